This is an optimization exercise on Yosys and OpenROAD, whose aim is small area and a short achievable clock period, not a production implementation. RTL that was checked went through simulation tests only; none was proved equivalent to the original. The runs stand in the order in which they began. Some may have run side by side, so a run need not build on the results above it, and the first need not be the original design. The series may have gaps, and a smaller design here may also do less where the tests do not look. Only the layout flow was run in runs 3 to 5, 8 to 10, 12, 26 and 28; the RTL was not checked for function there. Power figures rest on the tool's default switching activity, not on a simulated workload.

## design.v

```verilog
package video_pkg;
	typedef logic [7:0] cam_byte_t;
	typedef struct packed {
		logic [4:0] r;     
		logic [5:0] g;     
		logic [4:0] b;     
	} rgb565_t;
	typedef struct packed {
		logic [7:0] r;
		logic [7:0] g;
		logic [7:0] b;
	} pixel_t;
endpackage
package mem_pkg;
	typedef logic [$clog2(64)-1:0] mem_addr_t;
	typedef enum logic [1:0] {
		req_cam1    = 2'd0,
		req_cam2    = 2'd1,
		req_display = 2'd2
	} req_id_t;
	typedef struct packed {
		mem_addr_t          addr;   
		logic [23:0]        data;   
	} mem_wr_t;
endpackage
module sync_fifo #(
	parameter int WIDTH = 8                      
) (
	input  logic                                  clk_25_2m,
	input  logic                                  reset,
	input  logic                                  push,
	input  logic [WIDTH-1:0]                            push_data,
	input  logic                                  pop,
	output logic [WIDTH-1:0]                            pop_data,
	output logic                                  empty,
	output logic                                  full,
	output logic [$clog2(8 + 1)-1:0]    count
);
	localparam int DEPTH = 8;
	localparam int AW = $clog2(DEPTH);           
	logic [WIDTH-1:0]     mem [DEPTH];
	logic [AW-1:0]  wr_ptr;
	logic [AW-1:0]  rd_ptr;
	always_ff @(posedge clk_25_2m) begin
		if (push)
			mem[wr_ptr] <= push_data;
	end
	always_ff @(posedge clk_25_2m) begin
		if (!reset) begin
			wr_ptr <= '0;
			rd_ptr <= '0;
			count  <= '0;
		end else begin
			if (push)
				wr_ptr <= wr_ptr + 1'b1;
			if (pop)
				rd_ptr <= rd_ptr + 1'b1;
			case ({push, pop})
				2'b10:   count <= count + 1'b1;
				2'b01:   count <= count - 1'b1;
				default: count <= count;   
			endcase
		end
	end
	assign pop_data = mem[rd_ptr];               
	assign empty    = (count == '0);
	assign full     = (count == ($bits(count))'(DEPTH));
endmodule
module cam_capture #(
	parameter mem_pkg::mem_addr_t BASE = '0   
) (
	input  logic                    clk_25_2m,
	input  logic                    reset,
	input  logic                    vsync,
	input  logic                    href,
	input  video_pkg::cam_byte_t    data,
	input  logic                    wr_ready,
	output logic                    wr_valid,
	output mem_pkg::mem_addr_t      wr_addr,
	output video_pkg::pixel_t       wr_data,
	output logic                    frame_done
);
	localparam int FRAME_PIX = 8 * 4;
	localparam int CW = $clog2(FRAME_PIX + 1);
	logic                   vsync_d;
	logic                   vs_rise;
	logic                   phase;       
	video_pkg::cam_byte_t   hi_byte;
	video_pkg::rgb565_t     px565;
	video_pkg::pixel_t      px888;
	mem_pkg::mem_addr_t     pix_cnt;     
	mem_pkg::mem_wr_t       entry;
	mem_pkg::mem_wr_t       head;
	logic                   push;
	logic                   empty;
	logic [CW-1:0]          wr_cnt;      
	assign vs_rise = vsync && !vsync_d;
	assign push    = href && phase;      
	always_ff @(posedge clk_25_2m) begin
		if (!reset) begin
			vsync_d <= 1'b0;
			phase   <= 1'b0;
			pix_cnt <= '0;
		end else begin
			vsync_d <= vsync;
			if (vs_rise) begin           
				phase   <= 1'b0;
				pix_cnt <= '0;
			end else if (href) begin
				phase <= !phase;
				if (phase)
					pix_cnt <= pix_cnt + 1'b1;
			end
		end
	end
	always_ff @(posedge clk_25_2m) begin
		if (href && !phase)
			hi_byte <= data;
	end
	always_comb begin
		px565      = video_pkg::rgb565_t'({hi_byte, data});
		px888.r    = {px565.r, px565.r[4:2]};
		px888.g    = {px565.g, px565.g[5:4]};
		px888.b    = {px565.b, px565.b[4:2]};
		entry.addr = BASE + pix_cnt;
		entry.data = px888;
	end
	sync_fifo #(.WIDTH($clog2(64) + 24)) wr_fifo (
		.clk_25_2m (clk_25_2m),
		.reset     (reset),
		.push      (push),
		.push_data (entry),
		.pop       (wr_valid && wr_ready),
		.pop_data  (head),
		.empty     (empty),
		.full      (),
		.count     ()
	);
	assign wr_valid = !empty;            
	assign wr_addr  = head.addr;
	assign wr_data  = head.data;
	always_ff @(posedge clk_25_2m) begin
		if (!reset) begin
			wr_cnt     <= '0;
			frame_done <= 1'b0;
		end else if (vs_rise) begin
			wr_cnt     <= '0;
			frame_done <= 1'b0;
		end else if (wr_valid && wr_ready) begin
			wr_cnt <= wr_cnt + 1'b1;
			if (wr_cnt == CW'(FRAME_PIX - 1))
				frame_done <= 1'b1;      
		end
	end
endmodule
module frame_mem_arbiter (
	input  logic                  clk_25_2m,
	input  logic                  reset,
	input  logic                  wr_valid_1,
	input  mem_pkg::mem_addr_t    wr_addr_1,
	input  video_pkg::pixel_t     wr_data_1,
	input  logic                  wr_valid_2,
	input  mem_pkg::mem_addr_t    wr_addr_2,
	input  video_pkg::pixel_t     wr_data_2,
	input  logic                  rd_req_valid,
	input  mem_pkg::mem_addr_t    rd_addr,
	output logic                  wr_ready_1,
	output logic                  wr_ready_2,
	output logic                  rd_req_ready,
	output logic                  rd_data_valid,
	output video_pkg::pixel_t     rd_data
);
	logic [23:0]        mem [64];    
	mem_pkg::req_id_t   last_grant;
	mem_pkg::req_id_t   grant;
	logic               grant_vld;
	logic [2:0]         req;             
	assign req = {rd_req_valid, wr_valid_2, wr_valid_1};
	always_comb begin
		int idx;
		grant     = mem_pkg::req_cam1;
		grant_vld = 1'b0;
		for (int i = 1; i <= 3; i++) begin
			idx = (int'(last_grant) + i) % 3;
			if (!grant_vld && req[idx]) begin
				grant     = mem_pkg::req_id_t'(idx);
				grant_vld = 1'b1;
			end
		end
	end
	assign wr_ready_1   = grant_vld && (grant == mem_pkg::req_cam1);
	assign wr_ready_2   = grant_vld && (grant == mem_pkg::req_cam2);
	assign rd_req_ready = grant_vld && (grant == mem_pkg::req_display);
	always_ff @(posedge clk_25_2m) begin
		if (!reset) begin
			last_grant    <= mem_pkg::req_display;   
			rd_data_valid <= 1'b0;
		end else begin
			if (grant_vld)
				last_grant <= grant;
			rd_data_valid <= rd_req_ready;           
		end
	end
	always_ff @(posedge clk_25_2m) begin
		if (wr_ready_1)
			mem[wr_addr_1] <= wr_data_1;
		if (wr_ready_2)
			mem[wr_addr_2] <= wr_data_2;
		if (rd_req_ready)
			rd_data <= mem[rd_addr];
	end
endmodule
module video_timing (
	input  logic clk_25_2m,
	input  logic reset,
	input  logic run,
	output logic de,
	output logic hs,
	output logic vs
);
	localparam int HW = $clog2(((8 * 2) + 2 + 4 + 2));
	localparam int VW = $clog2((4 + 1 + 2 + 1));
	localparam int HS_START = (8 * 2) + 2;
	localparam int HS_END   = HS_START + 4;
	localparam int VS_START = 4 + 1;
	localparam int VS_END   = VS_START + 2;
	logic [HW-1:0] x;
	logic [VW-1:0] y;
	logic          line_end;
	logic          frame_end;
	assign line_end  = (x == HW'(((8 * 2) + 2 + 4 + 2) - 1));
	assign frame_end = (y == VW'((4 + 1 + 2 + 1) - 1));
	always_ff @(posedge clk_25_2m) begin
		if (!reset || !run) begin        
			x <= '0;
			y <= '0;
		end else if (line_end) begin
			x <= '0;
			if (frame_end)
				y <= '0;
			else
				y <= y + 1'b1;
		end else begin
			x <= x + 1'b1;
		end
	end
	assign de = run
		&& (x < HW'((8 * 2)))
		&& (y < VW'(4));                
	assign hs = run
		&& (x >= HW'(HS_START))
		&& (x < HW'(HS_END));                
	assign vs = run
		&& (y >= VW'(VS_START))
		&& (y <= VW'(VS_END - 1));
endmodule
module display_reader (
	input  logic                  clk_25_2m,
	input  logic                  reset,
	input  logic                  cam1_done,
	input  logic                  cam2_done,
	input  logic                  rd_req_ready,
	input  logic                  rd_data_valid,
	input  video_pkg::pixel_t     rd_data,
	input  logic                  pixel_req,
	output logic                  rd_req_valid,
	output mem_pkg::mem_addr_t    rd_addr,
	output logic                  timing_run,
	output video_pkg::pixel_t     pixel
);
	localparam int XW = $clog2((8 * 2));
	localparam int YW = $clog2(4);
	localparam int CW = $clog2(8 + 1);
	logic            fetch_en;       
	logic            reads_done;     
	logic [XW-1:0]   rx;
	logic [YW-1:0]   ry;
	logic            rd_fire;
	logic            last_addr;
	logic            fifo_full;
	logic [CW-1:0]   fifo_count;
	always_comb begin
		if (rx < XW'(8))        
			rd_addr = mem_pkg::mem_addr_t'(0 + ry * 8 + rx);
		else                         
			rd_addr = mem_pkg::mem_addr_t'(32 + ry * 8 + rx - 8);
	end
	assign rd_req_valid = fetch_en
		&& ((int'(fifo_count) + int'(rd_data_valid)) < 8);
	assign rd_fire   = rd_req_valid && rd_req_ready;
	assign last_addr = (rx == XW'((8 * 2) - 1)) && (ry == YW'(4 - 1));
	always_ff @(posedge clk_25_2m) begin
		if (!reset) begin
			rx <= '0;
			ry <= '0;
		end else if (rd_fire) begin
			if (rx == XW'((8 * 2) - 1)) begin
				rx <= '0;
				ry <= ry + 1'b1;     
			end else begin
				rx <= rx + 1'b1;
			end
		end
	end
	always_ff @(posedge clk_25_2m) begin
		if (!reset) begin
			fetch_en   <= 1'b0;
			reads_done <= 1'b0;
			timing_run <= 1'b0;
		end else begin
			if (cam1_done && cam2_done)
				fetch_en <= 1'b1;
			if (rd_fire && last_addr)
				reads_done <= 1'b1;
			if (fetch_en && (fifo_full || reads_done))
				timing_run <= 1'b1;  
		end
	end
	sync_fifo #(.WIDTH(24)) pix_fifo (
		.clk_25_2m (clk_25_2m),
		.reset     (reset),
		.push      (rd_data_valid),
		.push_data (rd_data),
		.pop       (pixel_req),
		.pop_data  (pixel),
		.empty     (),
		.full      (fifo_full),
		.count     (fifo_count)
	);
endmodule
module stereo_cap_top (
	input  logic                    clk_25_2m,
	input  logic                    reset,
	input  logic                    cam1_vsync,
	input  logic                    cam1_href,
	input  video_pkg::cam_byte_t    cam1_data,
	input  logic                    cam2_vsync,
	input  logic                    cam2_href,
	input  video_pkg::cam_byte_t    cam2_data,
	output logic                    hdmi_de,
	output logic                    hdmi_hs,
	output logic                    hdmi_vs,
	output video_pkg::pixel_t       hdmi_d
);
	logic                 wr_valid_1, wr_ready_1, wr_valid_2, wr_ready_2;
	mem_pkg::mem_addr_t   wr_addr_1, wr_addr_2, rd_addr;
	video_pkg::pixel_t    wr_data_1, wr_data_2, rd_data, pixel;
	logic                 cam1_done, cam2_done;
	logic                 rd_req_valid, rd_req_ready, rd_data_valid;
	logic                 timing_run, de, hs, vs;
	cam_capture #(.BASE(mem_pkg::mem_addr_t'(0))) capture_cam1 (
		.clk_25_2m (clk_25_2m), .reset (reset),
		.vsync (cam1_vsync), .href (cam1_href), .data (cam1_data),
		.wr_ready (wr_ready_1), .wr_valid (wr_valid_1),
		.wr_addr (wr_addr_1), .wr_data (wr_data_1), .frame_done (cam1_done)
	);
	cam_capture #(.BASE(mem_pkg::mem_addr_t'(32))) capture_cam2 (
		.clk_25_2m (clk_25_2m), .reset (reset),
		.vsync (cam2_vsync), .href (cam2_href), .data (cam2_data),
		.wr_ready (wr_ready_2), .wr_valid (wr_valid_2),
		.wr_addr (wr_addr_2), .wr_data (wr_data_2), .frame_done (cam2_done)
	);
	frame_mem_arbiter mem_arb (
		.clk_25_2m (clk_25_2m), .reset (reset),
		.wr_valid_1 (wr_valid_1), .wr_addr_1 (wr_addr_1), .wr_data_1 (wr_data_1),
		.wr_valid_2 (wr_valid_2), .wr_addr_2 (wr_addr_2), .wr_data_2 (wr_data_2),
		.rd_req_valid (rd_req_valid), .rd_addr (rd_addr),
		.wr_ready_1 (wr_ready_1), .wr_ready_2 (wr_ready_2), .rd_req_ready (rd_req_ready),
		.rd_data_valid (rd_data_valid), .rd_data (rd_data)
	);
	display_reader reader (
		.clk_25_2m (clk_25_2m), .reset (reset),
		.cam1_done (cam1_done), .cam2_done (cam2_done),
		.rd_req_ready (rd_req_ready), .rd_data_valid (rd_data_valid), .rd_data (rd_data),
		.pixel_req (de), .rd_req_valid (rd_req_valid), .rd_addr (rd_addr),
		.timing_run (timing_run), .pixel (pixel)
	);
	video_timing timing (
		.clk_25_2m (clk_25_2m), .reset (reset), .run (timing_run),
		.de (de), .hs (hs), .vs (vs)
	);
	always_ff @(posedge clk_25_2m) begin
		if (!reset) begin
			hdmi_de <= 1'b0;
			hdmi_hs <= 1'b0;
			hdmi_vs <= 1'b0;
			hdmi_d  <= '0;
		end else begin
			hdmi_de <= de;
			hdmi_hs <= hs;
			hdmi_vs <= vs;
			hdmi_d  <= de ? pixel : '0;    
		end
	end
endmodule
```

## run.sh

```bash
#!/bin/bash
# synth_recipe.tcl (not shown) runs the flow's synth.tcl, then flattens the netlist and writes it again
# the make line also repeats each setting of config.mk as NAME=value (left out here)
make -C /OpenROAD-flow-scripts/flow DESIGN_CONFIG=/design/flow/config.mk WORK_HOME=/design/flow/orfs CLKGATE_MAP_FILE= SYNTH_SCRIPT=/design/flow/synth_recipe.tcl finish
```

## config.mk

```make
export PLATFORM = sky130hd
export DESIGN_NAME = stereo_cap_top
export DESIGN_NICKNAME = stereo_cap_top
export VERILOG_FILES = /design/flow/design.v
export SDC_FILE = /design/flow/constraint.sdc
export NUM_CORES = 4
export LEC_CHECK = 0
export CAP_MARGIN = 20
export CORE_MARGIN = 2
export CORE_UTILIZATION = 40
export SLEW_MARGIN = 20
```

## constraint.sdc

```tcl
create_clock -name core_clock -period 8.0 [get_ports {clk_25_2m}]
set_input_delay 1.6000 -clock core_clock [delete_from_list [all_inputs] [get_ports {clk_25_2m}]]
set_output_delay 1.6000 -clock core_clock [all_outputs]
set_load 0.01 [all_outputs]
```

==> notes.md, run 1 <==
Seq cells post-synth=1641; die width=403.5 µm; # nets final=3589; hpwl dp=86.09 mm; crit path launch=mem_arb.last_grant[1]; DR vias/cell=5.619; Starting DRT DRC Count=3187; GRT Util Overall=18.27%; Unique masters post-synth=63; syn_area_per_cell=19.03 µm²; sw frac=28.78%; Sink Count=1641; gp weighted congestion=0.8624; VDD IR max=0.0003225 V; synth top area cells=edfxtp_1 (72%), mux4_2 (8.7%), mux2i_1 (5.1%); sequential share of power=49.7%; most frequent cells in the layout=edfxtp_1 (1536), mux2i_1 (316), mux4_2 (248); Syn-to-layout area delta=14.87%; Clock power frac=33.0%; CP Capture Type=flip-flop; core area=158400 µm²; Finished Layout Cells=5737; First-pass DRT Iterations=5; Slew @ Worst Pin=1.107 ns; Gate power share=17.4%; placed cells=5432; synthesized cell area=63850 µm²; Yosys warning total=8; Hold Crit Start=timing.x[0]; top_reg_cell synth=edfxtp_1; Post-synth EDFFs=1536; Max-Cap Viols=0; H-tree Lvls=4; share of cells above drive strength 1=21.18%; drt drc=0; Reg clk slew, reported paths=0.06 ns; cell mode on critical path=ha_1; Clk Latency, worst-skew pair=0.79 ns; PwrDens=309.4 nW/µm²; total gr overflow=0; DR vias=32238; CTS Buf Count=167; RSZ-0062 raised after global routing=false; crit path cell chain=inv_1, ha_1, o31ai_1, a221oi_2, o21ai_4, clkinv_2, buf_4, nor3_2, ha_1, ha_1, a21o_1, a21oi_1, xnor2_1, or3_1, a21oi_1; Initial Utilization=40.31%; WS Path Type=reg -> reg; setup TNS=0 ns; Period minus WS final=5.090 ns; largest area contributor in the netlist=edfxtp_1; Critical Path Start Type=flip-flop; switching power=6.532 mW; P_leak=21.70 nW; FP Rows=146; Synth top area share=72.24%; PostCTS Resize Cnt=0; postcts setup bufs=0; full die area=162800 µm²; largest net degree at the start of global routing=96; Synth async-reset ratio=0%; vias in the first global route=31851; Max clock buf depth=3; global-route wire length before repair=219.2 mm; Max stage delay on crit path=0.67 ns; final setup vio count=0; root buffer cell=clkbuf_16; Post-Synthesis Cells=3356; Relative slew margins=25.78%; Critical Path RT=8.69 ns; remaining antenna violation count=0; status=complete, no violations; worst slack, placed=2.891 ns; Final WS setup=2.910 ns; commonest non-fill, non-tap cell in the layout=edfxtp_1; CP delay by family, top=compound AO/OA/AOI/OAI gates; crit path DAT=5.78 ns; P_int=16.16 mW; WP buf/inv=3; Tot Pwr=22.69 mW; Die H=403.5 µm; reg2reg start=mem_arb.last_grant[1]; clk_skew=0.03166 ns; final core occ=46.31%; Routed WL=149.3 mm; initial antenna violation count=2; Hold Path Class=reg -> reg; IO Count=49; post-synth net total=3415; Crit-path slowest cell=o21ai_4; WL per Instance=26.02 µm; crit-path max FO=48; port bufs=48; fin. max-slew vios=0; Peak Freq=196.5 MHz; sequential area share after synthesis=75.53%; period utilisation layout=63.63%; Hold Buf Count CTS=0; CTS tree=built; Fin. Hold Viols=0
==> area by class of cell <==
| cell class | count | area (µm²) |
|---|---|---|
| Tap cell | 2072 | 2592 |
| Inverter | 30 | 113.9 |
| Antenna cell | 1 | 2.502 |
| Fill cell | 13130 | 85030 |
| Multi-Input combinational cell | 1483 | 15440 |
| Clock buffer | 213 | 4466 |
| Timing Repair Buffer | 207 | 1715 |
| Sequential cell | 1641 | 48250 |
| Clock inverter | 90 | 765.7 |
==> cell usage after synthesis, drive strengths merged, types with 13 or more instances <==
library cell / n
ha: 35
mux4: 248
nor2b: 27
nand2: 123
nor4: 72
mux2i: 325
nand2b: 18
xnor2: 15
nand3: 13
clkbuf: 120
o221ai: 128
o22ai: 66
nor2: 99
a21oi: 88
a211oi: 65
edfxtp: 1536
dfxtp: 105
o21ai: 48
buf: 82
xor2: 20
inv: 30
nor3: 20
==> power groups by stage <==
stage,clock network [mW],logic [mW],registers (mW)
after floorplan,0,1.76,11.5
after global placement,0,3.87,11.4
after detailed placement,0,3.96,11.4
after CTS,7.63,3.96,11.3
after global routing,7.96,4.18,11.3
final,7.48,3.95,11.3
==> metrics by stage <==
stage	hold WS, ns	instance area (µm²)
global route	0.4796	73350
CTS	0.4523	73330
finish	0.4478	73350
global placement	0.4334	68090
detailed placement	0.4444	68100
floorplan	0.4179	63850
==> sequential cells by signal, summed over array words and instances, names as in the netlist, 5 cells and up, named ones only <==
signal                    flops
capture_cam2.wr_cnt           6
capture_cam1.pix_cnt          6
capture_cam2.hi_byte          8
capture_cam2.wr_fifo.mem    176
mem_arb.rd_data              16
timing.x                      5
mem_arb.mem                1024
capture_cam2.pix_cnt          6
capture_cam1.wr_cnt           6
hdmi_d                       16
reader.pix_fifo.mem         128
capture_cam1.wr_fifo.mem    176
capture_cam1.hi_byte          8
==> routing by layer <==
layer / GRT usage [%] / up-vias / routed length [µm]
met5: 0 / - / 17
met4: 5.303 / 2 / 3320
li1: - / 14152 / -
met3: 3.339 / 202 / 9287
met1: 26.06 / 16896 / 65550
met2: 28.74 / 986 / 71090
==> path summary, 6_finish.rpt <==
| check | end | slack [ns] | cells after the start |
|---|---|---|---|
| max | capture_cam1.wr_fifo.count[3] | 2.91 | 15 |
| min | timing.x[0] | 0.45 | 1 |
| max reg2reg | capture_cam1.wr_fifo.count[3] | 2.91 | 15 |
| min reg2reg | timing.x[0] | 0.45 | 1 |
==> kinds of logic after synthesis <==
family	after synthesis	synth area share (%)
mux	578	13.95
fa+ha+maj	37	0.7486
buf+inv	232	1.495
compound gates	421	4.597
xor+xnor	35	0.4801
simple gates	412	3.200
flops	1641	75.53
==> run 2: changes to the inputs <==
==> design.v (replaced) <==
package video_pkg;
	typedef logic [7:0] cam_byte_t;
	typedef struct packed {
		logic [4:0] r;     
		logic [5:0] g;     
		logic [4:0] b;     
	} rgb565_t;
	typedef struct packed {
		logic [7:0] r;
		logic [7:0] g;
		logic [7:0] b;
	} pixel_t;
endpackage
package mem_pkg;
	typedef logic [$clog2(64)-1:0] mem_addr_t;
	typedef enum logic [1:0] {
		req_cam1    = 2'd0,
		req_cam2    = 2'd1,
		req_display = 2'd2
	} req_id_t;
	typedef struct packed {
		mem_addr_t          addr;   
		logic [23:0]        data;   
	} mem_wr_t;
endpackage
module cam_capture #(
	parameter logic [5:0] BASE = '0      
) (
	input  logic        clk_25_2m,
	input  logic        reset,
	input  logic        vsync,
	input  logic        href,
	input  logic [7:0]  data,
	input  logic        wr_ready,        
	output logic        wr_valid,
	output logic [5:0]  wr_addr,
	output logic [15:0] wr_data,
	output logic        frame_done
);
	logic        vsync_d;
	logic        vs_rise;
	logic        phase;                  
	logic [7:0]  hi_byte;
	logic [5:0]  wa;                     
	logic        push;
	logic        pop;
	logic [4:0]  wr_cnt;                 
	assign vs_rise = vsync && !vsync_d;
	assign push    = href && phase;
	assign pop     = wr_ready;
	always_ff @(posedge clk_25_2m) begin
		if (!reset) begin
			vsync_d <= 1'b0;
			phase   <= 1'b0;
			wa      <= BASE;
		end else begin
			vsync_d <= vsync;
			if (vs_rise) begin
				phase <= 1'b0;
				wa    <= BASE;
			end else if (href) begin
				phase <= !phase;
				if (phase)
					wa <= wa + 1'b1;
			end
		end
	end
	always_ff @(posedge clk_25_2m) begin
		if (href && !phase)
			hi_byte <= data;
	end
	logic [5:0]  fa [8];
	logic [15:0] fd [8];
	logic [2:0]  wp, rp;
	logic [3:0]  cnt, cnt_nx;
	always_ff @(posedge clk_25_2m) begin
		if (push) begin
			fa[wp] <= wa;
			fd[wp] <= {hi_byte, data};
		end
	end
	always_comb begin
		cnt_nx = cnt;
		if (push && !pop)
			cnt_nx = cnt + 1'b1;
		else if (!push && pop)
			cnt_nx = cnt - 1'b1;
	end
	always_ff @(posedge clk_25_2m) begin
		if (!reset) begin
			wp       <= '0;
			rp       <= '0;
			cnt      <= '0;
			wr_valid <= 1'b0;
		end else begin
			if (push)
				wp <= wp + 1'b1;
			if (pop)
				rp <= rp + 1'b1;
			cnt      <= cnt_nx;
			wr_valid <= (cnt_nx != '0);
		end
	end
	assign wr_addr = fa[rp];
	assign wr_data = fd[rp];
	always_ff @(posedge clk_25_2m) begin
		if (!reset) begin
			wr_cnt     <= '0;
			frame_done <= 1'b0;
		end else if (vs_rise) begin
			wr_cnt     <= '0;
			frame_done <= 1'b0;
		end else if (pop) begin
			wr_cnt <= wr_cnt + 1'b1;
			if (wr_cnt == 5'd31)
				frame_done <= 1'b1;
		end
	end
endmodule
module frame_mem_arbiter (
	input  logic        clk_25_2m,
	input  logic        reset,
	input  logic        wr_valid_1,
	input  logic [5:0]  wr_addr_1,
	input  logic [15:0] wr_data_1,
	input  logic        wr_valid_2,
	input  logic [5:0]  wr_addr_2,
	input  logic [15:0] wr_data_2,
	input  logic        rd_req_valid,
	input  logic [5:0]  rd_addr,
	output logic        wr_ready_1,
	output logic        wr_ready_2,
	output logic        rd_req_ready,
	output logic        rd_data_valid,
	output logic [15:0] rd_data
);
	logic [15:0] mem [64];
	logic [2:0]  last;                   
	logic        v1, v2, vd;
	logic        we;
	logic [5:0]  waddr;
	logic [15:0] wdata;
	assign v1 = wr_valid_1;
	assign v2 = wr_valid_2;
	assign vd = rd_req_valid;
	assign wr_ready_1   = v1 && (last[2] || (last[1] && !vd) || (last[0] && !v2 && !vd));
	assign wr_ready_2   = v2 && (last[0] || (last[2] && !v1) || (last[1] && !vd && !v1));
	assign rd_req_ready = vd && (last[1] || (last[0] && !v2) || (last[2] && !v1 && !v2));
	always_ff @(posedge clk_25_2m) begin
		if (!reset) begin
			last          <= 3'b100;         
			rd_data_valid <= 1'b0;
		end else begin
			if (v1 || v2 || vd)
				last <= {rd_req_ready, wr_ready_2, wr_ready_1};
			rd_data_valid <= rd_req_ready;
		end
	end
	assign we    = wr_ready_1 || wr_ready_2;
	assign waddr = wr_ready_1 ? wr_addr_1 : wr_addr_2;
	assign wdata = wr_ready_1 ? wr_data_1 : wr_data_2;
	always_ff @(posedge clk_25_2m) begin
		if (we)
			mem[waddr] <= wdata;
		if (rd_req_ready)
			rd_data <= mem[rd_addr];
	end
endmodule
module video_timing (
	input  logic clk_25_2m,
	input  logic reset,
	input  logic run,
	output logic de,
	output logic hs,
	output logic vs
);
	localparam int HW = $clog2(((8 * 2) + 2 + 4 + 2));
	localparam int VW = $clog2((4 + 1 + 2 + 1));
	localparam int HS_START = (8 * 2) + 2;
	localparam int HS_END   = HS_START + 4;
	localparam int VS_START = 4 + 1;
	localparam int VS_END   = VS_START + 2;
	logic [HW-1:0] x;
	logic [VW-1:0] y;
	logic          line_end;
	logic          frame_end;
	assign line_end  = (x == HW'(((8 * 2) + 2 + 4 + 2) - 1));
	assign frame_end = (y == VW'((4 + 1 + 2 + 1) - 1));
	always_ff @(posedge clk_25_2m) begin
		if (!reset || !run) begin        
			x <= '0;
			y <= '0;
		end else if (line_end) begin
			x <= '0;
			if (frame_end)
				y <= '0;
			else
				y <= y + 1'b1;
		end else begin
			x <= x + 1'b1;
		end
	end
	assign de = run
		&& (x < HW'((8 * 2)))
		&& (y < VW'(4));                
	assign hs = run
		&& (x >= HW'(HS_START))
		&& (x < HW'(HS_END));                
	assign vs = run
		&& (y >= VW'(VS_START))
		&& (y <= VW'(VS_END - 1));
endmodule
module display_reader (
	input  logic        clk_25_2m,
	input  logic        reset,
	input  logic        cam1_done,
	input  logic        cam2_done,
	input  logic        rd_req_ready,
	input  logic        rd_data_valid,
	input  logic [15:0] rd_data,
	input  logic        pixel_req,
	output logic        rd_req_valid,    
	output logic [5:0]  rd_addr,
	output logic        timing_run,
	output logic [15:0] pixel
);
	logic        fetch_en, fetch_nx;
	logic        reads_done;
	logic [3:0]  rx;
	logic [1:0]  ry;
	logic [2:0]  wp, rp;
	logic [3:0]  cnt, cnt_nx;
	logic [15:0] pd [8];
	assign rd_addr = {rx[3], ry, rx[2:0]};
	always_ff @(posedge clk_25_2m) begin
		if (!reset) begin
			rx <= '0;
			ry <= '0;
		end else if (rd_req_ready) begin
			rx <= rx + 1'b1;
			if (rx == 4'd15)
				ry <= ry + 1'b1;
		end
	end
	assign fetch_nx = fetch_en || (cam1_done && cam2_done);
	always_ff @(posedge clk_25_2m) begin
		if (!reset) begin
			fetch_en   <= 1'b0;
			reads_done <= 1'b0;
			timing_run <= 1'b0;
		end else begin
			fetch_en <= fetch_nx;
			if (rd_req_ready && rx == 4'd15 && ry == 2'd3)
				reads_done <= 1'b1;
			if (fetch_en && (cnt == 4'd8 || reads_done))
				timing_run <= 1'b1;
		end
	end
	always_ff @(posedge clk_25_2m) begin
		if (rd_data_valid)
			pd[wp] <= rd_data;
	end
	always_comb begin
		cnt_nx = cnt;
		if (rd_data_valid && !pixel_req)
			cnt_nx = cnt + 1'b1;
		else if (!rd_data_valid && pixel_req)
			cnt_nx = cnt - 1'b1;
	end
	always_ff @(posedge clk_25_2m) begin
		if (!reset) begin
			wp           <= '0;
			rp           <= '0;
			cnt          <= '0;
			rd_req_valid <= 1'b0;
		end else begin
			if (rd_data_valid)
				wp <= wp + 1'b1;
			if (pixel_req)
				rp <= rp + 1'b1;
			cnt <= cnt_nx;
			rd_req_valid <= fetch_nx && ({1'b0, cnt_nx} + {4'b0, rd_req_ready} < 5'd8);
		end
	end
	assign pixel = pd[rp];
endmodule
module stereo_cap_top (
	input  logic                    clk_25_2m,
	input  logic                    reset,
	input  logic                    cam1_vsync,
	input  logic                    cam1_href,
	input  video_pkg::cam_byte_t    cam1_data,
	input  logic                    cam2_vsync,
	input  logic                    cam2_href,
	input  video_pkg::cam_byte_t    cam2_data,
	output logic                    hdmi_de,
	output logic                    hdmi_hs,
	output logic                    hdmi_vs,
	output video_pkg::pixel_t       hdmi_d
);
	logic                 wr_valid_1, wr_ready_1, wr_valid_2, wr_ready_2;
	logic [5:0]           wr_addr_1, wr_addr_2, rd_addr;
	logic [15:0]          wr_data_1, wr_data_2, rd_data, pixel;
	logic                 cam1_done, cam2_done;
	logic                 rd_req_valid, rd_req_ready, rd_data_valid;
	logic                 timing_run, de, hs, vs;
	logic [15:0]          d565;              
	cam_capture #(.BASE(6'd0)) capture_cam1 (
		.clk_25_2m (clk_25_2m), .reset (reset),
		.vsync (cam1_vsync), .href (cam1_href), .data (cam1_data),
		.wr_ready (wr_ready_1), .wr_valid (wr_valid_1),
		.wr_addr (wr_addr_1), .wr_data (wr_data_1), .frame_done (cam1_done)
	);
	cam_capture #(.BASE(6'd32)) capture_cam2 (
		.clk_25_2m (clk_25_2m), .reset (reset),
		.vsync (cam2_vsync), .href (cam2_href), .data (cam2_data),
		.wr_ready (wr_ready_2), .wr_valid (wr_valid_2),
		.wr_addr (wr_addr_2), .wr_data (wr_data_2), .frame_done (cam2_done)
	);
	frame_mem_arbiter mem_arb (
		.clk_25_2m (clk_25_2m), .reset (reset),
		.wr_valid_1 (wr_valid_1), .wr_addr_1 (wr_addr_1), .wr_data_1 (wr_data_1),
		.wr_valid_2 (wr_valid_2), .wr_addr_2 (wr_addr_2), .wr_data_2 (wr_data_2),
		.rd_req_valid (rd_req_valid), .rd_addr (rd_addr),
		.wr_ready_1 (wr_ready_1), .wr_ready_2 (wr_ready_2), .rd_req_ready (rd_req_ready),
		.rd_data_valid (rd_data_valid), .rd_data (rd_data)
	);
	display_reader reader (
		.clk_25_2m (clk_25_2m), .reset (reset),
		.cam1_done (cam1_done), .cam2_done (cam2_done),
		.rd_req_ready (rd_req_ready), .rd_data_valid (rd_data_valid), .rd_data (rd_data),
		.pixel_req (de), .rd_req_valid (rd_req_valid), .rd_addr (rd_addr),
		.timing_run (timing_run), .pixel (pixel)
	);
	video_timing timing (
		.clk_25_2m (clk_25_2m), .reset (reset), .run (timing_run),
		.de (de), .hs (hs), .vs (vs)
	);
	always_ff @(posedge clk_25_2m) begin
		if (!reset) begin
			hdmi_de <= 1'b0;
			hdmi_hs <= 1'b0;
			hdmi_vs <= 1'b0;
			d565    <= '0;
		end else begin
			hdmi_de <= de;
			hdmi_hs <= hs;
			hdmi_vs <= vs;
			d565    <= de ? pixel : '0;    
		end
	end
	assign hdmi_d = {d565[15:11], d565[15:13],
	                 d565[10:5],  d565[10:9],
	                 d565[4:0],   d565[4:2]};
endmodule
==> run 2 against run 1 <==
  * Still clean on timing, DRC and antenna
  * Clock power down 2%
  * Critical path depth down 9
  * Clock skew up 0.012 ns
  * Critical path type unchanged
==> notes.md, run 2 <==
status=complete, no violations (unchanged); Critical Path Start Type=flip-flop (unchanged); FP Rows=145 (was 146); sw frac=25.40% (was 28.78%); Crit-path slowest cell=nor2_2 (was o21ai_4); Syn-to-layout area delta=13.62% (was 14.87%); core area=156800 µm² (was 158400 µm²); VDD IR max=0.0003618 V (was 0.0003225 V); CTS Buf Count=166 (was 167); Clk Latency, worst-skew pair=0.78 ns (was 0.79 ns); most frequent cells in the layout=edfxtp_1 (1536), mux4_2 (376), clkbuf_16 (168) (was edfxtp_1 (1536), mux2i_1 (316), mux4_2 (248)); First-pass DRT Iterations=5 (unchanged); largest net degree at the start of global routing=97 (was 96); Hold Buf Count CTS=0 (unchanged); Routed WL=140.3 mm (was 149.3 mm); root buffer cell=clkbuf_16 (unchanged); CTS tree=built (unchanged); Relative slew margins=28.41% (was 25.78%); PostCTS Resize Cnt=0 (unchanged); max reg flops=1024 (unchanged); IO Count=49 (unchanged); crit path cell chain=buf_4, mux4_2, nand2b_1, o21ai_0, a22oi_2, nor2_2 (was inv_1, ha_1, o31ai_1, a221oi_2, o21ai_4, clkinv_2, buf_4, nor3_2, ha_1, ha_1, a21o_1, a21oi_1, xnor2_1, or3_1, a21oi_1); port bufs=48 (unchanged); gp weighted congestion=0.7732 (was 0.8624); largest family of logic cells by synthesized area=multiplexers (unchanged); Synth top area share=72.88% (was 72.24%); Period minus WS final=4.113 ns (was 5.090 ns); period utilisation layout=51.42% (was 63.63%); top_reg_cell synth=edfxtp_1 (unchanged); Compound-Gate Fraction of Synth Area=3.491% (was 4.597%); Sink Count=1643 (was 1641); hpwl dp=80.79 mm (was 86.09 mm); Peak Freq=243.1 MHz (was 196.5 MHz); global-route wire length before repair=207.7 mm (was 219.2 mm); Clock power frac=35.7% (was 33.0%); Initial Utilization=40.37% (was 40.31%); setup TNS=0 ns (unchanged); postcts setup bufs=0 (unchanged); Fin. Hold Viols=0 (unchanged); commonest non-fill, non-tap cell in the layout=edfxtp_1 (unchanged); sequential area share after synthesis=76.27% (was 75.53%); switching power=5.215 mW (was 6.532 mW); share of cells above drive strength 1=24.93% (was 21.18%); fin. max-slew vios=0 (unchanged); placed cells=5113 (was 5432); Slew @ Worst Pin=1.073 ns (was 1.107 ns); Tot Pwr=20.53 mW (was 22.69 mW); cell with the most instances after synthesis=edfxtp_1 (unchanged); CP Capture Type=flip-flop (unchanged); Synth top cells by count=edfxtp_1 (1536), mux4_2 (376), nor2_1 (174) (was edfxtp_1 (1536), mux2i_1 (323), mux4_2 (248)); post-synth net total=3087 (was 3415); Post-synth EDFFs=1536 (unchanged); remaining antenna violation count=0 (unchanged); Die H=401.8 µm (was 403.5 µm); Max clock buf depth=3 (unchanged); drt drc=0 (unchanged); PwrDens=285.6 nW/µm² (was 309.4 nW/µm²); RSZ-0062 raised after global routing=false (unchanged); Reg clk slew, reported paths=0.06 ns (about the same); Gate power share=12.0% (was 17.4%); total gr overflow=0 (unchanged); Unique masters post-synth=76 (was 63); sequential share of power=52.3% (was 49.7%); H-tree Lvls=4 (unchanged); Starting DRT DRC Count=3014 (was 3187); WL per Instance=25.93 µm (was 26.02 µm); Critical Path RT=8.38 ns (was 8.69 ns); simple-gate share of the synthesized area=3.058% (was 3.200%); crit-path max FO=49 (was 48); final setup vio count=0 (unchanged); Hold Path Class=reg -> reg (unchanged); # nets final=3269 (was 3589); Max stage delay on crit path=0.91 ns (was 0.67 ns); P_int=15.32 mW (was 16.16 mW); Max-Cap Viols=0 (unchanged); Seq cells post-synth=1643 (was 1641); syn_area_per_cell=20.81 µm² (was 19.03 µm²); register with the most flip-flops=mem_arb.mem (unchanged); Post-Synthesis Cells=3041 (was 3356); largest area contributor in the netlist=edfxtp_1 (unchanged); DR vias/cell=5.557 (was 5.619); die width=401.8 µm (was 403.5 µm); Yosys warning total=6 (was 8); synthesized cell area=63290 µm² (was 63850 µm²); GRT Util Overall=17.42% (was 18.27%); initial antenna violation count=0 (was 2); vias in the first global route=30395 (was 31851); WS Path Type=reg -> reg (unchanged); clk_skew=0.04362 ns (was 0.03166 ns); Finished Layout Cells=5412 (was 5737); synth top area cells=edfxtp_1 (73%), mux4_2 (13%), dfxtp_1 (3.4%) (was edfxtp_1 (72%), mux4_2 (8.7%), mux2i_1 (5.1%)); P_leak=21.79 nW (was 21.70 nW); Synth async-reset ratio=0% (unchanged); DR vias=30077 (was 32238); fraction of synthesized cell area in xor and xnor cells=0.6504% (was 0.4801%); Ant. Diodes=0 (was 1); mux contribution to synthesized area=14.44% (was 13.95%); full die area=161400 µm² (was 162800 µm²); crit path DAT=4.50 ns (was 5.78 ns); Adder-Cell Fraction of Synth Area=0.4745% (was 0.7486%)
==> run 2: changes by cell type after synthesis, moves of 31 or more <==
cell | previous run | this run
mux2i_1 | 323 | 47
clkbuf_1 | 120 | 55
nor4_1 | 69 | 6
mux4_2 | 248 | 376
a21oi_1 | 88 | 56
nand2_1 | 123 | 73
a211oi_1 | 65 | 22
nor2_1 | 99 | 174
o221ai_1 | 128 | 5
a22o_1 | 1 | 32
o21ai_0 | 46 | 14
==> run 2: cell families after synthesis <==
family          after synthesis
mux                         441
flops                      1643
fa+ha+maj                    24
simple gates                410
buf+inv                     188
compound gates              288
xor+xnor                     47
==> run 2: worst paths after layout <==
kind	cells after the start	to	slack, ns	startpoint
min	2	reader.rp[1]	0.46	reader.rp[1]
max reg2reg	6	mem_arb.mem[17][8]	3.89	flip-flop
min reg2reg	2	reader.rp[1]	0.46	reader.rp[1]
max	6	mem_arb.mem[17][8]	3.89	flip-flop
==> run 2: power by group through the flow <==
stage | combinational [mW] | sequential, mW | clock (mW)
global route | 2.64 | 10.8 | 7.82
floorplan | 1.37 | 10.9 | 0
CTS | 2.49 | 10.7 | 7.49
detailed placement | 2.49 | 10.9 | 0
finish | 2.46 | 10.7 | 7.34
global placement | 2.43 | 10.9 | 0
==> run 2: final cells by class <==
class / instances / area [µm²]
fill: 13143 / 84840
clock inverter: 61 / 593.1
timing repair buffer: 180 / 1509
clock buffer: 238 / 4527
sequential: 1643 / 48290
inverter: 22 / 82.58
tap: 2058 / 2575
multi-input combinational: 1210 / 14330
==> run 2: worst max-delay path: cells and delay by family, from the launching register on <==
kind / cells / cell delay [ns]
AO/OA/AOI/OAI: 2 / 1.08
AND/OR/NAND/NOR: 2 / 1.07
multiplexers: 1 / 0.63
buffers and inverters: 1 / 0.57
flip-flops: 1 / 0.31
==> run 2: metrics by stage <==
step | setup WS [ns] | area, µm² | utilization [%] | hold WS (ns)
6_report | 3.887 | 71910 | 45.87 | 0.4599
5_1_grt | 3.697 | 71910 | 45.87 | 0.4782
4_1_cts | 3.831 | 71890 | 45.86 | 0.4569
3_5_place_dp | 3.863 | 66770 | 42.60 | 0.4492
3_3_place_gp | 3.915 | 66770 | 42.59 | 0.4444
2_1_floorplan | 3.639 | 63290 | - | 0.4319
==> run 2: layer usage <==
metal / GRT usage, % / share of wire, % / vias up
met5: 0 / 0 / -
met4: 4.637 / 2.1 / 0
met3: 2.933 / 6.3 / 196
met2: 27.79 / 48 / 978
met1: 24.94 / 43 / 15964
li1: - / - / 12939
==> run 3: changes to the inputs <==
--- a/design.v
+++ b/design.v
@@ -101,8 +101,14 @@
 			wr_valid <= (cnt_nx != '0);
 		end
 	end
-	assign wr_addr = fa[rp];
-	assign wr_data = fd[rp];
+	always_comb begin
+		wr_addr = '0;
+		wr_data = '0;
+		for (int i = 0; i < 8; i++) begin
+			wr_addr = wr_addr | ({6{rp == 3'(i)}} & fa[i]);
+			wr_data = wr_data | ({16{rp == 3'(i)}} & fd[i]);
+		end
+	end
 	always_ff @(posedge clk_25_2m) begin
 		if (!reset) begin
 			wr_cnt     <= '0;
@@ -162,8 +168,18 @@
 	always_ff @(posedge clk_25_2m) begin
 		if (we)
 			mem[waddr] <= wdata;
-		if (rd_req_ready)
-			rd_data <= mem[rd_addr];
+	end
+	logic [63:0] rsel;
+	logic [15:0] rdm;
+	always_comb begin
+		rdm = '0;
+		for (int i = 0; i < 64; i++) begin
+			rsel[i] = (rd_addr == 6'(i));
+			rdm     = rdm | ({16{rsel[i]}} & mem[i]);
+		end
+	end
+	always_ff @(posedge clk_25_2m) begin
+		rd_data <= rdm;
 	end
 endmodule
 module video_timing (
@@ -282,7 +298,11 @@
 			rd_req_valid <= fetch_nx && ({1'b0, cnt_nx} + {4'b0, rd_req_ready} < 5'd8);
 		end
 	end
-	assign pixel = pd[rp];
+	always_comb begin
+		pixel = '0;
+		for (int i = 0; i < 8; i++)
+			pixel = pixel | ({16{rp == 3'(i)}} & pd[i]);
+	end
 endmodule
 module stereo_cap_top (
 	input  logic                    clk_25_2m,
--- a/config.mk
+++ b/config.mk
@@ -7,5 +7,5 @@
 export LEC_CHECK = 0
 export CAP_MARGIN = 20
 export CORE_MARGIN = 2
-export CORE_UTILIZATION = 40
+export CORE_UTILIZATION = 65
 export SLEW_MARGIN = 20
==> run 3 against run 2 <==
  * Combinational power increased by 98%
  * Non-clock buffer count increased by 60
  * First-iteration DRC count grew to 2.8 times the previous value
  * Routed wire length is 56% higher
  * Cell area decreased by 4.2%
  * Power rose by 16%
  * Critical path type unchanged
==> notes.md, run 3 <==
crit path cell chain=inv_1, ha_1, buf_4, a22o_1, nor2_1, nand3b_1, and2_1, nor3_2, buf_4 (was buf_4, mux4_2, nand2b_1, o21ai_0, a22oi_2, nor2_2); Initial Utilization=65.74% (was 40.37%); largest net degree at the start of global routing=65 (was 97); end of the worst hold path=timing.x[0] (was reader.rp[1]); Critical Path RT=8.45 ns (was 8.38 ns); clk_skew=0.03207 ns (was 0.04362 ns); CTS Buf Count=159 (was 166); Hold Buf Count CTS=0 (unchanged); Area after DPL=63700 µm² (was 66770 µm²); cell with the most instances after synthesis=edfxtp_1 (unchanged); full die area=95440 µm² (was 161400 µm²); design area=68890 µm² (was 71910 µm²); drt drc=0 (unchanged); R2R Path End=mem_arb.mem[37][2] (was mem_arb.mem[17][8]); sequential area share after synthesis=79.40% (was 76.27%); core area=91940 µm² (was 156800 µm²); root buffer cell=clkbuf_16 (unchanged); FF-to-FF path depth=9 (was 6); Max clock buf depth=3 (unchanged); Sink Count=1637 (was 1643); DR vias/cell=7.633 (was 5.557); # nets final=3848 (was 3269); Period minus WS final=5.283 ns (was 4.113 ns); GRT Util Overall=46.60% (was 17.42%); Clk Latency, worst-skew pair=0.78 ns (about the same); Tot Pwr=23.81 mW (was 20.53 mW); First-pass DRT Iterations=8 (was 5); DR vias=39431 (was 30077); initial antenna violation count=21 (was 0); gp weighted congestion=1.084 (was 0.7732); Hold Path Class=reg -> reg (unchanged); cell mode on critical path=buf_4; Peak Freq=189.3 MHz (was 243.1 MHz); Post-synth EDFFs=1520 (was 1536); Starting DRT DRC Count=8359 (was 3014); final setup vio count=0 (unchanged); Post-Synthesis Cells=3568 (was 3041); Hold Crit Start=timing.x[0] (was reader.rp[1]); max reg flops=1024 (unchanged); synthesized cell area=60440 µm² (was 63290 µm²); Synth top cells by count=edfxtp_1 (1520), a22oi_1 (431), nand2_1 (215) (was edfxtp_1 (1536), mux4_2 (376), nor2_1 (174)); hpwl dp=135.6 mm (was 80.79 mm); most frequent cells in the layout=edfxtp_1 (1520), a22oi_1 (431), nand2_1 (215) (was edfxtp_1 (1536), mux4_2 (376), clkbuf_16 (168)); syn_area_per_cell=16.94 µm² (was 20.81 µm²); commonest non-fill, non-tap cell in the layout=edfxtp_1 (unchanged); Synth top area share=75.52% (was 72.88%); reg2reg start=capture_cam1.rp[2]; Relative slew margins=14.98% (was 28.41%); Final WS setup=2.717 ns (was 3.887 ns); die width=308.9 µm (was 401.8 µm); remaining antenna violation count=0 (unchanged); Synth async-reset ratio=0% (unchanged); Seq cells post-synth=1637 (was 1643); CP Capture Type=flip-flop (unchanged); hold slack=0.4470 ns (was 0.4599 ns); H-tree Lvls=4 (unchanged); CTS tree=built (unchanged); vias in the first global route=37114 (was 30395); Fin. Hold Viols=0 (unchanged); hold depth=1 (was 2); fin. max-slew vios=0 (unchanged); share of cells above drive strength 1=14.15% (was 24.93%); synth top area cells=edfxtp_1 (76%), a22oi_1 (5.4%), dfxtp_1 (3.9%) (was edfxtp_1 (73%), mux4_2 (13%), dfxtp_1 (3.4%)); Unique masters post-synth=70 (was 76); PostCTS Resize Cnt=0 (unchanged); largest area contributor in the netlist=edfxtp_1 (unchanged); Routed WL=219.3 mm (was 140.3 mm); Die H=308.9 µm (was 401.8 µm); Critical Path Start Type=flip-flop (unchanged); period utilisation layout=66.04% (was 51.42%); IO Count=49 (unchanged); r2r setup slk=2.72 ns (was 3.89 ns); worst slack, placed=2.922 ns (was 3.863 ns); total gr overflow=0 (unchanged); Max-Cap Viols=0 (unchanged); post-synth net total=3632 (was 3087); WS Path Type=reg -> reg (unchanged); postcts setup bufs=0 (unchanged); port bufs=48 (unchanged); Slew @ Worst Pin=1.266 ns (was 1.073 ns); top_reg_cell synth=edfxtp_1 (unchanged); FP Rows=111 (was 145); P_leak=22.39 nW (was 21.79 nW); Reg clk slew, reported paths=0.06 ns (about the same); status=complete, no violations (unchanged); global-route wire length before repair=297.0 mm (was 207.7 mm); crit-path max FO=25 (was 49); WL per Instance=42.45 µm (was 25.93 µm); register with the most flip-flops=mem_arb.mem (unchanged); crit path DAT=5.73 ns (was 4.50 ns); Crit-path slowest cell=dfxtp_1 (was nor2_2); setup TNS=0 ns (unchanged); Yosys warning total=6 (unchanged); VDD IR max=0.0004503 V (was 0.0003618 V); RSZ-0062 raised after global routing=false (unchanged); PwrDens=345.6 nW/µm² (was 285.6 nW/µm²); Syn-to-layout area delta=13.99% (was 13.62%); Max stage delay on crit path=1.02 ns (was 0.91 ns)
## run 3: kinds of logic after synthesis
group | synth area share [%]
xor+xnor | 0.6231
flops | 79.40
buf+inv | 1.524
mux | 0.8260
compound gates | 10.82
fa+ha+maj | 0.8695
simple gates | 5.939
## run 3: critical path: cells and delay by family, from the launching register on
kind	cells	cell delay (ns)
AND/OR/NAND/NOR	4	1.80
buffers and inverters	3	1.39
flip-flops	1	1.02
adder cells (fa/ha/maj)	1	0.45
AO/OA/AOI/OAI	1	0.26
## run 3: metal layers
metal	wire [µm]	up-vias	track usage (%)
li1	-	15073	-
met1	69220	19289	57.66
met3	36520	912	19.35
met5	173	-	0.3539
met4	20010	22	32.78
met2	93390	4135	66.97
## run 3: metrics by stage
step	cells	utilization, %
after global placement	4862	69.16
after global routing	5158	74.91
after CTS	5155	74.83
after floorplan	3568	-
final	5166	74.93
after detailed placement	4864	69.28
## run 3: final cells by class
type                       instances  area (µm²)
multi-input combinational       1716       12150
tap                             1243        1555
clock buffer                     220        4412
sequential                      1637       47990
antenna                            9       22.52
inverter                          30       112.6
clock inverter                    71       693.2
timing repair buffer             240        1964
fill                            5419       23050
## run 3: power by group
part           internal (mW)  leakage, nW  switching, mW
combinational          0.835         5.30           4.02
sequential              11.4         14.6          0.193
clock                   4.19         2.50           3.21
total                   16.4         22.4           7.42
## run 3: how the worst max path moves through the flow
stage | to | startpoint | slack, ns | cells after the start
3_5_place_dp | mem_arb.mem[21][14] | capture_cam1.rp[2] | 2.92 | 7
6_report | mem_arb.mem[37][2] | capture_cam1.rp[2] | 2.72 | 9
5_1_grt | mem_arb.mem[37][2] | capture_cam1.rp[2] | 2.57 | 9
4_1_cts | mem_arb.mem[21][10] | capture_cam1.rp[2] | 2.79 | 7
3_3_place_gp | mem_arb.mem[40][13] | capture_cam1.rp[2] | 2.90 | 10
2_1_floorplan | mem_arb.mem[0][5] | capture_cam2.rp[2] | 3.47 | 9
==> run 4: changes to the inputs <==
--- a/config.mk
+++ b/config.mk
@@ -7,5 +7,5 @@
 export LEC_CHECK = 0
 export CAP_MARGIN = 20
 export CORE_MARGIN = 2
-export CORE_UTILIZATION = 65
+export CORE_UTILIZATION = 40
 export SLEW_MARGIN = 20
==> run 4 against run 3 <==
  * Die area up 62%
  * Sequential power about the same
  * Area after synthesis unchanged
  * Highest routed layer unchanged
  * Final cell count up 15%
  * Via count down 3.7%
  * Non-clock buffer count up 3
  * Utilization down 28 points
  * Largest cell class unchanged
  * Cell area up 1.5%
==> notes.md, run 4 <==
largest area contributor in the netlist=edfxtp_1 (unchanged); total gr overflow=0 (unchanged); period utilisation layout=57.05% (was 66.04%); GRT Util Overall=28.13% (was 46.60%); final setup vio count=0 (unchanged); full die area=154200 µm² (was 95440 µm²); cell with the most instances after synthesis=edfxtp_1 (unchanged); Syn-to-layout area delta=15.65% (was 13.99%); post-synth net total=3632 (unchanged); core area=150000 µm² (was 91940 µm²); Max-Cap Viols=0 (unchanged); FP Rows=142 (was 111); fraction of synthesized cell area in xor and xnor cells=0.6231% (unchanged); WL per Instance=36.81 µm (was 42.45 µm); PwrDens=341.9 nW/µm² (was 345.6 nW/µm²); DR vias=37967 (was 39431); Synth top area share=75.52% (unchanged); global-route wire length before repair=295.2 mm (was 297.0 mm); PostCTS Resize Cnt=0 (unchanged); First-pass DRT Iterations=6 (was 8); Relative slew margins=8.688% (was 14.98%); Max clock buf depth=3 (unchanged); Post-synth EDFFs=1520 (unchanged); postcts setup bufs=0 (unchanged); most frequent cells in the layout=edfxtp_1 (1520), a22oi_1 (431), nand2_1 (215) (unchanged); RSZ-0062 raised after global routing=false (unchanged); VDD IR max=0.0003961 V (was 0.0004503 V); Slew @ Worst Pin=1.370 ns (was 1.266 ns); Peak Freq=219.1 MHz (was 189.3 MHz); setup TNS=0 ns (unchanged); simple-gate share of the synthesized area=5.939% (unchanged); Adder-Cell Fraction of Synth Area=0.8695% (unchanged); CTS Buf Count=163 (was 159); port bufs=48 (unchanged); Hold Path Class=reg -> reg (unchanged); hpwl dp=136.2 mm (was 135.6 mm); WS Path Type=reg -> reg (unchanged); root buffer cell=clkbuf_16 (unchanged); IO Count=49 (unchanged); CTS tree=built (unchanged); Yosys warning total=6 (unchanged); syn_area_per_cell=16.94 µm² (unchanged); Routed WL=218.7 mm (was 219.3 mm); Reg clk slew, reported paths=0.06 ns (about the same); Synth top cells by count=edfxtp_1 (1520), a22oi_1 (431), nand2_1 (215) (unchanged); Synth async-reset ratio=0% (unchanged); Compound-Gate Fraction of Synth Area=10.82% (unchanged); fin. max-slew vios=0 (unchanged); Die H=392.7 µm (was 308.9 µm); H-tree Lvls=4 (unchanged); clk_skew=0.04474 ns (was 0.03207 ns); die width=392.7 µm (was 308.9 µm); max reg flops=1024 (unchanged); Period minus WS final=4.564 ns (was 5.283 ns); initial antenna violation count=10 (was 21); worst slack, placed=3.460 ns (was 2.922 ns); Fin. Hold Viols=0 (unchanged); P_leak=22.42 nW (was 22.39 nW); DR vias/cell=6.392 (was 7.633); sequential area share after synthesis=79.40% (unchanged); # nets final=3855 (was 3848); status=complete, no violations (unchanged); Post-Synthesis Cells=3568 (unchanged); Critical Path Start Type=flip-flop (unchanged); crit path DAT=5.12 ns (was 5.73 ns); CP Capture Type=flip-flop (unchanged); Initial Utilization=40.30% (was 65.74%); largest family of logic cells by synthesized area=compound AO/OA/AOI/OAI gates (unchanged); crit-path max FO=27 (was 25); vias in the first global route=35539 (was 37114); synthesized cell area=60440 µm² (unchanged); Starting DRT DRC Count=7215 (was 8359); Unique masters post-synth=70 (unchanged); share of cells above drive strength 1=14.69% (was 14.15%); Final WS setup=3.436 ns (was 2.717 ns); commonest non-fill, non-tap cell in the layout=edfxtp_1 (unchanged); remaining antenna violation count=0 (unchanged); mux contribution to synthesized area=0.8260% (unchanged); drt drc=0 (unchanged); top_reg_cell synth=edfxtp_1 (unchanged); largest net degree at the start of global routing=65 (unchanged); gp weighted congestion=1.067 (was 1.084); Seq cells post-synth=1637 (unchanged); Hold Buf Count CTS=0 (unchanged); Critical Path RT=8.55 ns (was 8.45 ns); register with the most flip-flops=mem_arb.mem (unchanged); Clk Latency, worst-skew pair=0.82 ns (was 0.78 ns); synth top area cells=edfxtp_1 (76%), a22oi_1 (5.4%), dfxtp_1 (3.9%) (unchanged); Sink Count=1637 (unchanged)
run 4: layer usage:
layer  global-route usage, %  up-vias  wire length [µm]
met5                       0        -                40
met4                   16.68        4             15160
met3                   9.191      626             30940
met2                   41.04     3090             94010
met1                   36.60    19185             78510
li1                        -    15062                 -
run 4: area by class of cell:
| cell class | instances | area [µm²] |
|---|---|---|
| diodes | 2 | 5.005 |
| clock buffers | 210 | 4388 |
| clock inverters | 86 | 754.5 |
| fillers | 12898 | 80060 |
| inverters | 30 | 112.6 |
| multi-input cells | 1716 | 12180 |
| flip-flops and latches | 1637 | 47990 |
| well taps | 2016 | 2522 |
| repair buffers | 243 | 1952 |
run 4: final timing paths:
kind	depth (start not counted)	from	endpoint	slack, ns
min reg2reg	1	timing.x[0]	timing.x[0]	0.45
max	8	reader.rx[2]	mem_arb.rd_data[9]	3.44
min	1	timing.x[0]	timing.x[0]	0.45
max reg2reg	8	reader.rx[2]	mem_arb.rd_data[9]	3.44
run 4: critical path, cell delays in order, from the launching register on:
cell and delay [ns]:
dfxtp_2 0.81, buf_4 0.40, nor2b_2 0.08, buf_4 0.20
and2_1 0.23, a32oi_1 1.11, nand4_1 0.34, nor3_1 0.66
nand4_1 0.45
run 4: per-stage QoR:
step | cells | instance area, µm² | hold slack, ns | util, % | power, mW
3_3_place_gp | 5639 | 64640 | 0.4313 | 43.11 | 16.32
3_5_place_dp | 5641 | 64710 | 0.4426 | 43.15 | 16.41
2_1_floorplan | 3568 | 60440 | 0.4179 | - | 13.74
5_1_grt | 5938 | 69890 | 0.4874 | 46.61 | 24.35
6_report | 5940 | 69900 | 0.4470 | 46.61 | 23.90
4_1_cts | 5937 | 69850 | 0.4551 | 46.58 | 23.75
run 4: cells by family after synthesis:
logic type	after synthesis
buf+inv	215
compound gates	829
simple gates	753
flops	1637
xor+xnor	43
mux	49
fa+ha+maj	42
run 4: report_power, final:
part           switching (mW)  internal [mW]  total (mW)
logic                    4.09          0.804        4.90
clock network            3.28           4.20        7.48
registers               0.158           11.4        11.5
total                    7.53           16.4        23.9
==> run 5: changes to the inputs <==
--- a/config.mk
+++ b/config.mk
@@ -7,5 +7,6 @@
 export LEC_CHECK = 0
 export CAP_MARGIN = 20
 export CORE_MARGIN = 2
-export CORE_UTILIZATION = 40
+export CORE_UTILIZATION = 55
+export SETUP_SLACK_MARGIN = 4.5
 export SLEW_MARGIN = 20
==> run 5 against run 4 <==
  * Sequential share of layout area is 1.2 points lower
  * Power rose by 2.8%
  * Still clean on timing, DRC and antenna
  * Global-route usage rose by 12 points
  * Flip-flop and latch count unchanged
  * Combinational power grew 7.6%
  * Final cell count fell by 8.8%
  * Maximum frequency rose by 26%
  * Largest power group unchanged
  * Critical path depth grew 1
  * Via count is 2.4% higher
  * Register-to-register slack gained 0.93 ns
  * Die area down 27%
==> notes.md, run 5 <==
hpwl dp=140.7 mm (was 136.2 mm); cell with the most instances after synthesis=edfxtp_1 (unchanged); PwrDens=345.4 nW/µm² (was 341.9 nW/µm²); crit path DAT=4.25 ns (was 5.12 ns); DR vias/cell=7.174 (was 6.392); CTS Buf Count=166 (was 163); Hold Path Class=reg -> reg (unchanged); Critical Path Start Type=flip-flop (unchanged); post-synth net total=3632 (unchanged); gp weighted congestion=1.049 (was 1.067); Routed WL=223.0 mm (was 218.7 mm); Multi-input gate area=12810 µm² (was 12180 µm²); die width=335.5 µm (was 392.7 µm); largest net degree at the start of global routing=65 (unchanged); most frequent cells in the layout=edfxtp_1 (1520), a22oi_1 (411), nand2_1 (215) (was edfxtp_1 (1520), a22oi_1 (431), nand2_1 (215)); Starting DRT DRC Count=6656 (was 7215); WL per Instance=41.17 µm (was 36.81 µm); drt drc=0 (unchanged); syn_area_per_cell=16.94 µm² (unchanged); placed cells=5034 (was 5641); Synth async-reset ratio=0% (unchanged); Reg clk slew, reported paths=0.06 ns (about the same); Seq cells post-synth=1637 (unchanged); hold slack=0.4569 ns (was 0.4470 ns); sequential area share after synthesis=79.40% (unchanged); DR vias=38861 (was 37967); max reg flops=1024 (unchanged); remaining antenna violation count=0 (unchanged); Die H=335.5 µm (was 392.7 µm); VDD IR max=0.0004695 V (was 0.0003961 V); Peak Freq=275.1 MHz (was 219.1 MHz); core area=108900 µm² (was 150000 µm²); period utilisation layout=45.44% (was 57.05%); crit-path max FO=18 (was 27); CTS tree=built (unchanged); First-pass DRT Iterations=7 (was 6); Seq. cell area=48000 µm² (was 47990 µm²); Post-Synthesis Cells=3568 (unchanged); synth top area cells=edfxtp_1 (76%), a22oi_1 (5.4%), dfxtp_1 (3.9%) (unchanged); Syn-to-layout area delta=17.73% (was 15.65%); # nets final=3918 (was 3855); Initial Utilization=55.52% (was 40.30%); Fill cells=7535 (was 12898); status=complete, no violations (unchanged); Sink Count=1637 (unchanged); Fin. Hold Viols=0 (unchanged); full die area=112600 µm² (was 154200 µm²); final setup vio count=0 (unchanged); total gr overflow=0 (unchanged); port bufs=48 (unchanged); largest area contributor in the netlist=edfxtp_1 (unchanged); fin. max-slew vios=0 (unchanged); Finished Layout Cells=5417 (was 5940); vias in the first global route=36440 (was 35539); H-tree Lvls=4 (unchanged); IO Count=49 (unchanged); Clk Latency, worst-skew pair=0.78 ns (was 0.82 ns); FP Rows=121 (was 142); RSZ-0062 raised after global routing=true (was false); WS Path Type=reg -> reg (unchanged); share of cells above drive strength 1=17.86% (was 14.69%); register with the most flip-flops=mem_arb.mem (unchanged); root buffer cell=clkbuf_16 (unchanged); GRT Util Overall=39.66% (was 28.13%); CP Capture Type=flip-flop (unchanged); Yosys warning total=6 (unchanged); top_reg_cell synth=edfxtp_1 (unchanged); Max-Cap Viols=0 (unchanged); Slew @ Worst Pin=1.272 ns (was 1.370 ns); clk_skew=0.02978 ns (was 0.04474 ns); setup TNS=0 ns (unchanged); Period minus WS final=3.635 ns (was 4.564 ns); initial antenna violation count=11 (was 10); commonest non-fill, non-tap cell in the layout=edfxtp_1 (unchanged); Synth top cells by count=edfxtp_1 (1520), a22oi_1 (431), nand2_1 (215) (unchanged); Unique masters post-synth=70 (unchanged); Max clock buf depth=3 (unchanged); Relative slew margins=14.54% (was 8.688%); P_leak=23.17 nW (was 22.42 nW); global-route wire length before repair=300.0 mm (was 295.2 mm); Critical Path RT=8.62 ns (was 8.55 ns); Post-synth EDFFs=1520 (unchanged); Hold Buf Count CTS=0 (unchanged); synthesized cell area=60440 µm² (unchanged); Synth top area share=75.52% (unchanged)
==> run 5: cell count changes in the layout (fill, tap and decap cells not counted), moves of 13 or more <==
cell     before  now
a22oi_1     431  411
a22oi_2       0   20
nor3_4        1   22
buf_6         2   26
nor2_2       49   36
buf_12        0   35
==> run 5: where the power goes <==
| part | internal [mW] | switching (mW) | total [mW] |
|---|---|---|---|
| clock | 4.49 | 3.25 | 7.74 |
| combinational | 0.996 | 4.27 | 5.27 |
| sequential | 11.4 | 0.194 | 11.6 |
==> run 5: worst paths after layout <==
| check | start | end | slack [ns] | cells past startpoint |
|---|---|---|---|---|
| min | timing.x[0] | timing.x[0] | 0.46 | 1 |
| min reg2reg | timing.x[0] | timing.x[0] | 0.46 | 1 |
| max reg2reg | reader.rx[0] | mem_arb.rd_data[12] | 4.37 | 9 |
| max | reader.rx[0] | mem_arb.rd_data[12] | 4.37 | 9 |
==> run 5: kinds of logic after synthesis <==
| logic type | share of synthesized area (%) |
|---|---|
| AOI/OAI and AO/OA | 10.82 |
| adders and majority gates | 0.8695 |
| DFF | 79.40 |
| xor gates and xnor gates | 0.6231 |
| muxes | 0.8260 |
| buffers and inverters | 1.524 |
| and+or+nand+nor | 5.939 |
==> run 5: final cells by class <==
| cell class | count | share of cell area, % |
|---|---|---|
| antenna | 10 | 0.03517 |
| clock buffer | 226 | 6.520 |
| clock inverter | 81 | 1.122 |
| inverter | 30 | 0.1706 |
| multi-input combinational | 1716 | 18.01 |
| sequential | 1637 | 67.46 |
| tap | 1414 | 2.486 |
| timing repair buffer | 302 | 4.192 |
| timing repair inverter | 1 | 0.007034 |
==> run 5: timing repair <==
action / in CTS / in global routing
resized for setup: 86 / 59
endpoints found under the setup margin: 2059 / 751
pin swaps: 31 / 5
gates cloned: 1 / 0
endpoints found under the hold margin: 0 / 0
setup buffers: 55 / 9
==> run 5: layer usage <==
| metal | share of wire, % | routed length, µm | vias up | track usage, % |
|---|---|---|---|---|
| met5 | 0.035 | 77 | - | 0.2171 |
| met4 | 8.4 | 18730 | 12 | 27.37 |
| met3 | 13 | 29500 | 685 | 11.79 |
| met2 | 44 | 97870 | 3312 | 58.51 |
| met1 | 34 | 76860 | 19642 | 50.79 |
| li1 | - | - | 15210 | - |
==> run 5: worst max-delay path: stages, from the launching register on <==
cell and delay, ns:
dfxtp_1 0.41, ha_1 0.18, buf_4 0.40, or3b_2 0.70, nor2_1 0.51, buf_4 0.36
a22oi_1 0.15, nand4_1 0.21, nor2_1 0.15, nand4_1 0.38
==> run 5: stage by stage <==
step                util [%]  cell area [µm²]  total power [mW]  setup WS (ns)
CTS                    64.94            70690             24.32          4.301
detailed placement     58.89            64100             16.53          2.824
floorplan                  -            60810             13.84          3.994
global placement       58.73            63930             16.42          2.759
global route           65.35            71130             25.03          4.400
finish                 65.37            71160             24.58          4.365
==> run 6: changes to the inputs <==
--- a/design.v
+++ b/design.v
@@ -101,14 +101,8 @@
 			wr_valid <= (cnt_nx != '0);
 		end
 	end
-	always_comb begin
-		wr_addr = '0;
-		wr_data = '0;
-		for (int i = 0; i < 8; i++) begin
-			wr_addr = wr_addr | ({6{rp == 3'(i)}} & fa[i]);
-			wr_data = wr_data | ({16{rp == 3'(i)}} & fd[i]);
-		end
-	end
+	assign wr_addr = fa[rp];
+	assign wr_data = fd[rp];
 	always_ff @(posedge clk_25_2m) begin
 		if (!reset) begin
 			wr_cnt     <= '0;
@@ -168,18 +162,8 @@
 	always_ff @(posedge clk_25_2m) begin
 		if (we)
 			mem[waddr] <= wdata;
-	end
-	logic [63:0] rsel;
-	logic [15:0] rdm;
-	always_comb begin
-		rdm = '0;
-		for (int i = 0; i < 64; i++) begin
-			rsel[i] = (rd_addr == 6'(i));
-			rdm     = rdm | ({16{rsel[i]}} & mem[i]);
-		end
-	end
-	always_ff @(posedge clk_25_2m) begin
-		rd_data <= rdm;
+		if (rd_req_ready)
+			rd_data <= mem[rd_addr];
 	end
 endmodule
 module video_timing (
@@ -298,11 +282,7 @@
 			rd_req_valid <= fetch_nx && ({1'b0, cnt_nx} + {4'b0, rd_req_ready} < 5'd8);
 		end
 	end
-	always_comb begin
-		pixel = '0;
-		for (int i = 0; i < 8; i++)
-			pixel = pixel | ({16{rp == 3'(i)}} & pd[i]);
-	end
+	assign pixel = pd[rp];
 endmodule
 module stereo_cap_top (
 	input  logic                    clk_25_2m,
==> run 6 against run 5 <==
  * Still clean
  * Non-clock buffer count down 113
  * Global-route usage down 15 points
  * Register-to-register slack better by 0.26 ns
  * First-iteration DRC count down 50%
  * Die area up 4.7%
  * Combinational power down 53%
  * Worst hold slack better by 0.0041 ns
  * Sequential share of layout area up 0.27 points
  * Maximum frequency up 7.9%
  * Critical path depth down 2
  * Final cell count down 10%
  * Sequential power down 8%
  * Critical path type unchanged
  * Largest cell class unchanged
==> notes.md, run 6 <==
Critical Path Start Type=flip-flop (unchanged); Hold Path Class=reg -> reg (unchanged); CP delay by family, top=buffers and inverters (was simple AND/OR/NAND/NOR gates); hold depth=2 (was 1); IO Count=49 (unchanged); fin. max-slew vios=0 (unchanged); FF-to-FF path depth=7 (was 9); remaining antenna violation count=0 (unchanged); Max stage delay on crit path=0.63 ns (was 0.70 ns); Hold Buf Count CTS=0 (unchanged); Tot Pwr=20.21 mW (was 24.58 mW); Peak Freq=296.7 MHz (was 275.1 MHz); initial antenna violation count=2 (was 11); VDD IR max=0.0002588 V (was 0.0004695 V); commonest non-fill, non-tap cell in the layout=edfxtp_1 (unchanged); root buffer cell=clkbuf_16 (unchanged); Sink Count=1643 (was 1637); Synth async-reset ratio=0% (unchanged); sequential area share after synthesis=76.27% (was 79.40%); Hold Crit Start=reader.rp[1] (was timing.x[0]); post-synth net total=3087 (was 3632); final setup vio count=0 (unchanged); Reg clk slew, reported paths=0.06 ns (about the same); Critical Path RT=8.40 ns (was 8.62 ns); Synth top area share=72.88% (was 75.52%); core area=114200 µm² (was 108900 µm²); share of cells above drive strength 1=25.03% (was 17.86%); worst slack, placed=3.832 ns (was 2.824 ns); global-route wire length before repair=212.2 mm (was 300.0 mm); total gr overflow=0 (unchanged); P_leak=21.81 nW (was 23.17 nW); largest area contributor in the netlist=edfxtp_1 (unchanged); Crit-path slowest cell=mux4_2 (was or3b_2); top_reg_cell synth=edfxtp_1 (unchanged); synth top area cells=edfxtp_1 (73%), mux4_2 (13%), dfxtp_1 (3.4%) (was edfxtp_1 (76%), a22oi_1 (5.4%), dfxtp_1 (3.9%)); Max-Cap Viols=0 (unchanged); hpwl dp=82.65 mm (was 140.7 mm); GRT Util Overall=25.02% (was 39.66%); port bufs=48 (unchanged); syn_area_per_cell=20.81 µm² (was 16.94 µm²); WS Path Type=reg -> reg (unchanged); full die area=117800 µm² (was 112600 µm²); clk_skew=0.02685 ns (was 0.02978 ns); # nets final=3274 (was 3918); DR vias=30581 (was 38861); Yosys warning total=6 (unchanged); Unique masters post-synth=76 (was 70); most frequent cells in the layout=edfxtp_1 (1536), mux4_2 (376), clkbuf_16 (165) (was edfxtp_1 (1520), a22oi_1 (411), nand2_1 (215)); WL per Instance=29.67 µm (was 41.17 µm); synthesized cell area=63290 µm² (was 60440 µm²); register with the most flip-flops=mem_arb.mem (unchanged); Ant. Diodes=0 (was 10); Initial Utilization=55.42% (was 55.52%); crit path cell chain=buf_4, mux4_2, nand2b_1, o21ai_1, a22oi_2, nor2_1, buf_4 (was ha_1, buf_4, or3b_2, nor2_1, buf_4, a22oi_1, nand4_1, nor2_1, nand4_1); crit-path max FO=48 (was 18); Relative slew margins=35.30% (was 14.54%); cell with the most instances after synthesis=edfxtp_1 (unchanged); max reg flops=1024 (unchanged); drt drc=0 (unchanged); design area=71300 µm² (was 71160 µm²); PwrDens=283.5 nW/µm² (was 345.4 nW/µm²); Die H=343.2 µm (was 335.5 µm); r2r setup slk=4.63 ns (was 4.37 ns); cell mode on critical path=buf_4; First-pass DRT Iterations=5 (was 7); FP Rows=124 (was 121); Slew @ Worst Pin=0.9704 ns (was 1.272 ns); Syn-to-layout area delta=12.66% (was 17.73%); CP Capture Type=flip-flop (unchanged); CTS Buf Count=162 (was 166); setup TNS=0 ns (unchanged); Period minus WS final=3.370 ns (was 3.635 ns); Final WS setup=4.630 ns (was 4.365 ns); die width=343.2 µm (was 335.5 µm); Post-synth EDFFs=1536 (was 1520); largest net degree at the start of global routing=116 (was 65); Area after DPL=66160 µm² (was 64100 µm²); end of the worst hold path=reader.rp[1] (was timing.x[0]); Max clock buf depth=3 (unchanged); H-tree Lvls=4 (unchanged); CTS tree=built (unchanged); WP depth=7 (was 9); Starting DRT DRC Count=3340 (was 6656); gp weighted congestion=0.8381 (was 1.049); crit path DAT=3.77 ns (was 4.25 ns); Synth top cells by count=edfxtp_1 (1536), mux4_2 (376), nor2_1 (174) (was edfxtp_1 (1520), a22oi_1 (431), nand2_1 (215)); RSZ-0062 raised after global routing=false (was true); Clk Latency, worst-skew pair=0.76 ns (was 0.78 ns); DR vias/cell=6.287 (was 7.174); Fill cells=7858 (was 7535); vias in the first global route=31438 (was 36440); Routed WL=144.3 mm (was 223.0 mm); R2R Path End=mem_arb.mem[9][15] (was mem_arb.rd_data[12]); Fin. Hold Viols=0 (unchanged); Post-Synthesis Cells=3041 (was 3568); status=complete, no violations (unchanged); period utilisation layout=42.13% (was 45.44%); WP buf/inv=2 (unchanged); Seq cells post-synth=1643 (was 1637)
[run 6: per-layer routing]
layer,share of wire (%),global-route usage [%],wire length [µm]
met5,0,0,0
met4,2.2,6.741,3241
met3,6.2,3.885,8894
met2,50,41.06,72030
met1,42,35.59,60130
[run 6: cell families after synthesis]
kind of cell    synth area share [%]
compound gates                 3.491
xor+xnor                      0.6504
fa+ha+maj                     0.4745
buf+inv                        1.615
flops                          76.27
mux                            14.44
simple gates                   3.058
[run 6: tightest hold or removal path, cell delays in order, from the launching register on]
cell and delay, ns:
dfxtp_1 0.31, nand2_1 0.05, a21oi_1 0.05
[run 6: worst max path at each step]
stage / to
floorplan: mem_arb.mem[0][2]
global placement: capture_cam1.fd[4][5]
detailed placement: capture_cam1.fd[4][5]
CTS: mem_arb.rd_data[8]
global route: mem_arb.mem[18][7]
finish: mem_arb.mem[9][15]
[run 6: layout make-up]
cell class | instances | area, µm² | area share [%]
Tap cell | 1512 | 1892 | 2.653
Clock buffer | 206 | 4302 | 6.033
Sequential cell | 1643 | 48290 | 67.73
Inverter | 22 | 82.58 | 0.1158
Timing Repair Buffer | 189 | 1764 | 2.474
Clock inverter | 82 | 545.5 | 0.7651
Multi-Input combinational cell | 1210 | 14420 | 20.22
[run 6: timing repair]
action                     in CTS  in global routing
setup buffers                   1                  4
pin swaps                       0                  2
setup endpoints to repair     720                486
gates cloned                    2                  1
resized for setup              15                 13
[run 6: through the flow]
stage / utilization (%) / hold WS (ns) / instances
4_1_cts: 62.32 / 0.4658 / 4858
3_5_place_dp: 57.94 / 0.4576 / 4567
3_3_place_gp: 57.92 / 0.4417 / 4566
5_1_grt: 62.44 / 0.4915 / 4864
6_report: 62.44 / 0.4610 / 4864
2_1_floorplan: - / 0.4319 / 3041
[run 6: power breakdown]
group          leakage (nW)  internal [mW]  switching (mW)
Clock                  2.38           3.98            3.05
Combinational          4.79          0.596            1.91
Sequential             14.6           10.6           0.110
==> run 7: changes to the inputs <==
--- a/config.mk
+++ b/config.mk
@@ -8,5 +8,5 @@
 export CAP_MARGIN = 20
 export CORE_MARGIN = 2
 export CORE_UTILIZATION = 55
-export SETUP_SLACK_MARGIN = 4.5
+export SETUP_SLACK_MARGIN = 5.0
 export SLEW_MARGIN = 20
==> run 7 against run 6 <==
  * Non-clock buffer count grew 15
  * Synthesized cell count stayed put
  * Flip-flop and latch count stayed put
  * Critical path depth did not move
  * Register-to-register slack improved by 0.43 ns
  * Critical endpoint is now mem_arb.mem[9][8]
==> notes.md, run 7 <==
full die area=117800 µm² (unchanged); vias in the first global route=31394 (was 31438); Die H=343.2 µm (unchanged); remaining antenna violation count=0 (unchanged); Critical Path Start Type=flip-flop (unchanged); Max-Cap Viols=0 (unchanged); Clock power frac=35.4% (was 34.7%); total gr overflow=0 (unchanged); root buffer cell=clkbuf_16 (unchanged); crit-path max FO=24 (was 48); PwrDens=286.0 nW/µm² (was 283.5 nW/µm²); most frequent cells in the layout=edfxtp_1 (1536), mux4_2 (376), clkbuf_16 (173) (was edfxtp_1 (1536), mux4_2 (376), clkbuf_16 (165)); synth top area cells=edfxtp_1 (73%), mux4_2 (13%), dfxtp_1 (3.4%) (unchanged); core area=114200 µm² (unchanged); Period minus WS final=2.938 ns (was 3.370 ns); initial antenna violation count=5 (was 2); CTS tree=built (unchanged); share of cells above drive strength 1=26.59% (was 25.03%); Synth async-reset ratio=0% (unchanged); RSZ-0062 raised after global routing=false (unchanged); Initial Utilization=55.42% (unchanged); die width=343.2 µm (unchanged); design area=72210 µm² (was 71300 µm²); Post-Synthesis Cells=3041 (unchanged); # nets final=3293 (was 3274); final setup vio count=0 (unchanged); Syn-to-layout area delta=14.11% (was 12.66%); Sink Count=1643 (unchanged); Hold Path Class=reg -> reg (unchanged); gp weighted congestion=0.8210 (was 0.8381); FP Rows=124 (unchanged); Reg clk slew, reported paths=0.06 ns (about the same); crit path DAT=3.35 ns (was 3.77 ns); sequential area share after synthesis=76.27% (unchanged); syn_area_per_cell=20.81 µm² (unchanged); P_leak=22.23 nW (was 21.81 nW); CTS Buf Count=166 (was 162); WL per Instance=30.46 µm (was 29.67 µm); GRT Util Overall=25.83% (was 25.02%); status=complete, no violations (unchanged); largest net degree at the start of global routing=65 (was 116); Clk Latency, worst-skew pair=0.76 ns (about the same); WS Path Type=reg -> reg (unchanged); CP Capture Type=flip-flop (unchanged); top_reg_cell synth=edfxtp_1 (unchanged); sw frac=24.93% (was 25.06%); global-route wire length before repair=217.0 mm (was 212.2 mm); IO Count=49 (unchanged); Peak Freq=340.4 MHz (was 296.7 MHz); Yosys warning total=6 (unchanged); Seq cells post-synth=1643 (unchanged); P_int=15.50 mW (was 15.15 mW); register with the most flip-flops=mem_arb.mem (unchanged); Fin. Hold Viols=0 (unchanged); synthesized cell area=63290 µm² (unchanged); Routed WL=148.9 mm (was 144.3 mm); H-tree Lvls=4 (unchanged); Post-synth EDFFs=1536 (unchanged); Critical Path RT=8.41 ns (was 8.40 ns); max reg flops=1024 (unchanged); period utilisation layout=36.72% (was 42.13%); Max clock buf depth=3 (unchanged); First-pass DRT Iterations=5 (unchanged); largest area contributor in the netlist=edfxtp_1 (unchanged); post-synth net total=3087 (unchanged); Area after DPL=66130 µm² (was 66160 µm²); setup TNS=0 ns (unchanged); Slew @ Worst Pin=0.9980 ns (was 0.9704 ns); Starting DRT DRC Count=3618 (was 3340); Relative slew margins=33.25% (was 35.30%); Gate power share=12.8% (was 12.4%); fin. max-slew vios=0 (unchanged); hpwl dp=83.49 mm (was 82.65 mm); sequential share of power=51.7% (was 52.9%); cell with the most instances after synthesis=edfxtp_1 (unchanged); commonest non-fill, non-tap cell in the layout=edfxtp_1 (unchanged); Unique masters post-synth=76 (unchanged); clk_skew=0.03137 ns (was 0.02685 ns); switching power=5.148 mW (was 5.066 mW); drt drc=0 (unchanged); DR vias=30854 (was 30581); VDD IR max=0.0002071 V (was 0.0002588 V); port bufs=48 (unchanged); Synth top cells by count=edfxtp_1 (1536), mux4_2 (376), nor2_1 (174) (unchanged); DR vias/cell=6.310 (was 6.287); Synth top area share=72.88% (unchanged)
-- run 7: cell types whose count changed in the layout (fill, tap and decap cells not counted), sizes merged, moves of 3 or more --
cell / previous run / this run
clkbuf: 209 / 223
inv: 27 / 22
clkdlybuf4s15: 0 / 8
clkdlybuf4s50: 48 / 20
dlygate4sd2: 0 / 19
bufinv: 6 / 9
clkinv: 69 / 62
buf: 136 / 152
clkinvlp: 2 / 6
-- run 7: routing by layer --
layer	wire [µm]	share of wire, %	track usage [%]
met5	0	0	0
met4	4028	2.7	7.906
met3	10720	7.2	4.791
met2	73340	49	41.56
met1	60850	41	36.54
-- run 7: power groups by stage --
| stage | Clock [mW] | Sequential, mW | Combinational (mW) |
|---|---|---|---|
| after floorplan | 0 | 10.8 | 1.40 |
| after global placement | 0 | 10.9 | 2.33 |
| after detailed placement | 0 | 10.9 | 2.45 |
| after CTS | 7.45 | 10.7 | 2.64 |
| after global routing | 7.79 | 10.7 | 2.83 |
| final | 7.32 | 10.7 | 2.65 |
-- run 7: through the flow --
stage,utilization (%),setup WS (ns),power [mW],hold slack [ns],std cells
3_3_place_gp,57.91,4.063,13.23,0.4400,4560
6_report,63.24,5.062,20.65,0.4567,4890
5_1_grt,63.24,4.993,21.32,0.4986,4889
4_1_cts,62.98,4.997,20.76,0.4581,4883
3_5_place_dp,57.91,3.941,13.37,0.4499,4560
2_1_floorplan,-,4.149,12.24,0.4319,3041
-- run 7: path summary, 6_finish.rpt --
check	startpoint	end	slack (ns)	cells after the start
max reg2reg	flip-flop	mem_arb.mem[9][8]	5.06	7
min	reader.rp[1]	reader.rp[1]	0.46	2
min reg2reg	reader.rp[1]	reader.rp[1]	0.46	2
max	flip-flop	mem_arb.mem[9][8]	5.06	7
-- run 7: timing repair --
| action | CTS | global route |
|---|---|---|
| setup buffers | 22 | 4 |
| hold buffers | 0 | 0 |
| pin swaps | 4 | 3 |
| resized for setup | 89 | 53 |
| setup endpoints to repair | 2092 | 1035 |
| gates cloned | 3 | 1 |
-- run 7: logic make-up (layout without fill, tap and decap cells) --
| group | count (synthesis) | after routing | share of synthesized area (%) |
|---|---|---|---|
| buffers and inverters | 188 | 524 | 1.615 |
| DFF | 1643 | 1643 | 76.27 |
| adders and majority gates | 24 | 24 | 0.4745 |
| other | 0 | 1 | 0 |
| AOI/OAI and AO/OA | 288 | 288 | 3.491 |
| and+or+nand+nor | 410 | 410 | 3.058 |
| xor gates and xnor gates | 47 | 47 | 0.6504 |
| muxes | 441 | 441 | 14.44 |
-- run 7: area by class of cell --
cell class	count	area (µm²)
Inverter	22	86.33
Antenna cell	1	2.502
Sequential cell	1643	48300
Multi-Input combinational cell	1210	14660
Clock inverter	77	608.1
Clock buffer	221	4518
Tap cell	1512	1892
Timing Repair Buffer	204	2152
Fill cell	7802	41980
-- run 7: critical path: stages, from the launching register on --
cell	delay [ns]
dfxtp_2	0.43
buf_16	0.24
mux4_2	0.54
mux2i_2	0.32
and2_2	0.29
a22oi_2	0.19
nor2_1	0.20
buf_4	0.36
==> run 8: changes to the inputs <==
--- a/design.v
+++ b/design.v
@@ -32,8 +32,8 @@
 	input  logic        href,
 	input  logic [7:0]  data,
 	input  logic        wr_ready,        
-	output logic        wr_valid,
-	output logic [5:0]  wr_addr,
+	output logic        wr_valid,        
+	output logic [5:0]  wr_addr,         
 	output logic [15:0] wr_data,
 	output logic        frame_done
 );
@@ -71,8 +71,10 @@
 	end
 	logic [5:0]  fa [8];
 	logic [15:0] fd [8];
-	logic [2:0]  wp, rp;
+	logic [2:0]  wp, rp, rp1, rp_nx;
 	logic [3:0]  cnt, cnt_nx;
+	logic [5:0]  ha;                     
+	logic [5:0]  fa_rp1;
 	always_ff @(posedge clk_25_2m) begin
 		if (push) begin
 			fa[wp] <= wa;
@@ -86,6 +88,8 @@
 		else if (!push && pop)
 			cnt_nx = cnt - 1'b1;
 	end
+	assign rp1   = rp + 1'b1;
+	assign rp_nx = pop ? rp1 : rp;
 	always_ff @(posedge clk_25_2m) begin
 		if (!reset) begin
 			wp       <= '0;
@@ -95,13 +99,19 @@
 		end else begin
 			if (push)
 				wp <= wp + 1'b1;
-			if (pop)
-				rp <= rp + 1'b1;
+			rp       <= rp_nx;
 			cnt      <= cnt_nx;
 			wr_valid <= (cnt_nx != '0);
 		end
 	end
-	assign wr_addr = fa[rp];
+	assign fa_rp1 = fa[rp1];
+	always_ff @(posedge clk_25_2m) begin
+		if (push && wp == rp_nx)
+			ha <= wa;
+		else if (pop)
+			ha <= fa_rp1;
+	end
+	assign wr_addr = ha;
 	assign wr_data = fd[rp];
 	always_ff @(posedge clk_25_2m) begin
 		if (!reset) begin
==> run 8 against run 7 <==
  * Via count up 0.91%
  * Clock skew fell by 0.011 ns
  * Utilization is 0.20 points higher
  * Global-route usage is 0.21 points higher
  * Synthesized cell count rose by 2.6%
  * Critical path depth unchanged
  * Power increased by 3.7%
  * Non-clock buffer count grew 6
  * Cell area grew 0.46%
  * Largest power group unchanged
==> notes.md, run 8 <==
FP Rows=124 (unchanged); DR vias/cell=6.252 (was 6.310); Post-synth EDFFs=1548 (was 1536); reg2reg start=mem_arb.last[2]; commonest non-fill, non-tap cell in the layout=edfxtp_1 (unchanged); IO Count=49 (unchanged); die width=343.8 µm (was 343.2 µm); syn_area_per_cell=20.34 µm² (was 20.81 µm²); remaining antenna violation count=0 (unchanged); Adder-Cell Fraction of Synth Area=0.4729% (was 0.4745%); final setup vio count=0 (unchanged); H-tree Lvls=4 (unchanged); Slew @ Worst Pin=1.068 ns (was 0.9980 ns); period utilisation layout=37.87% (was 36.72%); sequential area share after synthesis=76.39% (was 76.27%); setup TNS=0 ns (unchanged); # nets final=3384 (was 3293); Tot Pwr=21.42 mW (was 20.65 mW); root buffer cell=clkbuf_16 (unchanged); Hold Crit Start=timing.x[0] (was reader.rp[1]); design area=72540 µm² (was 72210 µm²); Die H=343.8 µm (was 343.2 µm); placed cells=4647 (was 4560); total gr overflow=0 (unchanged); P_leak=22.31 nW (was 22.23 nW); Max clock buf depth=3 (unchanged); Critical Path Start Type=flip-flop (unchanged); Fill cells=7726 (was 7802); Synth top cells by count=edfxtp_1 (1548), mux4_2 (369), nor2_1 (171) (was edfxtp_1 (1536), mux4_2 (376), nor2_1 (174)); Max-Cap Viols=0 (unchanged); R2R Path End=mem_arb.mem[20][15] (was mem_arb.mem[9][8]); Hold Path Class=reg -> reg (unchanged); FF-to-FF path depth=7 (unchanged); crit-path max FO=16 (was 24); Seq. cell area=48530 µm² (was 48300 µm²); WS Path Type=reg -> reg (unchanged); hpwl dp=86.21 mm (was 83.49 mm); gp weighted congestion=0.8370 (was 0.8210); Clk Latency, worst-skew pair=0.76 ns (about the same); end of the worst hold path=timing.x[0] (was reader.rp[1]); synthesized cell area=63490 µm² (was 63290 µm²); port bufs=48 (unchanged); Post-Synthesis Cells=3121 (was 3041); Reg clk slew, reported paths=0.06 ns (about the same); synth top area cells=edfxtp_1 (73%), mux4_2 (13%), dfxtp_1 (3.2%) (was edfxtp_1 (73%), mux4_2 (13%), dfxtp_1 (3.4%)); Final WS setup=4.971 ns (was 5.062 ns); top_reg_cell synth=edfxtp_1 (unchanged); Area after DPL=66590 µm² (was 66130 µm²); Compound-Gate Fraction of Synth Area=2.621% (was 3.491%); Sink Count=1649 (was 1643); First-pass DRT Iterations=5 (unchanged); Routed WL=150.3 mm (was 148.9 mm); Peak Freq=330.1 MHz (was 340.4 MHz); global-route wire length before repair=219.2 mm (was 217.0 mm); Syn-to-layout area delta=14.25% (was 14.11%); vias in the first global route=31677 (was 31394); Finished Layout Cells=4980 (was 4890); most frequent cells in the layout=edfxtp_1 (1548), mux4_2 (369), clkbuf_16 (175) (was edfxtp_1 (1536), mux4_2 (376), clkbuf_16 (173)); Initial Utilization=55.53% (was 55.42%); Synth top area share=73.21% (was 72.88%); hold depth=1 (was 2); cell with the most instances after synthesis=edfxtp_1 (unchanged); drt drc=0 (unchanged); max reg flops=1024 (unchanged); largest family of logic cells by synthesized area=multiplexers (unchanged); simple-gate share of the synthesized area=3.622% (was 3.058%); crit path DAT=3.50 ns (was 3.35 ns); clk_skew=0.02058 ns (was 0.03137 ns); VDD IR max=0.0004192 V (was 0.0002071 V); Yosys warning total=6 (unchanged); post-synth net total=3167 (was 3087); core area=114300 µm² (was 114200 µm²); Critical Path RT=8.47 ns (was 8.41 ns); GRT Util Overall=26.04% (was 25.83%); initial antenna violation count=4 (was 5); PwrDens=295.3 nW/µm² (was 286.0 nW/µm²); worst slack, placed=3.810 ns (was 3.941 ns); largest area contributor in the netlist=edfxtp_1 (unchanged); CTS tree=built (unchanged); fraction of synthesized cell area in xor and xnor cells=0.7311% (was 0.6504%); WL per Instance=30.17 µm (was 30.46 µm); share of cells above drive strength 1=26.19% (was 26.59%); Starting DRT DRC Count=3516 (was 3618); Relative slew margins=28.47% (was 33.25%); register with the most flip-flops=mem_arb.mem (unchanged); fin. max-slew vios=0 (unchanged); largest net degree at the start of global routing=65 (unchanged); Hold Buf Count CTS=0 (unchanged); DR vias=31136 (was 30854); Period minus WS final=3.029 ns (was 2.938 ns); status=complete, no violations (unchanged); Seq cells post-synth=1649 (was 1643); CTS Buf Count=169 (was 166); full die area=118200 µm² (was 117800 µm²); Fin. Hold Viols=0 (unchanged); RSZ-0062 raised after global routing=true (was false); Unique masters post-synth=64 (was 76); Multi-input gate area=14740 µm² (was 14660 µm²); Synth async-reset ratio=0% (unchanged); mux contribution to synthesized area=14.87% (was 14.44%); r2r setup slk=4.97 ns (was 5.06 ns); CP Capture Type=flip-flop (unchanged)
run 8: cell types whose count changed after synthesis, sizes merged, moves of 13 or more:
cell	change
o21ai	+20
nand2	+37
mux2i	+29
clkbuf	+13
buf	-15
a22o	-31
o22ai	-15
a221oi	-32
and2	+23
mux2	+14
run 8: cells by family after synthesis:
group,after synthesis
mux,477
buf+inv,182
fa+ha+maj,24
simple gates,484
xor+xnor,53
flops,1649
compound gates,252
run 8: where the power goes:
group / leakage (nW) / internal, mW / switching (mW) / total, mW
sequential: 14.7 / 10.8 / 0.178 / 11.0
combinational: 5.02 / 0.805 / 2.15 / 2.96
clock: 2.59 / 4.33 / 3.14 / 7.47
run 8: final cells by class:
cell class / count / share of cell area (%)
Sequential cell: 1649 / 66.90
Multi-Input combinational cell: 1290 / 20.31
Clock buffer: 211 / 6.250
Timing Repair Buffer: 210 / 2.834
Tap cell: 1512 / 2.608
Clock inverter: 89 / 0.9986
Inverter: 18 / 0.09486
Antenna cell: 1 / 0.003449
run 8: how the worst max path moves through the flow:
stage                     from                    end  slack [ns]  cells after the start
3_5_place_dp      reader.ry[0]     mem_arb.rd_data[2]        3.81                      7
2_1_floorplan        cam1_href  capture_cam1.fa[1][0]        4.16                      3
4_1_cts        mem_arb.last[0]     mem_arb.mem[2][15]        4.91                      7
3_3_place_gp      reader.rx[2]     mem_arb.rd_data[5]        2.93                      7
5_1_grt        mem_arb.last[2]     capture_cam1.ha[0]        4.91                      9
6_report       mem_arb.last[2]    mem_arb.mem[20][15]        4.97                      7
run 8: stage by stage:
step / hold slack [ns] / util [%]
finish: 0.4725 / 63.44
global route: 0.4957 / 63.44
CTS: 0.4739 / 63.23
detailed placement: 0.4645 / 58.24
global placement: 0.4405 / 58.18
floorplan: 0.4319 / -
run 8: worst max-delay path: stages (launching register included):
cell,delay (ns)
dfxtp_1,0.35
or2_1,0.31
o211ai_4,0.37
nor3b_1,0.10
a31oi_1,0.79
nand2b_1,0.44
nor2_1,0.10
buf_4,0.25
run 8: metal layers:
metal  track usage [%]  vias up  routed length, µm
li1                  -    13196                  -
met5                 0        -                 13
met1             37.17    16599              61970
met3             4.421      216              10420
met2             42.12     1123              74090
met4             7.346        2               3775
run 8: what timing repair did:
action | 4_1_cts | 5_1_grt
setup buffers | 13 | 14
gates resized for setup | 87 | 32
setup endpoints to repair | 1663 | 1316
hold endpoints to repair | 0 | 0
pin swaps | 4 | 1
gates cloned | 4 | 0
==> run 9: changes to the inputs <==
--- a/config.mk
+++ b/config.mk
@@ -8,5 +8,7 @@
 export CAP_MARGIN = 20
 export CORE_MARGIN = 2
 export CORE_UTILIZATION = 55
+export CTS_BUF_LIST = sky130_fd_sc_hd__clkbuf_8
+export CTS_CLUSTER_SIZE = 20
 export SETUP_SLACK_MARGIN = 5.0
 export SLEW_MARGIN = 20
==> run 9 against run 8 <==
  * Still clean on timing, DRC and antenna
  * Maximum frequency shrank 2.2%
  * Count of clock-buffer cells in the layout grew 82
  * First-iteration DRC count shrank 5.9%
  * Clock power shrank 12%
  * Final cell count grew 3.4%
  * Setup slack lost 0.069 ns
  * Worst hold slack is essentially flat
  * Clock skew grew 0.033 ns
  * Via count grew 2.2%
  * Critical path type is now reg -> out
==> notes.md, run 9 <==
Routed WL=152.0 mm (was 150.3 mm); remaining antenna violation count=0 (unchanged); Max clock buf depth=4 (was 3); PwrDens=284.9 nW/µm² (was 295.3 nW/µm²); period utilisation layout=38.73% (was 37.87%); full die area=118200 µm² (unchanged); Seq cells post-synth=1649 (unchanged); fin. max-slew vios=0 (unchanged); FP Rows=124 (unchanged); hpwl dp=86.21 mm (unchanged); IO Count=49 (unchanged); r2r setup slk=5.07 ns (was 4.97 ns); WL per Instance=29.51 µm (was 30.17 µm); total gr overflow=0 (unchanged); Max-Cap Viols=0 (unchanged); cell with the most instances after synthesis=edfxtp_1 (unchanged); GRT Util Overall=26.27% (was 26.04%); P_leak=22.56 nW (was 22.31 nW); Sink Count=1649 (unchanged); Clk Latency, worst-skew pair=0.97 ns (was 0.76 ns); commonest non-fill, non-tap cell in the layout=edfxtp_1 (unchanged); CTS Buf Count=280 (was 169); RSZ-0062 raised after global routing=true (unchanged); Hold Buf Count CTS=0 (unchanged); FF-to-FF path depth=7 (unchanged); # nets final=3497 (was 3384); max reg flops=1024 (unchanged); root buffer cell=clkbuf_8 (was clkbuf_16); most frequent cells in the layout=edfxtp_1 (1548), mux4_2 (369), clkbuf_8 (293) (was edfxtp_1 (1548), mux4_2 (369), clkbuf_16 (175)); CP Capture Type=output port (was flip-flop); DR vias/cell=6.181 (was 6.252); First-pass DRT Iterations=5 (unchanged); Fin. Hold Viols=0 (unchanged); Synth async-reset ratio=0% (unchanged); setup TNS=0 ns (unchanged); register with the most flip-flops=mem_arb.mem (unchanged); Starting DRT DRC Count=3309 (was 3516); top_reg_cell synth=edfxtp_1 (unchanged); initial antenna violation count=6 (was 4); Final WS setup=4.902 ns (was 4.971 ns); syn_area_per_cell=20.34 µm² (unchanged); Syn-to-layout area delta=13.78% (was 14.25%); crit-path max FO=2 (was 16); Critical Path RT=6.40 ns (was 8.47 ns); hold slack=0.4724 ns (was 0.4725 ns); Critical Path Start Type=flip-flop (unchanged); synth top area cells=edfxtp_1 (73%), mux4_2 (13%), dfxtp_1 (3.2%) (unchanged); reg2reg start=mem_arb.last[2] (unchanged); Synth top area share=73.21% (unchanged); Finished Layout Cells=5150 (was 4980); Hold Path Class=reg -> reg (unchanged); clk_skew=0.05406 ns (was 0.02058 ns); Relative slew margins=30.07% (was 28.47%); Die H=343.8 µm (unchanged); Reg clk slew, reported paths=0.06 ns (about the same); hold depth=1 (unchanged); gp weighted congestion=0.8370 (unchanged); Peak Freq=322.7 MHz (was 330.1 MHz); synthesized cell area=63490 µm² (unchanged); H-tree Lvls=5 (was 4); final core occ=63.18% (was 63.44%); WS Path Type=reg -> out (was reg -> reg); Hold Crit Start=timing.x[0] (unchanged); VDD IR max=0.0003589 V (was 0.0004192 V); largest area contributor in the netlist=edfxtp_1 (unchanged); worst slack, placed=3.810 ns (unchanged); CTS tree=built (unchanged); sequential area share after synthesis=76.39% (unchanged); DR vias=31830 (was 31136); Yosys warning total=6 (unchanged); core area=114300 µm² (unchanged); Slew @ Worst Pin=1.046 ns (was 1.068 ns); status=complete, no violations (unchanged); Post-synth EDFFs=1548 (unchanged); share of cells above drive strength 1=28.36% (was 26.19%); end of the worst hold path=timing.x[0] (unchanged); largest net degree at the start of global routing=65 (unchanged); placed cells=4647 (unchanged); R2R Path End=mem_arb.mem[42][10] (was mem_arb.mem[20][15]); Post-Synthesis Cells=3121 (unchanged); Period minus WS final=3.098 ns (was 3.029 ns); port bufs=48 (unchanged); Initial Utilization=55.53% (unchanged); Synth top cells by count=edfxtp_1 (1548), mux4_2 (369), nor2_1 (171) (unchanged); global-route wire length before repair=221.1 mm (was 219.2 mm); crit path DAT=1.50 ns (was 3.50 ns); Unique masters post-synth=64 (unchanged); final setup vio count=0 (unchanged); post-synth net total=3167 (unchanged); drt drc=0 (unchanged); Fill cells=7848 (was 7726); vias in the first global route=32800 (was 31677); die width=343.8 µm (unchanged)
## run 9: cell count changes in the layout (fill, tap and decap cells not counted), moves of 12 or more
cell and delta:
clkbuf_1 -34, clkbuf_16 -175, clkinv_2 -20, buf_6 +25, clkinv_1 +26, dfxtp_2 +14, clkbuf_8 +291, inv_1 +95
dlygate4sd2_1 -12, dfxtp_1 -15, clkdlybuf4s15_1 -12
## run 9: metal layers
| metal | wire length, µm | global-route usage (%) |
|---|---|---|
| met5 | 27 | 0 |
| met4 | 3478 | 8.188 |
| met3 | 11600 | 5.576 |
| met1 | 62150 | 36.67 |
| met2 | 74740 | 42.17 |
## run 9: report_power, final
part	switching [mW]	internal [mW]
Clock	3.14	3.45
Sequential	0.184	10.8
Combinational	2.16	0.829
## run 9: how the worst max path moves through the flow
stage                       from  depth (start not counted)  slack [ns]                    end
global placement    reader.rx[2]                          7        2.93     mem_arb.rd_data[5]
detailed placement  reader.ry[0]                          7        3.81     mem_arb.rd_data[2]
finish                  d565[10]                          2        4.90             hdmi_d[15]
global route            d565[10]                          2        4.82             hdmi_d[15]
CTS                     d565[10]                          2        4.79             hdmi_d[15]
floorplan              cam1_href                          3        4.16  capture_cam1.fa[1][0]
## run 9: cells by family after synthesis
| family | share of synthesized area [%] |
|---|---|
| xor+xnor | 0.7311 |
| simple gates | 3.622 |
| compound gates | 2.621 |
| buf+inv | 1.285 |
| flops | 76.39 |
| fa+ha+maj | 0.4729 |
| mux | 14.87 |
## run 9: layout make-up
class	instances	area (µm²)	area share [%]
clock buffers	293	4033	5.582
multi-input cells	1291	14800	20.49
repair buffers	211	2115	2.927
clock inverters	174	774.5	1.072
inverters	18	68.82	0.09526
flip-flops and latches	1649	48550	67.21
diodes	2	5.005	0.006928
well taps	1512	1892	2.619
## run 9: timing repair
| item | 4_1_cts | 5_1_grt |
|---|---|---|
| hold endpoints to repair | 0 | 0 |
| setup buffers | 9 | 20 |
| pin swaps | 2 | 4 |
| cloned | 4 | 1 |
| setup endpoints to repair | 1603 | 1234 |
| resized for setup | 192 | 39 |
## run 9: per-stage QoR
stage | area [µm²] | power (mW)
detailed placement | 66590 | 14.05
CTS | 71880 | 20.69
global route | 72240 | 21.35
global placement | 66520 | 13.92
floorplan | 63770 | 12.73
finish | 72240 | 20.59
## run 9: critical path: stages (launching register included)
cell and delay (ns):
dfxtp_2 0.33, buf_6 0.11, buf_6 0.11
==> run 10: changes to the inputs <==
--- a/config.mk
+++ b/config.mk
@@ -8,7 +8,8 @@
 export CAP_MARGIN = 20
 export CORE_MARGIN = 2
 export CORE_UTILIZATION = 55
-export CTS_BUF_LIST = sky130_fd_sc_hd__clkbuf_8
-export CTS_CLUSTER_SIZE = 20
+export CTS_BUF_LIST = sky130_fd_sc_hd__clkbuf_16
+export CTS_CLUSTER_DIAMETER = 60
+export CTS_CLUSTER_SIZE = 30
 export SETUP_SLACK_MARGIN = 5.0
 export SLEW_MARGIN = 20
==> run 10 against run 9 <==
  * Synthesized cell count stayed put
  * Routed wire length is 1.8% lower
  * First-iteration DRC count is 6.8% higher
  * Flip-flop and latch count stayed put
  * Register-to-register slack hardly changed
  * Global-route usage is 0.54 points lower
  * Setup slack better by 0.16 ns
  * Final cell count is 4.7% lower
  * Worst hold slack better by 0.0039 ns
  * Clock skew is 0.012 ns lower
  * Non-clock buffer count stayed put
  * Area after synthesis stayed put
  * Critical path type unchanged
  * Largest cell class unchanged
  * Highest routed layer is now met4
==> notes.md, run 10 <==
Reg clk slew, reported paths=0.09 ns (was 0.06 ns); post-synth net total=3167 (unchanged); crit path DAT=1.34 ns (was 1.50 ns); Multi-input gate area=14740 µm² (was 14800 µm²); # nets final=3335 (was 3497); max reg flops=1024 (unchanged); CTS tree=built (unchanged); IO Count=49 (unchanged); period utilisation layout=36.79% (was 38.73%); port bufs=48 (unchanged); FP Rows=124 (unchanged); Peak Freq=339.8 MHz (was 322.7 MHz); Crit-path slowest cell=dfxtp_1 (was dfxtp_2); CP Capture Type=output port (unchanged); global-route wire length before repair=217.1 mm (was 221.1 mm); WS Path Type=reg -> out (unchanged); DR vias/cell=6.301 (was 6.181); crit-path max FO=2 (unchanged); share of cells above drive strength 1=26.10% (was 28.36%); RSZ-0062 raised after global routing=true (unchanged); CTS Buf Count=119 (was 280); total gr overflow=0 (unchanged); Synth async-reset ratio=0% (unchanged); Max clock buf depth=3 (was 4); remaining antenna violation count=0 (unchanged); fin. max-slew vios=0 (unchanged); VDD IR max=0.0003797 V (was 0.0003589 V); top_reg_cell synth=edfxtp_1 (unchanged); Hold Path Class=reg -> reg (unchanged); Hold Buf Count CTS=0 (unchanged); DR vias=30924 (was 31830); Fill cells=7778 (was 7848); hpwl dp=86.21 mm (unchanged); Synth top cells by count=edfxtp_1 (1548), mux4_2 (369), nor2_1 (171) (unchanged); Post-Synthesis Cells=3121 (unchanged); register with the most flip-flops=mem_arb.mem (unchanged); Die H=343.8 µm (unchanged); Syn-to-layout area delta=12.84% (was 13.78%); design area=71650 µm² (was 72240 µm²); synthesized cell area=63490 µm² (unchanged); worst slack, placed=3.810 ns (unchanged); Unique masters post-synth=64 (unchanged); synth top area cells=edfxtp_1 (73%), mux4_2 (13%), dfxtp_1 (3.2%) (unchanged); Starting DRT DRC Count=3535 (was 3309); Max-Cap Viols=0 (unchanged); Synth top area share=73.21% (unchanged); Routed WL=149.3 mm (was 152.0 mm); vias in the first global route=31259 (was 32800); P_leak=21.86 nW (was 22.56 nW); crit path cell chain=dlygate4sd2_1 (was buf_6, buf_6); Seq cells post-synth=1649 (unchanged); full die area=118200 µm² (unchanged); die width=343.8 µm (unchanged); sequential area share after synthesis=76.39% (unchanged); final setup vio count=0 (unchanged); Relative slew margins=35.67% (was 30.07%); Period minus WS final=2.943 ns (was 3.098 ns); Initial Utilization=55.53% (unchanged); most frequent cells in the layout=edfxtp_1 (1548), mux4_2 (369), nor2_1 (159) (was edfxtp_1 (1548), mux4_2 (369), clkbuf_8 (293)); CP delay by family, top=flip-flops (unchanged); core area=114300 µm² (unchanged); Sink Count=1649 (unchanged); Critical Path Start Type=flip-flop (unchanged); Fin. Hold Viols=0 (unchanged); commonest non-fill, non-tap cell in the layout=edfxtp_1 (unchanged); Yosys warning total=6 (unchanged); H-tree Lvls=3 (was 5); Seq. cell area=48530 µm² (was 48550 µm²); Area after DPL=66590 µm² (unchanged); First-pass DRT Iterations=5 (unchanged); cell with the most instances after synthesis=edfxtp_1 (unchanged); Clk Latency, worst-skew pair=0.75 ns (was 0.97 ns); largest net degree at the start of global routing=65 (unchanged); root buffer cell=clkbuf_16 (was clkbuf_8); syn_area_per_cell=20.34 µm² (unchanged); drt drc=0 (unchanged); WL per Instance=30.41 µm (was 29.51 µm); Post-synth EDFFs=1548 (unchanged); PwrDens=285.5 nW/µm² (was 284.9 nW/µm²); Slew @ Worst Pin=0.9585 ns (was 1.046 ns); setup TNS=0 ns (unchanged); Max stage delay on crit path=0.34 ns (was 0.33 ns); Final WS setup=5.057 ns (was 4.902 ns); Critical Path RT=6.40 ns (about the same); Tot Pwr=20.46 mW (was 20.59 mW); GRT Util Overall=25.74% (was 26.27%); initial antenna violation count=4 (was 6); status=complete, no violations (unchanged); WP buf/inv=1 (was 2); largest area contributor in the netlist=edfxtp_1 (unchanged); gp weighted congestion=0.8370 (unchanged); clk_skew=0.04176 ns (was 0.05406 ns)
run 10: cell counts after synthesis:
No cell type changed its count.
run 10: where the power goes:
part,total [mW],internal (mW),switching (mW)
combinational,2.99,0.834,2.15
clock,6.50,3.14,3.37
sequential,11.0,10.8,0.179
total,20.5,14.8,5.70
run 10: kinds of logic after synthesis:
family | synth area share (%)
muxes | 14.87
and+or+nand+nor | 3.622
xor gates and xnor gates | 0.7311
adders and majority gates | 0.4729
AOI/OAI and AO/OA | 2.621
buffers and inverters | 1.285
DFF | 76.39
run 10: final cells by class:
cell class                      instances  area share, %
Clock buffer                          121          4.226
Clock inverter                        105          1.792
Inverter                               18        0.09604
Tap cell                             1512          2.640
Multi-Input combinational cell       1290          20.57
Timing Repair Buffer                  211          2.932
Sequential cell                      1649          67.73
Antenna cell                            2       0.006985
run 10: path summary, 6_finish.rpt:
| check | start | cells past startpoint | slack [ns] | endpoint |
|---|---|---|---|---|
| setup / recovery | d565[10] | 1 | 5.06 | hdmi_d[9] |
| hold / removal | timing.x[0] | 1 | 0.48 | timing.x[0] |
| setup reg to reg | reader.ry[0] | 7 | 5.08 | mem_arb.rd_data[13] |
| hold reg to reg | timing.x[0] | 1 | 0.48 | timing.x[0] |
run 10: repair_timing:
action                     4_1_cts  5_1_grt
resized for setup               91       27
setup endpoints to repair     1612     1662
pin swaps                        2        4
cloned                           3        0
setup buffers                   12       17
run 10: worst register-to-register path: cells and delay by family, from the launching register on:
| kind | cells | cell delay, ns |
|---|---|---|
| buffers and inverters | 2 | 1.05 |
| muxes | 2 | 0.74 |
| AOI/OAI and AO/OA | 3 | 0.56 |
| DFF | 1 | 0.33 |
run 10: layer usage:
layer	wire (µm)	track usage, %	part of all wire (%)
met2	73790	41.94	49
met3	10130	3.360	6.8
met5	0	0	0
met4	3237	6.585	2.2
met1	62110	37.47	42
run 10: through the flow:
stage,utilization (%),hold WS [ns],instances
after global routing,62.66,0.5003,4907
after floorplan,-,0.4319,3121
after global placement,58.18,0.4405,4641
after detailed placement,58.24,0.4645,4647
final,62.66,0.4763,4908
after CTS,62.40,0.4758,4888
==> run 11: changes to the inputs <==
--- a/design.v
+++ b/design.v
@@ -32,7 +32,7 @@
 	input  logic        href,
 	input  logic [7:0]  data,
 	input  logic        wr_ready,        
-	output logic        wr_valid,        
+	output logic        wr_valid_nx,     
 	output logic [5:0]  wr_addr,         
 	output logic [15:0] wr_data,
 	output logic        frame_done
@@ -88,6 +88,7 @@
 		else if (!push && pop)
 			cnt_nx = cnt - 1'b1;
 	end
+	assign wr_valid_nx = reset && (cnt_nx != '0);
 	assign rp1   = rp + 1'b1;
 	assign rp_nx = pop ? rp1 : rp;
 	always_ff @(posedge clk_25_2m) begin
@@ -95,13 +96,11 @@
 			wp       <= '0;
 			rp       <= '0;
 			cnt      <= '0;
-			wr_valid <= 1'b0;
 		end else begin
 			if (push)
 				wp <= wp + 1'b1;
 			rp       <= rp_nx;
 			cnt      <= cnt_nx;
-			wr_valid <= (cnt_nx != '0);
 		end
 	end
 	assign fa_rp1 = fa[rp1];
@@ -130,7 +129,7 @@
 module frame_mem_arbiter (
 	input  logic        clk_25_2m,
 	input  logic        reset,
-	input  logic        wr_valid_1,
+	input  logic        wr_valid_1,      
 	input  logic [5:0]  wr_addr_1,
 	input  logic [15:0] wr_data_1,
 	input  logic        wr_valid_2,
@@ -146,6 +145,8 @@
 );
 	logic [15:0] mem [64];
 	logic [2:0]  last;                   
+	logic [2:0]  last_nx;
+	logic [2:0]  g, g_nx;                
 	logic        v1, v2, vd;
 	logic        we;
 	logic [5:0]  waddr;
@@ -153,19 +154,21 @@
 	assign v1 = wr_valid_1;
 	assign v2 = wr_valid_2;
 	assign vd = rd_req_valid;
-	assign wr_ready_1   = v1 && (last[2] || (last[1] && !vd) || (last[0] && !v2 && !vd));
-	assign wr_ready_2   = v2 && (last[0] || (last[2] && !v1) || (last[1] && !vd && !v1));
-	assign rd_req_ready = vd && (last[1] || (last[0] && !v2) || (last[2] && !v1 && !v2));
-	always_ff @(posedge clk_25_2m) begin
-		if (!reset) begin
-			last          <= 3'b100;         
+	assign last_nx = !reset ? 3'b100 : ((g != 3'b000) ? g : last);
+	assign g_nx[0] = v1 && (last_nx[2] || (last_nx[1] && !vd) || (last_nx[0] && !v2 && !vd));
+	assign g_nx[1] = v2 && (last_nx[0] || (last_nx[2] && !v1) || (last_nx[1] && !vd && !v1));
+	assign g_nx[2] = vd && (last_nx[1] || (last_nx[0] && !v2) || (last_nx[2] && !v1 && !v2));
+	always_ff @(posedge clk_25_2m) begin
+		last <= last_nx;
+		g    <= g_nx;
+		if (!reset)
 			rd_data_valid <= 1'b0;
-		end else begin
-			if (v1 || v2 || vd)
-				last <= {rd_req_ready, wr_ready_2, wr_ready_1};
-			rd_data_valid <= rd_req_ready;
-		end
+		else
+			rd_data_valid <= g[2];
 	end
+	assign wr_ready_1   = g[0];
+	assign wr_ready_2   = g[1];
+	assign rd_req_ready = g[2];
 	assign we    = wr_ready_1 || wr_ready_2;
 	assign waddr = wr_ready_1 ? wr_addr_1 : wr_addr_2;
 	assign wdata = wr_ready_1 ? wr_data_1 : wr_data_2;
@@ -253,6 +256,7 @@
 		end
 	end
 	assign fetch_nx = fetch_en || (cam1_done && cam2_done);
+	assign rd_req_valid = reset && fetch_nx && ({1'b0, cnt_nx} + {4'b0, rd_req_ready} < 5'd8);
 	always_ff @(posedge clk_25_2m) begin
 		if (!reset) begin
 			fetch_en   <= 1'b0;
@@ -282,14 +286,12 @@
 			wp           <= '0;
 			rp           <= '0;
 			cnt          <= '0;
-			rd_req_valid <= 1'b0;
 		end else begin
 			if (rd_data_valid)
 				wp <= wp + 1'b1;
 			if (pixel_req)
 				rp <= rp + 1'b1;
 			cnt <= cnt_nx;
-			rd_req_valid <= fetch_nx && ({1'b0, cnt_nx} + {4'b0, rd_req_ready} < 5'd8);
 		end
 	end
 	assign pixel = pd[rp];
@@ -318,13 +320,13 @@
 	cam_capture #(.BASE(6'd0)) capture_cam1 (
 		.clk_25_2m (clk_25_2m), .reset (reset),
 		.vsync (cam1_vsync), .href (cam1_href), .data (cam1_data),
-		.wr_ready (wr_ready_1), .wr_valid (wr_valid_1),
+		.wr_ready (wr_ready_1), .wr_valid_nx (wr_valid_1),
 		.wr_addr (wr_addr_1), .wr_data (wr_data_1), .frame_done (cam1_done)
 	);
 	cam_capture #(.BASE(6'd32)) capture_cam2 (
 		.clk_25_2m (clk_25_2m), .reset (reset),
 		.vsync (cam2_vsync), .href (cam2_href), .data (cam2_data),
-		.wr_ready (wr_ready_2), .wr_valid (wr_valid_2),
+		.wr_ready (wr_ready_2), .wr_valid_nx (wr_valid_2),
 		.wr_addr (wr_addr_2), .wr_data (wr_data_2), .frame_done (cam2_done)
 	);
 	frame_mem_arbiter mem_arb (
==> run 11 against run 10 <==
  * Area after synthesis fell by 0.21%
  * Largest power group unchanged
  * Register-to-register slack barely moved
  * Critical path type is now in -> reg
  * Clock power rose by 3.1%
  * Highest routed layer unchanged
  * Still clean on timing, DRC and antenna
  * Worst hold slack improved by 0.0028 ns
==> notes.md, run 11 <==
Synth top area share=73.37% (was 73.21%); register with the most flip-flops=mem_arb.mem (unchanged); Critical Path Start Type=primary input (was flip-flop); final setup vio count=0 (unchanged); fraction of synthesized cell area in xor and xnor cells=0.7741% (was 0.7311%); core area=114300 µm² (unchanged); full die area=117900 µm² (was 118200 µm²); Sink Count=1649 (unchanged); largest family of logic cells by synthesized area=multiplexers (unchanged); WP depth=4 (was 1); total gr overflow=0 (unchanged); H-tree Lvls=4 (was 3); post-synth net total=2993 (was 3167); setup TNS=0 ns (unchanged); Synth async-reset ratio=0% (unchanged); status=complete, no violations (unchanged); PwrDens=276.2 nW/µm² (was 285.5 nW/µm²); Seq cells post-synth=1649 (unchanged); Fill cells=7701 (was 7778); share of cells above drive strength 1=27.00% (was 26.10%); synthesized cell area=63360 µm² (was 63490 µm²); crit path DAT=3.40 ns (was 1.34 ns); clk_skew=0.04442 ns (was 0.04176 ns); gp weighted congestion=0.7687 (was 0.8370); Clk Latency, worst-skew pair=0.78 ns (was 0.75 ns); First-pass DRT Iterations=5 (unchanged); remaining antenna violation count=0 (unchanged); Critical Path RT=8.37 ns (was 6.40 ns); CTS Buf Count=131 (was 119); Multi-input gate area=14540 µm² (was 14740 µm²); FP Rows=124 (unchanged); Period minus WS final=3.029 ns (was 2.943 ns); Routed WL=138.6 mm (was 149.3 mm); die width=343.4 µm (was 343.8 µm); crit path cell chain=clkdlybuf4s50_1, and2_4, nand2_4, nor2_4 (was dlygate4sd2_1); largest net degree at the start of global routing=72 (was 65); Synth top cells by count=edfxtp_1 (1548), mux4_2 (427), nor2_1 (129) (was edfxtp_1 (1548), mux4_2 (369), nor2_1 (171)); cell with the most instances after synthesis=edfxtp_1 (unchanged); CTS tree=built (unchanged); RSZ-0062 raised after global routing=true (unchanged); hold slack=0.4792 ns (was 0.4763 ns); synth top area cells=edfxtp_1 (73%), mux4_2 (15%), dfxtp_1 (3.2%) (was edfxtp_1 (73%), mux4_2 (13%), dfxtp_1 (3.2%)); simple-gate share of the synthesized area=2.733% (was 3.622%); CP Capture Type=flip-flop (was output port); Starting DRT DRC Count=2807 (was 3535); top_reg_cell synth=edfxtp_1 (unchanged); period utilisation layout=37.87% (was 36.79%); Crit-path slowest cell=clkdlybuf4s50_1 (was dfxtp_1); root buffer cell=clkbuf_16 (unchanged); Seq. cell area=48530 µm² (about the same); VDD IR max=0.0002312 V (was 0.0003797 V); GRT Util Overall=24.15% (was 25.74%); initial antenna violation count=3 (was 4); Post-Synthesis Cells=2947 (was 3121); WS Path Type=in -> reg (was reg -> out); Slew @ Worst Pin=1.081 ns (was 0.9585 ns); P_leak=21.74 nW (was 21.86 nW); Yosys warning total=6 (unchanged); Hold Buf Count CTS=0 (unchanged); Compound-Gate Fraction of Synth Area=1.475% (was 2.621%); vias in the first global route=30114 (was 31259); syn_area_per_cell=21.50 µm² (was 20.34 µm²); WL per Instance=29.34 µm (was 30.41 µm); mux contribution to synthesized area=16.62% (was 14.87%); sequential area share after synthesis=76.56% (was 76.39%); WP buf/inv=1 (unchanged); Die H=343.4 µm (was 343.8 µm); Max-Cap Viols=0 (unchanged); FF-to-FF path depth=7 (unchanged); # nets final=3150 (was 3335); Relative slew margins=27.69% (was 35.67%); fin. max-slew vios=0 (unchanged); largest area contributor in the netlist=edfxtp_1 (unchanged); Unique masters post-synth=50 (was 64); hold depth=1 (unchanged); Hold Path Class=reg -> reg (unchanged); DR vias/cell=6.205 (was 6.301); DR vias=29311 (was 30924); Syn-to-layout area delta=12.57% (was 12.84%); most frequent cells in the layout=edfxtp_1 (1548), mux4_2 (427), clkbuf_16 (138) (was edfxtp_1 (1548), mux4_2 (369), nor2_1 (159)); hpwl dp=79.13 mm (was 86.21 mm); drt drc=0 (unchanged); Fin. Hold Viols=0 (unchanged); commonest non-fill, non-tap cell in the layout=edfxtp_1 (unchanged); IO Count=49 (unchanged); Initial Utilization=55.41% (was 55.53%); Adder-Cell Fraction of Synth Area=0.4739% (was 0.4729%); Max stage delay on crit path=0.70 ns (was 0.34 ns); crit-path max FO=22 (was 2); Peak Freq=330.1 MHz (was 339.8 MHz); Reg clk slew, reported paths=0.08 ns (was 0.09 ns); max reg flops=1024 (unchanged); global-route wire length before repair=203.8 mm (was 217.1 mm); port bufs=48 (unchanged); Post-synth EDFFs=1548 (unchanged); CP delay by family, top=simple AND/OR/NAND/NOR gates (was flip-flops); Max clock buf depth=3 (unchanged)
## run 11: layout make-up
type | instances | share of cell area, %
sequential | 1649 | 68.04
timing repair buffer | 183 | 2.440
inverter | 33 | 0.1737
tap | 1512 | 2.653
clock buffer | 137 | 4.807
multi-input combinational | 1106 | 20.38
antenna | 1 | 0.003509
clock inverter | 103 | 1.498
## run 11: worst paths after layout
check	startpoint	to	slack, ns
worst max-delay path	cam1_href	capture_cam1.fd[7][8]	4.97
worst min-delay path	timing.x[0]	timing.x[0]	0.48
worst max register to register	reader.rx[1]	mem_arb.rd_data[14]	5.07
worst min register to register	timing.x[0]	timing.x[0]	0.48
## run 11: cells by family (layout without fill, tap and decap cells)
logic type / after synthesis / count (layout)
multiplexers: 518 / 518
buffers and inverters: 193 / 456
adder cells (fa/ha/maj): 24 / 24
AND/OR/NAND/NOR: 367 / 368
AO/OA/AOI/OAI: 140 / 140
other: 0 / 1
XOR/XNOR: 56 / 56
flip-flops: 1649 / 1649
## run 11: timing repair
item                                    in CTS  in global routing
setup buffers                                6                  7
endpoints found under the setup margin    1250                670
cloned                                       4                  1
gates resized for setup                     55                 18
pin swaps                                    9                  3
## run 11: worst register-to-register path, stage by stage, from the launching register on
cell and delay [ns]:
dfxtp_4 0.67, buf_8 0.48, mux4_2 0.37, mux2i_1 0.10, a22oi_1 0.56, nand2_1 0.14, a21oi_1 0.33, a221o_1 0.17
## run 11: metal layers
metal  routed length (µm)  part of all wire (%)  up-vias  track usage, %
li1                     -                     -    12467               -
met1                58970                    43    15766           35.07
met2                69060                    50      896           39.55
met3                 7516                   5.4      182           3.073
met4                 3069                   2.2        0           6.259
met5                    0                     0        -               0
## run 11: where the power goes
part,internal (mW),switching (mW)
Clock,3.46,3.24
Sequential,10.5,0.133
Combinational,0.639,1.72
Total,14.6,5.09
## run 11: stage by stage
stage	utilization (%)	cells	power, mW	area, µm²	setup WS [ns]
floorplan	-	2947	12.16	63730	4.644
global placement	58.02	4461	13.07	66350	3.869
detailed placement	58.05	4462	13.21	66380	3.915
CTS	62.23	4712	19.87	71150	4.997
global route	62.37	4723	20.37	71320	4.901
finish	62.37	4724	19.70	71320	4.971
==> run 12: changes to the inputs <==
==> design.v: back to that of run 8 <==
==> flow/run.sh (new file) <==
#!/bin/bash
set -euo pipefail
MARGIN=$(cat flow/margin.txt)
bash standard.sh \
	MATCH_CELL_FOOTPRINT=0 \
	SETUP_SLACK_MARGIN=$MARGIN \
	"BUFFER_PORTS_ARGS=-buffer_cell sky130_fd_sc_hd__buf_4" \
	finish > make_finish.log 2>&1
==> flow/margin.txt (new file) <==
5.3
==> standard.sh (new file) <==
#!/bin/bash
# synth_recipe.tcl (not shown) runs the flow's synth.tcl, then flattens the netlist and writes it again
# the make line also repeats each setting of config.mk as NAME=value (left out here)
make -C /OpenROAD-flow-scripts/flow DESIGN_CONFIG=/design/flow/config.mk WORK_HOME=/design/flow/orfs CLKGATE_MAP_FILE= SYNTH_SCRIPT=/design/flow/synth_recipe.tcl "${@:-finish}"
--- a/config.mk
+++ b/config.mk
@@ -11,5 +11,4 @@
 export CTS_BUF_LIST = sky130_fd_sc_hd__clkbuf_16
 export CTS_CLUSTER_DIAMETER = 60
 export CTS_CLUSTER_SIZE = 30
-export SETUP_SLACK_MARGIN = 5.0
 export SLEW_MARGIN = 20
removed: run.sh
==> run 12 against run 11 <==
  * Via count up 6.5%
  * First-iteration DRC count grew 12%
  * Count of clock-buffer cells in the layout decreased by 17
  * Setup slack gained 0.25 ns
  * Critical endpoint is now hdmi_d[0]
  * Flip-flop and latch count unchanged
  * Worst hold slack lost 0.015 ns
  * Power increased by 5.8%
  * Routed wire length grew 9.7%
  * Die area rose by 0.21%
==> notes.md, run 12 <==
WP buf/inv=1 (unchanged); IO Count=49 (unchanged); largest family of logic cells by synthesized area=multiplexers (unchanged); FP Rows=124 (unchanged); r2r setup slk=5.22 ns (was 5.07 ns); crit-path max FO=2 (was 22); Critical Path RT=6.40 ns (was 8.37 ns); Synth top area share=73.21% (was 73.37%); Adder-Cell Fraction of Synth Area=0.4729% (was 0.4739%); CTS tree=built (unchanged); DR vias/cell=6.293 (was 6.205); max reg flops=1024 (unchanged); Die H=343.8 µm (was 343.4 µm); Synth async-reset ratio=0% (unchanged); reg2reg start=reader.rx[1] (unchanged); setup TNS=0 ns (unchanged); synth top area cells=edfxtp_1 (73%), mux4_2 (13%), dfxtp_1 (3.2%) (was edfxtp_1 (73%), mux4_2 (15%), dfxtp_1 (3.2%)); fraction of synthesized cell area in xor and xnor cells=0.7311% (was 0.7741%); Routed WL=152.1 mm (was 138.6 mm); Period minus WS final=2.783 ns (was 3.029 ns); most frequent cells in the layout=edfxtp_1 (1548), mux4_2 (369), buf_4 (135) (was edfxtp_1 (1548), mux4_2 (427), clkbuf_16 (138)); WS Path Type=reg -> out (was in -> reg); PwrDens=284.1 nW/µm² (was 276.2 nW/µm²); Compound-Gate Fraction of Synth Area=2.621% (was 1.475%); Starting DRT DRC Count=3152 (was 2807); period utilisation layout=34.79% (was 37.87%); First-pass DRT Iterations=7 (was 5); Hold Crit Start=timing.x[0] (unchanged); Fin. Hold Viols=0 (unchanged); WL per Instance=30.67 µm (was 29.34 µm); Yosys warning total=6 (unchanged); Unique masters post-synth=64 (was 50); vias in the first global route=31618 (was 30114); hold depth=1 (unchanged); mux contribution to synthesized area=14.87% (was 16.62%); full die area=118200 µm² (was 117900 µm²); WP depth=1 (was 4); Finished Layout Cells=4959 (was 4724); root buffer cell=clkbuf_16 (unchanged); Relative slew margins=22.03% (was 27.69%); end of the worst hold path=timing.x[0] (unchanged); Post-Synthesis Cells=3121 (was 2947); Peak Freq=359.3 MHz (was 330.1 MHz); Crit-path slowest cell=dfxtp_2 (was clkdlybuf4s50_1); GRT Util Overall=26.03% (was 24.15%); cell with the most instances after synthesis=edfxtp_1 (unchanged); final setup vio count=0 (unchanged); FF-to-FF path depth=6 (was 7); RSZ-0062 raised after global routing=true (unchanged); Initial Utilization=55.53% (was 55.41%); Syn-to-layout area delta=15.54% (was 12.57%); # nets final=3386 (was 3150); initial antenna violation count=4 (was 3); Hold Buf Count CTS=0 (unchanged); fin. max-slew vios=0 (unchanged); crit path DAT=1.18 ns (was 3.40 ns); crit path cell chain=buf_6 (was clkdlybuf4s50_1, and2_4, nand2_4, nor2_4); simple-gate share of the synthesized area=3.622% (was 2.733%); DR vias=31209 (was 29311); R2R Path End=mem_arb.rd_data[12] (was mem_arb.rd_data[14]); Clk Latency, worst-skew pair=0.74 ns (was 0.78 ns); Sink Count=1649 (unchanged); gp weighted congestion=0.7799 (was 0.7687); top_reg_cell synth=edfxtp_1 (unchanged); CTS Buf Count=118 (was 131); syn_area_per_cell=20.34 µm² (was 21.50 µm²); die width=343.8 µm (was 343.4 µm); port bufs=48 (unchanged); Max clock buf depth=3 (unchanged); total gr overflow=0 (unchanged); post-synth net total=3167 (was 2993); drt drc=0 (unchanged); core area=114300 µm² (unchanged); Synth top cells by count=edfxtp_1 (1548), mux4_2 (369), nor2_1 (171) (was edfxtp_1 (1548), mux4_2 (427), nor2_1 (129)); Max-Cap Viols=0 (unchanged); remaining antenna violation count=0 (unchanged); Critical Path Start Type=flip-flop (was primary input); Post-synth EDFFs=1548 (unchanged); placed cells=4615 (was 4462); share of cells above drive strength 1=31.98% (was 27.00%); commonest non-fill, non-tap cell in the layout=edfxtp_1 (unchanged); VDD IR max=0.0002470 V (was 0.0002312 V); synthesized cell area=63490 µm² (was 63360 µm²); clk_skew=0.03703 ns (was 0.04442 ns); largest net degree at the start of global routing=65 (was 72); status=complete, no violations (unchanged); Max stage delay on crit path=0.36 ns (was 0.70 ns); CP Capture Type=output port (was flip-flop); register with the most flip-flops=mem_arb.mem (unchanged); CP delay by family, top=flip-flops (was simple AND/OR/NAND/NOR gates); Reg clk slew, reported paths=0.08 ns (about the same); hpwl dp=84.78 mm (was 79.13 mm); largest area contributor in the netlist=edfxtp_1 (unchanged); H-tree Lvls=3 (was 4); sequential area share after synthesis=76.39% (was 76.56%); P_leak=22.39 nW (was 21.74 nW); global-route wire length before repair=219.8 mm (was 203.8 mm); Seq cells post-synth=1649 (unchanged); Hold Path Class=reg -> reg (unchanged); Slew @ Worst Pin=1.165 ns (was 1.081 ns)
## run 12: worst max-delay path by stage
| stage | from | endpoint | slack, ns |
|---|---|---|---|
| detailed placement | reader.rx[0] | mem_arb.rd_data[9] | 4.06 |
| finish | d565[2] | hdmi_d[0] | 5.22 |
| floorplan | mem_arb.last[2] | mem_arb.mem[0][11] | 4.92 |
| CTS | d565[2] | hdmi_d[0] | 5.15 |
| global route | d565[2] | hdmi_d[0] | 5.16 |
| global placement | reader.rx[1] | mem_arb.rd_data[12] | 3.96 |
## run 12: cell families (layout without fill, tap and decap cells)
group / Yosys count / count (layout)
AOI/OAI and AO/OA: 252 / 253
xor gates and xnor gates: 53 / 53
adders and majority gates: 24 / 24
buffers and inverters: 182 / 503
DFF: 1649 / 1649
muxes: 477 / 477
other: 0 / 4
and+or+nand+nor: 484 / 484
## run 12: report_power, final
part / switching, mW / internal, mW
logic: 2.35 / 1.00
clock network: 3.32 / 3.21
registers: 0.156 / 10.8
total: 5.83 / 15.0
## run 12: through the flow
step | util (%) | instance area, µm² | total power, mW | hold slack [ns] | worst slack [ns]
5_1_grt | 64.15 | 73350 | 21.52 | 0.4882 | 5.164
3_5_place_dp | 58.14 | 66480 | 14.12 | 0.4573 | 4.057
4_1_cts | 63.69 | 72820 | 20.89 | 0.4695 | 5.152
3_3_place_gp | 58.03 | 66360 | 13.93 | 0.4420 | 3.960
6_report | 64.16 | 73360 | 20.84 | 0.4637 | 5.217
2_1_floorplan | - | 64010 | 12.79 | 0.4319 | 4.924
## run 12: area by class of cell
class,count,area (µm²)
clock inverter,103,1331
fill,7640,40990
sequential,1649,48560
clock buffer,120,3003
timing repair buffer,262,3104
tap,1512,1892
multi-input combinational,1291,15390
antenna,4,10.01
inverter,18,71.32
## run 12: repair_timing
item	4_1_cts	5_1_grt
setup endpoints to repair	1983	1463
cloned	9	8
pin swaps	44	9
setup buffers	78	22
gates resized for setup	188	71
## run 12: layer usage
layer  GRT usage, %  vias to the layer above  wire length, µm
met1          37.75                    16732            63460
met2          42.65                     1045            75060
li1               -                    13227                -
met3          3.399                      201             9732
met5              0                        -               27
met4          6.504                        4             3790
==> run 13: changes to the inputs <==
==> design.v: back to that of run 11 <==
==> flow/margin.txt (replaced) <==
5.4
--- a/config.mk
+++ b/config.mk
@@ -7,7 +7,7 @@
 export LEC_CHECK = 0
 export CAP_MARGIN = 20
 export CORE_MARGIN = 2
-export CORE_UTILIZATION = 55
+export CORE_UTILIZATION = 70
 export CTS_BUF_LIST = sky130_fd_sc_hd__clkbuf_16
 export CTS_CLUSTER_DIAMETER = 60
 export CTS_CLUSTER_SIZE = 30
==> run 13 against run 12 <==
  * Synthesized cell count decreased by 5.6%
  * Critical path depth is the same
  * Highest routed layer is now met4
  * Via count rose by 0.82%
  * Largest power group unchanged
  * Final cell count shrank 11%
  * Register-to-register slack is essentially flat
  * Cell area down 1.3%
  * Global-route usage increased by 7.2 points
  * Still clean on timing, DRC and antenna
  * Maximum frequency is 0.39% lower
  * Area after synthesis fell by 0.21%
  * Flip-flop and latch count unchanged
  * Non-clock buffer count up 9
==> notes.md, run 13 <==
cell with the most instances after synthesis=edfxtp_1 (unchanged); IO Count=49 (unchanged); remaining antenna violation count=0 (unchanged); final setup vio count=0 (unchanged); Peak Freq=357.9 MHz (was 359.3 MHz); share of cells above drive strength 1=33.92% (was 31.98%); sequential share of power=56.3% (was 52.5%); Tot Pwr=18.97 mW (was 20.84 mW); period utilisation layout=34.93% (was 34.79%); Max clock buf depth=3 (unchanged); Syn-to-layout area delta=14.33% (was 15.54%); P_leak=21.98 nW (was 22.39 nW); WL per Instance=35.14 µm (was 30.67 µm); GRT Util Overall=33.24% (was 26.03%); PwrDens=261.8 nW/µm² (was 284.1 nW/µm²); crit-path max FO=2 (unchanged); Gate power share=13.8% (was 16.1%); VDD IR max=0.0002488 V (was 0.0002470 V); drt drc=0 (unchanged); First-pass DRT Iterations=6 (was 7); die width=304.9 µm (was 343.8 µm); global-route wire length before repair=218.2 mm (was 219.8 mm); commonest non-fill, non-tap cell in the layout=edfxtp_1 (unchanged); Period minus WS final=2.794 ns (was 2.783 ns); core area=89870 µm² (was 114300 µm²); Slew @ Worst Pin=1.057 ns (was 1.165 ns); Relative slew margins=29.31% (was 22.03%); H-tree Lvls=3 (unchanged); CTS tree=built (unchanged); vias in the first global route=31284 (was 31618); Critical Path RT=6.40 ns (about the same); largest net degree at the start of global routing=66 (was 65); Routed WL=155.1 mm (was 152.1 mm); sequential area share after synthesis=76.56% (was 76.39%); Clk Latency, worst-skew pair=0.72 ns (was 0.74 ns); setup TNS=0 ns (unchanged); Max-Cap Viols=0 (unchanged); # nets final=3203 (was 3386); Starting DRT DRC Count=4543 (was 3152); post-synth net total=2993 (was 3167); total gr overflow=0 (unchanged); Unique masters post-synth=50 (was 64); Post-Synthesis Cells=2947 (was 3121); gp weighted congestion=0.7792 (was 0.7799); Max stage delay on crit path=0.37 ns (was 0.36 ns); Seq cells post-synth=1649 (unchanged); Initial Utilization=70.50% (was 55.53%); Die H=304.9 µm (was 343.8 µm); Critical Path Start Type=flip-flop (unchanged); crit path DAT=1.19 ns (was 1.18 ns); Adder-Cell Fraction of Synth Area=0.4739% (was 0.4729%); top_reg_cell synth=edfxtp_1 (unchanged); crit path cell chain=buf_6 (unchanged); P_int=13.85 mW (was 15.01 mW); largest family of logic cells by synthesized area=multiplexers (unchanged); sw frac=26.98% (was 27.96%); Crit-path slowest cell=dfxtp_2 (unchanged); FP Rows=110 (was 124); CTS Buf Count=94 (was 118); Hold Buf Count CTS=0 (unchanged); Hold Path Class=reg -> reg (unchanged); WP buf/inv=1 (unchanged); CP delay by family, top=flip-flops (unchanged); RSZ-0062 raised after global routing=true (unchanged); hpwl dp=74.84 mm (was 84.78 mm); max reg flops=1024 (unchanged); synth top area cells=edfxtp_1 (73%), mux4_2 (15%), dfxtp_1 (3.2%) (was edfxtp_1 (73%), mux4_2 (13%), dfxtp_1 (3.2%)); Synth top area share=73.37% (was 73.21%); Post-synth EDFFs=1548 (unchanged); DR vias=31465 (was 31209); simple-gate share of the synthesized area=2.733% (was 3.622%); fin. max-slew vios=0 (unchanged); Synth async-reset ratio=0% (unchanged); switching power=5.117 mW (was 5.826 mW); Synth top cells by count=edfxtp_1 (1548), mux4_2 (427), nor2_1 (129) (was edfxtp_1 (1548), mux4_2 (369), nor2_1 (171)); WS Path Type=reg -> out (unchanged); status=complete, no violations (unchanged); register with the most flip-flops=mem_arb.mem (unchanged); DR vias/cell=7.128 (was 6.293); fraction of synthesized cell area in xor and xnor cells=0.7741% (was 0.7311%); Clock power frac=29.9% (was 31.4%); Reg clk slew, reported paths=0.10 ns (was 0.08 ns); largest area contributor in the netlist=edfxtp_1 (unchanged); synthesized cell area=63360 µm² (was 63490 µm²); initial antenna violation count=0 (was 4); root buffer cell=clkbuf_16 (unchanged); port bufs=48 (unchanged); clk_skew=0.04069 ns (was 0.03703 ns); mux contribution to synthesized area=16.62% (was 14.87%); Fill cells=4168 (was 7640); most frequent cells in the layout=edfxtp_1 (1548), mux4_2 (427), buf_4 (135) (was edfxtp_1 (1548), mux4_2 (369), buf_4 (135)); CP Capture Type=output port (unchanged); Fin. Hold Viols=0 (unchanged); full die area=92940 µm² (was 118200 µm²); Sink Count=1649 (unchanged); Yosys warning total=6 (unchanged); syn_area_per_cell=21.50 µm² (was 20.34 µm²); Compound-Gate Fraction of Synth Area=1.475% (was 2.621%)
-- run 13: cell types whose count changed in the layout (fill, tap and decap cells not counted), sizes merged, moves of 18 or more --
| cell | previous run | this run |
|---|---|---|
| mux2 | 32 | 3 |
| o22ai | 28 | 7 |
| o21ai | 41 | 16 |
| clkinv | 46 | 28 |
| nor2 | 171 | 132 |
| mux4 | 369 | 427 |
| nand2 | 110 | 92 |
-- run 13: logic make-up after synthesis --
kind of cell / count (synthesis)
xor+xnor: 56
mux: 518
compound gates: 140
fa+ha+maj: 24
flops: 1649
simple gates: 367
buf+inv: 193
-- run 13: layout make-up --
type / count / area (µm²) / area share (%)
sequential: 1649 / 48550 / 67.03
tap: 1176 / 1471 / 2.031
clock buffer: 98 / 2452 / 3.385
timing repair buffer: 271 / 3507 / 4.841
inverter: 33 / 123.9 / 0.1710
multi-input combinational: 1108 / 15340 / 21.18
antenna: 1 / 2.502 / 0.003454
clock inverter: 78 / 984.7 / 1.359
-- run 13: worst paths after layout --
path | slack, ns | from | cells past startpoint | endpoint
max reg2reg | 5.22 | reader.rx[0] | 6 | mem_arb.rd_data[9]
min reg2reg | 0.50 | timing.x[0] | 1 | timing.x[0]
max | 5.21 | d565[9] | 1 | hdmi_d[14]
min | 0.50 | timing.x[0] | 1 | timing.x[0]
-- run 13: power by group through the flow --
| stage | Combinational, mW | Clock [mW] | Sequential (mW) |
|---|---|---|---|
| 3_5_place_dp | 2.35 | 0 | 10.8 |
| 3_3_place_gp | 2.23 | 0 | 10.8 |
| 6_report | 2.62 | 5.67 | 10.7 |
| 5_1_grt | 2.77 | 5.99 | 10.7 |
| 4_1_cts | 2.45 | 5.68 | 10.7 |
| 2_1_floorplan | 1.48 | 0 | 10.8 |
-- run 13: timing repair --
action | CTS | global route
cloned | 28 | 10
resized for setup | 167 | 91
setup buffers | 64 | 28
endpoints found under the setup margin | 1930 | 1954
pin swaps | 45 | 25
-- run 13: per-layer routing --
layer,track usage [%],wire length (µm)
met5,0,0
met4,11.87,6410
met3,5.278,16050
met2,53.89,77570
met1,47.33,55070
-- run 13: per-stage QoR --
step	util, %	instances	hold WS, ns	cell area [µm²]	worst slack, ns
finish	80.60	4414	0.4989	72440	5.206
detailed placement	73.41	4107	0.4667	65970	3.999
global placement	73.37	4107	0.4424	65940	3.960
floorplan	-	2947	0.4332	64100	4.861
global route	80.60	4413	0.5271	72440	5.163
CTS	79.53	4375	0.4799	71480	5.143
==> run 14: changes to the inputs <==
==> flow/margin.txt (replaced) <==
5.3
--- a/config.mk
+++ b/config.mk
@@ -7,7 +7,7 @@
 export LEC_CHECK = 0
 export CAP_MARGIN = 20
 export CORE_MARGIN = 2
-export CORE_UTILIZATION = 70
+export CORE_UTILIZATION = 55
 export CTS_BUF_LIST = sky130_fd_sc_hd__clkbuf_16
 export CTS_CLUSTER_DIAMETER = 60
 export CTS_CLUSTER_SIZE = 30
==> run 14 against run 13 <==
  * Synthesized cell count did not move
  * Die area up 27%
  * Global-route usage fell by 7.7 points
  * Clock power increased by 14%
  * Maximum frequency is essentially flat
  * Area after synthesis unchanged
  * Flip-flop and latch count unchanged
  * Setup slack is essentially flat
  * Non-clock buffer count decreased by 38
  * Count of clock-buffer cells in the layout increased by 23
==> notes.md, run 14 <==
status=complete, no violations (unchanged); FP Rows=124 (was 110); Period minus WS final=2.794 ns (about the same); final setup vio count=0 (unchanged); Fin. Hold Viols=0 (unchanged); max reg flops=1024 (unchanged); Reg clk slew, reported paths=0.08 ns (was 0.10 ns); Sink Count=1649 (unchanged); Die H=343.4 µm (was 304.9 µm); Max clock buf depth=3 (unchanged); GRT Util Overall=25.53% (was 33.24%); Seq cells post-synth=1649 (unchanged); Slew @ Worst Pin=1.165 ns (was 1.057 ns); WL per Instance=31.20 µm (was 35.14 µm); Tot Pwr=19.69 mW (was 18.97 mW); Syn-to-layout area delta=14.07% (was 14.33%); largest net degree at the start of global routing=65 (was 66); crit path cell chain=buf_6 (unchanged); IO Count=49 (unchanged); share of cells above drive strength 1=31.95% (was 33.92%); CP delay by family, top=flip-flops (unchanged); port bufs=48 (unchanged); DR vias/cell=6.297 (was 7.128); Final WS setup=5.206 ns (about the same); global-route wire length before repair=213.1 mm (was 218.2 mm); DR vias=29988 (was 31465); Clk Latency, worst-skew pair=0.74 ns (was 0.72 ns); hold slack=0.4841 ns (was 0.4989 ns); Yosys warning total=6 (unchanged); Max-Cap Viols=0 (unchanged); WS Path Type=reg -> out (unchanged); worst slack, placed=3.997 ns (was 3.999 ns); Gate power share=13.0% (was 13.8%); setup TNS=0 ns (unchanged); simple-gate share of the synthesized area=2.733% (unchanged); post-synth net total=2993 (unchanged); Finished Layout Cells=4762 (was 4414); mux contribution to synthesized area=16.62% (unchanged); commonest non-fill, non-tap cell in the layout=edfxtp_1 (unchanged); gp weighted congestion=0.7650 (was 0.7792); Unique masters post-synth=50 (unchanged); # nets final=3189 (was 3203); Clock power frac=32.9% (was 29.9%); crit path DAT=1.19 ns (about the same); initial antenna violation count=7 (was 0); RSZ-0062 raised after global routing=true (unchanged); Initial Utilization=55.41% (was 70.50%); Fill cells=7612 (was 4168); switching power=5.313 mW (was 5.117 mW); Synth async-reset ratio=0% (unchanged); sequential area share after synthesis=76.56% (unchanged); syn_area_per_cell=21.50 µm² (unchanged); First-pass DRT Iterations=6 (unchanged); total gr overflow=0 (unchanged); crit-path max FO=2 (unchanged); remaining antenna violation count=0 (unchanged); vias in the first global route=30489 (was 31284); fraction of synthesized cell area in xor and xnor cells=0.7741% (unchanged); CP Capture Type=output port (unchanged); synth top area cells=edfxtp_1 (73%), mux4_2 (15%), dfxtp_1 (3.2%) (unchanged); sw frac=26.98% (about the same); Adder-Cell Fraction of Synth Area=0.4739% (unchanged); sequential share of power=54.1% (was 56.3%); most frequent cells in the layout=edfxtp_1 (1548), mux4_2 (427), buf_4 (143) (was edfxtp_1 (1548), mux4_2 (427), buf_4 (135)); Starting DRT DRC Count=3288 (was 4543); Critical Path RT=6.40 ns (about the same); largest area contributor in the netlist=edfxtp_1 (unchanged); Routed WL=148.6 mm (was 155.1 mm); Post-synth EDFFs=1548 (unchanged); VDD IR max=0.0002372 V (was 0.0002488 V); largest family of logic cells by synthesized area=multiplexers (unchanged); Critical Path Start Type=flip-flop (unchanged); synthesized cell area=63360 µm² (unchanged); Peak Freq=357.9 MHz (about the same); CTS Buf Count=118 (was 94); H-tree Lvls=3 (unchanged); Synth top area share=73.37% (unchanged); Crit-path slowest cell=dfxtp_2 (unchanged); design area=72280 µm² (was 72440 µm²); Max stage delay on crit path=0.36 ns (was 0.37 ns); period utilisation layout=34.93% (about the same); placed cells=4457 (was 4107); P_leak=21.99 nW (was 21.98 nW); Post-Synthesis Cells=2947 (unchanged); Relative slew margins=22.25% (was 29.31%); clk_skew=0.03209 ns (was 0.04069 ns); full die area=117900 µm² (was 92940 µm²); drt drc=0 (unchanged); PwrDens=272.4 nW/µm² (was 261.8 nW/µm²); die width=343.4 µm (was 304.9 µm); core area=114300 µm² (was 89870 µm²); CTS tree=built (unchanged); register with the most flip-flops=mem_arb.mem (unchanged); WP buf/inv=1 (unchanged); Hold Path Class=reg -> reg (unchanged); Compound-Gate Fraction of Synth Area=1.475% (unchanged); root buffer cell=clkbuf_16 (unchanged); fin. max-slew vios=0 (unchanged); top_reg_cell synth=edfxtp_1 (unchanged); P_int=14.38 mW (was 13.85 mW); Synth top cells by count=edfxtp_1 (1548), mux4_2 (427), nor2_1 (129) (unchanged); Area after DPL=66300 µm² (was 65970 µm²); cell with the most instances after synthesis=edfxtp_1 (unchanged); hpwl dp=80.06 mm (was 74.84 mm); final core occ=63.21% (was 80.60%)
==> run 14: cell type report <==
cell class / count / area, µm² / area share, %
Sequential cell: 1649 / 48560 / 67.18
Multi-Input combinational cell: 1108 / 14860 / 20.55
Clock buffer: 121 / 3028 / 4.189
Timing Repair Buffer: 233 / 2614 / 3.616
Tap cell: 1512 / 1892 / 2.617
Clock inverter: 105 / 1205 / 1.667
Inverter: 33 / 123.9 / 0.1714
Antenna cell: 1 / 2.502 / 0.003462
==> run 14: power by group through the flow <==
stage	Clock, mW	Sequential [mW]	Combinational (mW)
2_1_floorplan	0	10.8	1.44
3_3_place_gp	0	10.9	2.19
3_5_place_dp	0	10.9	2.31
4_1_cts	6.59	10.7	2.52
5_1_grt	6.89	10.7	2.74
6_report	6.48	10.6	2.56
==> run 14: cells by family (layout without fill, tap and decap cells) <==
group | Yosys count | in the layout
flops | 1649 | 1649
compound gates | 140 | 140
simple gates | 367 | 370
xor+xnor | 56 | 56
other cells | 0 | 1
fa+ha+maj | 24 | 24
mux | 518 | 518
buf+inv | 193 | 492
==> run 14: final timing paths <==
kind | slack (ns) | start | cells past startpoint | to
max | 5.21 | d565[2] | 1 | hdmi_d[5]
max reg2reg | 5.32 | reader.rx[2] | 6 | mem_arb.rd_data[3]
min reg2reg | 0.48 | timing.x[0] | 1 | timing.x[0]
min | 0.48 | timing.x[0] | 1 | timing.x[0]
==> run 14: metal layers <==
metal / GRT usage, % / routed length (µm)
met5: 0 / 0
met4: 6.832 / 4162
met3: 4.023 / 9767
met2: 41.65 / 73630
met1: 36.57 / 61010
==> run 14: repair_timing <==
action | 4_1_cts | 5_1_grt
gates cloned | 14 | 5
pin swaps | 18 | 3
resized for setup | 119 | 39
setup endpoints to repair | 1589 | 1251
hold buffers | 0 | 0
setup buffers | 43 | 16
==> run 15: changes to the inputs <==
--- a/config.mk
+++ b/config.mk
@@ -9,6 +9,6 @@
 export CORE_MARGIN = 2
 export CORE_UTILIZATION = 55
 export CTS_BUF_LIST = sky130_fd_sc_hd__clkbuf_16
-export CTS_CLUSTER_DIAMETER = 60
+export CTS_CLUSTER_DIAMETER = 100
 export CTS_CLUSTER_SIZE = 30
 export SLEW_MARGIN = 20
==> run 15 against run 14 <==
  * Die area stayed put
  * Global-route usage shrank 0.30 points
  * Critical path depth is the same
  * Sequential power about the same
  * Maximum frequency shrank 0.25%
  * Count of clock-buffer cells in the layout fell by 60
  * Largest cell class unchanged
==> notes.md, run 15 <==
status=complete, no violations (unchanged); syn_area_per_cell=21.50 µm² (unchanged); Hold Crit Start=timing.x[0] (unchanged); setup TNS=0 ns (unchanged); commonest non-fill, non-tap cell in the layout=edfxtp_1 (unchanged); Adder-Cell Fraction of Synth Area=0.4739% (unchanged); synth top area cells=edfxtp_1 (73%), mux4_2 (15%), dfxtp_1 (3.2%) (unchanged); Critical Path Start Type=flip-flop (unchanged); largest area contributor in the netlist=edfxtp_1 (unchanged); port bufs=48 (unchanged); full die area=117900 µm² (unchanged); initial antenna violation count=9 (was 7); total gr overflow=0 (unchanged); fin. max-slew vios=0 (unchanged); CTS Buf Count=60 (was 118); First-pass DRT Iterations=5 (was 6); remaining antenna violation count=0 (unchanged); Critical Path RT=6.40 ns (about the same); die width=343.4 µm (unchanged); Sink Count=1649 (unchanged); CP Capture Type=output port (unchanged); design area=70160 µm² (was 72280 µm²); mux contribution to synthesized area=16.62% (unchanged); Fin. Hold Viols=0 (unchanged); Initial Utilization=55.41% (unchanged); Starting DRT DRC Count=3238 (was 3288); max reg flops=1024 (unchanged); Max-Cap Viols=0 (unchanged); Period minus WS final=2.801 ns (was 2.794 ns); reg2reg start=mem_arb.g[0] (was reader.rx[2]); VDD IR max=0.0002208 V (was 0.0002372 V); Synth async-reset ratio=0% (unchanged); FP Rows=124 (unchanged); Slew @ Worst Pin=1.146 ns (was 1.165 ns); crit path launch=d565[2] (unchanged); P_leak=21.06 nW (was 21.99 nW); Synth top area share=73.37% (unchanged); Seq cells post-synth=1649 (unchanged); largest family of logic cells by synthesized area=multiplexers (unchanged); CP delay by family, top=flip-flops (unchanged); Synth top cells by count=edfxtp_1 (1548), mux4_2 (427), nor2_1 (129) (unchanged); Ant. Diodes=0 (was 1); root buffer cell=clkbuf_16 (unchanged); gp weighted congestion=0.7650 (unchanged); WP buf/inv=1 (unchanged); H-tree Lvls=2 (was 3); crit-path max FO=2 (unchanged); Area after DPL=66300 µm² (unchanged); period utilisation layout=35.01% (was 34.93%); Relative slew margins=23.52% (was 22.25%); Yosys warning total=6 (unchanged); top_reg_cell synth=edfxtp_1 (unchanged); drt drc=0 (unchanged); hpwl dp=80.06 mm (unchanged); Reg clk slew, reported paths=0.12 ns (was 0.08 ns); cell with the most instances after synthesis=edfxtp_1 (unchanged); WL per Instance=31.78 µm (was 31.20 µm); vias in the first global route=29868 (was 30489); crit path DAT=1.20 ns (was 1.19 ns); Max clock buf depth=3 (unchanged); Post-synth EDFFs=1548 (unchanged); DR WL met2=73.52 mm (was 73.63 mm); post-synth net total=2993 (unchanged); DR vias/cell=6.358 (was 6.297); fraction of synthesized cell area in xor and xnor cells=0.7741% (unchanged); Crit-path slowest cell=dfxtp_2 (unchanged); Post-Route M1 WL=61.14 mm (was 61.01 mm); sequential area share after synthesis=76.56% (unchanged); Peak Freq=357.0 MHz (was 357.9 MHz); core area=114300 µm² (unchanged); largest net degree at the start of global routing=65 (unchanged); final setup vio count=0 (unchanged); global-route wire length before repair=210.6 mm (was 213.1 mm); PwrDens=242.8 nW/µm² (was 272.4 nW/µm²); Syn-to-layout area delta=10.73% (was 14.07%); Clk Latency, worst-skew pair=0.73 ns (was 0.74 ns); Routed WL=148.0 mm (was 148.6 mm); simple-gate share of the synthesized area=2.733% (unchanged); Top Metal Used=met4 (unchanged); met3 wire length=9.366 mm (was 9.767 mm); IO Count=49 (unchanged); RSZ-0062 raised after global routing=true (unchanged); Compound-Gate Fraction of Synth Area=1.475% (unchanged); Post-Synthesis Cells=2947 (unchanged); DR vias=29610 (was 29988); clk_skew=0.02068 ns (was 0.03209 ns); Hold Path Class=reg -> reg (unchanged); share of cells above drive strength 1=29.28% (was 31.95%); GRT Util Overall=25.23% (was 25.53%); synthesized cell area=63360 µm² (unchanged); WS Path Type=reg -> out (unchanged); CTS tree=built (unchanged); # nets final=3152 (was 3189); Die H=343.4 µm (unchanged); most frequent cells in the layout=edfxtp_1 (1548), mux4_2 (427), buf_4 (157) (was edfxtp_1 (1548), mux4_2 (427), buf_4 (143)); Hold Buf Count CTS=0 (unchanged); register with the most flip-flops=mem_arb.mem (unchanged); Unique masters post-synth=50 (unchanged); crit path cell chain=buf_6 (unchanged); Max stage delay on crit path=0.37 ns (was 0.36 ns)
run 15: cell counts after synthesis:
Identical to the previous run, type by type.
run 15: layout make-up:
class	count	area [µm²]
Timing Repair Buffer	254	2924
Fill cell	7807	44190
Clock inverter	40	150.1
Tap cell	1512	1892
Sequential cell	1649	48560
Clock buffer	61	1526
Inverter	33	123.9
Multi-Input combinational cell	1108	14990
run 15: final timing paths:
check | cells after the start | slack, ns | to
worst max-delay path | 1 | 5.20 | hdmi_d[5]
worst min-delay path | 1 | 0.49 | timing.x[0]
worst max register to register | 5 | 5.29 | mem_arb.mem[11][1]
worst min register to register | 1 | 0.49 | timing.x[0]
run 15: routing by layer:
metal | up-vias | global-route usage (%)
met4 | 0 | 6.641
met1 | 16089 | 36.55
met3 | 155 | 3.211
li1 | 12363 | -
met2 | 1003 | 41.36
met5 | - | 0
run 15: repair_timing:
item,in CTS,in global routing
endpoints found under the setup margin,1589,1708
pin swaps,18,8
gates cloned,18,10
gates resized for setup,120,75
setup buffers,43,28
run 15: logic make-up (layout without fill, tap and decap cells):
logic type               Yosys count  after routing
AO/OA/AOI/OAI                    140            140
XOR/XNOR                          56             56
adder cells (fa/ha/maj)           24             24
buffers and inverters            193            388
flip-flops                      1649           1649
multiplexers                     518            518
AND/OR/NAND/NOR                  367            370
run 15: stage by stage:
stage               utilization (%)  power [mW]  cells  hold slack, ns  setup slack (ns)
floorplan                         -       12.20   2947          0.4332             4.861
global placement              57.96       13.10   4457          0.4411             4.001
detailed placement            57.98       13.24   4457          0.4625             3.997
CTS                           60.65       17.09   4619          0.4797             5.149
global route                  61.36       17.58   4657          0.5103             5.153
finish                        61.36       17.03   4657          0.4880             5.199
run 15: where the power goes:
group,switching (mW),total (mW),internal (mW)
Clock,2.44,3.84,1.40
Sequential,0.145,10.7,10.5
Combinational,1.83,2.53,0.707
Total,4.42,17.0,12.6
==> run 16: changes to the inputs <==
--- a/design.v
+++ b/design.v
@@ -175,9 +175,12 @@
 	always_ff @(posedge clk_25_2m) begin
 		if (we)
 			mem[waddr] <= wdata;
-		if (rd_req_ready)
-			rd_data <= mem[rd_addr];
 	end
+	logic [5:0] ra_q;
+	always_ff @(posedge clk_25_2m) begin
+		ra_q <= rd_addr;
+	end
+	assign rd_data = mem[ra_q];
 endmodule
 module video_timing (
 	input  logic clk_25_2m,
==> run 16 against run 15 <==
  * First-iteration DRC count rose by 4.1%
  * Combinational power is 8.3% higher
  * Setup slack got worse by 0.023 ns
  * Maximum frequency fell by 0.81%
  * Highest routed layer is now met5
  * Flip-flop and latch count fell by 10
  * Largest cell class unchanged
  * Critical endpoint is now hdmi_d[2]
  * Sequential share of layout area shrank 0.47 points
  * Sequential power is essentially flat
==> notes.md, run 16 <==
status=complete, no violations (unchanged); sw frac=26.34% (was 25.93%); sequential share of power=62.0% (was 62.6%); R2R Path End=reader.pd[0][7] (was mem_arb.mem[11][1]); CP delay by family, top=flip-flops (unchanged); most frequent cells in the layout=edfxtp_1 (1532), mux4_2 (434), buf_4 (163) (was edfxtp_1 (1548), mux4_2 (427), buf_4 (157)); Fill cells=7722 (was 7807); Clock power frac=22.3% (was 22.5%); WS Path Type=reg -> out (unchanged); GRT Util Overall=25.39% (was 25.23%); cell with the most instances after synthesis=edfxtp_1 (unchanged); Seq cells post-synth=1639 (was 1649); core area=113000 µm² (was 114300 µm²); Post-Synthesis Cells=2915 (was 2947); hpwl dp=80.62 mm (was 80.06 mm); Multi-input gate area=15130 µm² (was 14990 µm²); RSZ-0062 raised after global routing=true (unchanged); switching power=4.595 mW (was 4.416 mW); crit-path max FO=2 (unchanged); gp weighted congestion=0.7919 (was 0.7650); total gr overflow=0 (unchanged); H-tree Lvls=2 (unchanged); design area=70120 µm² (was 70160 µm²); P_int=12.85 mW (was 12.62 mW); hold slack=0.3810 ns (was 0.4880 ns); Ant. Diodes=0 (unchanged); clk_skew=0.03033 ns (was 0.02068 ns); Final WS setup=5.176 ns (was 5.199 ns); remaining antenna violation count=0 (unchanged); crit path DAT=1.22 ns (was 1.20 ns); crit path cell chain=buf_6 (unchanged); vias in the first global route=29587 (was 29868); hold depth=0 (was 1); synth top area cells=edfxtp_1 (73%), mux4_2 (16%), dfxtp_1 (3.4%) (was edfxtp_1 (73%), mux4_2 (15%), dfxtp_1 (3.2%)); initial antenna violation count=1 (was 9); largest area contributor in the netlist=edfxtp_1 (unchanged); Critical Path Start Type=flip-flop (unchanged); Syn-to-layout area delta=11.60% (was 10.73%); synthesized cell area=62830 µm² (was 63360 µm²); FP Rows=123 (was 124); register with the most flip-flops=mem_arb.mem (unchanged); Seq. cell area=48200 µm² (was 48560 µm²); Hold Crit Start=reader.rx[3] (was timing.x[0]); drt drc=0 (unchanged); Synth top cells by count=edfxtp_1 (1532), mux4_2 (434), nor2_1 (172) (was edfxtp_1 (1548), mux4_2 (427), nor2_1 (129)); Unique masters post-synth=53 (was 50); CP Capture Type=output port (unchanged); Post-synth EDFFs=1532 (was 1548); top_reg_cell synth=edfxtp_1 (unchanged); final core occ=62.07% (was 61.36%); Tot Pwr=17.45 mW (was 17.03 mW); Die H=342.0 µm (was 343.4 µm); P_leak=21.03 nW (was 21.06 nW); max reg flops=1024 (unchanged); full die area=117000 µm² (was 117900 µm²); Routed WL=148.0 mm (about the same); PwrDens=248.9 nW/µm² (was 242.8 nW/µm²); WP depth=1 (unchanged); Slew @ Worst Pin=1.354 ns (was 1.146 ns); Clk Latency, worst-skew pair=0.74 ns (was 0.73 ns); Max stage delay on crit path=0.38 ns (was 0.37 ns); CTS tree=built (unchanged); syn_area_per_cell=21.55 µm² (was 21.50 µm²); WL per Instance=32.00 µm (was 31.78 µm); crit path launch=d565[4] (was d565[2]); Synth top area share=73.22% (was 73.37%); fin. max-slew vios=0 (unchanged); setup TNS=0 ns (unchanged); WP buf/inv=1 (unchanged); Crit-path slowest cell=dfxtp_4 (was dfxtp_2); FF-to-FF path depth=10 (was 5); largest net degree at the start of global routing=65 (unchanged); global-route wire length before repair=210.2 mm (was 210.6 mm); DR vias=29295 (was 29610); Area after DPL=65770 µm² (was 66300 µm²); CTS Buf Count=60 (unchanged); worst slack, placed=3.779 ns (was 3.997 ns); die width=342.0 µm (was 343.4 µm); Peak Freq=354.1 MHz (was 357.0 MHz); root buffer cell=clkbuf_16 (unchanged); Yosys warning total=6 (unchanged); placed cells=4427 (was 4457); Synth async-reset ratio=0% (unchanged); Fin. Hold Viols=0 (unchanged); Max clock buf depth=3 (unchanged); VDD IR max=0.0003158 V (was 0.0002208 V); Relative slew margins=9.707% (was 23.52%); Finished Layout Cells=4627 (was 4657); DR vias/cell=6.331 (was 6.358); period utilisation layout=35.30% (was 35.01%); Hold Path Class=reg -> reg (unchanged); post-synth net total=2961 (was 2993); Max-Cap Viols=0 (unchanged); Hold Buf Count CTS=0 (unchanged); r2r setup slk=5.21 ns (was 5.29 ns); sequential area share after synthesis=76.63% (was 76.56%); final setup vio count=0 (unchanged); Initial Utilization=55.62% (was 55.41%); # nets final=3132 (was 3152); Sink Count=1639 (was 1649); commonest non-fill, non-tap cell in the layout=edfxtp_1 (unchanged); Period minus WS final=2.824 ns (was 2.801 ns); share of cells above drive strength 1=30.64% (was 29.28%); Critical Path RT=6.40 ns (about the same); port bufs=48 (unchanged); First-pass DRT Iterations=5 (unchanged); Gate power share=15.7% (was 14.9%); Starting DRT DRC Count=3371 (was 3238); IO Count=49 (unchanged); Reg clk slew, reported paths=0.11 ns (was 0.12 ns)
[run 16: cell count changes in the layout (fill, tap and decap cells not counted), moves of 16 or more]
cell and delta:
nor2_1 +59, mux2i_1 -28, nand2_1 -22, and2_1 -18, inv_1 -17, edfxtp_1 -16
o22ai_4 +16
[run 16: power by group through the flow]
stage                     Combinational, mW  Clock, mW  Sequential (mW)
after global routing                   2.92       4.26             10.9
final                                  2.74       3.89             10.8
after global placement                 2.48          0             11.0
after detailed placement               2.59          0             11.0
after floorplan                        1.58          0             10.9
after CTS                              2.65       3.98             10.8
[run 16: worst max-delay path by stage]
| stage | to |
|---|---|
| floorplan | capture_cam2.fa[0][0] |
| global placement | reader.pd[2][14] |
| detailed placement | reader.pd[0][0] |
| CTS | hdmi_d[2] |
| global route | hdmi_d[2] |
| finish | hdmi_d[2] |
[run 16: repair_timing]
action,CTS,global route
resized for setup,209,86
pin swaps,16,18
setup endpoints to repair,1298,991
setup buffers,48,19
cloned,19,11
[run 16: layout make-up]
| class | count | share of cell area [%] |
|---|---|---|
| clock buffer | 62 | 2.213 |
| clock inverter | 41 | 0.2712 |
| inverter | 17 | 0.1089 |
| multi-input combinational | 1101 | 21.57 |
| sequential | 1639 | 68.74 |
| tap | 1500 | 2.677 |
| timing repair buffer | 267 | 4.416 |
[run 16: cells by family (layout without fill, tap and decap cells)]
logic type,Yosys count,after routing,share of synthesized area [%]
AOI/OAI and AO/OA,139,139,1.404
DFF,1639,1639,76.63
buffers and inverters,178,387,1.280
xor gates and xnor gates,55,55,0.7667
adders and majority gates,24,24,0.4779
and+or+nand+nor,375,378,2.746
muxes,505,505,16.70
[run 16: per-layer routing]
layer / wire length [µm] / track usage [%]
met1: 57870 / 34.70
met2: 76730 / 43.75
met3: 9156 / 2.974
met4: 4268 / 7.191
met5: 13 / 0
==> run 17: changes to the inputs <==
--- a/config.mk
+++ b/config.mk
@@ -10,5 +10,5 @@
 export CORE_UTILIZATION = 55
 export CTS_BUF_LIST = sky130_fd_sc_hd__clkbuf_16
 export CTS_CLUSTER_DIAMETER = 100
-export CTS_CLUSTER_SIZE = 30
+export CTS_CLUSTER_SIZE = 25
 export SLEW_MARGIN = 20
==> run 17 against run 16 <==
  * Still clean
  * Combinational power about the same
  * Via count increased by 0.36%
  * Die area unchanged
  * Critical path depth increased by 6
  * Count of clock-buffer cells in the layout increased by 17
  * Clock skew increased by 0.0023 ns
  * Sequential share of layout area decreased by 0.059 points
  * Routed wire length increased by 0.33%
  * Worst hold slack got worse by 0.0041 ns
  * Synthesized cell count unchanged
  * Clock power increased by 11%
  * Critical path type is now reg -> reg
  * Largest cell class unchanged
  * Largest power group unchanged
==> notes.md, run 17 <==
Routed WL=148.5 mm (was 148.0 mm); worst slack, placed=3.779 ns (unchanged); WP buf/inv=3 (was 1); top_reg_cell synth=edfxtp_1 (unchanged); die width=342.0 µm (unchanged); hpwl dp=80.62 mm (unchanged); vias in the first global route=29878 (was 29587); final core occ=62.13% (was 62.07%); P_int=13.20 mW (was 12.85 mW); Reg clk slew, reported paths=0.10 ns (was 0.11 ns); Crit-path slowest cell=mux4_2 (was dfxtp_4); Hold Buf Count CTS=0 (unchanged); Max stage delay on crit path=0.56 ns (was 0.38 ns); Fin. Hold Viols=0 (unchanged); fin. max-slew vios=0 (unchanged); clk_skew=0.03263 ns (was 0.03033 ns); Synth top area share=73.22% (unchanged); CTS Buf Count=75 (was 60); hold slack=0.3769 ns (was 0.3810 ns); Synth top cells by count=edfxtp_1 (1532), mux4_2 (434), nor2_1 (172) (unchanged); # nets final=3136 (was 3132); Synth async-reset ratio=0% (unchanged); Seq cells post-synth=1639 (unchanged); FF-to-FF path depth=7 (was 10); Post-synth EDFFs=1532 (unchanged); GRT Util Overall=25.56% (was 25.39%); Ant. Diodes=0 (unchanged); synth top area cells=edfxtp_1 (73%), mux4_2 (16%), dfxtp_1 (3.4%) (unchanged); PwrDens=254.8 nW/µm² (was 248.9 nW/µm²); post-synth net total=2961 (unchanged); Max clock buf depth=3 (unchanged); RSZ-0062 raised after global routing=true (unchanged); WS Path Type=reg -> reg (was reg -> out); gp weighted congestion=0.7919 (unchanged); period utilisation layout=34.69% (was 35.30%); H-tree Lvls=3 (was 2); total gr overflow=0 (unchanged); Period minus WS final=2.775 ns (was 2.824 ns); share of cells above drive strength 1=30.36% (was 30.64%); Clk Latency, worst-skew pair=0.70 ns (was 0.74 ns); VDD IR max=0.0003163 V (was 0.0003158 V); remaining antenna violation count=0 (unchanged); Yosys warning total=6 (unchanged); Hold Crit Start=reader.ry[0] (was reader.rx[3]); Die H=342.0 µm (unchanged); Relative slew margins=15.32% (was 9.707%); Syn-to-layout area delta=11.69% (was 11.60%); Starting DRT DRC Count=3197 (was 3371); full die area=117000 µm² (unchanged); Peak Freq=360.3 MHz (was 354.1 MHz); Slew @ Worst Pin=1.270 ns (was 1.354 ns); Gate power share=15.4% (was 15.7%); drt drc=0 (unchanged); Max-Cap Viols=0 (unchanged); First-pass DRT Iterations=5 (unchanged); setup TNS=0 ns (unchanged); DR vias=29401 (was 29295); DR vias/cell=6.360 (was 6.331); sequential share of power=60.5% (was 62.0%); largest net degree at the start of global routing=65 (unchanged); crit path DAT=3.19 ns (was 1.22 ns); commonest non-fill, non-tap cell in the layout=edfxtp_1 (unchanged); r2r setup slk=5.22 ns (was 5.21 ns); root buffer cell=clkbuf_16 (unchanged); most frequent cells in the layout=edfxtp_1 (1532), mux4_2 (434), buf_4 (160) (was edfxtp_1 (1532), mux4_2 (434), buf_4 (163)); global-route wire length before repair=211.1 mm (was 210.2 mm); largest area contributor in the netlist=edfxtp_1 (unchanged); switching power=4.681 mW (was 4.595 mW); Initial Utilization=55.62% (unchanged); Post-Synthesis Cells=2915 (unchanged); Area after DPL=65770 µm² (unchanged); core area=113000 µm² (unchanged); sw frac=26.17% (was 26.34%); final setup vio count=0 (unchanged); synthesized cell area=62830 µm² (unchanged); WL per Instance=32.13 µm (was 32.00 µm); Critical Path Start Type=flip-flop (unchanged); R2R Path End=reader.pd[0][7] (unchanged); port bufs=48 (unchanged); Critical Path RT=8.41 ns (was 6.40 ns); crit path cell chain=buf_8, clkbuf_16, buf_4, mux4_2, mux4_2, o22ai_4, nor2_4 (was buf_6); CP delay by family, top=multiplexers (was flip-flops); sequential area share after synthesis=76.63% (unchanged); hold depth=0 (unchanged); register with the most flip-flops=mem_arb.mem (unchanged); P_leak=21.08 nW (was 21.03 nW); Hold Path Class=reg -> reg (unchanged); cell mode on critical path=mux4_2; IO Count=49 (unchanged); cell with the most instances after synthesis=edfxtp_1 (unchanged); status=complete, no violations (unchanged); Clock power frac=24.1% (was 22.3%); design area=70180 µm² (was 70120 µm²); FP Rows=123 (unchanged); CTS tree=built (unchanged); initial antenna violation count=1 (unchanged); crit-path max FO=8 (was 2); syn_area_per_cell=21.55 µm² (unchanged); Sink Count=1639 (unchanged); Final WS setup=5.225 ns (was 5.176 ns); max reg flops=1024 (unchanged); Unique masters post-synth=53 (unchanged); CP Capture Type=flip-flop (was output port)
-- run 17: how the worst max path moves through the flow --
stage                     startpoint               endpoint  slack [ns]  cells after the start
final                      flip-flop        reader.pd[0][7]        5.22                      7
after global routing         d565[4]              hdmi_d[2]        5.19                      1
after CTS                  flip-flop        reader.pd[1][4]        5.08                      6
after detailed placement   flip-flop        reader.pd[0][0]        3.78                      6
after global placement     flip-flop       reader.pd[2][14]        3.85                      6
after floorplan            cam2_href  capture_cam2.fa[0][0]        4.86                      4
-- run 17: area by class of cell --
type	instances	area (µm²)
fillers	7722	42780
inverters	17	90.09
flip-flops and latches	1639	48200
well taps	1500	1877
clock buffers	79	1977
repair inverters	1	11.26
clock inverters	31	133.9
repair buffers	255	2883
multi-input cells	1101	15010
-- run 17: logic make-up after synthesis --
kind of cell             count (synthesis)  share of synthesized area [%]
AO/OA/AOI/OAI                          139                          1.404
XOR/XNOR                                55                         0.7667
adder cells (fa/ha/maj)                 24                         0.4779
buffers and inverters                  178                          1.280
flip-flops                            1639                          76.63
multiplexers                           505                          16.70
AND/OR/NAND/NOR                        375                          2.746
-- run 17: through the flow --
stage | instances | power (mW)
after floorplan | 2915 | 12.50
after global placement | 4427 | 13.48
after detailed placement | 4427 | 13.61
after CTS | 4593 | 17.89
after global routing | 4623 | 18.48
final | 4623 | 17.88
-- run 17: routing by layer --
metal | wire [µm] | vias up | global-route usage (%) | part of all wire [%]
met3 | 8694 | 188 | 3.251 | 5.9
met2 | 77490 | 980 | 44.29 | 52
met1 | 58320 | 15956 | 34.70 | 39
met5 | 14 | - | 0 | 0.0094
met4 | 4012 | 2 | 6.835 | 2.7
li1 | - | 12275 | - | -
-- run 17: repair_timing --
action | 4_1_cts | 5_1_grt
setup buffers | 36 | 20
cloned | 20 | 10
gates resized for setup | 206 | 59
setup endpoints to repair | 1300 | 950
pin swaps | 13 | 16
-- run 17: power by group through the flow --
stage | Combinational (mW) | Clock, mW | Sequential, mW
floorplan | 1.58 | 0 | 10.9
global placement | 2.48 | 0 | 11.0
detailed placement | 2.59 | 0 | 11.0
CTS | 2.65 | 4.40 | 10.8
global route | 2.93 | 4.70 | 10.9
finish | 2.75 | 4.30 | 10.8
==> run 18: changes to the inputs <==
--- a/config.mk
+++ b/config.mk
@@ -9,6 +9,6 @@
 export CORE_MARGIN = 2
 export CORE_UTILIZATION = 55
 export CTS_BUF_LIST = sky130_fd_sc_hd__clkbuf_16
-export CTS_CLUSTER_DIAMETER = 100
-export CTS_CLUSTER_SIZE = 25
+export CTS_CLUSTER_DIAMETER = 80
+export CTS_CLUSTER_SIZE = 28
 export SLEW_MARGIN = 20
==> run 18 against run 17 <==
  * Setup slack got worse by 0.012 ns
  * Critical path depth fell by 6
  * Worst hold slack got worse by 0.0096 ns
  * Non-clock buffer count fell by 14
  * Combinational power barely moved
  * Clock skew rose by 0.0036 ns
  * Largest cell class unchanged
==> notes.md, run 18 <==
Clk Latency, worst-skew pair=0.70 ns (about the same); Seq cells post-synth=1639 (unchanged); Post-Synthesis Cells=2915 (unchanged); most frequent cells in the layout=edfxtp_1 (1532), mux4_2 (434), nor2_1 (154) (was edfxtp_1 (1532), mux4_2 (434), buf_4 (160)); gp weighted congestion=0.7919 (unchanged); Reg clk slew, reported paths=0.10 ns (about the same); setup TNS=0 ns (unchanged); Syn-to-layout area delta=11.46% (was 11.69%); Max-Cap Viols=0 (unchanged); Peak Freq=358.8 MHz (was 360.3 MHz); largest net degree at the start of global routing=65 (unchanged); VDD IR max=0.0003160 V (was 0.0003163 V); clk_skew=0.03622 ns (was 0.03263 ns); largest area contributor in the netlist=edfxtp_1 (unchanged); Fin. Hold Viols=0 (unchanged); port bufs=48 (unchanged); Seq. cell area=48200 µm² (unchanged); Synth top cells by count=edfxtp_1 (1532), mux4_2 (434), nor2_1 (172) (unchanged); WS Path Type=reg -> out (was reg -> reg); GRT Util Overall=25.18% (was 25.56%); vias in the first global route=29622 (was 29878); global-route wire length before repair=208.3 mm (was 211.1 mm); register with the most flip-flops=mem_arb.mem (unchanged); remaining antenna violation count=0 (unchanged); synth top area cells=edfxtp_1 (73%), mux4_2 (16%), dfxtp_1 (3.4%) (unchanged); crit-path max FO=2 (was 8); final setup vio count=0 (unchanged); Initial Utilization=55.62% (unchanged); FP Rows=123 (unchanged); fin. max-slew vios=0 (unchanged); top_reg_cell synth=edfxtp_1 (unchanged); Slew @ Worst Pin=1.068 ns (was 1.270 ns); WP buf/inv=1 (was 3); Tot Pwr=17.87 mW (was 17.88 mW); CTS Buf Count=71 (was 75); sequential area share after synthesis=76.63% (unchanged); # nets final=3115 (was 3136); Post-synth EDFFs=1532 (unchanged); Period minus WS final=2.787 ns (was 2.775 ns); Unique masters post-synth=53 (unchanged); P_leak=21.00 nW (was 21.08 nW); post-synth net total=2961 (unchanged); First-pass DRT Iterations=6 (was 5); hpwl dp=80.62 mm (unchanged); DR vias=29053 (was 29401); WL per Instance=31.79 µm (was 32.13 µm); root buffer cell=clkbuf_16 (unchanged); Synth top area share=73.22% (unchanged); die width=342.0 µm (unchanged); Max stage delay on crit path=0.38 ns (was 0.56 ns); Critical Path RT=6.40 ns (was 8.41 ns); CTS tree=built (unchanged); Yosys warning total=6 (unchanged); share of cells above drive strength 1=30.39% (was 30.36%); Hold Buf Count CTS=0 (unchanged); Fill cells=7726 (was 7722); Synth async-reset ratio=0% (unchanged); max reg flops=1024 (unchanged); status=complete, no violations (unchanged); Sink Count=1639 (unchanged); total gr overflow=0 (unchanged); RSZ-0062 raised after global routing=true (unchanged); initial antenna violation count=1 (unchanged); CP delay by family, top=flip-flops (was multiplexers); Routed WL=146.6 mm (was 148.5 mm); cell with the most instances after synthesis=edfxtp_1 (unchanged); DR vias/cell=6.301 (was 6.360); crit path cell chain=buf_6 (was buf_8, clkbuf_16, buf_4, mux4_2, mux4_2, o22ai_4, nor2_4); period utilisation layout=34.84% (was 34.69%); H-tree Lvls=3 (unchanged); commonest non-fill, non-tap cell in the layout=edfxtp_1 (unchanged); Hold Path Class=reg -> reg (unchanged); PwrDens=255.2 nW/µm² (was 254.8 nW/µm²); syn_area_per_cell=21.55 µm² (unchanged); core area=113000 µm² (unchanged); Multi-input gate area=14940 µm² (was 15010 µm²); Starting DRT DRC Count=3083 (was 3197); crit path DAT=1.19 ns (was 3.19 ns); CP Capture Type=output port (was flip-flop); synthesized cell area=62830 µm² (unchanged); IO Count=49 (unchanged); Crit-path slowest cell=dfxtp_4 (was mux4_2); Relative slew margins=28.52% (was 15.32%); Max clock buf depth=3 (unchanged); drt drc=0 (unchanged); full die area=117000 µm² (unchanged); Die H=342.0 µm (unchanged); Critical Path Start Type=flip-flop (unchanged)
[run 18: cell counts after synthesis]
No cell type changed its count.
[run 18: cell type report]
| type | count | area share [%] |
|---|---|---|
| clock inverter | 39 | 0.3645 |
| timing repair buffer | 241 | 3.972 |
| inverter | 17 | 0.1286 |
| sequential | 1639 | 68.82 |
| timing repair inverter | 1 | 0.01608 |
| tap | 1500 | 2.680 |
| antenna | 1 | 0.003573 |
| multi-input combinational | 1098 | 21.33 |
| clock buffer | 75 | 2.680 |
[run 18: per-stage QoR]
stage / instance area, µm² / setup slack [ns] / std cells / util (%) / hold slack [ns]
floorplan: 63330 / 4.861 / 2915 / - / 0.3543
global placement: 65770 / 3.849 / 4427 / 58.22 / 0.3642
detailed placement: 65770 / 3.779 / 4427 / 58.22 / 0.3711
CTS: 69260 / 5.167 / 4585 / 61.32 / 0.3856
global route: 70030 / 5.169 / 4610 / 62.00 / 0.4003
finish: 70030 / 5.213 / 4611 / 62.00 / 0.3673
[run 18: cell families (layout without fill, tap and decap cells)]
kind of cell	count (synthesis)	in the layout	synth area share, %
mux	505	505	16.70
compound gates	139	139	1.404
other cells	0	1	0
buf+inv	178	373	1.280
fa+ha+maj	24	24	0.4779
flops	1639	1639	76.63
xor+xnor	55	55	0.7667
simple gates	375	375	2.746
[run 18: power breakdown]
group	switching, mW	internal, mW	leakage, nW
Clock	2.55	1.76	1.12
Combinational	2.00	0.744	5.26
Sequential	0.165	10.7	14.6
[run 18: metal layers]
metal	wire length, µm	vias to the layer above	global-route usage (%)
met2	75910	898	43.16
met3	8265	184	3.279
met4	4223	0	6.963
met1	58200	15738	34.47
li1	-	12233	-
met5	0	-	0
[run 18: path summary, 6_finish.rpt]
kind	slack, ns	from	to	cells past startpoint
max	5.21	d565[4]	hdmi_d[2]	1
min	0.37	reader.rx[3]	flip-flop	0
max reg2reg	5.24	flip-flop	reader.pd[2][4]	7
min reg2reg	0.37	reader.rx[3]	flip-flop	0
[run 18: timing repair]
| action | in CTS | in global routing |
|---|---|---|
| setup buffers | 26 | 14 |
| endpoints found under the hold margin | 0 | 0 |
| pin swaps | 9 | 23 |
| resized for setup | 187 | 77 |
| cloned | 18 | 11 |
| endpoints found under the setup margin | 1298 | 1013 |
==> run 19: changes to the inputs <==
==> flow/margin.txt (replaced) <==
5.5
==> run 19 against run 18 <==
  * Critical path depth unchanged
  * Largest cell class unchanged
  * Routed wire length increased by 3.3%
  * Sequential share of layout area down 1.2 points
  * Clock power decreased by 1%
  * Worst hold slack better by 0.022 ns
  * Utilization rose by 1.1 points
  * Setup slack improved by 0.036 ns
  * Critical endpoint is now hdmi_d[6]
  * Final cell count up 0.76%
  * Clock skew grew 0.0016 ns
  * Synthesized cell count is the same
==> notes.md, run 19 <==
status=complete, no violations (unchanged); Hold Path Class=reg -> reg (unchanged); Max clock buf depth=3 (unchanged); R2R Path End=reader.pd[1][3] (was reader.pd[2][4]); P_int=13.25 mW (was 13.16 mW); Clock power frac=23.5% (was 24.1%); Starting DRT DRC Count=2926 (was 3083); Fill cells=7639 (was 7726); fin. max-slew vios=0 (unchanged); top_reg_cell synth=edfxtp_1 (unchanged); CP Capture Type=output port (unchanged); die width=342.0 µm (unchanged); Tot Pwr=18.12 mW (was 17.87 mW); DR vias/cell=6.387 (was 6.301); crit path launch=d565[3] (was d565[4]); Crit-path slowest cell=dfxtp_4 (unchanged); CTS tree=built (unchanged); sw frac=26.85% (was 26.35%); global-route wire length before repair=214.7 mm (was 208.3 mm); remaining antenna violation count=0 (unchanged); r2r setup slk=5.28 ns (was 5.24 ns); Ant. Diodes=0 (was 1); syn_area_per_cell=21.55 µm² (unchanged); crit path DAT=1.15 ns (was 1.19 ns); final setup vio count=0 (unchanged); Critical Path RT=6.40 ns (about the same); Clk Latency, worst-skew pair=0.68 ns (was 0.70 ns); Post-Synthesis Cells=2915 (unchanged); Initial Utilization=55.62% (unchanged); CTS Buf Count=72 (was 71); Seq cells post-synth=1639 (unchanged); switching power=4.864 mW (was 4.710 mW); FF-to-FF path depth=8 (was 7); setup TNS=0 ns (unchanged); Hold Buf Count CTS=0 (unchanged); P_leak=21.28 nW (was 21.00 nW); Sink Count=1639 (unchanged); vias in the first global route=30117 (was 29622); synthesized cell area=62830 µm² (unchanged); Final WS setup=5.249 ns (was 5.213 ns); Period minus WS final=2.751 ns (was 2.787 ns); max reg flops=1024 (unchanged); Synth async-reset ratio=0% (unchanged); Multi-input gate area=15600 µm² (was 14940 µm²); Reg clk slew, reported paths=0.10 ns (about the same); crit-path max FO=2 (unchanged); synth top area cells=edfxtp_1 (73%), mux4_2 (16%), dfxtp_1 (3.4%) (unchanged); register with the most flip-flops=mem_arb.mem (unchanged); sequential share of power=59.6% (was 60.6%); worst slack, placed=3.847 ns (was 3.779 ns); crit path cell chain=buf_6 (unchanged); DR vias=29674 (was 29053); drt drc=0 (unchanged); Peak Freq=363.5 MHz (was 358.8 MHz); post-synth net total=2961 (unchanged); hpwl dp=80.99 mm (was 80.62 mm); initial antenna violation count=0 (was 1); # nets final=3158 (was 3115); core area=113000 µm² (unchanged); root buffer cell=clkbuf_16 (unchanged); WS Path Type=reg -> out (unchanged); WL per Instance=32.59 µm (was 31.79 µm); Max stage delay on crit path=0.38 ns (about the same); PwrDens=254.4 nW/µm² (was 255.2 nW/µm²); largest net degree at the start of global routing=67 (was 65); period utilisation layout=34.39% (was 34.84%); Yosys warning total=6 (unchanged); Die H=342.0 µm (unchanged); total gr overflow=0 (unchanged); Synth top area share=73.22% (unchanged); Gate power share=16.9% (was 15.3%); First-pass DRT Iterations=5 (was 6); Seq. cell area=48200 µm² (about the same); Relative slew margins=19.97% (was 28.52%); port bufs=48 (unchanged); Fin. Hold Viols=0 (unchanged); commonest non-fill, non-tap cell in the layout=edfxtp_1 (unchanged); Routed WL=151.4 mm (was 146.6 mm); Max-Cap Viols=0 (unchanged); final core occ=63.06% (was 62.00%); Critical Path Start Type=flip-flop (unchanged); Post-synth EDFFs=1532 (unchanged); IO Count=49 (unchanged); RSZ-0062 raised after global routing=true (unchanged); WP buf/inv=1 (unchanged); sequential area share after synthesis=76.63% (unchanged); Synth top cells by count=edfxtp_1 (1532), mux4_2 (434), nor2_1 (172) (unchanged); gp weighted congestion=0.7885 (was 0.7919); CP endpoint=hdmi_d[6] (was hdmi_d[2]); WP depth=1 (unchanged); Unique masters post-synth=53 (unchanged); Syn-to-layout area delta=13.37% (was 11.46%); GRT Util Overall=26.04% (was 25.18%); hold slack=0.3892 ns (was 0.3673 ns); Slew @ Worst Pin=1.196 ns (was 1.068 ns); CP delay by family, top=flip-flops (unchanged); share of cells above drive strength 1=33.66% (was 30.39%); most frequent cells in the layout=edfxtp_1 (1532), mux4_2 (434), buf_4 (138) (was edfxtp_1 (1532), mux4_2 (434), nor2_1 (154)); cell with the most instances after synthesis=edfxtp_1 (unchanged); VDD IR max=0.0002669 V (was 0.0003160 V); largest area contributor in the netlist=edfxtp_1 (unchanged); H-tree Lvls=3 (unchanged); full die area=117000 µm² (unchanged); FP Rows=123 (unchanged); clk_skew=0.03785 ns (was 0.03622 ns)
## run 19: layout make-up
type | instances | area share, %
Clock buffer | 73 | 2.564
Clock inverter | 35 | 0.3267
Inverter | 17 | 0.1265
Multi-Input combinational cell | 1104 | 21.89
Sequential cell | 1639 | 67.67
Tap cell | 1500 | 2.635
Timing Repair Buffer | 277 | 4.769
Timing Repair inverter | 1 | 0.01581
## run 19: power by group through the flow
stage / clock network (mW) / logic, mW / registers (mW)
after floorplan: 0 / 1.63 / 10.9
after global placement: 0 / 2.51 / 11.0
after detailed placement: 0 / 2.62 / 11.1
after CTS: 4.33 / 2.95 / 10.8
after global routing: 4.61 / 3.26 / 10.8
final: 4.25 / 3.07 / 10.8
## run 19: through the flow
stage | instances | cell area (µm²)
global placement | 4414 | 65910
CTS | 4619 | 70520
detailed placement | 4414 | 65910
finish | 4646 | 71230
global route | 4646 | 71230
floorplan | 2915 | 63500
## run 19: logic make-up (layout without fill, tap and decap cells)
group	after synthesis	after routing	share of synthesized area [%]
mux	505	505	16.70
flops	1639	1639	76.63
buf+inv	178	403	1.280
compound gates	139	139	1.404
xor+xnor	55	55	0.7667
fa+ha+maj	24	24	0.4779
simple gates	375	381	2.746
## run 19: layer usage
metal / GRT usage [%] / vias up / part of all wire [%]
li1: - / 12349 / -
met1: 35.63 / 16062 / 39
met2: 44.97 / 1090 / 52
met3: 3.196 / 173 / 6.7
met4: 6.817 / 0 / 2.6
met5: 0 / - / 0
## run 19: how the worst min path moves through the flow
stage	depth (start not counted)	slack, ns	start	end
after CTS	0	0.39	reader.rx[3]	flip-flop
after floorplan	0	0.35	reader.ry[1]	flip-flop
after global placement	0	0.36	reader.ry[1]	flip-flop
final	0	0.39	reader.ry[0]	flip-flop
after global routing	0	0.40	reader.rx[3]	flip-flop
after detailed placement	0	0.38	reader.rx[3]	flip-flop
## run 19: timing repair
| item | CTS | global route |
|---|---|---|
| pin swaps | 46 | 32 |
| setup buffers | 68 | 23 |
| gates cloned | 29 | 4 |
| setup endpoints to repair | 2385 | 1017 |
| gates resized for setup | 276 | 86 |
==> run 20: changes to the inputs <==
==> flow/margin.txt (replaced) <==
5.3
--- a/config.mk
+++ b/config.mk
@@ -5,10 +5,10 @@
 export SDC_FILE = /design/flow/constraint.sdc
 export NUM_CORES = 4
 export LEC_CHECK = 0
-export CAP_MARGIN = 20
+export CAP_MARGIN = 5
 export CORE_MARGIN = 2
 export CORE_UTILIZATION = 55
 export CTS_BUF_LIST = sky130_fd_sc_hd__clkbuf_16
 export CTS_CLUSTER_DIAMETER = 80
 export CTS_CLUSTER_SIZE = 28
-export SLEW_MARGIN = 20
+export SLEW_MARGIN = 5
==> run 20 against run 19 <==
  * Routed wire length fell by 3.2%
  * Clock skew down 0.0016 ns
  * Sequential share of layout area up 1.2 points
  * Critical path depth unchanged
  * Global-route usage down 0.86 points
  * Utilization shrank 1.1 points
  * Die area did not move
  * Setup slack got worse by 0.036 ns
==> notes.md, run 20 <==
most frequent cells in the layout=edfxtp_1 (1532), mux4_2 (434), nor2_1 (154) (was edfxtp_1 (1532), mux4_2 (434), buf_4 (138)); gp weighted congestion=0.7919 (was 0.7885); final setup vio count=0 (unchanged); largest net degree at the start of global routing=65 (was 67); Critical Path RT=6.40 ns (about the same); Yosys warning total=6 (unchanged); CP delay by family, top=flip-flops (unchanged); cell with the most instances after synthesis=edfxtp_1 (unchanged); WP depth=1 (unchanged); status=complete, no violations (unchanged); die width=342.0 µm (unchanged); fin. max-slew vios=0 (unchanged); CTS Buf Count=71 (was 72); DR vias/cell=6.301 (was 6.387); Fill cells=7726 (was 7639); CTS tree=built (unchanged); Synth async-reset ratio=0% (unchanged); Crit-path slowest cell=dfxtp_4 (unchanged); Period minus WS final=2.787 ns (was 2.751 ns); max reg flops=1024 (unchanged); initial antenna violation count=1 (was 0); Reg clk slew, reported paths=0.10 ns (about the same); Unique masters post-synth=53 (unchanged); Synth top area share=73.22% (unchanged); sequential area share after synthesis=76.63% (unchanged); # nets final=3115 (was 3158); WL per Instance=31.79 µm (was 32.59 µm); VDD IR max=0.0003160 V (was 0.0002669 V); R2R Path End=reader.pd[2][4] (was reader.pd[1][3]); IO Count=49 (unchanged); WP buf/inv=1 (unchanged); Hold Buf Count CTS=0 (unchanged); Final WS setup=5.213 ns (was 5.249 ns); Multi-input gate area=14940 µm² (was 15600 µm²); setup TNS=0 ns (unchanged); Seq cells post-synth=1639 (unchanged); First-pass DRT Iterations=6 (was 5); Post-synth EDFFs=1532 (unchanged); FP Rows=123 (unchanged); Peak Freq=358.8 MHz (was 363.5 MHz); hpwl dp=80.62 mm (was 80.99 mm); vias in the first global route=29622 (was 30117); CP endpoint=hdmi_d[2] (was hdmi_d[6]); RSZ-0062 raised after global routing=true (unchanged); FF-to-FF path depth=7 (was 8); clk_skew=0.03622 ns (was 0.03785 ns); worst slack, placed=3.779 ns (was 3.847 ns); crit path DAT=1.19 ns (was 1.15 ns); root buffer cell=clkbuf_16 (unchanged); port bufs=48 (unchanged); Hold Path Class=reg -> reg (unchanged); global-route wire length before repair=208.3 mm (was 214.7 mm); Initial Utilization=55.62% (unchanged); Max clock buf depth=3 (unchanged); commonest non-fill, non-tap cell in the layout=edfxtp_1 (unchanged); Starting DRT DRC Count=3083 (was 2926); Synth top cells by count=edfxtp_1 (1532), mux4_2 (434), nor2_1 (172) (unchanged); CP Capture Type=output port (unchanged); GRT Util Overall=25.18% (was 26.04%); crit path launch=d565[4] (was d565[3]); largest area contributor in the netlist=edfxtp_1 (unchanged); H-tree Lvls=3 (unchanged); share of cells above drive strength 1=30.39% (was 33.66%); period utilisation layout=34.84% (was 34.39%); r2r setup slk=5.24 ns (was 5.28 ns); syn_area_per_cell=21.55 µm² (unchanged); DR vias=29053 (was 29674); crit path cell chain=buf_6 (unchanged); drt drc=0 (unchanged); post-synth net total=2961 (unchanged); Clk Latency, worst-skew pair=0.70 ns (was 0.68 ns); PwrDens=255.2 nW/µm² (was 254.4 nW/µm²); total gr overflow=0 (unchanged); register with the most flip-flops=mem_arb.mem (unchanged); Post-Synthesis Cells=2915 (unchanged); Syn-to-layout area delta=11.46% (was 13.37%); synth top area cells=edfxtp_1 (73%), mux4_2 (16%), dfxtp_1 (3.4%) (unchanged); Relative slew margins=28.52% (was 19.97%); crit-path max FO=2 (unchanged); Sink Count=1639 (unchanged); WS Path Type=reg -> out (unchanged); Seq. cell area=48200 µm² (about the same); Die H=342.0 µm (unchanged); full die area=117000 µm² (unchanged); P_leak=21.00 nW (was 21.28 nW); Max-Cap Viols=0 (unchanged); Slew @ Worst Pin=1.068 ns (was 1.196 ns); core area=113000 µm² (unchanged); remaining antenna violation count=0 (unchanged); top_reg_cell synth=edfxtp_1 (unchanged); Fin. Hold Viols=0 (unchanged); synthesized cell area=62830 µm² (unchanged); Max stage delay on crit path=0.38 ns (about the same); Critical Path Start Type=flip-flop (unchanged); Routed WL=146.6 mm (was 151.4 mm)
[run 20: cell types whose count changed in the layout (fill, tap and decap cells not counted), sizes merged]
cell | before | now
clkinv | 7 | 10
diode | 0 | 1
buf | 260 | 221
clkbuf | 90 | 95
nor2 | 178 | 172
bufinv | 0 | 1
[run 20: repair_timing]
action,in CTS,in global routing
gates cloned,18,11
resized for setup,187,77
setup buffers,26,14
pin swaps,9,23
endpoints found under the setup margin,1298,1013
[run 20: how the worst min path moves through the flow]
stage	slack (ns)	startpoint	cells after the start	end
detailed placement	0.37	reader.ry[1]	0	flip-flop
global route	0.40	reader.ry[1]	0	flip-flop
CTS	0.39	reader.ry[1]	0	flip-flop
finish	0.37	reader.rx[3]	0	flip-flop
floorplan	0.35	reader.ry[1]	0	flip-flop
global placement	0.36	reader.ry[1]	0	flip-flop
[run 20: power breakdown]
part / leakage (nW) / total (mW) / switching [mW] / internal, mW
sequential: 14.6 / 10.8 / 0.165 / 10.7
combinational: 5.26 / 2.74 / 2.00 / 0.744
clock: 1.12 / 4.31 / 2.55 / 1.76
[run 20: final cells by class]
cell class              instances  area share, %
diodes                          1       0.003573
clock buffers                  75          2.680
clock inverters                39         0.3645
inverters                      17         0.1286
multi-input cells            1098          21.33
flip-flops and latches       1639          68.82
well taps                    1500          2.680
repair buffers                241          3.972
repair inverters                1        0.01608
[run 20: metal layers]
metal  up-vias  GRT usage [%]  share of wire [%]
li1      12233              -                  -
met1     15738          34.47                 40
met2       898          43.16                 52
met3       184          3.279                5.6
met4         0          6.963                2.9
met5         -              0                  0
[run 20: through the flow]
| stage | instances | cell area, µm² | power [mW] | hold WS [ns] | util [%] |
|---|---|---|---|---|---|
| 2_1_floorplan | 2915 | 63330 | 12.50 | 0.3543 | - |
| 3_3_place_gp | 4427 | 65770 | 13.48 | 0.3642 | 58.22 |
| 3_5_place_dp | 4427 | 65770 | 13.61 | 0.3711 | 58.22 |
| 4_1_cts | 4585 | 69260 | 17.89 | 0.3856 | 61.32 |
| 5_1_grt | 4610 | 70030 | 18.46 | 0.4003 | 62.00 |
| 6_report | 4611 | 70030 | 17.87 | 0.3673 | 62.00 |
[run 20: kinds of logic (layout without fill, tap and decap cells)]
| kind of cell | after synthesis | in the layout | synth area share (%) |
|---|---|---|---|
| flops | 1639 | 1639 | 76.63 |
| simple gates | 375 | 375 | 2.746 |
| xor+xnor | 55 | 55 | 0.7667 |
| fa+ha+maj | 24 | 24 | 0.4779 |
| other cells | 0 | 1 | 0 |
| buf+inv | 178 | 373 | 1.280 |
| mux | 505 | 505 | 16.70 |
| compound gates | 139 | 139 | 1.404 |
==> run 21: changes to the inputs <==
==> flow/margin.txt (replaced) <==
5.2
--- a/config.mk
+++ b/config.mk
@@ -5,10 +5,10 @@
 export SDC_FILE = /design/flow/constraint.sdc
 export NUM_CORES = 4
 export LEC_CHECK = 0
-export CAP_MARGIN = 5
+export CAP_MARGIN = 20
 export CORE_MARGIN = 2
 export CORE_UTILIZATION = 55
 export CTS_BUF_LIST = sky130_fd_sc_hd__clkbuf_16
 export CTS_CLUSTER_DIAMETER = 80
 export CTS_CLUSTER_SIZE = 28
-export SLEW_MARGIN = 5
+export SLEW_MARGIN = 20
==> run 21 against run 20 <==
  * Still clean on timing, DRC and antenna
  * Cell area is 0.96% lower
  * Utilization is 0.59 points lower
  * First-iteration DRC count is 3.2% higher
  * Synthesized cell count stayed put
  * Clock skew is 0.012 ns lower
  * Sequential power hardly changed
  * Final cell count is 0.30% lower
  * Register-to-register slack worse by 0.03 ns
  * Maximum frequency is 0.10% lower
  * Largest cell class unchanged
  * Largest power group unchanged
==> notes.md, run 21 <==
synth top area cells=edfxtp_1 (73%), mux4_2 (16%), dfxtp_1 (3.4%) (unchanged); largest family of logic cells by synthesized area=multiplexers (unchanged); Finished Layout Cells=4597 (was 4611); clk_skew=0.02461 ns (was 0.03622 ns); WP buf/inv=3 (was 1); Adder-Cell Fraction of Synth Area=0.4779% (unchanged); sequential share of power=61.0% (was 60.6%); WS Path Type=reg -> reg (was reg -> out); Unique masters post-synth=53 (unchanged); global-route wire length before repair=209.9 mm (was 208.3 mm); Peak Freq=358.4 MHz (was 358.8 MHz); fin. max-slew vios=0 (unchanged); remaining antenna violation count=0 (unchanged); top_reg_cell synth=edfxtp_1 (unchanged); crit path DAT=3.17 ns (was 1.19 ns); CTS Buf Count=70 (was 71); Synth async-reset ratio=0% (unchanged); Fin. Hold Viols=0 (unchanged); CTS tree=built (unchanged); Ant. Diodes=0 (was 1); Max clock buf depth=3 (unchanged); largest net degree at the start of global routing=74 (was 65); total gr overflow=0 (unchanged); drt drc=0 (unchanged); Reg clk slew, reported paths=0.10 ns (about the same); FP Rows=123 (unchanged); commonest non-fill, non-tap cell in the layout=edfxtp_1 (unchanged); crit-path max FO=10 (was 2); root buffer cell=clkbuf_16 (unchanged); WL per Instance=31.75 µm (was 31.79 µm); status=complete, no violations (unchanged); Yosys warning total=6 (unchanged); register with the most flip-flops=mem_arb.mem (unchanged); Post-Synthesis Cells=2915 (unchanged); GR Util met2=43.73% (was 43.16%); Routed WL=146.0 mm (was 146.6 mm); Compound-Gate Fraction of Synth Area=1.404% (unchanged); # nets final=3111 (was 3115); most frequent cells in the layout=edfxtp_1 (1532), mux4_2 (434), buf_4 (176) (was edfxtp_1 (1532), mux4_2 (434), nor2_1 (154)); GR Layer Usage met3=2.685% (was 3.279%); Clock power frac=23.7% (was 24.1%); full die area=117000 µm² (unchanged); design area=69360 µm² (was 70030 µm²); P_int=13.10 mW (was 13.16 mW); Max stage delay on crit path=0.52 ns (was 0.38 ns); die width=342.0 µm (unchanged); crit path cell chain=buf_12, buf_4, clkbuf_16, mux4_2, mux2i_1, a21oi_1, a22oi_1, nand2_2 (was buf_6); H-tree Lvls=3 (unchanged); Critical Path Start Type=flip-flop (unchanged); Die H=342.0 µm (unchanged); CP delay by family, top=multiplexers (was flip-flops); Seq cells post-synth=1639 (unchanged); Area after DPL=65790 µm² (was 65770 µm²); gp weighted congestion=0.8008 (was 0.7919); Synth top area share=73.22% (unchanged); syn_area_per_cell=21.55 µm² (unchanged); DR vias/cell=6.288 (was 6.301); Syn-to-layout area delta=10.40% (was 11.46%); largest area contributor in the netlist=edfxtp_1 (unchanged); core area=113000 µm² (unchanged); GRT Util Overall=25.34% (was 25.18%); Period minus WS final=2.790 ns (was 2.787 ns); DR vias=28908 (was 29053); post-synth net total=2961 (unchanged); Hold Path Class=reg -> reg (unchanged); Post-synth EDFFs=1532 (unchanged); synthesized cell area=62830 µm² (unchanged); fraction of synthesized cell area in xor and xnor cells=0.7667% (unchanged); hpwl dp=79.34 mm (was 80.62 mm); Max-Cap Viols=0 (unchanged); Sink Count=1639 (unchanged); setup TNS=0 ns (unchanged); First-pass DRT Iterations=5 (was 6); Crit-path slowest cell=mux4_2 (was dfxtp_4); Synth top cells by count=edfxtp_1 (1532), mux4_2 (434), nor2_1 (172) (unchanged); CP Capture Type=flip-flop (was output port); switching power=4.666 mW (was 4.710 mW); cell with the most instances after synthesis=edfxtp_1 (unchanged); share of cells above drive strength 1=28.67% (was 30.39%); initial antenna violation count=1 (unchanged); IO Count=49 (unchanged); final core occ=61.41% (was 62.00%); Initial Utilization=55.62% (unchanged); Critical Path RT=8.38 ns (was 6.40 ns); vias in the first global route=29580 (was 29622); grt met1 use=34.73% (was 34.47%); simple-gate share of the synthesized area=2.746% (unchanged); Tot Pwr=17.76 mW (was 17.87 mW); max reg flops=1024 (unchanged); sequential area share after synthesis=76.63% (unchanged); placed cells=4426 (was 4427); VDD IR max=0.0002277 V (was 0.0003160 V); final setup vio count=0 (unchanged); port bufs=48 (unchanged); period utilisation layout=34.87% (was 34.84%); P_leak=20.82 nW (was 21.00 nW); Gate power share=15.3% (about the same); Slew @ Worst Pin=0.9814 ns (was 1.068 ns); PwrDens=256.1 nW/µm² (was 255.2 nW/µm²); RSZ-0062 raised after global routing=true (unchanged); Relative slew margins=34.57% (was 28.52%); Starting DRT DRC Count=3183 (was 3083); Clk Latency, worst-skew pair=0.68 ns (was 0.70 ns); mux contribution to synthesized area=16.70% (unchanged); sw frac=26.27% (was 26.35%); Fill cells=7823 (was 7726); global route hottest layer=met2 (unchanged)
==> run 21: changes by cell type in the layout (fill, tap and decap cells not counted), sizes merged <==
cell,previous run,this run
clkbuf,95,86
diode,1,0
inv,45,41
buf,221,225
clkinv,10,6
==> run 21: metrics by stage <==
step | hold slack [ns] | setup WS (ns)
floorplan | 0.3543 | 4.582
global placement | 0.3653 | 3.797
detailed placement | 0.3769 | 3.732
CTS | 0.3899 | 5.166
global route | 0.4084 | 5.141
finish | 0.3912 | 5.210
==> run 21: power groups by stage <==
stage	Sequential, mW	Clock, mW	Combinational, mW
after global placement	11.0	0	2.50
after floorplan	10.9	0	1.56
after global routing	10.9	4.60	2.91
after detailed placement	11.1	0	2.62
final	10.8	4.21	2.72
after CTS	10.8	4.31	2.69
==> run 21: cells by family after synthesis <==
logic type                 after synthesis
adders and majority gates               24
DFF                                   1639
buffers and inverters                  178
muxes                                  505
xor gates and xnor gates                55
AOI/OAI and AO/OA                      139
and+or+nand+nor                        375
==> run 21: cell type report <==
type	instances	area, µm²	area share (%)
multi-input combinational	1098	14710	21.21
inverter	17	90.09	0.1299
timing repair inverter	1	11.26	0.01623
clock buffer	73	1827	2.634
sequential	1639	48190	69.47
tap	1500	1877	2.706
clock inverter	31	181.4	0.2616
timing repair buffer	238	2480	3.575
==> run 21: timing repair <==
item | CTS | global route
resized for setup | 113 | 31
setup endpoints to repair | 1192 | 460
hold buffers | 0 | 0
pin swaps | 6 | 8
setup buffers | 29 | 17
gates cloned | 14 | 7
==> run 21: layer usage <==
layer,share of wire (%),up-vias
li1,-,12214
met1,40,15668
met2,52,854
met3,5.0,172
met4,2.8,0
met5,0,-
==> run 21: final timing paths <==
check | to | from | slack (ns) | depth (start not counted)
max | reader.pd[5][9] | flip-flop | 5.21 | 8
min | flip-flop | reader.ry[0] | 0.39 | 0
max reg2reg | reader.pd[5][9] | flip-flop | 5.21 | 8
min reg2reg | flip-flop | reader.ry[0] | 0.39 | 0
==> run 21: worst register-to-register path, stage by stage, from the launching register on <==
cell and delay (ns):
dfxtp_4 0.38, buf_12 0.14, buf_4 0.18, clkbuf_16 0.22, mux4_2 0.53, mux2i_1 0.44
a21oi_1 0.17, a22oi_1 0.22, nand2_2 0.21
==> run 22: changes to the inputs <==
==> flow/margin.txt (replaced) <==
5.3
--- a/config.mk
+++ b/config.mk
@@ -11,4 +11,5 @@
 export CTS_BUF_LIST = sky130_fd_sc_hd__clkbuf_16
 export CTS_CLUSTER_DIAMETER = 80
 export CTS_CLUSTER_SIZE = 28
+export GPL_TIMING_DRIVEN = 0
 export SLEW_MARGIN = 20
==> run 22 against run 21 <==
  * Register-to-register slack lost 0.07 ns
  * Utilization rose by 3.3 points
  * Clock skew rose by 0.0044 ns
  * Sequential power about the same
  * Setup slack got worse by 0.074 ns
  * Global-route usage up 0.99 points
  * Worst hold slack got worse by 0.0085 ns
  * Clock power about the same
==> notes.md, run 22 <==
status=complete, no violations (unchanged); clk_skew=0.02905 ns (was 0.02461 ns); CP Capture Type=flip-flop (unchanged); Hold Path Class=reg -> reg (unchanged); sequential share of power=57.3% (was 61.0%); r2r setup slk=5.14 ns (was 5.21 ns); Period minus WS final=2.864 ns (was 2.790 ns); commonest non-fill, non-tap cell in the layout=edfxtp_1 (unchanged); PwrDens=256.6 nW/µm² (was 256.1 nW/µm²); fin. max-slew vios=0 (unchanged); max reg flops=1024 (unchanged); post-synth net total=2961 (unchanged); top_reg_cell synth=edfxtp_1 (unchanged); final setup vio count=0 (unchanged); CP delay by family, top=multiplexers (unchanged); Critical Path Start Type=flip-flop (unchanged); Yosys warning total=6 (unchanged); syn_area_per_cell=21.55 µm² (unchanged); largest area contributor in the netlist=edfxtp_1 (unchanged); Sink Count=1639 (unchanged); FP Rows=123 (unchanged); P_int=13.68 mW (was 13.10 mW); hpwl dp=103.4 mm (was 79.34 mm); Ant. Diodes=0 (unchanged); Post-Synthesis Cells=2915 (unchanged); setup TNS=0 ns (unchanged); GRT Util Overall=26.33% (was 25.34%); GR Layer Usage met3=3.573% (was 2.685%); Clk Latency, worst-skew pair=0.68 ns (about the same); full die area=117000 µm² (unchanged); DR vias=30200 (was 28908); Gate power share=20.1% (was 15.3%); share of cells above drive strength 1=36.27% (was 28.67%); WL per Instance=31.64 µm (was 31.75 µm); RSZ-0062 raised after global routing=true (unchanged); cell with the most instances after synthesis=edfxtp_1 (unchanged); H-tree Lvls=3 (unchanged); die width=342.0 µm (unchanged); Synth top area share=73.22% (unchanged); Fill cells=7406 (was 7823); IO Count=49 (unchanged); final core occ=64.74% (was 61.41%); period utilisation layout=35.80% (was 34.87%); global-route wire length before repair=217.4 mm (was 209.9 mm); Routed WL=151.9 mm (was 146.0 mm); Initial Utilization=55.62% (unchanged); CTS tree=built (unchanged); synthesized cell area=62830 µm² (unchanged); switching power=5.086 mW (was 4.666 mW); GR Util met2=43.87% (was 43.73%); crit path DAT=3.27 ns (was 3.17 ns); Fin. Hold Viols=0 (unchanged); Seq cells post-synth=1639 (unchanged); grt met1 use=37.01% (was 34.73%); VDD IR max=0.0001855 V (was 0.0002277 V); most frequent cells in the layout=edfxtp_1 (1532), mux4_2 (434), buf_4 (117) (was edfxtp_1 (1532), mux4_2 (434), buf_4 (176)); vias in the first global route=30573 (was 29580); global route hottest layer=met2 (unchanged); crit-path max FO=8 (was 10); Synth async-reset ratio=0% (unchanged); total gr overflow=0 (unchanged); # nets final=3313 (was 3111); P_leak=22.17 nW (was 20.82 nW); Crit-path slowest cell=mux4_2 (unchanged); sw frac=27.10% (was 26.27%); crit path cell chain=buf_8, buf_12, buf_12, buf_16, buf_4, buf_4, mux4_2, mux4_2, o22ai_4, nor2_4 (was buf_12, buf_4, clkbuf_16, mux4_2, mux2i_1, a21oi_1, a22oi_1, nand2_2); Max clock buf depth=3 (unchanged); Unique masters post-synth=53 (unchanged); Post-synth EDFFs=1532 (unchanged); Syn-to-layout area delta=16.40% (was 10.40%); initial antenna violation count=2 (was 1); WP buf/inv=6 (was 3); CTS Buf Count=71 (was 70); Slew @ Worst Pin=1.100 ns (was 0.9814 ns); remaining antenna violation count=0 (unchanged); First-pass DRT Iterations=7 (was 5); DR vias/cell=6.292 (was 6.288); Synth top cells by count=edfxtp_1 (1532), mux4_2 (434), nor2_1 (172) (unchanged); largest net degree at the start of global routing=39 (was 74); root buffer cell=clkbuf_16 (unchanged); register with the most flip-flops=mem_arb.mem (unchanged); Max stage delay on crit path=0.56 ns (was 0.52 ns); port bufs=46 (was 48); Die H=342.0 µm (unchanged); drt drc=0 (unchanged); core area=113000 µm² (unchanged); synth top area cells=edfxtp_1 (73%), mux4_2 (16%), dfxtp_1 (3.4%) (unchanged); Starting DRT DRC Count=3541 (was 3183); Relative slew margins=26.52% (was 34.57%); Clock power frac=22.6% (was 23.7%); Max-Cap Viols=0 (unchanged); Reg clk slew, reported paths=0.11 ns (was 0.10 ns); sequential area share after synthesis=76.63% (unchanged); gp weighted congestion=0.8260 (was 0.8008); WS Path Type=reg -> reg (unchanged); Critical Path RT=8.41 ns (was 8.38 ns); Peak Freq=349.2 MHz (was 358.4 MHz)
-- run 22: changes by cell type in the layout (fill, tap and decap cells not counted), moves of 25 or more --
cell / delta
buf_8: +48
buf_12: +33
clkbuf_2: +28
buf_4: -59
clkbuf_1: +25
buf_6: +66
nor2_4: +72
nor2_1: -72
-- run 22: final cells by class --
| type | instances | area [µm²] | area share, % |
|---|---|---|---|
| plain buffers | 161 | 1390 | 1.901 |
| clock buffers | 73 | 1827 | 2.498 |
| clock inverters | 33 | 217.7 | 0.2977 |
| inverters | 17 | 63.81 | 0.08725 |
| multi-input cells | 1099 | 15860 | 21.68 |
| flip-flops and latches | 1639 | 48170 | 65.86 |
| well taps | 1500 | 1877 | 2.566 |
| repair buffers | 278 | 3734 | 5.105 |
-- run 22: stage by stage --
| step | instances | hold WS, ns | power, mW | cell area, µm² | setup slack (ns) |
|---|---|---|---|---|---|
| after floorplan | 2915 | 0.3543 | 12.50 | 63330 | 4.861 |
| after global placement | 4461 | 0.3666 | 13.55 | 65550 | 3.430 |
| after detailed placement | 4582 | 0.3702 | 14.32 | 67910 | 3.760 |
| after CTS | 4748 | 0.3856 | 18.72 | 72390 | 5.128 |
| after global routing | 4800 | 0.3984 | 19.37 | 73140 | 5.116 |
| final | 4800 | 0.3827 | 18.77 | 73140 | 5.136 |
-- run 22: cell families after synthesis --
| logic type | share of synthesized area (%) |
|---|---|
| fa+ha+maj | 0.4779 |
| compound gates | 1.404 |
| simple gates | 2.746 |
| mux | 16.70 |
| flops | 76.63 |
| buf+inv | 1.280 |
| xor+xnor | 0.7667 |
-- run 22: power groups by stage --
stage / Sequential, mW / Combinational, mW / Clock, mW
final: 10.8 / 3.78 / 4.23
after CTS: 10.7 / 3.65 / 4.33
after global routing: 10.8 / 3.99 / 4.60
after global placement: 11.0 / 2.55 / 0
after floorplan: 10.9 / 1.58 / 0
after detailed placement: 10.9 / 3.38 / 0
-- run 22: worst paths after layout --
kind	start	to	cells after the start
max reg2reg	flip-flop	reader.pd[5][14]	10
min	reader.ry[1]	flip-flop	0
max	flip-flop	reader.pd[5][14]	10
min reg2reg	reader.ry[1]	flip-flop	0
-- run 22: what timing repair did --
item | CTS | global route
endpoints found under the setup margin | 2209 | 1266
cloned | 5 | 2
setup buffers | 55 | 50
hold buffers | 0 | 0
pin swaps | 53 | 35
gates resized for setup | 557 | 77
-- run 22: routing by layer --
layer,up-vias,part of all wire [%]
met5,-,0
met2,1138,51
met1,16229,39
met4,0,3.1
li1,12654,-
met3,179,7.0
==> run 23: changes to the inputs <==
==> flow/margin.txt (replaced) <==
5.1
--- a/config.mk
+++ b/config.mk
@@ -11,5 +11,4 @@
 export CTS_BUF_LIST = sky130_fd_sc_hd__clkbuf_16
 export CTS_CLUSTER_DIAMETER = 80
 export CTS_CLUSTER_SIZE = 28
-export GPL_TIMING_DRIVEN = 0
 export SLEW_MARGIN = 20
==> run 23 against run 22 <==
  * Routed wire length decreased by 6.8%
  * Via count decreased by 4.9%
  * Setup slack worse by 0.075 ns
  * Sequential share of layout area rose by 4.3 points
  * Synthesized cell count stayed put
  * Flip-flop and latch count unchanged
  * Cell area shrank 6.2%
  * Count of clock-buffer cells in the layout unchanged
  * Maximum frequency decreased by 2.6%
  * Largest cell class unchanged
  * Die area is the same
==> notes.md, run 23 <==
VDD IR max=0.0003067 V (was 0.0001855 V); Post-Synthesis Cells=2915 (unchanged); CP delay by family, top=simple AND/OR/NAND/NOR gates (was multiplexers); setup TNS=0 ns (unchanged); clk_skew=0.03370 ns (was 0.02905 ns); final setup vio count=0 (unchanged); initial antenna violation count=4 (was 2); FP Rows=123 (unchanged); PwrDens=260.1 nW/µm² (was 256.6 nW/µm²); WP buf/inv=2 (was 6); Post-synth EDFFs=1532 (unchanged); GRT Util Overall=24.59% (was 26.33%); Critical Path RT=8.39 ns (was 8.41 ns); RSZ-0062 raised after global routing=true (unchanged); port bufs=48 (was 46); drt drc=0 (unchanged); Reg clk slew, reported paths=0.11 ns (about the same); share of cells above drive strength 1=27.19% (was 36.27%); synth top area cells=edfxtp_1 (73%), mux4_2 (16%), dfxtp_1 (3.4%) (unchanged); DR vias=28719 (was 30200); CTS tree=built (unchanged); Max-Cap Viols=0 (unchanged); Clk Latency, worst-skew pair=0.69 ns (was 0.68 ns); total gr overflow=0 (unchanged); Yosys warning total=6 (unchanged); Fill cells=7869 (was 7406); Slew @ Worst Pin=1.091 ns (was 1.100 ns); largest area contributor in the netlist=edfxtp_1 (unchanged); Fin. Hold Viols=0 (unchanged); # nets final=3073 (was 3313); synthesized cell area=62830 µm² (unchanged); Hold Crit Start=reader.rx[3] (was reader.ry[1]); Relative slew margins=27.02% (was 26.52%); period utilisation layout=36.74% (was 35.80%); commonest non-fill, non-tap cell in the layout=edfxtp_1 (unchanged); syn_area_per_cell=21.55 µm² (unchanged); H-tree Lvls=3 (unchanged); WL per Instance=30.98 µm (was 31.64 µm); crit path DAT=3.33 ns (was 3.27 ns); Crit-path slowest cell=o22ai_1 (was mux4_2); register with the most flip-flops=mem_arb.mem (unchanged); Synth top cells by count=edfxtp_1 (1532), mux4_2 (434), nor2_1 (172) (unchanged); sequential area share after synthesis=76.63% (unchanged); remaining antenna violation count=0 (unchanged); FF-to-FF path depth=6 (was 10); reg2reg start=mem_arb.g[0]; root buffer cell=clkbuf_16 (unchanged); CP Capture Type=flip-flop (unchanged); max reg flops=1024 (unchanged); Unique masters post-synth=53 (unchanged); Hold Path Class=reg -> reg (unchanged); Syn-to-layout area delta=9.238% (was 16.40%); vias in the first global route=29414 (was 30573); R2R Path End=mem_arb.mem[7][4] (was reader.pd[5][14]); CTS Buf Count=72 (was 71); r2r setup slk=5.06 ns (was 5.14 ns); gp weighted congestion=0.7987 (was 0.8260); Die H=342.0 µm (unchanged); global-route wire length before repair=204.2 mm (was 217.4 mm); Starting DRT DRC Count=3067 (was 3541); Critical Path Start Type=flip-flop (unchanged); Max stage delay on crit path=0.52 ns (was 0.56 ns); Seq cells post-synth=1639 (unchanged); design area=68640 µm² (was 73140 µm²); die width=342.0 µm (unchanged); Hold Buf Count CTS=0 (unchanged); Max clock buf depth=3 (unchanged); Sink Count=1639 (unchanged); post-synth net total=2961 (unchanged); Initial Utilization=55.62% (unchanged); Period minus WS final=2.939 ns (was 2.864 ns); Routed WL=141.5 mm (was 151.9 mm); crit-path max FO=44 (was 8); First-pass DRT Iterations=5 (was 7); status=complete, no violations (unchanged); largest net degree at the start of global routing=75 (was 39); crit path cell chain=buf_12, nand2b_1, o22ai_1, nand3_1, nor2_4, buf_4 (was buf_8, buf_12, buf_12, buf_16, buf_4, buf_4, mux4_2, mux4_2, o22ai_4, nor2_4); cell with the most instances after synthesis=edfxtp_1 (unchanged); top_reg_cell synth=edfxtp_1 (unchanged); hpwl dp=78.86 mm (was 103.4 mm); Synth async-reset ratio=0% (unchanged); full die area=117000 µm² (unchanged); P_leak=20.55 nW (was 22.17 nW); Area after DPL=65770 µm² (was 67910 µm²); Synth top area share=73.22% (unchanged); WS Path Type=reg -> reg (unchanged); hold slack=0.3767 ns (was 0.3827 ns); Peak Freq=340.3 MHz (was 349.2 MHz); IO Count=49 (unchanged); DR vias/cell=6.287 (was 6.292); hold depth=0 (unchanged); fin. max-slew vios=0 (unchanged); core area=113000 µm² (unchanged); most frequent cells in the layout=edfxtp_1 (1532), mux4_2 (434), buf_4 (173) (was edfxtp_1 (1532), mux4_2 (434), buf_4 (117))
-- run 23: report_power, final --
part | switching (mW) | total [mW] | leakage (nW) | internal, mW
Combinational | 1.97 | 2.68 | 4.81 | 0.717
Sequential | 0.174 | 10.8 | 14.6 | 10.7
Clock | 2.55 | 4.33 | 1.13 | 1.77
Total | 4.70 | 17.8 | 20.6 | 13.2
-- run 23: layer usage --
metal	global-route usage (%)	part of all wire, %	vias to the layer above
li1	-	-	12159
met1	33.72	40	15492
met2	41.54	51	896
met3	3.351	5.8	172
met4	7.712	3.3	0
met5	0	0	-
-- run 23: how the worst max path moves through the flow --
stage	from	cells after the start	slack, ns	to
2_1_floorplan	cam2_href	5	4.58	capture_cam2.fa[7][0]
5_1_grt	mem_arb.g[0]	6	5.00	mem_arb.mem[6][4]
4_1_cts	flip-flop	6	5.04	reader.pd[3][12]
3_3_place_gp	flip-flop	5	4.09	reader.pd[0][10]
3_5_place_dp	flip-flop	5	3.97	reader.pd[7][14]
6_report	mem_arb.g[0]	6	5.06	mem_arb.mem[7][4]
-- run 23: layout make-up --
class	instances	area, µm²	share of cell area, %
clock buffers	73	1827	2.662
clock inverters	41	301.5	0.4393
flip-flops and latches	1639	48180	70.19
multi-input cells	1098	14530	21.16
inverters	17	76.32	0.1112
well taps	1500	1877	2.734
diodes	1	2.502	0.003646
repair buffers	199	1851	2.696
-- run 23: what timing repair did --
action | 4_1_cts | 5_1_grt
gates cloned | 4 | 4
endpoints found under the setup margin | 1404 | 821
resized for setup | 72 | 16
pin swaps | 0 | 2
setup buffers | 15 | 3
-- run 23: cell families (layout without fill, tap and decap cells) --
group           after synthesis  in the layout  share of synthesized area [%]
flops                      1639           1639                          76.63
mux                         505            505                          16.70
simple gates                375            375                          2.746
buf+inv                     178            330                          1.280
compound gates              139            139                          1.404
xor+xnor                     55             55                         0.7667
fa+ha+maj                    24             24                         0.4779
other cells                   0              1                              0
-- run 23: metrics by stage --
stage	power, mW	util, %	cells	worst slack, ns
2_1_floorplan	12.47	-	2915	4.582
3_3_place_gp	13.51	58.22	4426	4.094
3_5_place_dp	13.66	58.22	4426	3.975
4_1_cts	17.96	60.61	4559	5.037
5_1_grt	18.43	60.76	4567	4.997
6_report	17.85	60.76	4568	5.061
==> run 24: changes to the inputs <==
==> flow/run.sh (replaced) <==
#!/bin/bash
set -euo pipefail
MARGIN=$(cat flow/margin.txt)
EXTRA=()
if [[ -f flow/extra.txt ]]; then
	while IFS= read -r line; do
		[[ -n "$line" ]] && EXTRA+=("$line")
	done < flow/extra.txt
fi
bash standard.sh \
	MATCH_CELL_FOOTPRINT=0 \
	SETUP_SLACK_MARGIN=$MARGIN \
	"BUFFER_PORTS_ARGS=-buffer_cell sky130_fd_sc_hd__buf_4" \
	"${EXTRA[@]}" \
	finish > make_finish.log 2>&1
==> flow/extra.txt (new file) <==
SKIP_GATE_CLONING=1
==> flow/margin.txt (replaced) <==
5.2
==> run 24 against run 23 <==
  * Count of clock-buffer cells in the layout stayed put
  * Clock power fell by 3%
  * Flip-flop and latch count unchanged
  * Sequential share of layout area down 0.84 points
  * Utilization rose by 0.75 points
  * Critical path type unchanged
  * Critical endpoint is now reader.pd[5][13]
  * Largest cell class unchanged
==> notes.md, run 24 <==
status=complete, no violations (unchanged); post-synth net total=2961 (unchanged); drt drc=0 (unchanged); RSZ-0062 raised after global routing=true (unchanged); Gate power share=15.3% (was 15.0%); Max clock buf depth=3 (unchanged); Peak Freq=347.6 MHz (was 340.3 MHz); synth top area cells=edfxtp_1 (73%), mux4_2 (16%), dfxtp_1 (3.4%) (unchanged); total gr overflow=0 (unchanged); switching power=4.662 mW (was 4.697 mW); sequential share of power=61.0% (was 60.7%); Starting DRT DRC Count=2879 (was 3067); setup TNS=0 ns (unchanged); Unique masters post-synth=53 (unchanged); Initial Utilization=55.62% (unchanged); final setup vio count=0 (unchanged); VDD IR max=0.0002256 V (was 0.0003067 V); full die area=117000 µm² (unchanged); Synth top cells by count=edfxtp_1 (1532), mux4_2 (434), nor2_1 (172) (unchanged); CTS tree=built (unchanged); Clock power frac=23.7% (was 24.2%); P_int=13.10 mW (was 13.15 mW); register with the most flip-flops=mem_arb.mem (unchanged); vias in the first global route=29643 (was 29414); die width=342.0 µm (unchanged); Sink Count=1639 (unchanged); IO Count=49 (unchanged); max reg flops=1024 (unchanged); PwrDens=255.6 nW/µm² (was 260.1 nW/µm²); Post-Synthesis Cells=2915 (unchanged); Tot Pwr=17.76 mW (was 17.85 mW); FF-to-FF path depth=9 (was 6); P_leak=20.89 nW (was 20.55 nW); root buffer cell=clkbuf_16 (unchanged); port bufs=48 (unchanged); GRT Util Overall=25.30% (was 24.59%); period utilisation layout=35.96% (was 36.74%); Clk Latency, worst-skew pair=0.69 ns (about the same); initial antenna violation count=0 (was 4); largest net degree at the start of global routing=65 (was 75); fin. max-slew vios=0 (unchanged); most frequent cells in the layout=edfxtp_1 (1532), mux4_2 (434), buf_4 (189) (was edfxtp_1 (1532), mux4_2 (434), buf_4 (173)); DR vias/cell=6.271 (was 6.287); crit path DAT=3.29 ns (was 3.33 ns); # nets final=3119 (was 3073); placed cells=4426 (unchanged); WS Path Type=reg -> reg (unchanged); sw frac=26.25% (was 26.32%); Relative slew margins=35.00% (was 27.02%); Finished Layout Cells=4605 (was 4568); synthesized cell area=62830 µm² (unchanged); hpwl dp=79.34 mm (was 78.86 mm); Syn-to-layout area delta=10.58% (was 9.238%); Max-Cap Viols=0 (unchanged); syn_area_per_cell=21.55 µm² (unchanged); Post-synth EDFFs=1532 (unchanged); First-pass DRT Iterations=6 (was 5); cell with the most instances after synthesis=edfxtp_1 (unchanged); largest area contributor in the netlist=edfxtp_1 (unchanged); Hold Buf Count CTS=0 (unchanged); gp weighted congestion=0.8008 (was 0.7987); H-tree Lvls=3 (unchanged); Yosys warning total=6 (unchanged); hold slack=0.3915 ns (was 0.3767 ns); clk_skew=0.02714 ns (was 0.03370 ns); top_reg_cell synth=edfxtp_1 (unchanged); Synth async-reset ratio=0% (unchanged); Critical Path RT=8.41 ns (was 8.39 ns); Slew @ Worst Pin=0.9750 ns (was 1.091 ns); Die H=342.0 µm (unchanged); Routed WL=145.7 mm (was 141.5 mm); sequential area share after synthesis=76.63% (unchanged); FP Rows=123 (unchanged); Synth top area share=73.22% (unchanged); share of cells above drive strength 1=29.05% (was 27.19%); remaining antenna violation count=0 (unchanged); global-route wire length before repair=209.4 mm (was 204.2 mm); Ant. Diodes=0 (was 1); hold depth=0 (unchanged); DR vias=28877 (was 28719); CP Capture Type=flip-flop (unchanged); Period minus WS final=2.877 ns (was 2.939 ns); Reg clk slew, reported paths=0.10 ns (was 0.11 ns); Seq cells post-synth=1639 (unchanged); commonest non-fill, non-tap cell in the layout=edfxtp_1 (unchanged); Critical Path Start Type=flip-flop (unchanged); CTS Buf Count=70 (was 72); final core occ=61.51% (was 60.76%); WL per Instance=31.64 µm (was 30.98 µm); crit-path max FO=8 (was 44); core area=113000 µm² (unchanged); Fin. Hold Viols=0 (unchanged); Hold Path Class=reg -> reg (unchanged)
[run 24: power by group through the flow]
stage	clock, mW	combinational (mW)	sequential (mW)
global placement	0	2.50	11.0
CTS	4.31	2.69	10.8
detailed placement	0	2.62	11.1
finish	4.20	2.72	10.8
global route	4.60	2.91	10.9
floorplan	0	1.56	10.9
[run 24: repair_timing]
item / in CTS / in global routing
pin swaps: 12 / 8
setup buffers: 44 / 31
setup endpoints to repair: 1192 / 423
resized for setup: 119 / 22
[run 24: logic make-up after synthesis]
family,Yosys count,synth area share [%]
compound gates,139,1.404
xor+xnor,55,0.7667
simple gates,375,2.746
mux,505,16.70
buf+inv,178,1.280
flops,1639,76.63
fa+ha+maj,24,0.4779
[run 24: path summary, 6_finish.rpt]
check | from | end | slack, ns
max | flip-flop | reader.pd[5][13] | 5.12
min | reader.ry[1] | flip-flop | 0.39
max reg2reg | flip-flop | reader.pd[5][13] | 5.12
min reg2reg | reader.ry[1] | flip-flop | 0.39
[run 24: stage by stage]
stage                     instance area [µm²]  worst slack (ns)
after floorplan                         63270             4.582
after global placement                  65770             3.797
after detailed placement                65790             3.732
after CTS                               69050             5.123
after global routing                    69480             5.109
final                                   69480             5.123
[run 24: layout make-up]
cell class	instances	area (µm²)
multi-input combinational	1098	14740
inverter	17	90.09
sequential	1639	48190
clock buffer	73	1827
timing repair buffer	247	2581
fill	7827	43480
clock inverter	31	181.4
tap	1500	1877
[run 24: worst max-delay path, cell delays in order (launching register included)]
cell     delay, ns
dfxtp_4       0.45
buf_16        0.15
buf_16        0.15
buf_16        0.14
buf_16        0.15
mux4_2        0.50
mux4_2        0.59
nor2b_4       0.18
o21ai_2       0.18
nand2_4       0.11
[run 24: per-layer routing]
layer / GRT usage (%) / routed length (µm)
met1: 34.23 / 56890
met2: 43.67 / 76290
met3: 3.101 / 8291
met4: 7.584 / 4251
met5: 0 / 0
==> run 25: changes to the inputs <==
==> flow/run.sh (replaced) <==
#!/bin/bash
set -euo pipefail
MARGIN=$(cat flow/margin.txt)
bash standard.sh \
	MATCH_CELL_FOOTPRINT=0 \
	SETUP_SLACK_MARGIN=$MARGIN \
	"BUFFER_PORTS_ARGS=-buffer_cell sky130_fd_sc_hd__buf_4" \
	finish > make_finish.log 2>&1
--- a/config.mk
+++ b/config.mk
@@ -7,7 +7,7 @@
 export LEC_CHECK = 0
 export CAP_MARGIN = 20
 export CORE_MARGIN = 2
-export CORE_UTILIZATION = 55
+export CORE_UTILIZATION = 62
 export CTS_BUF_LIST = sky130_fd_sc_hd__clkbuf_16
 export CTS_CLUSTER_DIAMETER = 80
 export CTS_CLUSTER_SIZE = 28
removed: flow/extra.txt
==> run 25 against run 24 <==
  * Largest cell class unchanged
  * Non-clock buffer count shrank 41
  * Critical endpoint is now hdmi_d[0]
  * Utilization increased by 6.8 points
  * Still clean on timing, DRC and antenna
  * Flip-flop and latch count stayed put
  * Setup slack improved by 0.097 ns
  * Synthesized cell count stayed put
  * First-iteration DRC count is 23% higher
  * Sequential share of layout area grew 0.99 points
  * Maximum frequency grew 3.5%
  * Sequential power about the same
  * Clock skew rose by 0.0022 ns
  * Highest routed layer is now met5
  * Worst hold slack lost 0.011 ns
  * Largest power group unchanged
==> notes.md, run 25 <==
Max stage delay on crit path=0.40 ns (was 0.59 ns); Yosys warning total=6 (unchanged); status=complete, no violations (unchanged); sequential area share after synthesis=76.63% (unchanged); Synth async-reset ratio=0% (unchanged); crit path DAT=1.18 ns (was 3.29 ns); PwrDens=257.9 nW/µm² (was 255.6 nW/µm²); # nets final=3077 (was 3119); DR vias=28926 (was 28877); Starting DRT DRC Count=3533 (was 2879); FP Rows=116 (was 123); P_int=13.07 mW (was 13.10 mW); largest net degree at the start of global routing=65 (unchanged); Critical Path Start Type=flip-flop (unchanged); Syn-to-layout area delta=9.007% (was 10.58%); sequential share of power=61.2% (was 61.0%); port bufs=48 (unchanged); Slew @ Worst Pin=1.039 ns (was 0.9750 ns); share of cells above drive strength 1=27.06% (was 29.05%); Peak Freq=359.7 MHz (was 347.6 MHz); CP Capture Type=output port (was flip-flop); full die area=103900 µm² (was 117000 µm²); post-synth net total=2961 (unchanged); IO Count=49 (unchanged); Die H=322.3 µm (was 342.0 µm); Sink Count=1639 (unchanged); Fill cells=6276 (was 7827); Fin. Hold Viols=0 (unchanged); core area=100300 µm² (was 113000 µm²); Post-Synthesis Cells=2915 (unchanged); CTS Buf Count=69 (was 70); Clk Latency, worst-skew pair=0.69 ns (about the same); top_reg_cell synth=edfxtp_1 (unchanged); Critical Path RT=6.40 ns (was 8.41 ns); sw frac=26.03% (was 26.25%); Multi-input gate area=14580 µm² (was 14740 µm²); GRT Util Overall=28.23% (was 25.30%); Hold Path Class=reg -> reg (unchanged); cell with the most instances after synthesis=edfxtp_1 (unchanged); First-pass DRT Iterations=6 (unchanged); Synth top area share=73.22% (unchanged); CTS tree=built (unchanged); Reg clk slew, reported paths=0.11 ns (was 0.10 ns); die width=322.3 µm (was 342.0 µm); crit-path max FO=2 (was 8); RSZ-0062 raised after global routing=true (unchanged); remaining antenna violation count=0 (unchanged); Ant. Diodes=0 (unchanged); r2r setup slk=5.22 ns (was 5.12 ns); Synth top cells by count=edfxtp_1 (1532), mux4_2 (434), nor2_1 (172) (unchanged); commonest non-fill, non-tap cell in the layout=edfxtp_1 (unchanged); final core occ=68.29% (was 61.51%); WL per Instance=32.47 µm (was 31.64 µm); hpwl dp=80.97 mm (was 79.34 mm); syn_area_per_cell=21.55 µm² (unchanged); period utilisation layout=34.75% (was 35.96%); final setup vio count=0 (unchanged); crit path cell chain=buf_6 (was buf_16, buf_16, buf_16, buf_16, mux4_2, mux4_2, nor2b_4, o21ai_2, nand2_4); drt drc=0 (unchanged); Seq cells post-synth=1639 (unchanged); CP delay by family, top=flip-flops (was multiplexers); max reg flops=1024 (unchanged); VDD IR max=0.0002833 V (was 0.0002256 V); fin. max-slew vios=0 (unchanged); Routed WL=143.4 mm (was 145.7 mm); H-tree Lvls=3 (unchanged); Period minus WS final=2.780 ns (was 2.877 ns); Hold Buf Count CTS=0 (unchanged); vias in the first global route=29238 (was 29643); Relative slew margins=30.27% (was 35.00%); gp weighted congestion=0.8347 (was 0.8008); largest area contributor in the netlist=edfxtp_1 (unchanged); total gr overflow=0 (unchanged); WP buf/inv=1 (was 4); Max clock buf depth=3 (unchanged); Seq. cell area=48180 µm² (was 48190 µm²); DR vias/cell=6.549 (was 6.271); P_leak=20.53 nW (was 20.89 nW); Tot Pwr=17.67 mW (was 17.76 mW); synth top area cells=edfxtp_1 (73%), mux4_2 (16%), dfxtp_1 (3.4%) (unchanged); initial antenna violation count=6 (was 0); switching power=4.598 mW (was 4.662 mW); Crit-path slowest cell=dfxtp_4 (was mux4_2); register with the most flip-flops=mem_arb.mem (unchanged); Initial Utilization=62.65% (was 55.62%); WS Path Type=reg -> out (was reg -> reg); most frequent cells in the layout=edfxtp_1 (1532), mux4_2 (434), buf_4 (168) (was edfxtp_1 (1532), mux4_2 (434), buf_4 (189)); Gate power share=15.4% (was 15.3%); Unique masters post-synth=53 (unchanged); Post-synth EDFFs=1532 (unchanged); global-route wire length before repair=204.8 mm (was 209.4 mm); clk_skew=0.02932 ns (was 0.02714 ns); Clock power frac=23.4% (was 23.7%); Max-Cap Viols=0 (unchanged); root buffer cell=clkbuf_16 (unchanged); setup TNS=0 ns (unchanged); synthesized cell area=62830 µm² (unchanged)
-- run 25: cell types whose count changed in the layout (fill, tap and decap cells not counted), moves of 4 or more --
cell and change:
nor2_1 +9, dfxtp_1 +4, a211oi_4 -4, nor2_2 -9
buf_4 -21, a211oi_1 +5, clkbuf_16 +6, buf_16 -11
nor2b_1 +4, o21ai_2 -4, buf_12 -14
-- run 25: path summary, 6_finish.rpt --
check                                  start                  to  cells past startpoint
worst min-delay path            reader.ry[1]           flip-flop                      0
worst max-delay path                 d565[2]           hdmi_d[0]                      1
worst max register to register  mem_arb.g[0]  mem_arb.mem[5][11]                      5
worst min register to register  reader.ry[1]           flip-flop                      0
-- run 25: metrics by stage --
step / setup WS [ns] / hold slack (ns) / instances / cell area [µm²]
final: 5.220 / 0.3808 / 4417 / 68490
after global routing: 5.148 / 0.3879 / 4417 / 68490
after CTS: 5.185 / 0.3835 / 4410 / 68270
after detailed placement: 4.147 / 0.3667 / 4283 / 65610
after global placement: 4.193 / 0.3584 / 4283 / 65600
after floorplan: 4.582 / 0.3543 / 2915 / 63270
-- run 25: final cells by class --
| class | count | area share [%] |
|---|---|---|
| Multi-Input combinational cell | 1098 | 21.29 |
| Sequential cell | 1639 | 70.34 |
| Tap cell | 1357 | 2.479 |
| Clock buffer | 73 | 2.667 |
| Clock inverter | 27 | 0.1955 |
| Inverter | 17 | 0.1315 |
| Timing Repair Buffer | 206 | 2.896 |
-- run 25: cell families (layout without fill, tap and decap cells) --
kind of cell             count (synthesis)  after routing  synth area share [%]
flip-flops                            1639           1639                 76.63
multiplexers                           505            505                 16.70
AND/OR/NAND/NOR                        375            375                 2.746
buffers and inverters                  178            323                 1.280
AO/OA/AOI/OAI                          139            139                 1.404
XOR/XNOR                                55             55                0.7667
adder cells (fa/ha/maj)                 24             24                0.4779
-- run 25: what timing repair did --
item                       in CTS  in global routing
gates cloned                    8                  3
pin swaps                       2                  1
resized for setup              83                 23
setup buffers                  19                  4
setup endpoints to repair    1215                507
-- run 25: metal layers --
metal | GRT usage, % | wire length (µm)
met1 | 37.76 | 53470
met2 | 49.63 | 76280
met3 | 3.416 | 9595
met4 | 8.017 | 4040
met5 | 0 | 38
-- run 25: power by group through the flow --
stage | clock network, mW | registers [mW] | logic [mW]
5_1_grt | 4.49 | 10.8 | 2.90
3_5_place_dp | 0 | 11.0 | 2.59
4_1_cts | 4.21 | 10.8 | 2.67
2_1_floorplan | 0 | 10.9 | 1.56
3_3_place_gp | 0 | 11.0 | 2.48
6_report | 4.14 | 10.8 | 2.72
==> run 26: changes to the inputs <==
--- a/design.v
+++ b/design.v
@@ -176,11 +176,7 @@
 		if (we)
 			mem[waddr] <= wdata;
 	end
-	logic [5:0] ra_q;
-	always_ff @(posedge clk_25_2m) begin
-		ra_q <= rd_addr;
-	end
-	assign rd_data = mem[ra_q];
+	assign rd_data = mem[rd_addr];
 endmodule
 module video_timing (
 	input  logic clk_25_2m,
@@ -236,7 +232,7 @@
 	input  logic [15:0] rd_data,
 	input  logic        pixel_req,
 	output logic        rd_req_valid,    
-	output logic [5:0]  rd_addr,
+	output logic [5:0]  rd_addr,         
 	output logic        timing_run,
 	output logic [15:0] pixel
 );
@@ -250,8 +246,8 @@
 	assign rd_addr = {rx[3], ry, rx[2:0]};
 	always_ff @(posedge clk_25_2m) begin
 		if (!reset) begin
-			rx <= '0;
-			ry <= '0;
+			rx <= 4'd15;
+			ry <= 2'd3;
 		end else if (rd_req_ready) begin
 			rx <= rx + 1'b1;
 			if (rx == 4'd15)
@@ -267,7 +263,7 @@
 			timing_run <= 1'b0;
 		end else begin
 			fetch_en <= fetch_nx;
-			if (rd_req_ready && rx == 4'd15 && ry == 2'd3)
+			if (rd_req_ready && rx == 4'd14 && ry == 2'd3)
 				reads_done <= 1'b1;
 			if (fetch_en && (cnt == 4'd8 || reads_done))
 				timing_run <= 1'b1;
==> flow/run.sh (replaced) <==
#!/bin/bash
set -euo pipefail
MARGIN=$(cat flow/margin.txt)
EXTRA=()
if [[ -f flow/extra.txt ]]; then
	while IFS= read -r line; do
		[[ -n "$line" ]] && EXTRA+=("$line")
	done < flow/extra.txt
fi
bash standard.sh \
	MATCH_CELL_FOOTPRINT=0 \
	SETUP_SLACK_MARGIN=$MARGIN \
	"BUFFER_PORTS_ARGS=-buffer_cell sky130_fd_sc_hd__buf_4" \
	"${EXTRA[@]}" \
	finish > make_finish.log 2>&1
==> flow/extra.txt (new file) <==
CTS_ARGS=-sink_clustering_enable -repair_clock_nets -sink_clustering_size 28 -sink_clustering_max_diameter 80 -buf_list sky130_fd_sc_hd__clkbuf_16 -dont_use_dummy_load
--- a/config.mk
+++ b/config.mk
@@ -7,7 +7,7 @@
 export LEC_CHECK = 0
 export CAP_MARGIN = 20
 export CORE_MARGIN = 2
-export CORE_UTILIZATION = 62
+export CORE_UTILIZATION = 55
 export CTS_BUF_LIST = sky130_fd_sc_hd__clkbuf_16
 export CTS_CLUSTER_DIAMETER = 80
 export CTS_CLUSTER_SIZE = 28
==> run 26 against run 25 <==
  * Still clean
  * Final cell count rose by 4.2%
  * First-iteration DRC count fell by 3.9%
  * Setup slack got worse by 0.074 ns
  * Cell area rose by 0.90%
  * Via count rose by 0.18%
  * Highest routed layer is now met4
==> notes.md, run 26 <==
drt drc=0 (unchanged); Post-Synthesis Cells=2947 (was 2915); share of cells above drive strength 1=27.85% (was 27.06%); Peak Freq=350.4 MHz (was 359.7 MHz); DR vias=28977 (was 28926); port bufs=48 (unchanged); PwrDens=255.2 nW/µm² (was 257.9 nW/µm²); initial antenna violation count=3 (was 6); WL per Instance=31.78 µm (was 32.47 µm); Reg clk slew, reported paths=0.10 ns (was 0.11 ns); CTS tree=built (unchanged); final core occ=60.69% (was 68.29%); global-route wire length before repair=210.0 mm (was 204.8 mm); vias in the first global route=29148 (was 29238); Yosys warning total=6 (unchanged); Routed WL=146.3 mm (was 143.4 mm); Seq cells post-synth=1633 (was 1639); FF-to-FF path depth=6 (was 5); hold depth=1 (was 0); clk_skew=0.05288 ns (was 0.02932 ns); crit path DAT=3.16 ns (was 1.18 ns); synth top area cells=edfxtp_1 (73%), mux4_2 (15%), dfxtp_1 (3.2%) (was edfxtp_1 (73%), mux4_2 (16%), dfxtp_1 (3.4%)); P_leak=21.93 nW (was 20.53 nW); CP Capture Type=flip-flop (was output port); synthesized cell area=62870 µm² (was 62830 µm²); die width=342.1 µm (was 322.3 µm); largest net degree at the start of global routing=65 (unchanged); Clock power frac=22.9% (was 23.4%); Synth top area share=73.17% (was 73.22%); sequential share of power=61.2% (about the same); Final WS setup=5.146 ns (was 5.220 ns); P_int=13.02 mW (was 13.07 mW); Hold Path Class=reg -> reg (unchanged); DR vias/cell=6.294 (was 6.549); Compound-Gate Fraction of Synth Area=1.568% (was 1.404%); Seq. cell area=48070 µm² (was 48180 µm²); post-synth net total=2994 (was 2961); Adder-Cell Fraction of Synth Area=0.4975% (was 0.4779%); design area=69110 µm² (was 68490 µm²); setup TNS=0 ns (unchanged); Initial Utilization=55.21% (was 62.65%); VDD IR max=0.0003002 V (was 0.0002833 V); CTS Buf Count=72 (was 69); Fin. Hold Viols=0 (unchanged); max reg flops=1024 (unchanged); register with the most flip-flops=mem_arb.mem (unchanged); remaining antenna violation count=0 (unchanged); Ant. Diodes=0 (unchanged); RSZ-0062 raised after global routing=true (unchanged); Critical Path RT=8.31 ns (was 6.40 ns); Clk Latency, worst-skew pair=0.68 ns (was 0.69 ns); Period minus WS final=2.854 ns (was 2.780 ns); Multi-input gate area=14650 µm² (was 14580 µm²); sequential area share after synthesis=76.39% (was 76.63%); Gate power share=15.8% (was 15.4%); fin. max-slew vios=0 (unchanged); cell with the most instances after synthesis=edfxtp_1 (unchanged); Synth top cells by count=edfxtp_1 (1532), mux4_2 (421), nor2_1 (159) (was edfxtp_1 (1532), mux4_2 (434), nor2_1 (172)); status=complete, no violations (unchanged); Finished Layout Cells=4604 (was 4417); fraction of synthesized cell area in xor and xnor cells=0.7662% (was 0.7667%); H-tree Lvls=3 (unchanged); full die area=117000 µm² (was 103900 µm²); Relative slew margins=35.13% (was 30.27%); mux contribution to synthesized area=16.67% (was 16.70%); switching power=4.618 mW (was 4.598 mW); Max clock buf depth=3 (unchanged); # nets final=3141 (was 3077); FP Rows=124 (was 116); syn_area_per_cell=21.33 µm² (was 21.55 µm²); GRT Util Overall=25.35% (was 28.23%); Synth async-reset ratio=0% (unchanged); most frequent cells in the layout=edfxtp_1 (1532), mux4_2 (421), buf_4 (171) (was edfxtp_1 (1532), mux4_2 (434), buf_4 (168)); Die H=342.1 µm (was 322.3 µm); Slew @ Worst Pin=0.9687 ns (was 1.039 ns); placed cells=4475 (was 4283); total gr overflow=0 (unchanged); period utilisation layout=35.67% (was 34.75%); crit-path max FO=11 (was 2); IO Count=49 (unchanged); top_reg_cell synth=edfxtp_1 (unchanged); largest area contributor in the netlist=edfxtp_1 (unchanged); Unique masters post-synth=53 (unchanged); largest family of logic cells by synthesized area=multiplexers (unchanged); gp weighted congestion=0.7531 (was 0.8347); Syn-to-layout area delta=9.918% (was 9.007%); worst slack, placed=3.869 ns (was 4.147 ns); Starting DRT DRC Count=3396 (was 3533); First-pass DRT Iterations=8 (was 6); hpwl dp=81.60 mm (was 80.97 mm); Critical Path Start Type=primary input (was flip-flop); final setup vio count=0 (unchanged); WS Path Type=in -> reg (was reg -> out); Sink Count=1633 (was 1639); commonest non-fill, non-tap cell in the layout=edfxtp_1 (unchanged); Fill cells=7994 (was 6276); sw frac=26.18% (was 26.03%); Post-synth EDFFs=1532 (unchanged); simple-gate share of the synthesized area=2.665% (was 2.746%); Area after DPL=65840 µm² (was 65610 µm²); Max-Cap Viols=0 (unchanged); core area=113900 µm² (was 100300 µm²); root buffer cell=clkbuf_16 (unchanged)
-- run 26: power groups by stage --
stage               combinational (mW)  clock, mW  sequential, mW
global route                      2.99       4.41            10.8
global placement                  2.61          0            11.0
floorplan                         1.63          0            10.9
detailed placement                2.73          0            11.0
finish                            2.79       4.05            10.8
CTS                               2.79       4.15            10.8
-- run 26: path summary, 6_finish.rpt --
kind	start	end	slack, ns
max reg2reg	reader.rx[0]	reader.pd[0][2]	5.18
min reg2reg	timing.x[0]	timing.x[0]	0.48
max	cam2_href	capture_cam2.fd[7][0]	5.15
min	timing.x[0]	timing.x[0]	0.48
-- run 26: timing repair --
action	in CTS	in global routing
hold endpoints to repair	0	0
endpoints found under the setup margin	1329	933
gates cloned	21	6
setup buffers	23	7
resized for setup	98	50
hold buffers	0	0
pin swaps	10	13
-- run 26: area by class of cell --
class / instances / area share [%]
clock buffer: 72 / 2.607
inverter: 34 / 0.1883
multi-input combinational: 1119 / 21.20
sequential: 1633 / 69.56
tap: 1512 / 2.737
timing repair buffer: 234 / 3.710
-- run 26: metal layers --
layer,track usage [%],up-vias,share of wire [%]
li1,-,12276,-
met1,36.15,15647,41
met2,43.16,923,51
met3,2.990,131,5.7
met4,4.788,0,2.1
met5,0,-,0
-- run 26: cells by family (layout without fill, tap and decap cells) --
group	Yosys count	count (layout)
flops	1633	1633
mux	520	520
simple gates	368	371
fa+ha+maj	25	25
xor+xnor	55	55
buf+inv	198	340
compound gates	148	148
-- run 26: critical path, stage by stage --
cell and delay, ns:
buf_4 0.15, and2_1 0.53, nand2_8 0.18, nor2_2 0.69
-- run 26: metrics by stage --
step	hold slack, ns	total power [mW]
CTS	0.4891	17.74
global placement	0.4265	13.58
detailed placement	0.4664	13.72
floorplan	0.4179	12.51
finish	0.4826	17.64
global route	0.5079	18.23
==> run 27: changes to the inputs <==
--- a/design.v
+++ b/design.v
@@ -176,7 +176,11 @@
 		if (we)
 			mem[waddr] <= wdata;
 	end
-	assign rd_data = mem[rd_addr];
+	logic [5:0] ra_q;
+	always_ff @(posedge clk_25_2m) begin
+		ra_q <= rd_addr;
+	end
+	assign rd_data = mem[ra_q];
 endmodule
 module video_timing (
 	input  logic clk_25_2m,
@@ -232,7 +236,7 @@
 	input  logic [15:0] rd_data,
 	input  logic        pixel_req,
 	output logic        rd_req_valid,    
-	output logic [5:0]  rd_addr,         
+	output logic [5:0]  rd_addr,
 	output logic        timing_run,
 	output logic [15:0] pixel
 );
@@ -246,8 +250,8 @@
 	assign rd_addr = {rx[3], ry, rx[2:0]};
 	always_ff @(posedge clk_25_2m) begin
 		if (!reset) begin
-			rx <= 4'd15;
-			ry <= 2'd3;
+			rx <= '0;
+			ry <= '0;
 		end else if (rd_req_ready) begin
 			rx <= rx + 1'b1;
 			if (rx == 4'd15)
@@ -263,7 +267,7 @@
 			timing_run <= 1'b0;
 		end else begin
 			fetch_en <= fetch_nx;
-			if (rd_req_ready && rx == 4'd14 && ry == 2'd3)
+			if (rd_req_ready && rx == 4'd15 && ry == 2'd3)
 				reads_done <= 1'b1;
 			if (fetch_en && (cnt == 4'd8 || reads_done))
 				timing_run <= 1'b1;
==> run 27 against run 26 <==
  * Combinational power shrank 4%
  * Die area about the same
  * First-iteration DRC count down 0.97%
  * Critical path type is now reg -> reg
  * Area after synthesis barely moved
==> notes.md, run 27 <==
initial antenna violation count=0 (was 3); Area after DPL=65790 µm² (was 65840 µm²); CP Capture Type=flip-flop (unchanged); share of cells above drive strength 1=28.37% (was 27.85%); Post-synth EDFFs=1532 (unchanged); Critical Path Start Type=flip-flop (was primary input); Slew @ Worst Pin=0.9846 ns (was 0.9687 ns); Hold Path Class=reg -> reg (unchanged); Relative slew margins=34.36% (was 35.13%); r2r setup slk=5.18 ns (about the same); IO Count=49 (unchanged); Synth async-reset ratio=0% (unchanged); largest area contributor in the netlist=edfxtp_1 (unchanged); vias in the first global route=29521 (was 29148); GRT Util Overall=25.38% (was 25.35%); hpwl dp=79.34 mm (was 81.60 mm); die width=342.0 µm (was 342.1 µm); VDD IR max=0.0002304 V (was 0.0003002 V); crit path DAT=3.19 ns (was 3.16 ns); cell with the most instances after synthesis=edfxtp_1 (unchanged); P_leak=20.56 nW (was 21.93 nW); FF-to-FF path depth=8 (was 6); Critical Path RT=8.37 ns (was 8.31 ns); Seq cells post-synth=1639 (was 1633); Clk Latency, worst-skew pair=0.68 ns (about the same); drt drc=0 (unchanged); First-pass DRT Iterations=5 (was 8); register with the most flip-flops=mem_arb.mem (unchanged); Yosys warning total=6 (unchanged); post-synth net total=2961 (was 2994); sequential area share after synthesis=76.63% (was 76.39%); crit-path max FO=8 (was 11); fin. max-slew vios=0 (unchanged); final setup vio count=0 (unchanged); Synth top cells by count=edfxtp_1 (1532), mux4_2 (434), nor2_1 (172) (was edfxtp_1 (1532), mux4_2 (421), nor2_1 (159)); Finished Layout Cells=4549 (was 4604); Hold Crit Start=reader.ry[0] (was timing.x[0]); PwrDens=254.1 nW/µm² (was 255.2 nW/µm²); placed cells=4426 (was 4475); clk_skew=0.04245 ns (was 0.05288 ns); commonest non-fill, non-tap cell in the layout=edfxtp_1 (unchanged); hold slack=0.3862 ns (was 0.4826 ns); hold depth=0 (was 1); Syn-to-layout area delta=9.883% (was 9.918%); global-route wire length before repair=210.2 mm (was 210.0 mm); Ant. Diodes=0 (unchanged); CTS Buf Count=70 (was 72); status=complete, no violations (unchanged); Unique masters post-synth=53 (unchanged); # nets final=3097 (was 3141); max reg flops=1024 (unchanged); Starting DRT DRC Count=3363 (was 3396); Seq. cell area=48180 µm² (was 48070 µm²); Tot Pwr=17.55 mW (was 17.64 mW); Max-Cap Viols=0 (unchanged); DR vias/cell=6.344 (was 6.294); design area=69040 µm² (was 69110 µm²); WL per Instance=32.04 µm (was 31.78 µm); DR vias=28861 (was 28977); synth top area cells=edfxtp_1 (73%), mux4_2 (16%), dfxtp_1 (3.4%) (was edfxtp_1 (73%), mux4_2 (15%), dfxtp_1 (3.2%)); top_reg_cell synth=edfxtp_1 (unchanged); Period minus WS final=2.816 ns (was 2.854 ns); CTS tree=built (unchanged); largest net degree at the start of global routing=65 (unchanged); WS Path Type=reg -> reg (was in -> reg); Die H=342.0 µm (was 342.1 µm); gp weighted congestion=0.8008 (was 0.7531); Initial Utilization=55.62% (was 55.21%); setup TNS=0 ns (unchanged); FP Rows=123 (was 124); Max clock buf depth=3 (unchanged); Reg clk slew, reported paths=0.10 ns (about the same); H-tree Lvls=3 (unchanged); most frequent cells in the layout=edfxtp_1 (1532), mux4_2 (434), buf_4 (164) (was edfxtp_1 (1532), mux4_2 (421), buf_4 (171)); root buffer cell=clkbuf_16 (unchanged); synthesized cell area=62830 µm² (was 62870 µm²); period utilisation layout=35.20% (was 35.67%); Fill cells=7852 (was 7994); syn_area_per_cell=21.55 µm² (was 21.33 µm²); RSZ-0062 raised after global routing=true (unchanged); Sink Count=1639 (was 1633); Fin. Hold Viols=0 (unchanged); Peak Freq=355.1 MHz (was 350.4 MHz); remaining antenna violation count=0 (unchanged); core area=113000 µm² (was 113900 µm²); port bufs=48 (unchanged); Post-Synthesis Cells=2915 (was 2947); R2R Path End=reader.pd[5][9] (was reader.pd[0][2]); Multi-input gate area=14730 µm² (was 14650 µm²); full die area=117000 µm² (about the same); Routed WL=145.7 mm (was 146.3 mm); total gr overflow=0 (unchanged); Synth top area share=73.22% (was 73.17%)
==> run 27: cell types whose count changed in the layout (fill, tap and decap cells not counted), sizes merged, moves of 13 or more <==
cell,previous run,this run
mux2i,90,66
o22ai,4,23
inv,34,17
nand2,88,74
a221o,13,0
mux4,421,434
==> run 27: per-layer routing <==
layer / GRT usage (%) / vias to the layer above / wire length [µm] / part of all wire [%]
li1: - / 12165 / - / -
met1: 34.80 / 15647 / 58010 / 40
met2: 43.97 / 902 / 76630 / 53
met3: 2.691 / 147 / 7625 / 5.2
met4: 6.844 / 0 / 3477 / 2.4
met5: 0 / - / 0 / 0
==> run 27: area by class of cell <==
| cell class | count | area share, % |
|---|---|---|
| clock buffer | 70 | 2.537 |
| inverter | 17 | 0.1305 |
| multi-input combinational | 1098 | 21.33 |
| sequential | 1639 | 69.79 |
| tap | 1500 | 2.718 |
| timing repair buffer | 224 | 3.474 |
| timing repair inverter | 1 | 0.01631 |
==> run 27: how the worst max path moves through the flow <==
stage | startpoint | cells after the start | slack, ns | to
CTS | flip-flop | 8 | 5.15 | reader.pd[4][12]
global route | cam1_href | 8 | 5.15 | mem_arb.g[1]
floorplan | cam2_href | 5 | 4.58 | capture_cam2.fa[7][0]
finish | flip-flop | 8 | 5.18 | reader.pd[5][9]
global placement | flip-flop | 6 | 3.80 | reader.pd[0][8]
detailed placement | flip-flop | 6 | 3.73 | reader.pd[2][7]
==> run 27: worst max-delay path, cell delays in order (launching register included) <==
cell     delay (ns)
dfxtp_4        0.47
buf_6          0.14
buf_16         0.14
buf_12         0.15
mux4_2         0.49
mux2i_1        0.48
a21oi_1        0.17
a22oi_1        0.23
nand2_2        0.20
==> run 27: through the flow <==
| stage | setup WS [ns] | utilization [%] |
|---|---|---|
| floorplan | 4.582 | - |
| global placement | 3.797 | 58.22 |
| detailed placement | 3.732 | 58.25 |
| CTS | 5.146 | 60.89 |
| global route | 5.151 | 61.12 |
| finish | 5.184 | 61.12 |
==> run 27: where the power goes <==
group	internal, mW	leakage (nW)	switching, mW
sequential	10.7	14.6	0.183
combinational	0.720	5.08	1.97
clock	1.58	0.863	2.43
==> run 27: cell families after synthesis <==
family	synth area share, %
compound gates	1.404
xor+xnor	0.7667
fa+ha+maj	0.4779
buf+inv	1.280
flops	76.63
mux	16.70
simple gates	2.746
==> run 27: timing repair <==
| item | CTS | global route |
|---|---|---|
| pin swaps | 10 | 9 |
| setup endpoints to repair | 1191 | 412 |
| setup buffers | 25 | 5 |
| gates resized for setup | 111 | 29 |
| hold buffers | 0 | 0 |
| cloned | 19 | 4 |
==> run 28: changes to the inputs <==
--- a/design.v
+++ b/design.v
@@ -33,7 +33,7 @@
 	input  logic [7:0]  data,
 	input  logic        wr_ready,        
 	output logic        wr_valid_nx,     
-	output logic [5:0]  wr_addr,         
+	output logic [5:0]  wr_addr,
 	output logic [15:0] wr_data,
 	output logic        frame_done
 );
@@ -71,10 +71,8 @@
 	end
 	logic [5:0]  fa [8];
 	logic [15:0] fd [8];
-	logic [2:0]  wp, rp, rp1, rp_nx;
+	logic [2:0]  wp, rp, rp_nx;
 	logic [3:0]  cnt, cnt_nx;
-	logic [5:0]  ha;                     
-	logic [5:0]  fa_rp1;
 	always_ff @(posedge clk_25_2m) begin
 		if (push) begin
 			fa[wp] <= wa;
@@ -89,8 +87,7 @@
 			cnt_nx = cnt - 1'b1;
 	end
 	assign wr_valid_nx = reset && (cnt_nx != '0);
-	assign rp1   = rp + 1'b1;
-	assign rp_nx = pop ? rp1 : rp;
+	assign rp_nx = pop ? rp + 1'b1 : rp;
 	always_ff @(posedge clk_25_2m) begin
 		if (!reset) begin
 			wp       <= '0;
@@ -103,14 +100,7 @@
 			cnt      <= cnt_nx;
 		end
 	end
-	assign fa_rp1 = fa[rp1];
-	always_ff @(posedge clk_25_2m) begin
-		if (push && wp == rp_nx)
-			ha <= wa;
-		else if (pop)
-			ha <= fa_rp1;
-	end
-	assign wr_addr = ha;
+	assign wr_addr = fa[rp];
 	assign wr_data = fd[rp];
 	always_ff @(posedge clk_25_2m) begin
 		if (!reset) begin
==> run 28 against run 27 <==
  * Clock skew rose by 0.018 ns
  * Sequential share of layout area fell by 2.2 points
  * Via count rose by 1.8%
  * Worst hold slack barely moved
  * Non-clock buffer count rose by 73
  * Die area barely moved
  * Synthesized cell count fell by 0.69%
  * Cell area rose by 2.8%
  * Global-route usage fell by 0.35 points
  * Final cell count rose by 1.3%
  * Routed wire length fell by 0.43%
  * Utilization rose by 1.7 points
==> notes.md, run 28 <==
gp weighted congestion=0.7655 (was 0.8008); Die H=342.0 µm (about the same); register with the most flip-flops=mem_arb.mem (unchanged); DR vias/cell=6.376 (was 6.344); fin. max-slew vios=0 (unchanged); Sink Count=1633 (was 1639); largest area contributor in the netlist=edfxtp_1 (unchanged); DR vias=29368 (was 28861); port bufs=48 (unchanged); clk_skew=0.06069 ns (was 0.04245 ns); crit path DAT=3.32 ns (was 3.19 ns); initial antenna violation count=2 (was 0); synth top area cells=edfxtp_1 (73%), mux4_2 (16%), dfxtp_1 (3.6%) (was edfxtp_1 (73%), mux4_2 (16%), dfxtp_1 (3.4%)); commonest non-fill, non-tap cell in the layout=edfxtp_1 (unchanged); VDD IR max=0.0001703 V (was 0.0002304 V); Starting DRT DRC Count=3191 (was 3363); Finished Layout Cells=4606 (was 4549); crit-path max FO=8 (unchanged); H-tree Lvls=3 (unchanged); PwrDens=234.9 nW/µm² (was 254.1 nW/µm²); Post-Synthesis Cells=2895 (was 2915); placed cells=4404 (was 4426); Synth async-reset ratio=0% (unchanged); core area=113000 µm² (unchanged); Crit-path slowest cell=mux4_2 (unchanged); Syn-to-layout area delta=12.97% (was 9.883%); Initial Utilization=55.62% (about the same); most frequent cells in the layout=edfxtp_1 (1520), mux4_2 (435), buf_4 (140) (was edfxtp_1 (1532), mux4_2 (434), buf_4 (164)); setup TNS=0 ns (unchanged); Area after DPL=65920 µm² (was 65790 µm²); status=complete, no violations (unchanged); top_reg_cell synth=edfxtp_1 (unchanged); Routed WL=145.1 mm (was 145.7 mm); hpwl dp=76.38 mm (was 79.34 mm); vias in the first global route=29760 (was 29521); Post-synth EDFFs=1520 (was 1532); Peak Freq=335.4 MHz (was 355.1 MHz); Ant. Diodes=0 (unchanged); GRT Util Overall=25.03% (was 25.38%); share of cells above drive strength 1=32.36% (was 28.37%); sequential area share after synthesis=76.25% (was 76.63%); cell mode on critical path=buf_12; Unique masters post-synth=54 (was 53); synthesized cell area=62830 µm² (about the same); Fin. Hold Viols=0 (unchanged); WL per Instance=31.51 µm (was 32.04 µm); syn_area_per_cell=21.70 µm² (was 21.55 µm²); Hold Path Class=reg -> reg (unchanged); Synth top cells by count=edfxtp_1 (1520), mux4_2 (435), nor2_1 (137) (was edfxtp_1 (1532), mux4_2 (434), nor2_1 (172)); Critical Path Start Type=flip-flop (unchanged); Max stage delay on crit path=0.57 ns (was 0.49 ns); IO Count=49 (unchanged); Max clock buf depth=3 (unchanged); final setup vio count=0 (unchanged); RSZ-0062 raised after global routing=true (unchanged); Clk Latency, worst-skew pair=0.69 ns (was 0.68 ns); Yosys warning total=6 (unchanged); Period minus WS final=2.982 ns (was 2.816 ns); Synth top area share=72.65% (was 73.22%); Reg clk slew, reported paths=0.10 ns (about the same); cell with the most instances after synthesis=edfxtp_1 (unchanged); Seq cells post-synth=1633 (was 1639); Max-Cap Viols=0 (unchanged); crit path cell chain=buf_12, buf_12, buf_12, buf_8, buf_12, mux4_2, mux4_2, mux2i_4, o21ai_4 (was buf_6, buf_16, buf_12, mux4_2, mux2i_1, a21oi_1, a22oi_1, nand2_2); max reg flops=1024 (unchanged); Relative slew margins=31.94% (was 34.36%); global-route wire length before repair=208.9 mm (was 210.2 mm); drt drc=0 (unchanged); period utilisation layout=37.27% (was 35.20%); full die area=116900 µm² (was 117000 µm²); die width=342.0 µm (about the same); Critical Path RT=8.34 ns (was 8.37 ns); total gr overflow=0 (unchanged); r2r setup slk=5.02 ns (was 5.18 ns); First-pass DRT Iterations=8 (was 5); Slew @ Worst Pin=1.019 ns (was 0.9846 ns); design area=70970 µm² (was 69040 µm²); largest net degree at the start of global routing=66 (was 65); FP Rows=123 (unchanged); CTS tree=built (unchanged); root buffer cell=clkbuf_16 (unchanged); CTS Buf Count=72 (was 70); # nets final=3154 (was 3097); post-synth net total=2941 (was 2961); P_leak=21.23 nW (was 20.56 nW); remaining antenna violation count=0 (unchanged); CP Capture Type=flip-flop (unchanged); WS Path Type=reg -> reg (unchanged)
[run 28: cell count changes after synthesis, sizes merged, moves of 8 or more]
cell	change
nand2	-23
nor2b	+19
nor2	-35
and2	+24
a211oi	+11
a21oi	+8
edfxtp	-12
o21ai	-8
mux2i	+21
o22ai	-20
[run 28: cell families (layout without fill, tap and decap cells)]
kind of cell | count (synthesis) | after routing | synth area share (%)
adders and majority gates | 24 | 24 | 0.4780
buffers and inverters | 176 | 387 | 1.376
and+or+nand+nor | 355 | 355 | 2.794
AOI/OAI and AO/OA | 134 | 134 | 1.396
DFF | 1633 | 1633 | 76.25
muxes | 525 | 525 | 17.03
xor gates and xnor gates | 48 | 48 | 0.6692
[run 28: layout make-up]
cell class                      instances  area (µm²)
Clock buffer                           72        1802
Fill cell                            7687       41990
Inverter                               18       67.56
Multi-Input combinational cell       1086       15370
Sequential cell                      1633       47940
Tap cell                             1500        1877
Timing Repair Buffer                  297        3914
[run 28: path summary, 6_finish.rpt]
| path | depth (start not counted) | end | start |
|---|---|---|---|
| worst max-delay path | 9 | reader.pd[5][11] | flip-flop |
| worst min-delay path | 0 | flip-flop | reader.ry[1] |
| worst max register to register | 9 | reader.pd[5][11] | flip-flop |
| worst min register to register | 0 | flip-flop | reader.ry[1] |
[run 28: power breakdown]
group / internal, mW / switching (mW) / total (mW)
clock: 1.62 / 2.43 / 4.05
sequential: 10.3 / 0.0884 / 10.4
combinational: 0.658 / 1.58 / 2.24
total: 12.6 / 4.10 / 16.7
[run 28: critical path, delay by kind of cell, from the launching register on]
family	cells	cell delay, ns
AO/OA/AOI/OAI	1	0.17
buffers and inverters	5	0.56
flip-flops	1	0.38
multiplexers	3	1.51
[run 28: through the flow]
| step | power (mW) | util [%] | setup WS, ns | hold slack [ns] |
|---|---|---|---|---|
| 3_5_place_dp | 12.60 | 58.35 | 3.438 | 0.3717 |
| 4_1_cts | 16.70 | 61.86 | 4.987 | 0.3881 |
| 5_1_grt | 17.24 | 62.83 | 4.977 | 0.3984 |
| 2_1_floorplan | 11.77 | - | 4.878 | 0.3543 |
| 3_3_place_gp | 12.49 | 58.30 | 3.168 | 0.3571 |
| 6_report | 16.67 | 62.83 | 5.018 | 0.3863 |
[run 28: timing repair]
item,in CTS,in global routing
gates cloned,19,15
endpoints found under the setup margin,2178,794
resized for setup,175,99
pin swaps,32,23
hold buffers,0,0
setup buffers,65,31
[run 28: metal layers]
layer | vias to the layer above | GRT usage [%] | part of all wire [%]
met2 | 905 | 40.82 | 50
li1 | 12266 | - | -
met4 | 0 | 5.976 | 1.9
met1 | 16070 | 36.99 | 43
met5 | - | 0 | 0
met3 | 127 | 2.780 | 5.8
==> run 29: changes to the inputs <==
--- a/design.v
+++ b/design.v
@@ -33,7 +33,7 @@
 	input  logic [7:0]  data,
 	input  logic        wr_ready,        
 	output logic        wr_valid_nx,     
-	output logic [5:0]  wr_addr,
+	output logic [5:0]  wr_addr,         
 	output logic [15:0] wr_data,
 	output logic        frame_done
 );
@@ -71,8 +71,10 @@
 	end
 	logic [5:0]  fa [8];
 	logic [15:0] fd [8];
-	logic [2:0]  wp, rp, rp_nx;
+	logic [2:0]  wp, rp, rp1, rp_nx;
 	logic [3:0]  cnt, cnt_nx;
+	logic [5:0]  ha;                     
+	logic [5:0]  fa_rp1;
 	always_ff @(posedge clk_25_2m) begin
 		if (push) begin
 			fa[wp] <= wa;
@@ -87,7 +89,8 @@
 			cnt_nx = cnt - 1'b1;
 	end
 	assign wr_valid_nx = reset && (cnt_nx != '0);
-	assign rp_nx = pop ? rp + 1'b1 : rp;
+	assign rp1   = rp + 1'b1;
+	assign rp_nx = pop ? rp1 : rp;
 	always_ff @(posedge clk_25_2m) begin
 		if (!reset) begin
 			wp       <= '0;
@@ -100,7 +103,14 @@
 			cnt      <= cnt_nx;
 		end
 	end
-	assign wr_addr = fa[rp];
+	assign fa_rp1 = fa[rp1];
+	always_ff @(posedge clk_25_2m) begin
+		if (push && wp == rp_nx)
+			ha <= wa;
+		else if (pop)
+			ha <= fa_rp1;
+	end
+	assign wr_addr = ha;
 	assign wr_data = fd[rp];
 	always_ff @(posedge clk_25_2m) begin
 		if (!reset) begin
==> flow/extra.txt (replaced) <==
CTS_ARGS=-sink_clustering_enable -repair_clock_nets -sink_clustering_size 28 -sink_clustering_max_diameter 80 -buf_list sky130_fd_sc_hd__clkbuf_16 -dont_use_dummy_load -branching_point_buffers_distance 300
==> run 29 against run 28 <==
  * Still clean on timing, DRC and antenna
  * Maximum frequency rose by 5.9%
  * Routed wire length rose by 0.43%
  * Largest power group unchanged
  * First-iteration DRC count rose by 5.4%
  * Clock skew fell by 0.018 ns
  * Critical path type unchanged
  * Critical endpoint is now reader.pd[5][9]
==> notes.md, run 29 <==
status=complete, no violations (unchanged); PwrDens=254.1 nW/µm² (was 234.9 nW/µm²); IO Count=49 (unchanged); post-synth net total=2961 (was 2941); Multi-input gate area=14730 µm² (was 15370 µm²); Tot Pwr=17.55 mW (was 16.67 mW); root buffer cell=clkbuf_16 (unchanged); VDD IR max=0.0002304 V (was 0.0001703 V); Fill cells=7852 (was 7687); Critical Path RT=8.37 ns (was 8.34 ns); CTS tree=built (unchanged); largest net degree at the start of global routing=65 (was 66); Ant. Diodes=0 (unchanged); drt drc=0 (unchanged); Seq cells post-synth=1639 (was 1633); Sink Count=1639 (was 1633); port bufs=48 (unchanged); Starting DRT DRC Count=3363 (was 3191); crit-path max FO=8 (unchanged); global route hottest layer=met2 (unchanged); Max-Cap Viols=0 (unchanged); RSZ-0062 raised after global routing=true (unchanged); vias in the first global route=29521 (was 29760); syn_area_per_cell=21.55 µm² (was 21.70 µm²); initial antenna violation count=0 (was 2); First-pass DRT Iterations=5 (was 8); # nets final=3097 (was 3154); synthesized cell area=62830 µm² (about the same); Clock power frac=22.9% (was 24.3%); largest area contributor in the netlist=edfxtp_1 (unchanged); max reg flops=1024 (unchanged); sequential share of power=61.8% (was 62.2%); commonest non-fill, non-tap cell in the layout=edfxtp_1 (unchanged); clk_skew=0.04245 ns (was 0.06069 ns); core area=113000 µm² (unchanged); Unique masters post-synth=53 (was 54); largest family of logic cells by synthesized area=multiplexers (unchanged); mux contribution to synthesized area=16.70% (was 17.03%); Yosys warning total=6 (unchanged); Reg clk slew, reported paths=0.10 ns (about the same); share of cells above drive strength 1=28.37% (was 32.36%); simple-gate share of the synthesized area=2.746% (was 2.794%); total gr overflow=0 (unchanged); sw frac=26.12% (was 24.59%); DR vias/cell=6.344 (was 6.376); sequential area share after synthesis=76.63% (was 76.25%); Adder-Cell Fraction of Synth Area=0.4779% (was 0.4780%); crit path cell chain=buf_6, buf_16, buf_12, mux4_2, mux2i_1, a21oi_1, a22oi_1, nand2_2 (was buf_12, buf_12, buf_12, buf_8, buf_12, mux4_2, mux4_2, mux2i_4, o21ai_4); Synth top area share=73.22% (was 72.65%); CP Capture Type=flip-flop (unchanged); remaining antenna violation count=0 (unchanged); P_leak=20.56 nW (was 21.23 nW); hpwl dp=79.34 mm (was 76.38 mm); FP Rows=123 (unchanged); Synth top cells by count=edfxtp_1 (1532), mux4_2 (434), nor2_1 (172) (was edfxtp_1 (1520), mux4_2 (435), nor2_1 (137)); gp weighted congestion=0.8008 (was 0.7655); Fin. Hold Viols=0 (unchanged); top_reg_cell synth=edfxtp_1 (unchanged); GRT Util Overall=25.38% (was 25.03%); Routed WL=145.7 mm (was 145.1 mm); Post-synth EDFFs=1532 (was 1520); cell with the most instances after synthesis=edfxtp_1 (unchanged); Period minus WS final=2.816 ns (was 2.982 ns); Max stage delay on crit path=0.49 ns (was 0.57 ns); Critical Path Start Type=flip-flop (unchanged); most frequent cells in the layout=edfxtp_1 (1532), mux4_2 (434), buf_4 (164) (was edfxtp_1 (1520), mux4_2 (435), buf_4 (140)); final setup vio count=0 (unchanged); Initial Utilization=55.62% (about the same); switching power=4.582 mW (was 4.100 mW); H-tree Lvls=3 (unchanged); Compound-Gate Fraction of Synth Area=1.404% (was 1.396%); die width=342.0 µm (about the same); Hold Buf Count CTS=0 (unchanged); Crit-path slowest cell=mux4_2 (unchanged); GR Layer Usage met3=2.691% (was 2.780%); CTS Buf Count=70 (was 72); global-route wire length before repair=210.2 mm (was 208.9 mm); Finished Layout Cells=4549 (was 4606); crit path DAT=3.19 ns (was 3.32 ns); Gate power share=15.3% (was 13.4%); WL per Instance=32.04 µm (was 31.51 µm); Post-Synthesis Cells=2915 (was 2895); Max clock buf depth=3 (unchanged); full die area=117000 µm² (was 116900 µm²); period utilisation layout=35.20% (was 37.27%); fraction of synthesized cell area in xor and xnor cells=0.7667% (was 0.6692%); Slew @ Worst Pin=0.9846 ns (was 1.019 ns); Hold Path Class=reg -> reg (unchanged); GR Util met2=43.97% (was 40.82%); WS Path Type=reg -> reg (unchanged); Relative slew margins=34.36% (was 31.94%); register with the most flip-flops=mem_arb.mem (unchanged); P_int=12.96 mW (was 12.57 mW); DR vias=28861 (was 29368); setup TNS=0 ns (unchanged); grt met1 use=34.80% (was 36.99%); Seq. cell area=48180 µm² (was 47940 µm²); Syn-to-layout area delta=9.883% (was 12.97%); Die H=342.0 µm (about the same); placed cells=4426 (was 4404); synth top area cells=edfxtp_1 (73%), mux4_2 (16%), dfxtp_1 (3.4%) (was edfxtp_1 (73%), mux4_2 (16%), dfxtp_1 (3.6%)); fin. max-slew vios=0 (unchanged); Clk Latency, worst-skew pair=0.68 ns (was 0.69 ns); r2r setup slk=5.18 ns (was 5.02 ns); Synth async-reset ratio=0% (unchanged); Peak Freq=355.1 MHz (was 335.4 MHz)
run 29: cell count changes after synthesis, moves of 11 or more:
cell	before	now
nor2_1	137	172
and2_1	33	9
nand2_1	51	74
mux2i_1	87	66
o22ai_1	3	23
nor2b_1	45	26
buf_4	24	12
edfxtp_1	1520	1532
a211oi_1	31	20
buf_1	11	22
run 29: final cells by class:
cell class	instances	area share, %
clock buffers	70	2.537
inverters	17	0.1305
multi-input cells	1098	21.33
flip-flops and latches	1639	69.79
well taps	1500	2.718
repair buffers	224	3.474
repair inverters	1	0.01631
run 29: cell families (layout without fill, tap and decap cells):
group,after synthesis,in the layout
fa+ha+maj,24,24
simple gates,375,375
mux,505,505
compound gates,139,139
buf+inv,178,312
xor+xnor,55,55
flops,1639,1639
run 29: final timing paths:
path / from / endpoint / depth (start not counted)
setup / recovery: flip-flop / reader.pd[5][9] / 8
hold / removal: reader.ry[0] / flip-flop / 0
setup reg to reg: flip-flop / reader.pd[5][9] / 8
hold reg to reg: reader.ry[0] / flip-flop / 0
run 29: routing by layer:
metal,vias up,wire length [µm]
li1,12165,-
met1,15647,58010
met2,902,76630
met3,147,7625
met4,0,3477
met5,-,0
run 29: worst max-delay path: cells and delay by family, from the launching register on:
family                 cells  cell delay (ns)
buffers and inverters      3             0.43
flip-flops                 1             0.47
AND/OR/NAND/NOR            1             0.20
multiplexers               2             0.97
AO/OA/AOI/OAI              2             0.40
run 29: power groups by stage:
stage                     clock [mW]  combinational (mW)  sequential, mW
after floorplan                    0                1.56            10.9
after global placement             0                2.50            11.0
after detailed placement           0                2.62            11.1
after CTS                       4.11                2.69            10.8
after global routing            4.39                2.88            10.9
final                           4.01                2.69            10.8
run 29: per-stage QoR:
step | hold WS [ns] | utilization (%) | setup WS (ns) | instance area, µm²
6_report | 0.3862 | 61.12 | 5.184 | 69040
2_1_floorplan | 0.3543 | - | 4.582 | 63270
3_5_place_dp | 0.3769 | 58.25 | 3.732 | 65790
5_1_grt | 0.4079 | 61.12 | 5.151 | 69040
4_1_cts | 0.3934 | 60.89 | 5.146 | 68780
3_3_place_gp | 0.3653 | 58.22 | 3.797 | 65770
run 29: repair_timing:
action / 4_1_cts / 5_1_grt
pin swaps: 10 / 9
endpoints found under the setup margin: 1191 / 412
setup buffers: 25 / 5
gates resized for setup: 111 / 29
cloned: 19 / 4
==> run 30: changes to the inputs <==
==> flow/extra.txt (replaced) <==
CTS_ARGS=-sink_clustering_enable -repair_clock_nets -sink_clustering_size 28 -sink_clustering_max_diameter 80 -buf_list sky130_fd_sc_hd__clkbuf_16 -dont_use_dummy_load -branching_point_buffers_distance 1000
==> run 30 against run 29 <==
  * Still clean on timing, DRC and antenna
  * Clock power about the same
  * Die area unchanged
  * First-iteration DRC count unchanged
  * Largest cell class unchanged
  * Largest power group unchanged
==> notes.md, run 30 <==
Synth top area share=73.22% (unchanged); Period minus WS final=2.816 ns (unchanged); Synth top cells by count=edfxtp_1 (1532), mux4_2 (434), nor2_1 (172) (unchanged); Post-Synthesis Cells=2915 (unchanged); crit-path max FO=8 (unchanged); Tot Pwr=17.55 mW (unchanged); CTS tree=built (unchanged); crit path cell chain=buf_6, buf_16, buf_12, mux4_2, mux2i_1, a21oi_1, a22oi_1, nand2_2 (unchanged); VDD IR max=0.0002304 V (unchanged); IO Count=49 (unchanged); total gr overflow=0 (unchanged); Unique masters post-synth=53 (unchanged); placed cells=4426 (unchanged); largest area contributor in the netlist=edfxtp_1 (unchanged); Starting DRT DRC Count=3363 (unchanged); First-pass DRT Iterations=5 (unchanged); Post-synth EDFFs=1532 (unchanged); DR vias=28861 (unchanged); final setup vio count=0 (unchanged); Max stage delay on crit path=0.49 ns (about the same); Peak Freq=355.1 MHz (unchanged); WP buf/inv=3 (unchanged); period utilisation layout=35.20% (unchanged); Fin. Hold Viols=0 (unchanged); status=complete, no violations (unchanged); Synth async-reset ratio=0% (unchanged); Syn-to-layout area delta=9.883% (unchanged); remaining antenna violation count=0 (unchanged); r2r setup slk=5.18 ns (about the same); global-route wire length before repair=210.2 mm (unchanged); Crit-path slowest cell=mux4_2 (unchanged); H-tree Lvls=3 (unchanged); Seq. cell area=48180 µm² (unchanged); max reg flops=1024 (unchanged); Clk Latency, worst-skew pair=0.68 ns (about the same); P_leak=20.56 nW (unchanged); Slew @ Worst Pin=0.9846 ns (unchanged); root buffer cell=clkbuf_16 (unchanged); share of cells above drive strength 1=28.37% (unchanged); Compound-Gate Fraction of Synth Area=1.404% (unchanged); WS Path Type=reg -> reg (unchanged); Relative slew margins=34.36% (unchanged); Critical Path Start Type=flip-flop (unchanged); Seq cells post-synth=1639 (unchanged); sequential area share after synthesis=76.63% (unchanged); Die H=342.0 µm (unchanged); RSZ-0062 raised after global routing=true (unchanged); full die area=117000 µm² (unchanged); largest family of logic cells by synthesized area=multiplexers (unchanged); initial antenna violation count=0 (unchanged); die width=342.0 µm (unchanged); hpwl dp=79.34 mm (unchanged); Max-Cap Viols=0 (unchanged); cell with the most instances after synthesis=edfxtp_1 (unchanged); simple-gate share of the synthesized area=2.746% (unchanged); port bufs=48 (unchanged); post-synth net total=2961 (unchanged); WL per Instance=32.04 µm (unchanged); most frequent cells in the layout=edfxtp_1 (1532), mux4_2 (434), buf_4 (164) (unchanged); drt drc=0 (unchanged); register with the most flip-flops=mem_arb.mem (unchanged); gp weighted congestion=0.8008 (unchanged); largest net degree at the start of global routing=65 (unchanged); Fill cells=7852 (unchanged); Finished Layout Cells=4549 (unchanged); Adder-Cell Fraction of Synth Area=0.4779% (unchanged); DR vias/cell=6.344 (unchanged); Routed WL=145.7 mm (unchanged); synthesized cell area=62830 µm² (unchanged); Max clock buf depth=3 (unchanged); setup TNS=0 ns (unchanged); Hold Path Class=reg -> reg (unchanged); Initial Utilization=55.62% (unchanged); Reg clk slew, reported paths=0.10 ns (about the same); clk_skew=0.04245 ns (unchanged); syn_area_per_cell=21.55 µm² (unchanged); commonest non-fill, non-tap cell in the layout=edfxtp_1 (unchanged); fraction of synthesized cell area in xor and xnor cells=0.7667% (unchanged); Critical Path RT=8.37 ns (about the same); synth top area cells=edfxtp_1 (73%), mux4_2 (16%), dfxtp_1 (3.4%) (unchanged); CTS Buf Count=70 (unchanged); FP Rows=123 (unchanged); # nets final=3097 (unchanged); fin. max-slew vios=0 (unchanged); core area=113000 µm² (unchanged); Yosys warning total=6 (unchanged); Ant. Diodes=0 (unchanged); Hold Crit Start=reader.ry[0] (unchanged); CP delay by family, top=multiplexers (unchanged); top_reg_cell synth=edfxtp_1 (unchanged); CP Capture Type=flip-flop (unchanged); crit path DAT=3.19 ns (about the same); mux contribution to synthesized area=16.70% (unchanged); Sink Count=1639 (unchanged); GRT Util Overall=25.38% (unchanged); PwrDens=254.1 nW/µm² (unchanged); Multi-input gate area=14730 µm² (unchanged); vias in the first global route=29521 (unchanged)
run 30: cell counts in the layout (fill, tap and decap cells not counted):
Identical to the previous run, type by type.
run 30: metrics by stage:
step | cell area, µm² | hold WS (ns) | utilization, % | setup WS [ns]
floorplan | 63270 | 0.3543 | - | 4.582
global placement | 65770 | 0.3653 | 58.22 | 3.797
detailed placement | 65790 | 0.3769 | 58.25 | 3.732
CTS | 68780 | 0.3934 | 60.89 | 5.146
global route | 69040 | 0.4079 | 61.12 | 5.151
finish | 69040 | 0.3862 | 61.12 | 5.184
run 30: power by group:
part	switching (mW)	internal (mW)	leakage [nW]
registers	0.183	10.7	14.6
logic	1.97	0.720	5.08
clock network	2.43	1.58	0.863
total	4.58	13.0	20.6
run 30: area by class of cell:
type	instances	area share (%)
Sequential cell	1639	69.79
Timing Repair Buffer	224	3.474
Clock buffer	70	2.537
Inverter	17	0.1305
Tap cell	1500	2.718
Multi-Input combinational cell	1098	21.33
Timing Repair inverter	1	0.01631
run 30: kinds of logic (layout without fill, tap and decap cells):
| group | Yosys count | after routing |
|---|---|---|
| AOI/OAI and AO/OA | 139 | 139 |
| and+or+nand+nor | 375 | 375 |
| adders and majority gates | 24 | 24 |
| buffers and inverters | 178 | 312 |
| muxes | 505 | 505 |
| DFF | 1639 | 1639 |
| xor gates and xnor gates | 55 | 55 |
run 30: path summary, 6_finish.rpt:
path	depth (start not counted)	to
worst min register to register	0	flip-flop
worst max-delay path	8	reader.pd[5][9]
worst max register to register	8	reader.pd[5][9]
worst min-delay path	0	flip-flop
run 30: repair_timing:
| item | 4_1_cts | 5_1_grt |
|---|---|---|
| hold buffers | 0 | 0 |
| pin swaps | 10 | 9 |
| setup buffers | 25 | 5 |
| setup endpoints to repair | 1191 | 412 |
| hold endpoints to repair | 0 | 0 |
| gates cloned | 19 | 4 |
| gates resized for setup | 111 | 29 |
run 30: worst register-to-register path, cell delays in order, from the launching register on:
cell	delay, ns
dfxtp_4	0.47
buf_6	0.14
buf_16	0.14
buf_12	0.18
mux4_2	0.50
mux2i_1	0.48
a21oi_1	0.17
a22oi_1	0.23
nand2_2	0.20
run 30: per-layer routing:
| metal | part of all wire, % | wire length [µm] | GRT usage [%] |
|---|---|---|---|
| met1 | 40 | 58010 | 34.80 |
| met2 | 53 | 76630 | 43.97 |
| met3 | 5.2 | 7625 | 2.691 |
| met4 | 2.4 | 3477 | 6.844 |
| met5 | 0 | 0 | 0 |
==> run 31: changes to the inputs <==
==> flow/extra.txt (replaced) <==
CTS_ARGS=-sink_clustering_enable -repair_clock_nets -sink_clustering_size 28 -sink_clustering_max_diameter 80 -buf_list sky130_fd_sc_hd__clkbuf_16 -dont_use_dummy_load
--- a/config.mk
+++ b/config.mk
@@ -11,4 +11,5 @@
 export CTS_BUF_LIST = sky130_fd_sc_hd__clkbuf_16
 export CTS_CLUSTER_DIAMETER = 80
 export CTS_CLUSTER_SIZE = 28
+export PLACE_DENSITY = 0.75
 export SLEW_MARGIN = 20
==> run 31 against run 30 <==
  * Flip-flop and latch count did not move
  * Routed wire length fell by 4.0%
  * Worst hold slack got worse by 0.0019 ns
  * Die area unchanged
  * Utilization fell by 0.37 points
  * Sequential share of layout area rose by 0.40 points
  * Power is 0.40% lower
  * Global-route usage down 1.5 points
==> notes.md, run 31 <==
register with the most flip-flops=mem_arb.mem (unchanged); initial antenna violation count=6 (was 0); Critical Path Start Type=flip-flop (unchanged); largest net degree at the start of global routing=70 (was 65); post-synth net total=2961 (unchanged); Post-synth EDFFs=1532 (unchanged); crit-path max FO=17 (was 8); Max stage delay on crit path=0.60 ns (was 0.49 ns); most frequent cells in the layout=edfxtp_1 (1532), mux4_2 (434), buf_4 (169) (was edfxtp_1 (1532), mux4_2 (434), buf_4 (164)); Max clock buf depth=3 (unchanged); drt drc=0 (unchanged); DR vias/cell=6.521 (was 6.344); CTS Buf Count=69 (was 70); Area after DPL=65750 µm² (was 65790 µm²); switching power=4.534 mW (was 4.582 mW); cell with the most instances after synthesis=edfxtp_1 (unchanged); Peak Freq=350.4 MHz (was 355.1 MHz); total gr overflow=0 (unchanged); hpwl dp=78.09 mm (was 79.34 mm); Hold Buf Count CTS=0 (unchanged); Yosys warning total=6 (unchanged); Post-Synthesis Cells=2915 (unchanged); Die H=342.0 µm (unchanged); WL per Instance=30.86 µm (was 32.04 µm); Unique masters post-synth=53 (unchanged); Clock power frac=22.4% (was 22.9%); Synth top area share=73.22% (unchanged); final setup vio count=0 (unchanged); VDD IR max=0.0004542 V (was 0.0002304 V); RSZ-0062 raised after global routing=true (unchanged); setup TNS=0 ns (unchanged); P_int=12.94 mW (was 12.96 mW); Starting DRT DRC Count=3964 (was 3363); Routed WL=139.9 mm (was 145.7 mm); Syn-to-layout area delta=9.220% (was 9.883%); CP Capture Type=flip-flop (unchanged); Finished Layout Cells=4534 (was 4549); final core occ=60.75% (was 61.12%); Critical Path RT=8.34 ns (was 8.37 ns); synthesized cell area=62830 µm² (unchanged); WS Path Type=reg -> reg (unchanged); Relative slew margins=25.67% (was 34.36%); global-route wire length before repair=200.9 mm (was 210.2 mm); Reg clk slew, reported paths=0.10 ns (about the same); DR vias=29564 (was 28861); clk_skew=0.07595 ns (was 0.04245 ns); crit path cell chain=nand2b_1, o22ai_1, nand3_1, nor2_4, buf_4 (was buf_6, buf_16, buf_12, mux4_2, mux2i_1, a21oi_1, a22oi_1, nand2_2); First-pass DRT Iterations=6 (was 5); full die area=117000 µm² (unchanged); Gate power share=15.7% (was 15.3%); Hold Path Class=reg -> reg (unchanged); status=complete, no violations (unchanged); Sink Count=1639 (unchanged); Max-Cap Viols=0 (unchanged); # nets final=3080 (was 3097); sw frac=25.94% (was 26.12%); P_leak=20.36 nW (was 20.56 nW); sequential share of power=61.8% (about the same); sequential area share after synthesis=76.63% (unchanged); hold depth=0 (unchanged); share of cells above drive strength 1=27.94% (was 28.37%); Synth async-reset ratio=0% (unchanged); gp weighted congestion=0.8655 (was 0.8008); Fin. Hold Viols=0 (unchanged); fin. max-slew vios=0 (unchanged); CTS tree=built (unchanged); placed cells=4421 (was 4426); Initial Utilization=55.62% (unchanged); design area=68620 µm² (was 69040 µm²); IO Count=49 (unchanged); Crit-path slowest cell=o22ai_1 (was mux4_2); FF-to-FF path depth=5 (was 8); H-tree Lvls=3 (unchanged); period utilisation layout=35.68% (was 35.20%); Synth top cells by count=edfxtp_1 (1532), mux4_2 (434), nor2_1 (172) (unchanged); vias in the first global route=30146 (was 29521); largest area contributor in the netlist=edfxtp_1 (unchanged); max reg flops=1024 (unchanged); root buffer cell=clkbuf_16 (unchanged); die width=342.0 µm (unchanged); remaining antenna violation count=0 (unchanged); PwrDens=254.7 nW/µm² (was 254.1 nW/µm²); syn_area_per_cell=21.55 µm² (unchanged); Clk Latency, worst-skew pair=0.65 ns (was 0.68 ns); crit path DAT=3.19 ns (about the same); top_reg_cell synth=edfxtp_1 (unchanged); port bufs=48 (unchanged); Seq cells post-synth=1639 (unchanged); hold slack=0.3842 ns (was 0.3862 ns); GRT Util Overall=23.88% (was 25.38%); Period minus WS final=2.854 ns (was 2.816 ns); FP Rows=123 (unchanged); core area=113000 µm² (unchanged); commonest non-fill, non-tap cell in the layout=edfxtp_1 (unchanged); synth top area cells=edfxtp_1 (73%), mux4_2 (16%), dfxtp_1 (3.4%) (unchanged); Slew @ Worst Pin=1.111 ns (was 0.9846 ns)
## run 31: kinds of logic (layout without fill, tap and decap cells)
family | Yosys count | in the layout | synth area share (%)
flip-flops | 1639 | 1639 | 76.63
multiplexers | 505 | 505 | 16.70
AND/OR/NAND/NOR | 375 | 375 | 2.746
buffers and inverters | 178 | 295 | 1.280
AO/OA/AOI/OAI | 139 | 139 | 1.404
XOR/XNOR | 55 | 55 | 0.7667
adder cells (fa/ha/maj) | 24 | 24 | 0.4779
other | 0 | 2 | 0
## run 31: routing by layer
layer | track usage (%) | vias to the layer above | wire (µm)
met5 | 0 | - | 0
met2 | 40.53 | 1683 | 70660
met4 | 7.456 | 0 | 4964
met3 | 4.377 | 244 | 14030
li1 | - | 12112 | -
met1 | 31.77 | 15525 | 50240
## run 31: worst max-delay path: cells and delay by family, from the launching register on
kind            cells  cell delay (ns)
simple gates        3             1.16
flops               1             0.44
buf+inv             1             0.32
compound gates      1             0.60
## run 31: final cells by class
type	instances	area, µm²
Multi-Input combinational cell	1098	14660
Timing Repair Buffer	209	2118
Clock buffer	69	1727
Fill cell	7519	44340
Inverter	17	71.32
Sequential cell	1639	48170
Tap cell	1500	1877
Antenna cell	2	5.005
## run 31: path summary, 6_finish.rpt
kind / start / to / slack [ns]
min reg2reg: reader.rx[3] / flip-flop / 0.38
max reg2reg: mem_arb.g[0] / mem_arb.mem[18][3] / 5.15
min: reader.rx[3] / flip-flop / 0.38
max: mem_arb.g[0] / mem_arb.mem[18][3] / 5.15
## run 31: what timing repair did
| action | 4_1_cts | 5_1_grt |
|---|---|---|
| setup endpoints to repair | 1902 | 688 |
| pin swaps | 2 | 4 |
| cloned | 8 | 7 |
| resized for setup | 93 | 29 |
| setup buffers | 18 | 9 |
## run 31: per-stage QoR
step                setup WS [ns]  power (mW)
floorplan                   4.582       12.50
global placement            4.084       13.42
detailed placement          3.989       13.61
CTS                         5.158       17.43
global route                5.158       17.98
finish                      5.146       17.48
## run 31: power groups by stage
stage,Sequential [mW],Clock (mW),Combinational (mW)
final,10.8,3.92,2.75
after global routing,10.8,4.23,2.91
after CTS,10.8,3.96,2.67
after detailed placement,11.0,0,2.62
after global placement,11.0,0,2.47
after floorplan,10.9,0,1.56
==> run 32: changes to the inputs <==
--- a/config.mk
+++ b/config.mk
@@ -11,5 +11,5 @@
 export CTS_BUF_LIST = sky130_fd_sc_hd__clkbuf_16
 export CTS_CLUSTER_DIAMETER = 80
 export CTS_CLUSTER_SIZE = 28
-export PLACE_DENSITY = 0.75
+export PLACE_DENSITY = 0.5
 export SLEW_MARGIN = 20
==> run 32 against run 31 <==
  * Setup slack gained 0.044 ns
  * First-iteration DRC count is 14% lower
  * Maximum frequency grew 1.6%
  * Critical endpoint is now reader.pd[2][12]
  * Largest power group unchanged
==> notes.md, run 32 <==
PwrDens=255.7 nW/µm² (was 254.7 nW/µm²); gp weighted congestion=0.8239 (was 0.8655); switching power=4.610 mW (was 4.534 mW); FP Rows=123 (unchanged); vias in the first global route=29349 (was 30146); top_reg_cell synth=edfxtp_1 (unchanged); Clock power frac=22.9% (was 22.4%); remaining antenna violation count=0 (unchanged); Initial Utilization=55.62% (unchanged); hpwl dp=80.30 mm (was 78.09 mm); die width=342.0 µm (unchanged); Clk Latency, worst-skew pair=0.67 ns (was 0.65 ns); Sink Count=1639 (unchanged); Max clock buf depth=3 (unchanged); Die H=342.0 µm (unchanged); RSZ-0062 raised after global routing=true (unchanged); P_int=13.02 mW (was 12.94 mW); IO Count=49 (unchanged); Post-Synthesis Cells=2915 (unchanged); crit path DAT=3.19 ns (about the same); drt drc=0 (unchanged); synthesized cell area=62830 µm² (unchanged); placed cells=4426 (was 4421); Reg clk slew, reported paths=0.11 ns (was 0.10 ns); share of cells above drive strength 1=28.69% (was 27.94%); sequential share of power=61.6% (was 61.8%); Syn-to-layout area delta=9.762% (was 9.220%); syn_area_per_cell=21.55 µm² (unchanged); most frequent cells in the layout=edfxtp_1 (1532), mux4_2 (434), buf_4 (179) (was edfxtp_1 (1532), mux4_2 (434), buf_4 (169)); largest net degree at the start of global routing=71 (was 70); final setup vio count=0 (unchanged); commonest non-fill, non-tap cell in the layout=edfxtp_1 (unchanged); Max-Cap Viols=0 (unchanged); GRT Util Overall=25.58% (was 23.88%); clk_skew=0.05027 ns (was 0.07595 ns); hold depth=0 (unchanged); Fin. Hold Viols=0 (unchanged); status=complete, no violations (unchanged); Slew @ Worst Pin=0.9671 ns (was 1.111 ns); synth top area cells=edfxtp_1 (73%), mux4_2 (16%), dfxtp_1 (3.4%) (unchanged); sequential area share after synthesis=76.63% (unchanged); Finished Layout Cells=4557 (was 4534); sw frac=26.15% (was 25.94%); final core occ=61.05% (was 60.75%); root buffer cell=clkbuf_16 (unchanged); DR vias=29072 (was 29564); Routed WL=147.7 mm (was 139.9 mm); Yosys warning total=6 (unchanged); Ant. Diodes=0 (was 2); post-synth net total=2961 (unchanged); Synth async-reset ratio=0% (unchanged); cell with the most instances after synthesis=edfxtp_1 (unchanged); H-tree Lvls=3 (unchanged); Post-synth EDFFs=1532 (unchanged); initial antenna violation count=3 (was 6); Critical Path Start Type=flip-flop (unchanged); port bufs=48 (unchanged); fin. max-slew vios=0 (unchanged); Unique masters post-synth=53 (unchanged); setup TNS=0 ns (unchanged); hold slack=0.3831 ns (was 0.3842 ns); Critical Path RT=8.38 ns (was 8.34 ns); period utilisation layout=35.12% (was 35.68%); full die area=117000 µm² (unchanged); Synth top area share=73.22% (unchanged); global-route wire length before repair=210.6 mm (was 200.9 mm); core area=113000 µm² (unchanged); FF-to-FF path depth=6 (was 5); WS Path Type=reg -> reg (unchanged); register with the most flip-flops=mem_arb.mem (unchanged); Synth top cells by count=edfxtp_1 (1532), mux4_2 (434), nor2_1 (172) (unchanged); Gate power share=15.5% (was 15.7%); R2R Path End=reader.pd[2][12] (was mem_arb.mem[18][3]); crit-path max FO=8 (was 17); P_leak=20.56 nW (was 20.36 nW); Period minus WS final=2.810 ns (was 2.854 ns); max reg flops=1024 (unchanged); Peak Freq=355.9 MHz (was 350.4 MHz); design area=68960 µm² (was 68620 µm²); WL per Instance=32.42 µm (was 30.86 µm); Starting DRT DRC Count=3398 (was 3964); # nets final=3105 (was 3080); CTS tree=built (unchanged); r2r setup slk=5.19 ns (was 5.15 ns); CTS Buf Count=72 (was 69); largest area contributor in the netlist=edfxtp_1 (unchanged); CP Capture Type=flip-flop (unchanged); total gr overflow=0 (unchanged); Area after DPL=65780 µm² (was 65750 µm²); Seq cells post-synth=1639 (unchanged); Hold Crit Start=reader.ry[1] (was reader.rx[3]); First-pass DRT Iterations=5 (was 6); Relative slew margins=35.31% (was 25.67%); Hold Path Class=reg -> reg (unchanged); VDD IR max=0.0002064 V (was 0.0004542 V); DR vias/cell=6.380 (was 6.521)
run 32: kinds of logic (layout without fill, tap and decap cells):
| group | Yosys count | count (layout) | synth area share (%) |
|---|---|---|---|
| AOI/OAI and AO/OA | 139 | 139 | 1.404 |
| muxes | 505 | 505 | 16.70 |
| buffers and inverters | 178 | 320 | 1.280 |
| adders and majority gates | 24 | 24 | 0.4779 |
| and+or+nand+nor | 375 | 375 | 2.746 |
| xor gates and xnor gates | 55 | 55 | 0.7667 |
| DFF | 1639 | 1639 | 76.63 |
run 32: layer usage:
metal / wire, µm / vias up / GRT usage [%]
met5: 0 / - / 0
met4: 3628 / 0 / 6.533
met3: 8449 / 163 / 3.268
met2: 75890 / 876 / 43.45
met1: 59770 / 15863 / 35.67
li1: - / 12170 / -
run 32: how the worst max path moves through the flow:
stage,depth (start not counted),endpoint,slack (ns),from
final,6,reader.pd[2][12],5.19,flip-flop
after global routing,7,reader.pd[4][11],5.14,flip-flop
after CTS,5,reader.pd[2][4],5.17,flip-flop
after detailed placement,5,reader.pd[4][12],4.01,flip-flop
after global placement,5,reader.pd[0][12],4.08,flip-flop
after floorplan,5,capture_cam2.fa[7][0],4.58,cam2_href
run 32: layout make-up:
cell class                      count  area [µm²]
Clock buffer                       72        1802
Fill cell                        7941       44000
Inverter                           17       76.32
Multi-Input combinational cell   1098       14720
Sequential cell                  1639       48180
Tap cell                         1500        1877
Timing Repair Buffer              230        2298
Timing Repair inverter              1       8.758
run 32: worst max-delay path: stages, from the launching register on:
cell and delay, ns:
dfxtp_4 0.45, buf_4 0.23, clkbuf_16 0.20, mux4_2 0.50
mux4_2 0.59, o22ai_4 0.34, nor2_2 0.18
run 32: timing repair:
item,in CTS,in global routing
gates resized for setup,108,29
setup buffers,24,13
setup endpoints to repair,1233,545
pin swaps,7,9
gates cloned,15,7
hold buffers,0,0
run 32: through the flow:
step	power (mW)	setup WS [ns]
6_report	17.63	5.190
4_1_cts	17.73	5.170
3_5_place_dp	13.69	4.009
3_3_place_gp	13.56	4.076
5_1_grt	18.23	5.141
2_1_floorplan	12.50	4.582
run 32: power groups by stage:
stage,Clock (mW),Combinational (mW),Sequential (mW)
final,4.04,2.73,10.9
after global routing,4.41,2.92,10.9
after CTS,4.15,2.72,10.9
after detailed placement,0,2.64,11.1
after global placement,0,2.53,11.0
after floorplan,0,1.56,10.9
==> run 33: changes to the inputs <==
==> flow/margin.txt (replaced) <==
5.15
--- a/config.mk
+++ b/config.mk
@@ -11,5 +11,4 @@
 export CTS_BUF_LIST = sky130_fd_sc_hd__clkbuf_16
 export CTS_CLUSTER_DIAMETER = 80
 export CTS_CLUSTER_SIZE = 28
-export PLACE_DENSITY = 0.5
 export SLEW_MARGIN = 20
==> run 33 against run 32 <==
  * Worst hold slack improved by 0.0024 ns
  * Utilization fell by 0.39 points
  * Global-route usage fell by 0.77 points
  * Area after synthesis did not move
  * Synthesized cell count did not move
  * Combinational power barely moved
  * Register-to-register slack got worse by 0.03 ns
  * Flip-flop and latch count did not move
  * Non-clock buffer count fell by 25
  * Critical path type unchanged
==> notes.md, run 33 <==
status=complete, no violations (unchanged); DR vias=28658 (was 29072); port bufs=48 (unchanged); Critical Path RT=8.37 ns (was 8.38 ns); syn_area_per_cell=21.55 µm² (unchanged); Post-synth EDFFs=1532 (unchanged); Slew @ Worst Pin=0.9801 ns (was 0.9671 ns); r2r setup slk=5.16 ns (was 5.19 ns); register with the most flip-flops=mem_arb.mem (unchanged); Clk Latency, worst-skew pair=0.67 ns (about the same); GR Util met2=42.05% (was 43.45%); WP buf/inv=2 (unchanged); vias in the first global route=29462 (was 29349); Relative slew margins=34.44% (was 35.31%); First-pass DRT Iterations=5 (unchanged); R2R Path End=reader.pd[3][12] (was reader.pd[2][12]); sequential area share after synthesis=76.63% (unchanged); synth top area cells=edfxtp_1 (73%), mux4_2 (16%), dfxtp_1 (3.4%) (unchanged); Hold Crit Start=reader.rx[3] (was reader.ry[1]); core area=113000 µm² (unchanged); Max-Cap Viols=0 (unchanged); Max stage delay on crit path=0.57 ns (was 0.59 ns); Hold Path Class=reg -> reg (unchanged); CTS tree=built (unchanged); hold depth=0 (unchanged); PwrDens=256.7 nW/µm² (was 255.7 nW/µm²); crit-path max FO=23 (was 8); largest net degree at the start of global routing=65 (was 71); FP Rows=123 (unchanged); RSZ-0062 raised after global routing=true (unchanged); Reg clk slew, reported paths=0.11 ns (about the same); global-route wire length before repair=205.7 mm (was 210.6 mm); Synth async-reset ratio=0% (unchanged); design area=68520 µm² (was 68960 µm²); worst slack, placed=3.975 ns (was 4.009 ns); Period minus WS final=2.840 ns (was 2.810 ns); gp weighted congestion=0.7987 (was 0.8239); final setup vio count=0 (unchanged); fin. max-slew vios=0 (unchanged); remaining antenna violation count=0 (unchanged); Tot Pwr=17.59 mW (was 17.63 mW); Starting DRT DRC Count=3042 (was 3398); Ant. Diodes=0 (unchanged); crit path cell chain=buf_12, buf_16, mux4_2, mux4_2, o22ai_1, nor2_1 (was buf_4, clkbuf_16, mux4_2, mux4_2, o22ai_4, nor2_2); cell mode on critical path=mux4_2 (unchanged); setup TNS=0 ns (unchanged); commonest non-fill, non-tap cell in the layout=edfxtp_1 (unchanged); Sink Count=1639 (unchanged); Yosys warning total=6 (unchanged); post-synth net total=2961 (unchanged); Initial Utilization=55.62% (unchanged); Crit-path slowest cell=mux4_2 (unchanged); Synth top area share=73.22% (unchanged); final core occ=60.66% (was 61.05%); period utilisation layout=35.50% (was 35.12%); WS Path Type=reg -> reg (unchanged); Post-Synthesis Cells=2915 (unchanged); most frequent cells in the layout=edfxtp_1 (1532), mux4_2 (434), buf_4 (178) (was edfxtp_1 (1532), mux4_2 (434), buf_4 (179)); Die H=342.0 µm (unchanged); cell with the most instances after synthesis=edfxtp_1 (unchanged); grt met1 use=33.85% (was 35.67%); initial antenna violation count=2 (was 3); Area after DPL=65770 µm² (was 65780 µm²); Final WS setup=5.160 ns (was 5.190 ns); FF-to-FF path depth=6 (unchanged); H-tree Lvls=3 (unchanged); DR vias/cell=6.325 (was 6.380); drt drc=0 (unchanged); synthesized cell area=62830 µm² (unchanged); top_reg_cell synth=edfxtp_1 (unchanged); global route hottest layer=met2 (unchanged); share of cells above drive strength 1=27.61% (was 28.69%); clk_skew=0.04375 ns (was 0.05027 ns); CP Capture Type=flip-flop (unchanged); total gr overflow=0 (unchanged); hold slack=0.3855 ns (was 0.3831 ns); hpwl dp=78.86 mm (was 80.30 mm); full die area=117000 µm² (unchanged); max reg flops=1024 (unchanged); die width=342.0 µm (unchanged); GR Layer Usage met3=3.606% (was 3.268%); WL per Instance=31.40 µm (was 32.42 µm); largest area contributor in the netlist=edfxtp_1 (unchanged); Finished Layout Cells=4531 (was 4557); crit path DAT=3.21 ns (was 3.19 ns); Fin. Hold Viols=0 (unchanged); VDD IR max=0.0003183 V (was 0.0002064 V); root buffer cell=clkbuf_16 (unchanged); Syn-to-layout area delta=9.059% (was 9.762%); Unique masters post-synth=53 (unchanged); GRT Util Overall=24.81% (was 25.58%); Critical Path Start Type=flip-flop (unchanged); placed cells=4426 (unchanged); IO Count=49 (unchanged); # nets final=3079 (was 3105); Seq cells post-synth=1639 (unchanged); Fill cells=7860 (was 7941); P_leak=20.39 nW (was 20.56 nW); CTS Buf Count=72 (unchanged); Max clock buf depth=3 (unchanged); Peak Freq=352.1 MHz (was 355.9 MHz); CP delay by family, top=multiplexers (unchanged); Routed WL=142.3 mm (was 147.7 mm); Synth top cells by count=edfxtp_1 (1532), mux4_2 (434), nor2_1 (172) (unchanged)
-- run 33: cell types whose count changed in the layout (fill, tap and decap cells not counted), sizes merged --
cell	before	now
clkbuf	83	80
buf	219	197
inv	17	16
-- run 33: worst max path at each step --
| stage | end | from | cells past startpoint | slack, ns |
|---|---|---|---|---|
| final | reader.pd[3][12] | flip-flop | 6 | 5.16 |
| after global placement | reader.pd[0][10] | flip-flop | 5 | 4.09 |
| after CTS | reader.pd[0][10] | flip-flop | 6 | 5.09 |
| after global routing | reader.pd[2][3] | flip-flop | 6 | 5.13 |
| after floorplan | capture_cam2.fa[7][0] | cam2_href | 5 | 4.58 |
| after detailed placement | reader.pd[7][14] | flip-flop | 5 | 3.97 |
-- run 33: logic make-up (layout without fill, tap and decap cells) --
kind of cell,after synthesis,count (layout),share of synthesized area (%)
AOI/OAI and AO/OA,139,139,1.404
xor gates and xnor gates,55,55,0.7667
adders and majority gates,24,24,0.4779
buffers and inverters,178,294,1.280
DFF,1639,1639,76.63
muxes,505,505,16.70
and+or+nand+nor,375,375,2.746
-- run 33: where the power goes --
| group | internal (mW) | total (mW) | switching [mW] |
|---|---|---|---|
| Combinational | 0.732 | 2.71 | 1.98 |
| Sequential | 10.7 | 10.8 | 0.178 |
| Clock | 1.62 | 4.04 | 2.42 |
-- run 33: layout make-up --
class	instances	area (µm²)	share of cell area, %
Clock buffer	72	1802	2.629
Inverter	17	90.09	0.1315
Multi-Input combinational cell	1098	14630	21.35
Sequential cell	1639	48180	70.31
Tap cell	1500	1877	2.739
Timing Repair Buffer	205	1942	2.834
-- run 33: routing by layer --
layer | routed length (µm) | part of all wire [%] | vias up
met3 | 8161 | 5.7 | 159
met4 | 3978 | 2.8 | 0
li1 | - | - | 12124
met2 | 73310 | 52 | 863
met1 | 56820 | 40 | 15512
met5 | 0 | 0 | -
-- run 33: repair_timing --
action / 4_1_cts / 5_1_grt
setup endpoints to repair: 1511 / 674
gates resized for setup: 85 / 29
cloned: 7 / 3
setup buffers: 16 / 6
pin swaps: 1 / 3
hold buffers: 0 / 0
==> run 34: changes to the inputs <==
==> flow/margin.txt (replaced) <==
5.25
==> run 34 against run 33 <==
  * Still clean
  * Setup slack improved by 0.058 ns
  * Die area unchanged
  * Worst hold slack improved by 0.00075 ns
  * Routed wire length increased by 5.4%
  * Sequential power about the same
==> notes.md, run 34 <==
Period minus WS final=2.782 ns (was 2.840 ns); Hold Path Class=reg -> reg (unchanged); die width=342.0 µm (unchanged); cell with the most instances after synthesis=edfxtp_1 (unchanged); post-synth net total=2961 (unchanged); WS Path Type=reg -> reg (unchanged); final setup vio count=0 (unchanged); Synth top cells by count=edfxtp_1 (1532), mux4_2 (434), nor2_1 (172) (unchanged); First-pass DRT Iterations=5 (unchanged); Max-Cap Viols=0 (unchanged); share of cells above drive strength 1=29.63% (was 27.61%); CTS Buf Count=71 (was 72); FP Rows=123 (unchanged); Critical Path Start Type=flip-flop (unchanged); total gr overflow=0 (unchanged); max reg flops=1024 (unchanged); Clock power frac=23.0% (about the same); CTS tree=built (unchanged); drt drc=0 (unchanged); register with the most flip-flops=mem_arb.mem (unchanged); Post-Route M1 WL=59.26 mm (was 56.82 mm); Yosys warning total=6 (unchanged); Fin. Hold Viols=0 (unchanged); Unique masters post-synth=53 (unchanged); Synth async-reset ratio=0% (unchanged); PwrDens=253.7 nW/µm² (was 256.7 nW/µm²); Starting DRT DRC Count=3245 (was 3042); Sink Count=1639 (unchanged); remaining antenna violation count=0 (unchanged); fin. max-slew vios=0 (unchanged); Initial Utilization=55.62% (unchanged); port bufs=48 (unchanged); Clk Latency, worst-skew pair=0.68 ns (was 0.67 ns); full die area=117000 µm² (unchanged); Post-Synthesis Cells=2915 (unchanged); P_leak=20.64 nW (was 20.39 nW); IO Count=49 (unchanged); top_reg_cell synth=edfxtp_1 (unchanged); sw frac=26.05% (was 26.00%); clk_skew=0.04761 ns (was 0.04375 ns); syn_area_per_cell=21.55 µm² (unchanged); Max stage delay on crit path=0.53 ns (was 0.57 ns); final core occ=61.34% (was 60.66%); synthesized cell area=62830 µm² (unchanged); Crit-path slowest cell=mux4_2 (unchanged); core area=113000 µm² (unchanged); synth top area cells=edfxtp_1 (73%), mux4_2 (16%), dfxtp_1 (3.4%) (unchanged); Slew @ Worst Pin=0.9890 ns (was 0.9801 ns); Routed WL=150.0 mm (was 142.3 mm); crit-path max FO=31 (was 23); crit path DAT=3.16 ns (was 3.21 ns); DR vias=29291 (was 28658); Fill cells=7884 (was 7860); period utilisation layout=34.78% (was 35.50%); P_int=13.00 mW (was 13.02 mW); Die H=342.0 µm (unchanged); met3 wire length=9.800 mm (was 8.161 mm); Synth top area share=73.22% (unchanged); switching power=4.579 mW (was 4.574 mW); initial antenna violation count=3 (was 2); gp weighted congestion=0.8208 (was 0.7987); largest net degree at the start of global routing=65 (unchanged); Syn-to-layout area delta=10.29% (was 9.059%); largest area contributor in the netlist=edfxtp_1 (unchanged); Post-synth EDFFs=1532 (unchanged); DR WL met2=77.12 mm (was 73.31 mm); sequential area share after synthesis=76.63% (unchanged); commonest non-fill, non-tap cell in the layout=edfxtp_1 (unchanged); cell mode on critical path=mux4_2 (unchanged); vias in the first global route=30280 (was 29462); sequential share of power=61.5% (was 61.6%); Peak Freq=359.4 MHz (was 352.1 MHz); GRT Util Overall=26.06% (was 24.81%); # nets final=3109 (was 3079); H-tree Lvls=3 (unchanged); Gate power share=15.5% (was 15.4%); setup TNS=0 ns (unchanged); Relative slew margins=33.85% (was 34.44%); DR vias/cell=6.419 (was 6.325); CP Capture Type=flip-flop (unchanged); root buffer cell=clkbuf_16 (unchanged); Max clock buf depth=3 (unchanged); Reg clk slew, reported paths=0.10 ns (was 0.11 ns); VDD IR max=0.0004171 V (was 0.0003183 V); most frequent cells in the layout=edfxtp_1 (1532), mux4_2 (434), buf_4 (154) (was edfxtp_1 (1532), mux4_2 (434), buf_4 (178)); crit path cell chain=buf_12, clkbuf_16, mux4_2, mux4_2, o22ai_2, nor2_2 (was buf_12, buf_16, mux4_2, mux4_2, o22ai_1, nor2_1); hpwl dp=82.31 mm (was 78.86 mm); Critical Path RT=8.38 ns (was 8.37 ns); Top Metal Used=met4 (unchanged); status=complete, no violations (unchanged); WL per Instance=32.88 µm (was 31.40 µm); Seq cells post-synth=1639 (unchanged); RSZ-0062 raised after global routing=true (unchanged); global-route wire length before repair=214.9 mm (was 205.7 mm)
-- run 34: critical path, delay by kind of cell, from the launching register on --
kind / cells / cell delay, ns
AO/OA/AOI/OAI: 1 / 0.38
buffers and inverters: 2 / 0.51
flip-flops: 1 / 0.51
multiplexers: 2 / 0.88
AND/OR/NAND/NOR: 1 / 0.19
-- run 34: worst paths after layout --
check	end	startpoint	cells past startpoint	slack [ns]
worst min register to register	flip-flop	reader.ry[1]	0	0.39
worst max-delay path	reader.pd[2][12]	flip-flop	6	5.22
worst max register to register	reader.pd[2][12]	flip-flop	6	5.22
worst min-delay path	flip-flop	reader.ry[1]	0	0.39
-- run 34: layout make-up --
cell class              count  area, µm²  area share, %
clock buffers              71       1777          2.564
well taps                1500       1877          2.708
flip-flops and latches   1639      48190          69.55
repair buffers            236       2590          3.738
multi-input cells        1098      14780          21.33
inverters                  17      76.32         0.1101
diodes                      2      5.005       0.007223
-- run 34: power groups by stage --
stage	Combinational (mW)	Sequential (mW)	Clock (mW)
6_report	2.73	10.8	4.04
4_1_cts	2.73	10.8	4.14
5_1_grt	2.91	10.8	4.40
3_5_place_dp	2.63	11.0	0
3_3_place_gp	2.51	11.0	0
2_1_floorplan	1.58	10.9	0
-- run 34: timing repair --
item,CTS,global route
setup buffers,30,7
hold buffers,0,0
gates cloned,23,4
resized for setup,161,44
pin swaps,11,11
endpoints found under the setup margin,1321,397
endpoints found under the hold margin,0,0
-- run 34: metrics by stage --
| step | worst slack [ns] | area [µm²] | power, mW | hold WS [ns] | cells |
|---|---|---|---|---|---|
| 3_5_place_dp | 3.727 | 65780 | 13.65 | 0.3709 | 4426 |
| 4_1_cts | 5.133 | 68960 | 17.68 | 0.3857 | 4550 |
| 5_1_grt | 5.191 | 69290 | 18.15 | 0.3984 | 4561 |
| 2_1_floorplan | 4.861 | 63330 | 12.50 | 0.3543 | 2915 |
| 3_3_place_gp | 3.731 | 65770 | 13.51 | 0.3623 | 4426 |
| 6_report | 5.218 | 69290 | 17.58 | 0.3862 | 4563 |
-- run 34: logic make-up (layout without fill, tap and decap cells) --
family / after synthesis / after routing / synth area share (%)
DFF: 1639 / 1639 / 76.63
muxes: 505 / 505 / 16.70
and+or+nand+nor: 375 / 375 / 2.746
buffers and inverters: 178 / 324 / 1.280
AOI/OAI and AO/OA: 139 / 139 / 1.404
xor gates and xnor gates: 55 / 55 / 0.7667
adders and majority gates: 24 / 24 / 0.4779
other: 0 / 2 / 0
-- run 34: layer usage --
metal	vias up	global-route usage (%)
li1	12187	-
met1	15860	36.00
met2	1055	44.50
met3	189	3.268
met4	0	7.018
met5	-	0

## afterwards: timing with drivers on the ports
The flow's constraints put no driver on any port. The routed layouts listed below were extracted and timed again, unchanged, in two steps.
Step 1 sets driving cells, clkbuf_16 on the clock port and buf_2 on the other inputs (assumed; they add their load-dependent delay and slew).
Step 2 adds t to the input delays and takes it off the output delays; t is the mean of the earliest and latest rising clock arrival at the registers after step 1. Input paths then give back, and output paths get back, about the clock's delay inside the block.
Three values: ideal, step 1, step 2; two values: the first two.
run | t (ns) | setup WS [ns] | pins driven straight from the clock port
run 1 | 0.857 | 2.910 / 2.910 / 2.910 | 1
run 2 | 0.845 | 3.887 / 3.887 / 3.887 | 1
run 3 | 0.838 | 2.717 / 2.717 / 2.717 | 1
run 4 | 0.879 | 3.436 / 3.436 / 3.436 | 1
run 5 | 0.835 | 4.365 / 4.365 / 3.922 | 1
run 6 | 0.820 | 4.630 / 4.630 / 3.973 | 1
run 7 | 0.812 | 5.062 / 4.997 / 4.331 | 1
run 8 | 0.838 | 4.971 / 4.971 / 4.263 | 1
run 9 | 1.011 | 4.902 / 4.837 / 4.258 | 1
run 10 | 0.803 | 5.057 / 4.984 / 4.327 | 1
run 11 | 0.833 | 4.971 / 4.885 / 4.053 | 1
run 12 | 0.801 | 5.217 / 5.137 / 4.608 | 1
run 13 | 0.765 | 5.206 / 5.140 / 4.676 | 1
run 14 | 0.802 | 5.206 / 5.127 / 4.527 | 1
run 15 | 0.796 | 5.199 / 5.123 / 4.549 | 1
run 16 | 0.799 | 5.176 / 5.099 / 4.647 | 1
run 17 | 0.753 | 5.225 / 5.152 / 4.637 | 1
run 18 | 0.756 | 5.213 / 5.136 / 4.634 | 1
run 19 | 0.742 | 5.249 / 5.170 / 4.718 | 1
run 20 | 0.756 | 5.213 / 5.136 / 4.634 | 1
run 21 | 0.746 | 5.210 / 5.152 / 4.549 | 1
run 22 | 0.732 | 5.136 / 5.106 / 4.614 | 1
run 23 | 0.738 | 5.061 / 5.061 / 4.473 | 1
run 24 | 0.746 | 5.123 / 5.123 / 4.601 | 1
run 25 | 0.753 | 5.220 / 5.143 / 4.530 | 1
run 26 | 0.726 | 5.146 / 5.142 / 4.426 | 1
run 27 | 0.736 | 5.184 / 5.153 / 4.568 | 1
run 28 | 0.732 | 5.018 / 5.018 / 4.585 | 1
run 29 | 0.736 | 5.184 / 5.153 / 4.568 | 1
run 30 | 0.736 | 5.184 / 5.153 / 4.568 | 1
run 31 | 0.695 | 5.146 / 5.146 / 4.547 | 1
run 32 | 0.720 | 5.190 / 5.178 / 4.581 | 1
run 33 | 0.726 | 5.160 / 5.138 / 4.515 | 1
run 34 | 0.734 | 5.218 / 5.186 / 4.620 | 1
After both steps every run listed still meets setup and hold. The setup slack of run 11, which loses most, moves by -0.086 ns with the drivers and by -0.918 ns with both steps.
